What follows belongs to an exercise in optimizing a design on an open flow for small area, a short achievable clock period and few clock cycles per item; a production flow would make more cautious choices. RTL that was checked went through simulation tests only; none was proved equivalent to the original. The runs stand in the order in which they began. Some may have run side by side, so a run need not build on the results above it, and the first need not be the original design. Not every run is shown, and edits may drop behaviour that the tests do not exercise. For runs 2 to 6, 8 to 11, 13, 14 and 20, only the layout was checked, not whether the RTL still works.

**design/flow/design.v**
```verilog
package csc_pkg;
	typedef logic [7:0] pixel_t;
	typedef logic signed [15:0] chroma_t;
	typedef logic signed [31:0] product_t;
	typedef logic [15:0] word_t;
	typedef enum logic [1:0] {
		LINE_FILL,
		LINE_RUN,
		LINE_FLUSH
	} upsample_state_e;
	typedef enum logic [1:0] {
		WORD_RG,
		WORD_BR,
		WORD_GB
	} pack_phase_e;
endpackage
`timescale 1ns/1ns
module chroma_upsampler (
	input logic Clock,
	input logic resetn,
	input logic in_valid,
	input csc_pkg::pixel_t in_y_even,
	input csc_pkg::pixel_t in_y_odd,
	input csc_pkg::pixel_t in_u,
	input csc_pkg::pixel_t in_v,
	output logic in_ready,
	input logic pair_credit,
	output logic pair_valid,
	output logic [1:0][7:0] lane_y,
	output logic [1:0][15:0] lane_u,
	output logic [1:0][15:0] lane_v
);
	localparam int CNT_W = $clog2(4);
	localparam int CR_W = $clog2(4 + 1);
	localparam logic [CNT_W-1:0] LINE_LAST = CNT_W'(4 - 1);
	csc_pkg::upsample_state_e state;
	csc_pkg::upsample_state_e state_n;
	logic [CNT_W-1:0] in_cnt;
	logic [CNT_W-1:0] in_cnt_n;
	logic [1:0] flush_cnt;
	logic [1:0] flush_cnt_n;
	logic [CR_W-1:0] credit_cnt;
	logic [CR_W-1:0] credit_cnt_n;
	logic win_full;
	logic win_full_n;
	logic issue;
	logic can_shift;
	logic accept;
	logic flush_step;
	csc_pkg::pixel_t u_win [6];
	csc_pkg::pixel_t v_win [6];
	csc_pkg::pixel_t ye_win [4];
	csc_pkg::pixel_t yo_win [4];
	csc_pkg::chroma_t u_filt;
	csc_pkg::chroma_t v_filt;
	function automatic logic signed [15:0] fir6(input logic [7:0] c0, c1, c2, c3, c4, c5);
		logic signed [31:0] acc;
		acc = 21 * ($signed({24'd0, c0}) + $signed({24'd0, c5}))
			+ (-52) * ($signed({24'd0, c1}) + $signed({24'd0, c4}))
			+ 159 * ($signed({24'd0, c2}) + $signed({24'd0, c3}))
			+ 32'sd128;
		fir6 = acc[23:8];
	endfunction
	assign u_filt = fir6(u_win[0], u_win[1], u_win[2], u_win[3], u_win[4], u_win[5]);
	assign v_filt = fir6(v_win[0], v_win[1], v_win[2], v_win[3], v_win[4], v_win[5]);
	always_comb begin
		issue = win_full && (credit_cnt != '0);
		can_shift = !win_full || issue;
		accept = in_valid && in_ready;
		flush_step = (state == csc_pkg::LINE_FLUSH) && can_shift;
		state_n = state;
		in_cnt_n = in_cnt;
		flush_cnt_n = flush_cnt;
		win_full_n = win_full && !issue;
		credit_cnt_n = credit_cnt - CR_W'(issue) + CR_W'(pair_credit);
		case (state)
			csc_pkg::LINE_FILL: begin
				if (accept) begin
					in_cnt_n = in_cnt + 1'b1;
					if (in_cnt == LINE_LAST) begin
						state_n = csc_pkg::LINE_FLUSH;
						in_cnt_n = '0;
					end else if (in_cnt == CNT_W'(2)) begin
						state_n = csc_pkg::LINE_RUN;
					end
				end
			end
			csc_pkg::LINE_RUN: begin
				if (accept) begin
					win_full_n = 1'b1;
					in_cnt_n = in_cnt + 1'b1;
					if (in_cnt == LINE_LAST) begin
						state_n = csc_pkg::LINE_FLUSH;
						in_cnt_n = '0;
					end
				end
			end
			csc_pkg::LINE_FLUSH: begin
				if (flush_step) begin
					win_full_n = 1'b1;
					flush_cnt_n = flush_cnt + 1'b1;
					if (flush_cnt == 2'd2) begin
						state_n = csc_pkg::LINE_FILL;
						flush_cnt_n = '0;
					end
				end
			end
			default: begin
				state_n = csc_pkg::LINE_FILL;
			end
		endcase
	end
	always_ff @(posedge Clock or negedge resetn) begin
		if (!resetn) begin
			state <= csc_pkg::LINE_FILL;
			in_cnt <= '0;
			flush_cnt <= '0;
			win_full <= 1'b0;
			credit_cnt <= CR_W'(4);
			in_ready <= 1'b0;
			pair_valid <= 1'b0;
		end else begin
			state <= state_n;
			in_cnt <= in_cnt_n;
			flush_cnt <= flush_cnt_n;
			win_full <= win_full_n;
			credit_cnt <= credit_cnt_n;
			in_ready <= (state_n != csc_pkg::LINE_FLUSH) && (!win_full_n || credit_cnt_n != '0);
			pair_valid <= issue;
		end
	end
	always_ff @(posedge Clock) begin
		if (accept && state == csc_pkg::LINE_FILL && in_cnt == '0) begin
			for (int i = 0; i < 6; i++) begin
				u_win[i] <= in_u;
				v_win[i] <= in_v;
			end
			for (int i = 0; i < 4; i++) begin
				ye_win[i] <= in_y_even;
				yo_win[i] <= in_y_odd;
			end
		end else if (accept || flush_step) begin
			for (int i = 0; i < 5; i++) begin
				u_win[i] <= u_win[i+1];
				v_win[i] <= v_win[i+1];
			end
			for (int i = 0; i < 3; i++) begin
				ye_win[i] <= ye_win[i+1];
				yo_win[i] <= yo_win[i+1];
			end
			if (accept) begin
				u_win[5] <= in_u;
				v_win[5] <= in_v;
				ye_win[3] <= in_y_even;
				yo_win[3] <= in_y_odd;
			end
		end
		if (issue) begin
			lane_y[0] <= ye_win[0];
			lane_y[1] <= yo_win[0];
			lane_u[0] <= {8'd0, u_win[2]};
			lane_v[0] <= {8'd0, v_win[2]};
			lane_u[1] <= u_filt;
			lane_v[1] <= v_filt;
		end
	end
endmodule
`timescale 1ns/1ns
module csc_lane (
	input logic Clock,
	input logic resetn,
	input logic pair_valid,
	input csc_pkg::pixel_t y,
	input csc_pkg::chroma_t u,
	input csc_pkg::chroma_t v,
	output logic rgb_valid,
	output csc_pkg::pixel_t r,
	output csc_pkg::pixel_t g,
	output csc_pkg::pixel_t b
);
	csc_pkg::product_t y_off;
	csc_pkg::product_t u_off;
	csc_pkg::product_t v_off;
	csc_pkg::product_t p_y;
	csc_pkg::product_t p_rv;
	csc_pkg::product_t p_gu;
	csc_pkg::product_t p_gv;
	csc_pkg::product_t p_bu;
	csc_pkg::product_t r_sum;
	csc_pkg::product_t g_sum;
	csc_pkg::product_t b_sum;
	logic s1_valid;
	logic s2_valid;
	function automatic logic [7:0] clip(input logic signed [31:0] x);
		if (x[31])
			clip = 8'd0;
		else if (|x[30:24])
			clip = 8'd255;
		else
			clip = x[23:16];
	endfunction
	assign y_off = $signed({24'd0, y}) - 16;
	assign u_off = $signed(u) - 128;
	assign v_off = $signed(v) - 128;
	always_ff @(posedge Clock or negedge resetn) begin
		if (!resetn) begin
			s1_valid <= 1'b0;
			s2_valid <= 1'b0;
			rgb_valid <= 1'b0;
		end else begin
			s1_valid <= pair_valid;
			s2_valid <= s1_valid;
			rgb_valid <= s2_valid;
		end
	end
	always_ff @(posedge Clock) begin
		p_y <= y_off * 76284;
		p_rv <= v_off * 104595;
		p_gu <= u_off * (-25624);
		p_gv <= v_off * (-53281);
		p_bu <= u_off * 132251;
		r_sum <= p_y + p_rv;
		g_sum <= p_y + p_gu + p_gv;
		b_sum <= p_y + p_bu;
		r <= clip(r_sum);
		g <= clip(g_sum);
		b <= clip(b_sum);
	end
endmodule
`timescale 1ns/1ns
module pixel_packer (
	input logic Clock,
	input logic resetn,
	input logic rgb_valid,
	input logic [1:0][7:0] r,
	input logic [1:0][7:0] g,
	input logic [1:0][7:0] b,
	output logic pair_credit,
	output logic out_valid,
	output csc_pkg::word_t out_data,
	input logic out_credit
);
	localparam int DEPTH = 4;
	localparam int PTR_W = $clog2(DEPTH);
	localparam int CNT_W = $clog2(DEPTH + 1);
	localparam int CR_W = $clog2(4 + 1);
	logic [47:0] fifo_mem [DEPTH];
	logic [47:0] head;
	logic [PTR_W-1:0] wr_ptr;
	logic [PTR_W-1:0] rd_ptr;
	logic [CNT_W-1:0] fifo_cnt;
	logic [CR_W-1:0] credit_cnt;
	csc_pkg::pack_phase_e phase;
	csc_pkg::word_t word;
	logic send;
	logic pop;
	function automatic logic [PTR_W-1:0] ptr_inc(input logic [PTR_W-1:0] p);
		ptr_inc = (p == DEPTH - 1) ? '0 : p + 1'b1;
	endfunction
	assign head = fifo_mem[rd_ptr];
	assign send = (fifo_cnt != '0) && (credit_cnt > CR_W'(out_valid));
	assign pop = send && (phase == csc_pkg::WORD_GB);
	always_comb begin
		case (phase)
			csc_pkg::WORD_RG: word = head[47:32];
			csc_pkg::WORD_BR: word = head[31:16];
			default: word = head[15:0];
		endcase
	end
	always_ff @(posedge Clock or negedge resetn) begin
		if (!resetn) begin
			wr_ptr <= '0;
			rd_ptr <= '0;
			fifo_cnt <= '0;
			credit_cnt <= CR_W'(4);
			phase <= csc_pkg::WORD_RG;
			out_valid <= 1'b0;
			pair_credit <= 1'b0;
		end else begin
			if (rgb_valid)
				wr_ptr <= ptr_inc(wr_ptr);
			if (pop)
				rd_ptr <= ptr_inc(rd_ptr);
			fifo_cnt <= fifo_cnt + CNT_W'(rgb_valid) - CNT_W'(pop);
			credit_cnt <= credit_cnt - CR_W'(out_valid) + CR_W'(out_credit);
			if (send) begin
				case (phase)
					csc_pkg::WORD_RG: phase <= csc_pkg::WORD_BR;
					csc_pkg::WORD_BR: phase <= csc_pkg::WORD_GB;
					default: phase <= csc_pkg::WORD_RG;
				endcase
			end
			out_valid <= send;
			pair_credit <= pop;
		end
	end
	always_ff @(posedge Clock) begin
		if (rgb_valid)
			fifo_mem[wr_ptr] <= {r[0], g[0], b[0], r[1], g[1], b[1]};
		if (send)
			out_data <= word;
	end
endmodule
`timescale 1ns/1ns
module yuv_to_rgb_top (
	input logic Clock,
	input logic resetn,
	input logic in_valid,
	input csc_pkg::pixel_t in_y_even,
	input csc_pkg::pixel_t in_y_odd,
	input csc_pkg::pixel_t in_u,
	input csc_pkg::pixel_t in_v,
	output logic in_ready,
	output logic out_valid,
	output csc_pkg::word_t out_data,
	input logic out_credit
);
	logic pair_valid;
	logic pair_credit;
	logic [2-1:0] lane_rgb_valid;
	logic [2-1:0][7:0] lane_y;
	logic [2-1:0][15:0] lane_u;
	logic [2-1:0][15:0] lane_v;
	logic [2-1:0][7:0] lane_r;
	logic [2-1:0][7:0] lane_g;
	logic [2-1:0][7:0] lane_b;
	chroma_upsampler u_upsampler (
		.Clock(Clock),
		.resetn(resetn),
		.in_valid(in_valid),
		.in_y_even(in_y_even),
		.in_y_odd(in_y_odd),
		.in_u(in_u),
		.in_v(in_v),
		.in_ready(in_ready),
		.pair_credit(pair_credit),
		.pair_valid(pair_valid),
		.lane_y(lane_y),
		.lane_u(lane_u),
		.lane_v(lane_v)
	);
	genvar i;
	generate
		for (i = 0; i < 2; i++) begin : g_lane
			csc_lane u_lane (
				.Clock(Clock),
				.resetn(resetn),
				.pair_valid(pair_valid),
				.y(lane_y[i]),
				.u(lane_u[i]),
				.v(lane_v[i]),
				.rgb_valid(lane_rgb_valid[i]),
				.r(lane_r[i]),
				.g(lane_g[i]),
				.b(lane_b[i])
			);
		end
	endgenerate
	pixel_packer u_packer (
		.Clock(Clock),
		.resetn(resetn),
		.rgb_valid(lane_rgb_valid[0]),
		.r(lane_r),
		.g(lane_g),
		.b(lane_b),
		.pair_credit(pair_credit),
		.out_valid(out_valid),
		.out_data(out_data),
		.out_credit(out_credit)
	);
endmodule
```
**design/flow/run.sh**
```bash
#!/bin/bash
# synth_recipe.tcl (not shown) runs the flow's synth.tcl, then flattens the netlist and writes it again
# the make line also repeats each setting of config.mk as NAME=value (left out here)
make -C /OpenROAD-flow-scripts/flow DESIGN_CONFIG=/design/flow/config.mk WORK_HOME=/design/flow/orfs CLKGATE_MAP_FILE= SYNTH_SCRIPT=/design/flow/synth_recipe.tcl finish
```
**design/flow/config.mk**
```make
export PLATFORM = sky130hd
export DESIGN_NAME = yuv_to_rgb_top
export DESIGN_NICKNAME = yuv_to_rgb_top
export VERILOG_FILES = /design/flow/design.v
export SDC_FILE = /design/flow/constraint.sdc
export NUM_CORES = 4
export LEC_CHECK = 0
export CAP_MARGIN = 20
export CORE_MARGIN = 2
export CORE_UTILIZATION = 40
export SLEW_MARGIN = 20
```
**design/flow/constraint.sdc**
```tcl
create_clock -name core_clock -period 9.0 [get_ports {Clock}]
set_input_delay 1.8000 -clock core_clock [delete_from_list [all_inputs] [get_ports {Clock}]]
set_output_delay 1.8000 -clock core_clock [all_outputs]
set_load 0.01 [all_outputs]
```
==> metrics.md, run 1 <==
| Metric | Value |
|---|---|
| Sequential area share after synthesis | `0.2916` |
| CTS Buf Count | `102` |
| Worst setup EP type | `flop` |
| CP peak stage delay | `about 0.57 ns` |
| Remaining Overflow, GRT | `0` |
| # hold bufs at CTS | `0` |
| First-pass GRT wire length | `around 290 mm` |
| Pre-antenna DRT Iters | `5` |
| CP Data Arrival Time | `between 8 and 9 ns` |
| I/O pin cnt | `54` |
| Share of cells above drive strength 1 | `0.04640` |
| Initial antenna violation count | `5` |
| Post-synth top flop | `dfxtp_1` |
| TritonCTS sink count | `~900` |
| DR vias/cell | `4.941` |
| Die width | `around 440 um` |
| Worst Hold Depth | `0` |
| Vias in the first global route | `just over 50k` |
| Iter 0 DRT Violations | `2597` |
| Final setup violation count | `0` |
| Pin count of the biggest net entering global routing | `68` |
| Unique masters post-synth | `89` |
| Asr flop ratio synth | `0.03212` |
| Cell taking the most area after synthesis | `ha_1` |
| Max-cap check violation count | `0` |
| Minimum clock period | `~8.2 ns` |
| Setup TNS | `0 ns` |
| Clk Latency, worst-skew pair | `0.77 ns` |
| Die area | `0.1969 mm^2` |
| Yosys top cell area share | `0.2247` |
| Final hold vios | `0` |
| Synth top area cells | `ha_1, fa_1, edfxtp_1` |
| Worst-Margin Slew | `0.9841 ns` |
| Clock root buffer | `clkbuf_16` |
| Area Growth Syn to Fin | `9.702%` |
| Core area | `a little under 0.2 mm^2` |
| Yosys warns | `7` |
| Placement row count | `between 150 and 200` |
| Critical path class | `flop to flop` |
| WP data required | `9.46 ns` |
| Post-synthesis cell count | `7069` |
| Startpoint types | `flop` |
| Cell mode on critical path | `fa_1` |
| Detailed-route via count | `just under 50k` |
| Critical path's slowest cell | `fa_1` |
| Slew headroom | `0.3353` |
| Initial core utilization | `0.4020` |
| Final HPWL DP | `~150 mm` |
| Mapped Area | `between 0.07 and 0.08 mm^2` |
| Buffer depth of the longest clock path | `3` |
| Wire length per cell | `18.09 um` |
| Clk slew on worst S/H paths | `~0.06 ns` |
| Setup repair bufs after CTS | `0` |
| DRC | `0` |
| Final net count | `roughly 9.4k` |
| CTS tree | `built` |
| Slew Limit Fails | `0` |
| Register bit total from synthesis | `~900` |
| Post-Syn Area per Cell | `10.94 um^2` |
| Fmax | `about 120 MHz` |
| Worst r2r path cells | `27` |
| Antenna-violating nets left | `0` |
| Final GP Congestion | `around 0.92` |
| Worst R2R Setup Slack | `0.78 ns` |
| Tcrit/Tclk final | `0.9138` |
| Status | `finished clean` |
| RSZ-0062 raised after global routing | `false` |
| Gr usage total | `0.1850` |
| H-tree levels | `3` |
| CP Max Fanout | `4` |
| Die height | `roughly 440 um` |
| Post-cts sizing count | `0` |
| Port Buffers | `between 50 and 60` |
| Tightest Hold Check Type | `flop to flop` |
| Final WL | `177.9 mm` |
| Number of synthesized flops with an enable pin | `between 400 and 500` |
| Worst Skew | `roughly 0.086 ns` |
per-stage QoR:
stage	cells	hold slack, ns	setup slack [ns]	util	instance area [um^2]
after global routing	9832	0.3756	0.2142	0.4410	84840
after CTS	9831	0.3555	0.7412	0.4408	84810
after global placement	9637	0.3344	0.9361	0.4221	81200
after floorplan	7071	0.3312	1.432	-	77350
final	9834	0.3511	0.7760	0.4410	84850
after detailed placement	9637	0.3364	0.7739	0.4222	81210
placed cells by master, fill, tap and decap left out, drive strengths merged, types with 12 or more instances in the layout:
master and count:
xnor2 297, a21boi 12, buf 44, a21oi 322, mux2i 16, nand2 427
and3 28, dfrtp 27, mux4 48, nor2b 42, nand4 29, nand2b 33
clkinv 30, inv 1425, o21a 62, o21bai 57, edfxtp 432, o21ai 164
and2 23, ha 1389, dfxtp 442, nor4 13, or2 22, xor2 104
clkdlybuf4s50 52, nor2 265, a211o 17, o211ai 16, a31oi 30, nand3 64
fa 799, a211oi 29, nor3 101, clkbuf 138, or3 17, a21o 120
registers in the layout, summed over array words and instances (netlist names), 24 cells and up:
signal / cells
g_lane.u_lane.p_bu: 62
u_upsampler.v_win: 48
u_upsampler.ye_win: 32
u_upsampler.yo_win: 32
g_lane.u_lane.g_sum: 32
u_upsampler.lane_u: 24
g_lane.u_lane.p_gv: 60
u_packer.fifo_mem: 192
g_lane.u_lane.p_y: 60
g_lane.u_lane.b_sum: 32
g_lane.u_lane.r_sum: 32
u_upsampler.u_win: 48
g_lane.u_lane.p_gu: 56
g_lane.u_lane.p_rv: 60
u_upsampler.lane_v: 24
cell usage after synthesis, drive strengths merged, types with 11 or more instances:
library cell and n:
a31oi 30, o21a 62, nand4 29, o211ai 16
fa 799, o2111ai 11, nor4 13, a21oi 322
dfrtp 27, a211o 17, mux4 48, a21o 120
o21bai 57, a41oi 11, or3 17, and3 28
o21ai 164, nand2b 33, inv 1416, xnor2 297
a211oi 29, xor2 104, edfxtp 432, nor2 265
mux2i 16, buf 13, clkbuf 42, nand2 427
nor2b 42, a21boi 12, nand3 64, nor3 101
or2 22, and2 23, dfxtp 442, ha 1389
path summary, 6_finish.rpt:
| check | from | end |
|---|---|---|
| max | u_upsampler.u_win[4][1] | u_upsampler.lane_u[27] |
| min | g_lane[0].u_lane.s2_valid | g_lane[0].u_lane.rgb_valid |
| max reg2reg | u_upsampler.u_win[4][1] | u_upsampler.lane_u[27] |
| min reg2reg | g_lane[0].u_lane.s2_valid | g_lane[0].u_lane.rgb_valid |
| max in group asynchronous | resetn | u_packer.rd_ptr[0] |
| min in group asynchronous | resetn | u_packer.phase[0] |
layout make-up:
cell class / count / area, um^2
fillers: 17960 / 107500
multi-input cells: 4697 / 49350
flip-flops and latches: 903 / 22560
inverters: 1416 / 5315
well taps: 2526 / 3161
clock buffers: 138 / 2810
repair buffers: 96 / 860.8
clock inverters: 56 / 783.3
diodes: 2 / 5.005
kinds of logic (layout without fill, tap and decap cells):
group                      Yosys count  in the layout  synth area share
DFF                                903            903            0.2916
muxes                               69             69           0.01678
and+or+nand+nor                   1098           1098           0.06469
buffers and inverters             1471           1706           0.07139
other                                1              5        0.00004849
adders and majority gates         2188           2188            0.4315
xor gates and xnor gates           401            401           0.04541
AOI/OAI and AO/OA                  938            938           0.07861
metal layers:
layer  GRT usage  wire length, um
met1      0.2614            85550
met2      0.2927            78870
met3     0.02800             8171
met4     0.05564             5308
met5           0               13
critical path, delay by kind of cell, from the launching register on:
| family | cells | cell delay (ns) |
|---|---|---|
| fa+ha+maj | 10 | 4.19 |
| flops | 1 | 0.44 |
| compound gates | 13 | 2.78 |
| buf+inv | 1 | 0.05 |
| xor+xnor | 3 | 0.51 |
Testbench counts, summed over its fixed seeds: cycles 4,696, pairs 1,536.
Power of run 1 is not shown: the default activity estimate is doubtful for this run.
==> run 2, diff against run 1 <==
==> design/flow/design.v (replaced) <==
package csc_pkg;
	typedef logic [7:0] pixel_t;
	typedef logic [15:0] word_t;
endpackage
`timescale 1ns/1ns
module chroma_fir (
	input logic [8:0] so,
	input logic [8:0] sm,
	input logic [8:0] si,
	output logic [8:0] fb
);
	logic [16:0] acc;
	logic tf_0;
	logic tf_1;
	logic tf_2;
	logic tf_3;
	logic tf_4;
	logic tf_5;
	logic tf_6;
	logic tf_7;
	logic tf_8;
	logic tf_9;
	logic tf_10;
	logic tf_11;
	logic tf_12;
	logic tf_13;
	logic tf_14;
	logic tf_15;
	logic tf_16;
	logic tf_17;
	logic tf_18;
	logic tf_19;
	logic tf_20;
	logic tf_21;
	logic tf_22;
	logic tf_23;
	logic tf_24;
	logic tf_25;
	logic tf_26;
	logic tf_27;
	logic tf_28;
	logic tf_29;
	logic tf_30;
	logic tf_31;
	logic tf_32;
	logic tf_33;
	logic tf_34;
	logic tf_35;
	logic tf_36;
	logic tf_37;
	logic tf_38;
	logic tf_39;
	logic tf_40;
	logic tf_41;
	logic tf_42;
	logic tf_43;
	logic tf_44;
	logic tf_45;
	logic tf_46;
	logic tf_47;
	logic tf_48;
	logic tf_49;
	logic tf_50;
	logic tf_51;
	logic tf_52;
	logic tf_53;
	logic tf_54;
	logic tf_55;
	logic tf_56;
	logic tf_57;
	logic tf_58;
	logic tf_59;
	logic tf_60;
	logic tf_61;
	logic tf_62;
	logic tf_63;
	logic tf_64;
	logic tf_65;
	logic tf_66;
	logic tf_67;
	logic tf_68;
	logic tf_69;
	logic tf_70;
	logic tf_71;
	logic tf_72;
	logic tf_73;
	logic tf_74;
	logic tf_75;
	logic tf_76;
	logic tf_77;
	logic tf_78;
	logic tf_79;
	logic tf_80;
	logic tf_81;
	logic tf_82;
	logic tf_83;
	logic tf_84;
	logic tf_85;
	logic tf_86;
	logic tf_87;
	logic tf_88;
	logic tf_89;
	logic tf_90;
	logic tf_91;
	logic tf_92;
	logic tf_93;
	logic tf_94;
	logic tf_95;
	logic tf_96;
	logic tf_97;
	logic tf_98;
	logic tf_99;
	logic tf_100;
	logic tf_101;
	logic tf_102;
	logic tf_103;
	logic tf_104;
	logic tf_105;
	logic tf_106;
	logic tf_107;
	logic tf_108;
	logic tf_109;
	logic tf_110;
	logic tf_111;
	logic tf_112;
	logic tf_113;
	logic tf_114;
	logic tf_115;
	logic tf_116;
	logic tf_117;
	logic tf_118;
	logic tf_119;
	logic tf_120;
	logic tf_121;
	logic tf_122;
	logic tf_123;
	logic tf_124;
	logic tf_125;
	logic tf_126;
	logic tf_127;
	logic tf_128;
	logic tf_129;
	logic tf_130;
	logic tf_131;
	assign tf_0 = so[8] ^ so[6];
	assign tf_1 = so[8] & so[6];
	assign tf_2 = so[5] ^ so[3];
	assign tf_3 = so[5] & so[3];
	assign tf_4 = so[6] ^ so[4];
	assign tf_5 = so[6] | so[4];
	assign tf_6 = so[2] ^ sm[2] ^ si[1];
	assign tf_7 = (so[2] & sm[2]) | (si[1] & (so[2] | sm[2]));
	assign tf_8 = so[5] ^ so[3] ^ sm[3];
	assign tf_9 = (so[5] & so[3]) | (sm[3] & (so[5] | so[3]));
	assign tf_10 = si[2] ^ si[0] ^ ~sm[5];
	assign tf_11 = (si[2] & si[0]) | (~sm[5] & (si[2] | si[0]));
	assign tf_12 = sm[1] ^ si[7];
	assign tf_13 = sm[1] | si[7];
	assign tf_14 = so[4] ^ sm[4] ^ si[3];
	assign tf_15 = (so[4] & sm[4]) | (si[3] & (so[4] | sm[4]));
	assign tf_16 = si[1] ^ tf_0 ^ so[7];
	assign tf_17 = (si[1] & tf_0) | (so[7] & (si[1] | tf_0));
	assign tf_18 = sm[6] ^ sm[2] ^ si[8];
	assign tf_19 = (sm[6] & sm[2]) | (si[8] & (sm[6] | sm[2]));
	assign tf_20 = so[7] ^ so[5];
	assign tf_21 = so[7] | so[5];
	assign tf_22 = sm[5] ^ si[4] ^ si[2];
	assign tf_23 = (sm[5] & si[4]) | (si[2] & (sm[5] | si[4]));
	assign tf_24 = ~tf_1 ^ sm[7] ^ sm[3];
	assign tf_25 = (~tf_1 & sm[7]) | (sm[3] & (~tf_1 | sm[7]));
	assign tf_26 = so[8] ^ so[6];
	assign tf_27 = so[8] | so[6];
	assign tf_28 = sm[6] ^ si[5] ^ si[3];
	assign tf_29 = (sm[6] & si[5]) | (si[3] & (sm[6] | si[5]));
	assign tf_30 = sm[8] ^ sm[4];
	assign tf_31 = sm[8] | sm[4];
	assign tf_32 = so[7] ^ sm[7] ^ si[6];
	assign tf_33 = (so[7] & sm[7]) | (si[6] & (so[7] | sm[7]));
	assign tf_34 = so[3] ^ so[1];
	assign tf_35 = so[3] & so[1];
	assign tf_36 = so[4] ^ so[2] ^ so[0];
	assign tf_37 = (so[4] & so[2]) | (so[0] & (so[4] | so[2]));
	assign tf_38 = sm[0] ^ sm[2];
	assign tf_39 = sm[0] & ~sm[2];
	assign tf_40 = so[1] ^ sm[1] ^ si[0];
	assign tf_41 = (so[1] & sm[1]) | (si[0] & (so[1] | sm[1]));
	assign tf_42 = ~tf_2 ^ sm[3] ^ si[5];
	assign tf_43 = (~tf_2 & sm[3]) | (si[5] & (~tf_2 | sm[3]));
	assign tf_44 = tf_6 ^ tf_3 ^ ~sm[4];
	assign tf_45 = (tf_6 & tf_3) | (~sm[4] & (tf_6 | tf_3));
	assign tf_46 = sm[0] ^ si[6] ^ tf_4;
	assign tf_47 = (sm[0] & si[6]) | (tf_4 & (sm[0] | si[6]));
	assign tf_48 = tf_8 ^ tf_10 ^ tf_12;
	assign tf_49 = (tf_8 & tf_10) | (tf_12 & (tf_8 | tf_10));
	assign tf_50 = tf_5 ^ tf_7 ^ ~so[7];
	assign tf_51 = (tf_5 & tf_7) | (~so[7] & (tf_5 | tf_7));
	assign tf_52 = tf_14 ^ tf_16 ^ tf_9;
	assign tf_53 = (tf_14 & tf_16) | (tf_9 & (tf_14 | tf_16));
	assign tf_54 = ~tf_11 ^ tf_18 ^ tf_13;
	assign tf_55 = (~tf_11 & tf_18) | (tf_13 & (~tf_11 | tf_18));
	assign tf_56 = tf_22 ^ tf_15 ^ tf_17;
	assign tf_57 = (tf_22 & tf_15) | (tf_17 & (tf_22 | tf_15));
	assign tf_58 = tf_20 ^ tf_24 ^ tf_19;
	assign tf_59 = (tf_20 & tf_24) | (tf_19 & (tf_20 | tf_24));
	assign tf_60 = tf_28 ^ tf_30 ^ tf_21;
	assign tf_61 = (tf_28 & tf_30) | (tf_21 & (tf_28 | tf_30));
	assign tf_62 = ~tf_23 ^ tf_26 ^ tf_25;
	assign tf_63 = (~tf_23 & tf_26) | (tf_25 & (~tf_23 | tf_26));
	assign tf_64 = si[4] ^ tf_32 ^ tf_27;
	assign tf_65 = (si[4] & tf_32) | (tf_27 & (si[4] | tf_32));
	assign tf_66 = ~tf_29 ^ sm[5] ^ tf_31;
	assign tf_67 = (~tf_29 & sm[5]) | (tf_31 & (~tf_29 | sm[5]));
	assign tf_68 = sm[8] ^ si[7] ^ si[5];
	assign tf_69 = (sm[8] & si[7]) | (si[5] & (sm[8] | si[7]));
	assign tf_70 = ~tf_33 ^ sm[6] ^ so[8];
	assign tf_71 = (~tf_33 & sm[6]) | (so[8] & (~tf_33 | sm[6]));
	assign tf_72 = si[8] ^ si[6];
	assign tf_73 = si[8] | si[6];
	assign tf_74 = so[8] ^ sm[7];
	assign tf_75 = so[8] & ~sm[7];
	assign tf_76 = so[0] ^ sm[0];
	assign tf_77 = so[0] & ~sm[0];
	assign tf_78 = tf_34 ^ so[2] ^ ~sm[1];
	assign tf_79 = (tf_34 & so[2]) | (~sm[1] & (tf_34 | so[2]));
	assign tf_80 = tf_36 ^ tf_35 ^ ~si[4];
	assign tf_81 = (tf_36 & tf_35) | (~si[4] & (tf_36 | tf_35));
	assign tf_82 = tf_40 ^ tf_37 ^ tf_39;
	assign tf_83 = (tf_40 & tf_37) | (tf_39 & (tf_40 | tf_37));
	assign tf_84 = tf_44 ^ tf_41 ^ ~tf_46;
	assign tf_85 = (tf_44 & tf_41) | (~tf_46 & (tf_44 | tf_41));
	assign tf_86 = tf_48 ^ tf_50 ^ tf_45;
	assign tf_87 = (tf_48 & tf_50) | (tf_45 & (tf_48 | tf_50));
	assign tf_88 = tf_52 ^ tf_49 ^ tf_51;
	assign tf_89 = (tf_52 & tf_49) | (tf_51 & (tf_52 | tf_49));
	assign tf_90 = tf_56 ^ tf_53 ^ ~tf_58;
	assign tf_91 = (tf_56 & tf_53) | (~tf_58 & (tf_56 | tf_53));
	assign tf_92 = tf_60 ^ tf_57 ^ ~tf_62;
	assign tf_93 = (tf_60 & tf_57) | (~tf_62 & (tf_60 | tf_57));
	assign tf_94 = tf_64 ^ tf_61 ^ ~tf_66;
	assign tf_95 = (tf_64 & tf_61) | (~tf_66 & (tf_64 | tf_61));
	assign tf_96 = tf_68 ^ tf_65 ^ ~tf_70;
	assign tf_97 = (tf_68 & tf_65) | (~tf_70 & (tf_68 | tf_65));
	assign tf_98 = ~tf_69 ^ tf_72 ^ tf_74;
	assign tf_99 = (~tf_69 & tf_72) | (tf_74 & (~tf_69 | tf_72));
	assign tf_100 = tf_73 ^ tf_75 ^ ~sm[8];
	assign tf_101 = (tf_73 & tf_75) | (~sm[8] & (tf_73 | tf_75));
	assign tf_102 = so[1] ^ si[1];
	assign tf_103 = so[1] & ~si[1];
	assign tf_104 = si[2] ^ so[2] ^ tf_76;
	assign tf_105 = (si[2] & so[2]) | (tf_76 & (si[2] | so[2]));
	assign tf_106 = tf_78 ^ tf_77 ^ ~si[3];
	assign tf_107 = (tf_78 & tf_77) | (~si[3] & (tf_78 | tf_77));
	assign tf_108 = tf_80 ^ tf_79 ^ ~tf_38;
	assign tf_109 = (tf_80 & tf_79) | (~tf_38 & (tf_80 | tf_79));
	assign tf_110 = tf_82 ^ tf_81 ^ ~tf_42;
	assign tf_111 = (tf_82 & tf_81) | (~tf_42 & (tf_82 | tf_81));
	assign tf_112 = tf_84 ^ tf_83 ^ ~tf_43;
	assign tf_113 = (tf_84 & tf_83) | (~tf_43 & (tf_84 | tf_83));
	assign tf_114 = tf_86 ^ tf_85 ^ ~tf_47;
	assign tf_115 = (tf_86 & tf_85) | (~tf_47 & (tf_86 | tf_85));
	assign tf_116 = tf_88 ^ tf_87 ^ ~tf_54;
	assign tf_117 = (tf_88 & tf_87) | (~tf_54 & (tf_88 | tf_87));
	assign tf_118 = tf_90 ^ tf_89 ^ ~tf_55;
	assign tf_119 = (tf_90 & tf_89) | (~tf_55 & (tf_90 | tf_89));
	assign tf_120 = tf_92 ^ tf_91 ^ ~tf_59;
	assign tf_121 = (tf_92 & tf_91) | (~tf_59 & (tf_92 | tf_91));
	assign tf_122 = tf_94 ^ tf_93 ^ ~tf_63;
	assign tf_123 = (tf_94 & tf_93) | (~tf_63 & (tf_94 | tf_93));
	assign tf_124 = tf_96 ^ tf_95 ^ ~tf_67;
	assign tf_125 = (tf_96 & tf_95) | (~tf_67 & (tf_96 | tf_95));
	assign tf_126 = ~tf_97 ^ tf_71 ^ tf_98;
	assign tf_127 = (~tf_97 & tf_71) | (tf_98 & (~tf_97 | tf_71));
	assign tf_128 = ~tf_100 ^ si[7] ^ tf_99;
	assign tf_129 = (~tf_100 & si[7]) | (tf_99 & (~tf_100 | si[7]));
	assign tf_130 = si[7] ^ tf_101 ^ ~si[8];
	assign tf_131 = (si[7] & tf_101) | (~si[8] & (si[7] | tf_101));
	assign acc = {~si[8], tf_130, ~tf_128, ~tf_126, tf_124, tf_122, tf_120, tf_118, tf_116, tf_114, tf_112, tf_110, tf_108, tf_106, ~tf_104, ~tf_102, ~si[0]} + {tf_131, ~tf_129, ~tf_127, tf_125, tf_123, tf_121, tf_119, tf_117, tf_115, tf_113, tf_111, tf_109, tf_107, ~tf_105, tf_103, so[0], ~so[0]};
	assign fb = acc[16:8];
endmodule
`timescale 1ns/1ns
module csc_lane_sum (
	input logic [7:0] y,
	input logic [8:0] ub,
	input logic [8:0] vb,
	output logic [22:0] pr,
	output logic [22:0] pg,
	output logic [22:0] pb
);
	logic tr_0;
	logic tr_1;
	logic tr_2;
	logic tr_3;
	logic tr_4;
	logic tr_5;
	logic tr_6;
	logic tr_7;
	logic tr_8;
	logic tr_9;
	logic tr_10;
	logic tr_11;
	logic tr_12;
	logic tr_13;
	logic tr_14;
	logic tr_15;
	logic tr_16;
	logic tr_17;
	logic tr_18;
	logic tr_19;
	logic tr_20;
	logic tr_21;
	logic tr_22;
	logic tr_23;
	logic tr_24;
	logic tr_25;
	logic tr_26;
	logic tr_27;
	logic tr_28;
	logic tr_29;
	logic tr_30;
	logic tr_31;
	logic tr_32;
	logic tr_33;
	logic tr_34;
	logic tr_35;
	logic tr_36;
	logic tr_37;
	logic tr_38;
	logic tr_39;
	logic tr_40;
	logic tr_41;
	logic tr_42;
	logic tr_43;
	logic tr_44;
	logic tr_45;
	logic tr_46;
	logic tr_47;
	logic tr_48;
	logic tr_49;
	logic tr_50;
	logic tr_51;
	logic tr_52;
	logic tr_53;
	logic tr_54;
	logic tr_55;
	logic tr_56;
	logic tr_57;
	logic tr_58;
	logic tr_59;
	logic tr_60;
	logic tr_61;
	logic tr_62;
	logic tr_63;
	logic tr_64;
	logic tr_65;
	logic tr_66;
	logic tr_67;
	logic tr_68;
	logic tr_69;
	logic tr_70;
	logic tr_71;
	logic tr_72;
	logic tr_73;
	logic tr_74;
	logic tr_75;
	logic tr_76;
	logic tr_77;
	logic tr_78;
	logic tr_79;
	logic tr_80;
	logic tr_81;
	logic tr_82;
	logic tr_83;
	logic tr_84;
	logic tr_85;
	logic tr_86;
	logic tr_87;
	logic tr_88;
	logic tr_89;
	logic tr_90;
	logic tr_91;
	logic tr_92;
	logic tr_93;
	logic tr_94;
	logic tr_95;
	logic tr_96;
	logic tr_97;
	logic tr_98;
	logic tr_99;
	logic tr_100;
	logic tr_101;
	logic tr_102;
	logic tr_103;
	logic tr_104;
	logic tr_105;
	logic tr_106;
	logic tr_107;
	logic tr_108;
	logic tr_109;
	logic tr_110;
	logic tr_111;
	logic tr_112;
	logic tr_113;
	logic tr_114;
	logic tr_115;
	logic tr_116;
	logic tr_117;
	logic tr_118;
	logic tr_119;
	logic tr_120;
	logic tr_121;
	logic tr_122;
	logic tr_123;
	logic tr_124;
	logic tr_125;
	logic tr_126;
	logic tr_127;
	logic tr_128;
	logic tr_129;
	logic tr_130;
	logic tr_131;
	logic tr_132;
	logic tr_133;
	logic tr_134;
	logic tr_135;
	logic tr_136;
	logic tr_137;
	logic tr_138;
	logic tr_139;
	logic tr_140;
	logic tr_141;
	logic tr_142;
	logic tr_143;
	logic tr_144;
	logic tr_145;
	logic tr_146;
	logic tr_147;
	logic tr_148;
	logic tr_149;
	logic tr_150;
	logic tr_151;
	logic tr_152;
	logic tr_153;
	logic tr_154;
	logic tr_155;
	logic tr_156;
	logic tr_157;
	logic tr_158;
	logic tr_159;
	assign tr_0 = y[6] ^ y[4] ^ y[2];
	assign tr_1 = (y[6] & y[4]) | (y[2] & (y[6] | y[4]));
	assign tr_2 = y[7] ^ y[5];
	assign tr_3 = y[7] | y[5];
	assign tr_4 = y[3] ^ y[0];
	assign tr_5 = y[3] & y[0];
	assign tr_6 = y[6] ^ y[4] ^ y[1];
	assign tr_7 = (y[6] & y[4]) | (y[1] & (y[6] | y[4]));
	assign tr_8 = vb[4] ^ vb[0];
	assign tr_9 = vb[4] & vb[0];
	assign tr_10 = y[7] ^ y[5];
	assign tr_11 = y[7] | y[5];
	assign tr_12 = y[2] ^ vb[5] ^ vb[1];
	assign tr_13 = (y[2] & vb[5]) | (vb[1] & (y[2] | vb[5]));
	assign tr_14 = y[6] ^ y[3] ^ vb[6];
	assign tr_15 = (y[6] & y[3]) | (vb[6] & (y[6] | y[3]));
	assign tr_16 = vb[5] ^ vb[3] ^ vb[0];
	assign tr_17 = (vb[5] & vb[3]) | (vb[0] & (vb[5] | vb[3]));
	assign tr_18 = vb[6] ^ vb[4];
	assign tr_19 = vb[6] | vb[4];
	assign tr_20 = vb[1] ^ y[6];
	assign tr_21 = vb[1] & ~y[6];
	assign tr_22 = y[0] ^ vb[7];
	assign tr_23 = y[0] | vb[7];
	assign tr_24 = vb[5] ^ vb[2] ^ ~y[7];
	assign tr_25 = (vb[5] & vb[2]) | (~y[7] & (vb[5] | vb[2]));
	assign tr_26 = y[1] ^ vb[8];
	assign tr_27 = y[1] | vb[8];
	assign tr_28 = vb[6] ^ vb[3];
	assign tr_29 = vb[6] & vb[3];
	assign tr_30 = y[2] ^ y[0];
	assign tr_31 = y[2] | y[0];
	assign tr_32 = vb[7] ^ vb[4] ^ ~vb[0];
	assign tr_33 = (vb[7] & vb[4]) | (~vb[0] & (vb[7] | vb[4]));
	assign tr_34 = y[3] ^ y[1] ^ vb[8];
	assign tr_35 = (y[3] & y[1]) | (vb[8] & (y[3] | y[1]));
	assign tr_36 = vb[5] ^ vb[1];
	assign tr_37 = vb[5] & ~vb[1];
	assign tr_38 = y[4] ^ y[2] ^ y[0];
	assign tr_39 = (y[4] & y[2]) | (y[0] & (y[4] | y[2]));
	assign tr_40 = vb[6] ^ vb[0] ^ ~vb[2];
	assign tr_41 = (vb[6] & vb[0]) | (~vb[2] & (vb[6] | vb[0]));
	assign tr_42 = y[3] ^ y[1] ^ vb[7];
	assign tr_43 = (y[3] & y[1]) | (vb[7] & (y[3] | y[1]));
	assign tr_44 = ~vb[1] ^ vb[3] ^ y[5];
	assign tr_45 = (~vb[1] & vb[3]) | (y[5] & (~vb[1] | vb[3]));
	assign tr_46 = vb[8] ^ vb[2] ^ tr_0;
	assign tr_47 = (vb[8] & vb[2]) | (tr_0 & (vb[8] | vb[2]));
	assign tr_48 = ~y[5] ^ vb[4] ^ vb[0];
	assign tr_49 = (~y[5] & vb[4]) | (vb[0] & (~y[5] | vb[4]));
	assign tr_50 = vb[3] ^ tr_4 ^ tr_1;
	assign tr_51 = (vb[3] & tr_4) | (tr_1 & (vb[3] | tr_4));
	assign tr_52 = vb[5] ^ vb[1] ^ tr_2;
	assign tr_53 = (vb[5] & vb[1]) | (tr_2 & (vb[5] | vb[1]));
	assign tr_54 = tr_6 ^ tr_8 ^ tr_3;
	assign tr_55 = (tr_6 & tr_8) | (tr_3 & (tr_6 | tr_8));
	assign tr_56 = ~tr_5 ^ vb[6] ^ vb[2];
	assign tr_57 = (~tr_5 & vb[6]) | (vb[2] & (~tr_5 | vb[6]));
	assign tr_58 = tr_12 ^ tr_7 ^ tr_9;
	assign tr_59 = (tr_12 & tr_7) | (tr_9 & (tr_12 | tr_7));
	assign tr_60 = vb[7] ^ vb[3] ^ tr_10;
	assign tr_61 = (vb[7] & vb[3]) | (tr_10 & (vb[7] | vb[3]));
	assign tr_62 = vb[2] ^ tr_14 ^ tr_11;
	assign tr_63 = (vb[2] & tr_14) | (tr_11 & (vb[2] | tr_14));
	assign tr_64 = ~tr_13 ^ vb[8] ^ vb[4];
	assign tr_65 = (~tr_13 & vb[8]) | (vb[4] & (~tr_13 | vb[8]));
	assign tr_66 = y[7] ^ y[4] ^ vb[7];
	assign tr_67 = (y[7] & y[4]) | (vb[7] & (y[7] | y[4]));
	assign tr_68 = vb[3] ^ tr_15 ^ ~vb[5];
	assign tr_69 = (vb[3] & tr_15) | (~vb[5] & (vb[3] | tr_15));
	assign tr_70 = y[5] ^ vb[8] ^ vb[4];
	assign tr_71 = (y[5] & vb[8]) | (vb[4] & (y[5] | vb[8]));
	assign tr_72 = vb[1] ^ y[1];
	assign tr_73 = vb[1] & ~y[1];
	assign tr_74 = vb[2] ^ vb[0] ^ ~y[2];
	assign tr_75 = (vb[2] & vb[0]) | (~y[2] & (vb[2] | vb[0]));
	assign tr_76 = vb[3] ^ vb[1] ^ ~y[3];
	assign tr_77 = (vb[3] & vb[1]) | (~y[3] & (vb[3] | vb[1]));
	assign tr_78 = ~vb[2] ^ y[4] ^ vb[6];
	assign tr_79 = (~vb[2] & y[4]) | (vb[6] & (~vb[2] | y[4]));
	assign tr_80 = tr_16 ^ vb[4] ^ ~y[5];
	assign tr_81 = (tr_16 & vb[4]) | (~y[5] & (tr_16 | vb[4]));
	assign tr_82 = ~tr_17 ^ vb[8] ^ tr_18;
	assign tr_83 = (~tr_17 & vb[8]) | (tr_18 & (~tr_17 | vb[8]));
	assign tr_84 = tr_24 ^ tr_19 ^ tr_21;
	assign tr_85 = (tr_24 & tr_19) | (tr_21 & (tr_24 | tr_19));
	assign tr_86 = tr_28 ^ tr_23 ^ tr_25;
	assign tr_87 = (tr_28 & tr_23) | (tr_25 & (tr_28 | tr_23));
	assign tr_88 = tr_32 ^ tr_27 ^ tr_29;
	assign tr_89 = (tr_32 & tr_27) | (tr_29 & (tr_32 | tr_27));
	assign tr_90 = tr_34 ^ tr_31 ^ tr_33;
	assign tr_91 = (tr_34 & tr_31) | (tr_33 & (tr_34 | tr_31));
	assign tr_92 = tr_38 ^ tr_40 ^ tr_35;
	assign tr_93 = (tr_38 & tr_40) | (tr_35 & (tr_38 | tr_40));
	assign tr_94 = tr_42 ^ tr_39 ^ tr_41;
	assign tr_95 = (tr_42 & tr_39) | (tr_41 & (tr_42 | tr_39));
	assign tr_96 = tr_46 ^ tr_43 ^ ~tr_48;
	assign tr_97 = (tr_46 & tr_43) | (~tr_48 & (tr_46 | tr_43));
	assign tr_98 = tr_50 ^ tr_47 ^ ~tr_52;
	assign tr_99 = (tr_50 & tr_47) | (~tr_52 & (tr_50 | tr_47));
	assign tr_100 = tr_54 ^ tr_51 ^ ~tr_56;
	assign tr_101 = (tr_54 & tr_51) | (~tr_56 & (tr_54 | tr_51));
	assign tr_102 = tr_58 ^ tr_55 ^ ~tr_60;
	assign tr_103 = (tr_58 & tr_55) | (~tr_60 & (tr_58 | tr_55));
	assign tr_104 = tr_62 ^ tr_59 ^ ~tr_64;
	assign tr_105 = (tr_62 & tr_59) | (~tr_64 & (tr_62 | tr_59));
	assign tr_106 = tr_66 ^ tr_68 ^ tr_63;
	assign tr_107 = (tr_66 & tr_68) | (tr_63 & (tr_66 | tr_68));
	assign tr_108 = tr_70 ^ tr_67 ^ tr_69;
	assign tr_109 = (tr_70 & tr_67) | (tr_69 & (tr_70 | tr_67));
	assign tr_110 = vb[5] ^ tr_71 ^ ~vb[7];
	assign tr_111 = (vb[5] & tr_71) | (~vb[7] & (vb[5] | tr_71));
	assign tr_112 = y[7] ^ vb[6] ^ y[6];
	assign tr_113 = (y[7] & vb[6]) | (y[6] & (y[7] | vb[6]));
	assign tr_114 = y[0] ^ vb[2];
	assign tr_115 = y[0] | vb[2];
	assign tr_116 = ~vb[0] ^ vb[3] ^ tr_72;
	assign tr_117 = (~vb[0] & vb[3]) | (tr_72 & (~vb[0] | vb[3]));
	assign tr_118 = tr_74 ^ tr_73 ^ ~vb[4];
	assign tr_119 = (tr_74 & tr_73) | (~vb[4] & (tr_74 | tr_73));
	assign tr_120 = tr_76 ^ tr_75 ^ ~vb[5];
	assign tr_121 = (tr_76 & tr_75) | (~vb[5] & (tr_76 | tr_75));
	assign tr_122 = ~tr_77 ^ vb[4] ^ tr_78;
	assign tr_123 = (~tr_77 & vb[4]) | (tr_78 & (~tr_77 | vb[4]));
	assign tr_124 = ~tr_80 ^ vb[7] ^ tr_79;
	assign tr_125 = (~tr_80 & vb[7]) | (tr_79 & (~tr_80 | vb[7]));
	assign tr_126 = ~tr_81 ^ tr_20 ^ tr_82;
	assign tr_127 = (~tr_81 & tr_20) | (tr_82 & (~tr_81 | tr_20));
	assign tr_128 = ~tr_84 ^ tr_22 ^ tr_83;
	assign tr_129 = (~tr_84 & tr_22) | (tr_83 & (~tr_84 | tr_22));
	assign tr_130 = tr_86 ^ tr_85 ^ ~tr_26;
	assign tr_131 = (tr_86 & tr_85) | (~tr_26 & (tr_86 | tr_85));
	assign tr_132 = tr_88 ^ tr_87 ^ ~tr_30;
	assign tr_133 = (tr_88 & tr_87) | (~tr_30 & (tr_88 | tr_87));
	assign tr_134 = tr_90 ^ tr_89 ^ ~tr_36;
	assign tr_135 = (tr_90 & tr_89) | (~tr_36 & (tr_90 | tr_89));
	assign tr_136 = tr_37 ^ tr_92 ^ tr_91;
	assign tr_137 = (tr_37 & tr_92) | (tr_91 & (tr_37 | tr_92));
	assign tr_138 = tr_94 ^ tr_93 ^ ~tr_44;
	assign tr_139 = (tr_94 & tr_93) | (~tr_44 & (tr_94 | tr_93));
	assign tr_140 = tr_96 ^ tr_95 ^ ~tr_45;
	assign tr_141 = (tr_96 & tr_95) | (~tr_45 & (tr_96 | tr_95));
	assign tr_142 = tr_98 ^ tr_97 ^ ~tr_49;
	assign tr_143 = (tr_98 & tr_97) | (~tr_49 & (tr_98 | tr_97));
	assign tr_144 = tr_100 ^ tr_99 ^ ~tr_53;
	assign tr_145 = (tr_100 & tr_99) | (~tr_53 & (tr_100 | tr_99));
	assign tr_146 = tr_102 ^ tr_101 ^ ~tr_57;
	assign tr_147 = (tr_102 & tr_101) | (~tr_57 & (tr_102 | tr_101));
	assign tr_148 = tr_104 ^ tr_103 ^ ~tr_61;
	assign tr_149 = (tr_104 & tr_103) | (~tr_61 & (tr_104 | tr_103));
	assign tr_150 = tr_106 ^ tr_105 ^ ~tr_65;
	assign tr_151 = (tr_106 & tr_105) | (~tr_65 & (tr_106 | tr_105));
	assign tr_152 = tr_108 ^ tr_107 ^ ~vb[6];
	assign tr_153 = (tr_108 & tr_107) | (~vb[6] & (tr_108 | tr_107));
	assign tr_154 = tr_110 ^ tr_109 ^ ~y[6];
	assign tr_155 = (tr_110 & tr_109) | (~y[6] & (tr_110 | tr_109));
	assign tr_156 = tr_112 ^ tr_111 ^ ~vb[8];
	assign tr_157 = (tr_112 & tr_111) | (~vb[8] & (tr_112 | tr_111));
	assign tr_158 = vb[7] ^ tr_113;
	assign tr_159 = vb[7] | tr_113;
	logic [26:0] ra;
	logic [26:0] rb;
	logic [16:0] rlo;
	assign ra = {1'b1, vb[8], ~tr_158, tr_156, tr_154, tr_152, tr_150, tr_148, tr_146, tr_144, tr_142, tr_140, tr_138, tr_136, tr_134, tr_132, tr_130, ~tr_128, ~tr_126, ~tr_124, ~tr_122, tr_120, tr_118, ~tr_116, ~vb[0], ~vb[1], 1'b1};
	assign rb = {1'b0, tr_159, tr_157, tr_155, tr_153, tr_151, tr_149, tr_147, tr_145, tr_143, tr_141, tr_139, tr_137, tr_135, tr_133, tr_131, ~tr_129, ~tr_127, ~tr_125, ~tr_123, tr_121, tr_119, ~tr_117, ~tr_115, tr_114, 1'b0, ~vb[0]};
	assign rlo = {1'b0, ra[15:0]} + {1'b0, rb[15:0]};
	assign pr = {ra[26:16], rb[26:16], rlo[16]};
	logic tg_0;
	logic tg_1;
	logic tg_2;
	logic tg_3;
	logic tg_4;
	logic tg_5;
	logic tg_6;
	logic tg_7;
	logic tg_8;
	logic tg_9;
	logic tg_10;
	logic tg_11;
	logic tg_12;
	logic tg_13;
	logic tg_14;
	logic tg_15;
	logic tg_16;
	logic tg_17;
	logic tg_18;
	logic tg_19;
	logic tg_20;
	logic tg_21;
	logic tg_22;
	logic tg_23;
	logic tg_24;
	logic tg_25;
	logic tg_26;
	logic tg_27;
	logic tg_28;
	logic tg_29;
	logic tg_30;
	logic tg_31;
	logic tg_32;
	logic tg_33;
	logic tg_34;
	logic tg_35;
	logic tg_36;
	logic tg_37;
	logic tg_38;
	logic tg_39;
	logic tg_40;
	logic tg_41;
	logic tg_42;
	logic tg_43;
	logic tg_44;
	logic tg_45;
	logic tg_46;
	logic tg_47;
	logic tg_48;
	logic tg_49;
	logic tg_50;
	logic tg_51;
	logic tg_52;
	logic tg_53;
	logic tg_54;
	logic tg_55;
	logic tg_56;
	logic tg_57;
	logic tg_58;
	logic tg_59;
	logic tg_60;
	logic tg_61;
	logic tg_62;
	logic tg_63;
	logic tg_64;
	logic tg_65;
	logic tg_66;
	logic tg_67;
	logic tg_68;
	logic tg_69;
	logic tg_70;
	logic tg_71;
	logic tg_72;
	logic tg_73;
	logic tg_74;
	logic tg_75;
	logic tg_76;
	logic tg_77;
	logic tg_78;
	logic tg_79;
	logic tg_80;
	logic tg_81;
	logic tg_82;
	logic tg_83;
	logic tg_84;
	logic tg_85;
	logic tg_86;
	logic tg_87;
	logic tg_88;
	logic tg_89;
	logic tg_90;
	logic tg_91;
	logic tg_92;
	logic tg_93;
	logic tg_94;
	logic tg_95;
	logic tg_96;
	logic tg_97;
	logic tg_98;
	logic tg_99;
	logic tg_100;
	logic tg_101;
	logic tg_102;
	logic tg_103;
	logic tg_104;
	logic tg_105;
	logic tg_106;
	logic tg_107;
	logic tg_108;
	logic tg_109;
	logic tg_110;
	logic tg_111;
	logic tg_112;
	logic tg_113;
	logic tg_114;
	logic tg_115;
	logic tg_116;
	logic tg_117;
	logic tg_118;
	logic tg_119;
	logic tg_120;
	logic tg_121;
	logic tg_122;
	logic tg_123;
	logic tg_124;
	logic tg_125;
	logic tg_126;
	logic tg_127;
	logic tg_128;
	logic tg_129;
	logic tg_130;
	logic tg_131;
	logic tg_132;
	logic tg_133;
	logic tg_134;
	logic tg_135;
	logic tg_136;
	logic tg_137;
	logic tg_138;
	logic tg_139;
	logic tg_140;
	logic tg_141;
	logic tg_142;
	logic tg_143;
	logic tg_144;
	logic tg_145;
	logic tg_146;
	logic tg_147;
	logic tg_148;
	logic tg_149;
	logic tg_150;
	logic tg_151;
	logic tg_152;
	logic tg_153;
	logic tg_154;
	logic tg_155;
	logic tg_156;
	logic tg_157;
	logic tg_158;
	logic tg_159;
	logic tg_160;
	logic tg_161;
	logic tg_162;
	logic tg_163;
	logic tg_164;
	logic tg_165;
	logic tg_166;
	logic tg_167;
	logic tg_168;
	logic tg_169;
	logic tg_170;
	logic tg_171;
	logic tg_172;
	logic tg_173;
	logic tg_174;
	logic tg_175;
	logic tg_176;
	logic tg_177;
	logic tg_178;
	logic tg_179;
	logic tg_180;
	logic tg_181;
	logic tg_182;
	logic tg_183;
	logic tg_184;
	logic tg_185;
	logic tg_186;
	logic tg_187;
	logic tg_188;
	logic tg_189;
	logic tg_190;
	logic tg_191;
	logic tg_192;
	logic tg_193;
	logic tg_194;
	logic tg_195;
	logic tg_196;
	logic tg_197;
	logic tg_198;
	logic tg_199;
	logic tg_200;
	logic tg_201;
	logic tg_202;
	logic tg_203;
	logic tg_204;
	logic tg_205;
	logic tg_206;
	logic tg_207;
	logic tg_208;
	logic tg_209;
	assign tg_0 = y[7] ^ y[5];
	assign tg_1 = y[7] & y[5];
	assign tg_2 = y[6] ^ y[4];
	assign tg_3 = y[6] | y[4];
	assign tg_4 = y[7] ^ y[5];
	assign tg_5 = y[7] & y[5];
	assign tg_6 = y[4] ^ y[2];
	assign tg_7 = y[4] | y[2];
	assign tg_8 = y[0] ^ ub[0];
	assign tg_9 = y[0] & ub[0];
	assign tg_10 = y[5] ^ y[3] ^ y[1];
	assign tg_11 = (y[5] & y[3]) | (y[1] & (y[5] | y[3]));
	assign tg_12 = ub[1] ^ vb[0];
	assign tg_13 = ub[1] & vb[0];
	assign tg_14 = y[6] ^ y[4];
	assign tg_15 = y[6] | y[4];
	assign tg_16 = y[2] ^ ub[2] ^ vb[1];
	assign tg_17 = (y[2] & ub[2]) | (vb[1] & (y[2] | ub[2]));
	assign tg_18 = ub[5] ^ ub[0];
	assign tg_19 = ub[5] | ub[0];
	assign tg_20 = y[3] ^ y[0] ^ ub[3];
	assign tg_21 = (y[3] & y[0]) | (ub[3] & (y[3] | y[0]));
	assign tg_22 = vb[2] ^ tg_0 ^ ~ub[6];
	assign tg_23 = (vb[2] & tg_0) | (~ub[6] & (vb[2] | tg_0));
	assign tg_24 = ub[1] ^ vb[4] ^ vb[0];
	assign tg_25 = (ub[1] & vb[4]) | (vb[0] & (ub[1] | vb[4]));
	assign tg_26 = y[1] ^ ub[4] ^ vb[3];
	assign tg_27 = (y[1] & ub[4]) | (vb[3] & (y[1] | ub[4]));
	assign tg_28 = ~tg_1 ^ ub[7] ^ ub[2];
	assign tg_29 = (~tg_1 & ub[7]) | (ub[2] & (~tg_1 | ub[7]));
	assign tg_30 = vb[5] ^ vb[1] ^ tg_2;
	assign tg_31 = (vb[5] & vb[1]) | (tg_2 & (vb[5] | vb[1]));
	assign tg_32 = y[2] ^ ub[5] ^ vb[4];
	assign tg_33 = (y[2] & ub[5]) | (vb[4] & (y[2] | ub[5]));
	assign tg_34 = tg_4 ^ tg_3 ^ ~ub[8];
	assign tg_35 = (tg_4 & tg_3) | (~ub[8] & (tg_4 | tg_3));
	assign tg_36 = ub[3] ^ vb[6] ^ vb[2];
	assign tg_37 = (ub[3] & vb[6]) | (vb[2] & (ub[3] | vb[6]));
	assign tg_38 = y[6] ^ y[3];
	assign tg_39 = y[6] | y[3];
	assign tg_40 = ub[6] ^ vb[5] ^ tg_5;
	assign tg_41 = (ub[6] & vb[5]) | (tg_5 & (ub[6] | vb[5]));
	assign tg_42 = ub[4] ^ vb[7] ^ vb[3];
	assign tg_43 = (ub[4] & vb[7]) | (vb[3] & (ub[4] | vb[7]));
	assign tg_44 = y[7] ^ y[4];
	assign tg_45 = y[7] | y[4];
	assign tg_46 = ub[7] ^ vb[6] ^ ~ub[5];
	assign tg_47 = (ub[7] & vb[6]) | (~ub[5] & (ub[7] | vb[6]));
	assign tg_48 = vb[8] ^ vb[4];
	assign tg_49 = vb[8] | vb[4];
	assign tg_50 = y[5] ^ ub[8];
	assign tg_51 = y[5] | ub[8];
	assign tg_52 = vb[7] ^ ub[6];
	assign tg_53 = vb[7] & ~ub[6];
	assign tg_54 = ub[2] ^ y[3];
	assign tg_55 = ub[2] & ~y[3];
	assign tg_56 = ~ub[3] ^ y[4] ^ ub[1];
	assign tg_57 = (~ub[3] & y[4]) | (ub[1] & (~ub[3] | y[4]));
	assign tg_58 = ub[4] ^ ~y[5];
	assign tg_59 = ub[4] | ~y[5];
	assign tg_60 = ub[2] ^ vb[7];
	assign tg_61 = ub[2] | vb[7];
	assign tg_62 = ub[5] ^ ~y[6];
	assign tg_63 = ub[5] | ~y[6];
	assign tg_64 = ub[3] ^ vb[8] ^ vb[3];
	assign tg_65 = (ub[3] & vb[8]) | (vb[3] & (ub[3] | vb[8]));
	assign tg_66 = y[0] ^ ub[6];
	assign tg_67 = y[0] | ub[6];
	assign tg_68 = y[7] ^ ub[4] ^ vb[4];
	assign tg_69 = (y[7] & ub[4]) | (vb[4] & (y[7] | ub[4]));
	assign tg_70 = y[1] ^ ub[7];
	assign tg_71 = y[1] | ub[7];
	assign tg_72 = ub[5] ^ ub[0] ^ vb[5];
	assign tg_73 = (ub[5] & ub[0]) | (vb[5] & (ub[5] | ub[0]));
	assign tg_74 = y[2] ^ y[0] ^ ub[8];
	assign tg_75 = (y[2] & y[0]) | (ub[8] & (y[2] | y[0]));
	assign tg_76 = ub[6] ^ ub[1] ^ vb[6];
	assign tg_77 = (ub[6] & ub[1]) | (vb[6] & (ub[6] | ub[1]));
	assign tg_78 = y[3] ^ y[1] ^ ~ub[7];
	assign tg_79 = (y[3] & y[1]) | (~ub[7] & (y[3] | y[1]));
	assign tg_80 = ub[2] ^ vb[7] ^ vb[0];
	assign tg_81 = (ub[2] & vb[7]) | (vb[0] & (ub[2] | vb[7]));
	assign tg_82 = ~tg_8 ^ ub[8] ^ ub[3];
	assign tg_83 = (~tg_8 & ub[8]) | (ub[3] & (~tg_8 | ub[8]));
	assign tg_84 = vb[8] ^ vb[1] ^ tg_6;
	assign tg_85 = (vb[8] & vb[1]) | (tg_6 & (vb[8] | vb[1]));
	assign tg_86 = tg_10 ^ tg_12 ^ tg_7;
	assign tg_87 = (tg_10 & tg_12) | (tg_7 & (tg_10 | tg_12));
	assign tg_88 = ~tg_9 ^ ub[4] ^ vb[2];
	assign tg_89 = (~tg_9 & ub[4]) | (vb[2] & (~tg_9 | ub[4]));
	assign tg_90 = tg_16 ^ tg_18 ^ tg_11;
	assign tg_91 = (tg_16 & tg_18) | (tg_11 & (tg_16 | tg_18));
	assign tg_92 = ~tg_13 ^ vb[3] ^ tg_14;
	assign tg_93 = (~tg_13 & vb[3]) | (tg_14 & (~tg_13 | vb[3]));
	assign tg_94 = tg_20 ^ tg_22 ^ tg_15;
	assign tg_95 = (tg_20 & tg_22) | (tg_15 & (tg_20 | tg_22));
	assign tg_96 = ~tg_17 ^ tg_24 ^ tg_19;
	assign tg_97 = (~tg_17 & tg_24) | (tg_19 & (~tg_17 | tg_24));
	assign tg_98 = tg_26 ^ tg_21 ^ tg_23;
	assign tg_99 = (tg_26 & tg_21) | (tg_23 & (tg_26 | tg_21));
	assign tg_100 = tg_28 ^ tg_30 ^ tg_25;
	assign tg_101 = (tg_28 & tg_30) | (tg_25 & (tg_28 | tg_30));
	assign tg_102 = tg_32 ^ tg_34 ^ tg_27;
	assign tg_103 = (tg_32 & tg_34) | (tg_27 & (tg_32 | tg_34));
	assign tg_104 = tg_36 ^ tg_29 ^ tg_31;
	assign tg_105 = (tg_36 & tg_29) | (tg_31 & (tg_36 | tg_29));
	assign tg_106 = tg_40 ^ tg_33 ^ tg_35;
	assign tg_107 = (tg_40 & tg_33) | (tg_35 & (tg_40 | tg_33));
	assign tg_108 = tg_38 ^ tg_42 ^ tg_37;
	assign tg_109 = (tg_38 & tg_42) | (tg_37 & (tg_38 | tg_42));
	assign tg_110 = tg_46 ^ tg_48 ^ tg_39;
	assign tg_111 = (tg_46 & tg_48) | (tg_39 & (tg_46 | tg_48));
	assign tg_112 = ~tg_41 ^ tg_44 ^ tg_43;
	assign tg_113 = (~tg_41 & tg_44) | (tg_43 & (~tg_41 | tg_44));
	assign tg_114 = tg_45 ^ tg_47 ^ ~vb[5];
	assign tg_115 = (tg_45 & tg_47) | (~vb[5] & (tg_45 | tg_47));
	assign tg_116 = tg_50 ^ tg_52 ^ tg_49;
	assign tg_117 = (tg_50 & tg_52) | (tg_49 & (tg_50 | tg_52));
	assign tg_118 = vb[8] ^ tg_51 ^ tg_53;
	assign tg_119 = (vb[8] & tg_51) | (tg_53 & (vb[8] | tg_51));
	assign tg_120 = ub[7] ^ vb[6] ^ y[6];
	assign tg_121 = (ub[7] & vb[6]) | (y[6] & (ub[7] | vb[6]));
	assign tg_122 = y[7] ^ y[6];
	assign tg_123 = y[7] | y[6];
	assign tg_124 = ub[8] ^ vb[7];
	assign tg_125 = ub[8] | vb[7];
	assign tg_126 = ub[0] ^ vb[5];
	assign tg_127 = ub[0] | vb[5];
	assign tg_128 = ~tg_55 ^ vb[6] ^ vb[1];
	assign tg_129 = (~tg_55 & vb[6]) | (vb[1] & (~tg_55 | vb[6]));
	assign tg_130 = ~tg_60 ^ vb[2] ^ tg_58;
	assign tg_131 = (~tg_60 & vb[2]) | (tg_58 & (~tg_60 | vb[2]));
	assign tg_132 = ~tg_59 ^ tg_62 ^ tg_64;
	assign tg_133 = (~tg_59 & tg_62) | (tg_64 & (~tg_59 | tg_62));
	assign tg_134 = ~tg_63 ^ tg_66 ^ tg_68;
	assign tg_135 = (~tg_63 & tg_66) | (tg_68 & (~tg_63 | tg_66));
	assign tg_136 = ~tg_67 ^ tg_70 ^ tg_72;
	assign tg_137 = (~tg_67 & tg_70) | (tg_72 & (~tg_67 | tg_70));
	assign tg_138 = tg_74 ^ tg_71 ^ ~tg_76;
	assign tg_139 = (tg_74 & tg_71) | (~tg_76 & (tg_74 | tg_71));
	assign tg_140 = tg_78 ^ tg_75 ^ ~tg_80;
	assign tg_141 = (tg_78 & tg_75) | (~tg_80 & (tg_78 | tg_75));
	assign tg_142 = ~tg_79 ^ tg_82 ^ tg_84;
	assign tg_143 = (~tg_79 & tg_82) | (tg_84 & (~tg_79 | tg_82));
	assign tg_144 = ~tg_86 ^ tg_88 ^ tg_83;
	assign tg_145 = (~tg_86 & tg_88) | (tg_83 & (~tg_86 | tg_88));
	assign tg_146 = tg_90 ^ tg_87 ^ ~tg_92;
	assign tg_147 = (tg_90 & tg_87) | (~tg_92 & (tg_90 | tg_87));
	assign tg_148 = tg_94 ^ tg_91 ^ ~tg_96;
	assign tg_149 = (tg_94 & tg_91) | (~tg_96 & (tg_94 | tg_91));
	assign tg_150 = tg_98 ^ tg_95 ^ ~tg_100;
	assign tg_151 = (tg_98 & tg_95) | (~tg_100 & (tg_98 | tg_95));
	assign tg_152 = tg_102 ^ tg_99 ^ ~tg_104;
	assign tg_153 = (tg_102 & tg_99) | (~tg_104 & (tg_102 | tg_99));
	assign tg_154 = tg_106 ^ tg_103 ^ ~tg_108;
	assign tg_155 = (tg_106 & tg_103) | (~tg_108 & (tg_106 | tg_103));
	assign tg_156 = tg_110 ^ tg_107 ^ ~tg_112;
	assign tg_157 = (tg_110 & tg_107) | (~tg_112 & (tg_110 | tg_107));
	assign tg_158 = tg_114 ^ tg_111 ^ ~tg_116;
	assign tg_159 = (tg_114 & tg_111) | (~tg_116 & (tg_114 | tg_111));
	assign tg_160 = tg_118 ^ tg_115 ^ ~tg_120;
	assign tg_161 = (tg_118 & tg_115) | (~tg_120 & (tg_118 | tg_115));
	assign tg_162 = tg_124 ^ tg_119 ^ ~tg_122;
	assign tg_163 = (tg_124 & tg_119) | (~tg_122 & (tg_124 | tg_119));
	assign tg_164 = tg_123 ^ ~vb[8];
	assign tg_165 = tg_123 | ~vb[8];
	assign tg_166 = ~ub[0] ^ y[1] ^ vb[3];
	assign tg_167 = (~ub[0] & y[1]) | (vb[3] & (~ub[0] | y[1]));
	assign tg_168 = ~ub[1] ^ y[2] ^ vb[4];
	assign tg_169 = (~ub[1] & y[2]) | (vb[4] & (~ub[1] | y[2]));
	assign tg_170 = ~tg_126 ^ vb[0] ^ tg_54;
	assign tg_171 = (~tg_126 & vb[0]) | (tg_54 & (~tg_126 | vb[0]));
	assign tg_172 = tg_56 ^ tg_128 ^ tg_127;
	assign tg_173 = (tg_56 & tg_128) | (tg_127 & (tg_56 | tg_128));
	assign tg_174 = tg_57 ^ tg_130 ^ tg_129;
	assign tg_175 = (tg_57 & tg_130) | (tg_129 & (tg_57 | tg_130));
	assign tg_176 = tg_61 ^ tg_132 ^ tg_131;
	assign tg_177 = (tg_61 & tg_132) | (tg_131 & (tg_61 | tg_132));
	assign tg_178 = tg_65 ^ tg_134 ^ tg_133;
	assign tg_179 = (tg_65 & tg_134) | (tg_133 & (tg_65 | tg_134));
	assign tg_180 = tg_69 ^ tg_136 ^ tg_135;
	assign tg_181 = (tg_69 & tg_136) | (tg_135 & (tg_69 | tg_136));
	assign tg_182 = ~tg_138 ^ tg_73 ^ tg_137;
	assign tg_183 = (~tg_138 & tg_73) | (tg_137 & (~tg_138 | tg_73));
	assign tg_184 = tg_140 ^ tg_139 ^ ~tg_77;
	assign tg_185 = (tg_140 & tg_139) | (~tg_77 & (tg_140 | tg_139));
	assign tg_186 = ~tg_141 ^ tg_81 ^ tg_142;
	assign tg_187 = (~tg_141 & tg_81) | (tg_142 & (~tg_141 | tg_81));
	assign tg_188 = tg_85 ^ tg_144 ^ tg_143;
	assign tg_189 = (tg_85 & tg_144) | (tg_143 & (tg_85 | tg_144));
	assign tg_190 = ~tg_146 ^ tg_89 ^ tg_145;
	assign tg_191 = (~tg_146 & tg_89) | (tg_145 & (~tg_146 | tg_89));
	assign tg_192 = tg_148 ^ tg_147 ^ ~tg_93;
	assign tg_193 = (tg_148 & tg_147) | (~tg_93 & (tg_148 | tg_147));
	assign tg_194 = tg_150 ^ tg_149 ^ ~tg_97;
	assign tg_195 = (tg_150 & tg_149) | (~tg_97 & (tg_150 | tg_149));
	assign tg_196 = tg_152 ^ tg_151 ^ ~tg_101;
	assign tg_197 = (tg_152 & tg_151) | (~tg_101 & (tg_152 | tg_151));
	assign tg_198 = tg_154 ^ tg_153 ^ ~tg_105;
	assign tg_199 = (tg_154 & tg_153) | (~tg_105 & (tg_154 | tg_153));
	assign tg_200 = tg_156 ^ tg_155 ^ ~tg_109;
	assign tg_201 = (tg_156 & tg_155) | (~tg_109 & (tg_156 | tg_155));
	assign tg_202 = tg_158 ^ tg_157 ^ ~tg_113;
	assign tg_203 = (tg_158 & tg_157) | (~tg_113 & (tg_158 | tg_157));
	assign tg_204 = tg_160 ^ tg_159 ^ ~tg_117;
	assign tg_205 = (tg_160 & tg_159) | (~tg_117 & (tg_160 | tg_159));
	assign tg_206 = tg_162 ^ tg_161 ^ ~tg_121;
	assign tg_207 = (tg_162 & tg_161) | (~tg_121 & (tg_162 | tg_161));
	assign tg_208 = ~tg_163 ^ tg_125 ^ tg_164;
	assign tg_209 = (~tg_163 & tg_125) | (tg_164 & (~tg_163 | tg_125));
	logic [26:0] ga;
	logic [26:0] gb;
	logic [16:0] glo;
	assign ga = {1'b1, tg_165, ~tg_208, tg_206, tg_204, tg_202, tg_200, tg_198, tg_196, tg_194, tg_192, ~tg_190, ~tg_188, ~tg_186, tg_184, ~tg_182, ~tg_180, ~tg_178, ~tg_176, ~tg_174, ~tg_172, ~tg_170, ~tg_168, ~tg_166, ~vb[2], ~vb[1], 1'b1};
	assign gb = {1'b0, ~tg_209, tg_207, tg_205, tg_203, tg_201, tg_199, tg_197, tg_195, tg_193, ~tg_191, ~tg_189, ~tg_187, tg_185, ~tg_183, ~tg_181, ~tg_179, ~tg_177, ~tg_175, ~tg_173, ~tg_171, ~tg_169, ~tg_167, ~y[0], y[0], 1'b0, ~vb[0]};
	assign glo = {1'b0, ga[15:0]} + {1'b0, gb[15:0]};
	assign pg = {ga[26:16], gb[26:16], glo[16]};
	logic tb_0;
	logic tb_1;
	logic tb_2;
	logic tb_3;
	logic tb_4;
	logic tb_5;
	logic tb_6;
	logic tb_7;
	logic tb_8;
	logic tb_9;
	logic tb_10;
	logic tb_11;
	logic tb_12;
	logic tb_13;
	logic tb_14;
	logic tb_15;
	logic tb_16;
	logic tb_17;
	logic tb_18;
	logic tb_19;
	logic tb_20;
	logic tb_21;
	logic tb_22;
	logic tb_23;
	logic tb_24;
	logic tb_25;
	logic tb_26;
	logic tb_27;
	logic tb_28;
	logic tb_29;
	logic tb_30;
	logic tb_31;
	logic tb_32;
	logic tb_33;
	logic tb_34;
	logic tb_35;
	logic tb_36;
	logic tb_37;
	logic tb_38;
	logic tb_39;
	logic tb_40;
	logic tb_41;
	logic tb_42;
	logic tb_43;
	logic tb_44;
	logic tb_45;
	logic tb_46;
	logic tb_47;
	logic tb_48;
	logic tb_49;
	logic tb_50;
	logic tb_51;
	logic tb_52;
	logic tb_53;
	logic tb_54;
	logic tb_55;
	logic tb_56;
	logic tb_57;
	logic tb_58;
	logic tb_59;
	logic tb_60;
	logic tb_61;
	logic tb_62;
	logic tb_63;
	logic tb_64;
	logic tb_65;
	logic tb_66;
	logic tb_67;
	logic tb_68;
	logic tb_69;
	logic tb_70;
	logic tb_71;
	logic tb_72;
	logic tb_73;
	logic tb_74;
	logic tb_75;
	logic tb_76;
	logic tb_77;
	logic tb_78;
	logic tb_79;
	logic tb_80;
	logic tb_81;
	logic tb_82;
	logic tb_83;
	logic tb_84;
	logic tb_85;
	logic tb_86;
	logic tb_87;
	logic tb_88;
	logic tb_89;
	logic tb_90;
	logic tb_91;
	logic tb_92;
	logic tb_93;
	logic tb_94;
	logic tb_95;
	logic tb_96;
	logic tb_97;
	logic tb_98;
	logic tb_99;
	logic tb_100;
	logic tb_101;
	logic tb_102;
	logic tb_103;
	logic tb_104;
	logic tb_105;
	logic tb_106;
	logic tb_107;
	logic tb_108;
	logic tb_109;
	logic tb_110;
	logic tb_111;
	logic tb_112;
	logic tb_113;
	logic tb_114;
	logic tb_115;
	logic tb_116;
	logic tb_117;
	logic tb_118;
	logic tb_119;
	logic tb_120;
	logic tb_121;
	logic tb_122;
	logic tb_123;
	logic tb_124;
	logic tb_125;
	logic tb_126;
	logic tb_127;
	assign tb_0 = ub[2] ^ ub[0] ^ ~y[5];
	assign tb_1 = (ub[2] & ub[0]) | (~y[5] & (ub[2] | ub[0]));
	assign tb_2 = ub[3] ^ ub[1];
	assign tb_3 = ub[3] | ub[1];
	assign tb_4 = y[6] ^ ub[8];
	assign tb_5 = y[6] | ub[8];
	assign tb_6 = y[0] ^ ub[4];
	assign tb_7 = y[0] | ub[4];
	assign tb_8 = ~ub[2] ^ y[7] ^ ub[7];
	assign tb_9 = (~ub[2] & y[7]) | (ub[7] & (~ub[2] | y[7]));
	assign tb_10 = y[1] ^ ub[5];
	assign tb_11 = y[1] | ub[5];
	assign tb_12 = ub[3] ^ ub[0] ^ ~ub[8];
	assign tb_13 = (ub[3] & ub[0]) | (~ub[8] & (ub[3] | ub[0]));
	assign tb_14 = y[2] ^ y[0] ^ ub[6];
	assign tb_15 = (y[2] & y[0]) | (ub[6] & (y[2] | y[0]));
	assign tb_16 = ub[4] ^ ub[1];
	assign tb_17 = ub[4] & ub[1];
	assign tb_18 = y[3] ^ y[1];
	assign tb_19 = y[3] | y[1];
	assign tb_20 = ub[7] ^ ub[5] ^ ub[2];
	assign tb_21 = (ub[7] & ub[5]) | (ub[2] & (ub[7] | ub[5]));
	assign tb_22 = y[2] ^ y[0] ^ ub[8];
	assign tb_23 = (y[2] & y[0]) | (ub[8] & (y[2] | y[0]));
	assign tb_24 = ub[6] ^ ub[3] ^ ~y[4];
	assign tb_25 = (ub[6] & ub[3]) | (~y[4] & (ub[6] | ub[3]));
	assign tb_26 = y[5] ^ y[3] ^ y[1];
	assign tb_27 = (y[5] & y[3]) | (y[1] & (y[5] | y[3]));
	assign tb_28 = ub[7] ^ ub[4] ^ y[4];
	assign tb_29 = (ub[7] & ub[4]) | (y[4] & (ub[7] | ub[4]));
	assign tb_30 = y[6] ^ y[4];
	assign tb_31 = y[6] | y[4];
	assign tb_32 = y[2] ^ ub[8] ^ ub[5];
	assign tb_33 = (y[2] & ub[8]) | (ub[5] & (y[2] | ub[8]));
	assign tb_34 = y[7] ^ y[5] ^ y[3];
	assign tb_35 = (y[7] & y[5]) | (y[3] & (y[7] | y[5]));
	assign tb_36 = y[0] ^ ub[6];
	assign tb_37 = y[0] & ub[6];
	assign tb_38 = y[6] ^ y[4] ^ y[1];
	assign tb_39 = (y[6] & y[4]) | (y[1] & (y[6] | y[4]));
	assign tb_40 = ub[7] ^ ub[0];
	assign tb_41 = ub[7] & ub[0];
	assign tb_42 = y[7] ^ y[5] ^ y[2];
	assign tb_43 = (y[7] & y[5]) | (y[2] & (y[7] | y[5]));
	assign tb_44 = ub[8] ^ ub[1];
	assign tb_45 = ub[8] & ub[1];
	assign tb_46 = y[6] ^ y[3];
	assign tb_47 = y[6] | y[3];
	assign tb_48 = y[2] ^ ub[4];
	assign tb_49 = y[2] | ub[4];
	assign tb_50 = ~ub[0] ^ y[3] ^ ub[5];
	assign tb_51 = (~ub[0] & y[3]) | (ub[5] & (~ub[0] | y[3]));
	assign tb_52 = y[4] ^ ub[6] ^ ub[4];
	assign tb_53 = (y[4] & ub[6]) | (ub[4] & (y[4] | ub[6]));
	assign tb_54 = tb_0 ^ ub[1] ^ ~ub[7];
	assign tb_55 = (tb_0 & ub[1]) | (~ub[7] & (tb_0 | ub[1]));
	assign tb_56 = tb_4 ^ tb_1 ^ ~ub[6];
	assign tb_57 = (tb_4 & tb_1) | (~ub[6] & (tb_4 | tb_1));
	assign tb_58 = ~tb_3 ^ tb_6 ^ tb_8;
	assign tb_59 = (~tb_3 & tb_6) | (tb_8 & (~tb_3 | tb_6));
	assign tb_60 = tb_12 ^ tb_7 ^ ~tb_10;
	assign tb_61 = (tb_12 & tb_7) | (~tb_10 & (tb_12 | tb_7));
	assign tb_62 = tb_14 ^ tb_16 ^ tb_11;
	assign tb_63 = (tb_14 & tb_16) | (tb_11 & (tb_14 | tb_16));
	assign tb_64 = tb_20 ^ tb_15 ^ tb_17;
	assign tb_65 = (tb_20 & tb_15) | (tb_17 & (tb_20 | tb_15));
	assign tb_66 = tb_22 ^ tb_24 ^ tb_19;
	assign tb_67 = (tb_22 & tb_24) | (tb_19 & (tb_22 | tb_24));
	assign tb_68 = tb_26 ^ tb_28 ^ tb_23;
	assign tb_69 = (tb_26 & tb_28) | (tb_23 & (tb_26 | tb_28));
	assign tb_70 = tb_32 ^ tb_27 ^ tb_29;
	assign tb_71 = (tb_32 & tb_27) | (tb_29 & (tb_32 | tb_27));
	assign tb_72 = tb_34 ^ tb_36 ^ tb_31;
	assign tb_73 = (tb_34 & tb_36) | (tb_31 & (tb_34 | tb_36));
	assign tb_74 = tb_38 ^ tb_40 ^ tb_35;
	assign tb_75 = (tb_38 & tb_40) | (tb_35 & (tb_38 | tb_40));
	assign tb_76 = tb_42 ^ tb_44 ^ tb_39;
	assign tb_77 = (tb_42 & tb_44) | (tb_39 & (tb_42 | tb_44));
	assign tb_78 = ub[2] ^ tb_43 ^ tb_45;
	assign tb_79 = (ub[2] & tb_43) | (tb_45 & (ub[2] | tb_43));
	assign tb_80 = y[7] ^ y[4] ^ ub[3];
	assign tb_81 = (y[7] & y[4]) | (ub[3] & (y[7] | y[4]));
	assign tb_82 = y[0] ^ ub[2];
	assign tb_83 = y[0] | ub[2];
	assign tb_84 = ~y[1] ^ ub[3] ^ ub[1];
	assign tb_85 = (~y[1] & ub[3]) | (ub[1] & (~y[1] | ub[3]));
	assign tb_86 = ~tb_48 ^ ub[2] ^ y[1];
	assign tb_87 = (~tb_48 & ub[2]) | (y[1] & (~tb_48 | ub[2]));
	assign tb_88 = ub[3] ^ tb_50 ^ tb_49;
	assign tb_89 = (ub[3] & tb_50) | (tb_49 & (ub[3] | tb_50));
	assign tb_90 = ub[1] ^ tb_52 ^ tb_51;
	assign tb_91 = (ub[1] & tb_52) | (tb_51 & (ub[1] | tb_52));
	assign tb_92 = ~tb_54 ^ ub[5] ^ tb_53;
	assign tb_93 = (~tb_54 & ub[5]) | (tb_53 & (~tb_54 | ub[5]));
	assign tb_94 = tb_56 ^ tb_55 ^ ~tb_2;
	assign tb_95 = (tb_56 & tb_55) | (~tb_2 & (tb_56 | tb_55));
	assign tb_96 = ~tb_57 ^ tb_5 ^ tb_58;
	assign tb_97 = (~tb_57 & tb_5) | (tb_58 & (~tb_57 | tb_5));
	assign tb_98 = ~tb_60 ^ tb_9 ^ tb_59;
	assign tb_99 = (~tb_60 & tb_9) | (tb_59 & (~tb_60 | tb_9));
	assign tb_100 = tb_13 ^ tb_62 ^ tb_61;
	assign tb_101 = (tb_13 & tb_62) | (tb_61 & (tb_13 | tb_62));
	assign tb_102 = tb_64 ^ tb_63 ^ ~tb_18;
	assign tb_103 = (tb_64 & tb_63) | (~tb_18 & (tb_64 | tb_63));
	assign tb_104 = tb_21 ^ tb_66 ^ tb_65;
	assign tb_105 = (tb_21 & tb_66) | (tb_65 & (tb_21 | tb_66));
	assign tb_106 = tb_25 ^ tb_68 ^ tb_67;
	assign tb_107 = (tb_25 & tb_68) | (tb_67 & (tb_25 | tb_68));
	assign tb_108 = tb_70 ^ tb_69 ^ ~tb_30;
	assign tb_109 = (tb_70 & tb_69) | (~tb_30 & (tb_70 | tb_69));
	assign tb_110 = tb_33 ^ tb_72 ^ tb_71;
	assign tb_111 = (tb_33 & tb_72) | (tb_71 & (tb_33 | tb_72));
	assign tb_112 = tb_37 ^ tb_74 ^ tb_73;
	assign tb_113 = (tb_37 & tb_74) | (tb_73 & (tb_37 | tb_74));
	assign tb_114 = tb_41 ^ tb_76 ^ tb_75;
	assign tb_115 = (tb_41 & tb_76) | (tb_75 & (tb_41 | tb_76));
	assign tb_116 = tb_78 ^ tb_77 ^ ~tb_46;
	assign tb_117 = (tb_78 & tb_77) | (~tb_46 & (tb_78 | tb_77));
	assign tb_118 = tb_47 ^ tb_80 ^ tb_79;
	assign tb_119 = (tb_47 & tb_80) | (tb_79 & (tb_47 | tb_80));
	assign tb_120 = ub[4] ^ tb_81 ^ ~y[5];
	assign tb_121 = (ub[4] & tb_81) | (~y[5] & (ub[4] | tb_81));
	assign tb_122 = ub[5] ^ y[5] ^ ~y[6];
	assign tb_123 = (ub[5] & y[5]) | (~y[6] & (ub[5] | y[5]));
	assign tb_124 = ub[6] ^ y[6] ^ ~y[7];
	assign tb_125 = (ub[6] & y[6]) | (~y[7] & (ub[6] | y[6]));
	assign tb_126 = ub[7] ^ y[7];
	assign tb_127 = ub[7] | y[7];
	logic [26:0] ba;
	logic [26:0] bb;
	logic [16:0] blo;
	assign ba = {1'b1, ub[8], ~tb_126, tb_124, tb_122, tb_120, tb_118, tb_116, tb_114, tb_112, tb_110, tb_108, tb_106, tb_104, tb_102, tb_100, ~tb_98, ~tb_96, tb_94, ~tb_92, ~tb_90, ~tb_88, ~tb_86, ~tb_84, ~ub[0], ~ub[1], 1'b1};
	assign bb = {1'b0, tb_127, tb_125, tb_123, tb_121, tb_119, tb_117, tb_115, tb_113, tb_111, tb_109, tb_107, tb_105, tb_103, tb_101, ~tb_99, ~tb_97, tb_95, ~tb_93, ~tb_91, ~tb_89, ~tb_87, ~tb_85, ~tb_83, tb_82, 1'b0, ~ub[0]};
	assign blo = {1'b0, ba[15:0]} + {1'b0, bb[15:0]};
	assign pb = {ba[26:16], bb[26:16], blo[16]};
endmodule
module csc_lane_clip (
	input logic [22:0] pr,
	input logic [22:0] pg,
	input logic [22:0] pb,
	output logic [7:0] r,
	output logic [7:0] g,
	output logic [7:0] b
);
	function automatic logic [7:0] clip(input logic [22:0] p);
		logic [10:0] s;
		s = p[22:12] + p[11:1] + {10'd0, p[0]};
		clip = s[10] ? 8'd0 : ((|s[9:8]) ? 8'd255 : s[7:0]);
	endfunction
	assign r = clip(pr);
	assign g = clip(pg);
	assign b = clip(pb);
endmodule
`timescale 1ns/1ns
module chroma_taps (
	input logic [1:0] k,
	input logic [3:0][7:0] c,
	output logic [26:0] pre
);
	logic [7:0] t0;
	logic [7:0] t1;
	logic [7:0] t2;
	logic [7:0] t3;
	logic [7:0] t4;
	always_comb begin
		t0 = (k == 2'd3) ? c[1] : c[0];
		case (k)
			2'd0, 2'd1: t1 = c[0];
			2'd2: t1 = c[1];
			default: t1 = c[2];
		endcase
		t2 = c[k];
		case (k)
			2'd0: t3 = c[1];
			2'd1: t3 = c[2];
			default: t3 = c[3];
		endcase
		t4 = (k == 2'd0) ? c[2] : c[3];
	end
	assign pre = {{1'b0, t0} + {1'b0, c[3]}, {1'b0, t1} + {1'b0, t4}, {1'b0, t2} + {1'b0, t3}};
endmodule
`timescale 1ns/1ns
module yuv_to_rgb_top (
	input logic Clock,
	input logic resetn,
	input logic in_valid,
	input csc_pkg::pixel_t in_y_even,
	input csc_pkg::pixel_t in_y_odd,
	input csc_pkg::pixel_t in_u,
	input csc_pkg::pixel_t in_v,
	output logic in_ready,
	output logic out_valid,
	output csc_pkg::word_t out_data,
	input logic out_credit
);
	localparam logic [1:0] PA = 2'd0;
	localparam logic [1:0] PB = 2'd1;
	localparam logic [1:0] PC = 2'd2;
	localparam logic [1:0] T_NONE = 2'd0;
	localparam logic [1:0] T_EVEN = 2'd1;
	localparam logic [1:0] T_ODD = 2'd2;
	logic [3:0][7:0] s_ye;
	logic [3:0][7:0] s_yo;
	logic [3:0][7:0] s_u;
	logic [3:0][7:0] s_v;
	logic wpar;
	logic [1:0] widx;
	logic rpar;
	logic [1:0] rk;
	logic [1:0] rph;
	logic [2:0] cred;
	logic stall;
	logic [26:0] pre_u;
	logic [26:0] pre_v;
	logic [7:0] yo_r;
	logic [8:0] fu;
	logic [1:0] t1;
	logic [7:0] y1;
	logic [8:0] ub1;
	logic [8:0] vb1;
	logic [1:0] t2;
	logic [22:0] pr2;
	logic [22:0] pg2;
	logic [22:0] pb2;
	logic [1:0] t3;
	logic [7:0] r3;
	logic [7:0] g3;
	logic [7:0] b3;
	logic [7:0] bh;
	logic pend;
	logic v4;
	logic accept;
	logic start_ok;
	logic op_valid;
	logic go;
	logic [1:0] tag_r;
	logic wpar_n;
	logic [1:0] widx_n;
	logic rpar_n;
	logic [1:0] rk_n;
	logic [1:0] rph_n;
	logic [2:0] cred_n;
	logic v4_n;
	logic stall_n;
	logic free_n;
	logic [26:0] tap_u;
	logic [26:0] tap_v;
	logic [26:0] fir_in;
	logic [8:0] fir_out;
	logic [22:0] lpr;
	logic [22:0] lpg;
	logic [22:0] lpb;
	logic [7:0] lr;
	logic [7:0] lg;
	logic [7:0] lb;
	assign accept = in_valid && in_ready;
	assign start_ok = (rk != 2'd0) || (wpar != rpar);
	assign op_valid = (rph != PA) || start_ok;
	assign go = op_valid && !stall;
	assign tag_r = !go ? T_NONE : (rph == PB) ? T_EVEN : (rph == PC) ? T_ODD : T_NONE;
	always_comb begin
		wpar_n = wpar;
		widx_n = widx;
		if (accept) begin
			widx_n = widx + 2'd1;
			if (widx == 2'd3)
				wpar_n = !wpar;
		end
		rpar_n = rpar;
		rk_n = rk;
		rph_n = rph;
		if (go) begin
			case (rph)
				PA: rph_n = PB;
				PB: rph_n = PC;
				default: begin
					rph_n = PA;
					rk_n = rk + 2'd1;
					if (rk == 2'd3)
						rpar_n = !rpar;
				end
			endcase
		end
		cred_n = cred - {2'd0, out_valid} + {2'd0, out_credit};
		v4_n = stall || (t3 != T_NONE) || pend;
		stall_n = v4_n && (cred_n == 3'd0);
		if (wpar_n == rpar_n)
			free_n = 1'b1;
		else if (widx_n == 2'd0)
			free_n = (rk_n == 2'd3) || (rk_n == 2'd2 && (rph_n != PA || !stall_n));
		else if (widx_n != 2'd3)
			free_n = (rk_n == 2'd3) && (rph_n != PA || !stall_n);
		else
			free_n = (rk_n == 2'd3) && (rph_n == PC) && !stall_n;
	end
	always_ff @(posedge Clock or negedge resetn) begin
		if (!resetn) begin
			wpar <= 1'b0;
			widx <= 2'd0;
			rpar <= 1'b0;
			rk <= 2'd0;
			rph <= PA;
			cred <= 3'(4);
			stall <= 1'b0;
			in_ready <= 1'b1;
			out_valid <= 1'b0;
			t1 <= T_NONE;
			t2 <= T_NONE;
			t3 <= T_NONE;
			pend <= 1'b0;
			v4 <= 1'b0;
		end else begin
			wpar <= wpar_n;
			widx <= widx_n;
			rpar <= rpar_n;
			rk <= rk_n;
			rph <= rph_n;
			cred <= cred_n;
			stall <= stall_n;
			in_ready <= free_n;
			out_valid <= v4_n && (cred_n != 3'd0);
			v4 <= v4_n;
			if (!stall) begin
				t1 <= tag_r;
				t2 <= t1;
				t3 <= t2;
				pend <= (t3 == T_ODD);
			end
		end
	end
	chroma_taps u_taps_u (.k(rk), .c(s_u), .pre(tap_u));
	chroma_taps u_taps_v (.k(rk), .c(s_v), .pre(tap_v));
	assign fir_in = (rph == PB) ? pre_u : pre_v;
	chroma_fir u_fir (.so(fir_in[26:18]), .sm(fir_in[17:9]), .si(fir_in[8:0]), .fb(fir_out));
	csc_lane_sum u_sum (.y(y1), .ub(ub1), .vb(vb1), .pr(lpr), .pg(lpg), .pb(lpb));
	csc_lane_clip u_clip (.pr(pr2), .pg(pg2), .pb(pb2), .r(lr), .g(lg), .b(lb));
	always_ff @(posedge Clock) begin
		if (accept) begin
			s_ye[widx] <= in_y_even;
			s_yo[widx] <= in_y_odd;
			s_u[widx] <= in_u;
			s_v[widx] <= in_v;
		end
		if (go && rph == PA) begin
			pre_u <= tap_u;
			pre_v <= tap_v;
			yo_r <= s_yo[rk];
		end
		if (go && rph == PB) begin
			fu <= fir_out;
			y1 <= s_ye[rk];
			ub1 <= {s_u[rk][7], !s_u[rk][7], s_u[rk][6:0]};
			vb1 <= {s_v[rk][7], !s_v[rk][7], s_v[rk][6:0]};
		end
		if (go && rph == PC) begin
			y1 <= yo_r;
			ub1 <= fu;
			vb1 <= fir_out;
		end
		if (!stall) begin
			if (t1 != T_NONE) begin
				pr2 <= lpr;
				pg2 <= lpg;
				pb2 <= lpb;
			end
			if (t2 != T_NONE) begin
				r3 <= lr;
				g3 <= lg;
				b3 <= lb;
			end
			if (t3 == T_EVEN) begin
				out_data <= {r3, g3};
				bh <= b3;
			end else if (t3 == T_ODD) begin
				out_data <= {bh, r3};
			end else if (pend) begin
				out_data <= {g3, b3};
			end
		end
	end
endmodule
==> run 2 against run 1 <==
Against the previous run: design area shrank 64%; critical path type unchanged; register-to-register slack gained 2.1 ns; cell count shrank 65%; synthesized cell count shrank 65%; die area shrank 64%; highest routed layer is now met4; maximum frequency grew 35%; sequential cell count shrank 546; clock skew shrank 0.043 ns; sequential share of layout area grew 8.5 points; core utilization grew 0.82 points.
==> metrics.md, run 2 <==
| Metric | Value |
|---|---|
| Cell taking the most area after synthesis | `edfxtp_1` |
| I/O pin cnt | `54 (unchanged)` |
| Final WL | `67.04 mm (-62%)` |
| Slew Limit Fails | `0 (unchanged)` |
| Status | `finished clean` |
| Tcrit/Tclk final | `0.6765 (-0.2372)` |
| Pin count of the biggest net entering global routing | `77 (+13%)` |
| Reg2reg start | `rph[0]` |
| Yosys top cell area share | `0.3695 (+0.1448)` |
| Min-delay src | `b3[0]` |
| CP Data Arrival Time | `6.40 ns (-2.28 ns)` |
| First-pass GRT wire length | `106.4 mm (-63%)` |
| Commonest cells after routing, fill and taps aside | `inv_1, edfxtp_1, nand2_1` |
| Post-synth top flop | `edfxtp_1` |
| Buffer depth of the longest clock path | `3 (unchanged)` |
| Diodes inserted | `0 (-2)` |
| CP Max Fanout | `18 (+14)` |
| Unique masters post-synth | `76 (-15%)` |
| Register bit total from synthesis | `357 (-60%)` |
| Initial core utilization | `0.4052 (+0.003132)` |
| Setup repair bufs after CTS | `0 (unchanged)` |
| CP cell instances | `nor2b_4 -> buf_4 -> mux2i_1 -> maj3_1 -> inv_1 -> fa_1 -> inv_1 -> fa_1 -> fa_1 -> inv_1 -> ha_1 -> a21oi_1 -> o21ai_0 -> o21ai_0 -> o21ai_1 -> o41ai_4 -> xnor2_1 -> o21ba_1` |
| Post-synthesis xor/xnor area fraction | `0.02497 (-0.02044)` |
| Setup crit start | `rph[0]` |
| DR vias/cell | `5.265 (+6.6%)` |
| Pre-CTS setup slack | `2.611 ns (+1.837 ns)` |
| Detailed-route via count | `18.07k (-63%)` |
| Grt met1 use | `0.2663 (+0.004823)` |
| Gr usage total | `0.1953 (+0.01027)` |
| Worst Skew | `0.04250 ns (-0.04306 ns)` |
| Iter 0 DRT Violations | `1421 (-45%)` |
| CP peak stage delay | `0.71 ns (+0.14 ns)` |
| Critical path's slowest cell | `mux2i_1` |
| RSZ-0062 raised after global routing | `false` |
| Simple-gate portion of the synthesized area | `0.06557 (+0.0008759)` |
| Initial antenna violation count | `0 (-5)` |
| Area share of fa/ha/maj cells after synthesis | `0.2811 (-0.1505)` |
| Final hold slack | `0.4725 ns (+0.1214 ns)` |
| Post-synthesis cell count | `2480 (-65%)` |
| Number of synthesized flops with an enable pin | `336 (-22%)` |
| Final GP Congestion | `0.8941 (-2.7%)` |
| Post-route setup slack | `2.911 ns (+2.135 ns)` |
| Mapped Area | `0.02731 mm^2 (-65%)` |
| Clk Latency, worst-skew pair | `0.59 ns (-0.18 ns)` |
| Area Growth Syn to Fin | `10.88%` |
| Tightest Hold Check Type | `flop to flop` |
| Worst setup EP type | `flop` |
| Critical path class | `flop to flop` |
| Grt met2 use | `0.3219 (+0.02926)` |
| Die area | `0.07037 mm^2 (-64%)` |
| WP data required | `9.31 ns (-0.15 ns)` |
| # hold bufs at CTS | `0 (unchanged)` |
| Max-cap check violation count | `0 (unchanged)` |
| Wire length per cell | `19.54 um (+8.0%)` |
| H-tree levels | `2 (-1)` |
| Commonest non-fill, non-tap cell in the layout | `inv_1` |
| Gr busiest metal | `met2` |
| Worst-Margin Slew | `1.065 ns (+0.08131 ns)` |
| Die width | `265.3 um (-40%)` |
| Sequential area share after synthesis | `0.3888 (+0.09729)` |
| Asr flop ratio synth | `0.05882 (+0.02671)` |
| Mux contribution to synthesized area | `0.04697 (+0.03019)` |
| Post-Syn Area per Cell | `11.01 um^2 (+0.64%)` |
| Share of cells above drive strength 1 | `0.06646 (+0.02006)` |
| Most instantiated library cell after synthesis | `inv_1` |
| Remaining Overflow, GRT | `0 (unchanged)` |
| Met3 Use GR | `0.03064 (+0.002641)` |
| Post-synth top cells | `inv_1, edfxtp_1, nand2_1, fa_1, o21ai_0` |
| Main combinational cell family by area after synthesis | `adder cells` |
| Vias in the first global route | `18.60k (-64%)` |
| Die height | `265.3 um (-40%)` |
| Setup TNS | `0 ns (unchanged)` |
| Minimum clock period | `6.089 ns (-2.135 ns)` |
| TritonCTS sink count | `357 (-60%)` |
| Pre-antenna DRT Iters | `5 (unchanged)` |
| CTS tree | `built` |
| Final setup violation count | `0 (unchanged)` |
| Synth top area cells | `edfxtp_1, fa_1, ha_1` |
| Placement row count | `95 (-41%)` |
| Clk slew on worst S/H paths | `0.06 ns (about the same)` |
| Compound-gate portion of the synthesized area | `0.1117 (+0.03306)` |
| Antenna-violating nets left | `0 (unchanged)` |
| Port Buffers | `53 (unchanged)` |
| CTS Buf Count | `44 (-57%)` |
| Yosys warns | `3 (-4)` |
| Core area | `0.06740 mm^2 (-65%)` |
| Final hold vios | `0 (unchanged)` |
| DRC | `0 (unchanged)` |
| Final HPWL DP | `49.47 mm (-66%)` |
| Slew headroom | `0.2897 (-0.04562)` |
| Startpoint types | `flop` |
| Fmax | `164.2 MHz (+35%)` |
| Post-cts sizing count | `0 (unchanged)` |
| Clock root buffer | `clkbuf_16` |
| Final net count | `3020 (-68%)` |
run 2: cell count changes after synthesis, sizes merged, moves of 90 or more:
cell,change
nor3,-90
xnor2,-242
fa,-546
a21oi,-247
dfxtp,-442
nand2,-168
inv,-908
nor2,-210
edfxtp,-96
ha,-1182
run 2: routing by layer:
| metal | vias up | share of wire |
|---|---|---|
| met5 | - | 0 |
| met4 | 0 | 0.027 |
| met3 | 119 | 0.055 |
| met2 | 554 | 0.47 |
| met1 | 9010 | 0.45 |
| li1 | 8382 | - |
run 2: stage by stage:
| stage | area, um^2 | utilization | cells |
|---|---|---|---|
| final | 30280 | 0.4493 | 3431 |
| after global routing | 30280 | 0.4493 | 3431 |
| after CTS | 30270 | 0.4491 | 3431 |
| after detailed placement | 28850 | 0.4280 | 3351 |
| after global placement | 28850 | 0.4280 | 3351 |
| after floorplan | 27310 | - | 2480 |
run 2: worst paths after layout:
check | end | slack, ns | cells past startpoint
worst min register to register | bh[0] | 0.47 | 0
worst max register to register | vb1[7] | 2.91 | 18
worst min-delay path | bh[0] | 0.47 | 0
min in group asynchronous | rph[1] | 1.21 | 1
max in group asynchronous | t3[1] | 7.36 | 1
worst max-delay path | vb1[7] | 2.91 | 18
run 2: worst max-delay path: cells and delay by family (launching register included):
family | cells | cell delay (ns)
XOR/XNOR | 1 | 0.14
adder cells (fa/ha/maj) | 5 | 2.17
AO/OA/AOI/OAI | 6 | 1.24
flip-flops | 1 | 0.47
AND/OR/NAND/NOR | 1 | 0.62
buffers and inverters | 4 | 0.45
multiplexers | 1 | 0.71
run 2: cell families (layout without fill, tap and decap cells):
kind of cell,count (synthesis),count (layout)
flops,357,357
buf+inv,586,664
compound gates,501,501
fa+ha+maj,462,462
xor+xnor,77,77
simple gates,411,411
mux,86,86
run 2: cell type report:
cell class                      count  area [um^2]
Clock inverter                     22        247.7
Fill cell                        6192        37120
Inverter                          509         1911
Tap cell                          873         1092
Clock buffer                       58         1175
Timing Repair Buffer               75        690.7
Multi-Input combinational cell   1537        14540
Sequential cell                   357        10620
Power of run 2 is not shown: default switching activity piles up to over one toggle a cycle in this logic, so the estimate is an artifact.
==> run 3, diff against run 2 <==
--- a/design/flow/design.v
+++ b/design/flow/design.v
@@ -4,11 +4,17 @@
 endpackage
 `timescale 1ns/1ns
-module chroma_fir (
-	input logic [8:0] so,
-	input logic [8:0] sm,
-	input logic [8:0] si,
-	output logic [8:0] fb
+module chroma_fir_sum (
+	input logic [26:0] pre,
+	output logic [18:0] cs
 );
-	logic [16:0] acc;
+	logic [8:0] so;
+	logic [8:0] sm;
+	logic [8:0] si;
+	logic [16:0] fa;
+	logic [16:0] fb;
+	logic [8:0] flo;
+	assign so = pre[26:18];
+	assign sm = pre[17:9];
+	assign si = pre[8:0];
 	logic tf_0;
 	logic tf_1;
@@ -275,6 +281,14 @@
 	assign tf_130 = si[7] ^ tf_101 ^ ~si[8];
 	assign tf_131 = (si[7] & tf_101) | (~si[8] & (si[7] | tf_101));
-	assign acc = {~si[8], tf_130, ~tf_128, ~tf_126, tf_124, tf_122, tf_120, tf_118, tf_116, tf_114, tf_112, tf_110, tf_108, tf_106, ~tf_104, ~tf_102, ~si[0]} + {tf_131, ~tf_129, ~tf_127, tf_125, tf_123, tf_121, tf_119, tf_117, tf_115, tf_113, tf_111, tf_109, tf_107, ~tf_105, tf_103, so[0], ~so[0]};
-	assign fb = acc[16:8];
+	assign fa = {~si[8], tf_130, ~tf_128, ~tf_126, tf_124, tf_122, tf_120, tf_118, tf_116, tf_114, tf_112, tf_110, tf_108, tf_106, ~tf_104, ~tf_102, ~si[0]};
+	assign fb = {tf_131, ~tf_129, ~tf_127, tf_125, tf_123, tf_121, tf_119, tf_117, tf_115, tf_113, tf_111, tf_109, tf_107, ~tf_105, tf_103, so[0], ~so[0]};
+	assign flo = {1'b0, fa[7:0]} + {1'b0, fb[7:0]};
+	assign cs = {fa[16:8], fb[16:8], flo[8]};
+endmodule
+module chroma_fir_add (
+	input logic [18:0] cs,
+	output logic [8:0] fb
+);
+	assign fb = cs[18:10] + cs[9:1] + {8'd0, cs[0]};
 endmodule
 `timescale 1ns/1ns
@@ -1384,5 +1398,7 @@
 	logic [26:0] pre_v;
 	logic [7:0] yo_r;
+	logic [18:0] fcs;
 	logic [8:0] fu;
+	logic oiss;
 	logic [1:0] t1;
 	logic [7:0] y1;
@@ -1416,5 +1432,5 @@
 	logic [26:0] tap_u;
 	logic [26:0] tap_v;
-	logic [26:0] fir_in;
+	logic [18:0] fir_cs;
 	logic [8:0] fir_out;
 	logic [22:0] lpr;
@@ -1428,5 +1444,5 @@
 	assign op_valid = (rph != PA) || start_ok;
 	assign go = op_valid && !stall;
-	assign tag_r = !go ? T_NONE : (rph == PB) ? T_EVEN : (rph == PC) ? T_ODD : T_NONE;
+	assign tag_r = oiss ? T_ODD : (go && rph == PC) ? T_EVEN : T_NONE;
 	always_comb begin
 		wpar_n = wpar;
@@ -1479,4 +1495,5 @@
 			t3 <= T_NONE;
 			pend <= 1'b0;
+			oiss <= 1'b0;
 			v4 <= 1'b0;
 		end else begin
@@ -1496,4 +1513,5 @@
 				t3 <= t2;
 				pend <= (t3 == T_ODD);
+				oiss <= go && rph == PC;
 			end
 		end
@@ -1501,6 +1519,6 @@
 	chroma_taps u_taps_u (.k(rk), .c(s_u), .pre(tap_u));
 	chroma_taps u_taps_v (.k(rk), .c(s_v), .pre(tap_v));
-	assign fir_in = (rph == PB) ? pre_u : pre_v;
-	chroma_fir u_fir (.so(fir_in[26:18]), .sm(fir_in[17:9]), .si(fir_in[8:0]), .fb(fir_out));
+	chroma_fir_sum u_fir_sum (.pre(pre_u), .cs(fir_cs));
+	chroma_fir_add u_fir_add (.cs(fcs), .fb(fir_out));
 	csc_lane_sum u_sum (.y(y1), .ub(ub1), .vb(vb1), .pr(lpr), .pg(lpg), .pb(lpb));
 	csc_lane_clip u_clip (.pr(pr2), .pg(pg2), .pb(pb2), .r(lr), .g(lg), .b(lb));
@@ -1517,5 +1535,9 @@
 			yo_r <= s_yo[rk];
 		end
-		if (go && rph == PB) begin
+		if (go && rph == PB)
+			pre_u <= pre_v;
+		if (go && rph != PA)
+			fcs <= fir_cs;
+		if (go && rph == PC) begin
 			fu <= fir_out;
 			y1 <= s_ye[rk];
@@ -1523,5 +1545,5 @@
 			vb1 <= {s_v[rk][7], !s_v[rk][7], s_v[rk][6:0]};
 		end
-		if (go && rph == PC) begin
+		if (oiss && !stall) begin
 			y1 <= yo_r;
 			ub1 <= fu;
==> run 3 against run 2 <==
Against the previous run: maximum frequency rose by 29%; count of clock-buffer cells in the layout fell by 4; synthesized cell count fell by 0.20%; die area rose by 1.5%; critical path depth fell by 5; cell count rose by 1.9%; critical path type unchanged.
==> metrics.md, run 3 <==
| Metric | Value |
|---|---|
| Status | `finished clean` |
| Final HPWL DP | `49.08 mm (-0.79%)` |
| Yosys warns | `3 (unchanged)` |
| Tcrit/Tclk final | `0.5263 (-0.1502)` |
| Post-synth top cells | `inv_1, edfxtp_1, fa_1, nand2_1, o21ai_0` |
| Port Buffers | `53 (unchanged)` |
| Final net count | `3030 (+0.33%)` |
| Gr usage total | `0.1910 (-0.004305)` |
| Worst Hold Depth | `0 (unchanged)` |
| RSZ-0062 raised after global routing | `false` |
| Min-delay src | `b3[1]` |
| CP Max Fanout | `8 (-10)` |
| Grt met1 use | `0.2575 (-0.008711)` |
| Antenna-violating nets left | `0 (unchanged)` |
| Cell taking the most area after synthesis | `edfxtp_1` |
| Post-synthesis cell count | `2475 (-0.20%)` |
| Minimum clock period | `4.737 ns (-1.352 ns)` |
| Post-route setup slack | `4.263 ns (+1.352 ns)` |
| Post-cts sizing count | `0 (unchanged)` |
| Register bit total from synthesis | `377 (+5.6%)` |
| Clock root buffer | `clkbuf_16` |
| Mapped Area | `0.02772 mm^2 (+1.5%)` |
| Met3 Use GR | `0.02988 (-0.0007602)` |
| Final GP Congestion | `0.8919 (-0.25%)` |
| # hold bufs at CTS | `0 (unchanged)` |
| Worst setup EP type | `flop` |
| Max-cap check violation count | `0 (unchanged)` |
| Share of cells above drive strength 1 | `0.07449 (+0.008035)` |
| I/O pin cnt | `54 (unchanged)` |
| Worst r2r path cells | `13 (-5)` |
| Detailed-route via count | `17.78k (-1.6%)` |
| Core area | `0.06859 mm^2 (+1.8%)` |
| Clk Latency, worst-skew pair | `0.59 ns (about the same)` |
| Hold Path End | `bh[1]` |
| Tightest Hold Check Type | `flop to flop` |
| H-tree levels | `2 (unchanged)` |
| Number of synthesized flops with an enable pin | `355 (+5.7%)` |
| DR vias/cell | `5.088 (-3.4%)` |
| Final hold vios | `0 (unchanged)` |
| Post-Syn Area per Cell | `11.20 um^2 (+1.7%)` |
| CTS tree | `built` |
| Slew headroom | `0.2916 (+0.001844)` |
| Buffer depth of the longest clock path | `3 (unchanged)` |
| Initial antenna violation count | `0 (unchanged)` |
| Pin count of the biggest net entering global routing | `84 (+9.1%)` |
| Yosys top cell area share | `0.3846 (+0.01510)` |
| First-pass GRT wire length | `104.1 mm (-2.2%)` |
| Reg2reg start | `y1[5]` |
| Diodes inserted | `0 (unchanged)` |
| Placement row count | `96 (+1.1%)` |
| TritonCTS sink count | `377 (+5.6%)` |
| Iter 0 DRT Violations | `1367 (-3.8%)` |
| Commonest cells after routing, fill and taps aside | `inv_1, edfxtp_1, fa_1` |
| Grt met2 use | `0.3120 (-0.009950)` |
| Die height | `267.2 um (+0.74%)` |
| Final WL | `66.16 mm (-1.3%)` |
| Setup TNS | `0 ns (unchanged)` |
| CTS Buf Count | `45 (+2.3%)` |
| WP data required | `9.33 ns (+0.02 ns)` |
| Wire length per cell | `18.93 um (-3.1%)` |
| Sequential area share after synthesis | `0.4046 (+0.01571)` |
| Final setup violation count | `0 (unchanged)` |
| Post-synth top flop | `edfxtp_1` |
| CP Data Arrival Time | `5.06 ns (-1.34 ns)` |
| Remaining Overflow, GRT | `0 (unchanged)` |
| Worst R2R End | `pg2[0]` |
| Vias in the first global route | `18.18k (-2.2%)` |
| Gr busiest metal | `met2` |
| Initial core utilization | `0.4041 (-0.001027)` |
| Critical path class | `flop to flop` |
| Asr flop ratio synth | `0.05836 (-0.0004681)` |
| Worst Skew | `0.03924 ns (-0.003264 ns)` |
| Commonest non-fill, non-tap cell in the layout | `inv_1` |
| Synth top area cells | `edfxtp_1, fa_1, ha_1` |
| Most instantiated library cell after synthesis | `inv_1` |
| Worst R2R Setup Slack | `4.26 ns (+1.35 ns)` |
| Pre-CTS setup slack | `4.305 ns (+1.693 ns)` |
| Unique masters post-synth | `61 (-20%)` |
| DRC | `0 (unchanged)` |
| Area Growth Syn to Fin | `11.69%` |
| Setup repair bufs after CTS | `0 (unchanged)` |
| Pre-antenna DRT Iters | `6 (+1)` |
| Fmax | `211.1 MHz (+29%)` |
| Die width | `267.2 um (+0.74%)` |
| Slew Limit Fails | `0 (unchanged)` |
| Worst-Margin Slew | `1.063 ns (-0.002766 ns)` |
| Startpoint types | `flop` |
| Die area | `0.07142 mm^2 (+1.5%)` |
| Clk slew on worst S/H paths | `0.06 ns (about the same)` |
[run 3: cell types whose count changed in the layout (fill, tap and decap cells not counted), sizes merged, moves of 8 or more]
cell,change
a21o,-8
a21oi,+28
edfxtp,+19
fa,+10
inv,+36
mux2,+17
mux2i,-20
nand2,-22
o21ai,-18
o22ai,-8
xnor2,-14
[run 3: final cells by class]
cell class / instances / area [um^2]
Clock buffer: 54 / 1201
Clock inverter: 29 / 355.3
Fill cell: 6339 / 37630
Inverter: 543 / 2041
Multi-Input combinational cell: 1480 / 14240
Sequential cell: 377 / 11220
Tap cell: 931 / 1165
Timing Repair Buffer: 81 / 740.7
[run 3: worst max-delay path by stage]
| stage | end | startpoint | cells past startpoint | slack, ns |
|---|---|---|---|---|
| 2_1_floorplan | pre_v[0] | rk[1] | 7 | 3.28 |
| 3_3_place_gp | pg2[0] | y1[5] | 13 | 4.34 |
| 3_5_place_dp | pg2[0] | y1[5] | 13 | 4.30 |
| 4_1_cts | pg2[0] | y1[5] | 13 | 4.29 |
| 5_1_grt | pg2[0] | y1[5] | 13 | 4.01 |
| 6_report | pg2[0] | y1[5] | 13 | 4.26 |
[run 3: kinds of logic (layout without fill, tap and decap cells)]
kind of cell | count (synthesis) | in the layout | share of synthesized area
multiplexers | 83 | 83 | 0.04595
buffers and inverters | 618 | 707 | 0.08387
adder cells (fa/ha/maj) | 466 | 466 | 0.2816
AND/OR/NAND/NOR | 382 | 382 | 0.06044
AO/OA/AOI/OAI | 483 | 483 | 0.1027
XOR/XNOR | 66 | 66 | 0.02085
flip-flops | 377 | 377 | 0.4046
[run 3: critical path, cell delays in order, from the launching register on]
cell       delay (ns)
edfxtp_1         0.77
inv_1            0.41
fa_1             0.61
fa_1             0.57
inv_1            0.06
fa_1             0.53
inv_1            0.05
fa_1             0.49
inv_1            0.04
ha_1             0.29
nand3_1          0.11
a21oi_1          0.06
a2111oi_0        0.36
a21oi_1          0.12
[run 3: routing by layer]
| metal | wire [um] | part of all wire | up-vias |
|---|---|---|---|
| met5 | 0 | 0 | - |
| met4 | 2207 | 0.033 | 0 |
| met3 | 3902 | 0.059 | 130 |
| met2 | 31250 | 0.47 | 545 |
| met1 | 28800 | 0.44 | 8767 |
| li1 | - | - | 8341 |
[run 3: per-stage QoR]
| stage | hold slack (ns) | util | area (um^2) | cells |
|---|---|---|---|---|
| after detailed placement | 0.4764 | 0.4286 | 29400 | 3412 |
| after global placement | 0.4617 | 0.4285 | 29390 | 3412 |
| final | 0.4784 | 0.4514 | 30960 | 3495 |
| after floorplan | 0.4414 | - | 27720 | 2475 |
| after CTS | 0.4899 | 0.4513 | 30950 | 3495 |
| after global routing | 0.5150 | 0.4514 | 30960 | 3495 |
Power of run 3 is left out for the same reason.
==> run 4, diff against run 3 <==
--- a/design/flow/config.mk
+++ b/design/flow/config.mk
@@ -9,3 +9,4 @@
 export CORE_MARGIN = 2
 export CORE_UTILIZATION = 40
+export SETUP_SLACK_MARGIN = 5
 export SLEW_MARGIN = 20
==> run 4 against run 3 <==
Against the previous run: still clean; worst setup slack improved by 0.87 ns; wire length increased by 1.9%; area after synthesis unchanged; sequential cell count unchanged; cell count increased by 2.2%; sequential share of layout area decreased by 0.87 points; critical path depth decreased by 3; first-iteration DRC count decreased by 6.4%.
==> metrics.md, run 4 <==
| Metric | Value |
|---|---|
| Status | `finished clean` |
| CP peak stage delay | `0.56 ns (-0.21 ns)` |
| CP Buf/Inv Count | `3 (-1)` |
| Diodes inserted | `0 (unchanged)` |
| Final hold vios | `0 (unchanged)` |
| H-tree levels | `2 (unchanged)` |
| DP Area | `0.02942 mm^2 (about the same)` |
| Area of the multi-input gates | `0.01434 mm^2 (+0.74%)` |
| TritonCTS sink count | `377 (unchanged)` |
| Worst Hold Depth | `0 (unchanged)` |
| Register Area | `0.01122 mm^2 (about the same)` |
| DRC | `0 (unchanged)` |
| Startpoint types | `flop` |
| Asr flop ratio synth | `0.05836 (unchanged)` |
| WP data required | `9.30 ns (-0.03 ns)` |
| Unique masters post-synth | `61 (unchanged)` |
| Tightest Hold Check Type | `flop to flop` |
| Pre-antenna DRT Iters | `7 (+1)` |
| Wire length per cell | `18.86 um (-0.35%)` |
| Sequential area share after synthesis | `0.4046 (unchanged)` |
| Buffer depth of the longest clock path | `3 (unchanged)` |
| Worst R2R Setup Slack | `5.14 ns (+0.87 ns)` |
| Setup crit start | `y1[2]` |
| Setup TNS | `0 ns (unchanged)` |
| Final net count | `3109 (+2.6%)` |
| Gr usage total | `0.1916 (+0.0005937)` |
| CTS tree | `built` |
| Inst Count DP | `3412 (unchanged)` |
| CP cell instances | `buf_4 -> fa_1 -> inv_1 -> fa_1 -> fa_1 -> inv_1 -> fa_1 -> ha_1 -> a2111oi_0 -> a31oi_1` |
| Cell mode on critical path | `fa_1` |
| Vias in the first global route | `18.47k (+1.6%)` |
| CP Max Fanout | `9 (+1)` |
| Max-cap check violation count | `0 (unchanged)` |
| Die height | `267.2 um (unchanged)` |
| RSZ-0062 raised after global routing | `true` |
| Initial core utilization | `0.4041 (unchanged)` |
| Slew Limit Fails | `0 (unchanged)` |
| Core area | `0.06859 mm^2 (unchanged)` |
| I/O pin cnt | `54 (unchanged)` |
| Final std cells w/o fill | `3573 (+2.2%)` |
| Initial antenna violation count | `0 (unchanged)` |
| # fillers | `6248 (-1.4%)` |
| Reg2reg start | `y1[2]` |
| Share of cells above drive strength 1 | `0.1113 (+0.03679)` |
| Remaining Overflow, GRT | `0 (unchanged)` |
| Critical path's slowest cell | `fa_1` |
| Antenna-violating nets left | `0 (unchanged)` |
| DR vias/cell | `5.067 (-0.42%)` |
| Final core utilization | `0.4626 (+0.01125)` |
| Post-synthesis cell count | `2475 (unchanged)` |
| Commonest non-fill, non-tap cell in the layout | `inv_1` |
| Placement row count | `96 (unchanged)` |
| Worst setup EP type | `flop` |
| Worst R2R End | `pr2[0]` |
| Clk slew on worst S/H paths | `0.06 ns (about the same)` |
| Port Buffers | `53 (unchanged)` |
| Worst Skew | `0.04305 ns (+0.003810 ns)` |
| Fmax | `258.8 MHz (+23%)` |
| Die area | `0.07142 mm^2 (unchanged)` |
| Post-Syn Area per Cell | `11.20 um^2 (unchanged)` |
| Commonest cells after routing, fill and taps aside | `inv_1, edfxtp_1, fa_1` |
| Post-synth top flop | `edfxtp_1` |
| Area Growth Syn to Fin | `14.47%` |
| Worst r2r path cells | `10 (-3)` |
| CTS Buf Count | `45 (unchanged)` |
| Clock root buffer | `clkbuf_16` |
| Yosys top cell area share | `0.3846 (unchanged)` |
| Final GP Congestion | `0.9131 (+2.4%)` |
| Pin count of the biggest net entering global routing | `73 (-13%)` |
| Mapped Area | `0.02772 mm^2 (unchanged)` |
| Iter 0 DRT Violations | `1280 (-6.4%)` |
| Final instance area | `0.03173 mm^2 (+2.5%)` |
| Hold Path End | `bh[1]` |
| Register bit total from synthesis | `377 (unchanged)` |
| First-pass GRT wire length | `104.9 mm (+0.79%)` |
| Minimum clock period | `3.865 ns (-0.8723 ns)` |
| Min-delay src | `b3[1]` |
| Number of synthesized flops with an enable pin | `355 (unchanged)` |
| Worst-Margin Slew | `0.9939 ns (-0.06875 ns)` |
| Yosys warns | `3 (unchanged)` |
| Most instantiated library cell after synthesis | `inv_1` |
| Slew headroom | `0.3374 (+0.04583)` |
| CP Data Arrival Time | `4.17 ns (-0.89 ns)` |
| Final HPWL DP | `49.16 mm (+0.18%)` |
| Die width | `267.2 um (unchanged)` |
| Post-synth top cells | `inv_1, edfxtp_1, fa_1, nand2_1, o21ai_0` |
| Tcrit/Tclk final | `0.4294 (-0.09693)` |
| Final setup violation count | `0 (unchanged)` |
| Final WL | `67.40 mm (+1.9%)` |
| Critical path class | `flop to flop` |
| Detailed-route via count | `18.10k (+1.8%)` |
| Clk Latency, worst-skew pair | `0.61 ns (+0.02 ns)` |
| Cell taking the most area after synthesis | `edfxtp_1` |
| Synth top area cells | `edfxtp_1, fa_1, ha_1` |
| CP top delay family | `adder cells` |
[run 4: what timing repair did]
item / CTS / global route
endpoints found under the setup margin: 34 / 15
endpoints found under the hold margin: 0 / 0
setup buffers: 32 / 46
cloned: 0 / 1
pin swaps: 1 / 8
hold buffers: 0 / 0
resized for setup: 17 / 29
[run 4: worst max-delay path by stage]
stage,slack [ns],depth (start not counted),end
final,5.14,10,pr2[0]
after global routing,4.94,17,pre_u[17]
after CTS,4.99,17,pre_u[17]
after detailed placement,4.30,17,pre_u[17]
after global placement,4.34,17,pre_u[17]
after floorplan,4.54,7,in_ready
[run 4: layout make-up]
class                   count  area share
clock buffers              54     0.03655
clock inverters            28     0.01092
inverters                 543     0.06554
multi-input cells        1480      0.4521
flip-flops and latches    377      0.3536
well taps                 931     0.03671
repair buffers            160     0.04460
[run 4: layer usage]
metal / up-vias / GRT usage / part of all wire
met4: 0 / 0.07577 / 0.038
met1: 8891 / 0.2594 / 0.44
met5: - / 0 / 0
met2: 573 / 0.3093 / 0.47
li1: 8497 / - / -
met3: 142 / 0.02988 / 0.061
[run 4: cell families (layout without fill, tap and decap cells)]
group,Yosys count,after routing,share of synthesized area
AOI/OAI and AO/OA,483,483,0.1027
xor gates and xnor gates,66,66,0.02085
adders and majority gates,466,466,0.2816
buffers and inverters,618,785,0.08387
DFF,377,377,0.4046
muxes,83,83,0.04595
and+or+nand+nor,382,382,0.06044
[run 4: metrics by stage]
step / hold WS (ns) / setup slack [ns]
finish: 0.4775 / 5.135
global route: 0.4973 / 4.943
CTS: 0.4810 / 4.994
detailed placement: 0.4681 / 4.301
global placement: 0.4582 / 4.343
floorplan: 0.4414 / 4.536
Power of run 4 is left out for the same reason.
==> run 5, diff against run 4 <==
==> design/flow/design.v (replaced) <==
package csc_pkg;
	typedef logic [7:0] pixel_t;
	typedef logic [15:0] word_t;
endpackage
`timescale 1ns/1ns
module chroma_fir_sum (
	input logic [26:0] pre,
	output logic [18:0] cs
);
	logic [8:0] so;
	logic [8:0] sm;
	logic [8:0] si;
	logic [16:0] fa;
	logic [16:0] fb;
	logic [8:0] flo;
	assign so = pre[26:18];
	assign sm = pre[17:9];
	assign si = pre[8:0];
	logic tf_0;
	logic tf_1;
	logic tf_2;
	logic tf_3;
	logic tf_4;
	logic tf_5;
	logic tf_6;
	logic tf_7;
	logic tf_8;
	logic tf_9;
	logic tf_10;
	logic tf_11;
	logic tf_12;
	logic tf_13;
	logic tf_14;
	logic tf_15;
	logic tf_16;
	logic tf_17;
	logic tf_18;
	logic tf_19;
	logic tf_20;
	logic tf_21;
	logic tf_22;
	logic tf_23;
	logic tf_24;
	logic tf_25;
	logic tf_26;
	logic tf_27;
	logic tf_28;
	logic tf_29;
	logic tf_30;
	logic tf_31;
	logic tf_32;
	logic tf_33;
	logic tf_34;
	logic tf_35;
	logic tf_36;
	logic tf_37;
	logic tf_38;
	logic tf_39;
	logic tf_40;
	logic tf_41;
	logic tf_42;
	logic tf_43;
	logic tf_44;
	logic tf_45;
	logic tf_46;
	logic tf_47;
	logic tf_48;
	logic tf_49;
	logic tf_50;
	logic tf_51;
	logic tf_52;
	logic tf_53;
	logic tf_54;
	logic tf_55;
	logic tf_56;
	logic tf_57;
	logic tf_58;
	logic tf_59;
	logic tf_60;
	logic tf_61;
	logic tf_62;
	logic tf_63;
	logic tf_64;
	logic tf_65;
	logic tf_66;
	logic tf_67;
	logic tf_68;
	logic tf_69;
	logic tf_70;
	logic tf_71;
	logic tf_72;
	logic tf_73;
	logic tf_74;
	logic tf_75;
	logic tf_76;
	logic tf_77;
	logic tf_78;
	logic tf_79;
	logic tf_80;
	logic tf_81;
	logic tf_82;
	logic tf_83;
	logic tf_84;
	logic tf_85;
	logic tf_86;
	logic tf_87;
	logic tf_88;
	logic tf_89;
	logic tf_90;
	logic tf_91;
	logic tf_92;
	logic tf_93;
	logic tf_94;
	logic tf_95;
	logic tf_96;
	logic tf_97;
	logic tf_98;
	logic tf_99;
	logic tf_100;
	logic tf_101;
	logic tf_102;
	logic tf_103;
	logic tf_104;
	logic tf_105;
	logic tf_106;
	logic tf_107;
	logic tf_108;
	logic tf_109;
	logic tf_110;
	logic tf_111;
	logic tf_112;
	logic tf_113;
	logic tf_114;
	logic tf_115;
	logic tf_116;
	logic tf_117;
	logic tf_118;
	logic tf_119;
	logic tf_120;
	logic tf_121;
	logic tf_122;
	logic tf_123;
	logic tf_124;
	logic tf_125;
	logic tf_126;
	logic tf_127;
	logic tf_128;
	logic tf_129;
	logic tf_130;
	logic tf_131;
	assign tf_0 = so[8] ^ so[6];
	assign tf_1 = so[8] & so[6];
	assign tf_2 = so[5] ^ so[3];
	assign tf_3 = so[5] & so[3];
	assign tf_4 = so[6] ^ so[4];
	assign tf_5 = so[6] | so[4];
	assign tf_6 = so[2] ^ sm[2] ^ si[1];
	assign tf_7 = (so[2] & sm[2]) | (si[1] & (so[2] | sm[2]));
	assign tf_8 = so[5] ^ so[3] ^ sm[3];
	assign tf_9 = (so[5] & so[3]) | (sm[3] & (so[5] | so[3]));
	assign tf_10 = si[2] ^ si[0] ^ ~sm[5];
	assign tf_11 = (si[2] & si[0]) | (~sm[5] & (si[2] | si[0]));
	assign tf_12 = sm[1] ^ si[7];
	assign tf_13 = sm[1] | si[7];
	assign tf_14 = so[4] ^ sm[4] ^ si[3];
	assign tf_15 = (so[4] & sm[4]) | (si[3] & (so[4] | sm[4]));
	assign tf_16 = si[1] ^ tf_0 ^ so[7];
	assign tf_17 = (si[1] & tf_0) | (so[7] & (si[1] | tf_0));
	assign tf_18 = sm[6] ^ sm[2] ^ si[8];
	assign tf_19 = (sm[6] & sm[2]) | (si[8] & (sm[6] | sm[2]));
	assign tf_20 = so[7] ^ so[5];
	assign tf_21 = so[7] | so[5];
	assign tf_22 = sm[5] ^ si[4] ^ si[2];
	assign tf_23 = (sm[5] & si[4]) | (si[2] & (sm[5] | si[4]));
	assign tf_24 = ~tf_1 ^ sm[7] ^ sm[3];
	assign tf_25 = (~tf_1 & sm[7]) | (sm[3] & (~tf_1 | sm[7]));
	assign tf_26 = so[8] ^ so[6];
	assign tf_27 = so[8] | so[6];
	assign tf_28 = sm[6] ^ si[5] ^ si[3];
	assign tf_29 = (sm[6] & si[5]) | (si[3] & (sm[6] | si[5]));
	assign tf_30 = sm[8] ^ sm[4];
	assign tf_31 = sm[8] | sm[4];
	assign tf_32 = so[7] ^ sm[7] ^ si[6];
	assign tf_33 = (so[7] & sm[7]) | (si[6] & (so[7] | sm[7]));
	assign tf_34 = so[3] ^ so[1];
	assign tf_35 = so[3] & so[1];
	assign tf_36 = so[4] ^ so[2] ^ so[0];
	assign tf_37 = (so[4] & so[2]) | (so[0] & (so[4] | so[2]));
	assign tf_38 = sm[0] ^ sm[2];
	assign tf_39 = sm[0] & ~sm[2];
	assign tf_40 = so[1] ^ sm[1] ^ si[0];
	assign tf_41 = (so[1] & sm[1]) | (si[0] & (so[1] | sm[1]));
	assign tf_42 = ~tf_2 ^ sm[3] ^ si[5];
	assign tf_43 = (~tf_2 & sm[3]) | (si[5] & (~tf_2 | sm[3]));
	assign tf_44 = tf_6 ^ tf_3 ^ ~sm[4];
	assign tf_45 = (tf_6 & tf_3) | (~sm[4] & (tf_6 | tf_3));
	assign tf_46 = sm[0] ^ si[6] ^ tf_4;
	assign tf_47 = (sm[0] & si[6]) | (tf_4 & (sm[0] | si[6]));
	assign tf_48 = tf_8 ^ tf_10 ^ tf_12;
	assign tf_49 = (tf_8 & tf_10) | (tf_12 & (tf_8 | tf_10));
	assign tf_50 = tf_5 ^ tf_7 ^ ~so[7];
	assign tf_51 = (tf_5 & tf_7) | (~so[7] & (tf_5 | tf_7));
	assign tf_52 = tf_14 ^ tf_16 ^ tf_9;
	assign tf_53 = (tf_14 & tf_16) | (tf_9 & (tf_14 | tf_16));
	assign tf_54 = ~tf_11 ^ tf_18 ^ tf_13;
	assign tf_55 = (~tf_11 & tf_18) | (tf_13 & (~tf_11 | tf_18));
	assign tf_56 = tf_22 ^ tf_15 ^ tf_17;
	assign tf_57 = (tf_22 & tf_15) | (tf_17 & (tf_22 | tf_15));
	assign tf_58 = tf_20 ^ tf_24 ^ tf_19;
	assign tf_59 = (tf_20 & tf_24) | (tf_19 & (tf_20 | tf_24));
	assign tf_60 = tf_28 ^ tf_30 ^ tf_21;
	assign tf_61 = (tf_28 & tf_30) | (tf_21 & (tf_28 | tf_30));
	assign tf_62 = ~tf_23 ^ tf_26 ^ tf_25;
	assign tf_63 = (~tf_23 & tf_26) | (tf_25 & (~tf_23 | tf_26));
	assign tf_64 = si[4] ^ tf_32 ^ tf_27;
	assign tf_65 = (si[4] & tf_32) | (tf_27 & (si[4] | tf_32));
	assign tf_66 = ~tf_29 ^ sm[5] ^ tf_31;
	assign tf_67 = (~tf_29 & sm[5]) | (tf_31 & (~tf_29 | sm[5]));
	assign tf_68 = sm[8] ^ si[7] ^ si[5];
	assign tf_69 = (sm[8] & si[7]) | (si[5] & (sm[8] | si[7]));
	assign tf_70 = ~tf_33 ^ sm[6] ^ so[8];
	assign tf_71 = (~tf_33 & sm[6]) | (so[8] & (~tf_33 | sm[6]));
	assign tf_72 = si[8] ^ si[6];
	assign tf_73 = si[8] | si[6];
	assign tf_74 = so[8] ^ sm[7];
	assign tf_75 = so[8] & ~sm[7];
	assign tf_76 = so[0] ^ sm[0];
	assign tf_77 = so[0] & ~sm[0];
	assign tf_78 = tf_34 ^ so[2] ^ ~sm[1];
	assign tf_79 = (tf_34 & so[2]) | (~sm[1] & (tf_34 | so[2]));
	assign tf_80 = tf_36 ^ tf_35 ^ ~si[4];
	assign tf_81 = (tf_36 & tf_35) | (~si[4] & (tf_36 | tf_35));
	assign tf_82 = tf_40 ^ tf_37 ^ tf_39;
	assign tf_83 = (tf_40 & tf_37) | (tf_39 & (tf_40 | tf_37));
	assign tf_84 = tf_44 ^ tf_41 ^ ~tf_46;
	assign tf_85 = (tf_44 & tf_41) | (~tf_46 & (tf_44 | tf_41));
	assign tf_86 = tf_48 ^ tf_50 ^ tf_45;
	assign tf_87 = (tf_48 & tf_50) | (tf_45 & (tf_48 | tf_50));
	assign tf_88 = tf_52 ^ tf_49 ^ tf_51;
	assign tf_89 = (tf_52 & tf_49) | (tf_51 & (tf_52 | tf_49));
	assign tf_90 = tf_56 ^ tf_53 ^ ~tf_58;
	assign tf_91 = (tf_56 & tf_53) | (~tf_58 & (tf_56 | tf_53));
	assign tf_92 = tf_60 ^ tf_57 ^ ~tf_62;
	assign tf_93 = (tf_60 & tf_57) | (~tf_62 & (tf_60 | tf_57));
	assign tf_94 = tf_64 ^ tf_61 ^ ~tf_66;
	assign tf_95 = (tf_64 & tf_61) | (~tf_66 & (tf_64 | tf_61));
	assign tf_96 = tf_68 ^ tf_65 ^ ~tf_70;
	assign tf_97 = (tf_68 & tf_65) | (~tf_70 & (tf_68 | tf_65));
	assign tf_98 = ~tf_69 ^ tf_72 ^ tf_74;
	assign tf_99 = (~tf_69 & tf_72) | (tf_74 & (~tf_69 | tf_72));
	assign tf_100 = tf_73 ^ tf_75 ^ ~sm[8];
	assign tf_101 = (tf_73 & tf_75) | (~sm[8] & (tf_73 | tf_75));
	assign tf_102 = so[1] ^ si[1];
	assign tf_103 = so[1] & ~si[1];
	assign tf_104 = si[2] ^ so[2] ^ tf_76;
	assign tf_105 = (si[2] & so[2]) | (tf_76 & (si[2] | so[2]));
	assign tf_106 = tf_78 ^ tf_77 ^ ~si[3];
	assign tf_107 = (tf_78 & tf_77) | (~si[3] & (tf_78 | tf_77));
	assign tf_108 = tf_80 ^ tf_79 ^ ~tf_38;
	assign tf_109 = (tf_80 & tf_79) | (~tf_38 & (tf_80 | tf_79));
	assign tf_110 = tf_82 ^ tf_81 ^ ~tf_42;
	assign tf_111 = (tf_82 & tf_81) | (~tf_42 & (tf_82 | tf_81));
	assign tf_112 = tf_84 ^ tf_83 ^ ~tf_43;
	assign tf_113 = (tf_84 & tf_83) | (~tf_43 & (tf_84 | tf_83));
	assign tf_114 = tf_86 ^ tf_85 ^ ~tf_47;
	assign tf_115 = (tf_86 & tf_85) | (~tf_47 & (tf_86 | tf_85));
	assign tf_116 = tf_88 ^ tf_87 ^ ~tf_54;
	assign tf_117 = (tf_88 & tf_87) | (~tf_54 & (tf_88 | tf_87));
	assign tf_118 = tf_90 ^ tf_89 ^ ~tf_55;
	assign tf_119 = (tf_90 & tf_89) | (~tf_55 & (tf_90 | tf_89));
	assign tf_120 = tf_92 ^ tf_91 ^ ~tf_59;
	assign tf_121 = (tf_92 & tf_91) | (~tf_59 & (tf_92 | tf_91));
	assign tf_122 = tf_94 ^ tf_93 ^ ~tf_63;
	assign tf_123 = (tf_94 & tf_93) | (~tf_63 & (tf_94 | tf_93));
	assign tf_124 = tf_96 ^ tf_95 ^ ~tf_67;
	assign tf_125 = (tf_96 & tf_95) | (~tf_67 & (tf_96 | tf_95));
	assign tf_126 = ~tf_97 ^ tf_71 ^ tf_98;
	assign tf_127 = (~tf_97 & tf_71) | (tf_98 & (~tf_97 | tf_71));
	assign tf_128 = ~tf_100 ^ si[7] ^ tf_99;
	assign tf_129 = (~tf_100 & si[7]) | (tf_99 & (~tf_100 | si[7]));
	assign tf_130 = si[7] ^ tf_101 ^ ~si[8];
	assign tf_131 = (si[7] & tf_101) | (~si[8] & (si[7] | tf_101));
	assign fa = {~si[8], tf_130, ~tf_128, ~tf_126, tf_124, tf_122, tf_120, tf_118, tf_116, tf_114, tf_112, tf_110, tf_108, tf_106, ~tf_104, ~tf_102, ~si[0]};
	assign fb = {tf_131, ~tf_129, ~tf_127, tf_125, tf_123, tf_121, tf_119, tf_117, tf_115, tf_113, tf_111, tf_109, tf_107, ~tf_105, tf_103, so[0], ~so[0]};
	assign flo = {1'b0, fa[7:0]} + {1'b0, fb[7:0]};
	assign cs = {fa[16:8], fb[16:8], flo[8]};
endmodule
module chroma_fir_add (
	input logic [18:0] cs,
	output logic [8:0] fb
);
	assign fb = cs[18:10] + cs[9:1] + {8'd0, cs[0]};
endmodule
`timescale 1ns/1ns
module csc_lane_sum (
	input logic [22:0] p,
	input logic [8:0] ub,
	input logic [8:0] vb,
	output logic [22:0] pr,
	output logic [22:0] pg,
	output logic [22:0] pb
);
	logic tr_0;
	logic tr_1;
	logic tr_2;
	logic tr_3;
	logic tr_4;
	logic tr_5;
	logic tr_6;
	logic tr_7;
	logic tr_8;
	logic tr_9;
	logic tr_10;
	logic tr_11;
	logic tr_12;
	logic tr_13;
	logic tr_14;
	logic tr_15;
	logic tr_16;
	logic tr_17;
	logic tr_18;
	logic tr_19;
	logic tr_20;
	logic tr_21;
	logic tr_22;
	logic tr_23;
	logic tr_24;
	logic tr_25;
	logic tr_26;
	logic tr_27;
	logic tr_28;
	logic tr_29;
	logic tr_30;
	logic tr_31;
	logic tr_32;
	logic tr_33;
	logic tr_34;
	logic tr_35;
	logic tr_36;
	logic tr_37;
	logic tr_38;
	logic tr_39;
	logic tr_40;
	logic tr_41;
	logic tr_42;
	logic tr_43;
	logic tr_44;
	logic tr_45;
	logic tr_46;
	logic tr_47;
	logic tr_48;
	logic tr_49;
	logic tr_50;
	logic tr_51;
	logic tr_52;
	logic tr_53;
	logic tr_54;
	logic tr_55;
	logic tr_56;
	logic tr_57;
	logic tr_58;
	logic tr_59;
	logic tr_60;
	logic tr_61;
	logic tr_62;
	logic tr_63;
	logic tr_64;
	logic tr_65;
	logic tr_66;
	logic tr_67;
	logic tr_68;
	logic tr_69;
	logic tr_70;
	logic tr_71;
	logic tr_72;
	logic tr_73;
	logic tr_74;
	logic tr_75;
	logic tr_76;
	logic tr_77;
	logic tr_78;
	logic tr_79;
	logic tr_80;
	logic tr_81;
	logic tr_82;
	logic tr_83;
	logic tr_84;
	logic tr_85;
	logic tr_86;
	logic tr_87;
	logic tr_88;
	logic tr_89;
	logic tr_90;
	logic tr_91;
	logic tr_92;
	logic tr_93;
	logic tr_94;
	logic tr_95;
	logic tr_96;
	logic tr_97;
	logic tr_98;
	logic tr_99;
	logic tr_100;
	logic tr_101;
	logic tr_102;
	logic tr_103;
	logic tr_104;
	logic tr_105;
	logic tr_106;
	logic tr_107;
	logic tr_108;
	logic tr_109;
	logic tr_110;
	logic tr_111;
	logic tr_112;
	logic tr_113;
	logic tr_114;
	logic tr_115;
	logic tr_116;
	logic tr_117;
	logic tr_118;
	logic tr_119;
	logic tr_120;
	logic tr_121;
	logic tr_122;
	logic tr_123;
	logic tr_124;
	logic tr_125;
	assign tr_0 = p[5] ^ vb[5] ^ vb[3];
	assign tr_1 = (p[5] & vb[5]) | (vb[3] & (p[5] | vb[5]));
	assign tr_2 = p[6] ^ vb[6];
	assign tr_3 = p[6] | vb[6];
	assign tr_4 = vb[4] ^ vb[1];
	assign tr_5 = vb[4] & vb[1];
	assign tr_6 = p[7] ^ vb[7];
	assign tr_7 = p[7] | vb[7];
	assign tr_8 = vb[5] ^ vb[2];
	assign tr_9 = vb[5] & vb[2];
	assign tr_10 = p[8] ^ vb[8] ^ vb[6];
	assign tr_11 = (p[8] & vb[8]) | (vb[6] & (p[8] | vb[8]));
	assign tr_12 = p[9] ^ vb[7];
	assign tr_13 = p[9] & vb[7];
	assign tr_14 = p[10] ^ vb[8];
	assign tr_15 = p[10] | vb[8];
	assign tr_16 = p[11] ^ vb[6];
	assign tr_17 = p[11] & vb[6];
	assign tr_18 = p[12] ^ vb[7];
	assign tr_19 = p[12] | vb[7];
	assign tr_20 = p[13] ^ vb[8] ^ vb[2];
	assign tr_21 = (p[13] & vb[8]) | (vb[2] & (p[13] | vb[8]));
	assign tr_22 = p[14] ^ vb[3];
	assign tr_23 = p[14] | vb[3];
	assign tr_24 = p[15] ^ vb[4] ^ vb[0];
	assign tr_25 = (p[15] & vb[4]) | (vb[0] & (p[15] | vb[4]));
	assign tr_26 = p[16] ^ vb[5];
	assign tr_27 = p[16] | vb[5];
	assign tr_28 = vb[1] ^ vb[7];
	assign tr_29 = vb[1] & ~vb[7];
	assign tr_30 = p[17] ^ vb[6] ^ vb[2];
	assign tr_31 = (p[17] & vb[6]) | (vb[2] & (p[17] | vb[6]));
	assign tr_32 = vb[8] ^ vb[4];
	assign tr_33 = vb[8] | vb[4];
	assign tr_34 = p[18] ^ vb[7] ^ vb[3];
	assign tr_35 = (p[18] & vb[7]) | (vb[3] & (p[18] | vb[7]));
	assign tr_36 = p[19] ^ vb[8];
	assign tr_37 = p[19] & vb[8];
	assign tr_38 = p[2] ^ vb[2];
	assign tr_39 = p[2] & vb[2];
	assign tr_40 = p[3] ^ vb[3] ^ vb[1];
	assign tr_41 = (p[3] & vb[3]) | (vb[1] & (p[3] | vb[3]));
	assign tr_42 = vb[4] ^ vb[2] ^ ~vb[6];
	assign tr_43 = (vb[4] & vb[2]) | (~vb[6] & (vb[4] | vb[2]));
	assign tr_44 = vb[0] ^ tr_0 ^ p[4];
	assign tr_45 = (vb[0] & tr_0) | (p[4] & (vb[0] | tr_0));
	assign tr_46 = tr_4 ^ tr_1 ^ ~vb[8];
	assign tr_47 = (tr_4 & tr_1) | (~vb[8] & (tr_4 | tr_1));
	assign tr_48 = tr_8 ^ tr_3 ^ tr_5;
	assign tr_49 = (tr_8 & tr_3) | (tr_5 & (tr_8 | tr_3));
	assign tr_50 = vb[3] ^ tr_10 ^ tr_7;
	assign tr_51 = (vb[3] & tr_10) | (tr_7 & (vb[3] | tr_10));
	assign tr_52 = vb[4] ^ tr_12 ^ tr_11;
	assign tr_53 = (vb[4] & tr_12) | (tr_11 & (vb[4] | tr_12));
	assign tr_54 = vb[5] ^ tr_13 ^ ~vb[1];
	assign tr_55 = (vb[5] & tr_13) | (~vb[1] & (vb[5] | tr_13));
	assign tr_56 = vb[0] ^ tr_16 ^ tr_15;
	assign tr_57 = (vb[0] & tr_16) | (tr_15 & (vb[0] | tr_16));
	assign tr_58 = vb[1] ^ tr_17 ^ ~vb[3];
	assign tr_59 = (vb[1] & tr_17) | (~vb[3] & (vb[1] | tr_17));
	assign tr_60 = tr_20 ^ tr_19 ^ ~vb[4];
	assign tr_61 = (tr_20 & tr_19) | (~vb[4] & (tr_20 | tr_19));
	assign tr_62 = ~tr_21 ^ vb[5] ^ vb[1];
	assign tr_63 = (~tr_21 & vb[5]) | (vb[1] & (~tr_21 | vb[5]));
	assign tr_64 = tr_24 ^ tr_23 ^ ~vb[6];
	assign tr_65 = (tr_24 & tr_23) | (~vb[6] & (tr_24 | tr_23));
	assign tr_66 = ~tr_25 ^ vb[3] ^ tr_26;
	assign tr_67 = (~tr_25 & vb[3]) | (tr_26 & (~tr_25 | vb[3]));
	assign tr_68 = tr_30 ^ tr_32 ^ tr_27;
	assign tr_69 = (tr_30 & tr_32) | (tr_27 & (tr_30 | tr_32));
	assign tr_70 = tr_34 ^ tr_31 ^ ~vb[5];
	assign tr_71 = (tr_34 & tr_31) | (~vb[5] & (tr_34 | tr_31));
	assign tr_72 = vb[4] ^ tr_36 ^ tr_35;
	assign tr_73 = (vb[4] & tr_36) | (tr_35 & (vb[4] | tr_36));
	assign tr_74 = vb[5] ^ tr_37 ^ ~vb[7];
	assign tr_75 = (vb[5] & tr_37) | (~vb[7] & (vb[5] | tr_37));
	assign tr_76 = p[21] ^ vb[6] ^ p[20];
	assign tr_77 = (p[21] & vb[6]) | (p[20] & (p[21] | vb[6]));
	assign tr_78 = p[0] ^ vb[0];
	assign tr_79 = p[0] & vb[0];
	assign tr_80 = p[1] ^ vb[1] ^ ~vb[3];
	assign tr_81 = (p[1] & vb[1]) | (~vb[3] & (p[1] | vb[1]));
	assign tr_82 = vb[0] ^ tr_38 ^ ~vb[4];
	assign tr_83 = (vb[0] & tr_38) | (~vb[4] & (vb[0] | tr_38));
	assign tr_84 = tr_40 ^ tr_39 ^ ~vb[5];
	assign tr_85 = (tr_40 & tr_39) | (~vb[5] & (tr_40 | tr_39));
	assign tr_86 = tr_42 ^ tr_41 ^ ~p[4];
	assign tr_87 = (tr_42 & tr_41) | (~p[4] & (tr_42 | tr_41));
	assign tr_88 = tr_44 ^ tr_43 ^ ~vb[7];
	assign tr_89 = (tr_44 & tr_43) | (~vb[7] & (tr_44 | tr_43));
	assign tr_90 = tr_46 ^ tr_45 ^ ~tr_2;
	assign tr_91 = (tr_46 & tr_45) | (~tr_2 & (tr_46 | tr_45));
	assign tr_92 = tr_48 ^ tr_47 ^ ~tr_6;
	assign tr_93 = (tr_48 & tr_47) | (~tr_6 & (tr_48 | tr_47));
	assign tr_94 = tr_9 ^ tr_50 ^ tr_49;
	assign tr_95 = (tr_9 & tr_50) | (tr_49 & (tr_9 | tr_50));
	assign tr_96 = tr_52 ^ tr_51 ^ ~vb[0];
	assign tr_97 = (tr_52 & tr_51) | (~vb[0] & (tr_52 | tr_51));
	assign tr_98 = tr_54 ^ tr_53 ^ ~tr_14;
	assign tr_99 = (tr_54 & tr_53) | (~tr_14 & (tr_54 | tr_53));
	assign tr_100 = tr_56 ^ tr_55 ^ ~vb[2];
	assign tr_101 = (tr_56 & tr_55) | (~vb[2] & (tr_56 | tr_55));
	assign tr_102 = tr_58 ^ tr_57 ^ ~tr_18;
	assign tr_103 = (tr_58 & tr_57) | (~tr_18 & (tr_58 | tr_57));
	assign tr_104 = tr_60 ^ tr_59 ^ ~vb[0];
	assign tr_105 = (tr_60 & tr_59) | (~vb[0] & (tr_60 | tr_59));
	assign tr_106 = ~tr_61 ^ tr_22 ^ tr_62;
	assign tr_107 = (~tr_61 & tr_22) | (tr_62 & (~tr_61 | tr_22));
	assign tr_108 = ~tr_64 ^ vb[2] ^ tr_63;
	assign tr_109 = (~tr_64 & vb[2]) | (tr_63 & (~tr_64 | vb[2]));
	assign tr_110 = ~tr_65 ^ tr_28 ^ tr_66;
	assign tr_111 = (~tr_65 & tr_28) | (tr_66 & (~tr_65 | tr_28));
	assign tr_112 = tr_29 ^ tr_68 ^ ~tr_67;
	assign tr_113 = (tr_29 & tr_68) | (~tr_67 & (tr_29 | tr_68));
	assign tr_114 = tr_70 ^ tr_69 ^ ~tr_33;
	assign tr_115 = (tr_70 & tr_69) | (~tr_33 & (tr_70 | tr_69));
	assign tr_116 = tr_72 ^ tr_71 ^ ~vb[6];
	assign tr_117 = (tr_72 & tr_71) | (~vb[6] & (tr_72 | tr_71));
	assign tr_118 = tr_74 ^ tr_73 ^ ~p[20];
	assign tr_119 = (tr_74 & tr_73) | (~p[20] & (tr_74 | tr_73));
	assign tr_120 = tr_76 ^ tr_75 ^ ~vb[8];
	assign tr_121 = (tr_76 & tr_75) | (~vb[8] & (tr_76 | tr_75));
	assign tr_122 = vb[7] ^ tr_77 ^ ~p[22];
	assign tr_123 = (vb[7] & tr_77) | (~p[22] & (vb[7] | tr_77));
	assign tr_124 = vb[8] ^ p[22];
	assign tr_125 = vb[8] & p[22];
	logic [26:0] ra;
	logic [26:0] rb;
	logic [16:0] rlo;
	assign ra = {1'b1, tr_124, tr_122, tr_120, tr_118, tr_116, tr_114, tr_112, ~tr_110, ~tr_108, ~tr_106, tr_104, tr_102, tr_100, tr_98, tr_96, tr_94, tr_92, tr_90, tr_88, tr_86, tr_84, tr_82, tr_80, ~vb[2], ~vb[1], 1'b1};
	assign rb = {tr_125, tr_123, tr_121, tr_119, tr_117, tr_115, tr_113, ~tr_111, ~tr_109, ~tr_107, tr_105, tr_103, tr_101, tr_99, tr_97, tr_95, tr_93, tr_91, tr_89, tr_87, tr_85, tr_83, tr_81, tr_79, tr_78, 1'b0, ~vb[0]};
	assign rlo = {1'b0, ra[15:0]} + {1'b0, rb[15:0]};
	assign pr = {ra[26:16], rb[26:16], rlo[16]};
	logic tg_0;
	logic tg_1;
	logic tg_2;
	logic tg_3;
	logic tg_4;
	logic tg_5;
	logic tg_6;
	logic tg_7;
	logic tg_8;
	logic tg_9;
	logic tg_10;
	logic tg_11;
	logic tg_12;
	logic tg_13;
	logic tg_14;
	logic tg_15;
	logic tg_16;
	logic tg_17;
	logic tg_18;
	logic tg_19;
	logic tg_20;
	logic tg_21;
	logic tg_22;
	logic tg_23;
	logic tg_24;
	logic tg_25;
	logic tg_26;
	logic tg_27;
	logic tg_28;
	logic tg_29;
	logic tg_30;
	logic tg_31;
	logic tg_32;
	logic tg_33;
	logic tg_34;
	logic tg_35;
	logic tg_36;
	logic tg_37;
	logic tg_38;
	logic tg_39;
	logic tg_40;
	logic tg_41;
	logic tg_42;
	logic tg_43;
	logic tg_44;
	logic tg_45;
	logic tg_46;
	logic tg_47;
	logic tg_48;
	logic tg_49;
	logic tg_50;
	logic tg_51;
	logic tg_52;
	logic tg_53;
	logic tg_54;
	logic tg_55;
	logic tg_56;
	logic tg_57;
	logic tg_58;
	logic tg_59;
	logic tg_60;
	logic tg_61;
	logic tg_62;
	logic tg_63;
	logic tg_64;
	logic tg_65;
	logic tg_66;
	logic tg_67;
	logic tg_68;
	logic tg_69;
	logic tg_70;
	logic tg_71;
	logic tg_72;
	logic tg_73;
	logic tg_74;
	logic tg_75;
	logic tg_76;
	logic tg_77;
	logic tg_78;
	logic tg_79;
	logic tg_80;
	logic tg_81;
	logic tg_82;
	logic tg_83;
	logic tg_84;
	logic tg_85;
	logic tg_86;
	logic tg_87;
	logic tg_88;
	logic tg_89;
	logic tg_90;
	logic tg_91;
	logic tg_92;
	logic tg_93;
	logic tg_94;
	logic tg_95;
	logic tg_96;
	logic tg_97;
	logic tg_98;
	logic tg_99;
	logic tg_100;
	logic tg_101;
	logic tg_102;
	logic tg_103;
	logic tg_104;
	logic tg_105;
	logic tg_106;
	logic tg_107;
	logic tg_108;
	logic tg_109;
	logic tg_110;
	logic tg_111;
	logic tg_112;
	logic tg_113;
	logic tg_114;
	logic tg_115;
	logic tg_116;
	logic tg_117;
	logic tg_118;
	logic tg_119;
	logic tg_120;
	logic tg_121;
	logic tg_122;
	logic tg_123;
	logic tg_124;
	logic tg_125;
	logic tg_126;
	logic tg_127;
	logic tg_128;
	logic tg_129;
	logic tg_130;
	logic tg_131;
	logic tg_132;
	logic tg_133;
	logic tg_134;
	logic tg_135;
	logic tg_136;
	logic tg_137;
	logic tg_138;
	logic tg_139;
	logic tg_140;
	logic tg_141;
	logic tg_142;
	logic tg_143;
	logic tg_144;
	logic tg_145;
	logic tg_146;
	logic tg_147;
	logic tg_148;
	logic tg_149;
	logic tg_150;
	logic tg_151;
	logic tg_152;
	logic tg_153;
	logic tg_154;
	logic tg_155;
	logic tg_156;
	logic tg_157;
	logic tg_158;
	logic tg_159;
	logic tg_160;
	logic tg_161;
	logic tg_162;
	logic tg_163;
	logic tg_164;
	logic tg_165;
	logic tg_166;
	logic tg_167;
	logic tg_168;
	logic tg_169;
	logic tg_170;
	logic tg_171;
	logic tg_172;
	logic tg_173;
	assign tg_0 = p[14] ^ ub[3] ^ vb[2];
	assign tg_1 = (p[14] & ub[3]) | (vb[2] & (p[14] | ub[3]));
	assign tg_2 = p[15] ^ ub[4];
	assign tg_3 = p[15] | ub[4];
	assign tg_4 = vb[3] ^ ub[7];
	assign tg_5 = vb[3] & ~ub[7];
	assign tg_6 = p[16] ^ ub[5] ^ vb[4];
	assign tg_7 = (p[16] & ub[5]) | (vb[4] & (p[16] | ub[5]));
	assign tg_8 = ub[8] ^ ub[3];
	assign tg_9 = ub[8] | ub[3];
	assign tg_10 = p[17] ^ ub[6];
	assign tg_11 = p[17] | ub[6];
	assign tg_12 = vb[5] ^ ub[4];
	assign tg_13 = vb[5] & ~ub[4];
	assign tg_14 = p[18] ^ ub[7];
	assign tg_15 = p[18] | ub[7];
	assign tg_16 = vb[6] ^ ub[5];
	assign tg_17 = vb[6] & ~ub[5];
	assign tg_18 = p[19] ^ ub[8];
	assign tg_19 = p[19] | ub[8];
	assign tg_20 = p[3] ^ ub[2];
	assign tg_21 = p[3] & ub[2];
	assign tg_22 = p[4] ^ ub[3] ^ ~ub[1];
	assign tg_23 = (p[4] & ub[3]) | (~ub[1] & (p[4] | ub[3]));
	assign tg_24 = p[5] ^ ub[4];
	assign tg_25 = p[5] | ub[4];
	assign tg_26 = ub[2] ^ vb[7];
	assign tg_27 = ub[2] | vb[7];
	assign tg_28 = p[6] ^ ub[5];
	assign tg_29 = p[6] | ub[5];
	assign tg_30 = ub[3] ^ vb[8] ^ vb[3];
	assign tg_31 = (ub[3] & vb[8]) | (vb[3] & (ub[3] | vb[8]));
	assign tg_32 = p[7] ^ ub[6];
	assign tg_33 = p[7] | ub[6];
	assign tg_34 = ub[4] ^ vb[4];
	assign tg_35 = ub[4] | vb[4];
	assign tg_36 = p[8] ^ ub[7] ^ ~ub[5];
	assign tg_37 = (p[8] & ub[7]) | (~ub[5] & (p[8] | ub[7]));
	assign tg_38 = ub[0] ^ vb[5];
	assign tg_39 = ub[0] | vb[5];
	assign tg_40 = p[9] ^ ub[8];
	assign tg_41 = p[9] | ub[8];
	assign tg_42 = ub[6] ^ ub[1] ^ vb[6];
	assign tg_43 = (ub[6] & ub[1]) | (vb[6] & (ub[6] | ub[1]));
	assign tg_44 = ~p[10] ^ ub[7] ^ ub[2];
	assign tg_45 = (~p[10] & ub[7]) | (ub[2] & (~p[10] | ub[7]));
	assign tg_46 = vb[7] ^ vb[0];
	assign tg_47 = vb[7] | vb[0];
	assign tg_48 = ~ub[0] ^ ub[8] ^ ub[3];
	assign tg_49 = (~ub[0] & ub[8]) | (ub[3] & (~ub[0] | ub[8]));
	assign tg_50 = vb[8] ^ vb[1] ^ p[11];
	assign tg_51 = (vb[8] & vb[1]) | (p[11] & (vb[8] | vb[1]));
	assign tg_52 = p[12] ^ ub[1] ^ vb[0];
	assign tg_53 = (p[12] & ub[1]) | (vb[0] & (p[12] | ub[1]));
	assign tg_54 = ~p[11] ^ ub[4] ^ vb[2];
	assign tg_55 = (~p[11] & ub[4]) | (vb[2] & (~p[11] | ub[4]));
	assign tg_56 = ub[2] ^ vb[1] ^ ~ub[5];
	assign tg_57 = (ub[2] & vb[1]) | (~ub[5] & (ub[2] | vb[1]));
	assign tg_58 = ub[0] ^ vb[3] ^ p[13];
	assign tg_59 = (ub[0] & vb[3]) | (p[13] & (ub[0] | vb[3]));
	assign tg_60 = tg_0 ^ p[13] ^ ~ub[6];
	assign tg_61 = (tg_0 & p[13]) | (~ub[6] & (tg_0 | p[13]));
	assign tg_62 = ub[1] ^ vb[4] ^ vb[0];
	assign tg_63 = (ub[1] & vb[4]) | (vb[0] & (ub[1] | vb[4]));
	assign tg_64 = ~tg_1 ^ ub[2] ^ vb[5];
	assign tg_65 = (~tg_1 & ub[2]) | (vb[5] & (~tg_1 | ub[2]));
	assign tg_66 = vb[1] ^ tg_2 ^ tg_4;
	assign tg_67 = (vb[1] & tg_2) | (tg_4 & (vb[1] | tg_2));
	assign tg_68 = tg_6 ^ tg_8 ^ tg_3;
	assign tg_69 = (tg_6 & tg_8) | (tg_3 & (tg_6 | tg_8));
	assign tg_70 = ~tg_5 ^ vb[6] ^ vb[2];
	assign tg_71 = (~tg_5 & vb[6]) | (vb[2] & (~tg_5 | vb[6]));
	assign tg_72 = ~tg_7 ^ vb[7] ^ vb[3];
	assign tg_73 = (~tg_7 & vb[7]) | (vb[3] & (~tg_7 | vb[7]));
	assign tg_74 = tg_10 ^ tg_12 ^ tg_9;
	assign tg_75 = (tg_10 & tg_12) | (tg_9 & (tg_10 | tg_12));
	assign tg_76 = tg_11 ^ tg_13 ^ ~vb[8];
	assign tg_77 = (tg_11 & tg_13) | (~vb[8] & (tg_11 | tg_13));
	assign tg_78 = vb[4] ^ tg_14 ^ tg_16;
	assign tg_79 = (vb[4] & tg_14) | (tg_16 & (vb[4] | tg_14));
	assign tg_80 = vb[7] ^ tg_15 ^ tg_17;
	assign tg_81 = (vb[7] & tg_15) | (tg_17 & (vb[7] | tg_15));
	assign tg_82 = ub[6] ^ vb[5] ^ tg_18;
	assign tg_83 = (ub[6] & vb[5]) | (tg_18 & (ub[6] | vb[5]));
	assign tg_84 = p[20] ^ vb[8];
	assign tg_85 = p[20] | vb[8];
	assign tg_86 = ~tg_19 ^ ub[7] ^ vb[6];
	assign tg_87 = (~tg_19 & ub[7]) | (vb[6] & (~tg_19 | ub[7]));
	assign tg_88 = p[21] ^ ~ub[8];
	assign tg_89 = p[21] | ~ub[8];
	assign tg_90 = tg_20 ^ ub[0];
	assign tg_91 = tg_20 & ~ub[0];
	assign tg_92 = tg_22 ^ tg_21 ^ ~vb[6];
	assign tg_93 = (tg_22 & tg_21) | (~vb[6] & (tg_22 | tg_21));
	assign tg_94 = tg_26 ^ tg_23 ^ ~vb[2];
	assign tg_95 = (tg_26 & tg_23) | (~vb[2] & (tg_26 | tg_23));
	assign tg_96 = ~tg_25 ^ tg_28 ^ tg_30;
	assign tg_97 = (~tg_25 & tg_28) | (tg_30 & (~tg_25 | tg_28));
	assign tg_98 = tg_34 ^ tg_29 ^ ~tg_32;
	assign tg_99 = (tg_34 & tg_29) | (~tg_32 & (tg_34 | tg_29));
	assign tg_100 = tg_36 ^ tg_38 ^ tg_33;
	assign tg_101 = (tg_36 & tg_38) | (tg_33 & (tg_36 | tg_38));
	assign tg_102 = ~tg_37 ^ tg_40 ^ tg_42;
	assign tg_103 = (~tg_37 & tg_40) | (tg_42 & (~tg_37 | tg_40));
	assign tg_104 = tg_46 ^ tg_41 ^ ~tg_44;
	assign tg_105 = (tg_46 & tg_41) | (~tg_44 & (tg_46 | tg_41));
	assign tg_106 = tg_48 ^ tg_50 ^ tg_45;
	assign tg_107 = (tg_48 & tg_50) | (tg_45 & (tg_48 | tg_50));
	assign tg_108 = ~tg_52 ^ tg_54 ^ tg_49;
	assign tg_109 = (~tg_52 & tg_54) | (tg_49 & (~tg_52 | tg_54));
	assign tg_110 = tg_56 ^ tg_53 ^ ~tg_58;
	assign tg_111 = (tg_56 & tg_53) | (~tg_58 & (tg_56 | tg_53));
	assign tg_112 = tg_60 ^ tg_57 ^ ~tg_62;
	assign tg_113 = (tg_60 & tg_57) | (~tg_62 & (tg_60 | tg_57));
	assign tg_114 = ~tg_61 ^ tg_64 ^ tg_66;
	assign tg_115 = (~tg_61 & tg_64) | (tg_66 & (~tg_61 | tg_64));
	assign tg_116 = ~tg_68 ^ tg_70 ^ tg_65;
	assign tg_117 = (~tg_68 & tg_70) | (tg_65 & (~tg_68 | tg_70));
	assign tg_118 = ~tg_69 ^ tg_72 ^ tg_74;
	assign tg_119 = (~tg_69 & tg_72) | (tg_74 & (~tg_69 | tg_72));
	assign tg_120 = ~tg_76 ^ tg_78 ^ tg_73;
	assign tg_121 = (~tg_76 & tg_78) | (tg_73 & (~tg_76 | tg_78));
	assign tg_122 = tg_80 ^ tg_77 ^ ~tg_82;
	assign tg_123 = (tg_80 & tg_77) | (~tg_82 & (tg_80 | tg_77));
	assign tg_124 = ~tg_81 ^ tg_84 ^ tg_86;
	assign tg_125 = (~tg_81 & tg_84) | (tg_86 & (~tg_81 | tg_84));
	assign tg_126 = ~tg_85 ^ vb[7] ^ tg_88;
	assign tg_127 = (~tg_85 & vb[7]) | (tg_88 & (~tg_85 | vb[7]));
	assign tg_128 = p[22] ^ tg_89;
	assign tg_129 = p[22] | tg_89;
	assign tg_130 = p[1] ^ ub[0];
	assign tg_131 = p[1] & ub[0];
	assign tg_132 = p[2] ^ ub[1] ^ ~vb[4];
	assign tg_133 = (p[2] & ub[1]) | (~vb[4] & (p[2] | ub[1]));
	assign tg_134 = vb[5] ^ vb[0] ^ tg_90;
	assign tg_135 = (vb[5] & vb[0]) | (tg_90 & (vb[5] | vb[0]));
	assign tg_136 = tg_92 ^ tg_91 ^ ~vb[1];
	assign tg_137 = (tg_92 & tg_91) | (~vb[1] & (tg_92 | tg_91));
	assign tg_138 = tg_94 ^ tg_93 ^ ~tg_24;
	assign tg_139 = (tg_94 & tg_93) | (~tg_24 & (tg_94 | tg_93));
	assign tg_140 = ~tg_95 ^ tg_27 ^ tg_96;
	assign tg_141 = (~tg_95 & tg_27) | (tg_96 & (~tg_95 | tg_27));
	assign tg_142 = ~tg_98 ^ tg_31 ^ tg_97;
	assign tg_143 = (~tg_98 & tg_31) | (tg_97 & (~tg_98 | tg_31));
	assign tg_144 = tg_100 ^ tg_99 ^ ~tg_35;
	assign tg_145 = (tg_100 & tg_99) | (~tg_35 & (tg_100 | tg_99));
	assign tg_146 = ~tg_101 ^ tg_39 ^ tg_102;
	assign tg_147 = (~tg_101 & tg_39) | (tg_102 & (~tg_101 | tg_39));
	assign tg_148 = ~tg_104 ^ tg_43 ^ tg_103;
	assign tg_149 = (~tg_104 & tg_43) | (tg_103 & (~tg_104 | tg_43));
	assign tg_150 = ~tg_105 ^ tg_47 ^ tg_106;
	assign tg_151 = (~tg_105 & tg_47) | (tg_106 & (~tg_105 | tg_47));
	assign tg_152 = tg_51 ^ tg_108 ^ tg_107;
	assign tg_153 = (tg_51 & tg_108) | (tg_107 & (tg_51 | tg_108));
	assign tg_154 = ~tg_110 ^ tg_55 ^ tg_109;
	assign tg_155 = (~tg_110 & tg_55) | (tg_109 & (~tg_110 | tg_55));
	assign tg_156 = tg_112 ^ tg_111 ^ ~tg_59;
	assign tg_157 = (tg_112 & tg_111) | (~tg_59 & (tg_112 | tg_111));
	assign tg_158 = ~tg_113 ^ tg_63 ^ tg_114;
	assign tg_159 = (~tg_113 & tg_63) | (tg_114 & (~tg_113 | tg_63));
	assign tg_160 = tg_67 ^ tg_116 ^ tg_115;
	assign tg_161 = (tg_67 & tg_116) | (tg_115 & (tg_67 | tg_116));
	assign tg_162 = tg_71 ^ tg_118 ^ tg_117;
	assign tg_163 = (tg_71 & tg_118) | (tg_117 & (tg_71 | tg_118));
	assign tg_164 = tg_75 ^ tg_120 ^ tg_119;
	assign tg_165 = (tg_75 & tg_120) | (tg_119 & (tg_75 | tg_120));
	assign tg_166 = ~tg_122 ^ tg_79 ^ tg_121;
	assign tg_167 = (~tg_122 & tg_79) | (tg_121 & (~tg_122 | tg_79));
	assign tg_168 = ~tg_123 ^ tg_83 ^ tg_124;
	assign tg_169 = (~tg_123 & tg_83) | (tg_124 & (~tg_123 | tg_83));
	assign tg_170 = tg_87 ^ tg_126 ^ tg_125;
	assign tg_171 = (tg_87 & tg_126) | (tg_125 & (tg_87 | tg_126));
	assign tg_172 = vb[8] ^ tg_128 ^ tg_127;
	assign tg_173 = (vb[8] & tg_128) | (tg_127 & (vb[8] | tg_128));
	logic [26:0] ga;
	logic [26:0] gb;
	logic [16:0] glo;
	assign ga = {1'b1, tg_129, ~tg_172, ~tg_170, ~tg_168, ~tg_166, ~tg_164, ~tg_162, ~tg_160, ~tg_158, tg_156, ~tg_154, ~tg_152, ~tg_150, ~tg_148, ~tg_146, tg_144, ~tg_142, ~tg_140, tg_138, tg_136, ~tg_134, tg_132, ~vb[3], p[0], ~vb[1], 1'b1};
	assign gb = {1'b0, ~tg_173, ~tg_171, ~tg_169, ~tg_167, ~tg_165, ~tg_163, ~tg_161, ~tg_159, tg_157, ~tg_155, ~tg_153, ~tg_151, ~tg_149, ~tg_147, tg_145, ~tg_143, ~tg_141, tg_139, tg_137, ~tg_135, tg_133, tg_131, tg_130, ~vb[2], 1'b0, ~vb[0]};
	assign glo = {1'b0, ga[15:0]} + {1'b0, gb[15:0]};
	assign pg = {ga[26:16], gb[26:16], glo[16]};
	logic tb_0;
	logic tb_1;
	logic tb_2;
	logic tb_3;
	logic tb_4;
	logic tb_5;
	logic tb_6;
	logic tb_7;
	logic tb_8;
	logic tb_9;
	logic tb_10;
	logic tb_11;
	logic tb_12;
	logic tb_13;
	logic tb_14;
	logic tb_15;
	logic tb_16;
	logic tb_17;
	logic tb_18;
	logic tb_19;
	logic tb_20;
	logic tb_21;
	logic tb_22;
	logic tb_23;
	logic tb_24;
	logic tb_25;
	logic tb_26;
	logic tb_27;
	logic tb_28;
	logic tb_29;
	logic tb_30;
	logic tb_31;
	logic tb_32;
	logic tb_33;
	logic tb_34;
	logic tb_35;
	logic tb_36;
	logic tb_37;
	logic tb_38;
	logic tb_39;
	logic tb_40;
	logic tb_41;
	logic tb_42;
	logic tb_43;
	logic tb_44;
	logic tb_45;
	logic tb_46;
	logic tb_47;
	logic tb_48;
	logic tb_49;
	logic tb_50;
	logic tb_51;
	logic tb_52;
	logic tb_53;
	logic tb_54;
	logic tb_55;
	logic tb_56;
	logic tb_57;
	logic tb_58;
	logic tb_59;
	logic tb_60;
	logic tb_61;
	logic tb_62;
	logic tb_63;
	logic tb_64;
	logic tb_65;
	logic tb_66;
	logic tb_67;
	logic tb_68;
	logic tb_69;
	logic tb_70;
	logic tb_71;
	logic tb_72;
	logic tb_73;
	logic tb_74;
	logic tb_75;
	logic tb_76;
	logic tb_77;
	logic tb_78;
	logic tb_79;
	logic tb_80;
	logic tb_81;
	logic tb_82;
	logic tb_83;
	logic tb_84;
	logic tb_85;
	logic tb_86;
	logic tb_87;
	logic tb_88;
	logic tb_89;
	logic tb_90;
	logic tb_91;
	logic tb_92;
	logic tb_93;
	logic tb_94;
	logic tb_95;
	logic tb_96;
	logic tb_97;
	logic tb_98;
	logic tb_99;
	logic tb_100;
	logic tb_101;
	logic tb_102;
	logic tb_103;
	logic tb_104;
	logic tb_105;
	assign tb_0 = p[5] ^ ub[2] ^ ub[0];
	assign tb_1 = (p[5] & ub[2]) | (ub[0] & (p[5] | ub[2]));
	assign tb_2 = p[6] ^ ub[3];
	assign tb_3 = p[6] | ub[3];
	assign tb_4 = ub[1] ^ ub[8];
	assign tb_5 = ub[1] & ~ub[8];
	assign tb_6 = p[7] ^ ub[4];
	assign tb_7 = p[7] | ub[4];
	assign tb_8 = ub[2] ^ ub[7];
	assign tb_9 = ub[2] & ~ub[7];
	assign tb_10 = p[8] ^ ub[5] ^ ub[3];
	assign tb_11 = (p[8] & ub[5]) | (ub[3] & (p[8] | ub[5]));
	assign tb_12 = ub[0] ^ ub[8];
	assign tb_13 = ub[0] & ~ub[8];
	assign tb_14 = p[9] ^ ub[6];
	assign tb_15 = p[9] | ub[6];
	assign tb_16 = ub[4] ^ ub[1];
	assign tb_17 = ub[4] & ub[1];
	assign tb_18 = p[10] ^ ub[7];
	assign tb_19 = p[10] | ub[7];
	assign tb_20 = ub[5] ^ ub[2];
	assign tb_21 = ub[5] & ub[2];
	assign tb_22 = p[11] ^ ub[8];
	assign tb_23 = p[11] | ub[8];
	assign tb_24 = ub[6] ^ ub[3];
	assign tb_25 = ub[6] & ub[3];
	assign tb_26 = p[12] ^ ub[7];
	assign tb_27 = p[12] & ub[7];
	assign tb_28 = p[1] ^ ub[3];
	assign tb_29 = p[1] & ~ub[3];
	assign tb_30 = p[2] ^ ub[4];
	assign tb_31 = p[2] & ~ub[4];
	assign tb_32 = p[3] ^ ub[0] ^ ~ub[5];
	assign tb_33 = (p[3] & ub[0]) | (~ub[5] & (p[3] | ub[0]));
	assign tb_34 = ~ub[1] ^ ub[6] ^ ub[4];
	assign tb_35 = (~ub[1] & ub[6]) | (ub[4] & (~ub[1] | ub[6]));
	assign tb_36 = tb_0 ^ p[4] ^ ~ub[7];
	assign tb_37 = (tb_0 & p[4]) | (~ub[7] & (tb_0 | p[4]));
	assign tb_38 = ~tb_1 ^ ub[6] ^ tb_2;
	assign tb_39 = (~tb_1 & ub[6]) | (tb_2 & (~tb_1 | ub[6]));
	assign tb_40 = tb_3 ^ tb_5 ^ ~tb_6;
	assign tb_41 = (tb_3 & tb_5) | (~tb_6 & (tb_3 | tb_5));
	assign tb_42 = tb_10 ^ tb_7 ^ tb_9;
	assign tb_43 = (tb_10 & tb_7) | (tb_9 & (tb_10 | tb_7));
	assign tb_44 = tb_16 ^ tb_11 ^ tb_13;
	assign tb_45 = (tb_16 & tb_11) | (tb_13 & (tb_16 | tb_11));
	assign tb_46 = tb_20 ^ tb_15 ^ tb_17;
	assign tb_47 = (tb_20 & tb_15) | (tb_17 & (tb_20 | tb_15));
	assign tb_48 = tb_24 ^ tb_19 ^ tb_21;
	assign tb_49 = (tb_24 & tb_19) | (tb_21 & (tb_24 | tb_19));
	assign tb_50 = ub[4] ^ tb_26 ^ tb_23;
	assign tb_51 = (ub[4] & tb_26) | (tb_23 & (ub[4] | tb_26));
	assign tb_52 = ub[8] ^ ub[5] ^ tb_27;
	assign tb_53 = (ub[8] & ub[5]) | (tb_27 & (ub[8] | ub[5]));
	assign tb_54 = p[14] ^ ub[6];
	assign tb_55 = p[14] & ub[6];
	assign tb_56 = p[15] ^ ub[7];
	assign tb_57 = p[15] & ub[7];
	assign tb_58 = p[16] ^ ub[8];
	assign tb_59 = p[16] & ub[8];
	assign tb_60 = ub[2] ^ ub[0];
	assign tb_61 = ub[2] | ub[0];
	assign tb_62 = ~p[0] ^ ub[1] ^ tb_28;
	assign tb_63 = (~p[0] & ub[1]) | (tb_28 & (~p[0] | ub[1]));
	assign tb_64 = ~tb_29 ^ ub[2] ^ tb_30;
	assign tb_65 = (~tb_29 & ub[2]) | (tb_30 & (~tb_29 | ub[2]));
	assign tb_66 = tb_32 ^ tb_31 ^ ~ub[3];
	assign tb_67 = (tb_32 & tb_31) | (~ub[3] & (tb_32 | tb_31));
	assign tb_68 = ~tb_33 ^ p[4] ^ tb_34;
	assign tb_69 = (~tb_33 & p[4]) | (tb_34 & (~tb_33 | p[4]));
	assign tb_70 = ~tb_36 ^ ub[5] ^ tb_35;
	assign tb_71 = (~tb_36 & ub[5]) | (tb_35 & (~tb_36 | ub[5]));
	assign tb_72 = ~tb_37 ^ tb_4 ^ tb_38;
	assign tb_73 = (~tb_37 & tb_4) | (tb_38 & (~tb_37 | tb_4));
	assign tb_74 = ~tb_40 ^ tb_8 ^ tb_39;
	assign tb_75 = (~tb_40 & tb_8) | (tb_39 & (~tb_40 | tb_8));
	assign tb_76 = tb_42 ^ tb_41 ^ ~tb_12;
	assign tb_77 = (tb_42 & tb_41) | (~tb_12 & (tb_42 | tb_41));
	assign tb_78 = tb_44 ^ tb_43 ^ ~tb_14;
	assign tb_79 = (tb_44 & tb_43) | (~tb_14 & (tb_44 | tb_43));
	assign tb_80 = tb_46 ^ tb_45 ^ ~tb_18;
	assign tb_81 = (tb_46 & tb_45) | (~tb_18 & (tb_46 | tb_45));
	assign tb_82 = tb_48 ^ tb_47 ^ ~tb_22;
	assign tb_83 = (tb_48 & tb_47) | (~tb_22 & (tb_48 | tb_47));
	assign tb_84 = tb_25 ^ tb_50 ^ tb_49;
	assign tb_85 = (tb_25 & tb_50) | (tb_49 & (tb_25 | tb_50));
	assign tb_86 = tb_52 ^ tb_51 ^ ~p[13];
	assign tb_87 = (tb_52 & tb_51) | (~p[13] & (tb_52 | tb_51));
	assign tb_88 = p[13] ^ tb_54 ^ tb_53;
	assign tb_89 = (p[13] & tb_54) | (tb_53 & (p[13] | tb_54));
	assign tb_90 = ub[0] ^ tb_56 ^ tb_55;
	assign tb_91 = (ub[0] & tb_56) | (tb_55 & (ub[0] | tb_56));
	assign tb_92 = ub[1] ^ tb_58 ^ tb_57;
	assign tb_93 = (ub[1] & tb_58) | (tb_57 & (ub[1] | tb_58));
	assign tb_94 = ub[2] ^ tb_59 ^ ~p[17];
	assign tb_95 = (ub[2] & tb_59) | (~p[17] & (ub[2] | tb_59));
	assign tb_96 = p[18] ^ ub[3] ^ p[17];
	assign tb_97 = (p[18] & ub[3]) | (p[17] & (p[18] | ub[3]));
	assign tb_98 = p[19] ^ ub[4];
	assign tb_99 = p[19] | ub[4];
	assign tb_100 = p[20] ^ ub[5];
	assign tb_101 = p[20] | ub[5];
	assign tb_102 = p[21] ^ ub[6];
	assign tb_103 = p[21] | ub[6];
	assign tb_104 = p[22] ^ ub[7];
	assign tb_105 = p[22] | ub[7];
	logic [26:0] ba;
	logic [26:0] bb;
	logic [16:0] blo;
	assign ba = {1'b1, ub[8], ~tb_104, ~tb_102, ~tb_100, ~tb_98, tb_96, tb_94, tb_92, tb_90, tb_88, tb_86, tb_84, tb_82, tb_80, tb_78, tb_76, ~tb_74, ~tb_72, ~tb_70, ~tb_68, tb_66, ~tb_64, ~tb_62, ~p[0], ~ub[1], 1'b1};
	assign bb = {1'b0, tb_105, tb_103, tb_101, tb_99, tb_97, tb_95, tb_93, tb_91, tb_89, tb_87, tb_85, tb_83, tb_81, tb_79, tb_77, ~tb_75, ~tb_73, ~tb_71, ~tb_69, tb_67, ~tb_65, ~tb_63, ~tb_61, tb_60, 1'b0, ~ub[0]};
	assign blo = {1'b0, ba[15:0]} + {1'b0, bb[15:0]};
	assign pb = {ba[26:16], bb[26:16], blo[16]};
endmodule
module csc_luma (
	input logic [7:0] y,
	output logic [22:0] p
);
	logic tl_0;
	logic tl_1;
	logic tl_2;
	logic tl_3;
	logic tl_4;
	logic tl_5;
	logic tl_6;
	logic tl_7;
	logic tl_8;
	logic tl_9;
	logic tl_10;
	logic tl_11;
	logic tl_12;
	logic tl_13;
	logic tl_14;
	logic tl_15;
	logic tl_16;
	logic tl_17;
	logic tl_18;
	logic tl_19;
	logic tl_20;
	logic tl_21;
	logic tl_22;
	logic tl_23;
	logic tl_24;
	logic tl_25;
	logic tl_26;
	logic tl_27;
	logic tl_28;
	logic tl_29;
	logic tl_30;
	logic tl_31;
	assign tl_0 = y[5] ^ y[3];
	assign tl_1 = y[5] | y[3];
	assign tl_2 = y[6] ^ y[4];
	assign tl_3 = y[6] | y[4];
	assign tl_4 = y[5] ^ y[3] ^ y[0];
	assign tl_5 = (y[5] & y[3]) | (y[0] & (y[5] | y[3]));
	assign tl_6 = y[4] ^ y[1] ^ y[7];
	assign tl_7 = (y[4] & y[1]) | (y[7] & (y[4] | y[1]));
	assign tl_8 = y[5] ^ y[2] ^ y[6];
	assign tl_9 = (y[5] & y[2]) | (y[6] & (y[5] | y[2]));
	assign tl_10 = y[6] ^ y[3];
	assign tl_11 = y[6] | y[3];
	assign tl_12 = y[3] ^ y[1];
	assign tl_13 = y[3] | y[1];
	assign tl_14 = y[2] ^ y[0] ^ ~y[4];
	assign tl_15 = (y[2] & y[0]) | (~y[4] & (y[2] | y[0]));
	assign tl_16 = y[1] ^ y[4] ^ ~tl_0;
	assign tl_17 = (y[1] & y[4]) | (~tl_0 & (y[1] | y[4]));
	assign tl_18 = y[2] ^ tl_1 ^ ~tl_2;
	assign tl_19 = (y[2] & tl_1) | (~tl_2 & (y[2] | tl_1));
	assign tl_20 = tl_4 ^ tl_3 ^ ~y[7];
	assign tl_21 = (tl_4 & tl_3) | (~y[7] & (tl_4 | tl_3));
	assign tl_22 = tl_6 ^ tl_5 ^ ~y[6];
	assign tl_23 = (tl_6 & tl_5) | (~y[6] & (tl_6 | tl_5));
	assign tl_24 = tl_8 ^ tl_7 ^ ~y[7];
	assign tl_25 = (tl_8 & tl_7) | (~y[7] & (tl_8 | tl_7));
	assign tl_26 = y[7] ^ tl_9 ^ ~tl_10;
	assign tl_27 = (y[7] & tl_9) | (~tl_10 & (y[7] | tl_9));
	assign tl_28 = y[4] ^ tl_11 ^ ~y[7];
	assign tl_29 = (y[4] & tl_11) | (~y[7] & (y[4] | tl_11));
	assign tl_30 = y[5] ^ y[7];
	assign tl_31 = y[5] | y[7];
	assign p = {1'b1, ~y[7], ~y[6], ~tl_30, tl_28, tl_26, tl_24, tl_22, tl_20, tl_18, tl_16, tl_14, ~tl_12, y[0], 1'b1, y[0], ~y[6], ~y[5], ~y[4], ~y[3], ~y[2], ~y[1], 1'b1} + {y[7], y[6], tl_31, tl_29, tl_27, tl_25, tl_23, tl_21, tl_19, tl_17, tl_15, tl_13, y[2], ~y[2], y[1], ~y[7], 1'b0, 1'b0, 1'b0, 1'b0, 1'b0, 1'b0, ~y[0]};
endmodule
module csc_lane_clip (
	input logic [22:0] pr,
	input logic [22:0] pg,
	input logic [22:0] pb,
	output logic [7:0] r,
	output logic [7:0] g,
	output logic [7:0] b
);
	function automatic logic [7:0] clip(input logic [22:0] p);
		logic [10:0] s;
		s = p[22:12] + p[11:1] + {10'd0, p[0]};
		clip = s[10] ? 8'd0 : ((|s[9:8]) ? 8'd255 : s[7:0]);
	endfunction
	assign r = clip(pr);
	assign g = clip(pg);
	assign b = clip(pb);
endmodule
`timescale 1ns/1ns
module chroma_taps (
	input logic [3:0] k,
	input logic [3:0][7:0] c,
	output logic [26:0] pre
);
	logic [7:0] t0;
	logic [7:0] t1;
	logic [7:0] t2;
	logic [7:0] t3;
	logic [7:0] t4;
	always_comb begin
		t0 = k[3] ? c[1] : c[0];
		t1 = ({8{k[0] | k[1]}} & c[0]) | ({8{k[2]}} & c[1]) | ({8{k[3]}} & c[2]);
		t2 = ({8{k[0]}} & c[0]) | ({8{k[1]}} & c[1]) | ({8{k[2]}} & c[2]) | ({8{k[3]}} & c[3]);
		t3 = ({8{k[0]}} & c[1]) | ({8{k[1]}} & c[2]) | ({8{k[2] | k[3]}} & c[3]);
		t4 = k[0] ? c[2] : c[3];
	end
	assign pre = {{1'b0, t0} + {1'b0, c[3]}, {1'b0, t1} + {1'b0, t4}, {1'b0, t2} + {1'b0, t3}};
endmodule
`timescale 1ns/1ns
module yuv_to_rgb_top (
	input logic Clock,
	input logic resetn,
	input logic in_valid,
	input csc_pkg::pixel_t in_y_even,
	input csc_pkg::pixel_t in_y_odd,
	input csc_pkg::pixel_t in_u,
	input csc_pkg::pixel_t in_v,
	output logic in_ready,
	output logic out_valid,
	output csc_pkg::word_t out_data,
	input logic out_credit
);
	localparam logic [1:0] PA = 2'd0;
	localparam logic [1:0] PB = 2'd1;
	localparam logic [1:0] PC = 2'd2;
	localparam logic [1:0] T_NONE = 2'd0;
	localparam logic [1:0] T_EVEN = 2'd1;
	localparam logic [1:0] T_ODD = 2'd2;
	logic [3:0][7:0] s_ye;
	logic [3:0][7:0] s_yo;
	logic [3:0][7:0] s_u;
	logic [3:0][7:0] s_v;
	logic wpar;
	logic [1:0] widx;
	logic rpar;
	logic [3:0] ko;
	logic [1:0] rph;
	logic [2:0] cred;
	logic stall;
	logic [26:0] pre_u;
	logic [26:0] pre_v;
	logic [7:0] yo_r;
	logic [18:0] fcs;
	logic [8:0] fu;
	logic oiss;
	logic [1:0] t1;
	logic [22:0] p1;
	logic [8:0] ub1;
	logic [8:0] vb1;
	logic [1:0] t2;
	logic [22:0] pr2;
	logic [22:0] pg2;
	logic [22:0] pb2;
	logic [1:0] t3;
	logic [7:0] r3;
	logic [7:0] g3;
	logic [7:0] b3;
	logic [7:0] bh;
	logic pend;
	logic v4;
	logic accept;
	logic start_ok;
	logic op_valid;
	logic go;
	logic [1:0] tag_r;
	logic wpar_n;
	logic [1:0] widx_n;
	logic rpar_n;
	logic [3:0] ko_n;
	logic [1:0] rph_n;
	logic [2:0] cred_n;
	logic v4_n;
	logic stall_n;
	logic free_n;
	logic [7:0] rd_ye;
	logic [7:0] rd_yo;
	logic [7:0] rd_u;
	logic [7:0] rd_v;
	logic [22:0] luma;
	logic [26:0] tap_u;
	logic [26:0] tap_v;
	logic [18:0] fir_cs;
	logic [8:0] fir_out;
	logic [22:0] lpr;
	logic [22:0] lpg;
	logic [22:0] lpb;
	logic [7:0] lr;
	logic [7:0] lg;
	logic [7:0] lb;
	assign accept = in_valid && in_ready;
	assign start_ok = !ko[0] || (wpar != rpar);
	assign op_valid = (rph != PA) || start_ok;
	assign go = op_valid && !stall;
	assign tag_r = oiss ? T_ODD : (go && rph == PC) ? T_EVEN : T_NONE;
	always_comb begin
		wpar_n = wpar;
		widx_n = widx;
		if (accept) begin
			widx_n = widx + 2'd1;
			if (widx == 2'd3)
				wpar_n = !wpar;
		end
		rpar_n = rpar;
		ko_n = ko;
		rph_n = rph;
		if (go) begin
			case (rph)
				PA: rph_n = PB;
				PB: rph_n = PC;
				default: begin
					rph_n = PA;
					ko_n = {ko[2:0], ko[3]};
					if (ko[3])
						rpar_n = !rpar;
				end
			endcase
		end
		cred_n = cred - {2'd0, out_valid} + {2'd0, out_credit};
		v4_n = stall || (t3 != T_NONE) || pend;
		stall_n = v4_n && (cred_n == 3'd0);
		if (wpar_n == rpar_n)
			free_n = 1'b1;
		else if (widx_n == 2'd0)
			free_n = ko_n[3] || (ko_n[2] && (rph_n != PA || !stall_n));
		else if (widx_n != 2'd3)
			free_n = ko_n[3] && (rph_n != PA || !stall_n);
		else
			free_n = ko_n[3] && (rph_n == PC) && !stall_n;
	end
	always_ff @(posedge Clock or negedge resetn) begin
		if (!resetn) begin
			wpar <= 1'b0;
			widx <= 2'd0;
			rpar <= 1'b0;
			ko <= 4'b0001;
			rph <= PA;
			cred <= 3'(4);
			stall <= 1'b0;
			in_ready <= 1'b1;
			out_valid <= 1'b0;
			t1 <= T_NONE;
			t2 <= T_NONE;
			t3 <= T_NONE;
			pend <= 1'b0;
			oiss <= 1'b0;
			v4 <= 1'b0;
		end else begin
			wpar <= wpar_n;
			widx <= widx_n;
			rpar <= rpar_n;
			ko <= ko_n;
			rph <= rph_n;
			cred <= cred_n;
			stall <= stall_n;
			in_ready <= free_n;
			out_valid <= v4_n && (cred_n != 3'd0);
			v4 <= v4_n;
			if (!stall) begin
				t1 <= tag_r;
				t2 <= t1;
				t3 <= t2;
				pend <= (t3 == T_ODD);
				oiss <= go && rph == PC;
			end
		end
	end
	chroma_taps u_taps_u (.k(ko), .c(s_u), .pre(tap_u));
	chroma_taps u_taps_v (.k(ko), .c(s_v), .pre(tap_v));
	always_comb begin
		rd_ye = '0;
		rd_yo = '0;
		rd_u = '0;
		rd_v = '0;
		for (int j = 0; j < 4; j++) begin
			rd_ye |= {8{ko[j]}} & s_ye[j];
			rd_yo |= {8{ko[j]}} & s_yo[j];
			rd_u |= {8{ko[j]}} & s_u[j];
			rd_v |= {8{ko[j]}} & s_v[j];
		end
	end
	csc_luma u_luma (.y(oiss ? yo_r : rd_ye), .p(luma));
	chroma_fir_sum u_fir_sum (.pre(pre_u), .cs(fir_cs));
	chroma_fir_add u_fir_add (.cs(fcs), .fb(fir_out));
	csc_lane_sum u_sum (.p(p1), .ub(ub1), .vb(vb1), .pr(lpr), .pg(lpg), .pb(lpb));
	csc_lane_clip u_clip (.pr(pr2), .pg(pg2), .pb(pb2), .r(lr), .g(lg), .b(lb));
	always_ff @(posedge Clock) begin
		if (accept) begin
			s_ye[widx] <= in_y_even;
			s_yo[widx] <= in_y_odd;
			s_u[widx] <= in_u;
			s_v[widx] <= in_v;
		end
		if (go && rph == PA) begin
			pre_u <= tap_u;
			pre_v <= tap_v;
			yo_r <= rd_yo;
		end
		if (go && rph == PB)
			pre_u <= pre_v;
		if (go && rph != PA)
			fcs <= fir_cs;
		if (go && rph == PC) begin
			fu <= fir_out;
			p1 <= luma;
			ub1 <= {rd_u[7], !rd_u[7], rd_u[6:0]};
			vb1 <= {rd_v[7], !rd_v[7], rd_v[6:0]};
		end
		if (oiss && !stall) begin
			p1 <= luma;
			ub1 <= fu;
			vb1 <= fir_out;
		end
		if (!stall) begin
			if (t1 != T_NONE) begin
				pr2 <= lpr;
				pg2 <= lpg;
				pb2 <= lpb;
			end
			if (t2 != T_NONE) begin
				r3 <= lr;
				g3 <= lg;
				b3 <= lb;
			end
			if (t3 == T_EVEN) begin
				out_data <= {r3, g3};
				bh <= b3;
			end else if (t3 == T_ODD) begin
				out_data <= {bh, r3};
			end else if (pend) begin
				out_data <= {g3, b3};
			end
		end
	end
endmodule
--- a/design/flow/config.mk
+++ b/design/flow/config.mk
@@ -9,4 +9,3 @@
 export CORE_MARGIN = 2
 export CORE_UTILIZATION = 40
-export SETUP_SLACK_MARGIN = 5
 export SLEW_MARGIN = 20
==> run 5 against run 4 <==
Against the previous run: cell count increased by 0.98%; largest cell class unchanged; clock skew increased by 0.0013 ns; wire length decreased by 0.45%; critical path type unchanged; highest routed layer unchanged; core utilization decreased by 0.91 points; critical endpoint is now p1[21].
==> metrics.md, run 5 <==
| Metric | Value |
|---|---|
| Yosys top cell area share | `0.3980 (+0.01336)` |
| Clk Latency, worst-skew pair | `0.59 ns (-0.02 ns)` |
| Worst setup EP type | `flop` |
| Status | `finished clean` |
| Core area | `0.06895 mm^2 (+0.53%)` |
| Post-route setup slack | `4.361 ns (-0.7747 ns)` |
| Clk slew on worst S/H paths | `0.06 ns (about the same)` |
| Critical path's slowest cell | `buf_4` |
| Pin count of the biggest net entering global routing | `70 (-4.1%)` |
| H-tree levels | `2 (unchanged)` |
| Worst Skew | `0.04431 ns (+0.001264 ns)` |
| DRC | `0 (unchanged)` |
| Worst-Margin Slew | `1.013 ns (+0.01918 ns)` |
| Cell mode on critical path | `xor2_1` |
| Register bit total from synthesis | `395 (+4.8%)` |
| Slew headroom | `0.3246 (-0.01279)` |
| CP peak stage delay | `0.52 ns (-0.04 ns)` |
| Die width | `268.6 um (+0.49%)` |
| Final core utilization | `0.4535 (-0.009150)` |
| Minimum clock period | `4.639 ns (+0.7747 ns)` |
| Setup TNS | `0 ns (unchanged)` |
| Antenna-violating nets left | `0 (unchanged)` |
| Buffer depth of the longest clock path | `3 (unchanged)` |
| RSZ-0062 raised after global routing | `false` |
| CTS tree | `built` |
| # hold bufs at CTS | `0 (unchanged)` |
| WP data required | `9.31 ns (about the same)` |
| Max-cap check violation count | `0 (unchanged)` |
| CP cell instances | `buf_4 -> a22oi_1 -> a31oi_4 -> xor2_1 -> xor2_1 -> fa_1 -> inv_1 -> ha_1 -> a21o_1 -> a21oi_1 -> o21ai_0 -> a41o_2 -> o41ai_4 -> mux2i_1 -> xnor2_1` |
| Area of the multi-input gates | `0.01390 mm^2 (-3.1%)` |
| Number of synthesized flops with an enable pin | `371 (+4.5%)` |
| Remaining Overflow, GRT | `0 (unchanged)` |
| Final hold vios | `0 (unchanged)` |
| Synth top area cells | `edfxtp_1, fa_1, ha_1` |
| Port Buffers | `53 (unchanged)` |
| DR vias/cell | `5.174 (+2.1%)` |
| Iter 0 DRT Violations | `1783 (+39%)` |
| Gr usage total | `0.1906 (-0.0009897)` |
| Slew Limit Fails | `0 (unchanged)` |
| Final setup violation count | `0 (unchanged)` |
| CTS Buf Count | `46 (+2.2%)` |
| Unique masters post-synth | `71 (+16%)` |
| CP Data Arrival Time | `4.95 ns (+0.78 ns)` |
| Post-synth top cells | `inv_1, edfxtp_1, nand2_1, ha_1, fa_1` |
| Diodes inserted | `0 (unchanged)` |
| Cell taking the most area after synthesis | `edfxtp_1` |
| Tcrit/Tclk final | `0.5155 (+0.08608)` |
| Post-Syn Area per Cell | `10.78 um^2 (-3.7%)` |
| Most instantiated library cell after synthesis | `inv_1` |
| Initial core utilization | `0.4060 (+0.001898)` |
| First-pass GRT wire length | `107.0 mm (+2.0%)` |
| Setup repair bufs after CTS | `0 (-100%)` |
| Wire length per cell | `18.60 um (-1.4%)` |
| Sequential area share after synthesis | `0.4195 (+0.01500)` |
| TritonCTS sink count | `395 (+4.8%)` |
| Die height | `268.6 um (+0.49%)` |
| Share of cells above drive strength 1 | `0.05641 (-0.05487)` |
| Startpoint types | `flop` |
| Die area | `0.07212 mm^2 (+0.98%)` |
| Clock root buffer | `clkbuf_16` |
| Detailed-route via count | `18.67k (+3.1%)` |
| Tightest Hold Check Type | `flop to flop` |
| Area Growth Syn to Fin | `11.68%` |
| I/O pin cnt | `54 (unchanged)` |
| Commonest non-fill, non-tap cell in the layout | `inv_1` |
| Post-cts sizing count | `0 (-17)` |
| CP Max Fanout | `51 (+42)` |
| Post-synth top flop | `edfxtp_1` |
| Post-synthesis cell count | `2596 (+4.9%)` |
| # fillers | `6369 (+1.9%)` |
| Final GP Congestion | `0.8713 (-4.6%)` |
| Yosys warns | `3 (unchanged)` |
| Final HPWL DP | `49.68 mm (+1.0%)` |
| Commonest cells after routing, fill and taps aside | `inv_1, edfxtp_1, nand2_1` |
| Mapped Area | `0.02799 mm^2 (+1.0%)` |
| Pre-CTS setup slack | `4.384 ns (+0.08320 ns)` |
| Fmax | `215.6 MHz (-17%)` |
| Asr flop ratio synth | `0.06076 (+0.002404)` |
| Final WL | `67.10 mm (-0.45%)` |
| Final net count | `3118 (+0.29%)` |
| Critical path class | `flop to flop` |
| Register Area | `0.01175 mm^2 (+4.7%)` |
| Vias in the first global route | `19.17k (+3.8%)` |
| Pre-antenna DRT Iters | `7 (unchanged)` |
| Placement row count | `96 (unchanged)` |
| Initial antenna violation count | `0 (unchanged)` |
[run 5: area by class of cell]
| cell class | count | share of cell area |
|---|---|---|
| multi-input cells | 1567 | 0.4447 |
| flip-flops and latches | 395 | 0.3758 |
| inverters | 553 | 0.06655 |
| clock buffers | 57 | 0.04010 |
| well taps | 931 | 0.03726 |
| repair buffers | 77 | 0.02273 |
| clock inverters | 28 | 0.01289 |
[run 5: metal layers]
metal,up-vias,share of wire,global-route usage,wire length (um)
met5,-,0,0,0
met4,0,0.022,0.04895,1500
met3,88,0.058,0.02320,3890
met2,596,0.48,0.3180,31960
met1,9164,0.44,0.2642,29740
li1,8819,-,-,-
[run 5: critical path: cells and delay by family, from the launching register on]
| family | cells | cell delay (ns) |
|---|---|---|
| AO/OA/AOI/OAI | 7 | 1.76 |
| adder cells (fa/ha/maj) | 2 | 0.87 |
| buffers and inverters | 2 | 0.56 |
| XOR/XNOR | 3 | 0.55 |
| flip-flops | 1 | 0.33 |
| multiplexers | 1 | 0.27 |
[run 5: kinds of logic (layout without fill, tap and decap cells)]
family,count (synthesis),after routing,synth area share
compound gates,557,557,0.1285
xor+xnor,97,97,0.03035
fa+ha+maj,446,446,0.2564
buf+inv,634,715,0.08590
flops,395,395,0.4195
mux,32,32,0.01211
simple gates,435,435,0.06722
[run 5: worst paths after layout]
| kind | start | endpoint | slack (ns) | depth (start not counted) |
|---|---|---|---|---|
| max in group asynchronous | resetn | in_ready | 7.11 | 2 |
| max reg2reg | ko[1] | p1[21] | 4.36 | 15 |
| max | ko[1] | p1[21] | 4.36 | 15 |
| min reg2reg | b3[1] | bh[1] | 0.48 | 0 |
| min in group asynchronous | resetn | t2[1] | 1.58 | 2 |
| min | b3[1] | bh[1] | 0.48 | 0 |
[run 5: through the flow]
| step | hold WS (ns) | instances | cell area [um^2] |
|---|---|---|---|
| after floorplan | 0.4414 | 2596 | 27990 |
| after global placement | 0.4554 | 3523 | 29600 |
| after detailed placement | 0.4650 | 3523 | 29610 |
| after CTS | 0.4794 | 3608 | 31260 |
| after global routing | 0.5028 | 3608 | 31270 |
| final | 0.4752 | 3608 | 31270 |
Power of run 5 is left out for the same reason.
==> run 6, diff against run 5 <==
--- a/design/flow/design.v
+++ b/design/flow/design.v
@@ -1287,8 +1287,4 @@
 	logic [22:0] pg2;
 	logic [22:0] pb2;
-	logic [1:0] t3;
-	logic [7:0] r3;
-	logic [7:0] g3;
-	logic [7:0] b3;
 	logic [7:0] bh;
 	logic pend;
@@ -1352,5 +1348,5 @@
 		end
 		cred_n = cred - {2'd0, out_valid} + {2'd0, out_credit};
-		v4_n = stall || (t3 != T_NONE) || pend;
+		v4_n = stall || (t2 != T_NONE) || pend;
 		stall_n = v4_n && (cred_n == 3'd0);
 		if (wpar_n == rpar_n)
@@ -1376,5 +1372,4 @@
 			t1 <= T_NONE;
 			t2 <= T_NONE;
-			t3 <= T_NONE;
 			pend <= 1'b0;
 			oiss <= 1'b0;
@@ -1394,6 +1389,5 @@
 				t1 <= tag_r;
 				t2 <= t1;
-				t3 <= t2;
-				pend <= (t3 == T_ODD);
+				pend <= (t2 == T_ODD);
 				oiss <= go && rph == PC;
 			end
@@ -1452,16 +1446,11 @@
 				pb2 <= lpb;
 			end
-			if (t2 != T_NONE) begin
-				r3 <= lr;
-				g3 <= lg;
-				b3 <= lb;
-			end
-			if (t3 == T_EVEN) begin
-				out_data <= {r3, g3};
-				bh <= b3;
-			end else if (t3 == T_ODD) begin
-				out_data <= {bh, r3};
+			if (t2 == T_EVEN) begin
+				out_data <= {lr, lg};
+				bh <= lb;
+			end else if (t2 == T_ODD) begin
+				out_data <= {bh, lr};
 			end else if (pend) begin
-				out_data <= {g3, b3};
+				out_data <= {lg, lb};
 			end
 		end
--- a/design/flow/config.mk
+++ b/design/flow/config.mk
@@ -9,3 +9,4 @@
 export CORE_MARGIN = 2
 export CORE_UTILIZATION = 40
+export SETUP_SLACK_MARGIN = 5
 export SLEW_MARGIN = 20
==> run 6 against run 5 <==
Against the previous run: critical path depth did not move; clock skew down 0.015 ns; design area decreased by 1.7%; die area is 2.7% lower; hold slack better by 0.032 ns; global-route usage is 1.0 points higher; core utilization grew 0.33 points; critical path type unchanged; sequential cell count fell by 26.
==> metrics.md, run 6 <==
| Metric | Value |
|---|---|
| Wire length per cell | `19.54 um (+5.1%)` |
| Final setup violation count | `0 (unchanged)` |
| CP peak stage delay | `0.48 ns (-0.04 ns)` |
| Asr flop ratio synth | `0.05962 (-0.001139)` |
| Post-Syn Area per Cell | `10.60 um^2 (-1.7%)` |
| Minimum clock period | `3.913 ns (-0.7258 ns)` |
| Sequential area share after synthesis | `0.4029 (-0.01660)` |
| Tcrit/Tclk final | `0.4348 (-0.08065)` |
| CP cell instances | `buf_8 -> a22o_1 -> o31ai_4 -> xnor2_2 -> xnor2_1 -> ha_1 -> xnor2_1 -> ha_1 -> a21o_1 -> a21oi_1 -> nor2_1 -> a211oi_2 -> nand2_1 -> a21oi_2 -> mux2i_1` |
| Register bit total from synthesis | `369 (-6.6%)` |
| CP top delay family | `compound AO/OA/AOI/OAI gates` |
| Clk Latency, worst-skew pair | `0.59 ns (about the same)` |
| Max-cap check violation count | `0 (unchanged)` |
| Post-synth top flop | `edfxtp_1` |
| Die area | `0.07019 mm^2 (-2.7%)` |
| Die width | `264.9 um (-1.3%)` |
| Final HPWL DP | `51.73 mm (+4.1%)` |
| Tightest Hold Check Type | `flop to flop` |
| TritonCTS sink count | `369 (-6.6%)` |
| Die height | `264.9 um (-1.3%)` |
| Routed length on met1 | `31.07 mm (+4.5%)` |
| Final instance area | `0.03073 mm^2 (-1.7%)` |
| Synth top area cells | `edfxtp_1, fa_1, ha_1` |
| Worst-Margin Slew | `0.9566 ns (-0.05647 ns)` |
| DR vias/cell | `5.276 (+2.0%)` |
| Commonest non-fill, non-tap cell in the layout | `inv_1` |
| H-tree levels | `2 (unchanged)` |
| Worst setup EP type | `flop` |
| Final hold vios | `0 (unchanged)` |
| Clk slew on worst S/H paths | `0.06 ns (about the same)` |
| Port Buffers | `53 (unchanged)` |
| Commonest cells after routing, fill and taps aside | `inv_1, edfxtp_1, nand2_1` |
| Met2 WL | `32.81 mm (+2.6%)` |
| Setup TNS | `0 ns (unchanged)` |
| Antenna-violating nets left | `0 (unchanged)` |
| Top Metal Used | `met4` |
| Slew Limit Fails | `0 (unchanged)` |
| Remaining Overflow, GRT | `0 (unchanged)` |
| DP Area | `0.02884 mm^2 (-2.6%)` |
| Fmax | `255.5 MHz (+19%)` |
| Final net count | `3127 (+0.29%)` |
| I/O pin cnt | `54 (unchanged)` |
| Vias in the first global route | `19.14k (-0.14%)` |
| Startpoint types | `flop` |
| Unique masters post-synth | `78 (+9.9%)` |
| Initial core utilization | `0.4048 (-0.001215)` |
| Yosys warns | `3 (unchanged)` |
| Iter 0 DRT Violations | `1878 (+5.3%)` |
| Number of synthesized flops with an enable pin | `347 (-6.5%)` |
| Core area | `0.06728 mm^2 (-2.4%)` |
| Yosys top cell area share | `0.3826 (-0.01536)` |
| Post-synth top cells | `inv_1, edfxtp_1, nand2_1, ha_1, o21ai_0` |
| Gr usage total | `0.2008 (+0.01020)` |
| CP Max Fanout | `45 (-12%)` |
| Final GP Congestion | `0.9055 (+3.9%)` |
| First-pass GRT wire length | `109.8 mm (+2.5%)` |
| Mapped Area | `0.02723 mm^2 (-2.7%)` |
| # hold bufs at CTS | `0 (unchanged)` |
| Cell taking the most area after synthesis | `edfxtp_1` |
| Most instantiated library cell after synthesis | `inv_1` |
| Critical path class | `flop to flop` |
| CTS Buf Count | `45 (-2.2%)` |
| Area Growth Syn to Fin | `12.85%` |
| Clock root buffer | `clkbuf_16` |
| Buffer depth of the longest clock path | `3 (unchanged)` |
| DRC | `0 (unchanged)` |
| Initial antenna violation count | `0 (unchanged)` |
| Worst Skew | `0.02882 ns (-0.01549 ns)` |
| CP Data Arrival Time | `4.33 ns (-0.62 ns)` |
| Pre-antenna DRT Iters | `10 (+3)` |
| Post-synthesis cell count | `2569 (-1.0%)` |
| Critical path's slowest cell | `dfrtp_1` |
| Met3 WL | `3.938 mm (+1.2%)` |
| Pin count of the biggest net entering global routing | `91 (+30%)` |
| WP data required | `9.42 ns (+0.11 ns)` |
| RSZ-0062 raised after global routing | `true` |
| CTS tree | `built` |
| Slew headroom | `0.3622 (+0.03764)` |
| Detailed-route via count | `18.77k (+0.56%)` |
| Share of cells above drive strength 1 | `0.06965 (+0.01324)` |
| CP Buf/Inv Count | `1 (-1)` |
| Diodes inserted | `0 (unchanged)` |
| Status | `finished clean` |
| Placement row count | `95 (-1.0%)` |
| Final hold slack | `0.5074 ns (+0.03218 ns)` |
| Final WL | `69.52 mm (+3.6%)` |
==> run 6: changes by cell type after synthesis, moves of 7 or more <==
| cell | change |
|---|---|
| nor2_1 | +25 |
| edfxtp_1 | -24 |
| mux2i_1 | -15 |
| nand2_1 | -13 |
| a21oi_1 | -12 |
| mux2_2 | -10 |
| o21ai_0 | +10 |
| o22ai_1 | -10 |
| o211ai_1 | +7 |
==> run 6: cell families (layout without fill, tap and decap cells) <==
kind of cell / after synthesis / count (layout) / share of synthesized area
buffers and inverters: 623 / 739 / 0.08646
AOI/OAI and AO/OA: 562 / 562 / 0.1361
and+or+nand+nor: 467 / 467 / 0.07737
adders and majority gates: 445 / 445 / 0.2632
DFF: 369 / 369 / 0.4029
xor gates and xnor gates: 96 / 96 / 0.03115
muxes: 7 / 7 / 0.002802
==> run 6: worst paths after layout <==
kind	startpoint	cells past startpoint	slack [ns]	endpoint
worst min register to register	t1[1]	2	0.51	t1[1]
worst min-delay path	t1[1]	2	0.51	t1[1]
worst max-delay path	ko[2]	15	5.09	p1[22]
worst max register to register	ko[2]	15	5.09	p1[22]
min in group asynchronous	resetn	1	1.20	cred[0]
max in group asynchronous	resetn	1	7.39	ko[3]
==> run 6: layout make-up <==
cell class                 count  area (um^2)
tap                          873         1092
clock buffer                  54         1190
timing repair inverter         1        5.005
sequential                   369        10980
clock inverter                29        345.3
timing repair buffer         108         1025
fill                        6175        36540
inverter                     547         2069
multi-input combinational   1577        14030
==> run 6: tightest hold or removal path, cell delays in order (launching register included) <==
cell and delay, ns:
dfrtp_1 0.36, nand2_1 0.06, nand2_1 0.06
==> run 6: timing repair <==
action                                  in CTS  in global routing
gates cloned                                 1                  2
pin swaps                                    6                  1
setup buffers                               10                 17
endpoints found under the setup margin      13                 14
gates resized for setup                     16                  6
==> run 6: routing by layer <==
layer  global-route usage  vias up
met3              0.02462       85
met5                    0        -
met4              0.05711        0
li1                     -     8819
met1               0.2796     9243
met2               0.3306      624
==> run 6: through the flow <==
stage	util	instances	setup WS, ns
after floorplan	-	2569	4.717
after global placement	0.4286	3444	4.087
after detailed placement	0.4286	3445	3.999
after CTS	0.4541	3539	5.000
after global routing	0.4568	3558	4.866
final	0.4568	3558	5.087
Power of run 6 is left out for the same reason.
==> run 7, diff against run 6 <==
--- a/design/flow/design.v
+++ b/design/flow/design.v
@@ -1275,5 +1275,5 @@
 	logic [26:0] pre_u;
 	logic [26:0] pre_v;
-	logic [7:0] yo_r;
+	logic [7:0] y_r;
 	logic [18:0] fcs;
 	logic [8:0] fu;
@@ -1304,6 +1304,5 @@
 	logic stall_n;
 	logic free_n;
-	logic [7:0] rd_ye;
-	logic [7:0] rd_yo;
+	logic [7:0] rd_y;
 	logic [7:0] rd_u;
 	logic [7:0] rd_v;
@@ -1397,16 +1396,14 @@
 	chroma_taps u_taps_v (.k(ko), .c(s_v), .pre(tap_v));
 	always_comb begin
-		rd_ye = '0;
-		rd_yo = '0;
+		rd_y = '0;
 		rd_u = '0;
 		rd_v = '0;
 		for (int j = 0; j < 4; j++) begin
-			rd_ye |= {8{ko[j]}} & s_ye[j];
-			rd_yo |= {8{ko[j]}} & s_yo[j];
+			rd_y |= {8{ko[j]}} & ((rph == PB) ? s_ye[j] : s_yo[j]);
 			rd_u |= {8{ko[j]}} & s_u[j];
 			rd_v |= {8{ko[j]}} & s_v[j];
 		end
 	end
-	csc_luma u_luma (.y(oiss ? yo_r : rd_ye), .p(luma));
+	csc_luma u_luma (.y(y_r), .p(luma));
 	chroma_fir_sum u_fir_sum (.pre(pre_u), .cs(fir_cs));
 	chroma_fir_add u_fir_add (.cs(fcs), .fb(fir_out));
@@ -1423,9 +1420,10 @@
 			pre_u <= tap_u;
 			pre_v <= tap_v;
-			yo_r <= rd_yo;
 		end
 		if (go && rph == PB)
 			pre_u <= pre_v;
 		if (go && rph != PA)
+			y_r <= rd_y;
+		if (go && rph != PA)
 			fcs <= fir_cs;
 		if (go && rph == PC) begin
==> run 7 against run 6 <==
Against the previous run: still clean; area after synthesis up 0.11%; die area up 0.11%; hold slack worse by 0.0066 ns; via count about the same; worst setup slack better by 0.094 ns; register-to-register slack better by 0.09 ns; core utilization down 0.35 points; critical path type unchanged; largest cell class unchanged.
==> metrics.md, run 7 <==
| Metric | Value |
|---|---|
| Asr flop ratio synth | `0.05962 (unchanged)` |
| Iter 0 DRT Violations | `1676 (-11%)` |
| # hold bufs at CTS | `0 (unchanged)` |
| Port Buffers | `53 (unchanged)` |
| First-pass GRT wire length | `107.0 mm (-2.5%)` |
| Final net count | `3193 (+2.1%)` |
| Pin count of the biggest net entering global routing | `76 (-16%)` |
| Worst r2r path cells | `10 (-5)` |
| CTS tree | `built` |
| Startpoint types | `flop` |
| CP top delay family | `adder cells` |
| Max-cap check violation count | `0 (unchanged)` |
| Post-synth top flop | `edfxtp_1` |
| Mapped Area | `0.02726 mm^2 (+0.11%)` |
| Gr usage total | `0.1970 (-0.003835)` |
| Post-route setup slack | `5.181 ns (+0.09439 ns)` |
| Area Growth Syn to Fin | `11.87%` |
| Worst-Margin Slew | `0.9891 ns (+0.03245 ns)` |
| Final WL | `68.40 mm (-1.6%)` |
| Fmax | `261.8 MHz (+2.5%)` |
| Vias in the first global route | `18.85k (-1.5%)` |
| Share of cells above drive strength 1 | `0.05807 (-0.01157)` |
| Diodes inserted | `0 (unchanged)` |
| DR vias/cell | `5.197 (-1.5%)` |
| Final core utilization | `0.4533 (-0.003478)` |
| Slew headroom | `0.3385 (-0.02377)` |
| Final HPWL DP | `51.80 mm (+0.13%)` |
| Pre-CTS setup slack | `4.134 ns (+0.1356 ns)` |
| H-tree levels | `2 (unchanged)` |
| Antenna-violating nets left | `0 (unchanged)` |
| Remaining Overflow, GRT | `0 (unchanged)` |
| Minimum clock period | `3.819 ns (-0.09439 ns)` |
| Tightest Hold Check Type | `flop to flop` |
| Detailed-route via count | `18.77k (-0.016%)` |
| CP Max Fanout | `8 (-82%)` |
| Wire length per cell | `18.94 um (-3.0%)` |
| Critical path class | `flop to flop` |
| Number of synthesized flops with an enable pin | `347 (unchanged)` |
| Pre-antenna DRT Iters | `8 (-2)` |
| Final GP Congestion | `0.9010 (-0.50%)` |
| Clk slew on worst S/H paths | `0.07 ns (about the same)` |
| WP data required | `9.30 ns (-0.12 ns)` |
| Placement row count | `95 (unchanged)` |
| Final hold vios | `0 (unchanged)` |
| Setup TNS | `0 ns (unchanged)` |
| Yosys warns | `3 (unchanged)` |
| Met3 Use GR | `0.03212 (+0.007507)` |
| Post-synth top cells | `inv_1, edfxtp_1, nand2_1, o21ai_0, ha_1` |
| Initial antenna violation count | `1 (+1)` |
| Worst Hold Depth | `1 (-1)` |
| DRC | `0 (unchanged)` |
| RSZ-0062 raised after global routing | `false` |
| Most instantiated library cell after synthesis | `inv_1` |
| Sequential area share after synthesis | `0.4025 (-0.0004253)` |
| Die width | `265.1 um (about the same)` |
| TritonCTS sink count | `369 (unchanged)` |
| CP Buf/Inv Count | `2 (+1)` |
| Critical path's slowest cell | `edfxtp_1` |
| Post-synthesis cell count | `2630 (+2.4%)` |
| Worst setup EP type | `flop` |
| Synth top area cells | `edfxtp_1, fa_1, ha_1` |
| CP peak stage delay | `0.62 ns (+0.14 ns)` |
| I/O pin cnt | `54 (unchanged)` |
| Gr busiest metal | `met2` |
| Commonest non-fill, non-tap cell in the layout | `inv_1` |
| Final setup violation count | `0 (unchanged)` |
| Cell mode on critical path | `fa_1` |
| Buffer depth of the longest clock path | `3 (unchanged)` |
| Slew Limit Fails | `0 (unchanged)` |
| Commonest cells after routing, fill and taps aside | `inv_1, edfxtp_1, nand2_1` |
| Post-Syn Area per Cell | `10.37 um^2 (-2.2%)` |
| Die area | `0.07026 mm^2 (+0.11%)` |
| Inst Count DP | `3503 (+1.7%)` |
| Tcrit/Tclk final | `0.4243 (-0.01049)` |
| Status | `finished clean` |
| Worst Skew | `0.04979 ns (+0.02097 ns)` |
| Grt met2 use | `0.3279 (-0.002767)` |
| Yosys top cell area share | `0.3822 (-0.0004038)` |
| Final std cells w/o fill | `3611 (+1.5%)` |
| Clock root buffer | `clkbuf_16` |
| Die height | `265.1 um (about the same)` |
| Unique masters post-synth | `72 (-7.7%)` |
| CP Data Arrival Time | `4.12 ns (-0.21 ns)` |
| CTS Buf Count | `44 (-2.2%)` |
| Core area | `0.06728 mm^2 (unchanged)` |
| Register bit total from synthesis | `369 (unchanged)` |
| Cell taking the most area after synthesis | `edfxtp_1` |
| Grt met1 use | `0.2675 (-0.01210)` |
| Clk Latency, worst-skew pair | `0.60 ns (about the same)` |
| WP depth | `10 (-5)` |
| # fillers | `6333 (+2.6%)` |
| CP cell instances | `fa_1 -> inv_1 -> fa_1 -> inv_1 -> fa_1 -> ha_1 -> a21o_1 -> a21o_1 -> a221oi_1 -> o221ai_1` |
| Initial core utilization | `0.4052 (+0.0004278)` |
## run 7: changes by cell type in the layout (fill, tap and decap cells not counted), moves of 6 or more
| cell | delta |
|---|---|
| or2_2 | -6 |
| a22o_1 | -6 |
| nand2_1 | +42 |
| clkinv_1 | -6 |
| a22oi_1 | -17 |
| xnor2_1 | -13 |
| o21ai_0 | +24 |
| a21oi_1 | +9 |
| inv_1 | +20 |
| fa_1 | +8 |
## run 7: cell families (layout without fill, tap and decap cells)
family	after synthesis	after routing	synth area share
buf+inv	645	753	0.08889
simple gates	509	509	0.08091
xor+xnor	79	79	0.02538
compound gates	568	568	0.1304
mux	6	6	0.002432
fa+ha+maj	454	454	0.2695
flops	369	369	0.4025
## run 7: path summary, 6_finish.rpt
path	start	end	slack [ns]
max	ub1[0]	pg2[0]	5.18
min	oiss	t1[0]	0.50
max reg2reg	ub1[0]	pg2[0]	5.18
min reg2reg	oiss	t1[0]	0.50
max in group asynchronous	resetn	cred[2]	7.07
min in group asynchronous	resetn	widx[0]	1.62
## run 7: timing repair
item	in CTS	in global routing
hold endpoints to repair	0	0
setup buffers	3	24
gates resized for setup	1	5
pin swaps	0	0
endpoints found under the setup margin	2	9
## run 7: cell type report
class	instances	area, um^2	share of cell area
timing repair buffer	107	947.2	0.03106
sequential	369	10980	0.3599
tap	873	1092	0.03581
multi-input combinational	1616	13960	0.4577
clock inverter	28	256.5	0.008410
inverter	565	2132	0.06990
clock buffer	53	1135	0.03721
## run 7: per-layer routing
layer,up-vias,share of wire
met2,594,0.48
met4,2,0.025
met3,109,0.063
li1,8936,-
met5,-,0.00026
met1,9127,0.44
## run 7: through the flow
stage	hold WS, ns	instance area (um^2)
2_1_floorplan	0.4686	27290
3_3_place_gp	0.4879	28880
3_5_place_dp	0.5055	28880
4_1_cts	0.4998	30300
5_1_grt	0.5151	30500
6_report	0.5009	30500
Testbench counts for the RTL of run 7, summed over its fixed seeds: cycles 4,680, pairs 1,536.
Power of run 7 is left out for the same reason.
==> run 8, diff against run 7 <==
--- a/design/flow/design.v
+++ b/design/flow/design.v
@@ -1270,4 +1270,5 @@
 	logic rpar;
 	logic [3:0] ko;
+	logic [3:0] kov;
 	logic [1:0] rph;
 	logic [2:0] cred;
@@ -1303,4 +1304,5 @@
 	logic v4_n;
 	logic stall_n;
+	logic stall_nc;
 	logic free_n;
 	logic [7:0] rd_y;
@@ -1323,4 +1325,15 @@
 	assign go = op_valid && !stall;
 	assign tag_r = oiss ? T_ODD : (go && rph == PC) ? T_EVEN : T_NONE;
+	function automatic logic slot_free(input logic wp, input logic [1:0] wi, input logic st,
+			input logic rp, input logic [3:0] k, input logic [1:0] ph);
+		if (wp == rp)
+			slot_free = 1'b1;
+		else if (wi == 2'd0)
+			slot_free = k[3] || (k[2] && (ph != PA || !st));
+		else if (wi != 2'd3)
+			slot_free = k[3] && (ph != PA || !st);
+		else
+			slot_free = k[3] && (ph == PC) && !st;
+	endfunction
 	always_comb begin
 		wpar_n = wpar;
@@ -1348,13 +1361,12 @@
 		cred_n = cred - {2'd0, out_valid} + {2'd0, out_credit};
 		v4_n = stall || (t2 != T_NONE) || pend;
-		stall_n = v4_n && (cred_n == 3'd0);
-		if (wpar_n == rpar_n)
-			free_n = 1'b1;
-		else if (widx_n == 2'd0)
-			free_n = ko_n[3] || (ko_n[2] && (rph_n != PA || !stall_n));
-		else if (widx_n != 2'd3)
-			free_n = ko_n[3] && (rph_n != PA || !stall_n);
-		else
-			free_n = ko_n[3] && (rph_n == PC) && !stall_n;
+		stall_nc = v4_n && (cred == {2'd0, out_valid});
+		stall_n = stall_nc && !out_credit;
+		case ({in_valid && in_ready, stall_n})
+			2'b00: free_n = slot_free(wpar, widx, 1'b0, rpar_n, ko_n, rph_n);
+			2'b01: free_n = slot_free(wpar, widx, 1'b1, rpar_n, ko_n, rph_n);
+			2'b10: free_n = slot_free(wpar ^ (widx == 2'd3), widx + 2'd1, 1'b0, rpar_n, ko_n, rph_n);
+			default: free_n = slot_free(wpar ^ (widx == 2'd3), widx + 2'd1, 1'b1, rpar_n, ko_n, rph_n);
+		endcase
 	end
 	always_ff @(posedge Clock or negedge resetn) begin
@@ -1364,4 +1376,5 @@
 			rpar <= 1'b0;
 			ko <= 4'b0001;
+			kov <= 4'b0001;
 			rph <= PA;
 			cred <= 3'(4);
@@ -1379,4 +1392,6 @@
 			rpar <= rpar_n;
 			ko <= ko_n;
+			if (go && rph == PC)
+				kov <= {kov[2:0], kov[3]};
 			rph <= rph_n;
 			cred <= cred_n;
@@ -1394,5 +1409,5 @@
 	end
 	chroma_taps u_taps_u (.k(ko), .c(s_u), .pre(tap_u));
-	chroma_taps u_taps_v (.k(ko), .c(s_v), .pre(tap_v));
+	chroma_taps u_taps_v (.k(kov), .c(s_v), .pre(tap_v));
 	always_comb begin
 		rd_y = '0;
==> design/flow/flow/run.sh (new file) <==
#!/bin/bash
# Own flow: the standard layout, with timing repair aiming at a 3.4 ns period
set -euo pipefail
bash standard.sh SETUP_SLACK_MARGIN=5.6 finish > standard.log 2>&1
==> design/flow/standard.sh (new file) <==
#!/bin/bash
# synth_recipe.tcl (not shown) runs the flow's synth.tcl, then flattens the netlist and writes it again
# the make line also repeats each setting of config.mk as NAME=value (left out here)
make -C /OpenROAD-flow-scripts/flow DESIGN_CONFIG=/design/flow/config.mk WORK_HOME=/design/flow/orfs CLKGATE_MAP_FILE= SYNTH_SCRIPT=/design/flow/synth_recipe.tcl "${@:-finish}"
removed: design/flow/run.sh
==> run 8 against run 7 <==
Against the previous run: area after synthesis grew 1.3%; via count grew 4.6%; largest cell class unchanged; critical endpoint is now pb2[0]; critical path type unchanged; first-iteration DRC count grew 7.0%; non-clock buffer count grew 55.
==> metrics.md, run 8 <==
| Metric | Value |
|---|---|
| Antenna-violating nets left | `0 (unchanged)` |
| Post-Syn Area per Cell | `10.42 um^2 (+0.56%)` |
| Final WL | `72.45 mm (+5.9%)` |
| First-pass GRT wire length | `113.4 mm (+5.9%)` |
| CTS Buf Count | `44 (unchanged)` |
| Sequential area share after synthesis | `0.4009 (-0.001582)` |
| Tcrit/Tclk final | `0.3783 (-0.04606)` |
| Die width | `266.8 um (+0.65%)` |
| Buffer depth of the longest clock path | `3 (unchanged)` |
| Wire length per cell | `19.63 um (+3.7%)` |
| Die area | `0.07118 mm^2 (+1.3%)` |
| Pre-antenna DRT Iters | `9 (+1)` |
| RSZ-0062 raised after global routing | `true` |
| Vias in the first global route | `20.10k (+6.7%)` |
| Post-synth top flop | `edfxtp_1` |
| Most instantiated library cell after synthesis | `inv_1` |
| Final GP Congestion | `0.9062 (+0.58%)` |
| Unique masters post-synth | `68 (-5.6%)` |
| Register bit total from synthesis | `373 (+1.1%)` |
| Worst-Margin Slew | `1.071 ns (+0.08146 ns)` |
| CP Max Fanout | `5 (-3)` |
| Final setup violation count | `0 (unchanged)` |
| Post-synthesis cell count | `2650 (+0.76%)` |
| Die height | `266.8 um (+0.65%)` |
| Post-synth top cells | `inv_1, edfxtp_1, nand2_1, o21ai_0, ha_1` |
| DR vias/cell | `5.320 (+2.4%)` |
| Share of cells above drive strength 1 | `0.1068 (+0.04877)` |
| Iter 0 DRT Violations | `1794 (+7.0%)` |
| Yosys top cell area share | `0.3772 (-0.004986)` |
| WP data required | `9.31 ns (about the same)` |
| Port Buffers | `53 (unchanged)` |
| Commonest non-fill, non-tap cell in the layout | `inv_1` |
| Slew headroom | `0.2848 (-0.05363)` |
| CP cell instances | `clkinvlp_4 -> ha_1 -> fa_1 -> inv_1 -> fa_1 -> ha_1 -> a21o_1 -> a221o_1 -> a31oi_1 -> o21ai_1` |
| Final hold vios | `0 (unchanged)` |
| Max-cap check violation count | `0 (unchanged)` |
| Critical path's slowest cell | `fa_1` |
| Setup TNS | `0 ns (unchanged)` |
| Worst Skew | `0.03470 ns (-0.01509 ns)` |
| Clk slew on worst S/H paths | `0.06 ns (about the same)` |
| Initial antenna violation count | `0 (-1)` |
| Fmax | `293.7 MHz (+12%)` |
| Yosys warns | `3 (unchanged)` |
| Core area | `0.06847 mm^2 (+1.8%)` |
| Number of synthesized flops with an enable pin | `347 (unchanged)` |
| I/O pin cnt | `54 (unchanged)` |
| H-tree levels | `2 (unchanged)` |
| TritonCTS sink count | `373 (+1.1%)` |
| Synth top area cells | `edfxtp_1, fa_1, ha_1` |
| Clock root buffer | `clkbuf_16` |
| CP peak stage delay | `0.49 ns (-0.13 ns)` |
| CTS tree | `built` |
| Placement row count | `96 (+1.1%)` |
| DRC | `0 (unchanged)` |
| Mapped Area | `0.02762 mm^2 (+1.3%)` |
| Initial core utilization | `0.4035 (-0.001772)` |
| Worst setup EP type | `flop` |
| Slew Limit Fails | `0 (unchanged)` |
| Gr usage total | `0.2061 (+0.009125)` |
| Final core utilization | `0.4650 (+0.01168)` |
| Asr flop ratio synth | `0.06971 (+0.01008)` |
| # hold bufs at CTS | `0 (unchanged)` |
| Critical path class | `flop to flop` |
| Final net count | `3264 (+2.2%)` |
| Cell taking the most area after synthesis | `edfxtp_1` |
| Commonest cells after routing, fill and taps aside | `inv_1, edfxtp_1, nand2_1` |
| CP Data Arrival Time | `3.71 ns (-0.41 ns)` |
| Detailed-route via count | `19.63k (+4.6%)` |
| Clk Latency, worst-skew pair | `0.59 ns (about the same)` |
| Area Growth Syn to Fin | `15.25%` |
| Tightest Hold Check Type | `flop to flop` |
| Status | `finished clean` |
| Startpoint types | `flop` |
| Minimum clock period | `3.405 ns (-0.4145 ns)` |
| Diodes inserted | `0 (unchanged)` |
| Pin count of the biggest net entering global routing | `69 (-9.2%)` |
| Remaining Overflow, GRT | `0 (unchanged)` |
| Final HPWL DP | `52.88 mm (+2.1%)` |
## run 8: cell count changes in the layout (fill, tap and decap cells not counted), moves of 13 or more
cell / before / now
buf_4: 51 / 94
a21oi_1: 89 / 73
inv_2: 0 / 13
inv_1: 562 / 539
nor2_1: 110 / 81
a22oi_1: 40 / 65
## run 8: worst paths after layout
check | from | endpoint | slack (ns) | cells after the start
min in group asynchronous | resetn | ko[1] | 1.59 | 2
hold reg to reg | rpar | rpar | 0.49 | 1
setup reg to reg | ub1[4] | pb2[0] | 5.60 | 10
max in group asynchronous | resetn | in_ready | 7.08 | 2
hold / removal | rpar | rpar | 0.49 | 1
setup / recovery | ub1[4] | pb2[0] | 5.60 | 10
## run 8: cell type report
class	instances	area (um^2)
clock buffer	53	1165
clock inverter	28	312.8
fill	6272	36630
inverter	562	2146
multi-input combinational	1630	14600
sequential	373	11090
tap	882	1104
timing repair buffer	162	1425
## run 8: kinds of logic (layout without fill, tap and decap cells)
group / count (synthesis) / in the layout / synth area share
mux: 11 / 11 / 0.004439
flops: 373 / 373 / 0.4009
fa+ha+maj: 455 / 455 / 0.2664
compound gates: 605 / 605 / 0.1382
buf+inv: 647 / 805 / 0.08805
xor+xnor: 79 / 79 / 0.02505
simple gates: 480 / 480 / 0.07686
## run 8: layer usage
metal	track usage	vias to the layer above	share of wire
met2	0.3428	702	0.47
met3	0.02731	120	0.064
met4	0.05648	0	0.026
li1	-	9190	-
met1	0.2831	9620	0.44
met5	0	-	0
## run 8: worst max-delay path: cells and delay by family (launching register included)
kind                     cells  cell delay (ns)
buffers and inverters        2             0.27
flip-flops                   1             0.44
AO/OA/AOI/OAI                4             0.77
adder cells (fa/ha/maj)      4             1.64
## run 8: what timing repair did
item | CTS | global route
setup endpoints to repair | 99 | 104
resized for setup | 40 | 81
setup buffers | 54 | 28
pin swaps | 6 | 39
## run 8: metrics by stage
step           cells  hold slack, ns  cell area, um^2  worst slack (ns)
2_1_floorplan   2650          0.4572            27660             4.541
3_3_place_gp    3527          0.4710            29240             4.548
3_5_place_dp    3527          0.4835            29240             4.504
4_1_cts         3662          0.4966            31260             5.537
5_1_grt         3690          0.5092            31840             5.470
6_report        3690          0.4938            31840             5.595
Power of run 8 is left out for the same reason.
==> run 9, diff against run 8 <==
==> design/flow/flow/run.sh (replaced) <==
#!/bin/bash
# Own flow: the standard synthesis, then inverters around full adders removed
# (flow/fixinv.py, checked for equivalence with Yosys), then the standard
# layout with timing repair aiming past the clock period.
set -euo pipefail
MARGIN=5.6
R=orfs/results/sky130hd/yuv_to_rgb_top/base
bash standard.sh synth > synth.log 2>&1
cp $R/1_2_yosys.v yosys_before_fixinv.v.log
python3 flow/fixinv.py $R/1_2_yosys.v fixinv_out.v > fixinv.log 2>&1
LIB=$FLOW_HOME/platforms/sky130hd/lib/sky130_fd_sc_hd__tt_025C_1v80.lib
cat > fixinv_equiv.ys <<EOS
read_liberty -ignore_miss_func $LIB
read_verilog yosys_before_fixinv.v.log
rename $FLOW_TOP gold
read_verilog fixinv_out.v
rename $FLOW_TOP gate
hierarchy -check
flatten
rename -hide gold/w:_*
rename -hide gate/w:_*
async2sync
equiv_make gold gate eq
hierarchy -top eq
equiv_simple
equiv_induct
equiv_status -assert
EOS
if yosys -q -s fixinv_equiv.ys > fixinv_equiv.log 2>&1; then
  cp fixinv_out.v $R/1_2_yosys.v
  echo "fixinv: equivalent, netlist replaced" >> fixinv.log
else
  echo "fixinv: not proven equivalent, netlist kept" >> fixinv.log
fi
bash standard.sh SETUP_SLACK_MARGIN=$MARGIN finish > finish.log 2>&1
==> design/flow/flow/fixinv.py (new file) <==
#!/usr/bin/env python3
"""Removes inverters around full-adder cells in a flat gate-level netlist.

A full adder with every input inverted gives both outputs inverted:
FA(~a, ~b, ~c) = (~s, ~co). For each sky130 fa cell this pass weighs
flipping it: feed it the inverters' inputs instead of their outputs, and
invert its outputs (dropping inverters on their loads, or adding one where
a load needs the old polarity). A flip is made when it removes more
inverters than it adds. Registers and every other cell are left as they are.

usage: fixinv.py IN.v OUT.v
"""
import re
import sys

OUT_PINS = {"X", "Y", "Q", "Q_N", "SUM", "COUT", "HI", "LO"}
INV = "sky130_fd_sc_hd__inv_1"


def parse(path):
    lines = open(path).read().split("\n")
    head, cells, tail = [], {}, []
    order = []
    i = 0
    state = "head"
    cell_re = re.compile(r"^\s*(sky130_fd_sc_hd__\w+)\s+(\S+)\s*\($")
    pin_re = re.compile(r"^\s*\.(\w+)\((.*)\),?\s*$")
    while i < len(lines):
        ln = lines[i]
        m = cell_re.match(ln)
        if m:
            state = "cells"
            typ, name = m.group(1), m.group(2)
            pins = {}
            i += 1
            while not lines[i].strip().startswith(");"):
                pm = pin_re.match(lines[i])
                assert pm, lines[i]
                pins[pm.group(1)] = pm.group(2).strip()
                i += 1
            cells[name] = [typ, pins]
            order.append(name)
        elif ln.strip() == "endmodule":
            tail = lines[i:]
            break
        else:
            assert state == "head", ln
            head.append(ln)
        i += 1
    return head, cells, order, tail


def main(src, dst):
    head, cells, order, tail = parse(src)
    ports = set()
    for ln in head:
        m = re.match(r"^\s*(input|output)\s+(\[\d+:\d+\]\s+)?(\S+);", ln)
        if m:
            ports.add(m.group(3))

    def base(net):
        n = net.lstrip("\\").split("[")[0].strip()
        return n

    driver = {}
    loads = {}

    def rebuild():
        driver.clear()
        loads.clear()
        for name, (typ, pins) in cells.items():
            for p, n in pins.items():
                if p in OUT_PINS:
                    driver[n] = (name, p)
                else:
                    loads.setdefault(n, []).append((name, p))

    rebuild()
    newid = [0]
    new_wires = []

    def new_net():
        newid[0] += 1
        n = f"_fixinv_n{newid[0]}_"
        new_wires.append(n)
        return n

    def new_inv(a):
        y = new_net()
        newid[0] += 1
        name = f"_fixinv_c{newid[0]}_"
        cells[name] = [INV, {"A": a, "Y": y}]
        order.append(name)
        driver[y] = (name, "Y")
        loads.setdefault(a, []).append((name, "A"))
        return y

    def is_inv(name):
        t = cells[name][0]
        return "__inv_" in t or "__clkinv_" in t

    def special(net):
        return base(net) in ports or "'" in net

    def inv_of(net):
        # an existing inverter whose input is net
        for (c, p) in loads.get(net, []):
            if c in cells and is_inv(c) and p == "A" and not special(cells[c][1]["Y"]):
                return cells[c][1]["Y"]
        return None

    flips = 0
    removed = 0
    changed = True
    while changed:
        changed = False
        for name in list(order):
            if name not in cells:
                continue
            typ, pins = cells[name]
            if "__fa_" not in typ:
                continue
            ins = [pins["A"], pins["B"], pins["CIN"]]
            outs = [pins["SUM"], pins["COUT"]]
            if any(special(n) for n in ins + outs):
                continue
            gain = 0
            plan_in = []
            for pin in ("A", "B", "CIN"):
                x = pins[pin]
                d = driver.get(x)
                if d and is_inv(d[0]):
                    src = cells[d[0]][1]["A"]
                    solo = len(loads.get(x, [])) == 1
                    plan_in.append((pin, "src", src, d[0] if solo else None))
                    if solo:
                        gain += 1
                else:
                    e = inv_of(x)
                    plan_in.append((pin, "inv", x, e))
                    if e is None:
                        gain -= 1
            plan_out = []
            for pin in ("SUM", "COUT"):
                o = pins[pin]
                invl, other = [], []
                for (c, p) in loads.get(o, []):
                    if is_inv(c) and not special(cells[c][1]["Y"]):
                        invl.append(c)
                    else:
                        other.append((c, p))
                gain += len(invl)
                if other:
                    gain -= 1
                plan_out.append((pin, o, invl, other))
            if gain <= 0:
                continue
            # apply
            for pin, kind, x, extra in plan_in:
                if kind == "src":
                    pins[pin] = x
                    if extra is not None:
                        del cells[extra]
                        removed += 1
                else:
                    pins[pin] = extra if extra is not None else new_inv(x)
                rebuild()
            for pin, o, invl, other in plan_out:
                for j in invl:
                    oj = cells[j][1]["Y"]
                    for (c, p) in loads.get(oj, []):
                        cells[c][1][p] = o
                    del cells[j]
                    removed += 1
                rebuild()
                if other:
                    y = new_inv(o)
                    for (c, p) in other:
                        if c in cells:
                            cells[c][1][p] = y
                rebuild()
            flips += 1
            changed = True

    with open(dst, "w") as f:
        for ln in head:
            f.write(ln + "\n")
        for w in new_wires:
            f.write(f"  wire {w};\n")
        for name in order:
            if name not in cells:
                continue
            typ, pins = cells[name]
            f.write(f"  {typ} {name} (\n")
            items = list(pins.items())
            for k, (p, n) in enumerate(items):
                nn = n + " " if n.startswith("\\") else n
                f.write(f"    .{p}({nn}){',' if k + 1 < len(items) else ''}\n")
            f.write("  );\n")
        for ln in tail:
            f.write(ln + "\n")
    n_inv = sum(1 for c in cells.values() if "__inv_" in c[0] or "__clkinv_" in c[0])
    print(f"fixinv: {flips} adders flipped, inverters now {n_inv}, removed {removed}, added {newid[0] // 2}")


if __name__ == "__main__":
    main(sys.argv[1], sys.argv[2])
==> run 9 against run 8 <==
Against the previous run: cell count shrank 4.8%; area after synthesis fell by 2.7%; global-route usage down 0.52 points; maximum frequency is 0.50% lower; highest routed layer unchanged; die area shrank 2.6%; via count fell by 4.1%.
==> metrics.md, run 9 <==
| Metric | Value |
|---|---|
| Final WL | `69.45 mm (-4.1%)` |
| Die area | `0.06931 mm^2 (-2.6%)` |
| Initial core utilization | `0.4025 (-0.0009624)` |
| Worst setup EP type | `flop` |
| Core area | `0.06680 mm^2 (-2.4%)` |
| Diodes inserted | `0 (unchanged)` |
| Gr usage total | `0.2009 (-0.005209)` |
| Vias in the first global route | `19.29k (-4.0%)` |
| Clock root buffer | `clkbuf_16` |
| Clk slew on worst S/H paths | `0.06 ns (about the same)` |
| Reg2reg start | `ub1[2]` |
| RSZ-0062 raised after global routing | `true` |
| Placement row count | `95 (-1.0%)` |
| TritonCTS sink count | `373 (unchanged)` |
| # fillers | `6178 (-1.5%)` |
| Setup crit start | `ub1[2]` |
| Worst-Margin Slew | `1.035 ns (-0.03538 ns)` |
| Pin count of the biggest net entering global routing | `66 (-4.3%)` |
| Yosys warns | `3 (unchanged)` |
| Max-cap check violation count | `0 (unchanged)` |
| Area Growth Syn to Fin | `16.53%` |
| Slew headroom | `0.3002 (+0.01534)` |
| WP data required | `9.32 ns (about the same)` |
| Port Buffers | `53 (unchanged)` |
| Post-Syn Area per Cell | `10.96 um^2 (+5.1%)` |
| Clk Latency, worst-skew pair | `0.60 ns (about the same)` |
| Tcrit/Tclk final | `0.3802 (+0.001910)` |
| Buffer depth of the longest clock path | `3 (unchanged)` |
| Final GP Congestion | `0.9159 (+1.1%)` |
| Antenna-violating nets left | `0 (unchanged)` |
| CP top delay family | `adder cells` |
| CP cell instances | `buf_6 -> ha_1 -> fa_1 -> fa_1 -> ha_4 -> a21oi_2 -> nor2b_1 -> o21ai_1 -> nand2b_1 -> a221oi_2 -> o21ai_2` |
| CP peak stage delay | `0.63 ns (+0.14 ns)` |
| Final net count | `3097 (-5.1%)` |
| Worst R2R Setup Slack | `5.58 ns (-0.02 ns)` |
| CTS tree | `built` |
| Final setup violation count | `0 (unchanged)` |
| Worst Skew | `0.04196 ns (+0.007252 ns)` |
| Die width | `263.3 um (-1.3%)` |
| Remaining Overflow, GRT | `0 (unchanged)` |
| Critical path class | `flop to flop` |
| Minimum clock period | `3.422 ns (+0.01719 ns)` |
| CP Buf/Inv Count | `1 (-1)` |
| Fmax | `292.3 MHz (-0.50%)` |
| DR vias/cell | `5.356 (+0.67%)` |
| Die height | `263.3 um (-1.3%)` |
| Share of cells above drive strength 1 | `0.1265 (+0.01963)` |
| I/O pin cnt | `54 (unchanged)` |
| Tightest Hold Check Type | `flop to flop` |
| Cell mode on critical path | `fa_1` |
| CTS Buf Count | `44 (unchanged)` |
| Initial antenna violation count | `1 (+1)` |
| Setup TNS | `0 ns (unchanged)` |
| DRC | `0 (unchanged)` |
| Commonest non-fill, non-tap cell in the layout | `edfxtp_1` |
| Pre-antenna DRT Iters | `8 (-1)` |
| Final HPWL DP | `51.34 mm (-2.9%)` |
| Slew Limit Fails | `0 (unchanged)` |
| Status | `finished clean` |
| Min-delay src | `wpar` |
| Detailed-route via count | `18.82k (-4.1%)` |
| # hold bufs at CTS | `0 (unchanged)` |
| Commonest cells after routing, fill and taps aside | `edfxtp_1, inv_1, nand2_1` |
| Critical path's slowest cell | `fa_1` |
| First-pass GRT wire length | `109.4 mm (-3.5%)` |
| CP Max Fanout | `4 (-1)` |
| H-tree levels | `2 (unchanged)` |
| Post-synthesis cell count | `2454 (-7.4%)` |
| CP Data Arrival Time | `3.74 ns (+0.03 ns)` |
| Mapped Area | `0.02689 mm^2 (-2.7%)` |
| Wire length per cell | `19.76 um (+0.65%)` |
| Iter 0 DRT Violations | `1744 (-2.8%)` |
| Startpoint types | `flop` |
| Final hold vios | `0 (unchanged)` |
run 9: area by class of cell:
class	count	area, um^2	area share
inverters	366	1424	0.04544
multi-input cells	1630	14640	0.4673
repair buffers	190	1637	0.05223
clock inverters	21	246.5	0.007866
well taps	873	1092	0.03486
clock buffers	60	1202	0.03837
flip-flops and latches	373	11080	0.3538
repair inverters	1	5.005	0.0001597
run 9: final timing paths:
kind	endpoint	cells after the start
worst max register to register	pb2[0]	11
worst max-delay path	pb2[0]	11
worst min-delay path	wpar	1
max in group asynchronous	cred[2]	2
worst min register to register	wpar	1
min in group asynchronous	kov[3]	2
run 9: timing repair:
item                       CTS  global route
setup endpoints to repair   96            44
hold endpoints to repair     0             0
resized for setup           68            63
pin swaps                   22            52
gates cloned                 1             0
setup buffers               61            49
run 9: stage by stage:
stage / hold WS, ns / utilization / setup slack [ns] / cells / instance area (um^2)
finish: 0.5058 / 0.4691 / 5.578 / 3514 / 31330
global route: 0.5208 / 0.4691 / 5.486 / 3514 / 31330
CTS: 0.4971 / 0.4600 / 5.519 / 3465 / 30730
detailed placement: 0.4893 / 0.4265 / 4.518 / 3322 / 28490
global placement: 0.4784 / 0.4265 / 4.531 / 3322 / 28490
floorplan: 0.4572 / - / 4.541 / 2454 / 26920
run 9: metal layers:
| layer | global-route usage | up-vias | wire [um] |
|---|---|---|---|
| li1 | - | 8860 | - |
| met2 | 0.3396 | 542 | 33660 |
| met4 | 0.06456 | 0 | 2293 |
| met5 | 0 | - | 0 |
| met1 | 0.2693 | 9306 | 30140 |
| met3 | 0.02469 | 113 | 3347 |
Power of run 9 is left out for the same reason.
==> run 10, diff against run 9 <==
--- a/design/flow/design.v
+++ b/design/flow/design.v
@@ -1426,5 +1426,5 @@
 	csc_lane_clip u_clip (.pr(pr2), .pg(pg2), .pb(pb2), .r(lr), .g(lg), .b(lb));
 	always_ff @(posedge Clock) begin
-		if (accept) begin
+		if (in_ready) begin
 			s_ye[widx] <= in_y_even;
 			s_yo[widx] <= in_y_odd;
--- a/design/flow/flow/run.sh
+++ b/design/flow/flow/run.sh
@@ -33,3 +33,3 @@
   echo "fixinv: not proven equivalent, netlist kept" >> fixinv.log
 fi
-bash standard.sh SETUP_SLACK_MARGIN=$MARGIN finish > finish.log 2>&1
+bash standard.sh SETUP_SLACK_MARGIN=$MARGIN "BUFFER_PORTS_ARGS=-buffer_cell sky130_fd_sc_hd__buf_4" finish > finish.log 2>&1
--- a/design/flow/config.mk
+++ b/design/flow/config.mk
@@ -8,5 +8,5 @@
 export CAP_MARGIN = 20
 export CORE_MARGIN = 2
-export CORE_UTILIZATION = 40
+export CORE_UTILIZATION = 55
 export SETUP_SLACK_MARGIN = 5
 export SLEW_MARGIN = 20
==> run 10 against run 9 <==
Against the previous run: still clean on timing, DRC and antenna; sequential cell count unchanged; global-route usage is 9.0 points higher; critical path type unchanged; die area decreased by 27%; synthesized cell count is essentially flat; critical path depth unchanged; area after synthesis hardly changed; first-iteration DRC count is 3.3% higher; cell count shrank 7.9%; register-to-register slack gained 0.04 ns; wire length up 4.3%.
==> metrics.md, run 10 <==
| Metric | Value |
|---|---|
| Initial core utilization | `0.5528 (+0.1502)` |
| Yosys warns | `3 (unchanged)` |
| Final WL | `72.42 mm (+4.3%)` |
| Commonest cells after routing, fill and taps aside | `edfxtp_1, inv_1, nand2_1` |
| Post-Syn Area per Cell | `10.97 um^2 (about the same)` |
| Mapped Area | `0.02689 mm^2 (about the same)` |
| Share of cells above drive strength 1 | `0.1354 (+0.008906)` |
| Detailed-route via count | `19.04k (+1.1%)` |
| Final hold vios | `0 (unchanged)` |
| Die area | `0.05067 mm^2 (-27%)` |
| Core area | `0.04865 mm^2 (-27%)` |
| Critical path's slowest cell | `edfxtp_1` |
| Minimum clock period | `3.383 ns (-0.03888 ns)` |
| Final setup violation count | `0 (unchanged)` |
| Die width | `225.1 um (-14%)` |
| Clk slew on worst S/H paths | `0.06 ns (about the same)` |
| Post-synthesis cell count | `2452 (-0.081%)` |
| CP Max Fanout | `3 (-1)` |
| Slew headroom | `0.2900 (-0.01022)` |
| CP cell instances | `inv_4 -> buf_4 -> fa_1 -> fa_1 -> fa_1 -> ha_1 -> a21o_1 -> a21o_1 -> a21oi_1 -> o21ai_0 -> a21o_1` |
| Placement row count | `81 (-15%)` |
| Clock root buffer | `clkbuf_16` |
| # fillers | `3958 (-36%)` |
| Setup TNS | `0 ns (unchanged)` |
| Pre-antenna DRT Iters | `9 (+1)` |
| Port Buffers | `53 (unchanged)` |
| Tcrit/Tclk final | `0.3759 (-0.004320)` |
| Worst R2R Setup Slack | `5.62 ns (+0.04 ns)` |
| Final GP Congestion | `0.9303 (+1.6%)` |
| Antenna-violating nets left | `0 (unchanged)` |
| Slew Limit Fails | `0 (unchanged)` |
| Diodes inserted | `0 (unchanged)` |
| Final hold slack | `0.4922 ns (-0.01354 ns)` |
| H-tree levels | `2 (unchanged)` |
| Critical path class | `flop to flop` |
| Final net count | `3072 (-0.81%)` |
| Iter 0 DRT Violations | `1801 (+3.3%)` |
| Status | `finished clean` |
| Gr usage total | `0.2912 (+0.09029)` |
| Area Growth Syn to Fin | `13.76%` |
| First-pass GRT wire length | `111.0 mm (+1.5%)` |
| Max-cap check violation count | `0 (unchanged)` |
| Pin count of the biggest net entering global routing | `83 (+26%)` |
| Startpoint types | `flop` |
| CP peak stage delay | `0.51 ns (-0.12 ns)` |
| Remaining Overflow, GRT | `0 (unchanged)` |
| CTS tree | `built` |
| Final HPWL DP | `54.62 mm (+6.4%)` |
| Commonest non-fill, non-tap cell in the layout | `edfxtp_1` |
| I/O pin cnt | `54 (unchanged)` |
| Clk Latency, worst-skew pair | `0.58 ns (-0.02 ns)` |
| Fmax | `295.6 MHz (+1.1%)` |
| TritonCTS sink count | `373 (unchanged)` |
| RSZ-0062 raised after global routing | `true` |
| WP data required | `9.34 ns (+0.02 ns)` |
| Tightest Hold Check Type | `flop to flop` |
| DR vias/cell | `5.880 (+9.8%)` |
| Vias in the first global route | `18.72k (-3.0%)` |
| CP Data Arrival Time | `3.72 ns (-0.02 ns)` |
| DRC | `0 (unchanged)` |
| Worst Skew | `0.02361 ns (-0.01835 ns)` |
| Initial antenna violation count | `0 (-1)` |
| Worst-Margin Slew | `1.065 ns (+0.02992 ns)` |
| Worst setup EP type | `flop` |
| Die height | `225.1 um (-14%)` |
| Buffer depth of the longest clock path | `3 (unchanged)` |
| CTS Buf Count | `43 (-2.3%)` |
| Wire length per cell | `22.37 um (+13%)` |
## run 10: changes by cell type in the layout (fill, tap and decap cells not counted), sizes merged, moves of 2 or more
cell	change
clkdlybuf4s50	-52
nand3	+2
clkinv	+2
clkbuf	-2
nand2	-3
buf	+31
## run 10: path summary, 6_finish.rpt
path | from | end | depth (start not counted)
max reg2reg | ub1[3] | pg2[0] | 11
min | oiss | t1[0] | 1
max | ub1[3] | pg2[0] | 11
max in group asynchronous | resetn | cred[2] | 1
min reg2reg | oiss | t1[0] | 1
min in group asynchronous | resetn | kov[2] | 1
## run 10: per-layer routing
metal	part of all wire	GRT usage
met1	0.45	0.4320
met2	0.45	0.4536
met3	0.071	0.04654
met4	0.023	0.06558
met5	0	0
## run 10: metrics by stage
stage	instances	utilization	setup slack [ns]	area [um^2]
2_1_floorplan	2452	-	5.645	26900
3_3_place_gp	3066	0.5756	5.252	28000
3_5_place_dp	3066	0.5757	5.201	28010
4_1_cts	3188	0.6146	5.510	29900
5_1_grt	3237	0.6288	5.521	30590
6_report	3237	0.6288	5.617	30590
## run 10: critical path, delay by kind of cell (launching register included)
family,cells,cell delay [ns]
AO/OA/AOI/OAI,5,0.78
adder cells (fa/ha/maj),4,1.65
flip-flops,1,0.51
buffers and inverters,2,0.22
## run 10: layout make-up
type	instances	area [um^2]	area share
Multi-Input combinational cell	1629	14530	0.4750
Sequential cell	373	11090	0.3626
Inverter	365	1421	0.04646
Timing Repair Buffer	169	1383	0.04520
Clock buffer	57	1170	0.03824
Tap cell	622	778.2	0.02544
Clock inverter	22	215.2	0.007035
## run 10: repair_timing
item	in CTS	in global routing
resized for setup	39	75
pin swaps	20	35
cloned	0	1
setup endpoints to repair	38	46
setup buffers	43	48
hold buffers	0	0
Power of run 10 is left out for the same reason.
==> run 11, diff against run 10 <==
--- a/design/flow/flow/run.sh
+++ b/design/flow/flow/run.sh
@@ -4,5 +4,5 @@
 # layout with timing repair aiming past the clock period.
 set -euo pipefail
-MARGIN=5.6
+MARGIN=5.8
 R=orfs/results/sky130hd/yuv_to_rgb_top/base
 bash standard.sh synth > synth.log 2>&1
--- a/design/flow/config.mk
+++ b/design/flow/config.mk
@@ -8,5 +8,5 @@
 export CAP_MARGIN = 20
 export CORE_MARGIN = 2
-export CORE_UTILIZATION = 55
+export CORE_UTILIZATION = 40
 export SETUP_SLACK_MARGIN = 5
 export SLEW_MARGIN = 20
==> run 11 against run 10 <==
Against the previous run: critical path depth shrank 2; critical path type unchanged; sequential share of layout area shrank 0.93 points; sequential cell count is the same; cell count grew 8.5%; worst setup slack lost 0.043 ns; count of clock-buffer cells in the layout shrank 5; design area grew 2.6%; synthesized cell count is the same; clock skew grew 0.0092 ns; via count shrank 0.99%; still clean; hold slack gained 0.0034 ns.
==> metrics.md, run 11 <==
| Metric | Value |
|---|---|
| Final std cells w/o fill | `3513 (+8.5%)` |
| Port Buffers | `53 (unchanged)` |
| Diodes inserted | `0 (unchanged)` |
| # hold bufs at CTS | `0 (unchanged)` |
| Worst Skew | `0.03280 ns (+0.009196 ns)` |
| Core area | `0.06680 mm^2 (+37%)` |
| Tightest Hold Check Type | `flop to flop` |
| Clk Latency, worst-skew pair | `0.58 ns (about the same)` |
| Iter 0 DRT Violations | `1522 (-15%)` |
| Final net count | `3098 (+0.85%)` |
| Tcrit/Tclk final | `0.3807 (+0.004807)` |
| Area Growth Syn to Fin | `16.75%` |
| DR vias/cell | `5.365 (-8.8%)` |
| Detailed-route via count | `18.85k (-0.99%)` |
| Startpoint types | `flop` |
| Worst-Margin Slew | `1.012 ns (-0.05354 ns)` |
| Placement row count | `95 (+17%)` |
| Worst setup EP type | `flop` |
| Die height | `263.3 um (+17%)` |
| I/O pin cnt | `54 (unchanged)` |
| WP data required | `9.30 ns (-0.04 ns)` |
| Register Area | `0.01109 mm^2 (unchanged)` |
| Fmax | `291.9 MHz (-1.3%)` |
| H-tree levels | `2 (unchanged)` |
| Yosys warns | `3 (unchanged)` |
| TritonCTS sink count | `373 (unchanged)` |
| CP Data Arrival Time | `3.73 ns (about the same)` |
| Die area | `0.06931 mm^2 (+37%)` |
| Remaining Overflow, GRT | `0 (unchanged)` |
| First-pass GRT wire length | `112.7 mm (+1.5%)` |
| RSZ-0062 raised after global routing | `true` |
| Commonest non-fill, non-tap cell in the layout | `edfxtp_1` |
| Antenna-violating nets left | `0 (unchanged)` |
| Max-cap check violation count | `0 (unchanged)` |
| Pin count of the biggest net entering global routing | `73 (-12%)` |
| CTS tree | `built` |
| Setup TNS | `0 ns (unchanged)` |
| Final WL | `72.71 mm (+0.41%)` |
| # fillers | `6094 (+54%)` |
| Slew Limit Fails | `0 (unchanged)` |
| Post-Syn Area per Cell | `10.97 um^2 (unchanged)` |
| Commonest cells after routing, fill and taps aside | `edfxtp_1, inv_1, nand2_1` |
| CTS Buf Count | `43 (unchanged)` |
| Initial core utilization | `0.4025 (-0.1502)` |
| Status | `finished clean` |
| Die width | `263.3 um (+17%)` |
| Post-synthesis cell count | `2452 (unchanged)` |
| Area of the multi-input gates | `0.01466 mm^2 (+0.90%)` |
| Vias in the first global route | `19.29k (+3.1%)` |
| Final hold slack | `0.4956 ns (+0.003421 ns)` |
| Wire length per cell | `20.70 um (-7.5%)` |
| CP Max Fanout | `8 (+5)` |
| Final HPWL DP | `53.35 mm (-2.3%)` |
| Pre-CTS setup slack | `5.287 ns (+0.08674 ns)` |
| Pre-antenna DRT Iters | `8 (-1)` |
| Post-route setup slack | `5.574 ns (-0.04326 ns)` |
| Final hold vios | `0 (unchanged)` |
| Clock root buffer | `clkbuf_16` |
| Inst Count DP | `3317 (+8.2%)` |
| Minimum clock period | `3.426 ns (+0.04326 ns)` |
| Critical path class | `flop to flop` |
| DRC | `0 (unchanged)` |
| Final setup violation count | `0 (unchanged)` |
| Buffer depth of the longest clock path | `3 (unchanged)` |
| Share of cells above drive strength 1 | `0.1564 (+0.02107)` |
| Slew headroom | `0.3161 (+0.02619)` |
| Final GP Congestion | `0.9077 (-2.4%)` |
| Gr usage total | `0.2090 (-0.08217)` |
| Mapped Area | `0.02689 mm^2 (unchanged)` |
| Clk slew on worst S/H paths | `0.06 ns (about the same)` |
| Initial antenna violation count | `1 (+1)` |
## run 11: what timing repair did
item | in CTS | in global routing
pin swaps | 50 | 53
endpoints found under the setup margin | 54 | 65
cloned | 0 | 1
setup buffers | 80 | 37
gates resized for setup | 78 | 76
## run 11: worst paths after layout
path,startpoint,depth (start not counted),slack [ns],endpoint
setup reg to reg,pr2[0],9,5.57,out_data[8]
hold / removal,wpar,1,0.50,wpar
hold reg to reg,wpar,1,0.50,wpar
setup / recovery,pr2[0],9,5.57,out_data[8]
min in group asynchronous,resetn,1,1.14,kov[3]
max in group asynchronous,resetn,1,7.50,cred[2]
## run 11: layout make-up
cell class | instances | share of cell area
clock buffer | 52 | 0.03730
timing repair buffer | 195 | 0.05153
inverter | 365 | 0.04508
tap | 873 | 0.03479
clock inverter | 26 | 0.01096
sequential | 373 | 0.3533
multi-input combinational | 1629 | 0.4670
## run 11: per-layer routing
metal | wire length (um) | track usage | up-vias
li1 | - | - | 8866
met1 | 31600 | 0.2846 | 9239
met2 | 34520 | 0.3438 | 615
met3 | 3957 | 0.02741 | 125
met4 | 2622 | 0.07367 | 2
met5 | 13 | 0 | -
## run 11: metrics by stage
stage | cell area, um^2 | util
6_report | 31390 | 0.4700
5_1_grt | 31390 | 0.4700
4_1_cts | 30760 | 0.4604
3_5_place_dp | 28340 | 0.4243
3_3_place_gp | 28330 | 0.4241
2_1_floorplan | 26920 | -
## run 11: worst max-delay path, cell delays in order (launching register included)
cell and delay, ns:
edfxtp_1 0.42, fa_2 0.43, fa_2 0.37, a21o_1 0.23, a221oi_2 0.30, nor2_1 0.10
or4b_1 0.49, a221o_4 0.48, a21boi_4 0.22, o221ai_2 0.11
Power of run 11 is left out for the same reason.
==> run 12, diff against run 11 <==
--- a/design/flow/design.v
+++ b/design/flow/design.v
@@ -290,5 +290,7 @@
 	output logic [8:0] fb
 );
-	assign fb = cs[18:10] + cs[9:1] + {8'd0, cs[0]};
+	logic [9:0] sum;
+	assign sum = {cs[18:10], 1'b1} + {cs[9:1], cs[0]};
+	assign fb = sum[9:1];
 endmodule
 `timescale 1ns/1ns
@@ -1214,7 +1216,7 @@
 );
 	function automatic logic [7:0] clip(input logic [22:0] p);
-		logic [10:0] s;
-		s = p[22:12] + p[11:1] + {10'd0, p[0]};
-		clip = s[10] ? 8'd0 : ((|s[9:8]) ? 8'd255 : s[7:0]);
+		logic [11:0] s;
+		s = {p[22:12], 1'b1} + {p[11:1], p[0]};
+		clip = s[11] ? 8'd0 : ((|s[10:9]) ? 8'd255 : s[8:1]);
 	endfunction
 	assign r = clip(pr);
--- a/design/flow/config.mk
+++ b/design/flow/config.mk
@@ -8,5 +8,5 @@
 export CAP_MARGIN = 20
 export CORE_MARGIN = 2
-export CORE_UTILIZATION = 40
+export CORE_UTILIZATION = 65
 export SETUP_SLACK_MARGIN = 5
 export SLEW_MARGIN = 20
==> run 12 against run 11 <==
Against the previous run: wire length rose by 2.0%; count of clock-buffer cells in the layout rose by 2; die area fell by 38%; area after synthesis rose by 0.13%; sequential cell count did not move; maximum frequency fell by 0.50%; hold slack barely moved; worst setup slack got worse by 0.017 ns; via count rose by 5.6%; synthesized cell count rose by 1.6%; design area fell by 1.4%; clock skew fell by 0.016 ns; critical endpoint is now pb2[0]; largest cell class unchanged.
==> metrics.md, run 12 <==
| Metric | Value |
|---|---|
| Status | `finished clean` |
| Final std cells w/o fill | `3237 (-7.9%)` |
| Iter 0 DRT Violations | `2191 (+44%)` |
| Die width | `207.5 um (-21%)` |
| Final hold vios | `0 (unchanged)` |
| First-pass GRT wire length | `112.7 mm (about the same)` |
| Worst R2R Setup Slack | `5.56 ns (-0.02 ns)` |
| Tcrit/Tclk final | `0.3826 (+0.001910)` |
| Inst Count DP | `3015 (-9.1%)` |
| Die area | `0.04307 mm^2 (-38%)` |
| Worst r2r path cells | `11 (+2)` |
| I/O pin cnt | `54 (unchanged)` |
| CTS Buf Count | `42 (-2.3%)` |
| Fmax | `290.4 MHz (-0.50%)` |
| Max-cap check violation count | `0 (unchanged)` |
| # hold bufs at CTS | `0 (unchanged)` |
| Reg2reg start | `ub1[8]` |
| DRC | `0 (unchanged)` |
| Wire length per cell | `22.91 um (+11%)` |
| Diodes inserted | `0 (unchanged)` |
| Commonest cells after routing, fill and taps aside | `edfxtp_1, inv_1, nand2_1` |
| Area Growth Syn to Fin | `14.92%` |
| DR vias/cell | `6.149 (+15%)` |
| Hold Path End | `t1[0]` |
| Critical path class | `flop to flop` |
| Worst-Margin Slew | `1.004 ns (-0.007617 ns)` |
| Clk Latency, worst-skew pair | `0.57 ns (about the same)` |
| Placement row count | `74 (-22%)` |
| Pre-antenna DRT Iters | `7 (-1)` |
| Commonest non-fill, non-tap cell in the layout | `edfxtp_1` |
| Final GP Congestion | `0.9642 (+6.2%)` |
| Post-synthesis cell count | `2492 (+1.6%)` |
| Min-delay src | `oiss` |
| Share of cells above drive strength 1 | `0.1564 (about the same)` |
| Detailed-route via count | `19.90k (+5.6%)` |
| Final HPWL DP | `50.43 mm (-5.5%)` |
| TritonCTS sink count | `373 (unchanged)` |
| CP Data Arrival Time | `3.73 ns (about the same)` |
| Worst setup EP type | `flop` |
| Final WL | `74.17 mm (+2.0%)` |
| Startpoint types | `flop` |
| Final setup violation count | `0 (unchanged)` |
| Vias in the first global route | `20.13k (+4.4%)` |
| Pin count of the biggest net entering global routing | `80 (+9.6%)` |
| Minimum clock period | `3.443 ns (+0.01719 ns)` |
| Worst Hold Depth | `1 (unchanged)` |
| Buffer depth of the longest clock path | `3 (unchanged)` |
| Mapped Area | `0.02693 mm^2 (+0.13%)` |
| CTS tree | `built` |
| Die height | `207.5 um (-21%)` |
| Setup TNS | `0 ns (unchanged)` |
| Antenna-violating nets left | `0 (unchanged)` |
| Worst R2R End | `pb2[0]` |
| Clk slew on worst S/H paths | `0.06 ns (about the same)` |
| Remaining Overflow, GRT | `0 (unchanged)` |
| Final core utilization | `0.7578 (+0.2878)` |
| Tightest Hold Check Type | `flop to flop` |
| WP data required | `9.29 ns (about the same)` |
| Final net count | `3164 (+2.1%)` |
| Port Buffers | `53 (unchanged)` |
| Gr usage total | `0.3414 (+0.1324)` |
| RSZ-0062 raised after global routing | `true` |
| Initial core utilization | `0.6594 (+0.2569)` |
| Slew headroom | `0.3307 (+0.01458)` |
| Slew Limit Fails | `0 (unchanged)` |
| Yosys warns | `3 (unchanged)` |
| Core area | `0.04083 mm^2 (-39%)` |
| Worst Skew | `0.01700 ns (-0.01580 ns)` |
| CP Max Fanout | `3 (-5)` |
| Initial antenna violation count | `0 (-1)` |
| H-tree levels | `2 (unchanged)` |
| Clock root buffer | `clkbuf_16` |
| Post-Syn Area per Cell | `10.80 um^2 (-1.5%)` |
[run 12: what timing repair did]
action                                  4_1_cts  5_1_grt
cloned                                        0        1
endpoints found under the setup margin       42       38
setup buffers                                93       52
pin swaps                                    37       49
resized for setup                            75       70
[run 12: area by class of cell]
type	count	area [um^2]
clock inverter	22	187.7
inverter	370	1444
timing repair buffer	223	1772
multi-input combinational	1663	14640
tap	532	665.6
sequential	373	11100
fill	2721	9889
clock buffer	54	1137
[run 12: critical path: stages (launching register included)]
cell and delay [ns]:
edfxtp_1 0.48, clkinvlp_4 0.17, buf_4 0.16, buf_4 0.15, ha_1 0.18, inv_1 0.09, fa_1 0.48, fa_1 0.58
ha_4 0.22, and4_1 0.22, a311oi_2 0.28, o21ai_1 0.14
[run 12: how the worst max path moves through the flow]
| stage | startpoint | end | cells past startpoint |
|---|---|---|---|
| CTS | ub1[8] | pb2[0] | 11 |
| floorplan | vb1[6] | pg2[0] | 10 |
| detailed placement | ko[3] | pre_u[7] | 12 |
| finish | ub1[8] | pb2[0] | 11 |
| global route | p1[8] | pb2[0] | 11 |
| global placement | ko[3] | pre_u[7] | 12 |
[run 12: metrics by stage]
step | cell area, um^2 | setup slack [ns] | hold slack [ns]
global route | 30940 | 5.443 | 0.5095
global placement | 27940 | 5.412 | 0.4798
finish | 30940 | 5.557 | 0.4953
detailed placement | 27940 | 5.365 | 0.4868
floorplan | 26970 | 5.755 | 0.4664
CTS | 30270 | 5.663 | 0.4847
[run 12: routing by layer]
layer / vias up / track usage / part of all wire
met2: 884 / 0.5770 / 0.49
met5: - / 0 / 0
met1: 9750 / 0.4264 / 0.38
met4: 0 / 0.1860 / 0.067
li1: 9010 / - / -
met3: 260 / 0.05068 / 0.070
Testbench counts for the RTL of run 12, summed over its fixed seeds: cycles 4,680, pairs 1,536.
Power of run 12 is left out for the same reason.
==> run 13, diff against run 12 <==
--- a/design/flow/design.v
+++ b/design/flow/design.v
@@ -13,5 +13,4 @@
 	logic [16:0] fa;
 	logic [16:0] fb;
-	logic [8:0] flo;
 	assign so = pre[26:18];
 	assign sm = pre[17:9];
@@ -283,6 +282,65 @@
 	assign fa = {~si[8], tf_130, ~tf_128, ~tf_126, tf_124, tf_122, tf_120, tf_118, tf_116, tf_114, tf_112, tf_110, tf_108, tf_106, ~tf_104, ~tf_102, ~si[0]};
 	assign fb = {tf_131, ~tf_129, ~tf_127, tf_125, tf_123, tf_121, tf_119, tf_117, tf_115, tf_113, tf_111, tf_109, tf_107, ~tf_105, tf_103, so[0], ~so[0]};
-	assign flo = {1'b0, fa[7:0]} + {1'b0, fb[7:0]};
-	assign cs = {fa[16:8], fb[16:8], flo[8]};
+	logic cf_0;
+	logic cf_1;
+	logic cf_2;
+	logic cf_3;
+	logic cf_4;
+	logic cf_5;
+	logic cf_6;
+	logic cf_7;
+	logic cf_8;
+	logic cf_9;
+	logic cf_10;
+	logic cf_11;
+	logic cf_12;
+	logic cf_13;
+	logic cf_14;
+	logic cf_15;
+	logic cf_16;
+	logic cf_17;
+	logic cf_18;
+	logic cf_19;
+	logic cf_20;
+	logic cf_21;
+	logic cf_22;
+	logic cf_23;
+	logic cf_24;
+	logic cf_25;
+	logic cf_26;
+	logic cf_27;
+	logic cf_28;
+	logic cf_29;
+	assign cf_0 = fa[0] & fb[0];
+	assign cf_1 = fa[1] & fb[1];
+	assign cf_2 = fa[2] & fb[2];
+	assign cf_3 = fa[3] & fb[3];
+	assign cf_4 = fa[4] & fb[4];
+	assign cf_5 = fa[5] & fb[5];
+	assign cf_6 = fa[6] & fb[6];
+	assign cf_7 = fa[7] & fb[7];
+	assign cf_8 = fa[0] | fb[0];
+	assign cf_9 = fa[1] | fb[1];
+	assign cf_10 = fa[2] | fb[2];
+	assign cf_11 = fa[3] | fb[3];
+	assign cf_12 = fa[4] | fb[4];
+	assign cf_13 = fa[5] | fb[5];
+	assign cf_14 = fa[6] | fb[6];
+	assign cf_15 = fa[7] | fb[7];
+	assign cf_16 = cf_1 | (cf_9 & cf_0);
+	assign cf_17 = cf_9 & cf_8;
+	assign cf_18 = cf_3 | (cf_11 & cf_2);
+	assign cf_19 = cf_11 & cf_10;
+	assign cf_20 = cf_5 | (cf_13 & cf_4);
+	assign cf_21 = cf_13 & cf_12;
+	assign cf_22 = cf_7 | (cf_15 & cf_6);
+	assign cf_23 = cf_15 & cf_14;
+	assign cf_24 = cf_18 | (cf_19 & cf_16);
+	assign cf_25 = cf_19 & cf_17;
+	assign cf_26 = cf_22 | (cf_23 & cf_20);
+	assign cf_27 = cf_23 & cf_21;
+	assign cf_28 = cf_26 | (cf_27 & cf_24);
+	assign cf_29 = cf_27 & cf_25;
+	assign cs = {fa[16:8], fb[16:8], cf_28};
 endmodule
 module chroma_fir_add (
@@ -557,9 +615,131 @@
 	logic [26:0] ra;
 	logic [26:0] rb;
-	logic [16:0] rlo;
 	assign ra = {1'b1, tr_124, tr_122, tr_120, tr_118, tr_116, tr_114, tr_112, ~tr_110, ~tr_108, ~tr_106, tr_104, tr_102, tr_100, tr_98, tr_96, tr_94, tr_92, tr_90, tr_88, tr_86, tr_84, tr_82, tr_80, ~vb[2], ~vb[1], 1'b1};
 	assign rb = {tr_125, tr_123, tr_121, tr_119, tr_117, tr_115, tr_113, ~tr_111, ~tr_109, ~tr_107, tr_105, tr_103, tr_101, tr_99, tr_97, tr_95, tr_93, tr_91, tr_89, tr_87, tr_85, tr_83, tr_81, tr_79, tr_78, 1'b0, ~vb[0]};
-	assign rlo = {1'b0, ra[15:0]} + {1'b0, rb[15:0]};
-	assign pr = {ra[26:16], rb[26:16], rlo[16]};
+	logic cr_0;
+	logic cr_1;
+	logic cr_2;
+	logic cr_3;
+	logic cr_4;
+	logic cr_5;
+	logic cr_6;
+	logic cr_7;
+	logic cr_8;
+	logic cr_9;
+	logic cr_10;
+	logic cr_11;
+	logic cr_12;
+	logic cr_13;
+	logic cr_14;
+	logic cr_15;
+	logic cr_16;
+	logic cr_17;
+	logic cr_18;
+	logic cr_19;
+	logic cr_20;
+	logic cr_21;
+	logic cr_22;
+	logic cr_23;
+	logic cr_24;
+	logic cr_25;
+	logic cr_26;
+	logic cr_27;
+	logic cr_28;
+	logic cr_29;
+	logic cr_30;
+	logic cr_31;
+	logic cr_32;
+	logic cr_33;
+	logic cr_34;
+	logic cr_35;
+	logic cr_36;
+	logic cr_37;
+	logic cr_38;
+	logic cr_39;
+	logic cr_40;
+	logic cr_41;
+	logic cr_42;
+	logic cr_43;
+	logic cr_44;
+	logic cr_45;
+	logic cr_46;
+	logic cr_47;
+	logic cr_48;
+	logic cr_49;
+	logic cr_50;
+	logic cr_51;
+	logic cr_52;
+	logic cr_53;
+	logic cr_54;
+	logic cr_55;
+	logic cr_56;
+	logic cr_57;
+	logic cr_58;
+	logic cr_59;
+	logic cr_60;
+	logic cr_61;
+	assign cr_0 = ra[0] & rb[0];
+	assign cr_1 = ra[1] & rb[1];
+	assign cr_2 = ra[2] & rb[2];
+	assign cr_3 = ra[3] & rb[3];
+	assign cr_4 = ra[4] & rb[4];
+	assign cr_5 = ra[5] & rb[5];
+	assign cr_6 = ra[6] & rb[6];
+	assign cr_7 = ra[7] & rb[7];
+	assign cr_8 = ra[8] & rb[8];
+	assign cr_9 = ra[9] & rb[9];
+	assign cr_10 = ra[10] & rb[10];
+	assign cr_11 = ra[11] & rb[11];
+	assign cr_12 = ra[12] & rb[12];
+	assign cr_13 = ra[13] & rb[13];
+	assign cr_14 = ra[14] & rb[14];
+	assign cr_15 = ra[15] & rb[15];
+	assign cr_16 = ra[0] | rb[0];
+	assign cr_17 = ra[1] | rb[1];
+	assign cr_18 = ra[2] | rb[2];
+	assign cr_19 = ra[3] | rb[3];
+	assign cr_20 = ra[4] | rb[4];
+	assign cr_21 = ra[5] | rb[5];
+	assign cr_22 = ra[6] | rb[6];
+	assign cr_23 = ra[7] | rb[7];
+	assign cr_24 = ra[8] | rb[8];
+	assign cr_25 = ra[9] | rb[9];
+	assign cr_26 = ra[10] | rb[10];
+	assign cr_27 = ra[11] | rb[11];
+	assign cr_28 = ra[12] | rb[12];
+	assign cr_29 = ra[13] | rb[13];
+	assign cr_30 = ra[14] | rb[14];
+	assign cr_31 = ra[15] | rb[15];
+	assign cr_32 = cr_1 | (cr_17 & cr_0);
+	assign cr_33 = cr_17 & cr_16;
+	assign cr_34 = cr_3 | (cr_19 & cr_2);
+	assign cr_35 = cr_19 & cr_18;
+	assign cr_36 = cr_5 | (cr_21 & cr_4);
+	assign cr_37 = cr_21 & cr_20;
+	assign cr_38 = cr_7 | (cr_23 & cr_6);
+	assign cr_39 = cr_23 & cr_22;
+	assign cr_40 = cr_9 | (cr_25 & cr_8);
+	assign cr_41 = cr_25 & cr_24;
+	assign cr_42 = cr_11 | (cr_27 & cr_10);
+	assign cr_43 = cr_27 & cr_26;
+	assign cr_44 = cr_13 | (cr_29 & cr_12);
+	assign cr_45 = cr_29 & cr_28;
+	assign cr_46 = cr_15 | (cr_31 & cr_14);
+	assign cr_47 = cr_31 & cr_30;
+	assign cr_48 = cr_34 | (cr_35 & cr_32);
+	assign cr_49 = cr_35 & cr_33;
+	assign cr_50 = cr_38 | (cr_39 & cr_36);
+	assign cr_51 = cr_39 & cr_37;
+	assign cr_52 = cr_42 | (cr_43 & cr_40);
+	assign cr_53 = cr_43 & cr_41;
+	assign cr_54 = cr_46 | (cr_47 & cr_44);
+	assign cr_55 = cr_47 & cr_45;
+	assign cr_56 = cr_50 | (cr_51 & cr_48);
+	assign cr_57 = cr_51 & cr_49;
+	assign cr_58 = cr_54 | (cr_55 & cr_52);
+	assign cr_59 = cr_55 & cr_53;
+	assign cr_60 = cr_58 | (cr_59 & cr_56);
+	assign cr_61 = cr_59 & cr_57;
+	assign pr = {ra[26:16], rb[26:16], cr_60};
 	logic tg_0;
 	logic tg_1;
@@ -912,9 +1092,131 @@
 	logic [26:0] ga;
 	logic [26:0] gb;
-	logic [16:0] glo;
 	assign ga = {1'b1, tg_129, ~tg_172, ~tg_170, ~tg_168, ~tg_166, ~tg_164, ~tg_162, ~tg_160, ~tg_158, tg_156, ~tg_154, ~tg_152, ~tg_150, ~tg_148, ~tg_146, tg_144, ~tg_142, ~tg_140, tg_138, tg_136, ~tg_134, tg_132, ~vb[3], p[0], ~vb[1], 1'b1};
 	assign gb = {1'b0, ~tg_173, ~tg_171, ~tg_169, ~tg_167, ~tg_165, ~tg_163, ~tg_161, ~tg_159, tg_157, ~tg_155, ~tg_153, ~tg_151, ~tg_149, ~tg_147, tg_145, ~tg_143, ~tg_141, tg_139, tg_137, ~tg_135, tg_133, tg_131, tg_130, ~vb[2], 1'b0, ~vb[0]};
-	assign glo = {1'b0, ga[15:0]} + {1'b0, gb[15:0]};
-	assign pg = {ga[26:16], gb[26:16], glo[16]};
+	logic cg_0;
+	logic cg_1;
+	logic cg_2;
+	logic cg_3;
+	logic cg_4;
+	logic cg_5;
+	logic cg_6;
+	logic cg_7;
+	logic cg_8;
+	logic cg_9;
+	logic cg_10;
+	logic cg_11;
+	logic cg_12;
+	logic cg_13;
+	logic cg_14;
+	logic cg_15;
+	logic cg_16;
+	logic cg_17;
+	logic cg_18;
+	logic cg_19;
+	logic cg_20;
+	logic cg_21;
+	logic cg_22;
+	logic cg_23;
+	logic cg_24;
+	logic cg_25;
+	logic cg_26;
+	logic cg_27;
+	logic cg_28;
+	logic cg_29;
+	logic cg_30;
+	logic cg_31;
+	logic cg_32;
+	logic cg_33;
+	logic cg_34;
+	logic cg_35;
+	logic cg_36;
+	logic cg_37;
+	logic cg_38;
+	logic cg_39;
+	logic cg_40;
+	logic cg_41;
+	logic cg_42;
+	logic cg_43;
+	logic cg_44;
+	logic cg_45;
+	logic cg_46;
+	logic cg_47;
+	logic cg_48;
+	logic cg_49;
+	logic cg_50;
+	logic cg_51;
+	logic cg_52;
+	logic cg_53;
+	logic cg_54;
+	logic cg_55;
+	logic cg_56;
+	logic cg_57;
+	logic cg_58;
+	logic cg_59;
+	logic cg_60;
+	logic cg_61;
+	assign cg_0 = ga[0] & gb[0];
+	assign cg_1 = ga[1] & gb[1];
+	assign cg_2 = ga[2] & gb[2];
+	assign cg_3 = ga[3] & gb[3];
+	assign cg_4 = ga[4] & gb[4];
+	assign cg_5 = ga[5] & gb[5];
+	assign cg_6 = ga[6] & gb[6];
+	assign cg_7 = ga[7] & gb[7];
+	assign cg_8 = ga[8] & gb[8];
+	assign cg_9 = ga[9] & gb[9];
+	assign cg_10 = ga[10] & gb[10];
+	assign cg_11 = ga[11] & gb[11];
+	assign cg_12 = ga[12] & gb[12];
+	assign cg_13 = ga[13] & gb[13];
+	assign cg_14 = ga[14] & gb[14];
+	assign cg_15 = ga[15] & gb[15];
+	assign cg_16 = ga[0] | gb[0];
+	assign cg_17 = ga[1] | gb[1];
+	assign cg_18 = ga[2] | gb[2];
+	assign cg_19 = ga[3] | gb[3];
+	assign cg_20 = ga[4] | gb[4];
+	assign cg_21 = ga[5] | gb[5];
+	assign cg_22 = ga[6] | gb[6];
+	assign cg_23 = ga[7] | gb[7];
+	assign cg_24 = ga[8] | gb[8];
+	assign cg_25 = ga[9] | gb[9];
+	assign cg_26 = ga[10] | gb[10];
+	assign cg_27 = ga[11] | gb[11];
+	assign cg_28 = ga[12] | gb[12];
+	assign cg_29 = ga[13] | gb[13];
+	assign cg_30 = ga[14] | gb[14];
+	assign cg_31 = ga[15] | gb[15];
+	assign cg_32 = cg_1 | (cg_17 & cg_0);
+	assign cg_33 = cg_17 & cg_16;
+	assign cg_34 = cg_3 | (cg_19 & cg_2);
+	assign cg_35 = cg_19 & cg_18;
+	assign cg_36 = cg_5 | (cg_21 & cg_4);
+	assign cg_37 = cg_21 & cg_20;
+	assign cg_38 = cg_7 | (cg_23 & cg_6);
+	assign cg_39 = cg_23 & cg_22;
+	assign cg_40 = cg_9 | (cg_25 & cg_8);
+	assign cg_41 = cg_25 & cg_24;
+	assign cg_42 = cg_11 | (cg_27 & cg_10);
+	assign cg_43 = cg_27 & cg_26;
+	assign cg_44 = cg_13 | (cg_29 & cg_12);
+	assign cg_45 = cg_29 & cg_28;
+	assign cg_46 = cg_15 | (cg_31 & cg_14);
+	assign cg_47 = cg_31 & cg_30;
+	assign cg_48 = cg_34 | (cg_35 & cg_32);
+	assign cg_49 = cg_35 & cg_33;
+	assign cg_50 = cg_38 | (cg_39 & cg_36);
+	assign cg_51 = cg_39 & cg_37;
+	assign cg_52 = cg_42 | (cg_43 & cg_40);
+	assign cg_53 = cg_43 & cg_41;
+	assign cg_54 = cg_46 | (cg_47 & cg_44);
+	assign cg_55 = cg_47 & cg_45;
+	assign cg_56 = cg_50 | (cg_51 & cg_48);
+	assign cg_57 = cg_51 & cg_49;
+	assign cg_58 = cg_54 | (cg_55 & cg_52);
+	assign cg_59 = cg_55 & cg_53;
+	assign cg_60 = cg_58 | (cg_59 & cg_56);
+	assign cg_61 = cg_59 & cg_57;
+	assign pg = {ga[26:16], gb[26:16], cg_60};
 	logic tb_0;
 	logic tb_1;
@@ -1131,9 +1433,131 @@
 	logic [26:0] ba;
 	logic [26:0] bb;
-	logic [16:0] blo;
 	assign ba = {1'b1, ub[8], ~tb_104, ~tb_102, ~tb_100, ~tb_98, tb_96, tb_94, tb_92, tb_90, tb_88, tb_86, tb_84, tb_82, tb_80, tb_78, tb_76, ~tb_74, ~tb_72, ~tb_70, ~tb_68, tb_66, ~tb_64, ~tb_62, ~p[0], ~ub[1], 1'b1};
 	assign bb = {1'b0, tb_105, tb_103, tb_101, tb_99, tb_97, tb_95, tb_93, tb_91, tb_89, tb_87, tb_85, tb_83, tb_81, tb_79, tb_77, ~tb_75, ~tb_73, ~tb_71, ~tb_69, tb_67, ~tb_65, ~tb_63, ~tb_61, tb_60, 1'b0, ~ub[0]};
-	assign blo = {1'b0, ba[15:0]} + {1'b0, bb[15:0]};
-	assign pb = {ba[26:16], bb[26:16], blo[16]};
+	logic cb_0;
+	logic cb_1;
+	logic cb_2;
+	logic cb_3;
+	logic cb_4;
+	logic cb_5;
+	logic cb_6;
+	logic cb_7;
+	logic cb_8;
+	logic cb_9;
+	logic cb_10;
+	logic cb_11;
+	logic cb_12;
+	logic cb_13;
+	logic cb_14;
+	logic cb_15;
+	logic cb_16;
+	logic cb_17;
+	logic cb_18;
+	logic cb_19;
+	logic cb_20;
+	logic cb_21;
+	logic cb_22;
+	logic cb_23;
+	logic cb_24;
+	logic cb_25;
+	logic cb_26;
+	logic cb_27;
+	logic cb_28;
+	logic cb_29;
+	logic cb_30;
+	logic cb_31;
+	logic cb_32;
+	logic cb_33;
+	logic cb_34;
+	logic cb_35;
+	logic cb_36;
+	logic cb_37;
+	logic cb_38;
+	logic cb_39;
+	logic cb_40;
+	logic cb_41;
+	logic cb_42;
+	logic cb_43;
+	logic cb_44;
+	logic cb_45;
+	logic cb_46;
+	logic cb_47;
+	logic cb_48;
+	logic cb_49;
+	logic cb_50;
+	logic cb_51;
+	logic cb_52;
+	logic cb_53;
+	logic cb_54;
+	logic cb_55;
+	logic cb_56;
+	logic cb_57;
+	logic cb_58;
+	logic cb_59;
+	logic cb_60;
+	logic cb_61;
+	assign cb_0 = ba[0] & bb[0];
+	assign cb_1 = ba[1] & bb[1];
+	assign cb_2 = ba[2] & bb[2];
+	assign cb_3 = ba[3] & bb[3];
+	assign cb_4 = ba[4] & bb[4];
+	assign cb_5 = ba[5] & bb[5];
+	assign cb_6 = ba[6] & bb[6];
+	assign cb_7 = ba[7] & bb[7];
+	assign cb_8 = ba[8] & bb[8];
+	assign cb_9 = ba[9] & bb[9];
+	assign cb_10 = ba[10] & bb[10];
+	assign cb_11 = ba[11] & bb[11];
+	assign cb_12 = ba[12] & bb[12];
+	assign cb_13 = ba[13] & bb[13];
+	assign cb_14 = ba[14] & bb[14];
+	assign cb_15 = ba[15] & bb[15];
+	assign cb_16 = ba[0] | bb[0];
+	assign cb_17 = ba[1] | bb[1];
+	assign cb_18 = ba[2] | bb[2];
+	assign cb_19 = ba[3] | bb[3];
+	assign cb_20 = ba[4] | bb[4];
+	assign cb_21 = ba[5] | bb[5];
+	assign cb_22 = ba[6] | bb[6];
+	assign cb_23 = ba[7] | bb[7];
+	assign cb_24 = ba[8] | bb[8];
+	assign cb_25 = ba[9] | bb[9];
+	assign cb_26 = ba[10] | bb[10];
+	assign cb_27 = ba[11] | bb[11];
+	assign cb_28 = ba[12] | bb[12];
+	assign cb_29 = ba[13] | bb[13];
+	assign cb_30 = ba[14] | bb[14];
+	assign cb_31 = ba[15] | bb[15];
+	assign cb_32 = cb_1 | (cb_17 & cb_0);
+	assign cb_33 = cb_17 & cb_16;
+	assign cb_34 = cb_3 | (cb_19 & cb_2);
+	assign cb_35 = cb_19 & cb_18;
+	assign cb_36 = cb_5 | (cb_21 & cb_4);
+	assign cb_37 = cb_21 & cb_20;
+	assign cb_38 = cb_7 | (cb_23 & cb_6);
+	assign cb_39 = cb_23 & cb_22;
+	assign cb_40 = cb_9 | (cb_25 & cb_8);
+	assign cb_41 = cb_25 & cb_24;
+	assign cb_42 = cb_11 | (cb_27 & cb_10);
+	assign cb_43 = cb_27 & cb_26;
+	assign cb_44 = cb_13 | (cb_29 & cb_12);
+	assign cb_45 = cb_29 & cb_28;
+	assign cb_46 = cb_15 | (cb_31 & cb_14);
+	assign cb_47 = cb_31 & cb_30;
+	assign cb_48 = cb_34 | (cb_35 & cb_32);
+	assign cb_49 = cb_35 & cb_33;
+	assign cb_50 = cb_38 | (cb_39 & cb_36);
+	assign cb_51 = cb_39 & cb_37;
+	assign cb_52 = cb_42 | (cb_43 & cb_40);
+	assign cb_53 = cb_43 & cb_41;
+	assign cb_54 = cb_46 | (cb_47 & cb_44);
+	assign cb_55 = cb_47 & cb_45;
+	assign cb_56 = cb_50 | (cb_51 & cb_48);
+	assign cb_57 = cb_51 & cb_49;
+	assign cb_58 = cb_54 | (cb_55 & cb_52);
+	assign cb_59 = cb_55 & cb_53;
+	assign cb_60 = cb_58 | (cb_59 & cb_56);
+	assign cb_61 = cb_59 & cb_57;
+	assign pb = {ba[26:16], bb[26:16], cb_60};
 endmodule
 module csc_luma (
@@ -1215,12 +1639,397 @@
 	output logic [7:0] b
 );
-	function automatic logic [7:0] clip(input logic [22:0] p);
-		logic [11:0] s;
-		s = {p[22:12], 1'b1} + {p[11:1], p[0]};
-		clip = s[11] ? 8'd0 : ((|s[10:9]) ? 8'd255 : s[8:1]);
-	endfunction
-	assign r = clip(pr);
-	assign g = clip(pg);
-	assign b = clip(pb);
+	logic [10:0] sr;
+	logic [10:0] sg;
+	logic [10:0] sb;
+	logic kr_0;
+	logic kr_1;
+	logic kr_2;
+	logic kr_3;
+	logic kr_4;
+	logic kr_5;
+	logic kr_6;
+	logic kr_7;
+	logic kr_8;
+	logic kr_9;
+	logic kr_10;
+	logic kr_11;
+	logic kr_12;
+	logic kr_13;
+	logic kr_14;
+	logic kr_15;
+	logic kr_16;
+	logic kr_17;
+	logic kr_18;
+	logic kr_19;
+	logic kr_20;
+	logic kr_21;
+	logic kr_22;
+	logic kr_23;
+	logic kr_24;
+	logic kr_25;
+	logic kr_26;
+	logic kr_27;
+	logic kr_28;
+	logic kr_29;
+	logic kr_30;
+	logic kr_31;
+	logic kr_32;
+	logic kr_33;
+	logic kr_34;
+	logic kr_35;
+	logic kr_36;
+	logic kr_37;
+	logic kr_38;
+	logic kr_39;
+	logic kr_40;
+	logic kr_41;
+	logic kr_42;
+	logic kr_43;
+	logic kr_44;
+	logic kr_45;
+	logic kr_46;
+	logic kr_47;
+	logic kr_48;
+	logic kr_49;
+	logic kr_50;
+	logic kr_51;
+	logic kr_52;
+	logic kr_53;
+	logic kr_54;
+	logic kr_55;
+	logic kr_56;
+	logic kr_57;
+	logic kr_58;
+	logic kr_59;
+	logic kr_60;
+	logic kr_61;
+	logic kr_62;
+	logic kr_63;
+	assign kr_0 = pr[12] & pr[1];
+	assign kr_1 = pr[13] & pr[2];
+	assign kr_2 = pr[14] & pr[3];
+	assign kr_3 = pr[15] & pr[4];
+	assign kr_4 = pr[16] & pr[5];
+	assign kr_5 = pr[17] & pr[6];
+	assign kr_6 = pr[18] & pr[7];
+	assign kr_7 = pr[19] & pr[8];
+	assign kr_8 = pr[20] & pr[9];
+	assign kr_9 = pr[21] & pr[10];
+	assign kr_10 = pr[22] & pr[11];
+	assign kr_11 = pr[12] ^ pr[1];
+	assign kr_12 = pr[13] ^ pr[2];
+	assign kr_13 = pr[14] ^ pr[3];
+	assign kr_14 = pr[15] ^ pr[4];
+	assign kr_15 = pr[16] ^ pr[5];
+	assign kr_16 = pr[17] ^ pr[6];
+	assign kr_17 = pr[18] ^ pr[7];
+	assign kr_18 = pr[19] ^ pr[8];
+	assign kr_19 = pr[20] ^ pr[9];
+	assign kr_20 = pr[21] ^ pr[10];
+	assign kr_21 = pr[22] ^ pr[11];
+	assign kr_22 = kr_0 | (kr_11 & pr[0]);
+	assign kr_23 = kr_1 | (kr_12 & kr_22);
+	assign kr_24 = kr_12 & kr_11;
+	assign kr_25 = kr_3 | (kr_14 & kr_2);
+	assign kr_26 = kr_14 & kr_13;
+	assign kr_27 = kr_5 | (kr_16 & kr_4);
+	assign kr_28 = kr_16 & kr_15;
+	assign kr_29 = kr_7 | (kr_18 & kr_6);
+	assign kr_30 = kr_18 & kr_17;
+	assign kr_31 = kr_9 | (kr_20 & kr_8);
+	assign kr_32 = kr_20 & kr_19;
+	assign kr_33 = kr_25 | (kr_26 & kr_23);
+	assign kr_34 = kr_26 & kr_24;
+	assign kr_35 = kr_29 | (kr_30 & kr_27);
+	assign kr_36 = kr_30 & kr_28;
+	assign kr_37 = kr_35 | (kr_36 & kr_33);
+	assign kr_38 = kr_36 & kr_34;
+	assign kr_39 = kr_27 | (kr_28 & kr_33);
+	assign kr_40 = kr_28 & kr_34;
+	assign kr_41 = kr_31 | (kr_32 & kr_37);
+	assign kr_42 = kr_32 & kr_38;
+	assign kr_43 = kr_2 | (kr_13 & kr_23);
+	assign kr_44 = kr_13 & kr_24;
+	assign kr_45 = kr_4 | (kr_15 & kr_33);
+	assign kr_46 = kr_15 & kr_34;
+	assign kr_47 = kr_6 | (kr_17 & kr_39);
+	assign kr_48 = kr_17 & kr_40;
+	assign kr_49 = kr_8 | (kr_19 & kr_37);
+	assign kr_50 = kr_19 & kr_38;
+	assign kr_51 = kr_10 | (kr_21 & kr_41);
+	assign kr_52 = kr_21 & kr_42;
+	assign kr_53 = kr_11 ^ pr[0];
+	assign kr_54 = kr_12 ^ kr_22;
+	assign kr_55 = kr_13 ^ kr_23;
+	assign kr_56 = kr_14 ^ kr_43;
+	assign kr_57 = kr_15 ^ kr_33;
+	assign kr_58 = kr_16 ^ kr_45;
+	assign kr_59 = kr_17 ^ kr_39;
+	assign kr_60 = kr_18 ^ kr_47;
+	assign kr_61 = kr_19 ^ kr_37;
+	assign kr_62 = kr_20 ^ kr_49;
+	assign kr_63 = kr_21 ^ kr_41;
+	assign sr = {kr_63, kr_62, kr_61, kr_60, kr_59, kr_58, kr_57, kr_56, kr_55, kr_54, kr_53};
+	logic kg_0;
+	logic kg_1;
+	logic kg_2;
+	logic kg_3;
+	logic kg_4;
+	logic kg_5;
+	logic kg_6;
+	logic kg_7;
+	logic kg_8;
+	logic kg_9;
+	logic kg_10;
+	logic kg_11;
+	logic kg_12;
+	logic kg_13;
+	logic kg_14;
+	logic kg_15;
+	logic kg_16;
+	logic kg_17;
+	logic kg_18;
+	logic kg_19;
+	logic kg_20;
+	logic kg_21;
+	logic kg_22;
+	logic kg_23;
+	logic kg_24;
+	logic kg_25;
+	logic kg_26;
+	logic kg_27;
+	logic kg_28;
+	logic kg_29;
+	logic kg_30;
+	logic kg_31;
+	logic kg_32;
+	logic kg_33;
+	logic kg_34;
+	logic kg_35;
+	logic kg_36;
+	logic kg_37;
+	logic kg_38;
+	logic kg_39;
+	logic kg_40;
+	logic kg_41;
+	logic kg_42;
+	logic kg_43;
+	logic kg_44;
+	logic kg_45;
+	logic kg_46;
+	logic kg_47;
+	logic kg_48;
+	logic kg_49;
+	logic kg_50;
+	logic kg_51;
+	logic kg_52;
+	logic kg_53;
+	logic kg_54;
+	logic kg_55;
+	logic kg_56;
+	logic kg_57;
+	logic kg_58;
+	logic kg_59;
+	logic kg_60;
+	logic kg_61;
+	logic kg_62;
+	logic kg_63;
+	assign kg_0 = pg[12] & pg[1];
+	assign kg_1 = pg[13] & pg[2];
+	assign kg_2 = pg[14] & pg[3];
+	assign kg_3 = pg[15] & pg[4];
+	assign kg_4 = pg[16] & pg[5];
+	assign kg_5 = pg[17] & pg[6];
+	assign kg_6 = pg[18] & pg[7];
+	assign kg_7 = pg[19] & pg[8];
+	assign kg_8 = pg[20] & pg[9];
+	assign kg_9 = pg[21] & pg[10];
+	assign kg_10 = pg[22] & pg[11];
+	assign kg_11 = pg[12] ^ pg[1];
+	assign kg_12 = pg[13] ^ pg[2];
+	assign kg_13 = pg[14] ^ pg[3];
+	assign kg_14 = pg[15] ^ pg[4];
+	assign kg_15 = pg[16] ^ pg[5];
+	assign kg_16 = pg[17] ^ pg[6];
+	assign kg_17 = pg[18] ^ pg[7];
+	assign kg_18 = pg[19] ^ pg[8];
+	assign kg_19 = pg[20] ^ pg[9];
+	assign kg_20 = pg[21] ^ pg[10];
+	assign kg_21 = pg[22] ^ pg[11];
+	assign kg_22 = kg_0 | (kg_11 & pg[0]);
+	assign kg_23 = kg_1 | (kg_12 & kg_22);
+	assign kg_24 = kg_12 & kg_11;
+	assign kg_25 = kg_3 | (kg_14 & kg_2);
+	assign kg_26 = kg_14 & kg_13;
+	assign kg_27 = kg_5 | (kg_16 & kg_4);
+	assign kg_28 = kg_16 & kg_15;
+	assign kg_29 = kg_7 | (kg_18 & kg_6);
+	assign kg_30 = kg_18 & kg_17;
+	assign kg_31 = kg_9 | (kg_20 & kg_8);
+	assign kg_32 = kg_20 & kg_19;
+	assign kg_33 = kg_25 | (kg_26 & kg_23);
+	assign kg_34 = kg_26 & kg_24;
+	assign kg_35 = kg_29 | (kg_30 & kg_27);
+	assign kg_36 = kg_30 & kg_28;
+	assign kg_37 = kg_35 | (kg_36 & kg_33);
+	assign kg_38 = kg_36 & kg_34;
+	assign kg_39 = kg_27 | (kg_28 & kg_33);
+	assign kg_40 = kg_28 & kg_34;
+	assign kg_41 = kg_31 | (kg_32 & kg_37);
+	assign kg_42 = kg_32 & kg_38;
+	assign kg_43 = kg_2 | (kg_13 & kg_23);
+	assign kg_44 = kg_13 & kg_24;
+	assign kg_45 = kg_4 | (kg_15 & kg_33);
+	assign kg_46 = kg_15 & kg_34;
+	assign kg_47 = kg_6 | (kg_17 & kg_39);
+	assign kg_48 = kg_17 & kg_40;
+	assign kg_49 = kg_8 | (kg_19 & kg_37);
+	assign kg_50 = kg_19 & kg_38;
+	assign kg_51 = kg_10 | (kg_21 & kg_41);
+	assign kg_52 = kg_21 & kg_42;
+	assign kg_53 = kg_11 ^ pg[0];
+	assign kg_54 = kg_12 ^ kg_22;
+	assign kg_55 = kg_13 ^ kg_23;
+	assign kg_56 = kg_14 ^ kg_43;
+	assign kg_57 = kg_15 ^ kg_33;
+	assign kg_58 = kg_16 ^ kg_45;
+	assign kg_59 = kg_17 ^ kg_39;
+	assign kg_60 = kg_18 ^ kg_47;
+	assign kg_61 = kg_19 ^ kg_37;
+	assign kg_62 = kg_20 ^ kg_49;
+	assign kg_63 = kg_21 ^ kg_41;
+	assign sg = {kg_63, kg_62, kg_61, kg_60, kg_59, kg_58, kg_57, kg_56, kg_55, kg_54, kg_53};
+	logic kb_0;
+	logic kb_1;
+	logic kb_2;
+	logic kb_3;
+	logic kb_4;
+	logic kb_5;
+	logic kb_6;
+	logic kb_7;
+	logic kb_8;
+	logic kb_9;
+	logic kb_10;
+	logic kb_11;
+	logic kb_12;
+	logic kb_13;
+	logic kb_14;
+	logic kb_15;
+	logic kb_16;
+	logic kb_17;
+	logic kb_18;
+	logic kb_19;
+	logic kb_20;
+	logic kb_21;
+	logic kb_22;
+	logic kb_23;
+	logic kb_24;
+	logic kb_25;
+	logic kb_26;
+	logic kb_27;
+	logic kb_28;
+	logic kb_29;
+	logic kb_30;
+	logic kb_31;
+	logic kb_32;
+	logic kb_33;
+	logic kb_34;
+	logic kb_35;
+	logic kb_36;
+	logic kb_37;
+	logic kb_38;
+	logic kb_39;
+	logic kb_40;
+	logic kb_41;
+	logic kb_42;
+	logic kb_43;
+	logic kb_44;
+	logic kb_45;
+	logic kb_46;
+	logic kb_47;
+	logic kb_48;
+	logic kb_49;
+	logic kb_50;
+	logic kb_51;
+	logic kb_52;
+	logic kb_53;
+	logic kb_54;
+	logic kb_55;
+	logic kb_56;
+	logic kb_57;
+	logic kb_58;
+	logic kb_59;
+	logic kb_60;
+	logic kb_61;
+	logic kb_62;
+	logic kb_63;
+	assign kb_0 = pb[12] & pb[1];
+	assign kb_1 = pb[13] & pb[2];
+	assign kb_2 = pb[14] & pb[3];
+	assign kb_3 = pb[15] & pb[4];
+	assign kb_4 = pb[16] & pb[5];
+	assign kb_5 = pb[17] & pb[6];
+	assign kb_6 = pb[18] & pb[7];
+	assign kb_7 = pb[19] & pb[8];
+	assign kb_8 = pb[20] & pb[9];
+	assign kb_9 = pb[21] & pb[10];
+	assign kb_10 = pb[22] & pb[11];
+	assign kb_11 = pb[12] ^ pb[1];
+	assign kb_12 = pb[13] ^ pb[2];
+	assign kb_13 = pb[14] ^ pb[3];
+	assign kb_14 = pb[15] ^ pb[4];
+	assign kb_15 = pb[16] ^ pb[5];
+	assign kb_16 = pb[17] ^ pb[6];
+	assign kb_17 = pb[18] ^ pb[7];
+	assign kb_18 = pb[19] ^ pb[8];
+	assign kb_19 = pb[20] ^ pb[9];
+	assign kb_20 = pb[21] ^ pb[10];
+	assign kb_21 = pb[22] ^ pb[11];
+	assign kb_22 = kb_0 | (kb_11 & pb[0]);
+	assign kb_23 = kb_1 | (kb_12 & kb_22);
+	assign kb_24 = kb_12 & kb_11;
+	assign kb_25 = kb_3 | (kb_14 & kb_2);
+	assign kb_26 = kb_14 & kb_13;
+	assign kb_27 = kb_5 | (kb_16 & kb_4);
+	assign kb_28 = kb_16 & kb_15;
+	assign kb_29 = kb_7 | (kb_18 & kb_6);
+	assign kb_30 = kb_18 & kb_17;
+	assign kb_31 = kb_9 | (kb_20 & kb_8);
+	assign kb_32 = kb_20 & kb_19;
+	assign kb_33 = kb_25 | (kb_26 & kb_23);
+	assign kb_34 = kb_26 & kb_24;
+	assign kb_35 = kb_29 | (kb_30 & kb_27);
+	assign kb_36 = kb_30 & kb_28;
+	assign kb_37 = kb_35 | (kb_36 & kb_33);
+	assign kb_38 = kb_36 & kb_34;
+	assign kb_39 = kb_27 | (kb_28 & kb_33);
+	assign kb_40 = kb_28 & kb_34;
+	assign kb_41 = kb_31 | (kb_32 & kb_37);
+	assign kb_42 = kb_32 & kb_38;
+	assign kb_43 = kb_2 | (kb_13 & kb_23);
+	assign kb_44 = kb_13 & kb_24;
+	assign kb_45 = kb_4 | (kb_15 & kb_33);
+	assign kb_46 = kb_15 & kb_34;
+	assign kb_47 = kb_6 | (kb_17 & kb_39);
+	assign kb_48 = kb_17 & kb_40;
+	assign kb_49 = kb_8 | (kb_19 & kb_37);
+	assign kb_50 = kb_19 & kb_38;
+	assign kb_51 = kb_10 | (kb_21 & kb_41);
+	assign kb_52 = kb_21 & kb_42;
+	assign kb_53 = kb_11 ^ pb[0];
+	assign kb_54 = kb_12 ^ kb_22;
+	assign kb_55 = kb_13 ^ kb_23;
+	assign kb_56 = kb_14 ^ kb_43;
+	assign kb_57 = kb_15 ^ kb_33;
+	assign kb_58 = kb_16 ^ kb_45;
+	assign kb_59 = kb_17 ^ kb_39;
+	assign kb_60 = kb_18 ^ kb_47;
+	assign kb_61 = kb_19 ^ kb_37;
+	assign kb_62 = kb_20 ^ kb_49;
+	assign kb_63 = kb_21 ^ kb_41;
+	assign sb = {kb_63, kb_62, kb_61, kb_60, kb_59, kb_58, kb_57, kb_56, kb_55, kb_54, kb_53};
+	assign r = sr[10] ? 8'd0 : ((|sr[9:8]) ? 8'd255 : sr[7:0]);
+	assign g = sg[10] ? 8'd0 : ((|sg[9:8]) ? 8'd255 : sg[7:0]);
+	assign b = sb[10] ? 8'd0 : ((|sb[9:8]) ? 8'd255 : sb[7:0]);
 endmodule
 `timescale 1ns/1ns
@@ -1278,4 +2087,5 @@
 	logic [26:0] pre_u;
 	logic [26:0] pre_v;
+	logic fsel_v;
 	logic [7:0] y_r;
 	logic [18:0] fcs;
@@ -1423,5 +2233,5 @@
 	end
 	csc_luma u_luma (.y(y_r), .p(luma));
-	chroma_fir_sum u_fir_sum (.pre(pre_u), .cs(fir_cs));
+	chroma_fir_sum u_fir_sum (.pre(fsel_v ? pre_v : pre_u), .cs(fir_cs));
 	chroma_fir_add u_fir_add (.cs(fcs), .fb(fir_out));
 	csc_lane_sum u_sum (.p(p1), .ub(ub1), .vb(vb1), .pr(lpr), .pg(lpg), .pb(lpb));
@@ -1438,6 +2248,6 @@
 			pre_v <= tap_v;
 		end
-		if (go && rph == PB)
-			pre_u <= pre_v;
+		if (!stall)
+			fsel_v <= (rph_n == PC);
 		if (go && rph != PA)
 			y_r <= rd_y;
--- a/design/flow/flow/run.sh
+++ b/design/flow/flow/run.sh
@@ -4,5 +4,5 @@
 # layout with timing repair aiming past the clock period.
 set -euo pipefail
-MARGIN=5.8
+MARGIN=5.6
 R=orfs/results/sky130hd/yuv_to_rgb_top/base
 bash standard.sh synth > synth.log 2>&1
--- a/design/flow/config.mk
+++ b/design/flow/config.mk
@@ -8,5 +8,5 @@
 export CAP_MARGIN = 20
 export CORE_MARGIN = 2
-export CORE_UTILIZATION = 65
+export CORE_UTILIZATION = 55
 export SETUP_SLACK_MARGIN = 5
 export SLEW_MARGIN = 20
==> run 13 against run 12 <==
Against the previous run: still clean; clock skew rose by 0.013 ns; register-to-register slack got worse by 0.25 ns; sequential share of layout area up 0.79 points; non-clock buffer count decreased by 52; area after synthesis down 1.7%.
==> metrics.md, run 13 <==
| Metric | Value |
|---|---|
| Slew Limit Fails | `0 (unchanged)` |
| CP Data Arrival Time | `4.01 ns (+0.28 ns)` |
| CP Max Fanout | `6 (+3)` |
| Vias in the first global route | `18.20k (-9.6%)` |
| CP cell instances | `buf_6 -> buf_12 -> mux2_4 -> fa_1 -> fa_1 -> fa_1 -> fa_1 -> inv_2 -> nor2_2 -> a21oi_1 -> o211ai_1 -> o211a_1` |
| CP Buf/Inv Count | `3 (-1)` |
| Setup TNS | `0 ns (unchanged)` |
| H-tree levels | `2 (unchanged)` |
| Worst Skew | `0.03015 ns (+0.01315 ns)` |
| Yosys warns | `2 (-1)` |
| Area Growth Syn to Fin | `14.59%` |
| Minimum clock period | `3.692 ns (+0.2491 ns)` |
| CP top delay family | `adder cells` |
| Clk Latency, worst-skew pair | `0.59 ns (+0.02 ns)` |
| Port Buffers | `53 (unchanged)` |
| First-pass GRT wire length | `106.9 mm (-5.2%)` |
| DRC | `0 (unchanged)` |
| Post-route setup slack | `5.308 ns (-0.2491 ns)` |
| Post-Syn Area per Cell | `11.04 um^2 (+2.2%)` |
| I/O pin cnt | `54 (unchanged)` |
| Tightest Hold Check Type | `flop to flop` |
| Die height | `223.4 um (+7.7%)` |
| # fillers | `3793 (+39%)` |
| Pre-antenna DRT Iters | `9 (+2)` |
| Final std cells w/o fill | `3179 (-1.8%)` |
| Detailed-route via count | `18.21k (-8.5%)` |
| Final WL | `69.72 mm (-6.0%)` |
| Diodes inserted | `0 (unchanged)` |
| Commonest non-fill, non-tap cell in the layout | `inv_1` |
| Inst Count DP | `3006 (-0.30%)` |
| Initial core utilization | `0.5557 (-0.1037)` |
| Remaining Overflow, GRT | `0 (unchanged)` |
| Die area | `0.04991 mm^2 (+16%)` |
| Tcrit/Tclk final | `0.4103 (+0.02768)` |
| Post-synthesis cell count | `2398 (-3.8%)` |
| Share of cells above drive strength 1 | `0.1498 (-0.006611)` |
| DR vias/cell | `5.729 (-6.8%)` |
| Initial antenna violation count | `0 (unchanged)` |
| RSZ-0062 raised after global routing | `true` |
| Status | `finished clean` |
| Antenna-violating nets left | `0 (unchanged)` |
| Final setup violation count | `0 (unchanged)` |
| Worst Hold Depth | `1 (unchanged)` |
| CP peak stage delay | `0.55 ns (-0.03 ns)` |
| CTS tree | `built` |
| TritonCTS sink count | `374 (+0.27%)` |
| Die width | `223.4 um (+7.7%)` |
| Buffer depth of the longest clock path | `3 (unchanged)` |
| Final hold vios | `0 (unchanged)` |
| Final GP Congestion | `0.9046 (-6.2%)` |
| Pre-CTS setup slack | `5.070 ns (-0.2946 ns)` |
| # hold bufs at CTS | `0 (unchanged)` |
| Critical path's slowest cell | `fa_1` |
| Fmax | `270.8 MHz (-6.7%)` |
| CTS Buf Count | `43 (+2.4%)` |
| Startpoint types | `flop` |
| Max-cap check violation count | `0 (unchanged)` |
| Core area | `0.04765 mm^2 (+17%)` |
| Placement row count | `80 (+8.1%)` |
| Clk slew on worst S/H paths | `0.06 ns (about the same)` |
| WP data required | `9.32 ns (+0.03 ns)` |
| Worst setup EP type | `flop` |
| Pin count of the biggest net entering global routing | `68 (-15%)` |
| Iter 0 DRT Violations | `2017 (-7.9%)` |
| Cell mode on critical path | `fa_1` |
| Wire length per cell | `21.93 um (-4.3%)` |
| Slew headroom | `0.3646 (+0.03392)` |
| Critical path class | `flop to flop` |
| Final net count | `2981 (-5.8%)` |
| Worst r2r path cells | `12 (+1)` |
| Mapped Area | `0.02648 mm^2 (-1.7%)` |
| Gr usage total | `0.2841 (-0.05727)` |
| Final HPWL DP | `51.84 mm (+2.8%)` |
| WP depth | `12 (+1)` |
| Worst-Margin Slew | `0.9462 ns (-0.05767 ns)` |
| Clock root buffer | `clkbuf_16` |
| Commonest cells after routing, fill and taps aside | `inv_1, edfxtp_1, nand2_1` |
run 13: changes by cell type in the layout (fill, tap and decap cells not counted), sizes merged, moves of 15 or more:
cell	change
ha	-55
inv	+55
buf	-51
nor2	-45
o21ai	-41
o21a	-23
mux2i	+22
nand2	-20
a21oi	-18
maj3	+18
xor2	+16
fa	+15
run 13: repair_timing:
item                       CTS  global route
gates cloned                 2             0
setup endpoints to repair   48            36
setup buffers               68            24
pin swaps                   24            32
resized for setup           84            54
run 13: cell type report:
cell class                      count  area (um^2)  share of cell area
Clock buffer                       59         1176             0.03876
Clock inverter                     20        244.0            0.008042
Inverter                          421         1613             0.05316
Multi-Input combinational cell   1519        14000              0.4614
Sequential cell                   374        11120              0.3665
Tap cell                          615        769.5             0.02536
Timing Repair Buffer              171         1418             0.04672
run 13: final timing paths:
| kind | from | end | slack [ns] |
|---|---|---|---|
| worst max-delay path | fsel_v | fcs[0] | 5.31 |
| worst min-delay path | cred[2] | cred[2] | 0.51 |
| worst max register to register | fsel_v | fcs[0] | 5.31 |
| worst min register to register | cred[2] | cred[2] | 0.51 |
| max in group asynchronous | resetn | cred[2] | 7.52 |
| min in group asynchronous | resetn | kov[1] | 1.15 |
run 13: through the flow:
step                      hold WS (ns)  instance area (um^2)  utilization
after floorplan                 0.4686                 26620            -
after global placement          0.4996                 27660       0.5806
after detailed placement        0.5060                 27660       0.5806
after CTS                       0.5184                 29990       0.6294
after global routing            0.5340                 30340       0.6368
final                           0.5137                 30340       0.6368
run 13: worst reg2reg max path, delay by kind of cell (launching register included):
kind | cells | cell delay, ns
AOI/OAI and AO/OA | 3 | 0.33
adders and majority gates | 4 | 1.97
buffers and inverters | 3 | 0.40
DFF | 1 | 0.40
muxes | 1 | 0.31
and+or+nand+nor | 1 | 0.04
run 13: layer usage:
layer | part of all wire | GRT usage | routed length [um] | up-vias
li1 | - | - | - | 8456
met1 | 0.45 | 0.4200 | 31100 | 8941
met2 | 0.44 | 0.4258 | 30890 | 700
met3 | 0.089 | 0.06598 | 6193 | 115
met4 | 0.022 | 0.07226 | 1537 | 0
met5 | 0 | 0 | 0 | -
Power of run 13 is left out for the same reason.
==> run 14, diff against run 13 <==
--- a/design/flow/flow/run.sh
+++ b/design/flow/flow/run.sh
@@ -4,5 +4,5 @@
 # layout with timing repair aiming past the clock period.
 set -euo pipefail
-MARGIN=5.6
+MARGIN=5.8
 R=orfs/results/sky130hd/yuv_to_rgb_top/base
 bash standard.sh synth > synth.log 2>&1
--- a/design/flow/config.mk
+++ b/design/flow/config.mk
@@ -8,5 +8,6 @@
 export CAP_MARGIN = 20
 export CORE_MARGIN = 2
-export CORE_UTILIZATION = 55
+export CORE_UTILIZATION = 65
+export CTS_BUF_LIST = sky130_fd_sc_hd__clkbuf_4 sky130_fd_sc_hd__clkbuf_8
 export SETUP_SLACK_MARGIN = 5
 export SLEW_MARGIN = 20
==> run 14 against run 13 <==
Against the previous run: still clean on timing, DRC and antenna; count of clock-buffer cells in the layout rose by 31; die area fell by 15%; core utilization rose by 12 points; global-route usage rose by 5.3 points; sequential share of layout area rose by 0.095 points; first-iteration DRC count rose by 0.74%; highest routed layer unchanged.
==> metrics.md, run 14 <==
| Metric | Value |
|---|---|
| Status | `finished clean` |
| Die height | `205.8 um (-7.9%)` |
| I/O pin cnt | `54 (unchanged)` |
| Clock root buffer | `clkbuf_8` |
| CP Max Fanout | `13 (+7)` |
| Antenna-violating nets left | `0 (unchanged)` |
| Detailed-route via count | `18.97k (+4.2%)` |
| Placement row count | `73 (-8.8%)` |
| CTS Buf Count | `60 (+40%)` |
| Final WL | `69.89 mm (+0.24%)` |
| Worst Skew | `0.02936 ns (-0.0007950 ns)` |
| Tcrit/Tclk final | `0.4081 (-0.002133)` |
| Minimum clock period | `3.673 ns (-0.01920 ns)` |
| Mapped Area | `0.02648 mm^2 (unchanged)` |
| Setup TNS | `0 ns (unchanged)` |
| Tightest Hold Check Type | `flop to flop` |
| Cell mode on critical path | `fa_1` |
| Worst Hold Depth | `1 (unchanged)` |
| Yosys warns | `2 (unchanged)` |
| Met3 WL | `6.809 mm (+9.9%)` |
| Share of cells above drive strength 1 | `0.1734 (+0.02368)` |
| Pre-antenna DRT Iters | `13 (+4)` |
| Clk Latency, worst-skew pair | `0.68 ns (+0.09 ns)` |
| Vias in the first global route | `18.87k (+3.6%)` |
| Commonest cells after routing, fill and taps aside | `inv_1, edfxtp_1, nand2_1` |
| Critical path's slowest cell | `fa_1` |
| CP Buf/Inv Count | `2 (-1)` |
| Area Growth Syn to Fin | `14.32%` |
| Final GP Congestion | `0.9494 (+5.0%)` |
| Diodes inserted | `0 (unchanged)` |
| Iter 0 DRT Violations | `2032 (+0.74%)` |
| Top Metal Used | `met4` |
| # hold bufs at CTS | `0 (unchanged)` |
| Port Buffers | `53 (unchanged)` |
| Routed length on met1 | `29.45 mm (-5.3%)` |
| Final setup violation count | `0 (unchanged)` |
| DR vias/cell | `6.060 (+5.8%)` |
| CP peak stage delay | `0.56 ns (about the same)` |
| Worst r2r path cells | `11 (-1)` |
| RSZ-0062 raised after global routing | `true` |
| CP Data Arrival Time | `4.10 ns (+0.09 ns)` |
| Remaining Overflow, GRT | `0 (unchanged)` |
| Gr usage total | `0.3374 (+0.05321)` |
| Clk slew on worst S/H paths | `0.07 ns (about the same)` |
| Final net count | `3007 (+0.87%)` |
| DRC | `0 (unchanged)` |
| Final hold vios | `0 (unchanged)` |
| Worst setup EP type | `flop` |
| # fillers | `2699 (-29%)` |
| CTS tree | `built` |
| Startpoint types | `flop` |
| Initial antenna violation count | `0 (unchanged)` |
| Die width | `205.8 um (-7.9%)` |
| WP depth | `11 (-1)` |
| Buffer depth of the longest clock path | `3 (unchanged)` |
| WP data required | `9.43 ns (+0.11 ns)` |
| Slew headroom | `0.2992 (-0.06548)` |
| Post-synthesis cell count | `2398 (unchanged)` |
| Final HPWL DP | `50.32 mm (-2.9%)` |
| Critical path class | `flop to flop` |
| Worst-Margin Slew | `1.042 ns (+0.09611 ns)` |
| H-tree levels | `2 (unchanged)` |
| Met2 WL | `32.05 mm (+3.8%)` |
| CP top delay family | `adder cells` |
| TritonCTS sink count | `374 (unchanged)` |
| Die area | `0.04237 mm^2 (-15%)` |
| Initial core utilization | `0.6619 (+0.1061)` |
| Pin count of the biggest net entering global routing | `68 (unchanged)` |
| First-pass GRT wire length | `106.9 mm (about the same)` |
| Fmax | `272.2 MHz (+0.52%)` |
| Slew Limit Fails | `0 (unchanged)` |
| Max-cap check violation count | `0 (unchanged)` |
| Wire length per cell | `22.32 um (+1.8%)` |
| Commonest non-fill, non-tap cell in the layout | `inv_1` |
| Post-Syn Area per Cell | `11.04 um^2 (unchanged)` |
| CP cell instances | `buf_12 -> mux2_4 -> fa_1 -> fa_1 -> fa_1 -> fa_1 -> inv_1 -> nor2_1 -> a21oi_1 -> o211ai_1 -> o211a_1` |
| Core area | `0.04001 mm^2 (-16%)` |
-- run 14: cell count changes in the layout (fill, tap and decap cells not counted), moves of 11 or more --
cell       previous run  this run
clkbuf_8              4        65
clkbuf_16            43         0
clkbuf_4              0        25
clkbuf_1             12         0
fa_1                222       211
fa_2                 11        22
-- run 14: path summary, 6_finish.rpt --
path / startpoint / to / slack, ns
max: fsel_v / fcs[0] / 5.33
min: cred[2] / cred[2] / 0.51
max reg2reg: fsel_v / fcs[0] / 5.33
min reg2reg: cred[2] / cred[2] / 0.51
max in group asynchronous: resetn / in_ready / 7.59
min in group asynchronous: resetn / cred[1] / 1.07
-- run 14: cell type report --
class	instances	area (um^2)	area share
multi-input cells	1521	14100	0.4657
inverters	421	1617	0.05341
clock inverters	22	212.7	0.007027
clock buffers	90	1082	0.03576
flip-flops and latches	374	11120	0.3675
repair buffers	178	1481	0.04894
well taps	525	656.9	0.02170
-- run 14: repair_timing --
item,in CTS,in global routing
resized for setup,66,59
gates cloned,3,1
pin swaps,25,47
setup buffers,64,36
hold endpoints to repair,0,0
endpoints found under the setup margin,54,50
-- run 14: stage by stage --
stage	area (um^2)	cells	setup slack, ns	utilization	hold WS [ns]
2_1_floorplan	26770	2398	5.438	-	0.4686
4_1_cts	29770	3094	5.362	0.7442	0.5188
3_5_place_dp	27690	2915	5.010	0.6921	0.5098
3_3_place_gp	27680	2915	5.072	0.6919	0.4991
6_report	30270	3131	5.327	0.7566	0.5141
5_1_grt	30270	3131	5.234	0.7566	0.5490
-- run 14: routing by layer --
layer  global-route usage  up-vias
li1                     -     8531
met1               0.4975     9366
met2               0.5221      960
met3              0.06335      116
met4              0.08571        0
met5                    0        -
Power of run 14 is left out for the same reason.
==> run 15, diff against run 14 <==
==> design/flow/design.v: back to that of run 12 <==
==> run 15 against run 14 <==
Against the previous run: core utilization fell by 0.26 points; global-route usage down 0.072 points; critical path type unchanged; design area is 1.7% higher; area after synthesis rose by 1.7%.
==> metrics.md, run 15 <==
| Metric | Value |
|---|---|
| Status | `finished clean` |
| Final net count | `3164 (+5.2%)` |
| CTS Buf Count | `61 (+1.7%)` |
| Commonest cells after routing, fill and taps aside | `edfxtp_1, inv_1, nand2_1` |
| Max-cap check violation count | `0 (unchanged)` |
| Final core utilization | `0.7540 (-0.002647)` |
| Fmax | `301.3 MHz (+11%)` |
| CTS tree | `built` |
| Die height | `207.5 um (+0.83%)` |
| # hold bufs at CTS | `0 (unchanged)` |
| Placement row count | `74 (+1.4%)` |
| Commonest non-fill, non-tap cell in the layout | `edfxtp_1` |
| Clk slew on worst S/H paths | `0.07 ns (about the same)` |
| Clock root buffer | `clkbuf_8` |
| H-tree levels | `2 (unchanged)` |
| Final hold vios | `0 (unchanged)` |
| Final std cells w/o fill | `3255 (+4.0%)` |
| Yosys warns | `3 (+1)` |
| Initial antenna violation count | `2 (+2)` |
| Final WL | `72.39 mm (+3.6%)` |
| I/O pin cnt | `54 (unchanged)` |
| Vias in the first global route | `20.16k (+6.8%)` |
| Detailed-route via count | `19.89k (+4.8%)` |
| Slew Limit Fails | `0 (unchanged)` |
| Die width | `207.5 um (+0.83%)` |
| Inst Count DP | `3015 (+3.4%)` |
| Minimum clock period | `3.319 ns (-0.3539 ns)` |
| CP Max Fanout | `4 (-9)` |
| Tcrit/Tclk final | `0.3688 (-0.03932)` |
| Iter 0 DRT Violations | `2237 (+10%)` |
| TritonCTS sink count | `373 (-0.27%)` |
| Area Growth Syn to Fin | `14.34% (about the same)` |
| Remaining Overflow, GRT | `0 (unchanged)` |
| Share of cells above drive strength 1 | `0.1686 (-0.004882)` |
| DP Area | `0.02794 mm^2 (+0.92%)` |
| Initial core utilization | `0.6594 (-0.002415)` |
| Final setup violation count | `0 (unchanged)` |
| Antenna-violating nets left | `0 (unchanged)` |
| Post-Syn Area per Cell | `10.80 um^2 (-2.1%)` |
| Final GP Congestion | `0.9642 (+1.6%)` |
| CP Data Arrival Time | `3.73 ns (-0.37 ns)` |
| Startpoint types | `flop` |
| Die area | `0.04307 mm^2 (+1.7%)` |
| WP data required | `9.41 ns (-0.02 ns)` |
| Tightest Hold Check Type | `flop to flop` |
| Final instance area | `0.03079 mm^2 (+1.7%)` |
| Post-synthesis cell count | `2492 (+3.9%)` |
| Buffer depth of the longest clock path | `3 (unchanged)` |
| Worst setup EP type | `flop` |
| Setup TNS | `0 ns (unchanged)` |
| Mapped Area | `0.02693 mm^2 (+1.7%)` |
| DRC | `0 (unchanged)` |
| Diodes inserted | `0 (unchanged)` |
| First-pass GRT wire length | `111.5 mm (+4.3%)` |
| Critical path class | `flop to flop` |
| Worst-Margin Slew | `0.9992 ns (-0.04314 ns)` |
| Pre-antenna DRT Iters | `9 (-4)` |
| Pin count of the biggest net entering global routing | `80 (+18%)` |
| DR vias/cell | `6.112 (+0.85%)` |
| RSZ-0062 raised after global routing | `true` |
| Slew headroom | `0.3339 (+0.03470)` |
| Clk Latency, worst-skew pair | `0.67 ns (about the same)` |
| Core area | `0.04083 mm^2 (+2.1%)` |
| Worst Skew | `0.02539 ns (-0.003972 ns)` |
| Final HPWL DP | `50.43 mm (+0.21%)` |
| Gr usage total | `0.3366 (-0.0007208)` |
| Port Buffers | `53 (unchanged)` |
| Wire length per cell | `22.24 um (-0.36%)` |
[run 15: stage by stage]
step | hold slack (ns) | setup WS, ns
floorplan | 0.4664 | 5.755
global placement | 0.4798 | 5.412
detailed placement | 0.4868 | 5.365
CTS | 0.4996 | 5.729
global route | 0.5158 | 5.628
finish | 0.5030 | 5.681
[run 15: path summary, 6_finish.rpt]
check,start,end,slack (ns),depth (start not counted)
worst max register to register,ub1[2],pb2[0],5.68,10
max in group asynchronous,resetn,kov[0],7.64,1
worst min register to register,oiss,t1[0],0.50,1
worst max-delay path,ub1[2],pb2[0],5.68,10
min in group asynchronous,resetn,pend,1.03,1
worst min-delay path,oiss,t1[0],0.50,1
[run 15: area by class of cell]
cell class | instances | area (um^2)
fill | 2801 | 10050
sequential | 373 | 11100
multi-input combinational | 1663 | 14670
clock inverter | 31 | 244.0
inverter | 370 | 1445
tap | 532 | 665.6
clock buffer | 82 | 1003
timing repair buffer | 204 | 1659
[run 15: repair_timing]
action	in CTS	in global routing
cloned	0	1
hold endpoints to repair	0	0
setup buffers	88	38
endpoints found under the setup margin	41	42
pin swaps	38	64
resized for setup	74	85
[run 15: routing by layer]
layer,GRT usage,vias up,part of all wire
met1,0.4214,9676,0.37
met4,0.1700,4,0.057
met5,0,-,0.00032
met3,0.05522,239,0.077
met2,0.5700,959,0.49
li1,-,9015,-
[run 15: worst max-delay path, cell delays in order, from the launching register on]
cell	delay (ns)
edfxtp_1	0.54
ha_4	0.34
fa_1	0.43
fa_1	0.51
ha_1	0.30
a21o_1	0.18
a21o_1	0.18
a21oi_2	0.11
nor2b_1	0.06
a311oi_2	0.25
o21ai_1	0.15
Testbench counts for the RTL of run 15, summed over its fixed seeds: cycles 4,680, pairs 1,536.
Power of run 15 is left out for the same reason.
==> run 16, diff against run 15 <==
--- a/design/flow/design.v
+++ b/design/flow/design.v
@@ -13,5 +13,4 @@
 	logic [16:0] fa;
 	logic [16:0] fb;
-	logic [8:0] flo;
 	assign so = pre[26:18];
 	assign sm = pre[17:9];
@@ -283,6 +282,65 @@
 	assign fa = {~si[8], tf_130, ~tf_128, ~tf_126, tf_124, tf_122, tf_120, tf_118, tf_116, tf_114, tf_112, tf_110, tf_108, tf_106, ~tf_104, ~tf_102, ~si[0]};
 	assign fb = {tf_131, ~tf_129, ~tf_127, tf_125, tf_123, tf_121, tf_119, tf_117, tf_115, tf_113, tf_111, tf_109, tf_107, ~tf_105, tf_103, so[0], ~so[0]};
-	assign flo = {1'b0, fa[7:0]} + {1'b0, fb[7:0]};
-	assign cs = {fa[16:8], fb[16:8], flo[8]};
+	logic cf_0;
+	logic cf_1;
+	logic cf_2;
+	logic cf_3;
+	logic cf_4;
+	logic cf_5;
+	logic cf_6;
+	logic cf_7;
+	logic cf_8;
+	logic cf_9;
+	logic cf_10;
+	logic cf_11;
+	logic cf_12;
+	logic cf_13;
+	logic cf_14;
+	logic cf_15;
+	logic cf_16;
+	logic cf_17;
+	logic cf_18;
+	logic cf_19;
+	logic cf_20;
+	logic cf_21;
+	logic cf_22;
+	logic cf_23;
+	logic cf_24;
+	logic cf_25;
+	logic cf_26;
+	logic cf_27;
+	logic cf_28;
+	logic cf_29;
+	assign cf_0 = fa[0] & fb[0];
+	assign cf_1 = fa[1] & fb[1];
+	assign cf_2 = fa[2] & fb[2];
+	assign cf_3 = fa[3] & fb[3];
+	assign cf_4 = fa[4] & fb[4];
+	assign cf_5 = fa[5] & fb[5];
+	assign cf_6 = fa[6] & fb[6];
+	assign cf_7 = fa[7] & fb[7];
+	assign cf_8 = fa[0] | fb[0];
+	assign cf_9 = fa[1] | fb[1];
+	assign cf_10 = fa[2] | fb[2];
+	assign cf_11 = fa[3] | fb[3];
+	assign cf_12 = fa[4] | fb[4];
+	assign cf_13 = fa[5] | fb[5];
+	assign cf_14 = fa[6] | fb[6];
+	assign cf_15 = fa[7] | fb[7];
+	assign cf_16 = cf_1 | (cf_9 & cf_0);
+	assign cf_17 = cf_9 & cf_8;
+	assign cf_18 = cf_3 | (cf_11 & cf_2);
+	assign cf_19 = cf_11 & cf_10;
+	assign cf_20 = cf_5 | (cf_13 & cf_4);
+	assign cf_21 = cf_13 & cf_12;
+	assign cf_22 = cf_7 | (cf_15 & cf_6);
+	assign cf_23 = cf_15 & cf_14;
+	assign cf_24 = cf_18 | (cf_19 & cf_16);
+	assign cf_25 = cf_19 & cf_17;
+	assign cf_26 = cf_22 | (cf_23 & cf_20);
+	assign cf_27 = cf_23 & cf_21;
+	assign cf_28 = cf_26 | (cf_27 & cf_24);
+	assign cf_29 = cf_27 & cf_25;
+	assign cs = {fa[16:8], fb[16:8], cf_28};
 endmodule
 module chroma_fir_add (
==> run 16 against run 15 <==
Against the previous run: critical path depth rose by 1; non-clock buffer count shrank 34; via count is 1.5% lower; global-route usage shrank 0.24 points; cell count shrank 1.0%; sequential share of layout area up 0.29 points; critical path type unchanged; critical endpoint is now pg2[0].
==> metrics.md, run 16 <==
| Metric | Value |
|---|---|
| CTS tree | `built` |
| CTS Buf Count | `67 (+9.8%)` |
| First-pass GRT wire length | `110.4 mm (-0.93%)` |
| Status | `finished clean` |
| TritonCTS sink count | `373 (unchanged)` |
| Placement row count | `74 (unchanged)` |
| Clk slew on worst S/H paths | `0.06 ns (about the same)` |
| Final net count | `3124 (-1.3%)` |
| Clk Latency, worst-skew pair | `0.64 ns (-0.03 ns)` |
| Pre-antenna DRT Iters | `6 (-3)` |
| Clock root buffer | `clkbuf_8` |
| Mapped Area | `0.02704 mm^2 (+0.42%)` |
| Tightest Hold Check Type | `flop to flop` |
| Diodes inserted | `0 (unchanged)` |
| Slew headroom | `0.2954 (-0.03845)` |
| Die width | `208.0 um (+0.21%)` |
| Final GP Congestion | `0.9577 (-0.67%)` |
| Pin count of the biggest net entering global routing | `80 (unchanged)` |
| Yosys warns | `3 (unchanged)` |
| Final setup violation count | `0 (unchanged)` |
| Die height | `208.0 um (+0.21%)` |
| Initial core utilization | `0.6607 (+0.001290)` |
| Final HPWL DP | `50.38 mm (about the same)` |
| Wire length per cell | `22.36 um (+0.55%)` |
| RSZ-0062 raised after global routing | `true` |
| Worst-Margin Slew | `1.057 ns (+0.05768 ns)` |
| DR vias/cell | `6.083 (-0.46%)` |
| Remaining Overflow, GRT | `0 (unchanged)` |
| Core area | `0.04092 mm^2 (+0.23%)` |
| Setup TNS | `0 ns (unchanged)` |
| Worst setup EP type | `flop` |
| I/O pin cnt | `54 (unchanged)` |
| Inst Count DP | `3006 (-0.30%)` |
| CP Max Fanout | `4 (unchanged)` |
| Die area | `0.04325 mm^2 (+0.41%)` |
| Minimum clock period | `3.399 ns (+0.07941 ns)` |
| Buffer depth of the longest clock path | `3 (unchanged)` |
| DRC | `0 (unchanged)` |
| CP Data Arrival Time | `3.75 ns (+0.02 ns)` |
| Startpoint types | `flop` |
| Vias in the first global route | `19.89k (-1.3%)` |
| Worst Skew | `0.03637 ns (+0.01099 ns)` |
| Initial antenna violation count | `2 (unchanged)` |
| Final WL | `72.03 mm (-0.50%)` |
| Post-Syn Area per Cell | `10.85 um^2 (+0.46%)` |
| Antenna-violating nets left | `0 (unchanged)` |
| Iter 0 DRT Violations | `2075 (-7.2%)` |
| Gr usage total | `0.3343 (-0.002363)` |
| Final core utilization | `0.7458 (-0.008126)` |
| Fmax | `294.2 MHz (-2.3%)` |
| Commonest non-fill, non-tap cell in the layout | `inv_1` |
| Post-synthesis cell count | `2491 (-0.040%)` |
| Commonest cells after routing, fill and taps aside | `inv_1, edfxtp_1, nand2_1` |
| Pre-CTS setup slack | `5.268 ns (-0.09660 ns)` |
| WP data required | `9.36 ns (-0.05 ns)` |
| Final hold vios | `0 (unchanged)` |
| Slew Limit Fails | `0 (unchanged)` |
| Port Buffers | `53 (unchanged)` |
| Detailed-route via count | `19.59k (-1.5%)` |
| Critical path class | `flop to flop` |
| Share of cells above drive strength 1 | `0.1540 (-0.01460)` |
| Post-route setup slack | `5.601 ns (-0.07941 ns)` |
| Area Growth Syn to Fin | `12.88%` |
| Tcrit/Tclk final | `0.3776 (+0.008823)` |
| H-tree levels | `3 (+1)` |
| Max-cap check violation count | `0 (unchanged)` |
| # hold bufs at CTS | `0 (unchanged)` |
| Final std cells w/o fill | `3221 (-1.0%)` |
run 16: layout make-up:
type	count	area (um^2)
clock buffers	88	1105
clock inverters	30	219.0
fillers	2913	10400
inverters	375	1444
multi-input cells	1653	14600
flip-flops and latches	373	11090
well taps	532	665.6
repair buffers	170	1404
run 16: worst paths after layout:
| kind | endpoint | cells after the start | start | slack, ns |
|---|---|---|---|---|
| max | pg2[0] | 11 | vb1[6] | 5.60 |
| min | pre_u[7] | 2 | pre_v[7] | 0.53 |
| max reg2reg | pg2[0] | 11 | vb1[6] | 5.60 |
| min reg2reg | pre_u[7] | 2 | pre_v[7] | 0.53 |
| max in group asynchronous | ko[0] | 1 | resetn | 7.57 |
| min in group asynchronous | kov[3] | 1 | resetn | 1.09 |
run 16: layer usage:
metal | vias up | track usage | part of all wire
li1 | 8956 | - | -
met3 | 189 | 0.06113 | 0.078
met5 | - | 0 | 0.00040
met2 | 925 | 0.5657 | 0.49
met4 | 4 | 0.1555 | 0.049
met1 | 9520 | 0.4199 | 0.38
run 16: per-stage QoR:
step / hold WS [ns] / area, um^2
after global placement: 0.4985 / 28030
final: 0.5285 / 30520
after global routing: 0.5513 / 30520
after CTS: 0.5086 / 30100
after floorplan: 0.4686 / 27100
after detailed placement: 0.5006 / 28040
run 16: timing repair:
| item | in CTS | in global routing |
|---|---|---|
| setup endpoints to repair | 25 | 35 |
| cloned | 0 | 1 |
| setup buffers | 73 | 23 |
| gates resized for setup | 49 | 58 |
| pin swaps | 27 | 25 |
run 16: worst max-delay path: stages (launching register included):
cell and delay (ns):
edfxtp_1 0.48, clkinvlp_4 0.24, fa_1 0.55, fa_2 0.46, fa_2 0.51, ha_4 0.18
a21oi_2 0.12, nor2b_1 0.05, o21ai_1 0.12, nand2b_1 0.08, a221oi_2 0.26, o21ai_1 0.09
Testbench counts for the RTL of run 16, summed over its fixed seeds: cycles 4,680, pairs 1,536.
Power of run 16 is left out for the same reason.
==> run 17, diff against run 16 <==
--- a/design/flow/design.v
+++ b/design/flow/design.v
@@ -13,4 +13,5 @@
 	logic [16:0] fa;
 	logic [16:0] fb;
+	logic [8:0] flo;
 	assign so = pre[26:18];
 	assign sm = pre[17:9];
@@ -282,65 +283,6 @@
 	assign fa = {~si[8], tf_130, ~tf_128, ~tf_126, tf_124, tf_122, tf_120, tf_118, tf_116, tf_114, tf_112, tf_110, tf_108, tf_106, ~tf_104, ~tf_102, ~si[0]};
 	assign fb = {tf_131, ~tf_129, ~tf_127, tf_125, tf_123, tf_121, tf_119, tf_117, tf_115, tf_113, tf_111, tf_109, tf_107, ~tf_105, tf_103, so[0], ~so[0]};
-	logic cf_0;
-	logic cf_1;
-	logic cf_2;
-	logic cf_3;
-	logic cf_4;
-	logic cf_5;
-	logic cf_6;
-	logic cf_7;
-	logic cf_8;
-	logic cf_9;
-	logic cf_10;
-	logic cf_11;
-	logic cf_12;
-	logic cf_13;
-	logic cf_14;
-	logic cf_15;
-	logic cf_16;
-	logic cf_17;
-	logic cf_18;
-	logic cf_19;
-	logic cf_20;
-	logic cf_21;
-	logic cf_22;
-	logic cf_23;
-	logic cf_24;
-	logic cf_25;
-	logic cf_26;
-	logic cf_27;
-	logic cf_28;
-	logic cf_29;
-	assign cf_0 = fa[0] & fb[0];
-	assign cf_1 = fa[1] & fb[1];
-	assign cf_2 = fa[2] & fb[2];
-	assign cf_3 = fa[3] & fb[3];
-	assign cf_4 = fa[4] & fb[4];
-	assign cf_5 = fa[5] & fb[5];
-	assign cf_6 = fa[6] & fb[6];
-	assign cf_7 = fa[7] & fb[7];
-	assign cf_8 = fa[0] | fb[0];
-	assign cf_9 = fa[1] | fb[1];
-	assign cf_10 = fa[2] | fb[2];
-	assign cf_11 = fa[3] | fb[3];
-	assign cf_12 = fa[4] | fb[4];
-	assign cf_13 = fa[5] | fb[5];
-	assign cf_14 = fa[6] | fb[6];
-	assign cf_15 = fa[7] | fb[7];
-	assign cf_16 = cf_1 | (cf_9 & cf_0);
-	assign cf_17 = cf_9 & cf_8;
-	assign cf_18 = cf_3 | (cf_11 & cf_2);
-	assign cf_19 = cf_11 & cf_10;
-	assign cf_20 = cf_5 | (cf_13 & cf_4);
-	assign cf_21 = cf_13 & cf_12;
-	assign cf_22 = cf_7 | (cf_15 & cf_6);
-	assign cf_23 = cf_15 & cf_14;
-	assign cf_24 = cf_18 | (cf_19 & cf_16);
-	assign cf_25 = cf_19 & cf_17;
-	assign cf_26 = cf_22 | (cf_23 & cf_20);
-	assign cf_27 = cf_23 & cf_21;
-	assign cf_28 = cf_26 | (cf_27 & cf_24);
-	assign cf_29 = cf_27 & cf_25;
-	assign cs = {fa[16:8], fb[16:8], cf_28};
+	assign flo = {1'b0, fa[7:0]} + {1'b0, fb[7:0]};
+	assign cs = {fa[16:8], fb[16:8], flo[8]};
 endmodule
 module chroma_fir_add (
--- a/design/flow/config.mk
+++ b/design/flow/config.mk
@@ -8,5 +8,5 @@
 export CAP_MARGIN = 20
 export CORE_MARGIN = 2
-export CORE_UTILIZATION = 65
+export CORE_UTILIZATION = 75
 export CTS_BUF_LIST = sky130_fd_sc_hd__clkbuf_4 sky130_fd_sc_hd__clkbuf_8
 export SETUP_SLACK_MARGIN = 5
==> run 17 against run 16 <==
Against the previous run: hold slack lost 0.016 ns; maximum frequency down 0.84%; sequential share of layout area shrank 0.36 points; sequential cell count unchanged; critical path type unchanged; worst setup slack lost 0.029 ns; synthesized cell count about the same; core utilization is 12 points higher; wire length is 11% higher; still clean; register-to-register slack got worse by 0.03 ns; die area down 13%; critical path depth decreased by 1.
==> metrics.md, run 17 <==
| Metric | Value |
|---|---|
| CP top delay family | `adder cells` |
| Placement row count | `69 (-6.8%)` |
| CP Buf/Inv Count | `2 (+1)` |
| Critical path class | `flop to flop` |
| Setup crit start | `pre_u[21]` |
| Worst R2R Setup Slack | `5.57 ns (-0.03 ns)` |
| Gr usage total | `0.4022 (+0.06798)` |
| Max-cap check violation count | `0 (unchanged)` |
| Antenna-violating nets left | `0 (unchanged)` |
| Final GP Congestion | `0.9982 (+4.2%)` |
| Iter 0 DRT Violations | `2640 (+27%)` |
| Setup TNS | `0 ns (unchanged)` |
| Commonest non-fill, non-tap cell in the layout | `edfxtp_1` |
| CTS tree | `built` |
| Initial core utilization | `0.7588 (+0.09812)` |
| Worst R2R End | `fcs[0]` |
| Die height | `193.5 um (-7.0%)` |
| Pin count of the biggest net entering global routing | `89 (+11%)` |
| CP peak stage delay | `0.57 ns (+0.02 ns)` |
| Yosys warns | `3 (unchanged)` |
| I/O pin cnt | `54 (unchanged)` |
| Mapped Area | `0.02693 mm^2 (-0.42%)` |
| Final setup violation count | `0 (unchanged)` |
| WP depth | `10 (-1)` |
| CP Data Arrival Time | `3.88 ns (+0.13 ns)` |
| Remaining Overflow, GRT | `0 (unchanged)` |
| Vias in the first global route | `21.15k (+6.3%)` |
| Final net count | `3168 (+1.4%)` |
| Reg2reg start | `pre_u[21]` |
| Commonest cells after routing, fill and taps aside | `edfxtp_1, inv_1, nand2_1` |
| Final HPWL DP | `49.93 mm (-0.90%)` |
| Tcrit/Tclk final | `0.3808 (+0.003213)` |
| RSZ-0062 raised after global routing | `true` |
| First-pass GRT wire length | `115.2 mm (+4.3%)` |
| Slew headroom | `0.2732 (-0.02222)` |
| Share of cells above drive strength 1 | `0.1647 (+0.01075)` |
| Final instance area | `0.03083 mm^2 (+1.0%)` |
| Buffer depth of the longest clock path | `3 (unchanged)` |
| Area Growth Syn to Fin | `14.50%` |
| Port Buffers | `53 (unchanged)` |
| Wire length per cell | `25.16 um (+13%)` |
| Worst setup EP type | `flop` |
| DRC | `0 (unchanged)` |
| Initial antenna violation count | `4 (+2)` |
| Clk slew on worst S/H paths | `0.07 ns (about the same)` |
| Post-Syn Area per Cell | `10.80 um^2 (-0.46%)` |
| Post-synthesis cell count | `2492 (+0.040%)` |
| Worst Setup EP | `fcs[0]` |
| # hold bufs at CTS | `0 (unchanged)` |
| Die width | `193.5 um (-7.0%)` |
| Minimum clock period | `3.428 ns (+0.02892 ns)` |
| Final hold vios | `0 (unchanged)` |
| Cell mode on critical path | `fa_1` |
| Clock root buffer | `clkbuf_8` |
| DR vias/cell | `6.688 (+9.9%)` |
| Tightest Hold Check Type | `flop to flop` |
| CP cell instances | `buf_4 -> buf_4 -> ha_1 -> fa_1 -> fa_1 -> fa_1 -> ha_1 -> o21a_1 -> o21ai_2 -> nand2b_1` |
| Core area | `0.03548 mm^2 (-13%)` |
| Worst Hold Depth | `1 (-1)` |
| H-tree levels | `2 (-1)` |
| WP data required | `9.45 ns (+0.09 ns)` |
| Fmax | `291.7 MHz (-0.84%)` |
| CP Max Fanout | `3 (-1)` |
| Status | `finished clean` |
| Detailed-route via count | `21.34k (+8.9%)` |
| Worst-Margin Slew | `1.075 ns (+0.01818 ns)` |
| Critical path's slowest cell | `fa_1` |
| Die area | `0.03743 mm^2 (-13%)` |
| Worst r2r path cells | `10 (-1)` |
| CTS Buf Count | `61 (-9.0%)` |
| Pre-antenna DRT Iters | `13 (+7)` |
| Slew Limit Fails | `0 (unchanged)` |
| TritonCTS sink count | `373 (unchanged)` |
| Startpoint types | `flop` |
| Clk Latency, worst-skew pair | `0.72 ns (+0.08 ns)` |
| Worst Skew | `0.04373 ns (+0.007360 ns)` |
| DP Area | `0.02786 mm^2 (-0.66%)` |
| Final WL | `80.29 mm (+11%)` |
==> run 17: metrics by stage <==
stage	hold WS, ns	setup slack [ns]	std cells	utilization
after global routing	0.5394	5.456	3187	0.8686
after detailed placement	0.4928	5.382	2944	0.7851
after CTS	0.5029	5.721	3139	0.8487
after global placement	0.4806	5.466	2944	0.7850
final	0.5129	5.572	3191	0.8689
after floorplan	0.4664	5.755	2492	-
==> run 17: repair_timing <==
action | 4_1_cts | 5_1_grt
gates resized for setup | 87 | 82
pin swaps | 36 | 52
gates cloned | 0 | 2
setup buffers | 83 | 45
setup endpoints to repair | 45 | 38
==> run 17: worst register-to-register path: cells and delay by family, from the launching register on <==
family	cells	cell delay, ns
AOI/OAI and AO/OA	2	0.32
adders and majority gates	5	2.04
DFF	1	0.46
buffers and inverters	2	0.29
and+or+nand+nor	1	0.11
==> run 17: how the worst min path moves through the flow <==
stage / from / to / slack [ns]
detailed placement: wpar / wpar / 0.49
global placement: wpar / wpar / 0.48
global route: wpar / wpar / 0.54
floorplan: wpar / wpar / 0.47
CTS: wpar / wpar / 0.50
finish: wpar / wpar / 0.51
==> run 17: metal layers <==
layer / global-route usage / vias up / wire [um]
met5: 0 / - / 13
met4: 0.2748 / 2 / 6661
met3: 0.07688 / 471 / 8364
met2: 0.6710 / 1638 / 38410
met1: 0.4762 / 10200 / 26840
li1: - / 9029 / -
==> run 17: layout make-up <==
class	instances	area, um^2
Fill cell	1689	4652
Antenna cell	4	10.01
Clock buffer	74	937.1
Tap cell	461	576.8
Clock inverter	38	304.0
Timing Repair Buffer	206	1710
Inverter	370	1439
Sequential cell	373	11090
Multi-Input combinational cell	1665	14760
Testbench counts for the RTL of run 17, summed over its fixed seeds: cycles 4,680, pairs 1,536.
Power of run 17 is left out for the same reason.
==> run 18, diff against run 17 <==
--- a/design/flow/design.v
+++ b/design/flow/design.v
@@ -13,5 +13,4 @@
 	logic [16:0] fa;
 	logic [16:0] fb;
-	logic [8:0] flo;
 	assign so = pre[26:18];
 	assign sm = pre[17:9];
@@ -283,6 +282,65 @@
 	assign fa = {~si[8], tf_130, ~tf_128, ~tf_126, tf_124, tf_122, tf_120, tf_118, tf_116, tf_114, tf_112, tf_110, tf_108, tf_106, ~tf_104, ~tf_102, ~si[0]};
 	assign fb = {tf_131, ~tf_129, ~tf_127, tf_125, tf_123, tf_121, tf_119, tf_117, tf_115, tf_113, tf_111, tf_109, tf_107, ~tf_105, tf_103, so[0], ~so[0]};
-	assign flo = {1'b0, fa[7:0]} + {1'b0, fb[7:0]};
-	assign cs = {fa[16:8], fb[16:8], flo[8]};
+	logic cf_0;
+	logic cf_1;
+	logic cf_2;
+	logic cf_3;
+	logic cf_4;
+	logic cf_5;
+	logic cf_6;
+	logic cf_7;
+	logic cf_8;
+	logic cf_9;
+	logic cf_10;
+	logic cf_11;
+	logic cf_12;
+	logic cf_13;
+	logic cf_14;
+	logic cf_15;
+	logic cf_16;
+	logic cf_17;
+	logic cf_18;
+	logic cf_19;
+	logic cf_20;
+	logic cf_21;
+	logic cf_22;
+	logic cf_23;
+	logic cf_24;
+	logic cf_25;
+	logic cf_26;
+	logic cf_27;
+	logic cf_28;
+	logic cf_29;
+	assign cf_0 = fa[0] & fb[0];
+	assign cf_1 = fa[1] & fb[1];
+	assign cf_2 = fa[2] & fb[2];
+	assign cf_3 = fa[3] & fb[3];
+	assign cf_4 = fa[4] & fb[4];
+	assign cf_5 = fa[5] & fb[5];
+	assign cf_6 = fa[6] & fb[6];
+	assign cf_7 = fa[7] & fb[7];
+	assign cf_8 = fa[0] | fb[0];
+	assign cf_9 = fa[1] | fb[1];
+	assign cf_10 = fa[2] | fb[2];
+	assign cf_11 = fa[3] | fb[3];
+	assign cf_12 = fa[4] | fb[4];
+	assign cf_13 = fa[5] | fb[5];
+	assign cf_14 = fa[6] | fb[6];
+	assign cf_15 = fa[7] | fb[7];
+	assign cf_16 = cf_1 | (cf_9 & cf_0);
+	assign cf_17 = cf_9 & cf_8;
+	assign cf_18 = cf_3 | (cf_11 & cf_2);
+	assign cf_19 = cf_11 & cf_10;
+	assign cf_20 = cf_5 | (cf_13 & cf_4);
+	assign cf_21 = cf_13 & cf_12;
+	assign cf_22 = cf_7 | (cf_15 & cf_6);
+	assign cf_23 = cf_15 & cf_14;
+	assign cf_24 = cf_18 | (cf_19 & cf_16);
+	assign cf_25 = cf_19 & cf_17;
+	assign cf_26 = cf_22 | (cf_23 & cf_20);
+	assign cf_27 = cf_23 & cf_21;
+	assign cf_28 = cf_26 | (cf_27 & cf_24);
+	assign cf_29 = cf_27 & cf_25;
+	assign cs = {fa[16:8], fb[16:8], cf_28};
 endmodule
 module chroma_fir_add (
--- a/design/flow/config.mk
+++ b/design/flow/config.mk
@@ -8,6 +8,8 @@
 export CAP_MARGIN = 20
 export CORE_MARGIN = 2
-export CORE_UTILIZATION = 75
-export CTS_BUF_LIST = sky130_fd_sc_hd__clkbuf_4 sky130_fd_sc_hd__clkbuf_8
+export CORE_UTILIZATION = 65
+export CTS_BUF_LIST = sky130_fd_sc_hd__clkbuf_8
+export CTS_CLUSTER_DIAMETER = 60
+export CTS_CLUSTER_SIZE = 20
 export SETUP_SLACK_MARGIN = 5
 export SLEW_MARGIN = 20
==> run 18 against run 17 <==
Against the previous run: still clean; design area shrank 2.2%; die area grew 16%; worst setup slack gained 0.11 ns; wire length shrank 11%; highest routed layer unchanged.
==> metrics.md, run 18 <==
| Metric | Value |
|---|---|
| # fillers | `2934 (+74%)` |
| Detailed-route via count | `19.40k (-9.1%)` |
| Startpoint types | `flop` |
| Setup crit start | `ub1[0]` |
| Tcrit/Tclk final | `0.3683 (-0.01254)` |
| Slew Limit Fails | `0 (unchanged)` |
| CTS Buf Count | `34 (-44%)` |
| Top Metal Used | `met5` |
| Initial core utilization | `0.6607 (-0.09812)` |
| Slew headroom | `0.3066 (+0.03343)` |
| Final HPWL DP | `50.38 mm (+0.91%)` |
| Commonest cells after routing, fill and taps aside | `inv_1, edfxtp_1, nand2_1` |
| Core area | `0.04092 mm^2 (+15%)` |
| Die width | `208.0 um (+7.5%)` |
| Final GP Congestion | `0.9577 (-4.1%)` |
| Reg2reg start | `ub1[0]` |
| Mapped Area | `0.02704 mm^2 (+0.42%)` |
| Final hold vios | `0 (unchanged)` |
| Antenna-violating nets left | `0 (unchanged)` |
| CTS tree | `built` |
| Share of cells above drive strength 1 | `0.1479 (-0.01677)` |
| Buffer depth of the longest clock path | `3 (unchanged)` |
| WP data required | `9.36 ns (-0.09 ns)` |
| H-tree levels | `2 (unchanged)` |
| Area Growth Syn to Fin | `11.54%` |
| DR vias/cell | `6.109 (-8.7%)` |
| I/O pin cnt | `54 (unchanged)` |
| Final hold slack | `0.5339 ns (+0.02096 ns)` |
| Status | `finished clean` |
| # hold bufs at CTS | `0 (unchanged)` |
| Post-Syn Area per Cell | `10.85 um^2 (+0.46%)` |
| Clock root buffer | `clkbuf_8` |
| Remaining Overflow, GRT | `0 (unchanged)` |
| Routed length on met1 | `26.92 mm (+0.28%)` |
| Wire length per cell | `22.48 um (-11%)` |
| Worst r2r path cells | `10 (unchanged)` |
| Worst R2R End | `pg2[0]` |
| Post-synthesis cell count | `2491 (-0.040%)` |
| Post-route setup slack | `5.685 ns (+0.1129 ns)` |
| Max-cap check violation count | `0 (unchanged)` |
| Final WL | `71.40 mm (-11%)` |
| Iter 0 DRT Violations | `2183 (-17%)` |
| Port Buffers | `53 (unchanged)` |
| Die height | `208.0 um (+7.5%)` |
| Setup TNS | `0 ns (unchanged)` |
| CP Max Fanout | `4 (+1)` |
| Pre-antenna DRT Iters | `7 (-6)` |
| CP Data Arrival Time | `3.68 ns (-0.20 ns)` |
| First-pass GRT wire length | `109.1 mm (-5.2%)` |
| Initial antenna violation count | `3 (-1)` |
| Final net count | `3103 (-2.1%)` |
| Clk slew on worst S/H paths | `0.11 ns (+0.04 ns)` |
| Final setup violation count | `0 (unchanged)` |
| Vias in the first global route | `19.61k (-7.3%)` |
| Pin count of the biggest net entering global routing | `80 (-10%)` |
| Tightest Hold Check Type | `flop to flop` |
| Critical path class | `flop to flop` |
| Clk Latency, worst-skew pair | `0.63 ns (-0.09 ns)` |
| DRC | `0 (unchanged)` |
| Yosys warns | `3 (unchanged)` |
| Met3 WL | `5.494 mm (-34%)` |
| Pre-CTS setup slack | `5.268 ns (-0.1139 ns)` |
| TritonCTS sink count | `373 (unchanged)` |
| Met2 WL | `35.45 mm (-7.7%)` |
| Worst Setup EP | `pg2[0]` |
| RSZ-0062 raised after global routing | `true` |
| Worst-Margin Slew | `1.040 ns (-0.03500 ns)` |
| Worst Skew | `0.03678 ns (-0.006951 ns)` |
| Die area | `0.04325 mm^2 (+16%)` |
| Worst R2R Setup Slack | `5.69 ns (+0.11 ns)` |
| Gr usage total | `0.3302 (-0.07208)` |
| Fmax | `301.7 MHz (+3.4%)` |
| Worst setup EP type | `flop` |
| Minimum clock period | `3.315 ns (-0.1129 ns)` |
| Placement row count | `74 (+7.2%)` |
## run 18: how the worst min path moves through the flow
stage	from	end	slack [ns]	cells past startpoint
after floorplan	t1[1]	t1[1]	0.47	2
final	oiss	t1[0]	0.53	1
after CTS	oiss	t1[0]	0.52	1
after detailed placement	oiss	t1[0]	0.50	1
after global routing	oiss	t1[0]	0.56	1
after global placement	oiss	t1[0]	0.50	1
## run 18: stage by stage
| stage | instance area [um^2] | util | std cells |
|---|---|---|---|
| 4_1_cts | 29590 | 0.7230 | 3136 |
| 5_1_grt | 30160 | 0.7369 | 3175 |
| 3_3_place_gp | 28030 | 0.6849 | 3005 |
| 2_1_floorplan | 27100 | - | 2491 |
| 3_5_place_dp | 28040 | 0.6853 | 3006 |
| 6_report | 30160 | 0.7369 | 3176 |
## run 18: worst max-delay path, stage by stage, from the launching register on
cell      delay (ns)
edfxtp_1        0.47
buf_4           0.18
inv_1           0.16
fa_1            0.46
fa_1            0.48
fa_1            0.52
ha_1            0.35
nand3_1         0.08
nor2_1          0.06
a221oi_2        0.20
o21ai_1         0.09
## run 18: routing by layer
| layer | GRT usage | vias up |
|---|---|---|
| met4 | 0.1577 | 4 |
| met5 | 0 | - |
| met3 | 0.05011 | 175 |
| met2 | 0.5610 | 899 |
| met1 | 0.4181 | 9430 |
| li1 | - | 8893 |
## run 18: layout make-up
| type | count | area [um^2] | area share |
|---|---|---|---|
| flip-flops and latches | 373 | 11090 | 0.3677 |
| diodes | 1 | 2.502 | 0.00008297 |
| repair buffers | 182 | 1535 | 0.05090 |
| clock buffers | 35 | 481.7 | 0.01597 |
| multi-input cells | 1653 | 14620 | 0.4847 |
| clock inverters | 25 | 317.8 | 0.01054 |
| inverters | 375 | 1449 | 0.04804 |
| well taps | 532 | 665.6 | 0.02207 |
## run 18: repair_timing
action                                  in CTS  in global routing
endpoints found under the setup margin      25                 42
gates cloned                                 0                  1
pin swaps                                   23                 46
setup buffers                               70                 38
gates resized for setup                     54                 63
Testbench counts for the RTL of run 18, summed over its fixed seeds: cycles 4,680, pairs 1,536.
Power of run 18 is left out for the same reason.
==> run 19, diff against run 18 <==
--- a/design/flow/config.mk
+++ b/design/flow/config.mk
@@ -10,6 +10,6 @@
 export CORE_UTILIZATION = 65
 export CTS_BUF_LIST = sky130_fd_sc_hd__clkbuf_8
-export CTS_CLUSTER_DIAMETER = 60
-export CTS_CLUSTER_SIZE = 20
+export CTS_CLUSTER_DIAMETER = 50
+export CTS_CLUSTER_SIZE = 14
 export SETUP_SLACK_MARGIN = 5
 export SLEW_MARGIN = 20
==> run 19 against run 18 <==
Against the previous run: die area stayed put; register-to-register slack worse by 0.04 ns; wire length is 0.54% higher; maximum frequency is 1.1% lower; synthesized cell count stayed put; cell count is 0.41% higher; non-clock buffer count is 10 lower; hold slack worse by 0.0025 ns; via count is 0.92% higher; clock skew is 0.013 ns higher; global-route usage is 0.29 points higher.
==> metrics.md, run 19 <==
| Metric | Value |
|---|---|
| Critical path's slowest cell | `fa_1` |
| Reg2reg start | `pre_u[20]` |
| DP Area | `0.02804 mm^2 (unchanged)` |
| Tightest Hold Check Type | `flop to flop` |
| Hold Path End | `t1[0]` |
| Final instance area | `0.03024 mm^2 (+0.27%)` |
| Area Growth Syn to Fin | `11.84%` |
| Worst-Margin Slew | `1.031 ns (-0.008890 ns)` |
| Initial core utilization | `0.6607 (unchanged)` |
| Wire length per cell | `22.51 um (+0.13%)` |
| Cell mode on critical path | `fa_1` |
| Core area | `0.04092 mm^2 (unchanged)` |
| Die height | `208.0 um (unchanged)` |
| Max-cap check violation count | `0 (unchanged)` |
| Worst Skew | `0.04948 ns (+0.01270 ns)` |
| Final net count | `3104 (+0.032%)` |
| Worst Hold Depth | `1 (unchanged)` |
| CTS Buf Count | `45 (+32%)` |
| TritonCTS sink count | `373 (unchanged)` |
| Final core utilization | `0.7389 (+0.001987)` |
| Remaining Overflow, GRT | `0 (unchanged)` |
| I/O pin cnt | `54 (unchanged)` |
| Detailed-route via count | `19.58k (+0.92%)` |
| Final WL | `71.79 mm (+0.54%)` |
| Mapped Area | `0.02704 mm^2 (unchanged)` |
| Commonest non-fill, non-tap cell in the layout | `inv_1` |
| Worst R2R Setup Slack | `5.65 ns (-0.04 ns)` |
| DRC | `0 (unchanged)` |
| CP Max Fanout | `3 (-1)` |
| Post-Syn Area per Cell | `10.85 um^2 (unchanged)` |
| Setup crit start | `pre_u[20]` |
| Critical path class | `flop to flop` |
| Buffer depth of the longest clock path | `3 (unchanged)` |
| Startpoint types | `flop` |
| Final hold vios | `0 (unchanged)` |
| Clk Latency, worst-skew pair | `0.68 ns (+0.05 ns)` |
| Tcrit/Tclk final | `0.3723 (+0.003973)` |
| Final HPWL DP | `50.38 mm (unchanged)` |
| Inst Count DP | `3006 (unchanged)` |
| RSZ-0062 raised after global routing | `true` |
| Min-delay src | `oiss` |
| First-pass GRT wire length | `110.0 mm (+0.78%)` |
| Setup TNS | `0 ns (unchanged)` |
| Worst r2r path cells | `8 (-2)` |
| Final std cells w/o fill | `3189 (+0.41%)` |
| Vias in the first global route | `19.86k (+1.3%)` |
| # hold bufs at CTS | `0 (unchanged)` |
| H-tree levels | `2 (unchanged)` |
| Pin count of the biggest net entering global routing | `80 (unchanged)` |
| Post-synthesis cell count | `2491 (unchanged)` |
| # fillers | `2918 (-0.55%)` |
| Placement row count | `74 (unchanged)` |
| CP cell instances | `buf_4 -> fa_1 -> fa_1 -> fa_1 -> a211oi_1 -> o21ai_0 -> maj3_2 -> maj3_2` |
| Yosys warns | `3 (unchanged)` |
| Minimum clock period | `3.351 ns (+0.03576 ns)` |
| Final setup violation count | `0 (unchanged)` |
| Die area | `0.04325 mm^2 (unchanged)` |
| Antenna-violating nets left | `0 (unchanged)` |
| Slew headroom | `0.3125 (+0.005926)` |
| CTS tree | `built` |
| CP Data Arrival Time | `3.75 ns (+0.07 ns)` |
| Clock root buffer | `clkbuf_8` |
| Status | `finished clean` |
| Share of cells above drive strength 1 | `0.1507 (+0.002721)` |
| Commonest cells after routing, fill and taps aside | `inv_1, edfxtp_1, nand2_1` |
| Iter 0 DRT Violations | `2150 (-1.5%)` |
| WP data required | `9.40 ns (+0.04 ns)` |
| Clk slew on worst S/H paths | `0.09 ns (-0.02 ns)` |
| Worst R2R End | `fcs[0]` |
| Port Buffers | `53 (unchanged)` |
| Pre-antenna DRT Iters | `9 (+2)` |
| Initial antenna violation count | `3 (unchanged)` |
| Worst setup EP type | `flop` |
| Die width | `208.0 um (unchanged)` |
| Final GP Congestion | `0.9577 (unchanged)` |
| Gr usage total | `0.3331 (+0.002941)` |
| Fmax | `298.5 MHz (-1.1%)` |
| Slew Limit Fails | `0 (unchanged)` |
| CP peak stage delay | `0.53 ns (about the same)` |
| DR vias/cell | `6.140 (+0.51%)` |
[run 19: what timing repair did]
| item | in CTS | in global routing |
|---|---|---|
| endpoints found under the setup margin | 24 | 42 |
| gates resized for setup | 55 | 60 |
| pin swaps | 33 | 37 |
| setup buffers | 73 | 26 |
[run 19: critical path, delay by kind of cell, from the launching register on]
family / cells / cell delay (ns)
buffers and inverters: 1 / 0.16
adders and majority gates: 5 / 2.13
AOI/OAI and AO/OA: 2 / 0.38
DFF: 1 / 0.43
[run 19: stage by stage]
step | setup WS, ns | hold slack, ns
detailed placement | 5.268 | 0.5006
global placement | 5.310 | 0.4985
floorplan | 5.620 | 0.4686
CTS | 5.660 | 0.5131
global route | 5.520 | 0.5563
finish | 5.649 | 0.5314
[run 19: worst max-delay path by stage]
stage | to | slack, ns
floorplan | pg2[0] | 5.62
global route | fcs[0] | 5.52
finish | fcs[0] | 5.65
global placement | pg2[0] | 5.31
detailed placement | pg2[0] | 5.27
CTS | fcs[0] | 5.66
[run 19: layout make-up]
cell class / instances / area, um^2 / area share
Multi-Input combinational cell: 1653 / 14650 / 0.4845
Sequential cell: 373 / 11090 / 0.3667
Inverter: 375 / 1448 / 0.04787
Timing Repair Buffer: 172 / 1393 / 0.04605
Tap cell: 532 / 665.6 / 0.02201
Clock buffer: 46 / 633.1 / 0.02094
Clock inverter: 36 / 355.3 / 0.01175
Antenna cell: 2 / 5.005 / 0.0001655
[run 19: routing by layer]
layer | track usage | wire, um | vias to the layer above
li1 | - | - | 8900
met2 | 0.5577 | 34640 | 966
met4 | 0.1702 | 4228 | 4
met1 | 0.4176 | 27120 | 9470
met5 | 0 | 23 | -
met3 | 0.06068 | 5774 | 239
Power of run 19 is left out for the same reason.
==> run 20, diff against run 19 <==
--- a/design/flow/design.v
+++ b/design/flow/design.v
@@ -615,9 +615,131 @@
 	logic [26:0] ra;
 	logic [26:0] rb;
-	logic [16:0] rlo;
 	assign ra = {1'b1, tr_124, tr_122, tr_120, tr_118, tr_116, tr_114, tr_112, ~tr_110, ~tr_108, ~tr_106, tr_104, tr_102, tr_100, tr_98, tr_96, tr_94, tr_92, tr_90, tr_88, tr_86, tr_84, tr_82, tr_80, ~vb[2], ~vb[1], 1'b1};
 	assign rb = {tr_125, tr_123, tr_121, tr_119, tr_117, tr_115, tr_113, ~tr_111, ~tr_109, ~tr_107, tr_105, tr_103, tr_101, tr_99, tr_97, tr_95, tr_93, tr_91, tr_89, tr_87, tr_85, tr_83, tr_81, tr_79, tr_78, 1'b0, ~vb[0]};
-	assign rlo = {1'b0, ra[15:0]} + {1'b0, rb[15:0]};
-	assign pr = {ra[26:16], rb[26:16], rlo[16]};
+	logic cr_0;
+	logic cr_1;
+	logic cr_2;
+	logic cr_3;
+	logic cr_4;
+	logic cr_5;
+	logic cr_6;
+	logic cr_7;
+	logic cr_8;
+	logic cr_9;
+	logic cr_10;
+	logic cr_11;
+	logic cr_12;
+	logic cr_13;
+	logic cr_14;
+	logic cr_15;
+	logic cr_16;
+	logic cr_17;
+	logic cr_18;
+	logic cr_19;
+	logic cr_20;
+	logic cr_21;
+	logic cr_22;
+	logic cr_23;
+	logic cr_24;
+	logic cr_25;
+	logic cr_26;
+	logic cr_27;
+	logic cr_28;
+	logic cr_29;
+	logic cr_30;
+	logic cr_31;
+	logic cr_32;
+	logic cr_33;
+	logic cr_34;
+	logic cr_35;
+	logic cr_36;
+	logic cr_37;
+	logic cr_38;
+	logic cr_39;
+	logic cr_40;
+	logic cr_41;
+	logic cr_42;
+	logic cr_43;
+	logic cr_44;
+	logic cr_45;
+	logic cr_46;
+	logic cr_47;
+	logic cr_48;
+	logic cr_49;
+	logic cr_50;
+	logic cr_51;
+	logic cr_52;
+	logic cr_53;
+	logic cr_54;
+	logic cr_55;
+	logic cr_56;
+	logic cr_57;
+	logic cr_58;
+	logic cr_59;
+	logic cr_60;
+	logic cr_61;
+	assign cr_0 = ra[0] & rb[0];
+	assign cr_1 = ra[1] & rb[1];
+	assign cr_2 = ra[2] & rb[2];
+	assign cr_3 = ra[3] & rb[3];
+	assign cr_4 = ra[4] & rb[4];
+	assign cr_5 = ra[5] & rb[5];
+	assign cr_6 = ra[6] & rb[6];
+	assign cr_7 = ra[7] & rb[7];
+	assign cr_8 = ra[8] & rb[8];
+	assign cr_9 = ra[9] & rb[9];
+	assign cr_10 = ra[10] & rb[10];
+	assign cr_11 = ra[11] & rb[11];
+	assign cr_12 = ra[12] & rb[12];
+	assign cr_13 = ra[13] & rb[13];
+	assign cr_14 = ra[14] & rb[14];
+	assign cr_15 = ra[15] & rb[15];
+	assign cr_16 = ra[0] | rb[0];
+	assign cr_17 = ra[1] | rb[1];
+	assign cr_18 = ra[2] | rb[2];
+	assign cr_19 = ra[3] | rb[3];
+	assign cr_20 = ra[4] | rb[4];
+	assign cr_21 = ra[5] | rb[5];
+	assign cr_22 = ra[6] | rb[6];
+	assign cr_23 = ra[7] | rb[7];
+	assign cr_24 = ra[8] | rb[8];
+	assign cr_25 = ra[9] | rb[9];
+	assign cr_26 = ra[10] | rb[10];
+	assign cr_27 = ra[11] | rb[11];
+	assign cr_28 = ra[12] | rb[12];
+	assign cr_29 = ra[13] | rb[13];
+	assign cr_30 = ra[14] | rb[14];
+	assign cr_31 = ra[15] | rb[15];
+	assign cr_32 = cr_1 | (cr_17 & cr_0);
+	assign cr_33 = cr_17 & cr_16;
+	assign cr_34 = cr_3 | (cr_19 & cr_2);
+	assign cr_35 = cr_19 & cr_18;
+	assign cr_36 = cr_5 | (cr_21 & cr_4);
+	assign cr_37 = cr_21 & cr_20;
+	assign cr_38 = cr_7 | (cr_23 & cr_6);
+	assign cr_39 = cr_23 & cr_22;
+	assign cr_40 = cr_9 | (cr_25 & cr_8);
+	assign cr_41 = cr_25 & cr_24;
+	assign cr_42 = cr_11 | (cr_27 & cr_10);
+	assign cr_43 = cr_27 & cr_26;
+	assign cr_44 = cr_13 | (cr_29 & cr_12);
+	assign cr_45 = cr_29 & cr_28;
+	assign cr_46 = cr_15 | (cr_31 & cr_14);
+	assign cr_47 = cr_31 & cr_30;
+	assign cr_48 = cr_34 | (cr_35 & cr_32);
+	assign cr_49 = cr_35 & cr_33;
+	assign cr_50 = cr_38 | (cr_39 & cr_36);
+	assign cr_51 = cr_39 & cr_37;
+	assign cr_52 = cr_42 | (cr_43 & cr_40);
+	assign cr_53 = cr_43 & cr_41;
+	assign cr_54 = cr_46 | (cr_47 & cr_44);
+	assign cr_55 = cr_47 & cr_45;
+	assign cr_56 = cr_50 | (cr_51 & cr_48);
+	assign cr_57 = cr_51 & cr_49;
+	assign cr_58 = cr_54 | (cr_55 & cr_52);
+	assign cr_59 = cr_55 & cr_53;
+	assign cr_60 = cr_58 | (cr_59 & cr_56);
+	assign cr_61 = cr_59 & cr_57;
+	assign pr = {ra[26:16], rb[26:16], cr_60};
 	logic tg_0;
 	logic tg_1;
@@ -970,9 +1092,131 @@
 	logic [26:0] ga;
 	logic [26:0] gb;
-	logic [16:0] glo;
 	assign ga = {1'b1, tg_129, ~tg_172, ~tg_170, ~tg_168, ~tg_166, ~tg_164, ~tg_162, ~tg_160, ~tg_158, tg_156, ~tg_154, ~tg_152, ~tg_150, ~tg_148, ~tg_146, tg_144, ~tg_142, ~tg_140, tg_138, tg_136, ~tg_134, tg_132, ~vb[3], p[0], ~vb[1], 1'b1};
 	assign gb = {1'b0, ~tg_173, ~tg_171, ~tg_169, ~tg_167, ~tg_165, ~tg_163, ~tg_161, ~tg_159, tg_157, ~tg_155, ~tg_153, ~tg_151, ~tg_149, ~tg_147, tg_145, ~tg_143, ~tg_141, tg_139, tg_137, ~tg_135, tg_133, tg_131, tg_130, ~vb[2], 1'b0, ~vb[0]};
-	assign glo = {1'b0, ga[15:0]} + {1'b0, gb[15:0]};
-	assign pg = {ga[26:16], gb[26:16], glo[16]};
+	logic cg_0;
+	logic cg_1;
+	logic cg_2;
+	logic cg_3;
+	logic cg_4;
+	logic cg_5;
+	logic cg_6;
+	logic cg_7;
+	logic cg_8;
+	logic cg_9;
+	logic cg_10;
+	logic cg_11;
+	logic cg_12;
+	logic cg_13;
+	logic cg_14;
+	logic cg_15;
+	logic cg_16;
+	logic cg_17;
+	logic cg_18;
+	logic cg_19;
+	logic cg_20;
+	logic cg_21;
+	logic cg_22;
+	logic cg_23;
+	logic cg_24;
+	logic cg_25;
+	logic cg_26;
+	logic cg_27;
+	logic cg_28;
+	logic cg_29;
+	logic cg_30;
+	logic cg_31;
+	logic cg_32;
+	logic cg_33;
+	logic cg_34;
+	logic cg_35;
+	logic cg_36;
+	logic cg_37;
+	logic cg_38;
+	logic cg_39;
+	logic cg_40;
+	logic cg_41;
+	logic cg_42;
+	logic cg_43;
+	logic cg_44;
+	logic cg_45;
+	logic cg_46;
+	logic cg_47;
+	logic cg_48;
+	logic cg_49;
+	logic cg_50;
+	logic cg_51;
+	logic cg_52;
+	logic cg_53;
+	logic cg_54;
+	logic cg_55;
+	logic cg_56;
+	logic cg_57;
+	logic cg_58;
+	logic cg_59;
+	logic cg_60;
+	logic cg_61;
+	assign cg_0 = ga[0] & gb[0];
+	assign cg_1 = ga[1] & gb[1];
+	assign cg_2 = ga[2] & gb[2];
+	assign cg_3 = ga[3] & gb[3];
+	assign cg_4 = ga[4] & gb[4];
+	assign cg_5 = ga[5] & gb[5];
+	assign cg_6 = ga[6] & gb[6];
+	assign cg_7 = ga[7] & gb[7];
+	assign cg_8 = ga[8] & gb[8];
+	assign cg_9 = ga[9] & gb[9];
+	assign cg_10 = ga[10] & gb[10];
+	assign cg_11 = ga[11] & gb[11];
+	assign cg_12 = ga[12] & gb[12];
+	assign cg_13 = ga[13] & gb[13];
+	assign cg_14 = ga[14] & gb[14];
+	assign cg_15 = ga[15] & gb[15];
+	assign cg_16 = ga[0] | gb[0];
+	assign cg_17 = ga[1] | gb[1];
+	assign cg_18 = ga[2] | gb[2];
+	assign cg_19 = ga[3] | gb[3];
+	assign cg_20 = ga[4] | gb[4];
+	assign cg_21 = ga[5] | gb[5];
+	assign cg_22 = ga[6] | gb[6];
+	assign cg_23 = ga[7] | gb[7];
+	assign cg_24 = ga[8] | gb[8];
+	assign cg_25 = ga[9] | gb[9];
+	assign cg_26 = ga[10] | gb[10];
+	assign cg_27 = ga[11] | gb[11];
+	assign cg_28 = ga[12] | gb[12];
+	assign cg_29 = ga[13] | gb[13];
+	assign cg_30 = ga[14] | gb[14];
+	assign cg_31 = ga[15] | gb[15];
+	assign cg_32 = cg_1 | (cg_17 & cg_0);
+	assign cg_33 = cg_17 & cg_16;
+	assign cg_34 = cg_3 | (cg_19 & cg_2);
+	assign cg_35 = cg_19 & cg_18;
+	assign cg_36 = cg_5 | (cg_21 & cg_4);
+	assign cg_37 = cg_21 & cg_20;
+	assign cg_38 = cg_7 | (cg_23 & cg_6);
+	assign cg_39 = cg_23 & cg_22;
+	assign cg_40 = cg_9 | (cg_25 & cg_8);
+	assign cg_41 = cg_25 & cg_24;
+	assign cg_42 = cg_11 | (cg_27 & cg_10);
+	assign cg_43 = cg_27 & cg_26;
+	assign cg_44 = cg_13 | (cg_29 & cg_12);
+	assign cg_45 = cg_29 & cg_28;
+	assign cg_46 = cg_15 | (cg_31 & cg_14);
+	assign cg_47 = cg_31 & cg_30;
+	assign cg_48 = cg_34 | (cg_35 & cg_32);
+	assign cg_49 = cg_35 & cg_33;
+	assign cg_50 = cg_38 | (cg_39 & cg_36);
+	assign cg_51 = cg_39 & cg_37;
+	assign cg_52 = cg_42 | (cg_43 & cg_40);
+	assign cg_53 = cg_43 & cg_41;
+	assign cg_54 = cg_46 | (cg_47 & cg_44);
+	assign cg_55 = cg_47 & cg_45;
+	assign cg_56 = cg_50 | (cg_51 & cg_48);
+	assign cg_57 = cg_51 & cg_49;
+	assign cg_58 = cg_54 | (cg_55 & cg_52);
+	assign cg_59 = cg_55 & cg_53;
+	assign cg_60 = cg_58 | (cg_59 & cg_56);
+	assign cg_61 = cg_59 & cg_57;
+	assign pg = {ga[26:16], gb[26:16], cg_60};
 	logic tb_0;
 	logic tb_1;
@@ -1189,9 +1433,131 @@
 	logic [26:0] ba;
 	logic [26:0] bb;
-	logic [16:0] blo;
 	assign ba = {1'b1, ub[8], ~tb_104, ~tb_102, ~tb_100, ~tb_98, tb_96, tb_94, tb_92, tb_90, tb_88, tb_86, tb_84, tb_82, tb_80, tb_78, tb_76, ~tb_74, ~tb_72, ~tb_70, ~tb_68, tb_66, ~tb_64, ~tb_62, ~p[0], ~ub[1], 1'b1};
 	assign bb = {1'b0, tb_105, tb_103, tb_101, tb_99, tb_97, tb_95, tb_93, tb_91, tb_89, tb_87, tb_85, tb_83, tb_81, tb_79, tb_77, ~tb_75, ~tb_73, ~tb_71, ~tb_69, tb_67, ~tb_65, ~tb_63, ~tb_61, tb_60, 1'b0, ~ub[0]};
-	assign blo = {1'b0, ba[15:0]} + {1'b0, bb[15:0]};
-	assign pb = {ba[26:16], bb[26:16], blo[16]};
+	logic cb_0;
+	logic cb_1;
+	logic cb_2;
+	logic cb_3;
+	logic cb_4;
+	logic cb_5;
+	logic cb_6;
+	logic cb_7;
+	logic cb_8;
+	logic cb_9;
+	logic cb_10;
+	logic cb_11;
+	logic cb_12;
+	logic cb_13;
+	logic cb_14;
+	logic cb_15;
+	logic cb_16;
+	logic cb_17;
+	logic cb_18;
+	logic cb_19;
+	logic cb_20;
+	logic cb_21;
+	logic cb_22;
+	logic cb_23;
+	logic cb_24;
+	logic cb_25;
+	logic cb_26;
+	logic cb_27;
+	logic cb_28;
+	logic cb_29;
+	logic cb_30;
+	logic cb_31;
+	logic cb_32;
+	logic cb_33;
+	logic cb_34;
+	logic cb_35;
+	logic cb_36;
+	logic cb_37;
+	logic cb_38;
+	logic cb_39;
+	logic cb_40;
+	logic cb_41;
+	logic cb_42;
+	logic cb_43;
+	logic cb_44;
+	logic cb_45;
+	logic cb_46;
+	logic cb_47;
+	logic cb_48;
+	logic cb_49;
+	logic cb_50;
+	logic cb_51;
+	logic cb_52;
+	logic cb_53;
+	logic cb_54;
+	logic cb_55;
+	logic cb_56;
+	logic cb_57;
+	logic cb_58;
+	logic cb_59;
+	logic cb_60;
+	logic cb_61;
+	assign cb_0 = ba[0] & bb[0];
+	assign cb_1 = ba[1] & bb[1];
+	assign cb_2 = ba[2] & bb[2];
+	assign cb_3 = ba[3] & bb[3];
+	assign cb_4 = ba[4] & bb[4];
+	assign cb_5 = ba[5] & bb[5];
+	assign cb_6 = ba[6] & bb[6];
+	assign cb_7 = ba[7] & bb[7];
+	assign cb_8 = ba[8] & bb[8];
+	assign cb_9 = ba[9] & bb[9];
+	assign cb_10 = ba[10] & bb[10];
+	assign cb_11 = ba[11] & bb[11];
+	assign cb_12 = ba[12] & bb[12];
+	assign cb_13 = ba[13] & bb[13];
+	assign cb_14 = ba[14] & bb[14];
+	assign cb_15 = ba[15] & bb[15];
+	assign cb_16 = ba[0] | bb[0];
+	assign cb_17 = ba[1] | bb[1];
+	assign cb_18 = ba[2] | bb[2];
+	assign cb_19 = ba[3] | bb[3];
+	assign cb_20 = ba[4] | bb[4];
+	assign cb_21 = ba[5] | bb[5];
+	assign cb_22 = ba[6] | bb[6];
+	assign cb_23 = ba[7] | bb[7];
+	assign cb_24 = ba[8] | bb[8];
+	assign cb_25 = ba[9] | bb[9];
+	assign cb_26 = ba[10] | bb[10];
+	assign cb_27 = ba[11] | bb[11];
+	assign cb_28 = ba[12] | bb[12];
+	assign cb_29 = ba[13] | bb[13];
+	assign cb_30 = ba[14] | bb[14];
+	assign cb_31 = ba[15] | bb[15];
+	assign cb_32 = cb_1 | (cb_17 & cb_0);
+	assign cb_33 = cb_17 & cb_16;
+	assign cb_34 = cb_3 | (cb_19 & cb_2);
+	assign cb_35 = cb_19 & cb_18;
+	assign cb_36 = cb_5 | (cb_21 & cb_4);
+	assign cb_37 = cb_21 & cb_20;
+	assign cb_38 = cb_7 | (cb_23 & cb_6);
+	assign cb_39 = cb_23 & cb_22;
+	assign cb_40 = cb_9 | (cb_25 & cb_8);
+	assign cb_41 = cb_25 & cb_24;
+	assign cb_42 = cb_11 | (cb_27 & cb_10);
+	assign cb_43 = cb_27 & cb_26;
+	assign cb_44 = cb_13 | (cb_29 & cb_12);
+	assign cb_45 = cb_29 & cb_28;
+	assign cb_46 = cb_15 | (cb_31 & cb_14);
+	assign cb_47 = cb_31 & cb_30;
+	assign cb_48 = cb_34 | (cb_35 & cb_32);
+	assign cb_49 = cb_35 & cb_33;
+	assign cb_50 = cb_38 | (cb_39 & cb_36);
+	assign cb_51 = cb_39 & cb_37;
+	assign cb_52 = cb_42 | (cb_43 & cb_40);
+	assign cb_53 = cb_43 & cb_41;
+	assign cb_54 = cb_46 | (cb_47 & cb_44);
+	assign cb_55 = cb_47 & cb_45;
+	assign cb_56 = cb_50 | (cb_51 & cb_48);
+	assign cb_57 = cb_51 & cb_49;
+	assign cb_58 = cb_54 | (cb_55 & cb_52);
+	assign cb_59 = cb_55 & cb_53;
+	assign cb_60 = cb_58 | (cb_59 & cb_56);
+	assign cb_61 = cb_59 & cb_57;
+	assign pb = {ba[26:16], bb[26:16], cb_60};
 endmodule
 module csc_luma (
@@ -1273,12 +1639,397 @@
 	output logic [7:0] b
 );
-	function automatic logic [7:0] clip(input logic [22:0] p);
-		logic [11:0] s;
-		s = {p[22:12], 1'b1} + {p[11:1], p[0]};
-		clip = s[11] ? 8'd0 : ((|s[10:9]) ? 8'd255 : s[8:1]);
-	endfunction
-	assign r = clip(pr);
-	assign g = clip(pg);
-	assign b = clip(pb);
+	logic [10:0] sr;
+	logic [10:0] sg;
+	logic [10:0] sb;
+	logic kr_0;
+	logic kr_1;
+	logic kr_2;
+	logic kr_3;
+	logic kr_4;
+	logic kr_5;
+	logic kr_6;
+	logic kr_7;
+	logic kr_8;
+	logic kr_9;
+	logic kr_10;
+	logic kr_11;
+	logic kr_12;
+	logic kr_13;
+	logic kr_14;
+	logic kr_15;
+	logic kr_16;
+	logic kr_17;
+	logic kr_18;
+	logic kr_19;
+	logic kr_20;
+	logic kr_21;
+	logic kr_22;
+	logic kr_23;
+	logic kr_24;
+	logic kr_25;
+	logic kr_26;
+	logic kr_27;
+	logic kr_28;
+	logic kr_29;
+	logic kr_30;
+	logic kr_31;
+	logic kr_32;
+	logic kr_33;
+	logic kr_34;
+	logic kr_35;
+	logic kr_36;
+	logic kr_37;
+	logic kr_38;
+	logic kr_39;
+	logic kr_40;
+	logic kr_41;
+	logic kr_42;
+	logic kr_43;
+	logic kr_44;
+	logic kr_45;
+	logic kr_46;
+	logic kr_47;
+	logic kr_48;
+	logic kr_49;
+	logic kr_50;
+	logic kr_51;
+	logic kr_52;
+	logic kr_53;
+	logic kr_54;
+	logic kr_55;
+	logic kr_56;
+	logic kr_57;
+	logic kr_58;
+	logic kr_59;
+	logic kr_60;
+	logic kr_61;
+	logic kr_62;
+	logic kr_63;
+	assign kr_0 = pr[12] & pr[1];
+	assign kr_1 = pr[13] & pr[2];
+	assign kr_2 = pr[14] & pr[3];
+	assign kr_3 = pr[15] & pr[4];
+	assign kr_4 = pr[16] & pr[5];
+	assign kr_5 = pr[17] & pr[6];
+	assign kr_6 = pr[18] & pr[7];
+	assign kr_7 = pr[19] & pr[8];
+	assign kr_8 = pr[20] & pr[9];
+	assign kr_9 = pr[21] & pr[10];
+	assign kr_10 = pr[22] & pr[11];
+	assign kr_11 = pr[12] ^ pr[1];
+	assign kr_12 = pr[13] ^ pr[2];
+	assign kr_13 = pr[14] ^ pr[3];
+	assign kr_14 = pr[15] ^ pr[4];
+	assign kr_15 = pr[16] ^ pr[5];
+	assign kr_16 = pr[17] ^ pr[6];
+	assign kr_17 = pr[18] ^ pr[7];
+	assign kr_18 = pr[19] ^ pr[8];
+	assign kr_19 = pr[20] ^ pr[9];
+	assign kr_20 = pr[21] ^ pr[10];
+	assign kr_21 = pr[22] ^ pr[11];
+	assign kr_22 = kr_0 | (kr_11 & pr[0]);
+	assign kr_23 = kr_1 | (kr_12 & kr_22);
+	assign kr_24 = kr_12 & kr_11;
+	assign kr_25 = kr_3 | (kr_14 & kr_2);
+	assign kr_26 = kr_14 & kr_13;
+	assign kr_27 = kr_5 | (kr_16 & kr_4);
+	assign kr_28 = kr_16 & kr_15;
+	assign kr_29 = kr_7 | (kr_18 & kr_6);
+	assign kr_30 = kr_18 & kr_17;
+	assign kr_31 = kr_9 | (kr_20 & kr_8);
+	assign kr_32 = kr_20 & kr_19;
+	assign kr_33 = kr_25 | (kr_26 & kr_23);
+	assign kr_34 = kr_26 & kr_24;
+	assign kr_35 = kr_29 | (kr_30 & kr_27);
+	assign kr_36 = kr_30 & kr_28;
+	assign kr_37 = kr_35 | (kr_36 & kr_33);
+	assign kr_38 = kr_36 & kr_34;
+	assign kr_39 = kr_27 | (kr_28 & kr_33);
+	assign kr_40 = kr_28 & kr_34;
+	assign kr_41 = kr_31 | (kr_32 & kr_37);
+	assign kr_42 = kr_32 & kr_38;
+	assign kr_43 = kr_2 | (kr_13 & kr_23);
+	assign kr_44 = kr_13 & kr_24;
+	assign kr_45 = kr_4 | (kr_15 & kr_33);
+	assign kr_46 = kr_15 & kr_34;
+	assign kr_47 = kr_6 | (kr_17 & kr_39);
+	assign kr_48 = kr_17 & kr_40;
+	assign kr_49 = kr_8 | (kr_19 & kr_37);
+	assign kr_50 = kr_19 & kr_38;
+	assign kr_51 = kr_10 | (kr_21 & kr_41);
+	assign kr_52 = kr_21 & kr_42;
+	assign kr_53 = kr_11 ^ pr[0];
+	assign kr_54 = kr_12 ^ kr_22;
+	assign kr_55 = kr_13 ^ kr_23;
+	assign kr_56 = kr_14 ^ kr_43;
+	assign kr_57 = kr_15 ^ kr_33;
+	assign kr_58 = kr_16 ^ kr_45;
+	assign kr_59 = kr_17 ^ kr_39;
+	assign kr_60 = kr_18 ^ kr_47;
+	assign kr_61 = kr_19 ^ kr_37;
+	assign kr_62 = kr_20 ^ kr_49;
+	assign kr_63 = kr_21 ^ kr_41;
+	assign sr = {kr_63, kr_62, kr_61, kr_60, kr_59, kr_58, kr_57, kr_56, kr_55, kr_54, kr_53};
+	logic kg_0;
+	logic kg_1;
+	logic kg_2;
+	logic kg_3;
+	logic kg_4;
+	logic kg_5;
+	logic kg_6;
+	logic kg_7;
+	logic kg_8;
+	logic kg_9;
+	logic kg_10;
+	logic kg_11;
+	logic kg_12;
+	logic kg_13;
+	logic kg_14;
+	logic kg_15;
+	logic kg_16;
+	logic kg_17;
+	logic kg_18;
+	logic kg_19;
+	logic kg_20;
+	logic kg_21;
+	logic kg_22;
+	logic kg_23;
+	logic kg_24;
+	logic kg_25;
+	logic kg_26;
+	logic kg_27;
+	logic kg_28;
+	logic kg_29;
+	logic kg_30;
+	logic kg_31;
+	logic kg_32;
+	logic kg_33;
+	logic kg_34;
+	logic kg_35;
+	logic kg_36;
+	logic kg_37;
+	logic kg_38;
+	logic kg_39;
+	logic kg_40;
+	logic kg_41;
+	logic kg_42;
+	logic kg_43;
+	logic kg_44;
+	logic kg_45;
+	logic kg_46;
+	logic kg_47;
+	logic kg_48;
+	logic kg_49;
+	logic kg_50;
+	logic kg_51;
+	logic kg_52;
+	logic kg_53;
+	logic kg_54;
+	logic kg_55;
+	logic kg_56;
+	logic kg_57;
+	logic kg_58;
+	logic kg_59;
+	logic kg_60;
+	logic kg_61;
+	logic kg_62;
+	logic kg_63;
+	assign kg_0 = pg[12] & pg[1];
+	assign kg_1 = pg[13] & pg[2];
+	assign kg_2 = pg[14] & pg[3];
+	assign kg_3 = pg[15] & pg[4];
+	assign kg_4 = pg[16] & pg[5];
+	assign kg_5 = pg[17] & pg[6];
+	assign kg_6 = pg[18] & pg[7];
+	assign kg_7 = pg[19] & pg[8];
+	assign kg_8 = pg[20] & pg[9];
+	assign kg_9 = pg[21] & pg[10];
+	assign kg_10 = pg[22] & pg[11];
+	assign kg_11 = pg[12] ^ pg[1];
+	assign kg_12 = pg[13] ^ pg[2];
+	assign kg_13 = pg[14] ^ pg[3];
+	assign kg_14 = pg[15] ^ pg[4];
+	assign kg_15 = pg[16] ^ pg[5];
+	assign kg_16 = pg[17] ^ pg[6];
+	assign kg_17 = pg[18] ^ pg[7];
+	assign kg_18 = pg[19] ^ pg[8];
+	assign kg_19 = pg[20] ^ pg[9];
+	assign kg_20 = pg[21] ^ pg[10];
+	assign kg_21 = pg[22] ^ pg[11];
+	assign kg_22 = kg_0 | (kg_11 & pg[0]);
+	assign kg_23 = kg_1 | (kg_12 & kg_22);
+	assign kg_24 = kg_12 & kg_11;
+	assign kg_25 = kg_3 | (kg_14 & kg_2);
+	assign kg_26 = kg_14 & kg_13;
+	assign kg_27 = kg_5 | (kg_16 & kg_4);
+	assign kg_28 = kg_16 & kg_15;
+	assign kg_29 = kg_7 | (kg_18 & kg_6);
+	assign kg_30 = kg_18 & kg_17;
+	assign kg_31 = kg_9 | (kg_20 & kg_8);
+	assign kg_32 = kg_20 & kg_19;
+	assign kg_33 = kg_25 | (kg_26 & kg_23);
+	assign kg_34 = kg_26 & kg_24;
+	assign kg_35 = kg_29 | (kg_30 & kg_27);
+	assign kg_36 = kg_30 & kg_28;
+	assign kg_37 = kg_35 | (kg_36 & kg_33);
+	assign kg_38 = kg_36 & kg_34;
+	assign kg_39 = kg_27 | (kg_28 & kg_33);
+	assign kg_40 = kg_28 & kg_34;
+	assign kg_41 = kg_31 | (kg_32 & kg_37);
+	assign kg_42 = kg_32 & kg_38;
+	assign kg_43 = kg_2 | (kg_13 & kg_23);
+	assign kg_44 = kg_13 & kg_24;
+	assign kg_45 = kg_4 | (kg_15 & kg_33);
+	assign kg_46 = kg_15 & kg_34;
+	assign kg_47 = kg_6 | (kg_17 & kg_39);
+	assign kg_48 = kg_17 & kg_40;
+	assign kg_49 = kg_8 | (kg_19 & kg_37);
+	assign kg_50 = kg_19 & kg_38;
+	assign kg_51 = kg_10 | (kg_21 & kg_41);
+	assign kg_52 = kg_21 & kg_42;
+	assign kg_53 = kg_11 ^ pg[0];
+	assign kg_54 = kg_12 ^ kg_22;
+	assign kg_55 = kg_13 ^ kg_23;
+	assign kg_56 = kg_14 ^ kg_43;
+	assign kg_57 = kg_15 ^ kg_33;
+	assign kg_58 = kg_16 ^ kg_45;
+	assign kg_59 = kg_17 ^ kg_39;
+	assign kg_60 = kg_18 ^ kg_47;
+	assign kg_61 = kg_19 ^ kg_37;
+	assign kg_62 = kg_20 ^ kg_49;
+	assign kg_63 = kg_21 ^ kg_41;
+	assign sg = {kg_63, kg_62, kg_61, kg_60, kg_59, kg_58, kg_57, kg_56, kg_55, kg_54, kg_53};
+	logic kb_0;
+	logic kb_1;
+	logic kb_2;
+	logic kb_3;
+	logic kb_4;
+	logic kb_5;
+	logic kb_6;
+	logic kb_7;
+	logic kb_8;
+	logic kb_9;
+	logic kb_10;
+	logic kb_11;
+	logic kb_12;
+	logic kb_13;
+	logic kb_14;
+	logic kb_15;
+	logic kb_16;
+	logic kb_17;
+	logic kb_18;
+	logic kb_19;
+	logic kb_20;
+	logic kb_21;
+	logic kb_22;
+	logic kb_23;
+	logic kb_24;
+	logic kb_25;
+	logic kb_26;
+	logic kb_27;
+	logic kb_28;
+	logic kb_29;
+	logic kb_30;
+	logic kb_31;
+	logic kb_32;
+	logic kb_33;
+	logic kb_34;
+	logic kb_35;
+	logic kb_36;
+	logic kb_37;
+	logic kb_38;
+	logic kb_39;
+	logic kb_40;
+	logic kb_41;
+	logic kb_42;
+	logic kb_43;
+	logic kb_44;
+	logic kb_45;
+	logic kb_46;
+	logic kb_47;
+	logic kb_48;
+	logic kb_49;
+	logic kb_50;
+	logic kb_51;
+	logic kb_52;
+	logic kb_53;
+	logic kb_54;
+	logic kb_55;
+	logic kb_56;
+	logic kb_57;
+	logic kb_58;
+	logic kb_59;
+	logic kb_60;
+	logic kb_61;
+	logic kb_62;
+	logic kb_63;
+	assign kb_0 = pb[12] & pb[1];
+	assign kb_1 = pb[13] & pb[2];
+	assign kb_2 = pb[14] & pb[3];
+	assign kb_3 = pb[15] & pb[4];
+	assign kb_4 = pb[16] & pb[5];
+	assign kb_5 = pb[17] & pb[6];
+	assign kb_6 = pb[18] & pb[7];
+	assign kb_7 = pb[19] & pb[8];
+	assign kb_8 = pb[20] & pb[9];
+	assign kb_9 = pb[21] & pb[10];
+	assign kb_10 = pb[22] & pb[11];
+	assign kb_11 = pb[12] ^ pb[1];
+	assign kb_12 = pb[13] ^ pb[2];
+	assign kb_13 = pb[14] ^ pb[3];
+	assign kb_14 = pb[15] ^ pb[4];
+	assign kb_15 = pb[16] ^ pb[5];
+	assign kb_16 = pb[17] ^ pb[6];
+	assign kb_17 = pb[18] ^ pb[7];
+	assign kb_18 = pb[19] ^ pb[8];
+	assign kb_19 = pb[20] ^ pb[9];
+	assign kb_20 = pb[21] ^ pb[10];
+	assign kb_21 = pb[22] ^ pb[11];
+	assign kb_22 = kb_0 | (kb_11 & pb[0]);
+	assign kb_23 = kb_1 | (kb_12 & kb_22);
+	assign kb_24 = kb_12 & kb_11;
+	assign kb_25 = kb_3 | (kb_14 & kb_2);
+	assign kb_26 = kb_14 & kb_13;
+	assign kb_27 = kb_5 | (kb_16 & kb_4);
+	assign kb_28 = kb_16 & kb_15;
+	assign kb_29 = kb_7 | (kb_18 & kb_6);
+	assign kb_30 = kb_18 & kb_17;
+	assign kb_31 = kb_9 | (kb_20 & kb_8);
+	assign kb_32 = kb_20 & kb_19;
+	assign kb_33 = kb_25 | (kb_26 & kb_23);
+	assign kb_34 = kb_26 & kb_24;
+	assign kb_35 = kb_29 | (kb_30 & kb_27);
+	assign kb_36 = kb_30 & kb_28;
+	assign kb_37 = kb_35 | (kb_36 & kb_33);
+	assign kb_38 = kb_36 & kb_34;
+	assign kb_39 = kb_27 | (kb_28 & kb_33);
+	assign kb_40 = kb_28 & kb_34;
+	assign kb_41 = kb_31 | (kb_32 & kb_37);
+	assign kb_42 = kb_32 & kb_38;
+	assign kb_43 = kb_2 | (kb_13 & kb_23);
+	assign kb_44 = kb_13 & kb_24;
+	assign kb_45 = kb_4 | (kb_15 & kb_33);
+	assign kb_46 = kb_15 & kb_34;
+	assign kb_47 = kb_6 | (kb_17 & kb_39);
+	assign kb_48 = kb_17 & kb_40;
+	assign kb_49 = kb_8 | (kb_19 & kb_37);
+	assign kb_50 = kb_19 & kb_38;
+	assign kb_51 = kb_10 | (kb_21 & kb_41);
+	assign kb_52 = kb_21 & kb_42;
+	assign kb_53 = kb_11 ^ pb[0];
+	assign kb_54 = kb_12 ^ kb_22;
+	assign kb_55 = kb_13 ^ kb_23;
+	assign kb_56 = kb_14 ^ kb_43;
+	assign kb_57 = kb_15 ^ kb_33;
+	assign kb_58 = kb_16 ^ kb_45;
+	assign kb_59 = kb_17 ^ kb_39;
+	assign kb_60 = kb_18 ^ kb_47;
+	assign kb_61 = kb_19 ^ kb_37;
+	assign kb_62 = kb_20 ^ kb_49;
+	assign kb_63 = kb_21 ^ kb_41;
+	assign sb = {kb_63, kb_62, kb_61, kb_60, kb_59, kb_58, kb_57, kb_56, kb_55, kb_54, kb_53};
+	assign r = sr[10] ? 8'd0 : ((|sr[9:8]) ? 8'd255 : sr[7:0]);
+	assign g = sg[10] ? 8'd0 : ((|sg[9:8]) ? 8'd255 : sg[7:0]);
+	assign b = sb[10] ? 8'd0 : ((|sb[9:8]) ? 8'd255 : sb[7:0]);
 endmodule
 `timescale 1ns/1ns
==> run 20 against run 19 <==
Against the previous run: via count is 0.55% lower; wire length is 2.0% lower; cell count increased by 0.28%; non-clock buffer count is 21 higher; still clean on timing, DRC and antenna; area after synthesis is 1.1% lower; register-to-register slack got worse by 0.51 ns; hold slack worse by 0.016 ns; first-iteration DRC count shrank 4.0%.
==> metrics.md, run 20 <==
| Metric | Value |
|---|---|
| Status | `finished clean` |
| Vias in the first global route | `18.96k (-4.5%)` |
| DRC | `0 (unchanged)` |
| Inst Count DP | `3001 (-0.17%)` |
| Die height | `206.8 um (-0.54%)` |
| # hold bufs at CTS | `0 (unchanged)` |
| Buffer depth of the longest clock path | `3 (unchanged)` |
| CP Max Fanout | `3 (unchanged)` |
| Initial antenna violation count | `2 (-1)` |
| TritonCTS sink count | `373 (unchanged)` |
| Gr usage total | `0.3316 (-0.001524)` |
| WP data required | `9.47 ns (+0.07 ns)` |
| Worst-Margin Slew | `1.170 ns (+0.1389 ns)` |
| Final WL | `70.35 mm (-2.0%)` |
| Setup TNS | `0 ns (unchanged)` |
| CP top delay family | `adder cells` |
| Clock root buffer | `clkbuf_8` |
| Tightest Hold Check Type | `flop to flop` |
| Iter 0 DRT Violations | `2063 (-4.0%)` |
| Mapped Area | `0.02674 mm^2 (-1.1%)` |
| Die width | `206.8 um (-0.54%)` |
| DR vias/cell | `6.089 (-0.83%)` |
| DP Area | `0.02779 mm^2 (-0.91%)` |
| Die area | `0.04278 mm^2 (-1.1%)` |
| Core area | `0.04074 mm^2 (-0.45%)` |
| Detailed-route via count | `19.47k (-0.55%)` |
| Final std cells w/o fill | `3198 (+0.28%)` |
| RSZ-0062 raised after global routing | `true` |
| Critical path class | `flop to flop` |
| Remaining Overflow, GRT | `0 (unchanged)` |
| Initial core utilization | `0.6564 (-0.004337)` |
| Area Growth Syn to Fin | `13.87%` |
| CP cell instances | `inv_1 -> fa_1 -> fa_1 -> inv_1 -> fa_1 -> inv_1 -> a222oi_1 -> o221ai_2 -> a2111o_1 -> nor4b_2 -> maj3_2 -> o221ai_2` |
| Final hold vios | `0 (unchanged)` |
| CTS Buf Count | `43 (-4.4%)` |
| I/O pin cnt | `54 (unchanged)` |
| Commonest cells after routing, fill and taps aside | `inv_1, edfxtp_1, nand2_1` |
| Share of cells above drive strength 1 | `0.1715 (+0.02082)` |
| First-pass GRT wire length | `106.3 mm (-3.4%)` |
| Clk Latency, worst-skew pair | `0.63 ns (-0.05 ns)` |
| Minimum clock period | `3.856 ns (+0.5059 ns)` |
| Commonest non-fill, non-tap cell in the layout | `inv_1` |
| CP Data Arrival Time | `4.32 ns (+0.57 ns)` |
| Slew headroom | `0.2171 (-0.09549)` |
| Yosys warns | `2 (-1)` |
| Final HPWL DP | `50.60 mm (+0.43%)` |
| Fmax | `259.3 MHz (-13%)` |
| CP Buf/Inv Count | `3 (+2)` |
| Final instance area | `0.03045 mm^2 (+0.69%)` |
| Clk slew on worst S/H paths | `0.09 ns (about the same)` |
| Placement row count | `74 (unchanged)` |
| CTS tree | `built` |
| Slew Limit Fails | `0 (unchanged)` |
| Pre-antenna DRT Iters | `8 (-1)` |
| Final core utilization | `0.7474 (+0.008488)` |
| Port Buffers | `53 (unchanged)` |
| Startpoint types | `flop` |
| Pin count of the biggest net entering global routing | `67 (-16%)` |
| Final setup violation count | `0 (unchanged)` |
| Post-Syn Area per Cell | `10.77 um^2 (-0.75%)` |
| Critical path's slowest cell | `fa_1` |
| Worst setup EP type | `flop` |
| Wire length per cell | `22.00 um (-2.3%)` |
| Final net count | `3085 (-0.61%)` |
| Final GP Congestion | `0.9211 (-3.8%)` |
| CP peak stage delay | `0.56 ns (+0.03 ns)` |
| Post-synthesis cell count | `2482 (-0.36%)` |
| Tcrit/Tclk final | `0.4285 (+0.05621)` |
| Antenna-violating nets left | `0 (unchanged)` |
| H-tree levels | `2 (unchanged)` |
| Worst Skew | `0.03300 ns (-0.01648 ns)` |
| Max-cap check violation count | `0 (unchanged)` |
run 20: per-stage QoR:
| step | worst slack (ns) | hold slack [ns] |
|---|---|---|
| 3_3_place_gp | 4.731 | 0.4878 |
| 6_report | 5.144 | 0.5155 |
| 5_1_grt | 4.988 | 0.5358 |
| 2_1_floorplan | 5.019 | 0.4572 |
| 4_1_cts | 5.184 | 0.5205 |
| 3_5_place_dp | 4.648 | 0.4992 |
run 20: what timing repair did:
item | in CTS | in global routing
endpoints found under the setup margin | 104 | 58
cloned | 1 | 3
setup buffers | 72 | 44
pin swaps | 63 | 82
gates resized for setup | 115 | 81
run 20: worst register-to-register path: cells and delay by family, from the launching register on:
kind | cells | cell delay (ns)
buf+inv | 3 | 0.22
compound gates | 4 | 1.06
simple gates | 1 | 0.16
fa+ha+maj | 4 | 1.81
flops | 1 | 0.45
run 20: worst paths after layout:
| kind | cells past startpoint | start | slack (ns) | endpoint |
|---|---|---|---|---|
| min reg2reg | 2 | t1[1] | 0.52 | t1[1] |
| min in group asynchronous | 1 | resetn | 1.09 | rpar |
| min | 2 | t1[1] | 0.52 | t1[1] |
| max reg2reg | 12 | p1[8] | 5.14 | pr2[0] |
| max | 12 | p1[8] | 5.14 | pr2[0] |
| max in group asynchronous | 1 | resetn | 7.57 | kov[0] |
run 20: cell type report:
class                      instances  area [um^2]
multi-input combinational       1604        14480
sequential                       373        11100
fill                            2825        10290
timing repair buffer             193         1630
inverter                         419         1603
tap                              532        665.6
clock buffer                      47        646.9
clock inverter                    29        326.6
antenna                            1        2.502
run 20: metal layers:
layer	GRT usage	part of all wire	up-vias
li1	-	-	8809
met4	0.1059	0.034	0
met1	0.4748	0.41	9630
met3	0.05102	0.083	153
met5	0	0	-
met2	0.5275	0.47	880
Power of run 20 is left out for the same reason.
==> run 21, diff against run 20 <==
==> design/flow/design.v: back to that of run 16 <==
--- a/design/flow/config.mk
+++ b/design/flow/config.mk
@@ -10,6 +10,6 @@
 export CORE_UTILIZATION = 65
 export CTS_BUF_LIST = sky130_fd_sc_hd__clkbuf_8
-export CTS_CLUSTER_DIAMETER = 50
-export CTS_CLUSTER_SIZE = 14
+export CTS_CLUSTER_DIAMETER = 55
+export CTS_CLUSTER_SIZE = 17
 export SETUP_SLACK_MARGIN = 5
 export SLEW_MARGIN = 20
==> run 21 against run 20 <==
Against the previous run: core utilization down 0.67 points; sequential cell count is the same; clock skew increased by 0.023 ns; global-route usage is 0.14 points higher; maximum frequency is 15% higher; synthesized cell count up 0.36%; design area is 0.44% lower; wire length is 2.4% higher; cell count fell by 0.34%; sequential share of layout area up 0.13 points.
==> metrics.md, run 21 <==
| Metric | Value |
|---|---|
| I/O pin cnt | `54 (unchanged)` |
| Antenna-violating nets left | `0 (unchanged)` |
| CTS tree | `built` |
| Clk slew on worst S/H paths | `0.10 ns (about the same)` |
| Setup TNS | `0 ns (unchanged)` |
| Clock root buffer | `clkbuf_8` |
| Remaining Overflow, GRT | `0 (unchanged)` |
| Post-synthesis cell count | `2491 (+0.36%)` |
| Pin count of the biggest net entering global routing | `80 (+19%)` |
| Port Buffers | `53 (unchanged)` |
| Vias in the first global route | `19.76k (+4.2%)` |
| Initial antenna violation count | `3 (+1)` |
| WP data required | `9.38 ns (-0.09 ns)` |
| Buffer depth of the longest clock path | `3 (unchanged)` |
| H-tree levels | `2 (unchanged)` |
| Worst-Margin Slew | `1.014 ns (-0.1562 ns)` |
| Wire length per cell | `22.60 um (+2.7%)` |
| Final WL | `72.03 mm (+2.4%)` |
| Worst r2r path cells | `10 (-2)` |
| Die width | `208.0 um (+0.55%)` |
| Hold Path End | `wpar` |
| Gr usage total | `0.3330 (+0.001401)` |
| Register Area | `0.01109 mm^2 (about the same)` |
| CTS Buf Count | `37 (-14%)` |
| CP Data Arrival Time | `3.74 ns (-0.58 ns)` |
| DRC | `0 (unchanged)` |
| Iter 0 DRT Violations | `2346 (+14%)` |
| Area of the multi-input gates | `0.01467 mm^2 (+1.3%)` |
| Commonest non-fill, non-tap cell in the layout | `edfxtp_1` |
| Die height | `208.0 um (+0.55%)` |
| Post-Syn Area per Cell | `10.85 um^2 (+0.75%)` |
| Pre-antenna DRT Iters | `9 (+1)` |
| Reg2reg start | `p1[11]` |
| Yosys warns | `3 (+1)` |
| Share of cells above drive strength 1 | `0.1526 (-0.01888)` |
| Final GP Congestion | `0.9577 (+4.0%)` |
| Worst R2R End | `pg2[0]` |
| Fmax | `297.4 MHz (+15%)` |
| Worst Skew | `0.05631 ns (+0.02330 ns)` |
| Worst setup EP type | `flop` |
| Final setup violation count | `0 (unchanged)` |
| DR vias/cell | `6.160 (+1.2%)` |
| Slew headroom | `0.3240 (+0.1070)` |
| Final net count | `3109 (+0.78%)` |
| Slew Limit Fails | `0 (unchanged)` |
| Detailed-route via count | `19.63k (+0.83%)` |
| Tightest Hold Check Type | `flop to flop` |
| Final hold vios | `0 (unchanged)` |
| Worst Hold Depth | `1 (-1)` |
| Minimum clock period | `3.362 ns (-0.4940 ns)` |
| RSZ-0062 raised after global routing | `true` |
| Max-cap check violation count | `0 (unchanged)` |
| # hold bufs at CTS | `0 (unchanged)` |
| Clk Latency, worst-skew pair | `0.67 ns (+0.04 ns)` |
| Mapped Area | `0.02704 mm^2 (+1.1%)` |
| Die area | `0.04325 mm^2 (+1.1%)` |
| Worst R2R Setup Slack | `5.64 ns (+0.49 ns)` |
| CP Max Fanout | `3 (unchanged)` |
| Placement row count | `74 (unchanged)` |
| Tcrit/Tclk final | `0.3736 (-0.05489)` |
| Core area | `0.04092 mm^2 (+0.45%)` |
| Final HPWL DP | `50.38 mm (-0.42%)` |
| Critical path class | `flop to flop` |
| Initial core utilization | `0.6607 (+0.004337)` |
| Startpoint types | `flop` |
| TritonCTS sink count | `373 (unchanged)` |
| Status | `finished clean` |
| # fillers | `2891 (+2.3%)` |
| First-pass GRT wire length | `109.8 mm (+3.3%)` |
| Commonest cells after routing, fill and taps aside | `edfxtp_1, inv_1, nand2_1` |
| Area Growth Syn to Fin | `12.11%` |
| Min-delay src | `wpar` |
-- run 21: through the flow --
stage / instances / utilization / instance area [um^2] / setup slack, ns / hold slack [ns]
after detailed placement: 3006 / 0.6853 / 28040 / 5.268 / 0.5006
after CTS: 3148 / 0.7259 / 29710 / 5.642 / 0.5154
after global routing: 3186 / 0.7407 / 30310 / 5.535 / 0.5596
final: 3187 / 0.7408 / 30320 / 5.638 / 0.5351
after global placement: 3005 / 0.6849 / 28030 / 5.310 / 0.4985
after floorplan: 2491 / - / 27100 / 5.620 / 0.4686
-- run 21: worst max-delay path by stage --
stage,startpoint,slack [ns],depth (start not counted),end
after CTS,pre_u[20],5.64,8,fcs[0]
after detailed placement,vb1[6],5.27,11,pg2[0]
after global routing,ub1[5],5.54,9,pg2[0]
final,p1[11],5.64,10,pg2[0]
after floorplan,vb1[6],5.62,11,pg2[0]
after global placement,vb1[6],5.31,11,pg2[0]
-- run 21: cell type report --
type,count,area share
inverter,375,0.04775
clock inverter,30,0.01312
antenna,1,0.00008255
tap,532,0.02196
multi-input combinational,1653,0.4839
timing repair buffer,185,0.05011
sequential,373,0.3658
clock buffer,38,0.01725
-- run 21: worst max-delay path, cell delays in order, from the launching register on --
cell	delay (ns)
edfxtp_1	0.51
inv_1	0.13
fa_1	0.53
fa_1	0.55
fa_1	0.42
ha_1	0.31
nor2b_1	0.13
o21ai_1	0.11
nand2b_1	0.08
a221oi_2	0.23
o21ai_1	0.09
-- run 21: layer usage --
layer | GRT usage | vias to the layer above | wire, um
li1 | - | 8910 | -
met1 | 0.4221 | 9577 | 27110
met2 | 0.5596 | 946 | 35360
met3 | 0.04996 | 196 | 5577
met4 | 0.1719 | 4 | 3938
met5 | 0 | - | 40
-- run 21: timing repair --
item / in CTS / in global routing
gates resized for setup: 55 / 67
endpoints found under the setup margin: 25 / 40
pin swaps: 29 / 37
cloned: 0 / 1
setup buffers: 74 / 37
Testbench counts for the RTL of run 21, summed over its fixed seeds: cycles 4,680, pairs 1,536.
Power of run 21 is left out for the same reason.
==> run 22, diff against run 21 <==
--- a/design/flow/config.mk
+++ b/design/flow/config.mk
@@ -10,6 +10,7 @@
 export CORE_UTILIZATION = 65
 export CTS_BUF_LIST = sky130_fd_sc_hd__clkbuf_8
-export CTS_CLUSTER_DIAMETER = 55
-export CTS_CLUSTER_SIZE = 17
+export CTS_CLUSTER_DIAMETER = 50
+export CTS_CLUSTER_SIZE = 14
+export PLACE_DENSITY = 0.7
 export SETUP_SLACK_MARGIN = 5
 export SLEW_MARGIN = 20
==> run 22 against run 21 <==
Against the previous run: still clean; synthesized cell count is the same; hold slack lost 0.0037 ns; first-iteration DRC count shrank 8.4%; register-to-register slack is essentially flat.
==> metrics.md, run 22 <==
| Metric | Value |
|---|---|
| Status | `finished clean` |
| Vias in the first global route | `19.86k (+0.53%)` |
| Tcrit/Tclk final | `0.3723 (-0.001320)` |
| Slew Limit Fails | `0 (unchanged)` |
| First-pass GRT wire length | `110.0 mm (+0.15%)` |
| Clk slew on worst S/H paths | `0.09 ns (about the same)` |
| Worst setup EP type | `flop` |
| I/O pin cnt | `54 (unchanged)` |
| CTS tree | `built` |
| Minimum clock period | `3.351 ns (-0.01188 ns)` |
| Antenna-violating nets left | `0 (unchanged)` |
| Final GP Congestion | `0.9577 (unchanged)` |
| Placement row count | `74 (unchanged)` |
| H-tree levels | `2 (unchanged)` |
| Clock root buffer | `clkbuf_8` |
| Final std cells w/o fill | `3189 (+0.063%)` |
| Setup TNS | `0 ns (unchanged)` |
| Gr usage total | `0.3331 (about the same)` |
| DRC | `0 (unchanged)` |
| Worst-Margin Slew | `1.031 ns (+0.01725 ns)` |
| CP Max Fanout | `3 (unchanged)` |
| Post-synthesis cell count | `2491 (unchanged)` |
| Commonest non-fill, non-tap cell in the layout | `inv_1` |
| Pin count of the biggest net entering global routing | `80 (unchanged)` |
| Tightest Hold Check Type | `flop to flop` |
| Worst Skew | `0.04948 ns (-0.006825 ns)` |
| Port Buffers | `53 (unchanged)` |
| Initial antenna violation count | `3 (unchanged)` |
| RSZ-0062 raised after global routing | `true` |
| Detailed-route via count | `19.58k (-0.28%)` |
| Area Growth Syn to Fin | `11.84%` |
| Inst Count DP | `3006 (unchanged)` |
| Remaining Overflow, GRT | `0 (unchanged)` |
| TritonCTS sink count | `373 (unchanged)` |
| Critical path class | `flop to flop` |
| Core area | `0.04092 mm^2 (unchanged)` |
| Commonest cells after routing, fill and taps aside | `inv_1, edfxtp_1, nand2_1` |
| Final WL | `71.79 mm (-0.34%)` |
| Iter 0 DRT Violations | `2150 (-8.4%)` |
| Final net count | `3104 (-0.16%)` |
| Final HPWL DP | `50.38 mm (unchanged)` |
| Final setup violation count | `0 (unchanged)` |
| Post-Syn Area per Cell | `10.85 um^2 (unchanged)` |
| Slew headroom | `0.3125 (-0.01150)` |
| Clk Latency, worst-skew pair | `0.68 ns (about the same)` |
| CTS Buf Count | `45 (+22%)` |
| Die height | `208.0 um (unchanged)` |
| Final hold vios | `0 (unchanged)` |
| Initial core utilization | `0.6607 (unchanged)` |
| WP data required | `9.40 ns (+0.02 ns)` |
| Share of cells above drive strength 1 | `0.1507 (-0.001941)` |
| Startpoint types | `flop` |
| Yosys warns | `3 (unchanged)` |
| # fillers | `2918 (+0.93%)` |
| Buffer depth of the longest clock path | `3 (unchanged)` |
| Max-cap check violation count | `0 (unchanged)` |
| CP Data Arrival Time | `3.75 ns (about the same)` |
| Fmax | `298.5 MHz (+0.35%)` |
| Pre-antenna DRT Iters | `9 (unchanged)` |
| DR vias/cell | `6.140 (-0.34%)` |
| Die width | `208.0 um (unchanged)` |
| Worst R2R Setup Slack | `5.65 ns (about the same)` |
| Die area | `0.04325 mm^2 (unchanged)` |
| Wire length per cell | `22.51 um (-0.40%)` |
| Mapped Area | `0.02704 mm^2 (unchanged)` |
run 22: worst paths after layout:
path	start	to	depth (start not counted)
max in group asynchronous	resetn	cred[2]	1
max	pre_u[20]	fcs[0]	8
max reg2reg	pre_u[20]	fcs[0]	8
min reg2reg	oiss	t1[0]	1
min	oiss	t1[0]	1
min in group asynchronous	resetn	kov[3]	1
run 22: final cells by class:
cell class | instances | area (um^2) | share of cell area
Multi-Input combinational cell | 1653 | 14650 | 0.4845
Sequential cell | 373 | 11090 | 0.3667
Clock inverter | 36 | 355.3 | 0.01175
Clock buffer | 46 | 633.1 | 0.02094
Tap cell | 532 | 665.6 | 0.02201
Timing Repair Buffer | 172 | 1393 | 0.04605
Inverter | 375 | 1448 | 0.04787
Antenna cell | 2 | 5.005 | 0.0001655
run 22: what timing repair did:
| action | CTS | global route |
|---|---|---|
| resized for setup | 55 | 60 |
| pin swaps | 33 | 37 |
| hold buffers | 0 | 0 |
| setup buffers | 73 | 26 |
| endpoints found under the setup margin | 24 | 42 |
| hold endpoints to repair | 0 | 0 |
run 22: through the flow:
stage | cell area (um^2) | hold WS (ns) | utilization | worst slack (ns)
5_1_grt | 30240 | 0.5563 | 0.7388 | 5.520
3_3_place_gp | 28030 | 0.4985 | 0.6849 | 5.310
6_report | 30240 | 0.5314 | 0.7389 | 5.649
4_1_cts | 29790 | 0.5131 | 0.7279 | 5.660
3_5_place_dp | 28040 | 0.5006 | 0.6853 | 5.268
2_1_floorplan | 27100 | 0.4686 | - | 5.620
run 22: critical path, cell delays in order, from the launching register on:
cell and delay (ns):
edfxtp_1 0.43, buf_4 0.16, fa_1 0.48, fa_1 0.53, fa_1 0.51, a211oi_1 0.24, o21ai_0 0.14, maj3_2 0.32
maj3_2 0.29
run 22: metal layers:
layer | wire [um] | track usage | up-vias
met4 | 4228 | 0.1702 | 4
met2 | 34640 | 0.5577 | 966
met1 | 27120 | 0.4176 | 9470
li1 | - | - | 8900
met3 | 5774 | 0.06068 | 239
met5 | 23 | 0 | -
Power of run 22 is left out for the same reason.

## what the ideal ports hide
In the flow no input, the clock included, has a driving cell. The finished layouts below were timed again as built, in two steps.
Step 1 (the two cells are an assumption about what drives the block):
set clk [get_ports {Clock}]
set_driving_cell -lib_cell sky130_fd_sc_hd__clkbuf_16 $clk
set_driving_cell -lib_cell sky130_fd_sc_hd__buf_2 [delete_from_list [all_inputs] $clk]
Step 2 also shifts input and output timing later by t, the mid clock arrival at the registers, as if the neighbouring blocks saw the same clock.
Slacks: no drivers / after step 1 / after step 2; pairs: no drivers / after step 1.
run	shift t [ns]	setup WS [ns]	worst setup path after step 2
run 1	0.813	0.776 / 0.776 / 0.776	register to register
run 2	0.635	2.911 / 2.911 / 2.911	register to register
run 3	0.637	4.263 / 4.263 / 4.263	register to register
run 4	0.645	5.135 / 5.135 / 4.786	input to register
run 5	0.621	4.361 / 4.361 / 4.361	register to register
run 6	0.633	5.087 / 5.087 / 4.701	input to register
run 7	0.638	5.181 / 5.181 / 4.591	input to register
run 8	0.639	5.595 / 5.595 / 5.086	input to register
run 9	0.637	5.578 / 5.578 / 5.177	input to register
run 10	0.627	5.617 / 5.586 / 5.617	register to register
run 11	0.627	5.574 / 5.574 / 5.574	register to register
run 12	0.622	5.557 / 5.557 / 5.557	register to register
run 13	0.631	5.308 / 5.308 / 5.308	register to register
run 14	0.714	5.327 / 5.327 / 5.327	register to register
run 15	0.716	5.681 / 5.681 / 5.681	register to register
run 16	0.683	5.601 / 5.601 / 5.601	register to register
run 17	0.744	5.572 / 5.572 / 5.425	input to register
run 18	0.669	5.685 / 5.685 / 5.685	register to register
run 19	0.707	5.649 / 5.649 / 5.649	register to register
run 20	0.669	5.144 / 5.144 / 5.144	register to register
run 21	0.698	5.638 / 5.638 / 5.638	register to register
run 22	0.707	5.649 / 5.649 / 5.649	register to register
After both steps setup and hold are still met in every run listed. The setup slack of run 7, which loses most, moves by 0.000 ns with the drivers and by -0.590 ns with both steps.
